Background: an optimization exercise with open tools, aiming at small area, a short achievable clock period and few clock cycles. Do not read the settings as production practice.
At most, simulation tests tie the RTL to the original design; equivalence was not proved.
Order is by start time. A run may have started before the one above it ended, and the first run may already hold edits.
Some runs may be left out. An edit can pass the tests and still lose a function that they never use.
The RTL of runs 2, 3, 12, 13, 17, 18, 26, 30, 35, 36, 44, 49 and 50 was laid out without a check of its function.
No activity file was given, so power comes from the tool's default toggle rates.

**flow/run.sh**
```bash
#!/bin/bash
# synth_recipe.tcl (not shown) runs the flow's synth.tcl, then flattens the netlist and writes it again
# the make line also repeats each setting of config.mk as NAME=value (left out here)
make -C /OpenROAD-flow-scripts/flow DESIGN_CONFIG=/design/flow/config.mk WORK_HOME=/design/flow/orfs CLKGATE_MAP_FILE= SYNTH_SCRIPT=/design/flow/synth_recipe.tcl finish
```
**flow/config.mk**
```make
export PLATFORM = sky130hd
export DESIGN_NAME = isp_top
export DESIGN_NICKNAME = isp_top
export VERILOG_FILES = /design/flow/design.v
export SDC_FILE = /design/flow/constraint.sdc
export NUM_CORES = 4
export LEC_CHECK = 0
export CAP_MARGIN = 20
export CORE_MARGIN = 2
export CORE_UTILIZATION = 40
export SETUP_SLACK_MARGIN = 0.2
export SLEW_MARGIN = 20
```
**flow/constraint.sdc**
```tcl
create_clock -name core_clock -period 8.0 [get_ports {clk}]
set_input_delay 1.6000 -clock core_clock [delete_from_list [all_inputs] [get_ports {clk}]]
set_output_delay 1.6000 -clock core_clock [all_outputs]
set_load 0.01 [all_outputs]
```
**flow/design.v**
```verilog
`default_nettype none
package isp_pkg;
    localparam int BEATS_PER_PIC  = 192;
    localparam int PIX_PER_BEAT   = 16;
    localparam int PLANE_BEATS    = 64;
    localparam int WIN_SIZE       = 6;
    localparam int WIN_FIRST_ROW  = 13;
    localparam int WIN_FIRST_COL  = 13;
    localparam int EXPO_SHIFT     = 10;
    localparam int RESULT_LATENCY = 16;
    typedef logic [7:0]   pixel_t;
    typedef logic [127:0] beat_t;
    typedef logic [7:0]   beat_idx_t;
    typedef logic [1:0]   ratio_t;
    typedef logic [7:0]   result_t;
    typedef logic [13:0]  diff_sum_t;
endpackage
`default_nettype wire
`timescale 1ns/1ps
`default_nettype none
module isp_top (
    input  logic             clk,
    input  logic             rst_n,
    input  logic             in_valid,
    input  logic             in_mode,
    input  isp_pkg::ratio_t  in_ratio_mode,
    input  logic             pix_valid,
    input  isp_pkg::beat_t   pix_data,
    output logic             busy,
    output logic             out_valid,
    output isp_pkg::result_t out_data
);
    logic [7:0] bcnt;       
    logic       mode_q;
    logic [1:0] ratio_q;
    logic       busy_q;
    logic       rmode;      
    logic [1:0] rratio;
    logic       last0;
    assign last0 = pix_valid && (bcnt == 8'd191);
    always_ff @(posedge clk or negedge rst_n) begin
        if (!rst_n) begin
            bcnt    <= '0;
            mode_q  <= 1'b0;
            ratio_q <= '0;
            busy_q  <= 1'b0;
            rmode   <= 1'b0;
            rratio  <= '0;
        end else begin
            if (in_valid) begin
                bcnt    <= '0;
                mode_q  <= in_mode;
                ratio_q <= in_ratio_mode;
                busy_q  <= 1'b1;
            end else if (pix_valid) begin
                bcnt <= last0 ? 8'd0 : bcnt + 8'd1;
                if (last0) begin
                    busy_q <= 1'b0;
                end
            end
            if (last0) begin
                rmode  <= mode_q;
                rratio <= ratio_q;
            end
        end
    end
    assign busy = busy_q;
    logic red0, green0, blue0, wrow0;
    assign red0   = (bcnt[7:6] == 2'd0);
    assign green0 = (bcnt[7:6] == 2'd1);
    assign blue0  = (bcnt[7:6] == 2'd2);
    assign wrow0  = (bcnt[5:0] >= 6'd26) && (bcnt[5:0] <= 6'd37);
    logic       sat;
    logic [3:0] thr;
    logic [7:0] colmask0;
    logic [4:0] pc0 [8];
    assign sat = mode_q && (ratio_q == 2'd3);
    assign thr = green0 ? 4'(3 - ratio_q) : 4'(4 - ratio_q);
    always_comb begin
        for (int j = 0; j < 8; j++) begin
            colmask0[j] = (4'(j) >= thr) && !(sat && j == 7);
            pc0[j] = '0;
            for (int i = 0; i < 16; i++) begin
                pc0[j] = pc0[j] + 5'(pix_data[8*i + j] | (j < 7 && sat && pix_data[8*i + 7]));
            end
        end
    end
    logic       v1, first1, last1;
    logic       g1;
    logic [7:0] m1;
    logic [4:0] pc1 [8];
    logic       wv1, wred1, wend1;
    logic [6:0] wp1 [3];
    always_ff @(posedge clk or negedge rst_n) begin
        if (!rst_n) begin
            v1     <= 1'b0;
            first1 <= 1'b0;
            last1  <= 1'b0;
            wv1    <= 1'b0;
            wend1  <= 1'b0;
        end else begin
            v1     <= pix_valid;
            first1 <= pix_valid && (bcnt == 8'd0);
            last1  <= last0;
            wv1    <= pix_valid && !mode_q && wrow0;
            wend1  <= pix_valid && !mode_q && blue0 && (bcnt[5:0] == 6'd37);
        end
    end
    always_ff @(posedge clk) begin
        g1    <= green0;
        m1    <= colmask0;
        wred1 <= red0;
        for (int j = 0; j < 8; j++) begin
            pc1[j] <= pc0[j];
        end
        for (int j = 0; j < 3; j++) begin
            if (bcnt[0]) begin
                wp1[j] <= green0 ? pix_data[8*j + 1 +: 7] : {1'b0, pix_data[8*j + 2 +: 6]};
            end else begin
                wp1[j] <= green0 ? pix_data[8*(13 + j) + 1 +: 7] : {1'b0, pix_data[8*(13 + j) + 2 +: 6]};
            end
        end
    end
    logic [11:0] bsum1;
    logic [11:0] bs2;
    logic        v2, first2, last2, g2;
    logic [19:0] acc;     
    logic        e3;      
    always_comb begin
        bsum1 = '0;
        for (int j = 0; j < 8; j++) begin
            bsum1 = bsum1 + (m1[j] ? (12'(pc1[j]) << j) : 12'd0);
        end
    end
    always_ff @(posedge clk or negedge rst_n) begin
        if (!rst_n) begin
            v2    <= 1'b0;
            last2 <= 1'b0;
            e3    <= 1'b0;
        end else begin
            v2    <= v1;
            last2 <= last1;
            e3    <= v2 && last2;
        end
    end
    always_ff @(posedge clk) begin
        bs2    <= bsum1;
        first2 <= first1;
        g2     <= g1;
        if (v2) begin
            acc <= (first2 ? 20'd0 : acc) + (g2 ? 20'(bs2) : 20'(bs2[11:1]));
        end
    end
    logic [7:0] expo_res;
    always_comb begin
        case (rratio)
            2'd0:    expo_res = {1'b0, acc[19:13]};
            2'd1:    expo_res = acc[19:12];
            2'd2:    expo_res = acc[18:11];
            default: expo_res = acc[17:10];
        endcase
    end
    logic [7:0] ch [3][12];
    logic       pact;         
    logic [4:0] pcnt;
    logic       chain_en;
    assign chain_en = wv1 || pact;
    always_ff @(posedge clk) begin
        if (chain_en) begin
            for (int j = 0; j < 3; j++) begin
                ch[j][0] <= (wred1 && wv1 ? 8'd0 : ch[j][11]) + (wv1 ? 8'(wp1[j]) : 8'd0);
                for (int k = 1; k < 12; k++) begin
                    ch[j][k] <= ch[j][k-1];
                end
            end
        end
    end
    logic       phb;           
    logic [3:0] e;             
    logic [2:0] r;
    logic       h;
    logic       r14, r13, r23, r2;
    logic [7:0] opa [3];
    logic [7:0] opb [3];
    logic       val [3];
    logic       c4  [3];
    logic       c2  [3];
    assign phb = (pcnt < 5'd12);
    assign e   = phb ? pcnt[3:0] : 4'(pcnt - 5'd12);
    assign r   = e[3:1];
    assign h   = e[0];
    assign r14 = (r >= 3'd1) && (r <= 3'd4);
    assign r13 = (r >= 3'd1) && (r <= 3'd3);
    assign r23 = (r == 3'd2) || (r == 3'd3);
    assign r2  = (r == 3'd2);
    always_comb begin
        for (int j = 0; j < 3; j++) begin
            opa[j] = ch[j][11];
        end
        if (phb) begin
            opb[0] = ch[1][11];
            opb[1] = ch[2][11];
            opb[2] = ch[0][10];
            val[0] = 1'b1;       c4[0] = h && r14;   c2[0] = 1'b0;
            val[1] = 1'b1;       c4[1] = !h && r14;  c2[1] = 1'b0;
            val[2] = !h;         c4[2] = !h && r14;  c2[2] = !h && r23;
        end else begin
            opb[0] = ch[0][9];
            opb[1] = ch[1][9];
            opb[2] = ch[2][9];
            val[0] = 1'b1;       c4[0] = h && r13;   c2[0] = h && r2;
            val[1] = 1'b1;       c4[1] = r13;        c2[1] = 1'b0;
            val[2] = 1'b1;       c4[2] = !h && r13;  c2[2] = !h && r2;
        end
    end
    logic [7:0] dq  [3];
    logic       iq  [3];
    logic       q4m [3];
    logic       q2m [3];
    logic [8:0] sd [3];
    always_comb begin
        for (int j = 0; j < 3; j++) begin
            sd[j] = {1'b0, opa[j]} + {1'b0, ~opb[j]};
        end
    end
    always_ff @(posedge clk) begin
        for (int j = 0; j < 3; j++) begin
            dq[j]  <= (pact && val[j]) ? (sd[j][7:0] ^ {8{!sd[j][8]}}) : 8'd0;
            iq[j]  <= pact && val[j] && sd[j][8];
            q4m[j] <= c4[j];
            q2m[j] <= c2[j];
        end
    end
    logic [13:0] s6, s4;
    logic [9:0]  s2;
    logic        pstart;
    assign pstart = wv1 && wend1;
    always_ff @(posedge clk) begin
        if (pstart) begin
            s6 <= '0;
            s4 <= '0;
            s2 <= '0;
        end else begin
            s6 <= s6 + 14'(dq[0]) + 14'(dq[1]) + 14'(dq[2])
                     + 14'(iq[0]) + 14'(iq[1]) + 14'(iq[2]);
            s4 <= s4 + (q4m[0] ? 14'(dq[0]) + 14'(iq[0]) : 14'd0)
                     + (q4m[1] ? 14'(dq[1]) + 14'(iq[1]) : 14'd0)
                     + (q4m[2] ? 14'(dq[2]) + 14'(iq[2]) : 14'd0);
            s2 <= s2 + (q2m[0] ? 10'(dq[0]) + 10'(iq[0]) : 10'd0)
                     + (q2m[2] ? 10'(dq[2]) + 10'(iq[2]) : 10'd0);
        end
    end
    logic pd1, pd2, fdone;
    logic [1:0] fres;
    always_ff @(posedge clk or negedge rst_n) begin
        if (!rst_n) begin
            pact <= 1'b0;
            pcnt <= '0;
            pd1  <= 1'b0;
            pd2  <= 1'b0;
        end else begin
            if (pstart) begin
                pact <= 1'b1;
                pcnt <= '0;
            end else if (pact) begin
                pcnt <= pcnt + 5'd1;
                if (pcnt == 5'd21) begin
                    pact <= 1'b0;
                end
            end
            pd1 <= pact && (pcnt == 5'd21);
            pd2 <= pd1;
        end
    end
    logic [7:0]  q2;
    logic [9:0]  q4;
    logic [15:0] lim2, lim4;
    assign q2   = s2[9:2];
    assign q4   = s4[13:4];
    assign lim2 = (16'(q2) << 5) + (16'(q2) << 2) + 16'd36;
    assign lim4 = (16'(q4) << 5) + (16'(q4) << 2) + 16'd36;
    always_ff @(posedge clk) begin
        if (pd2) begin
            if ({2'b0, q2} >= q4 && 16'(s6) < lim2) begin
                fres <= 2'd0;
            end else if (16'(s6) < lim4) begin
                fres <= 2'd1;
            end else begin
                fres <= 2'd2;
            end
        end
    end
    logic pend, fire;
    assign fire = (e3 || pend) && (rmode || fdone);
    always_ff @(posedge clk or negedge rst_n) begin
        if (!rst_n) begin
            pend      <= 1'b0;
            fdone     <= 1'b0;
            out_valid <= 1'b0;
            out_data  <= '0;
        end else begin
            pend      <= !fire && (pend || e3);
            fdone     <= !fire && (fdone || pd2);
            out_valid <= fire;
            out_data  <= fire ? (rmode ? expo_res : {6'd0, fres}) : 8'd0;
        end
    end
endmodule
`default_nettype wire
```
==> results of run 1 <==
==> cells by family (layout without fill, tap and decap cells) <==
logic type	count (synthesis)	after routing
simple gates	604	604
flops	507	507
fa+ha+maj	373	373
compound gates	322	322
buf+inv	283	501
xor+xnor	149	149
mux	74	74
other cells	0	1
==> power by group through the flow <==
stage                     clock, mW  sequential [mW]  combinational [mW]
after floorplan                   0             3.09                1.86
after global placement            0             3.13                2.35
after detailed placement          0             3.14                2.44
after CTS                      2.54             3.08                2.47
after global routing           2.65             3.10                2.79
final                          2.47             3.08                2.44
==> registers in the layout (all words and copies together) (netlist names), 10 cells and up <==
register and flops:
pc1 40, dq 24, ch 288, wp1 21, bs2 12, s2 10, acc 20, s4 14
s6 14
==> worst max-delay path by stage <==
stage,cells past startpoint,start,end,slack (ns)
floorplan,14,pix_data[63],pc1[4][4],3.06
global placement,14,pix_data[7],pc1[4][4],2.32
detailed placement,14,pix_data[7],pc1[2][4],2.29
CTS,14,pix_data[7],pc1[2][4],2.94
global route,15,pix_data[63],pc1[4][4],2.72
finish,14,pix_data[7],pc1[4][4],2.89
==> cell usage after synthesis (all sizes together) (7+ instances only) <==
library cell / n / area share [%]
and3: 12 / 0.27
and2: 96 / 2.2
o21bai: 7 / 0.19
or2: 9 / 0.20
dfrtp: 42 / 3.8
mux2i: 34 / 1.2
nor2b: 38 / 0.85
a21boi: 9 / 0.24
a2111oi: 8 / 0.30
xnor2: 103 / 3.2
nand3: 35 / 0.63
edfxtp: 310 / 33
mux4: 23 / 1.9
o21a: 20 / 0.54
dfxtp: 155 / 11
buf: 12 / 0.18
clkbuf: 24 / 0.32
nand2: 121 / 1.6
nor3: 26 / 0.50
o21ai: 63 / 1.1
nand2b: 79 / 1.8
mux2: 17 / 0.70
nor2: 155 / 2.1
a21o: 34 / 0.92
ha: 221 / 9.9
a211oi: 19 / 0.51
a21oi: 110 / 2.1
nand4: 7 / 0.16
fa: 152 / 11
inv: 247 / 3.3
xor2: 46 / 1.4
==> area by class of cell <==
type                            count  area (µm²)
Fill cell                        6155       36600
Sequential cell                   507       13500
Multi-Input combinational cell   1522       13300
Timing Repair Buffer              151        1520
Clock buffer                       67        1450
Tap cell                          931        1160
Inverter                          247         927
Clock inverter                     36         322
Antenna cell                        1        2.50
==> through the flow <==
step	setup slack (ns)	util, %	power, mW	instances
4_1_cts	2.94	46.7	8.10	3460
2_1_floorplan	3.06	-	4.95	2312
3_5_place_dp	2.29	44.2	5.58	3357
5_1_grt	2.72	46.8	8.54	3462
3_3_place_gp	2.32	44.2	5.48	3357
6_report	2.89	46.8	7.99	3462
==> layout by cell type, fill, tap and decap left out, types with 5 or more instances in the layout <==
master,netlist,layout
a2111oi_0,5,5
a211oi_1,19,19
a21boi_0,9,9
a21o_1,34,34
a21oi_1,107,106
and2_1,96,96
and3_1,12,12
buf_4,0,5
clkbuf_1,24,10
clkbuf_16,0,56
clkdlybuf4s50_1,0,143
clkinv_1,0,12
clkinv_2,0,8
dfrtp_1,42,42
dfxtp_1,155,155
edfxtp_1,310,310
fa_1,152,152
ha_1,221,221
inv_1,247,247
mux2_2,16,16
mux2i_1,34,34
mux4_2,23,23
nand2_1,121,121
nand2b_1,79,79
nand3_1,35,35
nand4_1,7,7
nor2_1,155,155
nor2b_1,38,38
nor3_1,24,24
o2111ai_1,5,5
o211ai_1,6,6
o21a_1,20,20
o21ai_0,61,61
o21bai_1,7,7
o41ai_1,6,6
or2_2,9,8
or3_1,6,6
xnor2_1,103,103
xor2_1,46,46
==> worst max-delay path: cells and delay by family <==
kind,cells,cell delay (ns)
fa+ha+maj,6,2.48
buf+inv,4,0.90
simple gates,3,0.57
compound gates,1,0.13
==> layer usage <==
layer  part of all wire [%]  wire [µm]  vias to the layer above
met1                     44      28000                     8393
met3                    3.8       2390                       87
met5                      0          0                        -
met2                     50      31500                      373
li1                       -          -                     8314
met4                    2.5       1600                        0
==> run_results.csv, run 1 <==
group,metric,value,unit
sta,hold_viol_final,0,
detailed_routing,wl_per_cell,18.3,µm
worst_hold_path,hold_depth,0,
worst_hold_path,hold_end,"g2",
placement,place_area,0.0304,mm²
power_and_ir_drop,p_comb_share,30.5,%
synth,netlist_area,0.0279,mm²
setup_path,r2r-start,"ratio_q[0]",
power_and_ir_drop,leakage,13.3,nW
synth,synth-seq-cells,507,
grt,globalRouteMet1Util,23.2,%
sta,rsz0062_at_grt,"no",
sta,fin_crit,5.11,ns
setup_path,cpMostUsedCell,"fa_1",
floorplan,start_util,40.5,%
synth,syn-instance-count,2312,
synth,syn_area_per_cell,12.0,µm²
setup_path,crit_required,8.56,ns
final_layout,fin_area,0.0322,mm²
setup_path,worst_r2r_endpoint,"pc1[4][4]",
setup_path,critPathKind,"input pin to flip-flop",
synth,synthXorXnorAreaFrac,4.68,%
floorplan,coreArea,0.0688,mm²
power_and_ir_drop,pwr-share-clk,30.9,%
cts,cts_resized,0,
setup_path,r2r_setup_slack,3.12,ns
power_and_ir_drop,switching_share,31.0,%
detailed_routing,drt-pass1-iter-count,5,
cts,post-cts-setup-buffer-count,0,
floorplan,rows,96,
cts,ctsHoldBuffers,0,
setup_path,startpoint_type,"input pin",
floorplan,num_io_pins,145,
grt,top_usage_layer,"met2",
placement,place_congestion,0.955,
synth,async_flop_share,8.28,%
sta,worstMarginPinSlew,1.03,ns
grt,grt_pass1_vias,18174,
floorplan,dieWidth,268,µm
cts,clock_latency,0.65,ns
sta,finalCritPeriodShare,63.9,%
floorplan,die_y,268,µm
grt,antenna_found_initial,1,
setup_path,max_stage_delay,0.72,ns
synth,synth_adder_area_share,20.9,%
sta,slew_headroom,30.5,%
cts,cts_tree,"built",
setup_path,critPathSlowestCell,"clkdlybuf4s50_1",
setup_path,critPathCaptureType,"flip-flop",
setup_path,crit_path_cell_trace,"clkdlybuf4s50_1 > nand2_1 > nand2b_1 > fa_1 > fa_1 > inv_1 > fa_1 > fa_1 > inv_1 > ha_1 > inv_1 > fa_1 > nor2b_1 > o21a_1",
synth,synth-compound-area-share,7.51,%
synth,yosys.area_share.simple,11.0,%
power_and_ir_drop,powerDensity,248,mW/mm²
setup_path,reg2reg_depth,17,
grt,met2_usage,31.5,%
sta,drv_slew,0,
run_status,outcome,"finished clean",
power_and_ir_drop,p_int,5.51,mW
detailed_routing,final_antenna_net_count,0,
placement,dp_hpwl,49900,µm
final_layout,finalNetCount,2992,
grt,grt_use_met3,2.62,%
detailed_routing,drt_iter0_markers,1164,
cts,clock_sinks,507,
floorplan,dieArea,0.0718,mm²
sta,setup_violations,0,
final_layout,layout-drive-gt1-share,6.09,%
synth,yosys_warnings,15,
synth,seq_area_frac_synth,48.3,%
detailed_routing,via_per_inst,4.96,
cts,root_buffer,"clkbuf_16",
sta,skew,0.0566,ns
grt,grt_first_pass_wirelength,99500,µm
grt,overflow,0,
detailed_routing,vias,17167,
synth,synth_comb_area_leader,"adder cells",
synth,ys_types,72,
synth,synthFlopType,"edfxtp_1",
power_and_ir_drop,peakVddDrop,301,µV
grt,grt_use_total,18.0,%
grt,grt_max_degree,195,
cts,cts_buffer_depth,3,
power_and_ir_drop,p_seq_share,38.6,%
worst_hold_path,holdCritPathClass,"flip-flop to flip-flop",
setup_path,cp.arrival,5.67,ns
synth,synth-edff-count,310,
cts,clkTransAtPathRegs,0.06,ns
cts,htree_levels,2,
setup_path,cp_max_fo,6,
detailed_routing,wl,63500,µm
detailed_routing,drc,0,
placement,io_buffers,144,
cts,cts_buffers,55,
worst_hold_path,hp-start,"g1",
sta,hold_ws,0.331,ns
final_layout,area.growth.synth_to_final,15.6,%
run,max_cap_violations,0,
power_and_ir_drop,p_switching,2.48,mW
sta,fmax,196,MHz
sta,fin_setup_tns,0,ns
synth,muxShareOfSynthArea,3.78,%
Testbench counts, summed over its fixed seeds: cycles 18,560.
==> run 2: too many edits to list; what changed since run 1 <==
flow/design.v: 309 -> 885 lines; modules unchanged: 0
  isp_exposure_acc: new, 579 lines, shown in part
  isp_top: edited, 288 -> 282 lines, not shown
  code outside the modules changed too, not shown
==> module isp_exposure_acc as of run 2, first 48 of 579 lines <==
module isp_exposure_acc (
    input  logic          clk,
    input  logic [127:0]  x,
    output logic [10:0]   sa,
    output logic [10:0]   sb
);
    logic s1;
    logic c2;
    logic s3;
    logic c4;
    logic s5;
    logic c6;
    logic s7;
    logic c8;
    logic s9;
    logic c10;
    logic s11;
    logic c12;
    logic s13;
    logic c14;
    logic s15;
    logic c16;
    logic s17;
    logic c18;
    logic s19;
    logic c20;
    logic s21;
    logic c22;
    logic s23;
    logic c24;
    logic s25;
    logic c26;
    logic s27;
    logic c28;
    logic s29;
    logic c30;
    logic s31;
    logic c32;
    logic s33;
    logic c34;
    logic s35;
    logic c36;
    logic s37;
    logic c38;
    logic s39;
    logic c40;
    logic s41;
    logic c42;
--- a/flow/config.mk
+++ b/flow/config.mk
@@ -8,5 +8,5 @@
 export CAP_MARGIN = 20
 export CORE_MARGIN = 2
 export CORE_UTILIZATION = 40
-export SETUP_SLACK_MARGIN = 0.2
+export SETUP_SLACK_MARGIN = 5
 export SLEW_MARGIN = 20
==> run 2 against run 1 <==
Critical endpoint is now s4[10]; worst hold slack got worse by 0.0063 ns; clock power decreased by 2%; sequential share of layout area decreased by 0.83 points; synthesized cell count decreased by 7.4%; maximum frequency increased by 37%; highest routed layer is now met5; first-iteration DRC count decreased by 18%; via count decreased by 1.4%; clock skew increased by 0.0077 ns; count of clock-buffer cells in the layout increased by 11; global-route usage increased by 0.69 points; non-clock buffer count increased by 127; critical path type is now flip-flop to flip-flop; core utilization increased by 3.8 points.
==> run_results.csv, run 2 <==
group,metric,value,unit
final_layout,layout-drive-gt1-share,23.5,%
power_and_ir_drop,switching_share,37.6,%
cts,clkTransAtPathRegs,0.06,ns
sta,drv_slew,0,
cts,cts_tree,"built",
final_layout,multi_input_area,0.0139,mm²
detailed_routing,drt_iter0_markers,959,
floorplan,rows,95,
power_and_ir_drop,p_switching,5.28,mW
synth,yosys-top-cells-count,"312 x edfxtp_1, 174 x dfxtp_1, 170 x fa_1, 170 x ha_1, 164 x inv_1",
floorplan,start_util,40.6,%
synth,synth-seq-cells,528,
cts,root_buffer,"clkbuf_16",
detailed_routing,drc,0,
power_and_ir_drop,leakage,13.7,nW
floorplan,dieWidth,265,µm
setup_path,crit_required,8.46,ns
power_and_ir_drop,peakVddDrop,260,µV
cts,cts_buffers,55,
sta,hold_viol_final,0,
synth,synth-edff-count,312,
power_and_ir_drop,p_seq_share,32.1,%
sta,fmax,268,MHz
cts,clock_sinks,528,
sta,slew_headroom,37.7,%
synth,syn-instance-count,2141,
placement,place_congestion,0.907,
setup_path,startpoint_type,"flip-flop",
setup_path,critPathCaptureType,"flip-flop",
synth,ys_types,67,
cts,cts_buffer_depth,3,
grt,antenna_found_initial,3,
floorplan,dieArea,0.0704,mm²
run,max_cap_violations,0,
synth,netlist_area,0.0273,mm²
setup_path,crit_path_cell_trace,"ha_4 > and3_4 > nand3_4 > nor2_4 > xor2_2 > and2_4 > fa_1 > inv_1 > fa_1 > inv_2 > ha_4 > or3_4 > o22a_1 > o31ai_4 > o21ai_1 > xnor2_1 > nor2_1",
sta,skew,0.0643,ns
final_layout,largest_reg_flops,288,
grt,grt_use_total,18.7,%
power_and_ir_drop,p_comb_share,50.7,%
detailed_routing,wl,66700,µm
setup_path,max_stage_delay,0.55,ns
detailed_routing,vias,16923,
cts,clock_latency,0.65,ns
synth,async_flop_share,7.95,%
floorplan,die_y,265,µm
worst_hold_path,holdCritPathClass,"flip-flop to flip-flop",
placement,io_buffers,144,
grt,grt_first_pass_wirelength,101000,µm
final_layout,fin_area,0.0341,mm²
power_and_ir_drop,p_int,8.76,mW
final_layout,finalNetCount,2892,
placement,place_area,0.0300,mm²
synth,synthFlopType,"edfxtp_1",
setup_path,critPathBufInv,2,
grt,grt_max_degree,128,
run_status,outcome,"finished clean",
sta,fin_setup_tns,0,ns
detailed_routing,drt-pass1-iter-count,7,
setup_path,cp_max_fo,3,
sta,rsz0062_at_grt,"yes",
grt,overflow,0,
synth,synthTopCellsByArea,"edfxtp_1 34%, dfxtp_1 13%, fa_1 12%, ha_1 7.8%, dfrtp_1 3.8%",
placement,dp_hpwl,48500,µm
sta,setup_violations,0,
power_and_ir_drop,powerDensity,412,mW/mm²
detailed_routing,via_per_inst,5.07,
final_layout,final_common_cell,"edfxtp_1",
final_layout,top_regs,"ch x288, dq x24, wp1 x21",
detailed_routing,wl_per_cell,20.0,µm
final_layout,area.growth.synth_to_final,24.7,%
sta,fin_crit,3.74,ns
synth,synth_area_leader_cell,"edfxtp_1",
setup_path,cp_top_family,"adder cells",
cts,htree_levels,2,
final_layout,regArea,0.0140,mm²
final_layout,top_register,"ch",
setup_path,critPathKind,"flip-flop to flip-flop",
detailed_routing,final_antenna_net_count,0,
final_layout,final_cell_mix,"312 x edfxtp_1, 145 x dfxtp_1, 134 x ha_1",
floorplan,coreArea,0.0674,mm²
sta,finalCritPeriodShare,46.7,%
synth,synth.most_common_cell,"edfxtp_1",
synth,syn_area_per_cell,12.8,µm²
grt,grt_pass1_vias,17778,
setup_path,critPathSlowestCell,"fa_1",
final_layout,fillers,5696,
synth,netlist.area_leader.share,34.3,%
floorplan,num_io_pins,145,
power_and_ir_drop,pwr-share-clk,17.2,%
synth,seq_area_frac_synth,50.9,%
setup_path,cp.arrival,4.20,ns
synth,yosys_warnings,14,
sta,worstMarginPinSlew,0.935,ns
## run 2: final timing paths
path,from,endpoint,slack (ns),cells past startpoint
max in group asynchronous,rst_n,pcnt[4],6.58,1
worst max-delay path,dq[2][0],s4[10],4.26,17
worst min register to register,g1,g2,0.32,0
min in group asynchronous,rst_n,mode_q,0.97,1
worst max register to register,dq[2][0],s4[10],4.26,17
worst min-delay path,g1,g2,0.32,0
## run 2: power groups by stage
stage,logic (mW),registers [mW],clock network [mW]
5_1_grt,7.96,4.59,2.59
3_3_place_gp,5.64,4.51,0
2_1_floorplan,4.57,4.31,0
6_report,7.12,4.50,2.42
4_1_cts,6.68,4.50,2.49
3_5_place_dp,5.85,4.53,0
## run 2: kinds of logic (layout without fill, tap and decap cells)
group / Yosys count / after routing / share of synthesized area [%]
and+or+nand+nor: 477 / 478 / 8.66
buffers and inverters: 228 / 549 / 3.23
other: 0 / 1 / 0
AOI/OAI and AO/OA: 355 / 356 / 8.76
DFF: 528 / 528 / 50.9
adders and majority gates: 340 / 340 / 20.2
muxes: 83 / 83 / 4.08
xor gates and xnor gates: 130 / 130 / 4.17
## run 2: through the flow
step | instances | utilization, % | power [mW] | setup WS (ns) | hold slack [ns]
6_report | 3338 | 50.6 | 14.0 | 4.26 | 0.324
3_5_place_dp | 3105 | 44.6 | 10.4 | 3.50 | 0.312
4_1_cts | 3301 | 49.2 | 13.7 | 4.32 | 0.324
5_1_grt | 3338 | 50.6 | 15.1 | 4.12 | 0.328
3_3_place_gp | 3105 | 44.6 | 10.2 | 3.54 | 0.313
2_1_floorplan | 2141 | - | 8.88 | 4.36 | 0.310
## run 2: layout make-up
cell class | instances | area share (%)
multi-input cells | 1387 | 40.9
repair buffers | 278 | 7.95
diodes | 1 | 0.00734
clock buffers | 78 | 4.41
inverters | 167 | 1.88
flip-flops and latches | 528 | 41.0
clock inverters | 26 | 0.664
well taps | 873 | 3.20
## run 2: metal layers
layer,wire length (µm),GRT usage (%),vias up
met5,13,0,-
met1,29100,24.7,8383
met3,2860,2.93,125
met2,32400,31.4,386
met4,2290,6.58,2
li1,-,-,8027
## run 2: timing repair
item                       4_1_cts  5_1_grt
hold buffers                     0        0
resized for setup              301      147
pin swaps                      138      118
cloned                           2        4
setup buffers                   90       32
setup endpoints to repair      126      170
==> run 3: changes to the inputs <==
--- a/flow/config.mk
+++ b/flow/config.mk
@@ -8,5 +8,5 @@
 export CAP_MARGIN = 20
 export CORE_MARGIN = 2
 export CORE_UTILIZATION = 40
-export SETUP_SLACK_MARGIN = 5
+export SETUP_SLACK_MARGIN = 0.2
 export SLEW_MARGIN = 20
==> run 3 against run 2 <==
Core utilization fell by 3.6 points; via count is 4.3% lower; clock skew decreased by 0.0086 ns; combinational power is 19% lower; maximum frequency decreased by 8.9%; cell count decreased by 3.9%; clock power is 15% higher; synthesized area did not move; first-iteration DRC count increased by 10%; sequential power decreased by 1%; synthesized cell count did not move.
==> run_results.csv, run 3 <==
group,metric,value,unit
run_status,outcome,"finished clean",
synth,syn-instance-count,2141,
synth,yosys_warnings,14,
cts,post-cts-setup-buffer-count,0,
final_layout,regArea,0.0139,mm²
detailed_routing,via_per_inst,5.05,
final_layout,top_register,"ch",
setup_path,cp.arrival,4.58,ns
floorplan,dieWidth,265,µm
synth,seq_area_frac_synth,50.9,%
run,max_cap_violations,0,
synth,synth-edff-count,312,
sta,fmax,244,MHz
detailed_routing,drt_iter0_markers,1059,
cts,cts_tree,"built",
grt,antenna_found_initial,1,
detailed_routing,drt-pass1-iter-count,5,
cts,clkTransAtPathRegs,0.06,ns
setup_path,r2r_setup_slack,3.90,ns
detailed_routing,wl,61000,µm
detailed_routing,wl_met3,2690,µm
setup_path,critPathSlowestCell,"fa_1",
final_layout,largest_reg_flops,288,
sta,fin_crit,4.10,ns
placement,place_congestion,0.888,
sta,worstMarginPinSlew,1.14,ns
sta,drv_slew,0,
synth,synthFlopType,"edfxtp_1",
synth,netlist.area_leader.share,34.3,%
power_and_ir_drop,peakVddDrop,223,µV
setup_path,crit_path_cell_trace,"ha_1 > and3_1 > nand3_1 > nor2_1 > xor2_1 > and2_1 > fa_1 > inv_1 > fa_1 > inv_1 > ha_1 > or3_1 > o31ai_1 > o21ai_0 > a41o_1",
setup_path,r2r-start,"iq[0]",
final_layout,finalNetCount,2763,
floorplan,die_y,265,µm
synth,syn_area_per_cell,12.8,µm²
grt,grt_use_total,17.5,%
placement,dp_hpwl,47000,µm
floorplan,num_io_pins,145,
setup_path,crit_required,8.48,ns
placement,io_buffers,144,
final_layout,final_common_cell,"edfxtp_1",
setup_path,critPathCaptureType,"flip-flop",
synth,yosys-top-cells-count,"312 x edfxtp_1, 174 x dfxtp_1, 170 x fa_1, 170 x ha_1, 164 x inv_1",
detailed_routing,met1_length,27200,µm
final_layout,antennaDiodeCount,0,
worst_hold_path,hold_depth,0,
power_and_ir_drop,leakage,12.8,nW
floorplan,coreArea,0.0674,mm²
floorplan,rows,95,
cts,htree_levels,2,
synth,synth.most_common_cell,"edfxtp_1",
sta,hold_viol_final,0,
placement,place_ws,3.56,ns
detailed_routing,final_antenna_net_count,0,
synth,synthTopCellsByArea,"edfxtp_1 34%, dfxtp_1 13%, fa_1 12%, ha_1 7.8%, dfrtp_1 3.8%",
setup_path,reg2reg_depth,15,
final_layout,final_cell_mix,"312 x edfxtp_1, 174 x dfxtp_1, 170 x fa_1, 170 x ha_1, 164 x inv_1",
synth,async_flop_share,7.95,%
worst_hold_path,hp-start,"first1",
floorplan,start_util,40.6,%
final_layout,area.growth.synth_to_final,15.9,%
sta,fin_setup_tns,0,ns
worst_hold_path,holdCritPathClass,"flip-flop to flip-flop",
power_and_ir_drop,powerDensity,409,mW/mm²
final_layout,fillers,5890,
synth,synth_area_leader_cell,"edfxtp_1",
cts,cts_buffers,55,
sta,finalCritPeriodShare,51.3,%
detailed_routing,top_layer_used,"met5",
final_layout,top_regs,"ch x288, dq x24, wp1 x21",
floorplan,dieArea,0.0704,mm²
cts,clock_latency,0.65,ns
setup_path,worst_r2r_endpoint,"s4[12]",
synth,netlist_area,0.0273,mm²
cts,cts_resized,0,
cts,ctsHoldBuffers,0,
sta,setup_ws,3.90,ns
grt,grt_max_degree,207,
detailed_routing,drc,0,
setup_path,startpoint_type,"flip-flop",
cts,cts_buffer_depth,3,
detailed_routing,dr_wl_met2,29000,µm
grt,overflow,0,
sta,skew,0.0556,ns
synth,synth-seq-cells,528,
sta,slew_headroom,23.8,%
final_layout,multi_input_area,0.0126,mm²
cts,root_buffer,"clkbuf_16",
grt,grt_pass1_vias,16875,
setup_path,max_stage_delay,0.53,ns
sta,rsz0062_at_grt,"no",
detailed_routing,wl_per_cell,19.0,µm
sta,setup_violations,0,
detailed_routing,vias,16190,
final_layout,layout-drive-gt1-share,7.24,%
setup_path,cp_max_fo,4,
worst_hold_path,hold_end,"first2",
cts,clock_sinks,528,
grt,grt_first_pass_wirelength,94800,µm
setup_path,critPathKind,"flip-flop to flip-flop",
synth,ys_types,67,
## run 3: cell counts after synthesis
No cell type changed its count.
## run 3: cells by family (layout without fill, tap and decap cells)
group	count (synthesis)	count (layout)	synth area share, %
flip-flops	528	528	50.9
AO/OA/AOI/OAI	355	355	8.76
adder cells (fa/ha/maj)	340	340	20.2
AND/OR/NAND/NOR	477	477	8.66
XOR/XNOR	130	130	4.17
buffers and inverters	228	421	3.23
multiplexers	83	83	4.08
## run 3: layout make-up
type | instances | area share (%)
Tap cell | 873 | 3.45
Inverter | 167 | 1.99
Clock buffer | 58 | 4.38
Multi-Input combinational cell | 1385 | 39.6
Timing Repair Buffer | 151 | 4.74
Clock inverter | 45 | 1.94
Sequential cell | 528 | 43.9
## run 3: report_power, final
part	switching, mW	internal [mW]	total [mW]
sequential	0.499	3.95	4.45
clock	1.12	1.66	2.78
combinational	3.16	2.58	5.74
## run 3: worst max path at each step
stage                            from          end  slack [ns]  cells after the start
after global routing         dq[0][0]       s4[10]        3.57                     16
after floorplan                  pact     ch[0][0]        3.36                      2
after detailed placement  pix_data[7]  i_tree.q161        3.56                      7
after CTS                       iq[0]       s4[12]        3.88                     15
final                           iq[0]       s4[12]        3.90                     15
after global placement    pix_data[7]  i_tree.q161        3.62                      7
## run 3: worst max-delay path, delay by kind of cell, from the launching register on
kind / cells / cell delay (ns)
compound gates: 3 / 0.92
simple gates: 5 / 1.03
buf+inv: 2 / 0.09
xor+xnor: 1 / 0.09
fa+ha+maj: 4 / 1.45
flops: 1 / 0.37
## run 3: layer usage
metal  vias to the layer above  track usage, %
li1                       7764               -
met4                         2            6.08
met3                       112            3.14
met2                       346            29.3
met1                      7966            23.0
met5                         -               0
## run 3: metrics by stage
| stage | total power, mW | hold WS [ns] | instances | util, % | instance area (µm²) |
|---|---|---|---|---|---|
| 6_report | 13.0 | 0.329 | 3207 | 47.0 | 31700 |
| 2_1_floorplan | 8.78 | 0.310 | 2141 | - | 27300 |
| 5_1_grt | 14.0 | 0.343 | 3207 | 47.0 | 31700 |
| 3_3_place_gp | 10.1 | 0.313 | 3104 | 44.0 | 29700 |
| 3_5_place_dp | 10.3 | 0.317 | 3104 | 44.0 | 29700 |
| 4_1_cts | 13.1 | 0.332 | 3207 | 47.0 | 31700 |
==> run 4: too many edits to list; what changed since run 3 <==
flow/design.v: 885 -> 929 lines; modules unchanged: 0
  isp_exposure_acc: edited, 579 -> 627 lines, shown in part
  isp_top: edited, 282 -> 278 lines, not shown
==> module isp_exposure_acc, changes in run 4, first 40 of 742 lines <==
@@ -1,6 +1,8 @@
 module isp_exposure_acc (
     input  logic          clk,
     input  logic [127:0]  x,
+    input  logic          en,      
+    input  logic          sh,      
     output logic [10:0]   sa,
     output logic [10:0]   sb
 );
@@ -108,56 +110,56 @@
     logic c102;
     logic s103;
     logic c104;
-    logic s105;
-    logic c106;
-    logic s107;
-    logic c108;
-    logic s109;
-    logic c110;
-    logic s111;
-    logic c112;
-    logic s113;
-    logic c114;
-    logic s115;
-    logic c116;
-    logic s117;
-    logic c118;
-    logic s119;
-    logic c120;
-    logic s121;
-    logic c122;
-    logic s123;
-    logic c124;
-    logic s125;
-    logic c126;
-    logic s127;
-    logic c128;
-    logic s129;
-    logic c130;
-    logic s131;
--- a/flow/config.mk
+++ b/flow/config.mk
@@ -8,5 +8,5 @@
 export CAP_MARGIN = 20
 export CORE_MARGIN = 2
 export CORE_UTILIZATION = 40
-export SETUP_SLACK_MARGIN = 0.2
+export SETUP_SLACK_MARGIN = 5
 export SLEW_MARGIN = 20
==> run 4 against run 3 <==
Synthesized cell count increased by 3.2%; largest cell class unchanged; wire length rose by 5.5%; register-to-register slack better by 0.87 ns; setup slack improved by 0.87 ns; clock skew shrank 0.025 ns; worst hold slack got worse by 0.00080 ns; critical endpoint is now s4[8]; first-iteration DRC count increased by 12%; sequential power down 27%; combinational power fell by 57%.
==> run_results.csv, run 4 <==
group,metric,value,unit
run_status,outcome,"finished clean",
grt,grt_max_degree,100,
sta,skew,0.0307,ns
synth,synthTopCellsByArea,"edfxtp_1 32%, dfxtp_1 16%, fa_1 12%, ha_1 7.4%, dfrtp_1 3.8%",
detailed_routing,vias,17023,
synth,synth.most_common_cell,"edfxtp_1",
power_and_ir_drop,p_comb_share,29.4,%
sta,finalCritPeriodShare,40.5,%
placement,io_buffers,144,
floorplan,num_io_pins,145,
worst_hold_path,holdCritPathClass,"flip-flop to flip-flop",
setup_path,crit_start,"q4m[0]",
setup_path,r2r-start,"q4m[0]",
synth,async_flop_share,7.64,%
setup_path,worst_r2r_endpoint,"s4[8]",
final_layout,antennaDiodeCount,0,
cts,cts_buffers,58,
power_and_ir_drop,peakVddDrop,246,µV
synth,synth-edff-count,293,
synth,yosys_warnings,14,
synth,muxShareOfSynthArea,3.91,%
sta,slew_headroom,26.6,%
sta,hold_viol_final,0,
setup_path,cp_max_fo,6,
grt,met2_usage,31.4,%
cts,clock_sinks,550,
floorplan,rows,96,
setup_path,crit_required,8.47,ns
setup_path,crit_path_cell_trace,"and2_4 > fa_1 > fa_1 > fa_2 > fa_2 > a211oi_4 > o21ai_2 > a21oi_2 > o21bai_1 > xnor2_1 > nor2_1",
detailed_routing,drt_iter0_markers,1187,
worst_hold_path,hp-start,"first1",
synth,yosys.area_share.simple,9.14,%
placement,place_congestion,0.969,
grt,grt_use_total,18.6,%
setup_path,crit_end,"s4[8]",
setup_path,critPathKind,"flip-flop to flip-flop",
power_and_ir_drop,leakage,13.3,nW
setup_path,critPathCaptureType,"flip-flop",
synth,synth_adder_area_share,19.8,%
grt,grt_pass1_vias,18038,
detailed_routing,final_antenna_net_count,0,
synth,netlist_area,0.0274,mm²
synth,synth-compound-area-share,8.47,%
floorplan,die_y,266,µm
setup_path,startpoint_type,"flip-flop",
detailed_routing,wl,64400,µm
grt,antenna_found_initial,0,
power_and_ir_drop,p_seq_share,38.7,%
cts,cts_tree,"built",
grt,top_usage_layer,"met2",
power_and_ir_drop,p_switching,2.56,mW
power_and_ir_drop,switching_share,30.4,%
floorplan,dieWidth,266,µm
final_layout,final_cell_mix,"293 x edfxtp_1, 193 x inv_1, 178 x dfxtp_1",
sta,worstMarginPinSlew,1.10,ns
synth,ys_types,81,
synth,synth_comb_area_leader,"adder cells",
detailed_routing,via_per_inst,5.07,
synth,netlist.area_leader.share,32.1,%
run,max_cap_violations,0,
sta,setup_violations,0,
cts,htree_levels,2,
final_layout,finalNetCount,2893,
setup_path,critPathSlowestCell,"fa_1",
floorplan,dieArea,0.0707,mm²
cts,clock_latency,0.64,ns
grt,grt_first_pass_wirelength,101000,µm
synth,synth-seq-cells,550,
sta,fin_setup_tns,0,ns
power_and_ir_drop,pwr-share-clk,31.9,%
final_layout,largest_reg_flops,288,
setup_path,max_stage_delay,0.52,ns
final_layout,layout-drive-gt1-share,15.4,%
synth,syn-instance-count,2209,
sta,fin_crit,3.24,ns
synth,synthXorXnorAreaFrac,3.32,%
floorplan,start_util,40.2,%
final_layout,area.growth.synth_to_final,20.8,%
power_and_ir_drop,powerDensity,254,mW/mm²
cts,root_buffer,"clkbuf_16",
synth,syn_area_per_cell,12.4,µm²
grt,overflow,0,
detailed_routing,drc,0,
power_and_ir_drop,p_int,5.86,mW
synth,synth_area_leader_cell,"edfxtp_1",
sta,hold_ws,0.329,ns
grt,globalRouteMet1Util,25.0,%
final_layout,top_regs,"ch x288, dq x24, wp1 x21",
setup_path,cp.arrival,3.71,ns
synth,seq_area_frac_synth,51.6,%
sta,rsz0062_at_grt,"yes",
cts,clkTransAtPathRegs,0.06,ns
placement,dp_hpwl,48100,µm
synth,yosys-top-cells-count,"293 x edfxtp_1, 215 x dfxtp_1, 203 x inv_1",
cts,cts_buffer_depth,3,
detailed_routing,drt-pass1-iter-count,5,
setup_path,reg2reg_depth,11,
sta,drv_slew,0,
detailed_routing,wl_per_cell,19.2,µm
grt,grt_use_met3,2.62,%
final_layout,top_register,"ch",
setup_path,r2r_setup_slack,4.76,ns
floorplan,coreArea,0.0682,mm²
sta,fmax,309,MHz
final_layout,final_common_cell,"edfxtp_1",
synth,synthFlopType,"edfxtp_1",
-- run 4: cell families (layout without fill, tap and decap cells) --
group / Yosys count / count (layout)
compound gates: 356 / 356
xor+xnor: 104 / 104
fa+ha+maj: 332 / 332
buf+inv: 272 / 537
flops: 550 / 550
mux: 81 / 81
simple gates: 514 / 514
-- run 4: through the flow --
step / instance area [µm²] / utilization, % / worst slack, ns / cells / power, mW
finish: 33200 / 48.6 / 4.76 / 3356 / 8.41
global route: 33200 / 48.6 / 4.63 / 3356 / 8.97
CTS: 32700 / 47.9 / 4.69 / 3326 / 8.48
detailed placement: 29900 / 43.8 / 4.04 / 3176 / 5.72
global placement: 29900 / 43.8 / 4.05 / 3176 / 5.67
floorplan: 27700 / - / 4.86 / 2209 / 5.00
-- run 4: critical path: cells and delay by family (launching register included) --
| family | cells | cell delay [ns] |
|---|---|---|
| fa+ha+maj | 4 | 1.72 |
| flops | 1 | 0.37 |
| compound gates | 4 | 0.65 |
| simple gates | 2 | 0.20 |
| xor+xnor | 1 | 0.13 |
-- run 4: layout make-up --
class	count	area (µm²)
clock buffer	77	1560
clock inverter	31	360
fill	6012	35100
inverter	206	788
multi-input combinational	1387	12900
sequential	550	14200
tap	882	1100
timing repair buffer	223	2170
-- run 4: worst min path at each step --
stage | endpoint | slack, ns | cells past startpoint
global route | first2 | 0.35 | 0
global placement | first2 | 0.32 | 0
finish | first2 | 0.33 | 0
floorplan | first2 | 0.31 | 0
detailed placement | first2 | 0.32 | 0
CTS | first2 | 0.33 | 0
-- run 4: power groups by stage --
stage | logic [mW] | clock network (mW) | registers (mW)
after CTS | 2.46 | 2.76 | 3.26
after global routing | 2.83 | 2.87 | 3.27
after floorplan | 1.73 | 0 | 3.28
after detailed placement | 2.40 | 0 | 3.32
after global placement | 2.35 | 0 | 3.32
final | 2.48 | 2.68 | 3.26
-- run 4: metal layers --
metal / up-vias / wire (µm)
li1: 8040 / -
met1: 8468 / 28700
met2: 403 / 31200
met3: 112 / 2760
met4: 0 / 1690
met5: - / 0
-- run 4: what timing repair did --
item / in CTS / in global routing
pin swaps: 45 / 46
endpoints found under the hold margin: 0 / 0
endpoints found under the setup margin: 152 / 75
hold buffers: 0 / 0
setup buffers: 40 / 30
cloned: 2 / 0
resized for setup: 162 / 73
Testbench counts for the RTL of run 4, summed over its fixed seeds: cycles 18,560.
==> run 5: changes to the inputs <==
--- a/flow/config.mk
+++ b/flow/config.mk
@@ -5,6 +5,7 @@
 export SDC_FILE = /design/flow/constraint.sdc
 export NUM_CORES = 4
 export LEC_CHECK = 0
+export ABC_AREA = 1
 export CAP_MARGIN = 20
 export CORE_MARGIN = 2
 export CORE_UTILIZATION = 40
==> run 5 against run 4 <==
Largest power group unchanged; highest routed layer is now met5; critical endpoint is now i_tree.q141; count of clock-buffer cells in the layout grew 2; critical path type is now input pin to flip-flop; clock power rose by 7%; sequential power is essentially flat; largest cell class unchanged; sequential share of layout area down 0.58 points.
==> run_results.csv, run 5 <==
group,metric,value,unit
synth,synthFlopType,"edfxtp_1",
detailed_routing,via_per_inst,4.84,
sta,setup_ws,5.03,ns
grt,grt_use_total,18.6,%
final_layout,top_regs,"ch x288, dq x24, wp1 x21",
final_layout,area.growth.synth_to_final,17.7,%
sta,skew,0.0373,ns
sta,fin_setup_tns,0,ns
synth,async_flop_share,7.64,%
final_layout,largest_reg_flops,288,
run_status,outcome,"finished clean",
cts,clock_sinks,550,
floorplan,coreArea,0.0703,mm²
final_layout,fin_area,0.0335,mm²
cts,htree_levels,2,
setup_path,r2r-start,"s4[12]",
detailed_routing,drt_iter0_markers,1407,
synth,netlist_area,0.0285,mm²
cts,clock_latency,0.63,ns
detailed_routing,vias,19561,
worst_hold_path,hold_depth,0,
synth,synth-edff-count,293,
power_and_ir_drop,leakage,15.1,nW
placement,place_ws,4.16,ns
detailed_routing,wl,67600,µm
floorplan,dieWidth,271,µm
synth,synthTopCellsByArea,"edfxtp_1 31%, dfxtp_1 15%, fa_1 12%, nand2_1 7.7%, ha_1 7.1%",
setup_path,cp.arrival,3.47,ns
floorplan,die_y,271,µm
final_layout,layout-drive-gt1-share,8.45,%
synth,ys_types,51,
sta,drv_slew,0,
setup_path,r2r_setup_slack,5.10,ns
synth,yosys_warnings,14,
sta,worstMarginPinSlew,0.895,ns
final_layout,final_cell_mix,"570 x nand2_1, 457 x inv_1, 293 x edfxtp_1",
power_and_ir_drop,peakVddDrop,229,µV
cts,cts_tree,"built",
synth,syn_area_per_cell,9.96,µm²
setup_path,crit_required,8.49,ns
sta,fmax,336,MHz
floorplan,start_util,40.5,%
detailed_routing,wl_per_cell,16.7,µm
sta,rsz0062_at_grt,"yes",
run,max_cap_violations,0,
sta,setup_violations,0,
setup_path,cp_max_fo,6,
power_and_ir_drop,powerDensity,254,mW/mm²
synth,synth.most_common_cell,"nand2_1",
setup_path,startpoint_type,"input pin",
worst_hold_path,hold_end,"first2",
final_layout,final_common_cell,"nand2_1",
sta,slew_headroom,40.3,%
final_layout,finalNetCount,3515,
detailed_routing,final_antenna_net_count,0,
worst_hold_path,hp-start,"first1",
setup_path,critPathKind,"input pin to flip-flop",
placement,io_buffers,144,
setup_path,worst_r2r_endpoint,"cc",
synth,seq_area_frac_synth,49.7,%
placement,place_area,0.0309,mm²
synth,netlist.area_leader.share,30.9,%
detailed_routing,drt-pass1-iter-count,5,
grt,grt_pass1_vias,19955,
floorplan,dieArea,0.0733,mm²
detailed_routing,drc,0,
cts,clkTransAtPathRegs,0.06,ns
grt,antenna_found_initial,2,
synth,synth_area_leader_cell,"edfxtp_1",
grt,grt_max_degree,171,
placement,dp_hpwl,52100,µm
setup_path,critPathCaptureType,"flip-flop",
synth,syn-instance-count,2859,
worst_hold_path,holdCritPathClass,"flip-flop to flip-flop",
setup_path,reg2reg_depth,12,
sta,fin_crit,2.97,ns
synth,yosys-top-cells-count,"583 x nand2_1, 470 x inv_1, 293 x edfxtp_1",
cts,root_buffer,"clkbuf_16",
cts,ctsHoldBuffers,0,
synth,synth-seq-cells,550,
grt,overflow,0,
cts,cts_buffer_depth,3,
cts,cts_buffers,59,
floorplan,rows,97,
final_layout,top_register,"ch",
sta,hold_viol_final,0,
sta,finalCritPeriodShare,37.2,%
grt,grt_first_pass_wirelength,108000,µm
floorplan,num_io_pins,145,
placement,place_congestion,0.908,
## run 5: report_power, final
part,switching [mW],internal (mW)
Sequential,0.0985,3.15
Clock,1.15,1.71
Combinational,1.39,1.01
Total,2.64,5.88
## run 5: final cells by class
class	instances	area, µm²
fillers	6439	36800
flip-flops and latches	550	14200
multi-input cells	1780	12500
inverters	481	1850
repair buffers	176	1690
clock buffers	79	1680
well taps	940	1180
clock inverters	33	403
diodes	1	2.50
## run 5: worst max-delay path, cell delays in order
cell,delay [ns]
clkdlybuf4s50_1,0.49
nand2_2,0.09
inv_6,0.11
o21ai_1,0.09
fa_1,0.56
inv_1,0.06
fa_1,0.46
## run 5: repair_timing
| item | 4_1_cts | 5_1_grt |
|---|---|---|
| setup endpoints to repair | 103 | 76 |
| setup buffers | 16 | 12 |
| pin swaps | 10 | 20 |
| gates resized for setup | 50 | 90 |
## run 5: cells by family (layout without fill, tap and decap cells)
family	count (synthesis)	in the layout	synth area share [%]
buf+inv	529	769	7.15
fa+ha+maj	332	332	19.1
mux	13	13	0.457
flops	550	550	49.7
compound gates	388	388	7.69
simple gates	992	992	14.2
xor+xnor	55	55	1.76
other cells	0	1	0
## run 5: how the worst max path moves through the flow
stage	from	endpoint	slack [ns]	cells past startpoint
floorplan	pact	ch[0][0]	4.96	2
global placement	pix_data[71]	i_tree.q141	4.18	7
detailed placement	pix_data[71]	i_tree.q141	4.16	7
CTS	pix_data[7]	i_tree.q132	4.99	7
global route	s4[12]	cc	4.87	13
finish	pix_data[55]	i_tree.q141	5.03	7
## run 5: per-layer routing
layer	GRT usage (%)	wire, µm	vias up
met5	0	13	-
met4	6.88	2270	2
met3	3.03	3300	127
met2	31.4	32800	502
met1	24.2	29300	9321
li1	-	-	9609
## run 5: stage by stage
step	power (mW)	util [%]	hold WS [ns]	instances
6_report	8.52	47.7	0.332	4040
5_1_grt	9.02	47.7	0.337	4040
4_1_cts	8.56	47.2	0.339	4027
3_5_place_dp	5.64	44.0	0.321	3899
3_3_place_gp	5.60	44.0	0.315	3899
2_1_floorplan	4.81	-	0.310	2859
==> run 6: changes to the inputs <==
--- a/flow/config.mk
+++ b/flow/config.mk
@@ -9,5 +9,6 @@
 export CAP_MARGIN = 20
 export CORE_MARGIN = 2
 export CORE_UTILIZATION = 40
+export CTS_BUF_LIST = sky130_fd_sc_hd__clkbuf_4
 export SETUP_SLACK_MARGIN = 5
 export SLEW_MARGIN = 20
==> run 6 against run 5 <==
Critical path depth is 6 lower; sequential power hardly changed; still clean on timing, DRC and antenna; global-route usage is 0.41 points higher.
==> run_results.csv, run 6 <==
group,metric,value,unit
power_and_ir_drop,leakage,15.2,nW
sta,worstMarginPinSlew,0.997,ns
detailed_routing,wl_per_cell,16.3,µm
run,max_cap_violations,0,
final_layout,top_register,"ch",
sta,skew,0.0558,ns
cts,clock_latency,0.97,ns
cts,htree_levels,4,
synth,synthTopCellsByArea,"edfxtp_1 31%, dfxtp_1 15%, fa_1 12%, nand2_1 7.7%, ha_1 7.1%",
placement,dp_hpwl,52100,µm
setup_path,crit_cells,1,
setup_path,max_stage_delay,0.42,ns
grt,top_usage_layer,"met2",
setup_path,r2r_setup_slack,5.01,ns
placement,dp_cells,3899,
sta,hold_ws,0.321,ns
synth,synth.most_common_cell,"nand2_1",
placement,place_congestion,0.908,
final_layout,final_cell_mix,"573 x nand2_1, 459 x inv_1, 293 x edfxtp_1",
synth,netlist.area_leader.share,30.9,%
floorplan,rows,97,
placement,place_area,0.0309,mm²
setup_path,critPathCaptureType,"primary output",
sta,drv_slew,0,
floorplan,dieWidth,271,µm
detailed_routing,vias,20100,
grt,grt_first_pass_wirelength,109000,µm
final_layout,finalCoreUtilization,47.4,%
synth,synth-seq-cells,550,
grt,grt_use_total,19.1,%
sta,fmax,321,MHz
synth,ys_types,51,
grt,globalRouteMet1Util,24.1,%
detailed_routing,final_antenna_net_count,0,
detailed_routing,wl,68400,µm
sta,setup_violations,0,
detailed_routing,via_per_inst,4.80,
synth,syn-instance-count,2859,
setup_path,cp_max_fo,2,
setup_path,crit_path_cell_trace,"buf_2",
final_layout,final_common_cell,"nand2_1",
setup_path,reg2reg_depth,12,
sta,finalCritPeriodShare,38.9,%
sta,fin_setup_tns,0,ns
placement,io_buffers,144,
floorplan,coreArea,0.0703,mm²
cts,cts_buffers,149,
setup_path,critPathSlowestCell,"dfrtp_1",
run_status,outcome,"finished clean",
power_and_ir_drop,total_power,8.24,mW
cts,cts_buffer_depth,3,
setup_path,startpoint_type,"flip-flop",
cts,clock_sinks,550,
grt,grt_use_met3,4.56,%
grt,antenna_found_initial,3,
final_layout,area.growth.synth_to_final,17.0,%
synth,synthFlopType,"edfxtp_1",
final_layout,layout-drive-gt1-share,12.4,%
power_and_ir_drop,powerDensity,247,mW/mm²
grt,grt_pass1_vias,20595,
cts,root_buffer,"clkbuf_4",
floorplan,die_y,271,µm
setup_path,worst_r2r_endpoint,"cc",
floorplan,start_util,40.5,%
synth,synth-edff-count,293,
detailed_routing,drt_iter0_markers,1224,
floorplan,dieArea,0.0733,mm²
synth,synth_area_leader_cell,"edfxtp_1",
cts,ctsHoldBuffers,0,
detailed_routing,drt-pass1-iter-count,5,
setup_path,critPathBufInv,1,
cts,clkTransAtPathRegs,0.07,ns
setup_path,cp.arrival,1.51,ns
synth,yosys-top-cells-count,"583 x nand2_1, 470 x inv_1, 293 x edfxtp_1",
setup_path,critPathKind,"flip-flop to primary output",
sta,rsz0062_at_grt,"yes",
synth,netlist_area,0.0285,mm²
grt,overflow,0,
sta,setup_ws,4.89,ns
power_and_ir_drop,peakVddDrop,224,µV
final_layout,fin_area,0.0333,mm²
grt,met2_usage,32.1,%
sta,fin_crit,3.11,ns
worst_hold_path,holdCritPathClass,"flip-flop to flip-flop",
detailed_routing,drc,0,
placement,place_ws,4.16,ns
grt,grt_max_degree,171,
setup_path,crit_end,"busy",
final_layout,finalNetCount,3600,
cts,cts_tree,"built",
setup_path,crit_required,6.40,ns
synth,yosys_warnings,14,
setup_path,r2r-start,"s4[12]",
floorplan,num_io_pins,145,
synth,async_flop_share,7.64,%
setup_path,crit_start,"busy_q",
synth,seq_area_frac_synth,49.7,%
final_layout,top_regs,"ch x288, dq x24, wp1 x21",
final_layout,largest_reg_flops,288,
sta,slew_headroom,33.3,%
setup_path,cp_top_family,"flip-flops",
synth,syn_area_per_cell,9.96,µm²
final_layout,final_cells,4191,
sta,hold_viol_final,0,
[run 6: cells by family after synthesis]
logic type,count (synthesis),share of synthesized area [%]
simple gates,992,14.2
flops,550,49.7
buf+inv,529,7.15
compound gates,388,7.69
fa+ha+maj,332,19.1
xor+xnor,55,1.76
mux,13,0.457
[run 6: final cells by class]
type,instances,area [µm²]
multi-input combinational,1780,12500
inverter,481,1820
tap,940,1180
timing repair buffer,171,1630
antenna,2,5.00
sequential,550,14200
clock inverter,47,345
fill,6515,37000
clock buffer,220,1650
[run 6: what timing repair did]
action | in CTS | in global routing
setup endpoints to repair | 107 | 83
pin swaps | 8 | 20
setup buffers | 10 | 13
resized for setup | 66 | 70
[run 6: how the worst min path moves through the flow]
stage,startpoint,endpoint,cells past startpoint
4_1_cts,pd1,pd2,0
2_1_floorplan,first1,first2,0
5_1_grt,pd1,pd2,0
3_5_place_dp,first1,first2,0
3_3_place_gp,first1,first2,0
6_report,pd1,pd2,0
[run 6: power by group]
part	switching (mW)	leakage [nW]	internal (mW)	total (mW)
combinational	1.37	9.00	1.01	2.38
sequential	0.0973	4.99	3.15	3.25
clock	1.20	1.18	1.41	2.61
[run 6: per-layer routing]
metal,wire length [µm],part of all wire [%],vias to the layer above
li1,-,-,9888
met1,29500,43,9583
met2,33800,49,528
met3,3650,5.3,99
met4,1400,2.1,2
met5,11,0.016,-
==> run 7: changes to the inputs <==
--- a/flow/config.mk
+++ b/flow/config.mk
@@ -9,6 +9,6 @@
 export CAP_MARGIN = 20
 export CORE_MARGIN = 2
 export CORE_UTILIZATION = 40
-export CTS_BUF_LIST = sky130_fd_sc_hd__clkbuf_4
+export CTS_BUF_LIST = sky130_fd_sc_hd__clkbuf_8
 export SETUP_SLACK_MARGIN = 5
 export SLEW_MARGIN = 20
==> run 7 against run 6 <==
Still clean; critical path depth rose by 6; global-route usage fell by 0.20 points; core utilization barely moved; die area stayed put; sequential power about the same; sequential share of layout area is essentially flat; synthesized cell count is the same; setup slack better by 0.16 ns; clock power about the same; total power down 0.37%; largest cell class unchanged; largest power group unchanged.
==> run_results.csv, run 7 <==
group,metric,value,unit
run_status,outcome,"finished clean",
grt,antenna_found_initial,4,
sta,hold_ws,0.330,ns
final_layout,final_common_cell,"nand2_1",
sta,hold_viol_final,0,
synth,async_flop_share,7.64,%
detailed_routing,drt-pass1-iter-count,7,
floorplan,num_io_pins,145,
synth,netlist_area,0.0285,mm²
cts,cts_buffers,93,
final_layout,fin_area,0.0333,mm²
detailed_routing,final_antenna_net_count,0,
cts,cts_tree,"built",
grt,grt_first_pass_wirelength,108000,µm
cts,clock_latency,0.70,ns
placement,io_buffers,144,
floorplan,die_y,271,µm
synth,synth.most_common_cell,"nand2_1",
floorplan,start_util,40.5,%
setup_path,cp_max_fo,7,
final_layout,layout-drive-gt1-share,9.02,%
power_and_ir_drop,leakage,15.1,nW
synth,ys_types,51,
sta,drv_slew,0,
final_layout,final_cell_mix,"570 x nand2_1, 491 x inv_1, 293 x edfxtp_1",
placement,dp_hpwl,52100,µm
sta,rsz0062_at_grt,"yes",
grt,overflow,0,
synth,yosys-top-cells-count,"583 x nand2_1, 470 x inv_1, 293 x edfxtp_1",
synth,yosys_warnings,14,
worst_hold_path,holdCritPathClass,"flip-flop to flip-flop",
floorplan,coreArea,0.0703,mm²
final_layout,fillers,6466,
synth,seq_area_frac_synth,49.7,%
grt,grt_max_degree,171,
synth,synthFlopType,"edfxtp_1",
cts,clock_sinks,550,
final_layout,largest_reg_flops,288,
sta,worstMarginPinSlew,0.910,ns
cts,htree_levels,3,
placement,place_ws,4.16,ns
detailed_routing,drc,0,
setup_path,critPathCaptureType,"flip-flop",
detailed_routing,wl_per_cell,16.7,µm
sta,skew,0.0465,ns
floorplan,rows,97,
setup_path,cp.arrival,3.52,ns
synth,netlist.area_leader.share,30.9,%
grt,grt_use_total,18.9,%
detailed_routing,via_per_inst,4.81,
placement,dp_cells,3899,
sta,fin_crit,2.96,ns
synth,synth-edff-count,293,
detailed_routing,drt_iter0_markers,1303,
setup_path,critPathKind,"input pin to flip-flop",
setup_path,startpoint_type,"input pin",
sta,finalCritPeriodShare,36.9,%
power_and_ir_drop,powerDensity,247,mW/mm²
final_layout,top_register,"ch",
final_layout,finalNetCount,3541,
placement,place_congestion,0.908,
synth,synth_area_leader_cell,"edfxtp_1",
synth,synth-seq-cells,550,
cts,clkTransAtPathRegs,0.06,ns
run,max_cap_violations,0,
final_layout,area.growth.synth_to_final,16.9,%
final_layout,top_regs,"ch x288, dq x24, wp1 x21",
synth,syn-instance-count,2859,
floorplan,dieWidth,271,µm
placement,place_area,0.0309,mm²
sta,setup_violations,0,
floorplan,dieArea,0.0733,mm²
cts,root_buffer,"clkbuf_8",
detailed_routing,wl,68200,µm
detailed_routing,vias,19669,
synth,syn_area_per_cell,9.96,µm²
power_and_ir_drop,peakVddDrop,218,µV
sta,fmax,338,MHz
final_layout,final_cells,4092,
sta,fin_setup_tns,0,ns
grt,grt_pass1_vias,20166,
setup_path,crit_required,8.57,ns
sta,slew_headroom,39.3,%
sta,setup_ws,5.04,ns
cts,cts_buffer_depth,3,
synth,synthTopCellsByArea,"edfxtp_1 31%, dfxtp_1 15%, fa_1 12%, nand2_1 7.7%, ha_1 7.1%",
-- run 7: critical path, cell delays in order --
cell and delay, ns:
clkdlybuf4s50_1 0.51, nand2_1 0.10, inv_4 0.12, o21ai_0 0.12
fa_1 0.55, inv_1 0.06, fa_1 0.46
-- run 7: final cells by class --
class / instances / area [µm²] / share of cell area, %
Antenna cell: 3 / 7.51 / 0.0225
Multi-Input combinational cell: 1780 / 12500 / 37.6
Sequential cell: 550 / 14200 / 42.7
Clock inverter: 69 / 532 / 1.60
Tap cell: 940 / 1180 / 3.53
Timing Repair Buffer: 168 / 1630 / 4.90
Clock buffer: 101 / 1390 / 4.18
Inverter: 481 / 1840 / 5.53
-- run 7: power by group --
group | internal (mW) | switching [mW] | leakage, nW
Combinational | 1.00 | 1.36 | 9.02
Sequential | 3.15 | 0.100 | 4.99
Clock | 1.43 | 1.16 | 1.11
-- run 7: logic make-up (layout without fill, tap and decap cells) --
logic type	after synthesis	count (layout)	synth area share (%)
flip-flops	550	550	49.7
AO/OA/AOI/OAI	388	388	7.69
buffers and inverters	529	819	7.15
AND/OR/NAND/NOR	992	992	14.2
other	0	3	0
multiplexers	13	13	0.457
XOR/XNOR	55	55	1.76
adder cells (fa/ha/maj)	332	332	19.1
-- run 7: layer usage --
| metal | wire, µm | track usage [%] | vias to the layer above |
|---|---|---|---|
| met4 | 2200 | 7.55 | 2 |
| met1 | 29500 | 24.2 | 9366 |
| met3 | 3530 | 3.36 | 117 |
| li1 | - | - | 9681 |
| met5 | 13 | 0 | - |
| met2 | 32900 | 31.6 | 503 |
-- run 7: worst paths after layout --
| check | startpoint | endpoint | slack [ns] | cells after the start |
|---|---|---|---|---|
| max reg2reg | q4m[0] | s4[12] | 5.05 | 13 |
| min reg2reg | first1 | first2 | 0.33 | 0 |
| max in group asynchronous | rst_n | wv1 | 6.66 | 1 |
| max | pix_data[15] | i_tree.q141 | 5.04 | 7 |
| min | first1 | first2 | 0.33 | 0 |
| min in group asynchronous | rst_n | out_data[7] | 0.92 | 1 |
-- run 7: per-stage QoR --
stage,util [%],power (mW)
3_5_place_dp,44.0,5.64
3_3_place_gp,44.0,5.60
4_1_cts,46.9,8.26
6_report,47.4,8.21
5_1_grt,47.4,8.74
2_1_floorplan,-,4.81
-- run 7: what timing repair did --
item                                    4_1_cts  5_1_grt
resized for setup                            47       86
gates cloned                                  0        0
pin swaps                                     7       22
endpoints found under the setup margin      108       71
hold buffers                                  0        0
setup buffers                                13        7
==> run 8: changes to the inputs <==
--- a/flow/config.mk
+++ b/flow/config.mk
@@ -9,6 +9,7 @@
 export CAP_MARGIN = 20
 export CORE_MARGIN = 2
 export CORE_UTILIZATION = 40
-export CTS_BUF_LIST = sky130_fd_sc_hd__clkbuf_8
+export CTS_CLUSTER_DIAMETER = 80
+export CTS_CLUSTER_SIZE = 30
 export SETUP_SLACK_MARGIN = 5
 export SLEW_MARGIN = 20
==> run 8 against run 7 <==
Largest cell class unchanged; highest routed layer unchanged; worst hold slack improved by 0.0063 ns; still clean; sequential share of layout area increased by 0.91 points; register-to-register slack improved by 0.03 ns; critical endpoint is now i_tree.q159.
==> run_results.csv, run 8 <==
group,metric,value,unit
setup_path,cpMostUsedCell,"fa_1",
run,max_cap_violations,0,
detailed_routing,via_per_inst,4.85,
placement,dp_cells,3899,
setup_path,reg2reg_depth,12,
setup_path,crit_required,8.49,ns
sta,drv_slew,0,
worst_hold_path,hold_depth,0,
grt,grt_first_pass_wirelength,106000,µm
sta,setup_ws,5.03,ns
sta,rsz0062_at_grt,"yes",
final_layout,layout-drive-gt1-share,7.33,%
synth,async_flop_share,7.64,%
synth,synth.most_common_cell,"nand2_1",
sta,setup_violations,0,
synth,yosys-top-cells-count,"583 x nand2_1, 470 x inv_1, 293 x edfxtp_1",
setup_path,startpoint_type,"input pin",
sta,fin_setup_tns,0,ns
synth,synthTopCellsByArea,"edfxtp_1 31%, dfxtp_1 15%, fa_1 12%, nand2_1 7.7%, ha_1 7.1%",
setup_path,critPathKind,"input pin to flip-flop",
floorplan,coreArea,0.0703,mm²
run_status,outcome,"finished clean",
synth,ys_types,51,
cts,cts_buffers,30,
sta,skew,0.0417,ns
grt,grt_use_total,18.3,%
final_layout,area.growth.synth_to_final,14.5,%
power_and_ir_drop,total_power,7.52,mW
final_layout,fin_area,0.0326,mm²
setup_path,critPathBufInv,4,
cts,cts_tree,"built",
synth,synth_area_leader_cell,"edfxtp_1",
worst_hold_path,hp-start,"first1",
sta,fmax,337,MHz
placement,place_area,0.0309,mm²
synth,netlist_area,0.0285,mm²
cts,clock_latency,0.62,ns
final_layout,top_regs,"ch x288, dq x24, wp1 x21",
setup_path,critPathSlowestCell,"fa_1",
floorplan,num_io_pins,145,
setup_path,max_stage_delay,0.50,ns
sta,worstMarginPinSlew,0.910,ns
synth,yosys_warnings,14,
setup_path,r2r-start,"dq[0][0]",
final_layout,largest_reg_flops,288,
synth,synth-edff-count,293,
sta,fin_crit,2.97,ns
cts,clock_sinks,550,
detailed_routing,drc,0,
synth,synthFlopType,"edfxtp_1",
sta,hold_viol_final,0,
final_layout,final_cells,3985,
setup_path,cp.arrival,3.46,ns
sta,slew_headroom,39.3,%
power_and_ir_drop,leakage,14.6,nW
setup_path,cp_top_family,"adder cells",
detailed_routing,wl_met3,3030,µm
synth,seq_area_frac_synth,49.7,%
final_layout,final_common_cell,"nand2_1",
placement,place_congestion,0.908,
detailed_routing,drt_iter0_markers,1352,
grt,grt_pass1_vias,19576,
setup_path,critPathCaptureType,"flip-flop",
detailed_routing,final_antenna_net_count,0,
power_and_ir_drop,powerDensity,231,mW/mm²
cts,clkTransAtPathRegs,0.10,ns
detailed_routing,wl_per_cell,16.8,µm
power_and_ir_drop,peakVddDrop,248,µV
final_layout,top_register,"ch",
detailed_routing,top_layer_used,"met5",
detailed_routing,vias,19324,
cts,cts_buffer_depth,3,
detailed_routing,met1_length,29300,µm
setup_path,worst_r2r_endpoint,"s6[8]",
setup_path,r2r_setup_slack,5.08,ns
final_layout,final_cell_mix,"571 x nand2_1, 455 x inv_1, 293 x edfxtp_1",
grt,antenna_found_initial,3,
grt,grt_max_degree,171,
synth,synth-seq-cells,550,
synth,syn_area_per_cell,9.96,µm²
placement,dp_hpwl,52100,µm
final_layout,finalNetCount,3487,
detailed_routing,drt-pass1-iter-count,6,
detailed_routing,wl,66800,µm
floorplan,die_y,271,µm
synth,netlist.area_leader.share,30.9,%
placement,place_ws,4.16,ns
worst_hold_path,holdCritPathClass,"flip-flop to flip-flop",
setup_path,cp_max_fo,6,
cts,htree_levels,1,
floorplan,dieArea,0.0733,mm²
floorplan,dieWidth,271,µm
placement,io_buffers,144,
setup_path,crit_path_cell_trace,"clkdlybuf4s50_1 > nand2_1 > inv_4 > buf_4 > o21ai_2 > fa_1 > inv_1 > fa_1",
detailed_routing,dr_wl_met2,32400,µm
final_layout,fillers,6516,
grt,overflow,0,
synth,syn-instance-count,2859,
worst_hold_path,hold_end,"first2",
sta,finalCritPeriodShare,37.1,%
cts,root_buffer,"clkbuf_16",
floorplan,start_util,40.5,%
floorplan,rows,97,
-- run 8: timing repair --
item                       in CTS  in global routing
setup endpoints to repair     107                 69
setup buffers                  12                 17
resized for setup              53                 95
pin swaps                       9                 18
hold buffers                    0                  0
-- run 8: worst max-delay path by stage --
stage                 startpoint     endpoint  cells after the start
floorplan                   pact     ch[0][0]                      2
global placement    pix_data[71]  i_tree.q141                      7
detailed placement  pix_data[71]  i_tree.q141                      7
CTS                  pix_data[7]  i_tree.q141                      7
global route              q4m[0]       s4[13]                     13
finish              pix_data[63]  i_tree.q159                      8
-- run 8: cell type report --
type | count | area (µm²) | share of cell area [%]
sequential | 550 | 14200 | 43.6
multi-input combinational | 1780 | 12500 | 38.4
inverter | 481 | 1850 | 5.66
timing repair buffer | 177 | 1700 | 5.21
tap | 940 | 1180 | 3.61
clock buffer | 37 | 820 | 2.51
clock inverter | 19 | 340 | 1.04
antenna | 1 | 2.50 | 0.00767
-- run 8: cells by family (layout without fill, tap and decap cells) --
family	after synthesis	count (layout)	share of synthesized area, %
buffers and inverters	529	714	7.15
multiplexers	13	13	0.457
flip-flops	550	550	49.7
XOR/XNOR	55	55	1.76
other	0	1	0
AO/OA/AOI/OAI	388	388	7.69
AND/OR/NAND/NOR	992	992	14.2
adder cells (fa/ha/maj)	332	332	19.1
-- run 8: where the power goes --
group,leakage (nW),internal [mW],switching [mW]
combinational,9.07,1.01,1.38
clock,0.540,0.837,1.05
sequential,4.99,3.15,0.0972
total,14.6,4.99,2.53
-- run 8: layer usage --
layer / track usage, % / up-vias
li1: - / 9528
met1: 24.0 / 9271
met2: 31.1 / 409
met5: 0 / -
met4: 5.73 / 4
met3: 2.59 / 112
-- run 8: per-stage QoR --
step,util [%],hold slack (ns)
floorplan,-,0.310
global placement,44.0,0.315
detailed placement,44.0,0.321
CTS,45.9,0.346
global route,46.4,0.340
finish,46.4,0.336
==> run 9: changes to the inputs <==
--- a/flow/config.mk
+++ b/flow/config.mk
@@ -8,7 +8,7 @@
 export ABC_AREA = 1
 export CAP_MARGIN = 20
 export CORE_MARGIN = 2
-export CORE_UTILIZATION = 40
+export CORE_UTILIZATION = 60
 export CTS_CLUSTER_DIAMETER = 80
 export CTS_CLUSTER_SIZE = 30
 export SETUP_SLACK_MARGIN = 5
==> run 9 against run 8 <==
Worst hold slack is essentially flat; synthesized area is the same; design area shrank 2.0%; die area shrank 33%; critical path type unchanged; sequential cell count is the same; count of clock-buffer cells in the layout shrank 1; combinational power shrank 6%; still clean on timing, DRC and antenna; via count grew 0.45%.
==> run_results.csv, run 9 <==
group,metric,value,unit
detailed_routing,wl_per_cell,17.9,µm
setup_path,crit_required,8.50,ns
synth,synthFlopType,"edfxtp_1",
synth,netlist.area_leader.share,30.9,%
power_and_ir_drop,total_power,7.29,mW
cts,clock_latency,0.61,ns
sta,worstMarginPinSlew,0.989,ns
synth,synth_area_leader_cell,"edfxtp_1",
final_layout,largest_reg_flops,288,
synth,synth-edff-count,293,
detailed_routing,drt_iter0_markers,1474,
cts,cts_buffer_depth,3,
sta,drv_slew,0,
setup_path,critPathKind,"input pin to flip-flop",
final_layout,layout-drive-gt1-share,6.39,%
synth,yosys_warnings,14,
grt,overflow,0,
floorplan,start_util,61.0,%
synth,netlist_area,0.0285,mm²
detailed_routing,wl,65300,µm
cts,root_buffer,"clkbuf_16",
floorplan,dieArea,0.0492,mm²
floorplan,dieWidth,222,µm
grt,grt_pass1_vias,19594,
synth,syn_area_per_cell,9.96,µm²
synth,yosys-top-cells-count,"583 x nand2_1, 470 x inv_1, 293 x edfxtp_1",
run_status,outcome,"finished clean",
final_layout,top_register,"ch",
setup_path,r2r_setup_slack,5.08,ns
detailed_routing,vias,19411,
setup_path,reg2reg_depth,11,
sta,slew_headroom,34.0,%
synth,syn-instance-count,2859,
power_and_ir_drop,pwr-share-clk,24.7,%
sta,fin_crit,2.97,ns
synth,synth.most_common_cell,"nand2_1",
sta,fmax,337,MHz
detailed_routing,drc,0,
detailed_routing,via_per_inst,5.33,
setup_path,cp.arrival,3.48,ns
power_and_ir_drop,p_switching,2.39,mW
synth,synthTopCellsByArea,"edfxtp_1 31%, dfxtp_1 15%, fa_1 12%, nand2_1 7.7%, ha_1 7.1%",
final_layout,finalNetCount,3481,
cts,htree_levels,1,
worst_hold_path,hold_depth,0,
synth,seq_area_frac_synth,49.7,%
floorplan,die_y,222,µm
cts,cts_buffers,29,
sta,skew,0.0263,ns
synth,async_flop_share,7.64,%
floorplan,num_io_pins,145,
power_and_ir_drop,peakVddDrop,262,µV
sta,fin_setup_tns,0,ns
placement,place_congestion,0.933,
setup_path,r2r-start,"q4m[2]",
cts,clock_sinks,550,
worst_hold_path,hp-start,"first1",
setup_path,critPathCaptureType,"flip-flop",
final_layout,top_regs,"ch x288, dq x24, wp1 x21",
power_and_ir_drop,p_comb_share,30.8,%
power_and_ir_drop,powerDensity,228,mW/mm²
detailed_routing,drt-pass1-iter-count,6,
placement,dp_hpwl,51500,µm
setup_path,startpoint_type,"input pin",
grt,grt_first_pass_wirelength,103000,µm
grt,antenna_found_initial,1,
synth,ys_types,51,
power_and_ir_drop,p_int,4.90,mW
final_layout,final_common_cell,"nand2_1",
placement,dp_cells,3568,
cts,ctsHoldBuffers,0,
final_layout,area.growth.synth_to_final,12.3,%
cts,cts_tree,"built",
worst_hold_path,holdCritPathClass,"flip-flop to flip-flop",
power_and_ir_drop,switching_share,32.8,%
power_and_ir_drop,leakage,14.5,nW
floorplan,coreArea,0.0467,mm²
synth,synth-seq-cells,550,
grt,grt_use_total,26.8,%
setup_path,worst_r2r_endpoint,"s4[6]",
final_layout,final_cells,3645,
power_and_ir_drop,p_seq_share,44.5,%
placement,io_buffers,144,
run,max_cap_violations,0,
sta,setup_violations,0,
sta,hold_viol_final,0,
final_layout,final_cell_mix,"577 x nand2_1, 456 x inv_1, 293 x edfxtp_1",
floorplan,rows,79,
sta,rsz0062_at_grt,"no",
grt,grt_max_degree,80,
cts,clkTransAtPathRegs,0.11,ns
setup_path,cp_max_fo,7,
sta,finalCritPeriodShare,37.1,%
worst_hold_path,hold_end,"first2",
detailed_routing,final_antenna_net_count,0,
==> run 9: kinds of logic after synthesis <==
| logic type | after synthesis | share of synthesized area [%] |
|---|---|---|
| AND/OR/NAND/NOR | 992 | 14.2 |
| AO/OA/AOI/OAI | 388 | 7.69 |
| multiplexers | 13 | 0.457 |
| buffers and inverters | 529 | 7.15 |
| flip-flops | 550 | 49.7 |
| XOR/XNOR | 55 | 1.76 |
| adder cells (fa/ha/maj) | 332 | 19.1 |
==> run 9: critical path, cell delays in order <==
cell and delay (ns):
clkdlybuf4s50_1 0.49, nand2_1 0.10, inv_4 0.14, o21ai_1 0.10, fa_1 0.55, inv_1 0.05
fa_1 0.43
==> run 9: power groups by stage <==
| stage | clock network (mW) | logic [mW] | registers, mW |
|---|---|---|---|
| 3_3_place_gp | 0 | 2.14 | 3.31 |
| 2_1_floorplan | 0 | 1.53 | 3.28 |
| 3_5_place_dp | 0 | 2.20 | 3.32 |
| 4_1_cts | 1.84 | 2.23 | 3.25 |
| 5_1_grt | 1.93 | 2.56 | 3.27 |
| 6_report | 1.80 | 2.24 | 3.25 |
==> run 9: stage by stage <==
step	hold WS (ns)	instance area, µm²	util, %	worst slack [ns]
6_report	0.336	32000	68.5	5.03
5_1_grt	0.346	32000	68.5	4.97
4_1_cts	0.348	31700	67.9	5.00
3_5_place_dp	0.322	30500	65.4	4.19
3_3_place_gp	0.317	30500	65.4	4.20
2_1_floorplan	0.310	28500	-	4.96
==> run 9: layout make-up <==
class | count | area (µm²)
clock inverters | 18 | 309
clock buffers | 36 | 752
inverters | 481 | 1830
diodes | 1 | 2.50
well taps | 607 | 759
fillers | 3585 | 14700
flip-flops and latches | 550 | 14200
repair buffers | 171 | 1650
multi-input cells | 1781 | 12500
==> run 9: timing repair <==
action | CTS | global route
gates resized for setup | 41 | 83
endpoints found under the setup margin | 221 | 81
setup buffers | 12 | 9
pin swaps | 9 | 15
cloned | 1 | 0
==> run 9: worst max-delay path by stage <==
stage	startpoint	to	slack, ns	cells after the start
2_1_floorplan	pact	ch[0][0]	4.96	2
3_3_place_gp	pix_data[71]	i_tree.q141	4.20	7
3_5_place_dp	pix_data[71]	i_tree.q141	4.19	7
4_1_cts	s4[4]	cc	5.00	17
5_1_grt	q4m[2]	s4[6]	4.97	11
6_report	pix_data[55]	i_tree.q132	5.03	7
==> run 9: per-layer routing <==
layer  GRT usage (%)  wire length (µm)  part of all wire [%]  vias to the layer above
met5               0                 0                     0                        -
met4            10.4              2640                   4.0                        0
met3            3.83              3490                   5.3                      115
met2            45.1             31000                    48                      550
met1            35.5             28100                    43                     9239
li1                -                 -                     -                     9507
==> run 10: changes to the inputs <==
--- a/flow/design.v
+++ b/flow/design.v
@@ -18,6 +18,253 @@
 `default_nettype wire
 `timescale 1ns/1ps
 `default_nettype none
+module isp_focus_contrast (
+    input  logic       clk,
+    input  logic       rst_n,
+    input  logic       start,
+    input  logic [7:0] t0,
+    input  logic [7:0] t1,
+    input  logic [7:0] t2,
+    input  logic [7:0] n0,
+    input  logic [7:0] u0,
+    input  logic [7:0] u1,
+    input  logic [7:0] u2,
+    output logic       rot,
+    output logic       done,
+    output logic [1:0] res
+);
+    typedef enum logic [1:0] {
+        PH_IDLE,
+        PH_ROT,       
+        PH_SETTLE,    
+        PH_DIV        
+    } phase_t;
+    phase_t     phase;
+    logic [1:0] pass;
+    logic [3:0] e;            
+    logic [3:0] cnt;
+    assign rot = (phase == PH_ROT);
+    always_ff @(posedge clk or negedge rst_n) begin
+        if (!rst_n) begin
+            phase <= PH_IDLE;
+            pass  <= '0;
+            e     <= '0;
+            cnt   <= '0;
+            done  <= 1'b0;
+        end else begin
+            done <= 1'b0;
+            if (start) begin
+                phase <= PH_ROT;
+                pass  <= '0;
+                e     <= '0;
+            end else begin
+                case (phase)
+                    PH_ROT: begin
+                        e <= (e == 4'd11) ? 4'd0 : e + 4'd1;
+                        if (e == 4'd11) begin
+                            pass <= pass + 2'd1;
+                        end
+                        if (pass == 2'd2 && e == 4'd10) begin
+                            phase <= PH_SETTLE;
+                            cnt   <= '0;
+                        end
+                    end
+                    PH_SETTLE: begin
+                        cnt <= cnt + 4'd1;
+                        if (cnt == 4'd4) begin
+                            phase <= PH_DIV;
+                            cnt   <= 4'd8;
+                        end
+                    end
+                    PH_DIV: begin
+                        cnt <= cnt - 4'd1;
+                        if (cnt == 4'd0) begin
+                            phase <= PH_IDLE;
+                            done  <= 1'b1;
+                        end
+                    end
+                    default: ;
+                endcase
+            end
+        end
+    end
+    logic [2:0] r;
+    logic       h;
+    logic       r14, r13, r23, r2;
+    logic [7:0] opa [2];
+    logic [7:0] opb [2];
+    logic       val [2];
+    logic       c4  [2];
+    logic       c2  [2];
+    assign r   = e[3:1];
+    assign h   = e[0];
+    assign r14 = (r >= 3'd1) && (r <= 3'd4);
+    assign r13 = (r >= 3'd1) && (r <= 3'd3);
+    assign r23 = (r == 3'd2) || (r == 3'd3);
+    assign r2  = (r == 3'd2);
+    always_comb begin
+        case (pass)
+            2'd0: begin
+                opa[0] = t0;  opb[0] = t1;
+                opa[1] = t1;  opb[1] = t2;
+                val[0] = 1'b1;  c4[0] = h && r14;   c2[0] = 1'b0;
+                val[1] = 1'b1;  c4[1] = !h && r14;  c2[1] = 1'b0;
+            end
+            2'd1: begin
+                opa[0] = t0;  opb[0] = u0;
+                opa[1] = t2;  opb[1] = u2;
+                val[0] = (r <= 3'd4);  c4[0] = h && r13;   c2[0] = h && r2;
+                val[1] = (r <= 3'd4);  c4[1] = !h && r13;  c2[1] = !h && r2;
+            end
+            default: begin
+                opa[0] = t2;  opb[0] = n0;
+                opa[1] = t1;  opb[1] = u1;
+                val[0] = !h;           c4[0] = !h && r14;  c2[0] = !h && r23;
+                val[1] = (r <= 3'd4);  c4[1] = r13;        c2[1] = 1'b0;
+            end
+        endcase
+    end
+    logic [8:0] sd  [2];
+    logic [7:0] dq  [2];
+    logic       iq  [2];
+    logic       q4m [2];
+    logic       q2m [2];
+    always_comb begin
+        for (int j = 0; j < 2; j++) begin
+            sd[j] = {1'b0, opa[j]} + {1'b0, ~opb[j]};
+        end
+    end
+    always_ff @(posedge clk) begin
+        for (int j = 0; j < 2; j++) begin
+            dq[j]  <= (rot && val[j]) ? (sd[j][7:0] ^ {8{!sd[j][8]}}) : 8'd0;
+            iq[j]  <= rot && val[j] && sd[j][8];
+            q4m[j] <= c4[j];
+            q2m[j] <= c2[j];
+        end
+    end
+    logic [13:0] s6, s4;
+    logic [9:0]  s2;
+    logic [2:0]  k6, k4;      
+    logic [1:0]  k2;          
+    logic [13:0] a6x, a6y, a4x, a4y;
+    logic [9:0]  a2x;
+    logic        a2i;
+    logic [13:0] n6, n4;
+    logic [9:0]  n2;
+    logic [2:0]  m6, m4;
+    logic [1:0]  m2;
+    logic [13:0] cs6, cc6, cs4, cc4;
+    logic [14:0] cy6, cy4;
+    logic [10:0] cy2;
+    logic [13:0] b6, b4;
+    always_comb begin
+        a6x = 14'(dq[0]);
+        a6y = 14'(dq[1]);
+        a4x = 14'(dq[0] & {8{q4m[0]}});
+        a4y = 14'(dq[1] & {8{q4m[1]}});
+        a2x = 10'((dq[0] & {8{q2m[0]}}) | (dq[1] & {8{q2m[1]}}));
+        a2i = (iq[0] && q2m[0]) || (iq[1] && q2m[1]);
+        for (int k = 0; k < 14; k++) begin
+            cs6[k] = s6[k] ^ a6x[k] ^ a6y[k];
+            cc6[k] = (s6[k] & a6x[k]) | (s6[k] & a6y[k]) | (a6x[k] & a6y[k]);
+            b6[k]  = (k == 0) ? iq[0] : cc6[k == 0 ? 0 : k - 1];
+        end
+        cy6[0] = iq[1];
+        for (int k = 0; k < 14; k++) begin
+            n6[k]     = cs6[k] ^ b6[k] ^ cy6[k];
+            cy6[k+1]  = (cs6[k] & b6[k]) | (cs6[k] & cy6[k]) | (b6[k] & cy6[k]);
+            if (k == 3 || k == 7 || k == 11) begin
+                m6[k/4]  = cy6[k+1];
+                cy6[k+1] = k6[k/4];
+            end
+        end
+        for (int k = 0; k < 14; k++) begin
+            cs4[k] = s4[k] ^ a4x[k] ^ a4y[k];
+            cc4[k] = (s4[k] & a4x[k]) | (s4[k] & a4y[k]) | (a4x[k] & a4y[k]);
+            b4[k]  = (k == 0) ? (iq[0] && q4m[0]) : cc4[k == 0 ? 0 : k - 1];
+        end
+        cy4[0] = iq[1] && q4m[1];
+        for (int k = 0; k < 14; k++) begin
+            n4[k]     = cs4[k] ^ b4[k] ^ cy4[k];
+            cy4[k+1]  = (cs4[k] & b4[k]) | (cs4[k] & cy4[k]) | (b4[k] & cy4[k]);
+            if (k == 3 || k == 7 || k == 11) begin
+                m4[k/4]  = cy4[k+1];
+                cy4[k+1] = k4[k/4];
+            end
+        end
+        cy2[0] = a2i;
+        for (int k = 0; k < 10; k++) begin
+            n2[k]    = s2[k] ^ a2x[k] ^ cy2[k];
+            cy2[k+1] = (s2[k] & a2x[k]) | (s2[k] & cy2[k]) | (a2x[k] & cy2[k]);
+            if (k == 3 || k == 7) begin
+                m2[k/4]  = cy2[k+1];
+                cy2[k+1] = k2[k/4];
+            end
+        end
+    end
+    always_ff @(posedge clk) begin
+        if (start) begin
+            s6 <= '0;
+            s4 <= '0;
+            s2 <= '0;
+            k6 <= '0;
+            k4 <= '0;
+            k2 <= '0;
+        end else begin
+            s6 <= n6;
+            s4 <= n4;
+            s2 <= n2;
+            k6 <= m6;
+            k4 <= m4;
+            k2 <= m2;
+        end
+    end
+    logic [5:0] rem;           
+    logic [6:0] rem2;
+    logic       qb6, qb2, qb4;
+    logic       eq26, gt26, eq46, gt46, eq24, gt24;
+    assign qb2  = (cnt <= 4'd7) ? s2[cnt + 4'd2] : 1'b0;
+    assign qb4  = s4[cnt + 4'd4];
+    assign rem2 = {rem, s6[cnt]};
+    assign qb6  = (rem2 >= 7'd36);
+    always_ff @(posedge clk) begin
+        if (phase == PH_SETTLE) begin
+            rem  <= {1'b0, s6[13:9]};
+            eq26 <= 1'b1;
+            gt26 <= 1'b0;
+            eq46 <= 1'b1;
+            gt46 <= 1'b0;
+            eq24 <= 1'b1;
+            gt24 <= 1'b0;
+        end else if (phase == PH_DIV) begin
+            rem <= 6'(qb6 ? rem2 - 7'd36 : rem2);
+            if (eq26 && qb2 != qb6) begin
+                eq26 <= 1'b0;
+                gt26 <= qb2;
+            end
+            if (eq46 && qb4 != qb6) begin
+                eq46 <= 1'b0;
+                gt46 <= qb4;
+            end
+            if (eq24 && qb2 != qb4) begin
+                eq24 <= 1'b0;
+                gt24 <= qb2;
+            end
+        end
+    end
+    always_comb begin
+        if ((eq24 || gt24) && (eq26 || gt26)) begin
+            res = 2'd0;
+        end else if (eq46 || gt46) begin
+            res = 2'd1;
+        end else begin
+            res = 2'd2;
+        end
+    end
+endmodule
+`default_nettype wire
+`timescale 1ns/1ps
+`default_nettype none
 module isp_exposure_acc (
     input  logic          clk,
     input  logic [127:0]  x,
@@ -781,7 +1028,6 @@
     end
     logic [7:0] ch [3][12];
     logic       pact;         
-    logic [4:0] pcnt;
     logic       chain_en;
     assign chain_en = wv1 || pact;
     always_ff @(posedge clk) begin
@@ -794,123 +1040,24 @@
             end
         end
     end
-    logic       phb;           
-    logic [3:0] e;             
-    logic [2:0] r;
-    logic       h;
-    logic       r14, r13, r23, r2;
-    logic [7:0] opa [3];
-    logic [7:0] opb [3];
-    logic       val [3];
-    logic       c4  [3];
-    logic       c2  [3];
-    assign phb = (pcnt < 5'd12);
-    assign e   = phb ? pcnt[3:0] : 4'(pcnt - 5'd12);
-    assign r   = e[3:1];
-    assign h   = e[0];
-    assign r14 = (r >= 3'd1) && (r <= 3'd4);
-    assign r13 = (r >= 3'd1) && (r <= 3'd3);
-    assign r23 = (r == 3'd2) || (r == 3'd3);
-    assign r2  = (r == 3'd2);
-    always_comb begin
-        for (int j = 0; j < 3; j++) begin
-            opa[j] = ch[j][11];
-        end
-        if (phb) begin
-            opb[0] = ch[1][11];
-            opb[1] = ch[2][11];
-            opb[2] = ch[0][10];
-            val[0] = 1'b1;       c4[0] = h && r14;   c2[0] = 1'b0;
-            val[1] = 1'b1;       c4[1] = !h && r14;  c2[1] = 1'b0;
-            val[2] = !h;         c4[2] = !h && r14;  c2[2] = !h && r23;
-        end else begin
-            opb[0] = ch[0][9];
-            opb[1] = ch[1][9];
-            opb[2] = ch[2][9];
-            val[0] = 1'b1;       c4[0] = h && r13;   c2[0] = h && r2;
-            val[1] = 1'b1;       c4[1] = r13;        c2[1] = 1'b0;
-            val[2] = 1'b1;       c4[2] = !h && r13;  c2[2] = !h && r2;
-        end
-    end
-    logic [7:0] dq  [3];
-    logic       iq  [3];
-    logic       q4m [3];
-    logic       q2m [3];
-    logic [8:0] sd [3];
-    always_comb begin
-        for (int j = 0; j < 3; j++) begin
-            sd[j] = {1'b0, opa[j]} + {1'b0, ~opb[j]};
-        end
-    end
-    always_ff @(posedge clk) begin
-        for (int j = 0; j < 3; j++) begin
-            dq[j]  <= (pact && val[j]) ? (sd[j][7:0] ^ {8{!sd[j][8]}}) : 8'd0;
-            iq[j]  <= pact && val[j] && sd[j][8];
-            q4m[j] <= c4[j];
-            q2m[j] <= c2[j];
-        end
-    end
-    logic [13:0] s6, s4;
-    logic [9:0]  s2;
-    logic        pstart;
-    assign pstart = wv1 && wend1;
-    always_ff @(posedge clk) begin
-        if (pstart) begin
-            s6 <= '0;
-            s4 <= '0;
-            s2 <= '0;
-        end else begin
-            s6 <= s6 + 14'(dq[0]) + 14'(dq[1]) + 14'(dq[2])
-                     + 14'(iq[0]) + 14'(iq[1]) + 14'(iq[2]);
-            s4 <= s4 + 14'(dq[0] & {8{q4m[0]}}) + 14'(dq[1] & {8{q4m[1]}}) + 14'(dq[2] & {8{q4m[2]}})
-                     + 14'(iq[0] & q4m[0]) + 14'(iq[1] & q4m[1]) + 14'(iq[2] & q4m[2]);
-            s2 <= s2 + 10'(dq[0] & {8{q2m[0]}}) + 10'(dq[2] & {8{q2m[2]}})
-                     + 10'(iq[0] & q2m[0]) + 10'(iq[2] & q2m[2]);
-        end
-    end
-    logic pd1, pd2, pd3, fdone;
+    logic       fdone_p;
     logic [1:0] fres;
-    always_ff @(posedge clk or negedge rst_n) begin
-        if (!rst_n) begin
-            pact <= 1'b0;
-            pcnt <= '0;
-            pd1  <= 1'b0;
-            pd2  <= 1'b0;
-            pd3  <= 1'b0;
-        end else begin
-            if (pstart) begin
-                pact <= 1'b1;
-                pcnt <= '0;
-            end else if (pact) begin
-                pcnt <= pcnt + 5'd1;
-                if (pcnt == 5'd21) begin
-                    pact <= 1'b0;
-                end
-            end
-            pd1 <= pact && (pcnt == 5'd21);
-            pd2 <= pd1;
-            pd3 <= pd2;
-        end
-    end
-    logic [7:0]  q2;
-    logic [9:0]  q4;
-    logic [15:0] lim2, lim4;
-    assign q2   = s2[9:2];
-    assign q4   = s4[13:4];
-    assign lim2 = (16'(q2) << 5) + (16'(q2) << 2) + 16'd36;
-    assign lim4 = (16'(q4) << 5) + (16'(q4) << 2) + 16'd36;
-    logic ca, cb, cc;
-    always_ff @(posedge clk) begin
-        if (pd2) begin
-            ca <= {2'b0, q2} >= q4;
-            cb <= 16'(s6) < lim2;
-            cc <= 16'(s6) < lim4;
-        end
-        if (pd3) begin
-            fres <= (ca && cb) ? 2'd0 : (cc ? 2'd1 : 2'd2);
-        end
-    end
-    logic pend, fire;
+    isp_focus_contrast i_contrast (
+        .clk   (clk),
+        .rst_n (rst_n),
+        .start (wv1 && wend1),
+        .t0    (ch[0][11]),
+        .t1    (ch[1][11]),
+        .t2    (ch[2][11]),
+        .n0    (ch[0][10]),
+        .u0    (ch[0][9]),
+        .u1    (ch[1][9]),
+        .u2    (ch[2][9]),
+        .rot   (pact),
+        .done  (fdone_p),
+        .res   (fres)
+    );
+    logic pend, fire, fdone;
     assign fire = (e3 || pend) && (rmode || fdone);
     always_ff @(posedge clk or negedge rst_n) begin
         if (!rst_n) begin
@@ -920,7 +1067,7 @@
             out_data  <= '0;
         end else begin
             pend      <= !fire && (pend || e3);
-            fdone     <= !fire && (fdone || pd3);
+            fdone     <= !fire && (fdone || fdone_p);
             out_valid <= fire;
             out_data  <= fire ? (rmode ? expo_res : {6'd0, fres}) : 8'd0;
         end
--- a/flow/config.mk
+++ b/flow/config.mk
@@ -8,7 +8,7 @@
 export ABC_AREA = 1
 export CAP_MARGIN = 20
 export CORE_MARGIN = 2
-export CORE_UTILIZATION = 60
+export CORE_UTILIZATION = 70
 export CTS_CLUSTER_DIAMETER = 80
 export CTS_CLUSTER_SIZE = 30
 export SETUP_SLACK_MARGIN = 5
==> run 10 against run 9 <==
Maximum frequency fell by 0.58%; design area fell by 8.2%; count of clock-buffer cells in the layout rose by 1; critical path depth did not move; setup slack got worse by 0.017 ns; register-to-register slack got worse by 0.06 ns; combinational power rose by 4%; die area fell by 22%; core utilization rose by 12 points; cell count fell by 17%; clock skew rose by 0.0066 ns; non-clock buffer count rose by 17.
==> run_results.csv, run 10 <==
group,metric,value,unit
placement,dp_hpwl,42900,µm
sta,finalCritPeriodShare,37.4,%
grt,grt_use_total,31.9,%
final_layout,finalNetCount,2923,
placement,io_buffers,144,
detailed_routing,via_per_inst,5.72,
setup_path,startpoint_type,"input pin",
cts,post-cts-setup-buffer-count,22,
synth,seq_area_frac_synth,55.6,%
final_layout,layout-drive-gt1-share,7.03,%
synth,synth.most_common_cell,"inv_1",
synth,synth-edff-count,293,
final_layout,largest_reg_flops,288,
grt,globalRouteMet1Util,42.6,%
grt,top_usage_layer,"met2",
setup_path,cp_max_fo,7,
cts,clock_latency,0.61,ns
detailed_routing,wl,60800,µm
floorplan,coreArea,0.0365,mm²
synth,synthTopCellsByArea,"edfxtp_1 34%, dfxtp_1 17%, fa_1 13%, inv_1 5.6%, nand2_1 5.3%",
detailed_routing,wl_per_cell,20.1,µm
synth,synth-seq-cells,559,
cts,clkTransAtPathRegs,0.11,ns
grt,grt_first_pass_wirelength,93600,µm
placement,place_congestion,0.948,
final_layout,top_register,"ch",
cts,cts_buffers,28,
final_layout,finalCoreUtilization,80.3,%
cts,cts_resized,65,
setup_path,crit_required,8.47,ns
sta,setup_violations,0,
synth,netlist.area_leader.share,34.1,%
sta,drv_slew,0,
worst_hold_path,holdCritPathClass,"flip-flop to flip-flop",
setup_path,cp.arrival,3.46,ns
synth,synthFlopType,"edfxtp_1",
power_and_ir_drop,peakVddDrop,308,µV
floorplan,dieWidth,196,µm
detailed_routing,drc,0,
power_and_ir_drop,leakage,12.7,nW
detailed_routing,vias,17315,
synth,netlist_area,0.0258,mm²
cts,clock_sinks,559,
synth,ys_types,60,
floorplan,start_util,70.7,%
cts,htree_levels,1,
grt,met2_usage,54.5,%
sta,slew_headroom,37.9,%
synth,yosys_warnings,17,
sta,worstMarginPinSlew,0.931,ns
grt,overflow,0,
final_layout,area.growth.synth_to_final,13.6,%
synth,async_flop_share,8.23,%
sta,fin_crit,2.99,ns
detailed_routing,final_antenna_net_count,0,
grt,grt_max_degree,165,
cts,root_buffer,"clkbuf_16",
run,max_cap_violations,0,
power_and_ir_drop,powerDensity,252,mW/mm²
synth,synth_area_leader_cell,"edfxtp_1",
cts,cts_tree,"built",
floorplan,dieArea,0.0385,mm²
grt,grt_pass1_vias,17740,
sta,fin_setup_tns,0,ns
cts,ctsHoldBuffers,0,
cts,cts_buffer_depth,3,
floorplan,rows,70,
sta,skew,0.0330,ns
setup_path,r2r_setup_slack,5.02,ns
sta,hold_viol_final,0,
final_layout,top_regs,"ch x288, wp1 x21, acc x19",
synth,syn_area_per_cell,10.9,µm²
sta,fmax,335,MHz
detailed_routing,drt_iter0_markers,1312,
final_layout,antennaDiodeCount,0,
floorplan,die_y,196,µm
detailed_routing,drt-pass1-iter-count,6,
grt,grt_use_met3,3.95,%
setup_path,critPathCaptureType,"flip-flop",
floorplan,num_io_pins,145,
grt,antenna_found_initial,1,
run_status,outcome,"finished clean",
synth,yosys-top-cells-count,"385 x inv_1, 367 x nand2_1, 293 x edfxtp_1",
sta,rsz0062_at_grt,"yes",
final_layout,final_common_cell,"inv_1",
setup_path,critPathKind,"input pin to flip-flop",
final_layout,final_cell_mix,"370 x inv_1, 361 x nand2_1, 293 x edfxtp_1",
power_and_ir_drop,total_power,7.39,mW
synth,syn-instance-count,2377,
## run 10: changes by cell type in the layout (fill, tap and decap cells not counted), sizes merged, moves of 14 or more
| cell | before | now |
|---|---|---|
| nand2 | 589 | 373 |
| nor2 | 232 | 212 |
| buf | 28 | 42 |
| nand4 | 25 | 8 |
| a21oi | 125 | 96 |
| nand3 | 114 | 60 |
| inv | 489 | 398 |
| ha | 162 | 86 |
## run 10: cell families (layout without fill, tap and decap cells)
| family | count (synthesis) | in the layout | synth area share, % |
|---|---|---|---|
| AND/OR/NAND/NOR | 682 | 683 | 10.8 |
| flip-flops | 559 | 559 | 55.6 |
| buffers and inverters | 457 | 638 | 6.78 |
| AO/OA/AOI/OAI | 376 | 376 | 8.18 |
| adder cells (fa/ha/maj) | 251 | 251 | 16.9 |
| XOR/XNOR | 50 | 50 | 1.69 |
| multiplexers | 2 | 2 | 0.0775 |
## run 10: metrics by stage
step,setup WS (ns),instance area (µm²),hold slack (ns),cells
finish,5.01,29300,0.325,3027
global route,4.93,29300,0.339,3027
CTS,4.89,29000,0.334,3011
detailed placement,4.11,27700,0.314,2933
global placement,4.17,27700,0.313,2933
floorplan,4.84,25900,0.310,2377
## run 10: routing by layer
metal | vias to the layer above | share of wire, %
li1 | 7984 | -
met1 | 8387 | 40
met2 | 778 | 49
met3 | 164 | 6.6
met4 | 2 | 4.3
met5 | - | 0.013
## run 10: path summary, 6_finish.rpt
kind                                         start                   to  depth (start not counted)
min in group asynchronous                    rst_n           ratio_q[1]                          1
worst min register to register              first1               first2                          0
worst max register to register  i_contrast.pass[1]  i_contrast.dq[1][5]                         15
worst min-delay path                        first1               first2                          0
worst max-delay path                  pix_data[55]          i_tree.q150                          7
max in group asynchronous                    rst_n                  wv1                          1
## run 10: area by class of cell
class	count	area [µm²]
Multi-Input combinational cell	1362	9960
Timing Repair Buffer	188	1870
Clock buffer	37	777
Fill cell	2162	7180
Timing Repair inverter	2	12.5
Sequential cell	559	14400
Inverter	396	1530
Clock inverter	15	244
Tap cell	468	586
## run 10: where the power goes
part / leakage [nW] / switching [mW] / internal [mW]
sequential: 5.05 / 0.110 / 3.20
clock: 0.495 / 0.991 / 0.765
combinational: 7.11 / 1.32 / 1.01
total: 12.7 / 2.42 / 4.97
## run 10: worst max-delay path, cell delays in order
cell	delay (ns)
clkdlybuf4s50_1	0.43
nand2_1	0.13
clkinv_4	0.13
o21ai_0	0.26
fa_1	0.43
inv_1	0.08
fa_1	0.40
Testbench counts for the RTL of run 10, summed over its fixed seeds: cycles 18,629.
==> run 11: changes to the inputs <==
--- a/flow/config.mk
+++ b/flow/config.mk
@@ -8,7 +8,7 @@
 export ABC_AREA = 1
 export CAP_MARGIN = 20
 export CORE_MARGIN = 2
-export CORE_UTILIZATION = 70
+export CORE_UTILIZATION = 60
 export CTS_CLUSTER_DIAMETER = 80
 export CTS_CLUSTER_SIZE = 30
 export SETUP_SLACK_MARGIN = 5
==> run 11 against run 10 <==
Synthesized cell count is the same; highest routed layer is now met4; global-route usage fell by 6.0 points; cell count grew 2.1%; register-to-register slack improved by 0.07 ns; largest cell class unchanged; worst hold slack better by 0.012 ns; clock power decreased by 3%; sequential cell count did not move; largest power group unchanged; synthesized area unchanged; total power barely moved; setup slack improved by 0.021 ns; sequential share of layout area up 0.14 points.
==> run_results.csv, run 11 <==
group,metric,value,unit
synth,yosys_warnings,17,
setup_path,r2r-start,"i_tree.q179",
run_status,outcome,"finished clean",
sta,fin_crit,2.97,ns
detailed_routing,drc,0,
synth,syn_area_per_cell,10.9,µm²
detailed_routing,vias,16492,
floorplan,num_io_pins,145,
floorplan,dieArea,0.0447,mm²
cts,ctsHoldBuffers,0,
synth,synth.most_common_cell,"inv_1",
synth,synth-seq-cells,559,
synth,ys_types,60,
placement,place_congestion,0.974,
sta,hold_viol_final,0,
floorplan,dieWidth,212,µm
placement,place_ws,4.07,ns
detailed_routing,final_antenna_net_count,0,
power_and_ir_drop,powerDensity,252,mW/mm²
setup_path,cp_max_fo,7,
synth,seq_area_frac_synth,55.6,%
setup_path,reg2reg_depth,8,
grt,overflow,0,
cts,clkTransAtPathRegs,0.10,ns
sta,slew_headroom,25.9,%
run,max_cap_violations,0,
grt,grt_first_pass_wirelength,88800,µm
placement,io_buffers,144,
setup_path,cp.arrival,3.45,ns
synth,synth_area_leader_cell,"edfxtp_1",
synth,synth-edff-count,293,
floorplan,die_y,212,µm
cts,htree_levels,1,
setup_path,crit_end,"i_tree.q150",
placement,dp_hpwl,41500,µm
detailed_routing,drt-pass1-iter-count,5,
sta,rsz0062_at_grt,"yes",
power_and_ir_drop,leakage,12.6,nW
setup_path,critPathKind,"input pin to flip-flop",
final_layout,largest_reg_flops,288,
final_layout,final_cell_mix,"370 x inv_1, 361 x nand2_1, 293 x edfxtp_1",
sta,worstMarginPinSlew,1.11,ns
final_layout,layout-drive-gt1-share,6.21,%
cts,clock_latency,0.61,ns
setup_path,cp_top_family,"adder cells",
final_layout,finalNetCount,2908,
sta,setup_violations,0,
sta,setup_ws,5.03,ns
setup_path,startpoint_type,"input pin",
setup_path,max_stage_delay,0.56,ns
setup_path,r2r_setup_slack,5.09,ns
synth,netlist.area_leader.share,34.1,%
detailed_routing,wl,56700,µm
detailed_routing,drt_iter0_markers,1104,
setup_path,crit_start,"pix_data[55]",
synth,async_flop_share,8.23,%
sta,drv_slew,0,
setup_path,cpMostUsedCell,"fa_1",
sta,fmax,337,MHz
sta,skew,0.0313,ns
setup_path,critPathCaptureType,"flip-flop",
detailed_routing,via_per_inst,5.34,
power_and_ir_drop,total_power,7.39,mW
cts,cts_buffer_depth,3,
setup_path,worst_r2r_endpoint,"i_tree.sa[9]",
setup_path,critPathSlowestCell,"fa_1",
synth,syn-instance-count,2377,
cts,cts_buffers,28,
synth,netlist_area,0.0258,mm²
power_and_ir_drop,peakVddDrop,236,µV
floorplan,start_util,60.4,%
sta,fin_setup_tns,0,ns
setup_path,crit_required,8.49,ns
grt,grt_pass1_vias,16790,
cts,clock_sinks,559,
cts,root_buffer,"clkbuf_16",
final_layout,area.growth.synth_to_final,13.2,%
floorplan,coreArea,0.0428,mm²
cts,cts_tree,"built",
sta,finalCritPeriodShare,37.1,%
setup_path,critPathBufInv,3,
grt,antenna_found_initial,0,
grt,grt_max_degree,100,
detailed_routing,wl_per_cell,18.4,µm
final_layout,top_regs,"ch x288, wp1 x21, acc x19",
synth,synthFlopType,"edfxtp_1",
grt,grt_use_total,25.9,%
floorplan,rows,76,
final_layout,antennaDiodeCount,0,
setup_path,crit_path_cell_trace,"clkdlybuf4s50_1 > nand2_1 > clkinv_4 > o21ai_0 > fa_1 > inv_1 > fa_1",
final_layout,top_register,"ch",
final_layout,final_common_cell,"inv_1",
setup_path,crit_cells,7,
synth,synthTopCellsByArea,"edfxtp_1 34%, dfxtp_1 17%, fa_1 13%, inv_1 5.6%, nand2_1 5.3%",
synth,yosys-top-cells-count,"385 x inv_1, 367 x nand2_1, 293 x edfxtp_1",
worst_hold_path,holdCritPathClass,"flip-flop to flip-flop",
[run 11: layout make-up]
type                       count  area (µm²)
sequential                   559       14400
inverter                     396        1530
clock buffer                  37         756
multi-input combinational   1362        9910
clock inverter                15         209
timing repair buffer         173        1790
timing repair inverter         2        15.0
fill                        3254       13500
tap                          546         683
[run 11: stage by stage]
step	hold WS, ns	utilization [%]	instance area, µm²	cells
6_report	0.337	68.4	29300	3090
3_3_place_gp	0.313	64.9	27800	3011
3_5_place_dp	0.318	64.9	27800	3011
4_1_cts	0.346	67.7	29000	3081
2_1_floorplan	0.310	-	25900	2377
5_1_grt	0.356	68.4	29300	3090
[run 11: kinds of logic after synthesis]
family | Yosys count | share of synthesized area [%]
buffers and inverters | 457 | 6.78
multiplexers | 2 | 0.0775
XOR/XNOR | 50 | 1.69
AO/OA/AOI/OAI | 376 | 8.18
flip-flops | 559 | 55.6
adder cells (fa/ha/maj) | 251 | 16.9
AND/OR/NAND/NOR | 682 | 10.8
[run 11: what timing repair did]
item                       4_1_cts  5_1_grt
cloned                           4        1
setup endpoints to repair      277      152
pin swaps                        5       10
setup buffers                   14        8
gates resized for setup         55       54
[run 11: worst min-delay path by stage]
stage | start | end | slack (ns) | cells after the start
4_1_cts | first1 | first2 | 0.35 | 0
3_3_place_gp | first1 | first2 | 0.31 | 0
2_1_floorplan | first1 | first2 | 0.31 | 0
3_5_place_dp | first1 | first2 | 0.32 | 0
5_1_grt | first1 | first2 | 0.36 | 0
6_report | first1 | first2 | 0.34 | 0
[run 11: report_power, final]
group | switching [mW] | internal [mW]
Sequential | 0.107 | 3.20
Combinational | 1.35 | 1.03
Clock | 0.973 | 0.727
[run 11: metal layers]
layer / wire length (µm) / global-route usage (%) / up-vias
met2: 27100 / 43.4 / 446
met3: 2520 / 3.07 / 83
met5: 0 / 0 / -
li1: - / - / 7962
met4: 1530 / 6.85 / 0
met1: 25500 / 36.2 / 8001
[run 11: worst register-to-register path, cell delays in order, from the launching register on]
cell	delay, ns
dfxtp_2	0.33
inv_1	0.05
fa_1	0.55
inv_1	0.07
fa_2	0.39
fa_1	0.53
fa_2	0.64
o21ai_1	0.10
a21oi_2	0.16
==> run 12: changes to the inputs <==
--- a/flow/design.v
+++ b/flow/design.v
@@ -47,37 +47,16 @@
     always_ff @(posedge clk or negedge rst_n) begin
         if (!rst_n) begin
             phase <= PH_IDLE;
-            pass  <= '0;
-            e     <= '0;
-            cnt   <= '0;
             done  <= 1'b0;
         end else begin
             done <= 1'b0;
             if (start) begin
                 phase <= PH_ROT;
-                pass  <= '0;
-                e     <= '0;
             end else begin
                 case (phase)
-                    PH_ROT: begin
-                        e <= (e == 4'd11) ? 4'd0 : e + 4'd1;
-                        if (e == 4'd11) begin
-                            pass <= pass + 2'd1;
-                        end
-                        if (pass == 2'd2 && e == 4'd10) begin
-                            phase <= PH_SETTLE;
-                            cnt   <= '0;
-                        end
-                    end
-                    PH_SETTLE: begin
-                        cnt <= cnt + 4'd1;
-                        if (cnt == 4'd4) begin
-                            phase <= PH_DIV;
-                            cnt   <= 4'd8;
-                        end
-                    end
+                    PH_ROT:    if (pass == 2'd2 && e == 4'd10) phase <= PH_SETTLE;
+                    PH_SETTLE: if (cnt == 4'd4) phase <= PH_DIV;
                     PH_DIV: begin
-                        cnt <= cnt - 4'd1;
                         if (cnt == 4'd0) begin
                             phase <= PH_IDLE;
                             done  <= 1'b1;
@@ -88,6 +67,29 @@
             end
         end
     end
+    always_ff @(posedge clk) begin
+        if (start) begin
+            pass <= '0;
+            e    <= '0;
+        end else begin
+            case (phase)
+                PH_ROT: begin
+                    e <= (e == 4'd11) ? 4'd0 : e + 4'd1;
+                    if (e == 4'd11) begin
+                        pass <= pass + 2'd1;
+                    end
+                    cnt <= '0;
+                end
+                PH_SETTLE: begin
+                    cnt <= (cnt == 4'd4) ? 4'd8 : cnt + 4'd1;
+                end
+                PH_DIV: begin
+                    cnt <= cnt - 4'd1;
+                end
+                default: ;
+            endcase
+        end
+    end
     logic [2:0] r;
     logic       h;
     logic       r14, r13, r23, r2;
@@ -917,28 +919,24 @@
     assign last0 = pix_valid && (bcnt == 8'd191);
     always_ff @(posedge clk or negedge rst_n) begin
         if (!rst_n) begin
+            busy_q <= 1'b0;
+        end else if (in_valid) begin
+            busy_q <= 1'b1;
+        end else if (last0) begin
+            busy_q <= 1'b0;
+        end
+    end
+    always_ff @(posedge clk) begin
+        if (in_valid) begin
             bcnt    <= '0;
-            mode_q  <= 1'b0;
-            ratio_q <= '0;
-            busy_q  <= 1'b0;
-            rmode   <= 1'b0;
-            rratio  <= '0;
-        end else begin
-            if (in_valid) begin
-                bcnt    <= '0;
-                mode_q  <= in_mode;
-                ratio_q <= in_ratio_mode;
-                busy_q  <= 1'b1;
-            end else if (pix_valid) begin
-                bcnt <= last0 ? 8'd0 : bcnt + 8'd1;
-                if (last0) begin
-                    busy_q <= 1'b0;
-                end
-            end
-            if (last0) begin
-                rmode  <= mode_q;
-                rratio <= ratio_q;
-            end
+            mode_q  <= in_mode;
+            ratio_q <= in_ratio_mode;
+        end else if (pix_valid) begin
+            bcnt <= last0 ? 8'd0 : bcnt + 8'd1;
+        end
+        if (last0) begin
+            rmode  <= mode_q;
+            rratio <= ratio_q;
         end
     end
     assign busy = busy_q;
@@ -955,12 +953,13 @@
     assign thr = green0 ? 4'(3 - ratio_q) : 4'(4 - ratio_q);
     always_comb begin
         for (int j = 0; j < 8; j++) begin
-            colmask0[j] = (4'(j) >= thr) && !(sat && j == 7);
+            colmask0[j] = (j >= 4) || (4'(j) >= thr);
         end
         for (int i = 0; i < 16; i++) begin
-            for (int j = 0; j < 8; j++) begin
-                xbits[8*i + j] = colmask0[j] && (pix_data[8*i + j] || (j < 7 && sat && pix_data[8*i + 7]));
+            for (int j = 0; j < 7; j++) begin
+                xbits[8*i + j] = colmask0[j] && (pix_data[8*i + j] || (sat && pix_data[8*i + 7]));
             end
+            xbits[8*i + 7] = !sat && pix_data[8*i + 7];
         end
     end
     logic [10:0] sa, sb;
@@ -1005,35 +1004,27 @@
             default: expo_res = acc[17:10];
         endcase
     end
-    logic       wv1, wred1, wend1;
-    logic [6:0] wp1 [3];
-    always_ff @(posedge clk or negedge rst_n) begin
-        if (!rst_n) begin
-            wv1    <= 1'b0;
-            wend1  <= 1'b0;
-        end else begin
-            wv1    <= pix_valid && !mode_q && wrow0;
-            wend1  <= pix_valid && !mode_q && blue0 && (bcnt[5:0] == 6'd37);
-        end
-    end
-    always_ff @(posedge clk) begin
-        wred1 <= red0;
+    logic       wv0, wend0;
+    logic [6:0] wp0 [3];
+    assign wv0   = pix_valid && !mode_q && wrow0;
+    assign wend0 = blue0 && (bcnt[5:0] == 6'd37);
+    always_comb begin
         for (int j = 0; j < 3; j++) begin
             if (bcnt[0]) begin
-                wp1[j] <= green0 ? pix_data[8*j + 1 +: 7] : {1'b0, pix_data[8*j + 2 +: 6]};
+                wp0[j] = green0 ? pix_data[8*j + 1 +: 7] : {1'b0, pix_data[8*j + 2 +: 6]};
             end else begin
-                wp1[j] <= green0 ? pix_data[8*(13 + j) + 1 +: 7] : {1'b0, pix_data[8*(13 + j) + 2 +: 6]};
+                wp0[j] = green0 ? pix_data[8*(13 + j) + 1 +: 7] : {1'b0, pix_data[8*(13 + j) + 2 +: 6]};
             end
         end
     end
     logic [7:0] ch [3][12];
     logic       pact;         
     logic       chain_en;
-    assign chain_en = wv1 || pact;
+    assign chain_en = wv0 || pact;
     always_ff @(posedge clk) begin
         if (chain_en) begin
             for (int j = 0; j < 3; j++) begin
-                ch[j][0] <= (wred1 && wv1 ? 8'd0 : ch[j][11]) + (wv1 ? 8'(wp1[j]) : 8'd0);
+                ch[j][0] <= (red0 && wv0 ? 8'd0 : ch[j][11]) + (wv0 ? 8'(wp0[j]) : 8'd0);
                 for (int k = 1; k < 12; k++) begin
                     ch[j][k] <= ch[j][k-1];
                 end
@@ -1045,7 +1036,7 @@
     isp_focus_contrast i_contrast (
         .clk   (clk),
         .rst_n (rst_n),
-        .start (wv1 && wend1),
+        .start (wv0 && wend0),
         .t0    (ch[0][11]),
         .t1    (ch[1][11]),
         .t2    (ch[2][11]),
==> run 12 against run 11 <==
Non-clock buffer count increased by 55; maximum frequency decreased by 4.6%; die area shrank 2.5%; sequential power decreased by 5%; worst hold slack better by 0.0082 ns; critical path type unchanged; first-iteration DRC count grew 37%; largest cell class unchanged; global-route usage shrank 0.28 points; design area up 2.1%; via count shrank 0.42%.
==> run_results.csv, run 12 <==
group,metric,value,unit
synth,async_flop_share,3.74,%
detailed_routing,vias,16423,
synth,synth.most_common_cell,"inv_1",
final_layout,finalNetCount,2888,
final_layout,largest_reg_flops,288,
cts,cts_buffers,29,
power_and_ir_drop,powerDensity,239,mW/mm²
run_status,outcome,"finished clean",
final_layout,finalCoreUtilization,71.7,%
final_layout,final_common_cell,"inv_1",
placement,dp_cells,2925,
grt,grt_use_total,25.6,%
synth,netlist.area_leader.share,36.1,%
final_layout,top_register,"ch",
floorplan,dieArea,0.0436,mm²
detailed_routing,final_antenna_net_count,0,
sta,slew_headroom,38.9,%
synth,syn-instance-count,2293,
floorplan,start_util,60.4,%
detailed_routing,drc,0,
synth,synthTopCellsByArea,"edfxtp_1 36%, dfxtp_1 17%, fa_1 13%, inv_1 5.5%, nand2_1 4.5%",
cts,clock_sinks,535,
detailed_routing,wl,56100,µm
setup_path,startpoint_type,"input pin",
setup_path,crit_required,8.37,ns
final_layout,layout-drive-gt1-share,15.1,%
detailed_routing,via_per_inst,5.36,
sta,fin_setup_tns,0,ns
sta,rsz0062_at_grt,"yes",
floorplan,rows,75,
worst_hold_path,hp-start,"first1",
final_layout,top_regs,"ch x288, acc x19, i_contrast.dq x16",
sta,hold_viol_final,0,
grt,grt_first_pass_wirelength,86800,µm
synth,synth-seq-cells,535,
floorplan,dieWidth,209,µm
cts,clkTransAtPathRegs,0.10,ns
detailed_routing,drt_iter0_markers,1508,
sta,finalCritPeriodShare,38.9,%
cts,root_buffer,"clkbuf_16",
setup_path,cp.arrival,3.48,ns
placement,place_area,0.0274,mm²
grt,grt_pass1_vias,16581,
worst_hold_path,holdCritPathClass,"flip-flop to flip-flop",
floorplan,die_y,209,µm
sta,worstMarginPinSlew,0.916,ns
cts,ctsHoldBuffers,0,
synth,synthFlopType,"edfxtp_1",
setup_path,critPathKind,"input pin to flip-flop",
detailed_routing,drt-pass1-iter-count,6,
worst_hold_path,hold_end,"first2",
run,max_cap_violations,0,
power_and_ir_drop,leakage,12.5,nW
grt,antenna_found_initial,4,
final_layout,final_cells,3066,
cts,htree_levels,1,
synth,yosys-top-cells-count,"372 x inv_1, 303 x edfxtp_1, 300 x nand2_1",
sta,setup_violations,0,
synth,seq_area_frac_synth,55.0,%
synth,netlist_area,0.0252,mm²
setup_path,r2r_setup_slack,4.96,ns
synth,synth-edff-count,303,
placement,io_buffers,144,
detailed_routing,wl_per_cell,18.3,µm
cts,cts_tree,"built",
cts,clock_latency,0.62,ns
floorplan,coreArea,0.0417,mm²
sta,fmax,321,MHz
sta,fin_crit,3.11,ns
final_layout,final_cell_mix,"323 x inv_1, 303 x edfxtp_1, 286 x nand2_1",
setup_path,worst_r2r_endpoint,"ch[12][6]",
setup_path,r2r-start,"bcnt[0]",
setup_path,cp_max_fo,3,
synth,syn_area_per_cell,11.0,µm²
sta,drv_slew,0,
setup_path,reg2reg_depth,15,
sta,skew,0.0182,ns
grt,overflow,0,
power_and_ir_drop,peakVddDrop,261,µV
power_and_ir_drop,total_power,7.12,mW
cts,cts_buffer_depth,3,
worst_hold_path,hold_depth,0,
setup_path,critPathCaptureType,"flip-flop",
final_layout,area.growth.synth_to_final,18.6,%
synth,ys_types,47,
placement,place_congestion,0.913,
final_layout,fin_area,0.0299,mm²
synth,yosys_warnings,17,
grt,grt_max_degree,88,
floorplan,num_io_pins,145,
placement,dp_hpwl,38900,µm
synth,synth_area_leader_cell,"edfxtp_1",
[run 12: cell types whose count changed after synthesis, sizes merged, moves of 10 or more]
cell | before | now
nand2 | 373 | 302
o21ai | 199 | 152
inv | 395 | 375
nor3 | 14 | 32
or2 | 4 | 53
dfrtp | 46 | 20
a21oi | 96 | 134
edfxtp | 293 | 303
[run 12: where the power goes]
part           internal, mW  switching (mW)
clock network         0.808            1.02
registers              3.06          0.0817
logic                 0.933            1.22
[run 12: per-stage QoR]
stage / setup slack (ns) / hold WS (ns)
global route: 4.81 / 0.362
floorplan: 4.51 / 0.310
finish: 4.89 / 0.346
global placement: 3.21 / 0.315
CTS: 4.79 / 0.353
detailed placement: 3.15 / 0.314
[run 12: logic make-up (layout without fill, tap and decap cells)]
kind of cell               count (synthesis)  count (layout)  share of synthesized area, %
AOI/OAI and AO/OA                        361             361                          8.00
xor gates and xnor gates                  52              52                          1.81
adders and majority gates                251             251                          17.4
buffers and inverters                    432             655                          6.73
DFF                                      535             535                          55.0
other                                      0               4                             0
and+or+nand+nor                          662             669                          11.1
[run 12: worst max path at each step]
stage                        from   endpoint  slack [ns]  depth (start not counted)
floorplan               pix_valid   ch[0][0]        4.51                          5
global placement        pix_valid   ch[0][6]        3.21                         14
detailed placement      pix_valid  ch[24][6]        3.15                         13
CTS                 pix_data[105]   ch[0][6]        4.79                         10
global route              bcnt[0]  ch[12][6]        4.81                         17
finish               pix_data[10]  ch[12][6]        4.89                         12
[run 12: per-layer routing]
| metal | share of wire (%) | track usage, % |
|---|---|---|
| met1 | 43 | 35.5 |
| met2 | 49 | 43.2 |
| met3 | 5.9 | 2.95 |
| met4 | 2.6 | 7.14 |
| met5 | 0 | 0 |
[run 12: critical path, cell delays in order]
cell and delay [ns]:
dlygate4sd2_1 0.28, inv_2 0.09, a21oi_1 0.07, o21ai_1 0.12, a21oi_1 0.09, ha_2 0.22
fa_2 0.42, a31oi_4 0.18, nor2_1 0.07, o21ai_1 0.13, nand2_1 0.08, xor2_1 0.14
[run 12: what timing repair did]
| action | 4_1_cts | 5_1_grt |
|---|---|---|
| pin swaps | 54 | 52 |
| gates resized for setup | 157 | 103 |
| gates cloned | 7 | 6 |
| setup endpoints to repair | 443 | 99 |
| setup buffers | 46 | 26 |
[run 12: final cells by class]
type / count / area, µm²
Clock inverter: 22 / 358
Multi-Input combinational cell: 1333 / 10500
Fill cell: 2955 / 11800
Antenna cell: 4 / 10.0
Timing Repair Buffer: 228 / 2290
Clock buffer: 30 / 729
Inverter: 375 / 1470
Sequential cell: 535 / 13900
Tap cell: 539 / 674
==> run 13: changes to the inputs <==
--- a/flow/design.v
+++ b/flow/design.v
@@ -1004,27 +1004,35 @@
             default: expo_res = acc[17:10];
         endcase
     end
-    logic       wv0, wend0;
-    logic [6:0] wp0 [3];
-    assign wv0   = pix_valid && !mode_q && wrow0;
-    assign wend0 = blue0 && (bcnt[5:0] == 6'd37);
-    always_comb begin
+    logic       wv1, wred1, wend1;
+    logic [6:0] wp1 [3];
+    always_ff @(posedge clk or negedge rst_n) begin
+        if (!rst_n) begin
+            wv1    <= 1'b0;
+            wend1  <= 1'b0;
+        end else begin
+            wv1    <= pix_valid && !mode_q && wrow0;
+            wend1  <= pix_valid && !mode_q && blue0 && (bcnt[5:0] == 6'd37);
+        end
+    end
+    always_ff @(posedge clk) begin
+        wred1 <= red0;
         for (int j = 0; j < 3; j++) begin
             if (bcnt[0]) begin
-                wp0[j] = green0 ? pix_data[8*j + 1 +: 7] : {1'b0, pix_data[8*j + 2 +: 6]};
+                wp1[j] <= green0 ? pix_data[8*j + 1 +: 7] : {1'b0, pix_data[8*j + 2 +: 6]};
             end else begin
-                wp0[j] = green0 ? pix_data[8*(13 + j) + 1 +: 7] : {1'b0, pix_data[8*(13 + j) + 2 +: 6]};
+                wp1[j] <= green0 ? pix_data[8*(13 + j) + 1 +: 7] : {1'b0, pix_data[8*(13 + j) + 2 +: 6]};
             end
         end
     end
     logic [7:0] ch [3][12];
     logic       pact;         
     logic       chain_en;
-    assign chain_en = wv0 || pact;
+    assign chain_en = wv1 || pact;
     always_ff @(posedge clk) begin
         if (chain_en) begin
             for (int j = 0; j < 3; j++) begin
-                ch[j][0] <= (red0 && wv0 ? 8'd0 : ch[j][11]) + (wv0 ? 8'(wp0[j]) : 8'd0);
+                ch[j][0] <= (wred1 && wv1 ? 8'd0 : ch[j][11]) + (wv1 ? 8'(wp1[j]) : 8'd0);
                 for (int k = 1; k < 12; k++) begin
                     ch[j][k] <= ch[j][k-1];
                 end
@@ -1036,7 +1044,7 @@
     isp_focus_contrast i_contrast (
         .clk   (clk),
         .rst_n (rst_n),
-        .start (wv0 && wend0),
+        .start (wv1 && wend1),
         .t0    (ch[0][11]),
         .t1    (ch[1][11]),
         .t2    (ch[2][11]),
==> run 13 against run 12 <==
Clock power is 5% lower; critical path depth shrank 5; synthesized cell count is 3.2% higher; global-route usage fell by 0.16 points; still clean on timing, DRC and antenna; critical path type unchanged; worst hold slack worse by 0.011 ns; core utilization decreased by 3.1 points; total power is 57% higher; setup slack better by 0.11 ns.
==> run_results.csv, run 13 <==
group,metric,value,unit
run_status,outcome,"finished clean",
cts,cts_buffer_depth,3,
detailed_routing,wl_per_cell,17.9,µm
setup_path,cp_max_fo,7,
final_layout,final_common_cell,"inv_1",
setup_path,critPathCaptureType,"flip-flop",
cts,clkTransAtPathRegs,0.11,ns
final_layout,finalNetCount,2908,
cts,htree_levels,1,
sta,setup_violations,0,
floorplan,num_io_pins,145,
detailed_routing,final_antenna_net_count,0,
final_layout,finalCoreUtilization,68.5,%
grt,grt_first_pass_wirelength,87600,µm
final_layout,top_regs,"ch x288, wp1 x21, acc x19",
floorplan,start_util,60.4,%
sta,slew_headroom,28.4,%
worst_hold_path,hold_depth,0,
synth,synth.most_common_cell,"inv_1",
placement,io_buffers,144,
sta,drv_slew,0,
setup_path,startpoint_type,"input pin",
synth,yosys-top-cells-count,"394 x inv_1, 361 x nand2_1, 303 x edfxtp_1",
synth,seq_area_frac_synth,55.3,%
final_layout,area.growth.synth_to_final,13.5,%
run,max_cap_violations,0,
final_layout,layout-drive-gt1-share,9.44,%
power_and_ir_drop,powerDensity,381,mW/mm²
floorplan,coreArea,0.0429,mm²
setup_path,reg2reg_depth,9,
placement,dp_hpwl,42100,µm
power_and_ir_drop,leakage,12.8,nW
sta,rsz0062_at_grt,"yes",
sta,skew,0.0316,ns
final_layout,fillers,3248,
synth,synth-edff-count,303,
grt,grt_pass1_vias,16464,
cts,root_buffer,"clkbuf_16",
cts,cts_buffers,28,
sta,fin_crit,3.00,ns
synth,async_flop_share,3.94,%
synth,synth_area_leader_cell,"edfxtp_1",
grt,grt_use_total,25.4,%
synth,netlist.area_leader.share,35.1,%
detailed_routing,wl,55900,µm
detailed_routing,drt_iter0_markers,1476,
sta,hold_viol_final,0,
final_layout,antennaDiodeCount,0,
grt,overflow,0,
synth,netlist_area,0.0259,mm²
synth,ys_types,56,
sta,fin_setup_tns,0,ns
grt,grt_max_degree,183,
power_and_ir_drop,peakVddDrop,266,µV
setup_path,cp.arrival,3.48,ns
final_layout,top_register,"ch",
grt,antenna_found_initial,0,
synth,synthTopCellsByArea,"edfxtp_1 35%, dfxtp_1 18%, fa_1 13%, inv_1 5.7%, nand2_1 5.2%",
synth,synth-seq-cells,559,
synth,syn_area_per_cell,10.9,µm²
final_layout,final_cell_mix,"365 x inv_1, 350 x nand2_1, 303 x edfxtp_1",
sta,finalCritPeriodShare,37.5,%
detailed_routing,via_per_inst,5.21,
cts,ctsHoldBuffers,0,
floorplan,dieWidth,212,µm
detailed_routing,drt-pass1-iter-count,6,
detailed_routing,vias,16301,
sta,fmax,334,MHz
detailed_routing,drc,0,
setup_path,r2r_setup_slack,5.06,ns
floorplan,rows,76,
setup_path,crit_required,8.48,ns
final_layout,largest_reg_flops,288,
floorplan,die_y,212,µm
synth,yosys_warnings,17,
cts,cts_tree,"built",
synth,synthFlopType,"edfxtp_1",
placement,place_congestion,0.953,
worst_hold_path,holdCritPathClass,"flip-flop to flip-flop",
floorplan,dieArea,0.0449,mm²
setup_path,critPathKind,"input pin to flip-flop",
synth,syn-instance-count,2367,
sta,worstMarginPinSlew,1.07,ns
cts,clock_latency,0.61,ns
power_and_ir_drop,total_power,11.2,mW
cts,clock_sinks,559,
==> run 13: cell type report <==
class                           count  area, µm²  share of cell area [%]
Sequential cell                   559      14300                    48.8
Multi-Input combinational cell   1345       9980                    33.9
Timing Repair Buffer              176       1740                    5.92
Inverter                          410       1590                    5.40
Tap cell                          585        732                    2.49
Clock buffer                       36        731                    2.49
Clock inverter                     16        269                   0.915
Timing Repair inverter              1       5.00                  0.0170
==> run 13: cells by family after synthesis <==
kind of cell,count (synthesis),synth area share (%)
and+or+nand+nor,720,11.8
adders and majority gates,252,17.0
AOI/OAI and AO/OA,320,7.11
DFF,559,55.3
muxes,2,0.0773
buffers and inverters,464,6.97
xor gates and xnor gates,50,1.72
==> run 13: per-layer routing <==
metal | track usage, % | wire, µm | share of wire, % | vias to the layer above
met4 | 5.90 | 1100 | 2.0 | 0
met5 | 0 | 0 | 0 | -
met1 | 37.3 | 25600 | 46 | 7903
met2 | 40.6 | 25900 | 46 | 455
met3 | 3.68 | 3320 | 5.9 | 69
li1 | - | - | - | 7874
==> run 13: worst max-delay path: stages <==
cell and delay [ns]:
clkdlybuf4s50_1 0.45, nand2_2 0.12, clkinv_4 0.09, o21ai_2 0.13, inv_1 0.08, fa_1 0.57, fa_1 0.43
==> run 13: worst paths after layout <==
kind	start	to
min in group asynchronous	rst_n	busy_q
max in group asynchronous	rst_n	wv1
setup / recovery	pix_data[31]	i_tree.q132
hold reg to reg	first1	first2
hold / removal	first1	first2
setup reg to reg	ratio_q[0]	i_tree.q114
==> run 13: what timing repair did <==
action	4_1_cts	5_1_grt
setup endpoints to repair	72	49
pin swaps	3	11
gates resized for setup	32	52
hold endpoints to repair	0	0
gates cloned	2	2
setup buffers	9	15
==> run 13: per-stage QoR <==
stage	cells	hold WS, ns	setup WS, ns	cell area, µm²
2_1_floorplan	2367	0.310	4.85	26000
3_3_place_gp	3048	0.313	4.31	28000
3_5_place_dp	3048	0.318	4.26	28000
4_1_cts	3111	0.338	5.01	29100
5_1_grt	3128	0.348	4.95	29400
6_report	3128	0.335	5.00	29400
==> run 13: power by group <==
group          internal (mW)  switching, mW  total, mW
Combinational           1.94           2.94       4.88
Sequential              4.14          0.443       4.58
Clock                  0.745          0.996       1.74
Total                   6.83           4.37       11.2
==> run 14: changes to the inputs <==
==> flow/design.v: back to that of run 10 <==
==> flow/flow/run.sh (new file) <==
#!/bin/bash
# The standard layout (standard.sh), with plain buffers (buf_2) on the
# ports instead of the delay buffers buffer_ports picks by default.
set -euo pipefail
mkdir -p logs
export BUFFER_PORTS_ARGS="-buffer_cell sky130_fd_sc_hd__buf_2"
bash standard.sh > logs/standard.log 2>&1
==> flow/standard.sh (new file) <==
#!/bin/bash
# synth_recipe.tcl (not shown) runs the flow's synth.tcl, then flattens the netlist and writes it again
# the make line also repeats each setting of config.mk as NAME=value (left out here)
make -C /OpenROAD-flow-scripts/flow DESIGN_CONFIG=/design/flow/config.mk WORK_HOME=/design/flow/orfs CLKGATE_MAP_FILE= SYNTH_SCRIPT=/design/flow/synth_recipe.tcl "${@:-finish}"
removed: flow/run.sh
==> run 14 against run 13 <==
Still clean on timing, DRC and antenna; clock skew fell by 0.0090 ns; setup slack improved by 0.11 ns; cell count is 1.2% lower; total power decreased by 34%; critical endpoint is now i_contrast.dq[0][0].
==> run_results.csv, run 14 <==
group,metric,value,unit
cts,root_buffer,"clkbuf_16",
sta,fmax,346,MHz
detailed_routing,final_antenna_net_count,0,
cts,cts_tree,"built",
synth,syn-instance-count,2377,
final_layout,regArea,0.0144,mm²
final_layout,buf_share,3.54,%
final_layout,seq_cells,559,
detailed_routing,drt_iter0_markers,1333,
placement,io_buffers,144,
synth,synthFlopType,"edfxtp_1",
cts,post-cts-setup-buffer-count,7,
synth,yosys-top-cells-count,"385 x inv_1, 367 x nand2_1, 293 x edfxtp_1",
synth,seq_area_frac_synth,55.6,%
floorplan,nWellTaps,546,
detailed_routing,drc,0,
grt,overflow,0,
run,max_cap_violations,0,
power_and_ir_drop,powerDensity,258,mW/mm²
final_layout,top_register,"ch",
setup_path,worst_r2r_endpoint,"i_contrast.dq[0][0]",
setup_path,reg2reg_depth,15,
run_status,outcome,"finished clean",
final_layout,multi_input_gates,1362,
detailed_routing,wl_per_cell,17.9,µm
sta,fin_setup_tns,0,ns
final_layout,final_common_cell,"inv_1",
cts,ctsHoldBuffers,0,
worst_hold_path,hold_depth,0,
floorplan,coreArea,0.0428,mm²
final_layout,antennaDiodeCount,0,
final_layout,seq_share,50.5,%
grt,grt_first_pass_wirelength,85400,µm
final_layout,inv_count,398,
placement,dp_hpwl,40400,µm
placement,dp_cells,3012,
final_layout,largest_reg_flops,288,
worst_hold_path,hp-start,"first1",
sta,hold_viol_final,0,
detailed_routing,drt-pass1-iter-count,5,
final_layout,multi_input_area_share,34.7,%
cts,cts_buffers,28,
grt,grt_pass1_vias,16262,
grt,grt_max_degree,158,
floorplan,dieWidth,212,µm
grt,globalRouteMet1Util,35.3,%
grt,antenna_found_initial,0,
setup_path,r2r-start,"i_contrast.pass[0]",
synth,synth.most_common_cell,"inv_1",
synth,synth_area_leader_cell,"edfxtp_1",
sta,skew,0.0226,ns
worst_hold_path,holdCritPathClass,"flip-flop to flip-flop",
placement,place_congestion,0.929,
floorplan,rows,76,
synth,netlist_area,0.0258,mm²
synth,syn_area_per_cell,10.9,µm²
sta,finalCritPeriodShare,36.2,%
sta,setup_violations,0,
power_and_ir_drop,leakage,12.5,nW
setup_path,r2r_setup_slack,5.11,ns
worst_hold_path,hold_end,"first2",
grt,grt_use_met3,3.17,%
synth,async_flop_share,8.23,%
setup_path,startpoint_type,"flip-flop",
grt,met2_usage,40.7,%
final_layout,n_all_buffers,172,
synth,synth-seq-cells,559,
grt,grt_use_total,25.0,%
cts,htree_levels,1,
final_layout,clk_share,3.48,%
detailed_routing,via_per_inst,5.34,
final_layout,layout-drive-gt1-share,11.3,%
final_layout,fillers,3419,
final_layout,biggestCellCategory,"registers",
synth,ys_types,60,
cts,clock_sinks,559,
sta,worstMarginPinSlew,1.12,ns
synth,synthTopCellsByArea,"edfxtp_1 34%, dfxtp_1 17%, fa_1 13%, inv_1 5.6%, nand2_1 5.3%",
synth,netlist.area_leader.share,34.1,%
floorplan,num_io_pins,145,
synth,synth-edff-count,293,
final_layout,area.growth.synth_to_final,10.0,%
sta,drv_slew,0,
detailed_routing,wl,55300,µm
final_layout,finalNetCount,2907,
synth,yosys_warnings,17,
detailed_routing,vias,16481,
setup_path,critPathCaptureType,"flip-flop",
final_layout,top_regs,"ch x288, wp1 x21, acc x19",
floorplan,start_util,60.4,%
floorplan,die_y,212,µm
power_and_ir_drop,peakVddDrop,301,µV
cts,cts_resized,19,
setup_path,cp_max_fo,19,
cts,cts_buffer_depth,3,
sta,rsz0062_at_grt,"yes",
final_layout,n_clock_buffer,38,
floorplan,dieArea,0.0447,mm²
cts,clkTransAtPathRegs,0.11,ns
final_layout,final_cells,3089,
sta,fin_crit,2.89,ns
setup_path,crit_required,8.49,ns
final_layout,final_cell_mix,"373 x inv_1, 363 x nand2_1, 293 x edfxtp_1",
cts,clock_latency,0.61,ns
grt,top_usage_layer,"met2",
setup_path,cp.arrival,3.38,ns
sta,slew_headroom,25.3,%
setup_path,critPathKind,"flip-flop to flip-flop",
final_layout,multi_input_area,0.00987,mm²
run 14: cell types whose count changed in the layout (fill, tap and decap cells not counted), moves of 10 or more:
cell,previous run,this run
dlygate4sd2_1,13,0
or2_4,23,1
clkdlybuf4s50_1,127,0
o21ai_0,121,172
inv_2,29,17
nand2_1,350,363
or2_2,21,0
o21ai_2,15,3
edfxtp_1,303,293
nor2_1,195,206
buf_2,1,144
dfxtp_1,227,217
dfrtp_1,21,42
run 14: report_power, final:
part           switching, mW  internal (mW)
combinational           1.31          0.988
clock                   1.00          0.744
sequential             0.101           3.20
total                   2.41           4.93
run 14: kinds of logic after synthesis:
kind of cell	Yosys count	share of synthesized area [%]
AOI/OAI and AO/OA	376	8.18
and+or+nand+nor	682	10.8
buffers and inverters	457	6.78
adders and majority gates	251	16.9
muxes	2	0.0775
xor gates and xnor gates	50	1.69
DFF	559	55.6
run 14: metrics by stage:
step | power (mW) | utilization (%) | setup WS [ns] | instance area (µm²) | hold WS [ns]
finish | 7.34 | 66.4 | 5.11 | 28400 | 0.357
global route | 7.80 | 66.4 | 4.93 | 28400 | 0.377
CTS | 7.37 | 65.8 | 4.96 | 28200 | 0.349
detailed placement | 5.62 | 63.2 | 4.55 | 27000 | 0.318
global placement | 5.57 | 63.2 | 4.64 | 27000 | 0.313
floorplan | 4.87 | - | 4.84 | 25900 | 0.310
run 14: worst max path at each step:
| stage | depth (start not counted) | from | end | slack (ns) |
|---|---|---|---|---|
| after floorplan | 3 | i_contrast.phase[1] | ch[0][0] | 4.84 |
| after global placement | 7 | pix_data[71] | i_tree.q141 | 4.64 |
| after CTS | 11 | ratio_q[0] | i_tree.q105 | 4.96 |
| after detailed placement | 7 | pix_data[71] | i_tree.q141 | 4.55 |
| final | 15 | i_contrast.pass[0] | i_contrast.dq[0][0] | 5.11 |
| after global routing | 15 | i_contrast.pass[0] | i_contrast.dq[0][0] | 4.93 |
run 14: worst max-delay path: stages, from the launching register on:
cell     delay (ns)
dfrtp_1        0.44
ha_4           0.21
buf_12         0.16
nor2_4         0.17
buf_12         0.18
nand2_1        0.06
o21ai_1        0.09
ha_1           0.20
inv_1          0.06
fa_2           0.38
o21ai_4        0.19
nand2_1        0.11
nand2_4        0.12
inv_2          0.09
o21ai_0        0.25
a21oi_2        0.08
run 14: routing by layer:
layer,share of wire [%],wire (µm)
met5,0,0
met2,47,25800
met1,44,24400
met3,5.8,3210
met4,3.4,1850
Testbench counts for the RTL of run 14, summed over its fixed seeds: cycles 18,629.
==> run 15: changes to the inputs <==
==> flow/flow/run.sh (replaced) <==
#!/bin/bash
# The standard layout (standard.sh), with plain buffers (buf_1) on the
# ports instead of the delay buffers buffer_ports picks by default.
set -euo pipefail
mkdir -p logs
export BUFFER_PORTS_ARGS="-buffer_cell sky130_fd_sc_hd__buf_1"
bash standard.sh > logs/standard.log 2>&1
==> run 15 against run 14 <==
Sequential cell count did not move; design area fell by 0.70%; cell count barely moved; wire length rose by 0.36%; synthesized cell count did not move; core utilization fell by 0.46 points; sequential share of layout area rose by 0.35 points; still clean on timing, DRC and antenna; sequential power barely moved; setup slack got worse by 0.0035 ns; synthesized area did not move; first-iteration DRC count fell by 2.0%; highest routed layer unchanged; combinational power barely moved.
==> run_results.csv, run 15 <==
group,metric,value,unit
final_layout,regArea,0.0144,mm²
final_layout,antennaDiodeCount,0,
synth,syn-instance-count,2377,
sta,fin_setup_tns,0,ns
grt,overflow,0,
sta,rsz0062_at_grt,"yes",
setup_path,r2r-start,"i_tree.q179",
sta,fin_crit,2.90,ns
sta,finalCritPeriodShare,36.2,%
worst_hold_path,hold_end,"first2",
cts,cts_buffers,28,
final_layout,top_register,"ch",
synth,seq_area_frac_synth,55.6,%
detailed_routing,drt_iter0_markers,1306,
cts,clock_sinks,559,
setup_path,r2r_setup_slack,5.10,ns
setup_path,startpoint_type,"flip-flop",
grt,grt_first_pass_wirelength,86000,µm
cts,clock_latency,0.61,ns
worst_hold_path,hold_depth,0,
grt,grt_pass1_vias,16213,
setup_path,worst_r2r_endpoint,"i_tree.sa[9]",
sta,fmax,345,MHz
sta,hold_ws,0.317,ns
final_layout,finalCoreUtilization,66.0,%
placement,io_buffers,144,
detailed_routing,wl_per_cell,18.0,µm
synth,async_flop_share,8.23,%
setup_path,critPathBufInv,2,
detailed_routing,drc,0,
grt,grt_use_total,25.1,%
synth,synthTopCellsByArea,"edfxtp_1 34%, dfxtp_1 17%, fa_1 13%, inv_1 5.6%, nand2_1 5.3%",
power_and_ir_drop,p_switching,2.40,mW
cts,cts_buffer_depth,3,
final_layout,top_regs,"ch x288, wp1 x21, acc x19",
power_and_ir_drop,peakVddDrop,226,µV
detailed_routing,wl,55500,µm
synth,netlist_area,0.0258,mm²
floorplan,dieWidth,212,µm
synth,synth.most_common_cell,"inv_1",
setup_path,reg2reg_depth,8,
grt,antenna_found_initial,0,
cts,ctsHoldBuffers,0,
synth,synth-edff-count,293,
cts,root_buffer,"clkbuf_16",
setup_path,max_stage_delay,0.62,ns
synth,yosys-top-cells-count,"385 x inv_1, 367 x nand2_1, 293 x edfxtp_1",
setup_path,cpMostUsedCell,"fa_1",
detailed_routing,vias,16465,
synth,synthFlopType,"edfxtp_1",
sta,skew,0.0278,ns
sta,hold_viol_final,0,
detailed_routing,drt-pass1-iter-count,8,
final_layout,layout-drive-gt1-share,5.39,%
floorplan,start_util,60.4,%
power_and_ir_drop,p_comb_share,31.0,%
setup_path,critPathSlowestCell,"fa_1",
sta,setup_violations,0,
sta,slew_headroom,22.5,%
setup_path,crit_path_cell_trace,"inv_1 > fa_1 > inv_1 > fa_1 > fa_2 > fa_1 > o21ai_0 > a21oi_1",
sta,worstMarginPinSlew,1.16,ns
detailed_routing,via_per_inst,5.33,
final_layout,final_cell_mix,"373 x inv_1, 364 x nand2_1, 293 x edfxtp_1",
run,max_cap_violations,0,
setup_path,cp.arrival,3.42,ns
final_layout,multi_input_area,0.00984,mm²
synth,yosys_warnings,17,
final_layout,largest_reg_flops,288,
floorplan,die_y,212,µm
worst_hold_path,holdCritPathClass,"flip-flop to flip-flop",
final_layout,final_common_cell,"inv_1",
floorplan,coreArea,0.0428,mm²
floorplan,num_io_pins,145,
sta,drv_slew,0,
cts,clkTransAtPathRegs,0.11,ns
detailed_routing,final_antenna_net_count,0,
grt,grt_max_degree,191,
floorplan,dieArea,0.0447,mm²
cts,htree_levels,1,
placement,dp_cells,3012,
worst_hold_path,hp-start,"first1",
setup_path,cp_top_family,"adder cells",
power_and_ir_drop,powerDensity,259,mW/mm²
final_layout,final_cells,3087,
synth,synth-seq-cells,559,
synth,synth_area_leader_cell,"edfxtp_1",
setup_path,critPathKind,"flip-flop to flip-flop",
power_and_ir_drop,p_int,4.91,mW
power_and_ir_drop,leakage,12.1,nW
synth,ys_types,60,
cts,cts_tree,"built",
final_layout,finalNetCount,2905,
run_status,outcome,"finished clean",
placement,place_congestion,0.932,
placement,dp_hpwl,40600,µm
floorplan,rows,76,
power_and_ir_drop,pwr-share-clk,23.9,%
synth,syn_area_per_cell,10.9,µm²
synth,netlist.area_leader.share,34.1,%
final_layout,fillers,3433,
power_and_ir_drop,switching_share,32.8,%
setup_path,cp_max_fo,2,
setup_path,critPathCaptureType,"flip-flop",
power_and_ir_drop,p_seq_share,45.1,%
setup_path,crit_required,8.53,ns
final_layout,area.growth.synth_to_final,9.25,%
[run 15: final cells by class]
type | count | share of cell area (%)
multi-input cells | 1362 | 34.9
repair inverters | 2 | 0.0443
inverters | 396 | 5.33
clock buffers | 38 | 2.77
well taps | 546 | 2.42
flip-flops and latches | 559 | 50.9
repair buffers | 170 | 2.89
clock inverters | 14 | 0.785
[run 15: through the flow]
step	instance area [µm²]	total power, mW	setup WS (ns)
global route	28200	7.75	4.99
finish	28200	7.31	5.10
floorplan	25900	4.87	4.84
global placement	26900	5.55	4.54
detailed placement	26900	5.61	4.54
CTS	28000	7.35	5.00
[run 15: worst register-to-register path: cells and delay by family (launching register included)]
kind / cells / cell delay [ns]
fa+ha+maj: 4 / 2.09
flops: 1 / 0.32
compound gates: 2 / 0.30
buf+inv: 2 / 0.11
[run 15: timing repair]
item,4_1_cts,5_1_grt
gates resized for setup,16,33
pin swaps,3,7
gates cloned,3,2
endpoints found under the setup margin,50,45
setup buffers,7,11
[run 15: cell families after synthesis]
group / after synthesis / share of synthesized area (%)
xor gates and xnor gates: 50 / 1.69
and+or+nand+nor: 682 / 10.8
muxes: 2 / 0.0775
DFF: 559 / 55.6
adders and majority gates: 251 / 16.9
AOI/OAI and AO/OA: 376 / 8.18
buffers and inverters: 457 / 6.78
[run 15: power groups by stage]
stage	Clock, mW	Sequential, mW	Combinational (mW)
2_1_floorplan	0	3.33	1.54
3_3_place_gp	0	3.37	2.18
3_5_place_dp	0	3.37	2.24
4_1_cts	1.79	3.30	2.26
5_1_grt	1.88	3.32	2.54
6_report	1.74	3.30	2.27
[run 15: how the worst max path moves through the flow]
stage                                   start                   to  slack, ns  cells after the start
after floorplan           i_contrast.phase[1]             ch[0][0]       4.84                      3
after global placement           pix_data[71]          i_tree.q141       4.54                      7
after detailed placement         pix_data[71]          i_tree.q159       4.54                      7
after CTS                          ratio_q[0]          i_tree.q141       5.00                      7
after global routing       i_contrast.pass[0]  i_contrast.dq[0][0]       4.99                     13
final                             i_tree.q179         i_tree.sa[9]       5.10                      8
[run 15: routing by layer]
metal | wire, µm | global-route usage [%] | vias to the layer above
li1 | - | - | 7937
met1 | 24800 | 35.7 | 7958
met2 | 25500 | 40.3 | 461
met3 | 3130 | 3.77 | 109
met4 | 1990 | 7.87 | 0
met5 | 0 | 0 | -
==> run 16: changes to the inputs <==
--- a/flow/config.mk
+++ b/flow/config.mk
@@ -9,6 +9,7 @@
 export CAP_MARGIN = 20
 export CORE_MARGIN = 2
 export CORE_UTILIZATION = 60
+export CTS_BUF_LIST = sky130_fd_sc_hd__clkbuf_16 sky130_fd_sc_hd__clkbuf_8 sky130_fd_sc_hd__clkbuf_4
 export CTS_CLUSTER_DIAMETER = 80
 export CTS_CLUSTER_SIZE = 30
 export SETUP_SLACK_MARGIN = 5
==> run 16 against run 15 <==
Still clean; worst hold slack got worse by 0.0012 ns; global-route usage about the same; critical path depth unchanged; clock power about the same; design area up 0.11%; maximum frequency up 0.25%; die area is the same; setup slack improved by 0.0071 ns; clock skew about the same; largest power group unchanged.
==> run_results.csv, run 16 <==
group,metric,value,unit
power_and_ir_drop,peakVddDrop,223,µV
final_layout,largest_reg_flops,288,
cts,clock_latency,0.61,ns
floorplan,die_y,212,µm
synth,syn_area_per_cell,10.9,µm²
placement,dp_hpwl,40600,µm
setup_path,cpMostUsedCell,"fa_1",
final_layout,layout-drive-gt1-share,5.71,%
worst_hold_path,hold_end,"first2",
cts,root_buffer,"clkbuf_16",
synth,synth_comb_area_leader,"adder cells",
power_and_ir_drop,p_int,4.94,mW
synth,synth_area_leader_cell,"edfxtp_1",
setup_path,crit_required,8.53,ns
setup_path,cp.arrival,3.42,ns
final_layout,top_regs,"ch x288, wp1 x21, acc x19",
setup_path,critPathBufInv,2,
sta,fin_crit,2.89,ns
detailed_routing,wl,55500,µm
run_status,outcome,"finished clean",
cts,clock_sinks,559,
power_and_ir_drop,total_power,7.34,mW
power_and_ir_drop,p_switching,2.40,mW
setup_path,critPathCaptureType,"flip-flop",
cts,clkTransAtPathRegs,0.11,ns
cts,htree_levels,1,
detailed_routing,wl_per_cell,18.0,µm
run,max_cap_violations,0,
sta,setup_violations,0,
power_and_ir_drop,p_comb_share,30.9,%
synth,ys_types,60,
cts,cts_buffer_depth,3,
placement,io_buffers,144,
cts,cts_buffers,28,
synth,yosys-top-cells-count,"385 x inv_1, 367 x nand2_1, 293 x edfxtp_1",
setup_path,cp_max_fo,2,
sta,rsz0062_at_grt,"yes",
worst_hold_path,hp-start,"first1",
final_layout,final_cell_mix,"373 x inv_1, 364 x nand2_1, 293 x edfxtp_1",
grt,grt_max_degree,191,
sta,hold_viol_final,0,
setup_path,max_stage_delay,0.62,ns
setup_path,cp_top_family,"adder cells",
grt,grt_first_pass_wirelength,86000,µm
power_and_ir_drop,switching_share,32.7,%
worst_hold_path,hold_depth,0,
floorplan,coreArea,0.0428,mm²
sta,drv_slew,0,
sta,finalCritPeriodShare,36.1,%
setup_path,r2r-start,"i_tree.q179",
synth,netlist_area,0.0258,mm²
grt,antenna_found_initial,0,
detailed_routing,via_per_inst,5.34,
final_layout,top_register,"ch",
synth,netlist.area_leader.share,34.1,%
sta,fmax,346,MHz
synth,synthFlopType,"edfxtp_1",
detailed_routing,final_antenna_net_count,0,
sta,worstMarginPinSlew,1.17,ns
power_and_ir_drop,leakage,12.1,nW
setup_path,critPathSlowestCell,"fa_1",
grt,grt_pass1_vias,16219,
synth,synthXorXnorAreaFrac,1.69,%
setup_path,crit_path_cell_trace,"inv_1 > fa_1 > inv_1 > fa_1 > fa_2 > fa_1 > o21ai_0 > a21oi_1",
setup_path,worst_r2r_endpoint,"i_tree.sa[9]",
grt,overflow,0,
floorplan,start_util,60.4,%
final_layout,area.growth.synth_to_final,9.37,%
sta,fin_setup_tns,0,ns
synth,synth-compound-area-share,8.18,%
synth,synth_adder_area_share,16.9,%
final_layout,finalNetCount,2905,
synth,synthTopCellsByArea,"edfxtp_1 34%, dfxtp_1 17%, fa_1 13%, inv_1 5.6%, nand2_1 5.3%",
placement,place_congestion,0.932,
detailed_routing,drt_iter0_markers,1347,
synth,yosys.area_share.simple,10.8,%
grt,grt_use_total,25.1,%
power_and_ir_drop,p_seq_share,45.0,%
synth,muxShareOfSynthArea,0.0775,%
floorplan,dieWidth,212,µm
floorplan,num_io_pins,145,
final_layout,final_common_cell,"inv_1",
cts,cts_tree,"built",
synth,synth-edff-count,293,
floorplan,dieArea,0.0447,mm²
setup_path,critPathKind,"flip-flop to flip-flop",
sta,skew,0.0277,ns
synth,synth.most_common_cell,"inv_1",
detailed_routing,drt-pass1-iter-count,7,
floorplan,rows,76,
synth,synth-seq-cells,559,
synth,async_flop_share,8.23,%
sta,slew_headroom,22.3,%
synth,syn-instance-count,2377,
setup_path,startpoint_type,"flip-flop",
detailed_routing,vias,16480,
detailed_routing,drc,0,
synth,seq_area_frac_synth,55.6,%
power_and_ir_drop,powerDensity,260,mW/mm²
final_layout,antennaDiodeCount,0,
worst_hold_path,holdCritPathClass,"flip-flop to flip-flop",
setup_path,reg2reg_depth,8,
setup_path,r2r_setup_slack,5.11,ns
synth,yosys_warnings,17,
power_and_ir_drop,pwr-share-clk,24.2,%
final_layout,fillers,3433,
==> run 16: cell counts after synthesis <==
Identical to the previous run, type by type.
==> run 16: what timing repair did <==
action | 4_1_cts | 5_1_grt
pin swaps | 3 | 7
setup buffers | 7 | 11
hold buffers | 0 | 0
gates cloned | 3 | 2
endpoints found under the setup margin | 50 | 45
resized for setup | 16 | 33
==> run 16: final cells by class <==
class / count / area [µm²] / area share, %
repair buffers: 170 / 817 / 2.89
multi-input cells: 1362 / 9840 / 34.8
repair inverters: 2 / 12.5 / 0.0443
well taps: 546 / 683 / 2.42
clock buffers: 38 / 811 / 2.87
inverters: 396 / 1510 / 5.33
flip-flops and latches: 559 / 14400 / 50.8
clock inverters: 14 / 221 / 0.784
==> run 16: worst register-to-register path, cell delays in order (launching register included) <==
cell     delay (ns)
dfxtp_1        0.32
inv_1          0.05
fa_1           0.54
inv_1          0.06
fa_1           0.52
fa_2           0.41
fa_1           0.62
o21ai_0        0.11
a21oi_1        0.19
==> run 16: power groups by stage <==
| stage | combinational (mW) | clock (mW) | sequential, mW |
|---|---|---|---|
| after CTS | 2.26 | 1.82 | 3.30 |
| after global placement | 2.18 | 0 | 3.37 |
| after global routing | 2.54 | 1.91 | 3.32 |
| after floorplan | 1.54 | 0 | 3.33 |
| final | 2.26 | 1.77 | 3.30 |
| after detailed placement | 2.24 | 0 | 3.37 |
==> run 16: layer usage <==
layer | routed length, µm | global-route usage [%] | vias to the layer above
met5 | 0 | 0 | -
met4 | 1970 | 7.87 | 0
met3 | 3180 | 3.77 | 108
met2 | 25600 | 40.4 | 451
met1 | 24700 | 35.7 | 7979
li1 | - | - | 7942
==> run 16: how the worst max path moves through the flow <==
stage / start / end / slack [ns] / cells after the start
finish: i_tree.q179 / i_tree.sa[9] / 5.11 / 8
CTS: ratio_q[0] / i_tree.q141 / 5.00 / 7
global route: i_contrast.pass[0] / i_contrast.dq[0][0] / 4.99 / 13
detailed placement: pix_data[71] / i_tree.q159 / 4.54 / 7
global placement: pix_data[71] / i_tree.q141 / 4.54 / 7
floorplan: i_contrast.phase[1] / ch[0][0] / 4.84 / 3
==> run 16: metrics by stage <==
step           util (%)  setup WS (ns)  area, µm²  hold WS (ns)  std cells
3_5_place_dp       62.8           4.54      26900         0.323       3012
3_3_place_gp       62.8           4.54      26900         0.316       3012
6_report           66.0           5.11      28300         0.316       3087
4_1_cts            65.6           5.00      28100         0.325       3074
2_1_floorplan         -           4.84      25900         0.310       2377
5_1_grt            66.0           4.99      28300         0.322       3087
==> run 17: too many edits to list; what changed since run 16 <==
flow/design.v: 1076 -> 1039 lines; modules unchanged: 1
  isp_exposure_acc: edited, 627 -> 581 lines, shown in part
  isp_top: edited, 178 -> 187 lines, not shown
==> module isp_exposure_acc, changes in run 17, first 38 of 733 lines <==
@@ -110,56 +110,56 @@
     logic c102;
     logic s103;
     logic c104;
-    logic q105;
-    logic q106;
-    logic q107;
-    logic q108;
-    logic q109;
-    logic q110;
-    logic q111;
-    logic q112;
-    logic q113;
-    logic q114;
-    logic q115;
-    logic q116;
-    logic q117;
-    logic q118;
-    logic q119;
-    logic q120;
-    logic q121;
-    logic q122;
-    logic q123;
-    logic q124;
-    logic q125;
-    logic q126;
-    logic q127;
-    logic q128;
-    logic q129;
-    logic q130;
-    logic q131;
-    logic q132;
-    logic q133;
-    logic q134;
-    logic q135;
-    logic q136;
-    logic q137;
-    logic q138;
--- a/flow/config.mk
+++ b/flow/config.mk
@@ -9,7 +9,6 @@
 export CAP_MARGIN = 20
 export CORE_MARGIN = 2
 export CORE_UTILIZATION = 60
-export CTS_BUF_LIST = sky130_fd_sc_hd__clkbuf_16 sky130_fd_sc_hd__clkbuf_8 sky130_fd_sc_hd__clkbuf_4
 export CTS_CLUSTER_DIAMETER = 80
 export CTS_CLUSTER_SIZE = 30
 export SETUP_SLACK_MARGIN = 5
==> run 17 against run 16 <==
First-iteration DRC count increased by 3.6%; count of clock-buffer cells in the layout shrank 2; clock skew increased by 0.0024 ns; maximum frequency down 7.7%; global-route usage down 0.12 points; sequential cell count fell by 18; core utilization is 2.0 points higher; still clean; non-clock buffer count up 28; via count down 0.89%; worst hold slack improved by 0.014 ns; largest cell class unchanged; cell count grew 0.68%.
==> run_results.csv, run 17 <==
group,metric,value,unit
run_status,outcome,"finished clean",
setup_path,cp_max_fo,7,
floorplan,num_io_pins,145,
final_layout,layout-drive-gt1-share,10.1,%
power_and_ir_drop,leakage,12.3,nW
cts,root_buffer,"clkbuf_16",
synth,synthFlopType,"edfxtp_1",
placement,dp_hpwl,40200,µm
sta,fmax,319,MHz
floorplan,rows,75,
setup_path,critPathKind,"input pin to flip-flop",
setup_path,reg2reg_depth,9,
cts,clkTransAtPathRegs,0.11,ns
cts,clock_sinks,541,
synth,yosys_warnings,17,
setup_path,critPathBufInv,4,
detailed_routing,drt_iter0_markers,1395,
sta,setup_violations,0,
final_layout,final_cells,3108,
floorplan,die_y,210,µm
grt,grt_max_degree,173,
detailed_routing,vias,16333,
setup_path,worst_r2r_endpoint,"i_tree.q173",
setup_path,cpMostUsedCell,"fa_2",
setup_path,critPathSlowestCell,"fa_2",
synth,ys_types,55,
final_layout,finalCoreUtilization,68.0,%
setup_path,r2r-start,"sat",
setup_path,cp_top_family,"adder cells",
detailed_routing,drc,0,
sta,finalCritPeriodShare,39.1,%
sta,hold_viol_final,0,
sta,skew,0.0300,ns
cts,clock_latency,0.60,ns
setup_path,r2r_setup_slack,5.07,ns
power_and_ir_drop,powerDensity,314,mW/mm²
placement,io_buffers,144,
worst_hold_path,holdCritPathClass,"flip-flop to flip-flop",
synth,netlist_area,0.0254,mm²
grt,grt_first_pass_wirelength,85000,µm
setup_path,startpoint_type,"input pin",
final_layout,final_common_cell,"inv_1",
sta,rsz0062_at_grt,"yes",
power_and_ir_drop,peakVddDrop,208,µV
synth,yosys-top-cells-count,"375 x inv_1, 350 x nand2_1, 317 x nor2_1",
detailed_routing,drt-pass1-iter-count,6,
worst_hold_path,hp-start,"first1",
synth,syn-instance-count,2370,
setup_path,crit_required,8.55,ns
synth,syn_area_per_cell,10.7,µm²
final_layout,antennaDiodeCount,0,
synth,async_flop_share,8.50,%
synth,seq_area_frac_synth,55.2,%
detailed_routing,wl_per_cell,17.4,µm
run,max_cap_violations,0,
floorplan,start_util,60.6,%
setup_path,crit_cells,9,
sta,slew_headroom,38.1,%
placement,dp_cells,3011,
final_layout,largest_reg_flops,288,
grt,grt_use_total,25.0,%
worst_hold_path,hold_depth,0,
setup_path,crit_start,"pix_data[31]",
grt,grt_pass1_vias,16341,
synth,synth.most_common_cell,"inv_1",
synth,synth-seq-cells,541,
synth,netlist.area_leader.share,34.7,%
sta,fin_crit,3.13,ns
final_layout,final_cell_mix,"348 x inv_1, 340 x nand2_1, 293 x edfxtp_1",
cts,cts_tree,"built",
final_layout,fillers,3214,
synth,synth_area_leader_cell,"edfxtp_1",
setup_path,critPathCaptureType,"flip-flop",
final_layout,top_register,"ch",
floorplan,dieWidth,210,µm
grt,overflow,0,
floorplan,dieArea,0.0439,mm²
cts,cts_buffers,28,
floorplan,coreArea,0.0419,mm²
sta,fin_setup_tns,0,ns
final_layout,finalNetCount,2933,
setup_path,crit_path_cell_trace,"buf_6 > nand2_2 > clkinv_4 > buf_6 > o21ai_4 > fa_2 > inv_1 > fa_2 > fa_2",
cts,cts_buffer_depth,3,
detailed_routing,via_per_inst,5.26,
setup_path,cp.arrival,3.68,ns
detailed_routing,wl,54000,µm
setup_path,crit_end,"i_tree.q173",
placement,place_congestion,0.936,
final_layout,area.growth.synth_to_final,12.3,%
synth,synth-edff-count,293,
synth,synthTopCellsByArea,"edfxtp_1 35%, dfxtp_1 16%, fa_1 13%, inv_1 5.5%, nand2_1 5.2%",
detailed_routing,final_antenna_net_count,0,
grt,antenna_found_initial,0,
cts,htree_levels,1,
sta,drv_slew,0,
sta,worstMarginPinSlew,0.929,ns
setup_path,max_stage_delay,0.57,ns
final_layout,top_regs,"ch x288, wp1 x21, acc x19",
## run 17: final cells by class
type | instances | area, µm² | area share, %
Clock inverter | 16 | 245 | 0.861
Tap cell | 539 | 674 | 2.37
Inverter | 381 | 1510 | 5.29
Clock buffer | 36 | 746 | 2.62
Multi-Input combinational cell | 1395 | 10100 | 35.6
Sequential cell | 541 | 14000 | 49.2
Timing Repair inverter | 2 | 15.0 | 0.0527
Timing Repair Buffer | 198 | 1160 | 4.07
## run 17: what timing repair did
item,CTS,global route
cloned,2,2
endpoints found under the setup margin,52,46
gates resized for setup,65,76
setup buffers,20,21
pin swaps,16,27
hold buffers,0,0
## run 17: per-layer routing
| layer | up-vias | track usage (%) | share of wire, % | routed length [µm] |
|---|---|---|---|---|
| met5 | - | 0 | 0 | 0 |
| met4 | 0 | 7.31 | 2.7 | 1470 |
| met3 | 74 | 3.70 | 5.8 | 3150 |
| met2 | 391 | 40.4 | 47 | 25400 |
| met1 | 7924 | 35.7 | 44 | 24000 |
| li1 | 7944 | - | - | - |
## run 17: cells by family after synthesis
| group | count (synthesis) | share of synthesized area [%] |
|---|---|---|
| AOI/OAI and AO/OA | 300 | 6.51 |
| buffers and inverters | 434 | 6.50 |
| adders and majority gates | 251 | 17.3 |
| xor gates and xnor gates | 55 | 1.90 |
| and+or+nand+nor | 789 | 12.7 |
| DFF | 541 | 55.2 |
## run 17: per-stage QoR
stage,cell area [µm²],total power [mW],setup slack (ns),hold WS [ns]
floorplan,25500,6.07,4.54,0.310
global placement,26600,6.89,4.02,0.314
detailed placement,26600,7.02,3.98,0.315
CTS,28000,8.85,4.93,0.333
global route,28500,9.68,4.86,0.339
finish,28500,8.96,4.87,0.330
## run 17: worst min path at each step
stage	end	slack [ns]
finish	first2	0.33
detailed placement	first2	0.32
CTS	first2	0.33
global route	last2	0.34
floorplan	first2	0.31
global placement	first2	0.31
## run 17: where the power goes
part,internal (mW),switching (mW)
clock network,0.733,0.978
logic,1.51,2.08
registers,3.38,0.266
==> run 18: changes to the inputs <==
--- a/flow/design.v
+++ b/flow/design.v
@@ -377,56 +377,56 @@
     logic c102;
     logic s103;
     logic c104;
-    logic s105;
-    logic c106;
-    logic s107;
-    logic c108;
-    logic s109;
-    logic c110;
-    logic s111;
-    logic c112;
-    logic s113;
-    logic c114;
-    logic s115;
-    logic c116;
-    logic s117;
-    logic c118;
-    logic s119;
-    logic c120;
-    logic s121;
-    logic c122;
-    logic s123;
-    logic c124;
-    logic s125;
-    logic c126;
-    logic s127;
-    logic c128;
-    logic s129;
-    logic c130;
-    logic s131;
-    logic c132;
-    logic s133;
-    logic c134;
-    logic s135;
-    logic c136;
-    logic s137;
-    logic c138;
-    logic s139;
-    logic c140;
-    logic s141;
-    logic c142;
-    logic s143;
-    logic c144;
-    logic s145;
-    logic c146;
-    logic s147;
-    logic c148;
-    logic s149;
-    logic c150;
-    logic s151;
-    logic c152;
-    logic s153;
-    logic c154;
+    logic q105;
+    logic q106;
+    logic q107;
+    logic q108;
+    logic q109;
+    logic q110;
+    logic q111;
+    logic q112;
+    logic q113;
+    logic q114;
+    logic q115;
+    logic q116;
+    logic q117;
+    logic q118;
+    logic q119;
+    logic q120;
+    logic q121;
+    logic q122;
+    logic q123;
+    logic q124;
+    logic q125;
+    logic q126;
+    logic q127;
+    logic q128;
+    logic q129;
+    logic q130;
+    logic q131;
+    logic q132;
+    logic q133;
+    logic q134;
+    logic q135;
+    logic q136;
+    logic q137;
+    logic q138;
+    logic q139;
+    logic q140;
+    logic q141;
+    logic q142;
+    logic q143;
+    logic q144;
+    logic q145;
+    logic q146;
+    logic q147;
+    logic q148;
+    logic q149;
+    logic q150;
+    logic q151;
+    logic q152;
+    logic q153;
+    logic q154;
     logic q155;
     logic q156;
     logic q157;
@@ -456,107 +456,130 @@
     logic q181;
     logic q182;
     logic q183;
-    logic q184;
-    logic q185;
-    logic q186;
-    logic q187;
-    logic q188;
-    logic q189;
-    logic q190;
-    logic q191;
-    logic q192;
-    logic q193;
-    logic q194;
-    logic q195;
-    logic q196;
-    logic q197;
-    logic q198;
-    logic q199;
-    logic q200;
-    logic q201;
-    logic q202;
-    logic q203;
-    logic q204;
-    logic q205;
-    logic q206;
-    logic q207;
-    logic q208;
-    logic q209;
-    logic q210;
-    logic s211;
-    logic c212;
-    logic s213;
-    logic c214;
-    logic s215;
-    logic c216;
-    logic s217;
-    logic c218;
-    logic s219;
-    logic c220;
-    logic s221;
-    logic c222;
-    logic s223;
-    logic c224;
-    logic s225;
-    logic c226;
-    logic s227;
-    logic c228;
-    logic s229;
-    logic c230;
-    logic s231;
-    logic c232;
-    logic s233;
-    logic c234;
-    logic s235;
-    logic c236;
-    logic s237;
-    logic c238;
-    logic s239;
-    logic c240;
-    logic s241;
-    logic c242;
-    logic s243;
-    logic c244;
-    logic s245;
-    logic c246;
-    logic s247;
-    logic c248;
-    logic s249;
-    logic c250;
-    logic s251;
-    logic c252;
-    logic s253;
-    logic c254;
-    logic s255;
-    logic c256;
-    logic s257;
-    logic c258;
-    logic s259;
-    logic c260;
-    logic s261;
-    logic c262;
-    logic s263;
-    logic c264;
-    logic s265;
-    logic c266;
-    logic s267;
-    logic c268;
-    logic s269;
-    logic c270;
-    logic s271;
-    logic c272;
-    logic s273;
-    logic c274;
-    logic s275;
-    logic c276;
-    logic s277;
-    logic c278;
-    logic s279;
-    logic c280;
-    logic s281;
-    logic c282;
-    logic s283;
-    logic c284;
+    logic s184;
+    logic c185;
+    logic s186;
+    logic c187;
+    logic s188;
+    logic c189;
+    logic s190;
+    logic c191;
+    logic s192;
+    logic c193;
+    logic s194;
+    logic c195;
+    logic s196;
+    logic c197;
+    logic s198;
+    logic c199;
+    logic s200;
+    logic c201;
+    logic s202;
+    logic c203;
+    logic s204;
+    logic c205;
+    logic s206;
+    logic c207;
+    logic s208;
+    logic c209;
+    logic s210;
+    logic c211;
+    logic s212;
+    logic c213;
+    logic s214;
+    logic c215;
+    logic s216;
+    logic c217;
+    logic s218;
+    logic c219;
+    logic s220;
+    logic c221;
+    logic s222;
+    logic c223;
+    logic s224;
+    logic c225;
+    logic s226;
+    logic c227;
+    logic s228;
+    logic c229;
+    logic s230;
+    logic c231;
+    logic s232;
+    logic c233;
+    logic s234;
+    logic c235;
+    logic s236;
+    logic c237;
+    logic s238;
+    logic c239;
+    logic s240;
+    logic c241;
+    logic s242;
+    logic c243;
+    logic s244;
+    logic c245;
+    logic s246;
+    logic c247;
+    logic s248;
+    logic c249;
+    logic s250;
+    logic c251;
+    logic s252;
+    logic c253;
+    logic s254;
+    logic c255;
+    logic s256;
+    logic c257;
+    logic s258;
+    logic c259;
+    logic s260;
+    logic c261;
+    logic s262;
+    logic c263;
+    logic s264;
+    logic c265;
+    logic s266;
+    logic c267;
+    logic s268;
+    logic c269;
+    logic s270;
+    logic c271;
+    logic s272;
+    logic c273;
+    logic s274;
+    logic c275;
+    logic s276;
+    logic c277;
+    logic s278;
+    logic c279;
+    logic s280;
+    logic c281;
+    logic s282;
+    logic c283;
+    logic s284;
+    logic c285;
+    logic s286;
+    logic c287;
+    logic s288;
+    logic c289;
+    logic s290;
+    logic c291;
+    logic s292;
+    logic c293;
+    logic s294;
+    logic c295;
+    logic s296;
+    logic c297;
+    logic s298;
+    logic c299;
+    logic s300;
+    logic c301;
+    logic s302;
+    logic c303;
+    logic s304;
+    logic c305;
+    logic s306;
+    logic c307;
     assign s1 = x[0] ^ x[8] ^ x[16];
     assign c2 = (x[0] & x[8]) | (x[0] & x[16]) | (x[8] & x[16]);
     assign s3 = x[24] ^ x[32];
@@ -661,189 +684,212 @@
     assign c102 = (x[103] & x[111]) | (x[103] & x[119]) | (x[111] & x[119]);
     assign s103 = x[127] ^ c36 ^ c38;
     assign c104 = (x[127] & c36) | (x[127] & c38) | (c36 & c38);
-    assign s105 = s47 ^ s49 ^ x[72];
-    assign c106 = (s47 & s49) | (s47 & x[72]) | (s49 & x[72]);
-    assign s107 = x[80] ^ x[88];
-    assign c108 = x[80] & x[88];
-    assign s109 = s51 ^ s53 ^ s55;
-    assign c110 = (s51 & s53) | (s51 & s55) | (s53 & s55);
-    assign s111 = x[113] ^ x[121] ^ c2;
-    assign c112 = (x[113] & x[121]) | (x[113] & c2) | (x[121] & c2);
-    assign s113 = c4 ^ c48;
-    assign c114 = c4 & c48;
-    assign s115 = s57 ^ s59 ^ s61;
-    assign c116 = (s57 & s59) | (s57 & s61) | (s59 & s61);
-    assign s117 = s63 ^ c8 ^ c10;
-    assign c118 = (s63 & c8) | (s63 & c10) | (c8 & c10);
-    assign s119 = c52 ^ c54 ^ c56;
-    assign c120 = (c52 & c54) | (c52 & c56) | (c54 & c56);
-    assign s121 = s65 ^ s67 ^ s69;
-    assign c122 = (s65 & s67) | (s65 & s69) | (s67 & s69);
-    assign s123 = s71 ^ c16 ^ c58;
-    assign c124 = (s71 & c16) | (s71 & c58) | (c16 & c58);
-    assign s125 = c60 ^ c62 ^ c64;
-    assign c126 = (c60 & c62) | (c60 & c64) | (c62 & c64);
-    assign s127 = s73 ^ s75 ^ s77;
-    assign c128 = (s73 & s75) | (s73 & s77) | (s75 & s77);
-    assign s129 = s79 ^ c22 ^ c66;
-    assign c130 = (s79 & c22) | (s79 & c66) | (c22 & c66);
-    assign s131 = c68 ^ c70 ^ c72;
-    assign c132 = (c68 & c70) | (c68 & c72) | (c70 & c72);
-    assign s133 = s81 ^ s83 ^ s85;
-    assign c134 = (s81 & s83) | (s81 & s85) | (s83 & s85);
-    assign s135 = s87 ^ c28 ^ c74;
-    assign c136 = (s87 & c28) | (s87 & c74) | (c28 & c74);
-    assign s137 = c76 ^ c78 ^ c80;
-    assign c138 = (c76 & c78) | (c76 & c80) | (c78 & c80);
-    assign s139 = s89 ^ s91 ^ s93;
-    assign c140 = (s89 & s91) | (s89 & s93) | (s91 & s93);
-    assign s141 = s95 ^ c34 ^ c82;
-    assign c142 = (s95 & c34) | (s95 & c82) | (c34 & c82);
-    assign s143 = c84 ^ c86 ^ c88;
-    assign c144 = (c84 & c86) | (c84 & c88) | (c86 & c88);
-    assign s145 = s97 ^ s99 ^ s101;
-    assign c146 = (s97 & s99) | (s97 & s101) | (s99 & s101);
-    assign s147 = s103 ^ c40 ^ c90;
-    assign c148 = (s103 & c40) | (s103 & c90) | (c40 & c90);
-    assign s149 = c92 ^ c94 ^ c96;
-    assign c150 = (c92 & c94) | (c92 & c96) | (c94 & c96);
-    assign s151 = c42 ^ c44 ^ c46;
-    assign c152 = (c42 & c44) | (c42 & c46) | (c44 & c46);
-    assign s153 = c98 ^ c100 ^ c102;
-    assign c154 = (c98 & c100) | (c98 & c102) | (c100 & c102);
-    assign s211 = q155 ^ q156 ^ q157;
-    assign c212 = (q155 & q156) | (q155 & q157) | (q156 & q157);
-    assign s213 = q161 ^ q162 ^ q163;
-    assign c214 = (q161 & q162) | (q161 & q163) | (q162 & q163);
-    assign s215 = q164 ^ q165;
-    assign c216 = q164 & q165;
-    assign s217 = q167 ^ q168 ^ q169;
-    assign c218 = (q167 & q168) | (q167 & q169) | (q168 & q169);
-    assign s219 = q170 ^ q171 ^ q172;
-    assign c220 = (q170 & q171) | (q170 & q172) | (q171 & q172);
-    assign s221 = q173 ^ q174 ^ q175;
-    assign c222 = (q173 & q174) | (q173 & q175) | (q174 & q175);
-    assign s223 = q176 ^ q177 ^ q178;
-    assign c224 = (q176 & q177) | (q176 & q178) | (q177 & q178);
-    assign s225 = q179 ^ q180 ^ q181;
-    assign c226 = (q179 & q180) | (q179 & q181) | (q180 & q181);
-    assign s227 = q182 ^ q183 ^ q184;
-    assign c228 = (q182 & q183) | (q182 & q184) | (q183 & q184);
-    assign s229 = q185 ^ q186 ^ q187;
-    assign c230 = (q185 & q186) | (q185 & q187) | (q186 & q187);
-    assign s231 = q188 ^ q189 ^ q190;
-    assign c232 = (q188 & q189) | (q188 & q190) | (q189 & q190);
-    assign s233 = q191 ^ q192 ^ q193;
-    assign c234 = (q191 & q192) | (q191 & q193) | (q192 & q193);
-    assign s235 = q194 ^ q195 ^ q196;
-    assign c236 = (q194 & q195) | (q194 & q196) | (q195 & q196);
-    assign s237 = q197 ^ q198 ^ q199;
-    assign c238 = (q197 & q198) | (q197 & q199) | (q198 & q199);
-    assign s239 = q200 ^ q201 ^ q202;
-    assign c240 = (q200 & q201) | (q200 & q202) | (q201 & q202);
-    assign s241 = q203 ^ q204 ^ q205;
-    assign c242 = (q203 & q204) | (q203 & q205) | (q204 & q205);
-    assign s243 = q206 ^ q207 ^ q208;
-    assign c244 = (q206 & q207) | (q206 & q208) | (q207 & q208);
-    assign s245 = s211 ^ q158;
-    assign c246 = s211 & q158;
-    assign s247 = s213 ^ s215 ^ q166;
-    assign c248 = (s213 & s215) | (s213 & q166) | (s215 & q166);
-    assign s249 = s217 ^ s219 ^ c214;
-    assign c250 = (s217 & s219) | (s217 & c214) | (s219 & c214);
-    assign s251 = s221 ^ s223 ^ c218;
-    assign c252 = (s221 & s223) | (s221 & c218) | (s223 & c218);
-    assign s253 = s225 ^ s227 ^ c222;
-    assign c254 = (s225 & s227) | (s225 & c222) | (s227 & c222);
-    assign s255 = s229 ^ s231 ^ c226;
-    assign c256 = (s229 & s231) | (s229 & c226) | (s231 & c226);
-    assign s257 = s233 ^ s235 ^ c230;
-    assign c258 = (s233 & s235) | (s233 & c230) | (s235 & c230);
-    assign s259 = s237 ^ s239 ^ c234;
-    assign c260 = (s237 & s239) | (s237 & c234) | (s239 & c234);
-    assign s261 = s241 ^ s243 ^ c238;
-    assign c262 = (s241 & s243) | (s241 & c238) | (s243 & c238);
-    assign s263 = q209 ^ q210 ^ c242;
-    assign c264 = (q209 & q210) | (q209 & c242) | (q210 & c242);
-    assign s265 = s245 ^ q159;
-    assign c266 = s245 & q159;
-    assign s267 = s247 ^ c212 ^ c246;
-    assign c268 = (s247 & c212) | (s247 & c246) | (c212 & c246);
-    assign s269 = s249 ^ c216 ^ c248;
-    assign c270 = (s249 & c216) | (s249 & c248) | (c216 & c248);
-    assign s271 = s251 ^ c220 ^ c250;
-    assign c272 = (s251 & c220) | (s251 & c250) | (c220 & c250);
-    assign s273 = s253 ^ c224 ^ c252;
-    assign c274 = (s253 & c224) | (s253 & c252) | (c224 & c252);
-    assign s275 = s255 ^ c228 ^ c254;
-    assign c276 = (s255 & c228) | (s255 & c254) | (c228 & c254);
-    assign s277 = s257 ^ c232 ^ c256;
-    assign c278 = (s257 & c232) | (s257 & c256) | (c232 & c256);
-    assign s279 = s259 ^ c236 ^ c258;
-    assign c280 = (s259 & c236) | (s259 & c258) | (c236 & c258);
-    assign s281 = s261 ^ c240 ^ c260;
-    assign c282 = (s261 & c240) | (s261 & c260) | (c240 & c260);
-    assign s283 = s263 ^ c244 ^ c262;
-    assign c284 = (s263 & c244) | (s263 & c262) | (c244 & c262);
+    assign s184 = q105 ^ q106 ^ q107;
+    assign c185 = (q105 & q106) | (q105 & q107) | (q106 & q107);
+    assign s186 = q108 ^ q109;
+    assign c187 = q108 & q109;
+    assign s188 = q114 ^ q115 ^ q116;
+    assign c189 = (q114 & q115) | (q114 & q116) | (q115 & q116);
+    assign s190 = q117 ^ q118 ^ q119;
+    assign c191 = (q117 & q118) | (q117 & q119) | (q118 & q119);
+    assign s192 = q120 ^ q121;
+    assign c193 = q120 & q121;
+    assign s194 = q123 ^ q124 ^ q125;
+    assign c195 = (q123 & q124) | (q123 & q125) | (q124 & q125);
+    assign s196 = q126 ^ q127 ^ q128;
+    assign c197 = (q126 & q127) | (q126 & q128) | (q127 & q128);
+    assign s198 = q129 ^ q130 ^ q131;
+    assign c199 = (q129 & q130) | (q129 & q131) | (q130 & q131);
+    assign s200 = q132 ^ q133 ^ q134;
+    assign c201 = (q132 & q133) | (q132 & q134) | (q133 & q134);
+    assign s202 = q135 ^ q136 ^ q137;
+    assign c203 = (q135 & q136) | (q135 & q137) | (q136 & q137);
+    assign s204 = q138 ^ q139 ^ q140;
+    assign c205 = (q138 & q139) | (q138 & q140) | (q139 & q140);
+    assign s206 = q141 ^ q142 ^ q143;
+    assign c207 = (q141 & q142) | (q141 & q143) | (q142 & q143);
+    assign s208 = q144 ^ q145 ^ q146;
+    assign c209 = (q144 & q145) | (q144 & q146) | (q145 & q146);
+    assign s210 = q147 ^ q148 ^ q149;
+    assign c211 = (q147 & q148) | (q147 & q149) | (q148 & q149);
+    assign s212 = q150 ^ q151 ^ q152;
+    assign c213 = (q150 & q151) | (q150 & q152) | (q151 & q152);
+    assign s214 = q153 ^ q154 ^ q155;
+    assign c215 = (q153 & q154) | (q153 & q155) | (q154 & q155);
+    assign s216 = q156 ^ q157 ^ q158;
+    assign c217 = (q156 & q157) | (q156 & q158) | (q157 & q158);
+    assign s218 = q159 ^ q160 ^ q161;
+    assign c219 = (q159 & q160) | (q159 & q161) | (q160 & q161);
+    assign s220 = q162 ^ q163 ^ q164;
+    assign c221 = (q162 & q163) | (q162 & q164) | (q163 & q164);
+    assign s222 = q165 ^ q166 ^ q167;
+    assign c223 = (q165 & q166) | (q165 & q167) | (q166 & q167);
+    assign s224 = q168 ^ q169 ^ q170;
+    assign c225 = (q168 & q169) | (q168 & q170) | (q169 & q170);
+    assign s226 = q171 ^ q172 ^ q173;
+    assign c227 = (q171 & q172) | (q171 & q173) | (q172 & q173);
+    assign s228 = q174 ^ q175 ^ q176;
+    assign c229 = (q174 & q175) | (q174 & q176) | (q175 & q176);
+    assign s230 = q177 ^ q178 ^ q179;
+    assign c231 = (q177 & q178) | (q177 & q179) | (q178 & q179);
+    assign s232 = q180 ^ q181 ^ q182;
+    assign c233 = (q180 & q181) | (q180 & q182) | (q181 & q182);
+    assign s234 = s184 ^ s186 ^ q110;
+    assign c235 = (s184 & s186) | (s184 & q110) | (s186 & q110);
+    assign s236 = s188 ^ s190 ^ s192;
+    assign c237 = (s188 & s190) | (s188 & s192) | (s190 & s192);
+    assign s238 = q122 ^ c185;
+    assign c239 = q122 & c185;
+    assign s240 = s194 ^ s196 ^ s198;
+    assign c241 = (s194 & s196) | (s194 & s198) | (s196 & s198);
+    assign s242 = c189 ^ c191 ^ c193;
+    assign c243 = (c189 & c191) | (c189 & c193) | (c191 & c193);
+    assign s244 = s200 ^ s202 ^ s204;
+    assign c245 = (s200 & s202) | (s200 & s204) | (s202 & s204);
+    assign s246 = c195 ^ c197 ^ c199;
+    assign c247 = (c195 & c197) | (c195 & c199) | (c197 & c199);
+    assign s248 = s206 ^ s208 ^ s210;
+    assign c249 = (s206 & s208) | (s206 & s210) | (s208 & s210);
+    assign s250 = c201 ^ c203 ^ c205;
+    assign c251 = (c201 & c203) | (c201 & c205) | (c203 & c205);
+    assign s252 = s212 ^ s214 ^ s216;
+    assign c253 = (s212 & s214) | (s212 & s216) | (s214 & s216);
+    assign s254 = c207 ^ c209 ^ c211;
+    assign c255 = (c207 & c209) | (c207 & c211) | (c209 & c211);
+    assign s256 = s218 ^ s220 ^ s222;
+    assign c257 = (s218 & s220) | (s218 & s222) | (s220 & s222);
+    assign s258 = c213 ^ c215 ^ c217;
+    assign c259 = (c213 & c215) | (c213 & c217) | (c215 & c217);
+    assign s260 = s224 ^ s226 ^ s228;
+    assign c261 = (s224 & s226) | (s224 & s228) | (s226 & s228);
+    assign s262 = c219 ^ c221 ^ c223;
+    assign c263 = (c219 & c221) | (c219 & c223) | (c221 & c223);
+    assign s264 = s230 ^ s232 ^ q183;
+    assign c265 = (s230 & s232) | (s230 & q183) | (s232 & q183);
+    assign s266 = c225 ^ c227 ^ c229;
+    assign c267 = (c225 & c227) | (c225 & c229) | (c227 & c229);
+    assign s268 = s234 ^ q111;
+    assign c269 = s234 & q111;
+    assign s270 = s236 ^ s238 ^ c187;
+    assign c271 = (s236 & s238) | (s236 & c187) | (s238 & c187);
+    assign s272 = s240 ^ s242 ^ c237;
+    assign c273 = (s240 & s242) | (s240 & c237) | (s242 & c237);
+    assign s274 = s244 ^ s246 ^ c241;
+    assign c275 = (s244 & s246) | (s244 & c241) | (s246 & c241);
+    assign s276 = s248 ^ s250 ^ c245;
+    assign c277 = (s248 & s250) | (s248 & c245) | (s250 & c245);
+    assign s278 = s252 ^ s254 ^ c249;
+    assign c279 = (s252 & s254) | (s252 & c249) | (s254 & c249);
+    assign s280 = s256 ^ s258 ^ c253;
+    assign c281 = (s256 & s258) | (s256 & c253) | (s258 & c253);
+    assign s282 = s260 ^ s262 ^ c257;
+    assign c283 = (s260 & s262) | (s260 & c257) | (s262 & c257);
+    assign s284 = s264 ^ s266 ^ c261;
+    assign c285 = (s264 & s266) | (s264 & c261) | (s266 & c261);
+    assign s286 = c231 ^ c233 ^ c265;
+    assign c287 = (c231 & c233) | (c231 & c265) | (c233 & c265);
+    assign s288 = s268 ^ q112;
+    assign c289 = s268 & q112;
+    assign s290 = s270 ^ c235 ^ c269;
+    assign c291 = (s270 & c235) | (s270 & c269) | (c235 & c269);
+    assign s292 = s272 ^ c239 ^ c271;
+    assign c293 = (s272 & c239) | (s272 & c271) | (c239 & c271);
+    assign s294 = s274 ^ c243 ^ c273;
+    assign c295 = (s274 & c243) | (s274 & c273) | (c243 & c273);
+    assign s296 = s276 ^ c247 ^ c275;
+    assign c297 = (s276 & c247) | (s276 & c275) | (c247 & c275);
+    assign s298 = s278 ^ c251 ^ c277;
+    assign c299 = (s278 & c251) | (s278 & c277) | (c251 & c277);
+    assign s300 = s280 ^ c255 ^ c279;
+    assign c301 = (s280 & c255) | (s280 & c279) | (c255 & c279);
+    assign s302 = s282 ^ c259 ^ c281;
+    assign c303 = (s282 & c259) | (s282 & c281) | (c259 & c281);
+    assign s304 = s284 ^ c263 ^ c283;
+    assign c305 = (s284 & c263) | (s284 & c283) | (c263 & c283);
+    assign s306 = s286 ^ c267 ^ c285;
+    assign c307 = (s286 & c267) | (s286 & c285) | (c267 & c285);
     always_ff @(posedge clk) begin
-        q155 <= s105;
-        q156 <= s107;
-        q157 <= x[96];
-        q158 <= x[104];
-        q159 <= x[112];
-        q160 <= x[120];
-        q161 <= s109;
-        q162 <= s111;
-        q163 <= s113;
-        q164 <= c50;
-        q165 <= c106;
-        q166 <= c108;
-        q167 <= s115;
-        q168 <= s117;
-        q169 <= s119;
-        q170 <= c110;
-        q171 <= c112;
-        q172 <= c114;
-        q173 <= s121;
-        q174 <= s123;
-        q175 <= s125;
-        q176 <= c116;
-        q177 <= c118;
-        q178 <= c120;
-        q179 <= s127;
-        q180 <= s129;
-        q181 <= s131;
-        q182 <= c122;
-        q183 <= c124;
-        q184 <= c126;
-        q185 <= s133;
-        q186 <= s135;
-        q187 <= s137;
-        q188 <= c128;
-        q189 <= c130;
-        q190 <= c132;
-        q191 <= s139;
-        q192 <= s141;
-        q193 <= s143;
-        q194 <= c134;
-        q195 <= c136;
-        q196 <= c138;
-        q197 <= s145;
-        q198 <= s147;
-        q199 <= s149;
-        q200 <= c140;
-        q201 <= c142;
-        q202 <= c144;
-        q203 <= s151;
-        q204 <= s153;
-        q205 <= c104;
-        q206 <= c146;
-        q207 <= c148;
-        q208 <= c150;
-        q209 <= c152;
-        q210 <= c154;
-        sa <= !en ? '0 : sh ? {1'b0, c264, s283, s281, s279, s277, s275, s273, s271, s269, s267} : {c264, s283, s281, s279, s277, s275, s273, s271, s269, s267, s265};
-        sb <= !en ? '0 : sh ? {1'b0, c284, c282, c280, c278, c276, c274, c272, c270, c268, c266} : {c284, c282, c280, c278, c276, c274, c272, c270, c268, c266, q160};
+        q105 <= s47;
+        q106 <= s49;
+        q107 <= x[72];
+        q108 <= x[80];
+        q109 <= x[88];
+        q110 <= x[96];
+        q111 <= x[104];
+        q112 <= x[112];
+        q113 <= x[120];
+        q114 <= s51;
+        q115 <= s53;
+        q116 <= s55;
+        q117 <= x[113];
+        q118 <= x[121];
+        q119 <= c2;
+        q120 <= c4;
+        q121 <= c48;
+        q122 <= c50;
+        q123 <= s57;
+        q124 <= s59;
+        q125 <= s61;
+        q126 <= s63;
+        q127 <= c8;
+        q128 <= c10;
+        q129 <= c52;
+        q130 <= c54;
+        q131 <= c56;
+        q132 <= s65;
+        q133 <= s67;
+        q134 <= s69;
+        q135 <= s71;
+        q136 <= c16;
+        q137 <= c58;
+        q138 <= c60;
+        q139 <= c62;
+        q140 <= c64;
+        q141 <= s73;
+        q142 <= s75;
+        q143 <= s77;
+        q144 <= s79;
+        q145 <= c22;
+        q146 <= c66;
+        q147 <= c68;
+        q148 <= c70;
+        q149 <= c72;
+        q150 <= s81;
+        q151 <= s83;
+        q152 <= s85;
+        q153 <= s87;
+        q154 <= c28;
+        q155 <= c74;
+        q156 <= c76;
+        q157 <= c78;
+        q158 <= c80;
+        q159 <= s89;
+        q160 <= s91;
+        q161 <= s93;
+        q162 <= s95;
+        q163 <= c34;
+        q164 <= c82;
+        q165 <= c84;
+        q166 <= c86;
+        q167 <= c88;
+        q168 <= s97;
+        q169 <= s99;
+        q170 <= s101;
+        q171 <= s103;
+        q172 <= c40;
+        q173 <= c90;
+        q174 <= c92;
+        q175 <= c94;
+        q176 <= c96;
+        q177 <= c42;
+        q178 <= c44;
+        q179 <= c46;
+        q180 <= c98;
+        q181 <= c100;
+        q182 <= c102;
+        q183 <= c104;
+        sa <= !en ? '0 : sh ? {1'b0, c287, s306, s304, s302, s300, s298, s296, s294, s292, s290} : {c287, s306, s304, s302, s300, s298, s296, s294, s292, s290, s288};
+        sb <= !en ? '0 : sh ? {1'b0, c307, c305, c303, c301, c299, c297, c295, c293, c291, c289} : {c307, c305, c303, c301, c299, c297, c295, c293, c291, c289, q113};
     end
 endmodule
 `default_nettype wire
==> run 18 against run 17 <==
Count of clock-buffer cells in the layout decreased by 6; cell count is 0.32% higher; die area rose by 2.5%; first-iteration DRC count down 3.7%; synthesized cell count hardly changed; clock power hardly changed; core utilization fell by 2.0 points; largest power group unchanged.
==> run_results.csv, run 18 <==
group,metric,value,unit
cts,htree_levels,1,
cts,clock_sinks,564,
power_and_ir_drop,peakVddDrop,238,µV
grt,antenna_found_initial,0,
placement,dp_cells,3053,
power_and_ir_drop,p_comb_share,27.3,%
power_and_ir_drop,switching_share,30.9,%
power_and_ir_drop,powerDensity,245,mW/mm²
final_layout,fillers,3397,
sta,rsz0062_at_grt,"yes",
final_layout,final_common_cell,"nand2_1",
sta,slew_headroom,37.4,%
synth,muxShareOfSynthArea,0.154,%
sta,setup_ws,5.11,ns
floorplan,die_y,212,µm
synth,async_flop_share,8.16,%
worst_hold_path,holdCritPathClass,"flip-flop to flip-flop",
synth,synth_adder_area_share,16.8,%
floorplan,dieWidth,212,µm
grt,grt_use_total,23.6,%
sta,drv_slew,0,
power_and_ir_drop,pwr-share-clk,24.8,%
synth,yosys-top-cells-count,"362 x inv_1, 360 x nand2_1, 293 x edfxtp_1",
final_layout,multi_input_area,0.00999,mm²
sta,finalCritPeriodShare,36.1,%
synth,yosys_warnings,17,
synth,synthFlopType,"edfxtp_1",
final_layout,antennaDiodeCount,0,
synth,netlist.area_leader.share,33.8,%
synth,netlist_area,0.0260,mm²
synth,synth-compound-area-share,6.57,%
synth,synth_comb_area_leader,"adder cells",
synth,syn-instance-count,2372,
final_layout,layout-drive-gt1-share,6.83,%
power_and_ir_drop,leakage,12.1,nW
grt,grt_max_degree,201,
final_layout,final_cell_mix,"357 x nand2_1, 354 x inv_1, 293 x edfxtp_1",
sta,fmax,347,MHz
final_layout,regArea,0.0145,mm²
synth,synthXorXnorAreaFrac,1.75,%
final_layout,largest_reg_flops,288,
detailed_routing,wl_per_cell,16.7,µm
setup_path,critPathCaptureType,"flip-flop",
placement,io_buffers,144,
power_and_ir_drop,p_int,4.79,mW
sta,skew,0.0217,ns
floorplan,num_io_pins,145,
final_layout,top_regs,"ch x288, wp1 x21, acc x19",
setup_path,cp_max_fo,25,
grt,overflow,0,
detailed_routing,final_antenna_net_count,0,
run_status,outcome,"finished clean",
synth,seq_area_frac_synth,55.6,%
cts,cts_buffer_depth,3,
final_layout,final_cells,3118,
setup_path,critPathKind,"flip-flop to flip-flop",
sta,fin_setup_tns,0,ns
final_layout,finalNetCount,2901,
synth,ys_types,62,
detailed_routing,via_per_inst,5.15,
placement,place_ws,4.04,ns
final_layout,area.growth.synth_to_final,8.89,%
synth,yosys.area_share.simple,12.7,%
power_and_ir_drop,p_seq_share,47.9,%
cts,cts_tree,"built",
placement,dp_hpwl,39100,µm
floorplan,coreArea,0.0429,mm²
detailed_routing,drc,0,
sta,hold_viol_final,0,
setup_path,startpoint_type,"flip-flop",
floorplan,dieArea,0.0450,mm²
setup_path,cp_top_family,"simple AND/OR/NAND/NOR gates",
floorplan,start_util,60.6,%
synth,synthTopCellsByArea,"edfxtp_1 34%, dfxtp_1 17%, fa_1 13%, inv_1 5.2%, nand2_1 5.2%",
setup_path,crit_path_cell_trace,"nand2_2 > clkinvlp_4 > buf_12 > buf_4 > nor2_1 > ha_1 > nand2_1 > inv_1 > nand4_1 > o211ai_1 > xor2_1",
grt,grt_first_pass_wirelength,82600,µm
synth,synth.most_common_cell,"inv_1",
setup_path,cp.arrival,3.22,ns
synth,synth_area_leader_cell,"edfxtp_1",
synth,synth-edff-count,293,
grt,grt_pass1_vias,15894,
synth,synth-seq-cells,564,
final_layout,finalCoreUtilization,66.0,%
synth,syn_area_per_cell,11.0,µm²
cts,clock_latency,0.61,ns
setup_path,crit_required,8.34,ns
final_layout,top_register,"ch",
detailed_routing,drt_iter0_markers,1343,
detailed_routing,wl,52100,µm
detailed_routing,vias,16072,
setup_path,critPathBufInv,4,
setup_path,max_stage_delay,0.61,ns
sta,setup_violations,0,
cts,clkTransAtPathRegs,0.10,ns
power_and_ir_drop,p_switching,2.14,mW
sta,worstMarginPinSlew,0.938,ns
cts,cts_buffers,29,
run,max_cap_violations,0,
setup_path,critPathSlowestCell,"dfrtp_4",
cts,root_buffer,"clkbuf_16",
detailed_routing,drt-pass1-iter-count,5,
floorplan,rows,76,
sta,fin_crit,2.89,ns
placement,place_congestion,0.937,
## run 18: kinds of logic (layout without fill, tap and decap cells)
kind of cell	Yosys count	in the layout
simple gates	763	765
fa+ha+maj	251	251
mux	4	4
xor+xnor	52	52
compound gates	308	308
buf+inv	430	589
flops	564	564
## run 18: per-stage QoR
stage          area, µm²  power [mW]  hold WS [ns]
2_1_floorplan      26000        4.79         0.310
3_3_place_gp       27100        5.22         0.313
3_5_place_dp       27100        5.29         0.322
4_1_cts            28200        7.00         0.344
5_1_grt            28300        7.44         0.342
6_report           28300        6.93         0.339
## run 18: cell type report
cell class | instances | area share, %
Sequential cell | 564 | 51.1
Multi-Input combinational cell | 1380 | 35.3
Inverter | 376 | 5.02
Tap cell | 585 | 2.58
Clock buffer | 30 | 2.58
Timing Repair Buffer | 161 | 2.49
Clock inverter | 19 | 0.919
Timing Repair inverter | 3 | 0.0707
## run 18: worst register-to-register path, cell delays in order, from the launching register on
cell and delay [ns]:
dfrtp_4 0.61, nand2_2 0.20, clkinvlp_4 0.18, buf_12 0.17
buf_4 0.14, nor2_1 0.32, ha_1 0.33, nand2_1 0.08
inv_1 0.04, nand4_1 0.08, o211ai_1 0.25, xor2_1 0.23
## run 18: what timing repair did
action                                 4_1_cts  5_1_grt
cloned                                       3        2
pin swaps                                    1        2
endpoints found under the hold margin        0        0
setup buffers                                4        7
setup endpoints to repair                   90      214
resized for setup                           11       21
hold buffers                                 0        0
## run 18: power groups by stage
stage               combinational (mW)  clock (mW)  sequential (mW)
floorplan                         1.44           0             3.35
global placement                  1.84           0             3.38
detailed placement                1.90           0             3.39
CTS                               1.92        1.77             3.32
global route                      2.23        1.87             3.34
finish                            1.89        1.72             3.32
## run 18: worst paths after layout
| path | start | end | slack, ns | cells past startpoint |
|---|---|---|---|---|
| worst min register to register | first1 | first2 | 0.34 | 0 |
| min in group asynchronous | rst_n | ratio_q[1] | 1.08 | 2 |
| worst max-delay path | wv1 | ch[24][7] | 5.11 | 11 |
| max in group asynchronous | rst_n | wv1 | 6.46 | 2 |
| worst min-delay path | first1 | first2 | 0.34 | 0 |
| worst max register to register | wv1 | ch[24][7] | 5.11 | 11 |
## run 18: routing by layer
layer / GRT usage (%) / part of all wire [%] / vias to the layer above
li1: - / - / 7891
met1: 34.1 / 45 / 7667
met2: 38.2 / 46 / 431
met3: 2.70 / 5.5 / 83
met4: 6.87 / 2.9 / 0
met5: 0 / 0 / -
==> run 19: changes to the inputs <==
--- a/flow/design.v
+++ b/flow/design.v
@@ -948,28 +948,19 @@
     assign blue0  = (bcnt[7:6] == 2'd2);
     assign wrow0  = (bcnt[5:0] >= 6'd26) && (bcnt[5:0] <= 6'd37);
     logic       sat;
-    logic [3:0] colmask0;
-    logic [7:0] bcnt_n;
-    logic [1:0] ratio_n;
-    logic       mode_n;
-    logic [3:0] thr_n;
+    logic [3:0] thr;
+    logic [7:0] colmask0;
     logic [127:0] xbits;
-    assign bcnt_n  = in_valid ? 8'd0 : (pix_valid ? (last0 ? 8'd0 : bcnt + 8'd1) : bcnt);
-    assign ratio_n = in_valid ? in_ratio_mode : ratio_q;
-    assign mode_n  = in_valid ? in_mode : mode_q;
-    assign thr_n   = (bcnt_n[7:6] == 2'd1) ? 4'(3 - ratio_n) : 4'(4 - ratio_n);
-    always_ff @(posedge clk) begin
-        sat <= mode_n && (ratio_n == 2'd3);
-        for (int j = 0; j < 4; j++) begin
-            colmask0[j] <= (4'(j) >= thr_n);
-        end
-    end
+    assign sat = mode_q && (ratio_q == 2'd3);
+    assign thr = green0 ? 4'(3 - ratio_q) : 4'(4 - ratio_q);
     always_comb begin
+        for (int j = 0; j < 8; j++) begin
+            colmask0[j] = (4'(j) >= thr) && !(sat && j == 7);
+        end
         for (int i = 0; i < 16; i++) begin
-            for (int j = 0; j < 7; j++) begin
-                xbits[8*i + j] = (j >= 4 || colmask0[j % 4]) && (pix_data[8*i + j] || (sat && pix_data[8*i + 7]));
+            for (int j = 0; j < 8; j++) begin
+                xbits[8*i + j] = colmask0[j] && (pix_data[8*i + j] || (j < 7 && sat && pix_data[8*i + 7]));
             end
-            xbits[8*i + 7] = !sat && pix_data[8*i + 7];
         end
     end
     logic [10:0] sa, sb;
--- a/flow/config.mk
+++ b/flow/config.mk
@@ -8,7 +8,7 @@
 export ABC_AREA = 1
 export CAP_MARGIN = 20
 export CORE_MARGIN = 2
-export CORE_UTILIZATION = 60
+export CORE_UTILIZATION = 65
 export CTS_CLUSTER_DIAMETER = 80
 export CTS_CLUSTER_SIZE = 30
 export SETUP_SLACK_MARGIN = 5
==> run 19 against run 18 <==
Critical path type unchanged; maximum frequency decreased by 0.51%; global-route usage is 3.0 points higher; core utilization increased by 5.3 points; clock power decreased by 6%; combinational power increased by 22%; non-clock buffer count up 9; cell count fell by 1.8%; synthesized area shrank 0.65%; register-to-register slack about the same; sequential share of layout area fell by 0.056 points; worst hold slack got worse by 0.0053 ns; critical path depth decreased by 3.
==> run_results.csv, run 19 <==
group,metric,value,unit
detailed_routing,wl_per_cell,18.0,µm
grt,grt_use_total,26.6,%
cts,clock_latency,0.61,ns
synth,netlist.area_leader.share,34.1,%
sta,slew_headroom,27.7,%
final_layout,layout-drive-gt1-share,5.60,%
sta,setup_ws,5.10,ns
synth,syn_area_per_cell,10.9,µm²
final_layout,top_register,"ch",
sta,finalCritPeriodShare,36.3,%
floorplan,coreArea,0.0395,mm²
floorplan,rows,73,
grt,overflow,0,
cts,htree_levels,1,
final_layout,multi_input_area,0.00989,mm²
final_layout,regArea,0.0144,mm²
sta,fmax,345,MHz
grt,antenna_found_initial,1,
power_and_ir_drop,powerDensity,257,mW/mm²
final_layout,antennaDiodeCount,0,
cts,clock_sinks,559,
cts,root_buffer,"clkbuf_16",
setup_path,critPathKind,"flip-flop to flip-flop",
synth,async_flop_share,8.23,%
grt,grt_pass1_vias,16476,
synth,synthTopCellsByArea,"edfxtp_1 34%, dfxtp_1 17%, fa_1 13%, inv_1 5.6%, nand2_1 5.3%",
setup_path,critPathCaptureType,"flip-flop",
sta,rsz0062_at_grt,"no",
synth,synth-edff-count,293,
detailed_routing,final_antenna_net_count,0,
floorplan,start_util,65.5,%
synth,ys_types,60,
synth,synthFlopType,"edfxtp_1",
cts,cts_buffer_depth,3,
final_layout,largest_reg_flops,288,
setup_path,cp_max_fo,2,
sta,fin_crit,2.90,ns
cts,clkTransAtPathRegs,0.10,ns
power_and_ir_drop,p_comb_share,31.8,%
grt,grt_max_degree,175,
setup_path,startpoint_type,"flip-flop",
setup_path,r2r_setup_slack,5.10,ns
power_and_ir_drop,p_switching,2.36,mW
final_layout,finalNetCount,2903,
grt,grt_first_pass_wirelength,85400,µm
final_layout,area.growth.synth_to_final,8.99,%
placement,io_buffers,144,
synth,yosys-top-cells-count,"385 x inv_1, 367 x nand2_1, 293 x edfxtp_1",
placement,place_ws,4.52,ns
power_and_ir_drop,pwr-share-clk,22.5,%
placement,dp_hpwl,40200,µm
cts,cts_tree,"built",
worst_hold_path,holdCritPathClass,"flip-flop to flip-flop",
synth,yosys_warnings,17,
synth,synth-seq-cells,559,
setup_path,crit_required,8.47,ns
synth,netlist_area,0.0258,mm²
sta,skew,0.0440,ns
detailed_routing,wl,55000,µm
power_and_ir_drop,switching_share,32.7,%
floorplan,die_y,203,µm
synth,synth_area_leader_cell,"edfxtp_1",
sta,hold_viol_final,0,
final_layout,fillers,2891,
detailed_routing,drt-pass1-iter-count,5,
placement,place_congestion,0.951,
power_and_ir_drop,p_int,4.87,mW
power_and_ir_drop,total_power,7.23,mW
power_and_ir_drop,leakage,12.1,nW
cts,cts_buffers,26,
power_and_ir_drop,p_seq_share,45.7,%
cts,ctsHoldBuffers,0,
final_layout,final_cell_mix,"373 x inv_1, 363 x nand2_1, 293 x edfxtp_1",
detailed_routing,drc,0,
synth,synth.most_common_cell,"inv_1",
synth,seq_area_frac_synth,55.6,%
detailed_routing,drt_iter0_markers,1355,
run,max_cap_violations,0,
final_layout,top_regs,"ch x288, wp1 x21, acc x19",
detailed_routing,vias,16817,
sta,setup_violations,0,
sta,drv_slew,0,
floorplan,dieWidth,203,µm
run_status,outcome,"finished clean",
final_layout,final_common_cell,"inv_1",
sta,worstMarginPinSlew,1.08,ns
final_layout,finalCoreUtilization,71.4,%
detailed_routing,via_per_inst,5.49,
synth,syn-instance-count,2377,
sta,fin_setup_tns,0,ns
setup_path,cp.arrival,3.38,ns
floorplan,num_io_pins,145,
power_and_ir_drop,peakVddDrop,361,µV
floorplan,dieArea,0.0414,mm²
## run 19: cell types whose count changed in the layout (fill, tap and decap cells not counted), moves of 7 or more
cell     delta
o21ai_1    +15
o21ai_0    +27
or2_2      -19
inv_1      +19
nand3_2    -12
o21a_1     +27
nor2_1     -45
nand3_1     +7
## run 19: worst max-delay path, cell delays in order, from the launching register on
cell and delay, ns:
dfxtp_1 0.36, fa_1 0.51, fa_1 0.55, inv_1 0.06, fa_1 0.53, inv_1 0.06, fa_1 0.49, o21ai_0 0.17
nor2_1 0.05
## run 19: area by class of cell
type	count	share of cell area (%)
repair buffers	170	2.98
clock buffers	33	2.40
repair inverters	2	0.0533
well taps	525	2.33
clock inverters	15	0.751
flip-flops and latches	559	51.0
multi-input cells	1362	35.1
inverters	396	5.34
## run 19: repair_timing
action	in CTS	in global routing
gates cloned	2	4
setup buffers	8	9
pin swaps	4	7
gates resized for setup	15	49
endpoints found under the setup margin	54	49
## run 19: metrics by stage
stage                     std cells  hold WS (ns)  instance area [µm²]
after global routing           3062         0.344                28200
final                          3062         0.333                28200
after detailed placement       2991         0.315                26800
after global placement         2991         0.312                26800
after floorplan                2377         0.310                25900
after CTS                      3049         0.334                27900
## run 19: worst paths after layout
check	from	end	cells past startpoint
max	i_tree.q125	i_tree.sa[1]	8
min	first1	first2	0
max reg2reg	i_tree.q125	i_tree.sa[1]	8
min reg2reg	first1	first2	0
max in group asynchronous	rst_n	wv1	2
min in group asynchronous	rst_n	bcnt[6]	2
## run 19: power groups by stage
stage                     sequential (mW)  combinational (mW)  clock [mW]
after floorplan                      3.33                1.54           0
after global placement               3.37                2.16           0
after detailed placement             3.37                2.23           0
after CTS                            3.30                2.24        1.67
after global routing                 3.32                2.57        1.75
final                                3.30                2.30        1.62
## run 19: cell families after synthesis
family	count (synthesis)	share of synthesized area, %
AOI/OAI and AO/OA	376	8.18
xor gates and xnor gates	50	1.69
adders and majority gates	251	16.9
buffers and inverters	457	6.78
DFF	559	55.6
muxes	2	0.0775
and+or+nand+nor	682	10.8
## run 19: metal layers
layer	track usage [%]	wire length, µm	part of all wire, %	vias to the layer above
met5	0	0	0	-
met4	10.4	2480	4.5	0
met3	4.14	3630	6.6	149
met2	42.6	25400	46	577
met1	37.2	23400	43	8146
li1	-	-	-	7945
Testbench counts for the RTL of run 19, summed over its fixed seeds: cycles 18,629.
==> run 20: changes to the inputs <==
--- a/flow/config.mk
+++ b/flow/config.mk
@@ -8,8 +8,8 @@
 export ABC_AREA = 1
 export CAP_MARGIN = 20
 export CORE_MARGIN = 2
-export CORE_UTILIZATION = 65
+export CORE_UTILIZATION = 60
 export CTS_CLUSTER_DIAMETER = 80
 export CTS_CLUSTER_SIZE = 30
-export SETUP_SLACK_MARGIN = 5
+export SETUP_SLACK_MARGIN = 4.5
 export SLEW_MARGIN = 20
==> run 20 against run 19 <==
Sequential cell count is the same; critical path depth grew 3; maximum frequency shrank 9.8%; combinational power is essentially flat; register-to-register slack lost 0.32 ns; via count shrank 3.0%; global-route usage shrank 2.3 points; synthesized cell count is the same; setup slack lost 0.32 ns; wire length shrank 2.3%; critical path type unchanged.
==> run_results.csv, run 20 <==
group,metric,value,unit
placement,io_buffers,144,
sta,setup_violations,0,
detailed_routing,met1_length,23800,µm
final_layout,largest_reg_flops,288,
setup_path,critPathBufInv,2,
final_layout,final_cell_mix,"382 x inv_1, 366 x nand2_1, 293 x edfxtp_1",
sta,rsz0062_at_grt,"no",
worst_hold_path,hold_depth,0,
synth,async_flop_share,8.23,%
synth,yosys.area_share.simple,10.8,%
worst_hold_path,holdCritPathClass,"flip-flop to flip-flop",
synth,synth-seq-cells,559,
synth,netlist_area,0.0258,mm²
cts,cts_buffers,29,
setup_path,crit_cells,11,
detailed_routing,drc,0,
synth,synthXorXnorAreaFrac,1.69,%
power_and_ir_drop,total_power,7.36,mW
setup_path,cp.arrival,3.60,ns
detailed_routing,vias,16306,
synth,synth-compound-area-share,8.18,%
final_layout,top_regs,"ch x288, wp1 x21, acc x19",
power_and_ir_drop,leakage,12.0,nW
setup_path,crit_path_cell_trace,"nand2_1 > clkinvlp_4 > nor2_1 > ha_1 > inv_1 > fa_1 > o21ai_0 > a21oi_1 > nor2_1 > nor2_1 > xnor2_1",
synth,synth-edff-count,293,
synth,synthFlopType,"edfxtp_1",
detailed_routing,dr_wl_met2,24800,µm
synth,muxShareOfSynthArea,0.0775,%
cts,cts_buffer_depth,3,
setup_path,startpoint_type,"flip-flop",
synth,netlist.area_leader.share,34.1,%
power_and_ir_drop,powerDensity,263,mW/mm²
setup_path,crit_end,"ch[12][6]",
cts,clkTransAtPathRegs,0.10,ns
synth,synth.most_common_cell,"inv_1",
run_status,outcome,"finished clean",
synth,syn_area_per_cell,10.9,µm²
synth,yosys-top-cells-count,"385 x inv_1, 367 x nand2_1, 293 x edfxtp_1",
synth,synth_comb_area_leader,"adder cells",
detailed_routing,top_layer_used,"met4",
floorplan,dieArea,0.0447,mm²
setup_path,r2r_setup_slack,4.78,ns
synth,ys_types,60,
setup_path,critPathCaptureType,"flip-flop",
synth,seq_area_frac_synth,55.6,%
cts,cts_tree,"built",
detailed_routing,final_antenna_net_count,0,
setup_path,max_stage_delay,0.68,ns
setup_path,crit_start,"wv1",
final_layout,fillers,3458,
sta,hold_viol_final,0,
floorplan,rows,76,
floorplan,die_y,212,µm
setup_path,reg2reg_depth,11,
sta,fin_crit,3.22,ns
detailed_routing,wl_per_cell,17.5,µm
setup_path,critPathKind,"flip-flop to flip-flop",
floorplan,num_io_pins,145,
grt,grt_use_total,24.4,%
power_and_ir_drop,peakVddDrop,230,µV
detailed_routing,drt-pass1-iter-count,7,
sta,slew_headroom,22.6,%
final_layout,top_register,"ch",
sta,worstMarginPinSlew,1.16,ns
synth,syn-instance-count,2377,
synth,yosys_warnings,17,
placement,dp_hpwl,39900,µm
detailed_routing,drt_iter0_markers,1547,
sta,drv_slew,0,
setup_path,crit_required,8.38,ns
detailed_routing,wl,53700,µm
setup_path,cp_max_fo,24,
sta,fin_setup_tns,0,ns
grt,grt_first_pass_wirelength,83800,µm
run,max_cap_violations,0,
floorplan,dieWidth,212,µm
synth,synthTopCellsByArea,"edfxtp_1 34%, dfxtp_1 17%, fa_1 13%, inv_1 5.6%, nand2_1 5.3%",
synth,synth_area_leader_cell,"edfxtp_1",
final_layout,finalNetCount,2887,
synth,synth_adder_area_share,16.9,%
sta,fmax,311,MHz
detailed_routing,wl_met3,3130,µm
floorplan,coreArea,0.0428,mm²
sta,finalCritPeriodShare,40.2,%
cts,root_buffer,"clkbuf_16",
final_layout,fin_area,0.0280,mm²
final_layout,antennaDiodeCount,0,
final_layout,area.growth.synth_to_final,8.23,%
sta,skew,0.0329,ns
placement,place_area,0.0269,mm²
setup_path,critPathSlowestCell,"dfrtp_1",
grt,grt_max_degree,197,
floorplan,start_util,60.4,%
grt,antenna_found_initial,0,
cts,clock_latency,0.62,ns
detailed_routing,via_per_inst,5.31,
setup_path,cpMostUsedCell,"nor2_1",
cts,ctsHoldBuffers,0,
setup_path,worst_r2r_endpoint,"ch[12][6]",
setup_path,cp_top_family,"simple AND/OR/NAND/NOR gates",
placement,place_congestion,0.934,
setup_path,r2r-start,"wv1",
final_layout,layout-drive-gt1-share,3.53,%
final_layout,final_common_cell,"inv_1",
cts,clock_sinks,559,
cts,htree_levels,1,
grt,overflow,0,
grt,grt_pass1_vias,15980,
## run 20: area by class of cell
cell class	count	area [µm²]	share of cell area (%)
Inverter	396	1500	5.36
Timing Repair inverter	1	5.00	0.0179
Multi-Input combinational cell	1361	9740	34.8
Tap cell	546	683	2.44
Timing Repair Buffer	153	651	2.33
Clock buffer	38	769	2.75
Sequential cell	559	14400	51.3
Clock inverter	16	262	0.935
## run 20: where the power goes
part / leakage, nW / switching [mW] / internal (mW)
sequential: 5.06 / 0.100 / 3.20
clock: 0.494 / 1.01 / 0.756
combinational: 6.47 / 1.33 / 0.964
total: 12.0 / 2.44 / 4.92
## run 20: per-layer routing
| metal | GRT usage, % | up-vias |
|---|---|---|
| li1 | - | 7908 |
| met1 | 34.2 | 7817 |
| met2 | 39.2 | 485 |
| met3 | 3.60 | 96 |
| met4 | 8.64 | 0 |
| met5 | 0 | - |
## run 20: worst min-delay path by stage
stage                       from  endpoint  slack, ns
after global placement    first1    first2       0.31
after detailed placement  first1    first2       0.32
after CTS                 first1    first2       0.35
final                     first1    first2       0.34
after global routing      first1    first2       0.35
after floorplan           first1    first2       0.31
## run 20: worst register-to-register path: cells and delay by family, from the launching register on
family	cells	cell delay [ns]
AO/OA/AOI/OAI	2	0.45
XOR/XNOR	1	0.12
adder cells (fa/ha/maj)	2	0.60
buffers and inverters	2	0.40
flip-flops	1	0.68
AND/OR/NAND/NOR	4	0.74
## run 20: kinds of logic (layout without fill, tap and decap cells)
group,count (synthesis),after routing
simple gates,682,682
flops,559,559
buf+inv,457,604
compound gates,376,376
fa+ha+maj,251,251
xor+xnor,50,50
mux,2,2
## run 20: metrics by stage
step | setup WS [ns] | util [%] | hold slack [ns] | cells
detailed placement | 4.29 | 62.8 | 0.318 | 3012
finish | 4.78 | 65.4 | 0.343 | 3070
CTS | 4.55 | 65.2 | 0.348 | 3066
floorplan | 4.67 | - | 0.310 | 2377
global placement | 4.36 | 62.8 | 0.314 | 3012
global route | 4.52 | 65.4 | 0.353 | 3070
## run 20: repair_timing
| item | CTS | global route |
|---|---|---|
| setup endpoints to repair | 0 | 66 |
| hold endpoints to repair | 0 | 0 |
| resized for setup | 0 | 7 |
| setup buffers | 0 | 2 |
--- run 21: outline of the changes from run 20 ---
flow/design.v: 1076 -> 1035 lines; modules unchanged: 1
  isp_exposure_acc: edited, 627 -> 577 lines, shown in part
  isp_top: edited, 178 -> 187 lines, not shown
==> module isp_exposure_acc, changes in run 21, first 44 of 876 lines <==
@@ -110,30 +110,30 @@
     logic c102;
     logic s103;
     logic c104;
-    logic q105;
-    logic q106;
-    logic q107;
-    logic q108;
-    logic q109;
-    logic q110;
-    logic q111;
-    logic q112;
-    logic q113;
-    logic q114;
-    logic q115;
-    logic q116;
-    logic q117;
-    logic q118;
-    logic q119;
-    logic q120;
-    logic q121;
-    logic q122;
-    logic q123;
-    logic q124;
-    logic q125;
-    logic q126;
-    logic q127;
-    logic q128;
+    logic s105;
+    logic c106;
+    logic s107;
+    logic c108;
+    logic s109;
+    logic c110;
+    logic s111;
+    logic c112;
+    logic s113;
+    logic c114;
+    logic s115;
+    logic c116;
+    logic s117;
+    logic c118;
+    logic s119;
+    logic c120;
--- a/flow/config.mk
+++ b/flow/config.mk
@@ -11,5 +11,5 @@
 export CORE_UTILIZATION = 60
 export CTS_CLUSTER_DIAMETER = 80
 export CTS_CLUSTER_SIZE = 30
-export SETUP_SLACK_MARGIN = 4.5
+export SETUP_SLACK_MARGIN = 5
 export SLEW_MARGIN = 20
==> run 21 against run 20 <==
Clock skew is 0.0025 ns higher; global-route usage is 0.80 points higher; critical path type unchanged; sequential share of layout area is 0.58 points lower; core utilization is 1.0 points higher; largest cell class unchanged.
==> run_results.csv, run 21 <==
group,metric,value,unit
run_status,outcome,"finished clean",
cts,root_buffer,"clkbuf_16",
detailed_routing,drc,0,
power_and_ir_drop,p_seq_share,45.7,%
power_and_ir_drop,peakVddDrop,208,µV
sta,finalCritPeriodShare,36.1,%
sta,setup_ws,5.11,ns
synth,syn_area_per_cell,10.7,µm²
sta,drv_slew,0,
sta,worstMarginPinSlew,0.968,ns
final_layout,regArea,0.0141,mm²
floorplan,start_util,60.7,%
synth,yosys-top-cells-count,"398 x inv_1, 367 x nand2_1, 293 x edfxtp_1",
detailed_routing,drt_iter0_markers,1281,
detailed_routing,drt-pass1-iter-count,7,
setup_path,critPathKind,"flip-flop to flip-flop",
cts,ctsHoldBuffers,0,
final_layout,multi_input_area,0.00969,mm²
power_and_ir_drop,p_switching,2.35,mW
detailed_routing,vias,16303,
floorplan,coreArea,0.0419,mm²
sta,fin_setup_tns,0,ns
placement,place_congestion,0.917,
synth,ys_types,56,
sta,slew_headroom,35.5,%
final_layout,largest_reg_flops,288,
synth,synth_area_leader_cell,"edfxtp_1",
grt,grt_first_pass_wirelength,86200,µm
sta,setup_violations,0,
synth,synth.most_common_cell,"inv_1",
final_layout,final_cell_mix,"388 x inv_1, 364 x nand2_1, 293 x edfxtp_1",
detailed_routing,final_antenna_net_count,0,
synth,synth-seq-cells,547,
detailed_routing,met1_length,23600,µm
floorplan,die_y,210,µm
cts,cts_tree,"built",
grt,overflow,0,
detailed_routing,wl_per_cell,17.6,µm
power_and_ir_drop,p_int,4.73,mW
sta,hold_ws,0.328,ns
setup_path,critPathCaptureType,"flip-flop",
detailed_routing,top_layer_used,"met4",
detailed_routing,wl_met3,2540,µm
placement,place_ws,4.22,ns
power_and_ir_drop,leakage,11.9,nW
final_layout,layout-drive-gt1-share,5.43,%
synth,syn-instance-count,2371,
floorplan,dieWidth,210,µm
sta,hold_viol_final,0,
synth,synthFlopType,"edfxtp_1",
cts,clock_sinks,547,
setup_path,crit_required,8.51,ns
setup_path,critPathSlowestCell,"fa_1",
synth,yosys_warnings,17,
placement,dp_hpwl,41100,µm
final_layout,final_common_cell,"inv_1",
placement,io_buffers,144,
setup_path,cp.arrival,3.40,ns
final_layout,fillers,3319,
synth,seq_area_frac_synth,55.4,%
sta,fin_crit,2.89,ns
synth,async_flop_share,8.41,%
grt,grt_use_total,25.2,%
floorplan,rows,75,
final_layout,top_register,"ch",
sta,rsz0062_at_grt,"yes",
power_and_ir_drop,powerDensity,254,mW/mm²
floorplan,num_io_pins,145,
cts,cts_buffers,28,
grt,grt_pass1_vias,16423,
grt,antenna_found_initial,0,
power_and_ir_drop,switching_share,33.2,%
run,max_cap_violations,0,
sta,fmax,346,MHz
floorplan,dieArea,0.0441,mm²
setup_path,startpoint_type,"flip-flop",
cts,cts_buffer_depth,3,
worst_hold_path,holdCritPathClass,"flip-flop to flip-flop",
synth,synth-edff-count,293,
cts,htree_levels,1,
setup_path,max_stage_delay,0.57,ns
sta,skew,0.0354,ns
detailed_routing,dr_wl_met2,26700,µm
synth,netlist.area_leader.share,34.5,%
final_layout,top_regs,"ch x288, wp1 x21, acc x19",
power_and_ir_drop,p_comb_share,30.1,%
cts,clkTransAtPathRegs,0.10,ns
cts,clock_latency,0.62,ns
detailed_routing,via_per_inst,5.29,
detailed_routing,wl,54200,µm
synth,netlist_area,0.0255,mm²
setup_path,crit_path_cell_trace,"fa_1 > inv_1 > fa_1 > inv_1 > fa_2 > fa_1 > inv_1 > o22ai_1",
final_layout,finalNetCount,2900,
power_and_ir_drop,pwr-share-clk,24.1,%
setup_path,cp_max_fo,2,
grt,grt_max_degree,222,
synth,synthTopCellsByArea,"edfxtp_1 35%, dfxtp_1 16%, fa_1 13%, inv_1 5.9%, nand2_1 5.4%",
final_layout,area.growth.synth_to_final,9.29,%
==> run 21: worst paths after layout <==
check | end | slack, ns | cells past startpoint | startpoint
hold reg to reg | first2 | 0.33 | 0 | first1
max in group asynchronous | wv1 | 6.45 | 2 | rst_n
min in group asynchronous | i_contrast.cnt[2] | 1.07 | 2 | rst_n
hold / removal | first2 | 0.33 | 0 | first1
setup reg to reg | i_tree.sa[8] | 5.11 | 8 | i_tree.q188
setup / recovery | i_tree.sa[8] | 5.11 | 8 | i_tree.q188
==> run 21: power by group through the flow <==
stage	Combinational, mW	Clock, mW	Sequential, mW
3_3_place_gp	2.07	0	3.30
4_1_cts	2.16	1.76	3.24
6_report	2.13	1.71	3.24
2_1_floorplan	1.49	0	3.26
5_1_grt	2.42	1.84	3.26
3_5_place_dp	2.14	0	3.30
==> run 21: cell families (layout without fill, tap and decap cells) <==
logic type	Yosys count	in the layout	share of synthesized area [%]
AND/OR/NAND/NOR	769	770	12.4
buffers and inverters	460	629	6.93
adder cells (fa/ha/maj)	246	246	17.0
other	0	1	0
flip-flops	547	547	55.4
XOR/XNOR	53	53	1.82
multiplexers	2	2	0.0786
AO/OA/AOI/OAI	294	294	6.40
==> run 21: worst max-delay path: cells and delay by family (launching register included) <==
| family | cells | cell delay (ns) |
|---|---|---|
| fa+ha+maj | 4 | 2.10 |
| flops | 1 | 0.34 |
| compound gates | 1 | 0.18 |
| buf+inv | 3 | 0.18 |
==> run 21: metrics by stage <==
stage / area (µm²) / instances / power [mW] / utilization [%]
after global routing: 27800 / 3080 / 7.52 / 66.3
after detailed placement: 26500 / 3006 / 5.45 / 63.2
final: 27800 / 3081 / 7.08 / 66.4
after floorplan: 25500 / 2371 / 4.75 / -
after CTS: 27700 / 3065 / 7.16 / 66.0
after global placement: 26500 / 3006 / 5.37 / 63.2
==> run 21: cell type report <==
| type | count | share of cell area, % |
|---|---|---|
| clock inverter | 17 | 0.890 |
| sequential | 547 | 50.7 |
| antenna | 1 | 0.00899 |
| tap | 539 | 2.42 |
| inverter | 406 | 5.51 |
| clock buffer | 35 | 2.65 |
| timing repair buffer | 169 | 2.94 |
| timing repair inverter | 2 | 0.0360 |
| multi-input combinational | 1365 | 34.8 |
==> run 21: repair_timing <==
action,in CTS,in global routing
setup buffers,4,13
pin swaps,2,8
gates resized for setup,25,17
setup endpoints to repair,260,247
cloned,3,2
==> run 21: routing by layer <==
layer,vias up,GRT usage [%]
met3,73,3.19
met1,7912,34.0
met4,0,6.80
li1,7881,-
met5,-,0
met2,437,43.5
Testbench counts for the RTL of run 21, summed over its fixed seeds: cycles 18,629.
==> run 22: changes to the inputs <==
==> flow/flow/run.sh (replaced) <==
#!/bin/bash
# The standard layout (standard.sh), with plain buffers (buf_1) on the
# ports instead of the delay buffers buffer_ports picks by default, and
# timing repair aimed at a setup slack of 5.2 ns.
set -euo pipefail
mkdir -p logs
export BUFFER_PORTS_ARGS="-buffer_cell sky130_fd_sc_hd__buf_1"
bash standard.sh SETUP_SLACK_MARGIN=5.2 finish > logs/standard.log 2>&1
==> run 22 against run 21 <==
Sequential share of layout area down 2.1 points; sequential power about the same; count of clock-buffer cells in the layout up 1; register-to-register slack about the same; die area unchanged; sequential cell count unchanged; still clean on timing, DRC and antenna; largest power group unchanged; worst hold slack better by 0.0041 ns; global-route usage up 0.53 points; synthesized cell count unchanged; combinational power up 7%.
==> run_results.csv, run 22 <==
group,metric,value,unit
cts,clock_latency,0.60,ns
power_and_ir_drop,top_power_group,"registers",
run_status,outcome,"finished clean",
final_layout,largest_reg_flops,288,
grt,grt_pass1_vias,16676,
sta,drv_slew,0,
sta,fin_setup_tns,0,ns
placement,io_buffers,144,
final_layout,final_common_cell,"inv_1",
setup_path,crit_required,8.48,ns
sta,hold_viol_final,0,
synth,synth-edff-count,293,
detailed_routing,vias,16611,
worst_hold_path,holdCritPathClass,"flip-flop to flip-flop",
setup_path,critPathBufInv,4,
sta,fmax,345,MHz
sta,rsz0062_at_grt,"yes",
detailed_routing,final_antenna_net_count,0,
final_layout,fillers,3122,
setup_path,reg2reg_depth,15,
final_layout,layout-drive-gt1-share,14.3,%
sta,finalCritPeriodShare,36.2,%
setup_path,crit_path_cell_trace,"buf_6 > ha_4 > buf_12 > nor2_4 > nand2_1 > o21ai_1 > ha_2 > inv_2 > fa_2 > o21ai_4 > nand2_2 > nand2_4 > clkinv_4 > o21ai_0 > a21oi_1",
final_layout,final_cell_mix,"366 x inv_1, 337 x nand2_1, 293 x edfxtp_1",
power_and_ir_drop,powerDensity,250,mW/mm²
sta,skew,0.0291,ns
cts,clkTransAtPathRegs,0.11,ns
cts,cts_buffers,28,
final_layout,antennaDiodeCount,0,
run,max_cap_violations,0,
detailed_routing,drt_iter0_markers,1273,
detailed_routing,via_per_inst,5.33,
sta,worstMarginPinSlew,0.770,ns
final_layout,top_register,"ch",
detailed_routing,drt-pass1-iter-count,5,
final_layout,finalNetCount,2938,
setup_path,critPathSlowestCell,"dfrtp_1",
power_and_ir_drop,p_switching,2.42,mW
worst_hold_path,hold_depth,0,
synth,ys_types,56,
power_and_ir_drop,switching_share,33.4,%
floorplan,coreArea,0.0419,mm²
floorplan,num_io_pins,145,
synth,seq_area_frac_synth,55.4,%
synth,syn-instance-count,2371,
grt,grt_first_pass_wirelength,87700,µm
power_and_ir_drop,p_comb,2.27,mW
setup_path,cp_max_fo,7,
power_and_ir_drop,clock_power,1.74,mW
grt,overflow,0,
floorplan,dieWidth,210,µm
setup_path,max_stage_delay,0.41,ns
placement,dp_hpwl,42100,µm
power_and_ir_drop,p_seq_share,44.8,%
synth,netlist.area_leader.share,34.5,%
worst_hold_path,hp-start,"first1",
power_and_ir_drop,p_comb_share,31.2,%
sta,slew_headroom,48.1,%
cts,clock_sinks,547,
grt,grt_max_degree,151,
setup_path,startpoint_type,"flip-flop",
floorplan,start_util,60.7,%
cts,htree_levels,1,
setup_path,crit_start,"i_contrast.pass[0]",
synth,yosys_warnings,17,
setup_path,cp.arrival,3.37,ns
power_and_ir_drop,total_power,7.27,mW
worst_hold_path,hold_end,"first2",
floorplan,rows,75,
synth,yosys-top-cells-count,"398 x inv_1, 367 x nand2_1, 293 x edfxtp_1",
setup_path,critPathKind,"flip-flop to flip-flop",
detailed_routing,wl,56500,µm
setup_path,r2r-start,"i_contrast.pass[0]",
power_and_ir_drop,pg_seq,3.26,mW
placement,place_congestion,0.956,
floorplan,die_y,210,µm
setup_path,r2r_setup_slack,5.10,ns
power_and_ir_drop,p_int,4.84,mW
power_and_ir_drop,leakage,12.2,nW
final_layout,multi_input_area,0.0105,mm²
synth,synthFlopType,"edfxtp_1",
cts,root_buffer,"clkbuf_16",
grt,grt_use_total,25.7,%
synth,syn_area_per_cell,10.7,µm²
synth,synth-seq-cells,547,
synth,synth_area_leader_cell,"edfxtp_1",
synth,async_flop_share,8.41,%
synth,synthTopCellsByArea,"edfxtp_1 35%, dfxtp_1 16%, fa_1 13%, inv_1 5.9%, nand2_1 5.4%",
final_layout,regArea,0.0141,mm²
floorplan,dieArea,0.0441,mm²
power_and_ir_drop,peakVddDrop,264,µV
sta,fin_crit,2.90,ns
detailed_routing,wl_per_cell,18.1,µm
grt,antenna_found_initial,0,
cts,ctsHoldBuffers,0,
setup_path,critPathCaptureType,"flip-flop",
sta,setup_violations,0,
cts,cts_buffer_depth,3,
final_layout,top_regs,"ch x288, wp1 x21, acc x19",
power_and_ir_drop,pwr-share-clk,24.0,%
setup_path,cp_top_family,"adder cells",
detailed_routing,drc,0,
synth,netlist_area,0.0255,mm²
synth,synth.most_common_cell,"inv_1",
final_layout,area.growth.synth_to_final,14.1,%
cts,cts_tree,"built",
setup_path,worst_r2r_endpoint,"i_contrast.dq[0][0]",
final_layout,finalCoreUtilization,69.3,%
==> run 22: cell counts after synthesis <==
No cell type changed its count.
==> run 22: worst reg2reg max path, delay by kind of cell (launching register included) <==
family,cells,cell delay [ns]
AND/OR/NAND/NOR,4,0.56
flip-flops,1,0.41
buffers and inverters,4,0.41
AO/OA/AOI/OAI,4,0.61
adder cells (fa/ha/maj),3,0.78
==> run 22: layout make-up <==
| cell class | count | share of cell area, % |
|---|---|---|
| Tap cell | 539 | 2.32 |
| Timing Repair Buffer | 205 | 3.95 |
| Clock inverter | 16 | 0.956 |
| Timing Repair inverter | 3 | 0.0732 |
| Clock buffer | 36 | 2.59 |
| Inverter | 406 | 5.48 |
| Multi-Input combinational cell | 1366 | 36.0 |
| Sequential cell | 547 | 48.7 |
==> run 22: worst max-delay path by stage <==
stage                                      to  cells after the start
after floorplan                      ch[0][0]                      5
after global placement            i_tree.q130                      7
after detailed placement          i_tree.q130                      7
after CTS                                busy                      1
after global routing      i_contrast.dq[0][3]                     15
final                     i_contrast.dq[0][0]                     15
==> run 22: timing repair <==
action                                  4_1_cts  5_1_grt
setup buffers                                12       39
endpoints found under the setup margin      136       41
gates cloned                                  4        3
hold endpoints to repair                      0        0
resized for setup                            47      154
pin swaps                                    12       73
==> run 22: kinds of logic (layout without fill, tap and decap cells) <==
logic type / count (synthesis) / count (layout) / synth area share, %
AND/OR/NAND/NOR: 769 / 771 / 12.4
flip-flops: 547 / 547 / 55.4
buffers and inverters: 460 / 666 / 6.93
AO/OA/AOI/OAI: 294 / 294 / 6.40
adder cells (fa/ha/maj): 246 / 246 / 17.0
XOR/XNOR: 53 / 53 / 1.82
multiplexers: 2 / 2 / 0.0786
==> run 22: layer usage <==
metal,wire length (µm),part of all wire [%],global-route usage [%],up-vias
met1,24400,43,34.5,8114
met2,28000,50,45.0,437
li1,-,-,-,7974
met3,2750,4.9,3.35,86
met4,1390,2.5,5.94,0
met5,0,0,0,-
==> run 22: stage by stage <==
| step | cell area [µm²] | worst slack, ns | std cells | hold WS [ns] |
|---|---|---|---|---|
| after floorplan | 25900 | 4.78 | 2371 | 0.310 |
| after global placement | 27000 | 4.62 | 3008 | 0.315 |
| after detailed placement | 27000 | 4.61 | 3008 | 0.315 |
| after CTS | 28300 | 5.16 | 3076 | 0.334 |
| after global routing | 29100 | 5.03 | 3118 | 0.349 |
| final | 29100 | 5.10 | 3118 | 0.332 |
==> run 23: changes to the inputs <==
==> flow/flow/run.sh (replaced) <==
#!/bin/bash
# The standard layout (standard.sh), with plain buffers (buf_1) on the
# ports instead of the delay buffers buffer_ports picks by default, and
# timing repair aimed at a setup slack of 5.5 ns.
set -euo pipefail
mkdir -p logs
export BUFFER_PORTS_ARGS="-buffer_cell sky130_fd_sc_hd__buf_1"
bash standard.sh SETUP_SLACK_MARGIN=5.5 finish > logs/standard.log 2>&1
==> run 23 against run 22 <==
Via count rose by 3.6%; largest cell class unchanged; still clean on timing, DRC and antenna; core utilization rose by 3.8 points; critical path depth unchanged; clock skew down 0.012 ns; total power rose by 4.5%; synthesized cell count is the same; critical endpoint is now i_contrast.dq[1][5]; cell count increased by 1.3%.
==> run_results.csv, run 23 <==
group,metric,value,unit
setup_path,startpoint_type,"flip-flop",
cts,htree_levels,1,
floorplan,die_y,210,µm
sta,worstMarginPinSlew,0.860,ns
sta,skew,0.0168,ns
sta,slew_headroom,42.7,%
run,max_cap_violations,0,
setup_path,reg2reg_depth,15,
setup_path,cp_max_fo,7,
power_and_ir_drop,leakage,12.6,nW
detailed_routing,drt-pass1-iter-count,6,
detailed_routing,wl_per_cell,19.0,µm
power_and_ir_drop,peakVddDrop,266,µV
cts,cts_tree,"built",
setup_path,r2r-start,"i_contrast.pass[1]",
setup_path,r2r_setup_slack,5.13,ns
synth,syn_area_per_cell,10.7,µm²
setup_path,crit_cells,15,
synth,synth-seq-cells,547,
sta,finalCritPeriodShare,35.9,%
final_layout,fillers,2884,
synth,synth.most_common_cell,"inv_1",
synth,synthFlopType,"edfxtp_1",
setup_path,crit_path_cell_trace,"inv_2 > buf_12 > ha_4 > nor2_4 > buf_12 > a21oi_2 > ha_1 > a21oi_1 > nand2_1 > nand2_1 > nand2_1 > a21oi_1 > nand2b_1 > nand3_1 > a21oi_1",
grt,antenna_found_initial,0,
setup_path,worst_r2r_endpoint,"i_contrast.dq[1][5]",
final_layout,area.growth.synth_to_final,20.3,%
setup_path,cp_top_family,"compound AO/OA/AOI/OAI gates",
cts,root_buffer,"clkbuf_16",
final_layout,layout-drive-gt1-share,24.8,%
power_and_ir_drop,powerDensity,248,mW/mm²
floorplan,dieWidth,210,µm
sta,fin_crit,2.87,ns
sta,setup_ws,5.13,ns
synth,netlist_area,0.0255,mm²
setup_path,critPathBufInv,3,
floorplan,start_util,60.7,%
cts,clock_latency,0.60,ns
placement,place_congestion,0.952,
setup_path,critPathKind,"flip-flop to flip-flop",
floorplan,dieArea,0.0441,mm²
sta,drv_slew,0,
synth,synth_area_leader_cell,"edfxtp_1",
final_layout,finalNetCount,2978,
sta,setup_violations,0,
synth,syn-instance-count,2371,
setup_path,critPathCaptureType,"flip-flop",
grt,overflow,0,
synth,synthTopCellsByArea,"edfxtp_1 35%, dfxtp_1 16%, fa_1 13%, inv_1 5.9%, nand2_1 5.4%",
grt,grt_max_degree,121,
final_layout,largest_reg_flops,288,
detailed_routing,via_per_inst,5.45,
floorplan,rows,75,
sta,fin_setup_tns,0,ns
sta,rsz0062_at_grt,"yes",
cts,ctsHoldBuffers,0,
detailed_routing,vias,17203,
synth,yosys-top-cells-count,"398 x inv_1, 367 x nand2_1, 293 x edfxtp_1",
synth,async_flop_share,8.41,%
final_layout,finalCoreUtilization,73.1,%
synth,seq_area_frac_synth,55.4,%
worst_hold_path,holdCritPathClass,"flip-flop to flip-flop",
setup_path,cp.arrival,3.38,ns
final_layout,top_regs,"ch x288, wp1 x21, acc x19",
detailed_routing,final_antenna_net_count,0,
grt,grt_pass1_vias,17393,
cts,cts_buffer_depth,3,
cts,clkTransAtPathRegs,0.10,ns
synth,yosys_warnings,17,
sta,fmax,348,MHz
detailed_routing,drc,0,
floorplan,num_io_pins,145,
synth,netlist.area_leader.share,34.5,%
final_layout,top_register,"ch",
placement,io_buffers,144,
placement,place_ws,4.45,ns
detailed_routing,wl,60100,µm
setup_path,crit_required,8.51,ns
final_layout,final_cell_mix,"329 x inv_1, 319 x nand2_1, 293 x edfxtp_1",
setup_path,critPathSlowestCell,"dfrtp_1",
setup_path,crit_start,"i_contrast.pass[1]",
grt,grt_use_total,27.2,%
setup_path,crit_end,"i_contrast.dq[1][5]",
final_layout,final_common_cell,"inv_1",
placement,dp_hpwl,41800,µm
sta,hold_ws,0.338,ns
sta,hold_viol_final,0,
run_status,outcome,"finished clean",
cts,clock_sinks,547,
cts,cts_buffers,28,
grt,grt_first_pass_wirelength,92800,µm
synth,synth-edff-count,293,
synth,ys_types,56,
floorplan,coreArea,0.0419,mm²
setup_path,max_stage_delay,0.40,ns
detailed_routing,drt_iter0_markers,1466,
## run 23: layout make-up
class	count	area (µm²)	share of cell area, %
clock buffers	33	741	2.42
clock inverters	19	255	0.833
flip-flops and latches	547	14200	46.2
repair inverters	2	15.0	0.0490
repair buffers	242	1680	5.48
inverters	406	1700	5.56
well taps	539	674	2.20
multi-input cells	1370	11400	37.2
diodes	1	2.50	0.00816
## run 23: cell families after synthesis
group | after synthesis | share of synthesized area [%]
AO/OA/AOI/OAI | 294 | 6.40
XOR/XNOR | 53 | 1.82
adder cells (fa/ha/maj) | 246 | 17.0
buffers and inverters | 460 | 6.93
flip-flops | 547 | 55.4
multiplexers | 2 | 0.0786
AND/OR/NAND/NOR | 769 | 12.4
## run 23: power by group
| part | internal, mW | total (mW) | leakage [nW] | switching, mW |
|---|---|---|---|---|
| clock network | 0.762 | 1.75 | 0.489 | 0.983 |
| registers | 3.14 | 3.26 | 4.95 | 0.119 |
| logic | 1.14 | 2.59 | 7.19 | 1.45 |
## run 23: what timing repair did
| action | in CTS | in global routing |
|---|---|---|
| pin swaps | 122 | 94 |
| endpoints found under the hold margin | 0 | 0 |
| gates cloned | 10 | 0 |
| setup buffers | 62 | 27 |
| gates resized for setup | 301 | 207 |
| setup endpoints to repair | 362 | 140 |
## run 23: routing by layer
| layer | track usage [%] | wire, µm | vias to the layer above |
|---|---|---|---|
| li1 | - | - | 8063 |
| met2 | 46.1 | 29300 | 576 |
| met1 | 36.8 | 25000 | 8429 |
| met4 | 9.24 | 2320 | 0 |
| met5 | 0 | 0 | - |
| met3 | 3.26 | 3470 | 135 |
## run 23: worst register-to-register path: stages, from the launching register on
cell and delay, ns:
dfrtp_1 0.40, inv_2 0.11, buf_12 0.11, ha_4 0.26, nor2_4 0.08, buf_12 0.15
a21oi_2 0.18, ha_1 0.30, a21oi_1 0.18, nand2_1 0.13, nand2_1 0.10, nand2_1 0.06
a21oi_1 0.26, nand2b_1 0.21, nand3_1 0.08, a21oi_1 0.19
## run 23: worst min path at each step
stage                     startpoint     end  slack [ns]  cells after the start
after global routing          first1  first2        0.34                      0
after global placement        first1  first2        0.32                      0
final                         first1  first2        0.34                      0
after CTS                     first1  first2        0.34                      0
after detailed placement      first1  first2        0.32                      0
after floorplan               first1  first2        0.31                      0
## run 23: per-stage QoR
step	cells	total power, mW	area, µm²
floorplan	2371	4.77	26200
global placement	3007	5.37	27200
detailed placement	3007	5.41	27200
CTS	3131	7.36	29700
global route	3158	8.05	30600
finish	3159	7.59	30600
==> run 24: changes to the inputs <==
--- a/flow/design.v
+++ b/flow/design.v
@@ -43,41 +43,22 @@
     logic [1:0] pass;
     logic [3:0] e;            
     logic [3:0] cnt;
-    assign rot = (phase == PH_ROT);
+    logic       last_step;
+    assign rot       = (phase == PH_ROT);
+    assign last_step = (pass == 2'd2) && (e == 4'd9);
     always_ff @(posedge clk or negedge rst_n) begin
         if (!rst_n) begin
             phase <= PH_IDLE;
-            pass  <= '0;
-            e     <= '0;
-            cnt   <= '0;
             done  <= 1'b0;
         end else begin
             done <= 1'b0;
             if (start) begin
                 phase <= PH_ROT;
-                pass  <= '0;
-                e     <= '0;
             end else begin
                 case (phase)
-                    PH_ROT: begin
-                        e <= (e == 4'd11) ? 4'd0 : e + 4'd1;
-                        if (e == 4'd11) begin
-                            pass <= pass + 2'd1;
-                        end
-                        if (pass == 2'd2 && e == 4'd10) begin
-                            phase <= PH_SETTLE;
-                            cnt   <= '0;
-                        end
-                    end
-                    PH_SETTLE: begin
-                        cnt <= cnt + 4'd1;
-                        if (cnt == 4'd4) begin
-                            phase <= PH_DIV;
-                            cnt   <= 4'd8;
-                        end
-                    end
+                    PH_ROT:    if (last_step) phase <= PH_SETTLE;
+                    PH_SETTLE: if (cnt == 4'd4) phase <= PH_DIV;
                     PH_DIV: begin
-                        cnt <= cnt - 4'd1;
                         if (cnt == 4'd0) begin
                             phase <= PH_IDLE;
                             done  <= 1'b1;
@@ -88,42 +69,80 @@
             end
         end
     end
-    logic [2:0] r;
-    logic       h;
-    logic       r14, r13, r23, r2;
-    logic [7:0] opa [2];
-    logic [7:0] opb [2];
+    logic [1:0] pass_n;
+    logic [3:0] e_n;
+    always_comb begin
+        pass_n = pass;
+        e_n    = e;
+        if (start) begin
+            pass_n = '0;
+            e_n    = '0;
+        end else if (rot) begin
+            e_n = (e == 4'd11) ? 4'd0 : e + 4'd1;
+            if (e == 4'd11) begin
+                pass_n = pass + 2'd1;
+            end
+        end
+    end
+    always_ff @(posedge clk) begin
+        pass <= pass_n;
+        e    <= e_n;
+        case (phase)
+            PH_ROT:    cnt <= '0;
+            PH_SETTLE: cnt <= (cnt == 4'd4) ? 4'd8 : cnt + 4'd1;
+            PH_DIV:    cnt <= cnt - 4'd1;
+            default: ;
+        endcase
+    end
+    logic [2:0] rn;
+    logic       hn;
+    logic       r14, r13, r23, r2, r04;
+    logic       vd  [2];
+    logic       c4d [2];
+    logic       c2d [2];
+    logic [1:0] sel;          
     logic       val [2];
     logic       c4  [2];
     logic       c2  [2];
-    assign r   = e[3:1];
-    assign h   = e[0];
-    assign r14 = (r >= 3'd1) && (r <= 3'd4);
-    assign r13 = (r >= 3'd1) && (r <= 3'd3);
-    assign r23 = (r == 3'd2) || (r == 3'd3);
-    assign r2  = (r == 3'd2);
+    logic [7:0] opa [2];
+    logic [7:0] opb [2];
+    assign rn  = e_n[3:1];
+    assign hn  = e_n[0];
+    assign r14 = (rn >= 3'd1) && (rn <= 3'd4);
+    assign r13 = (rn >= 3'd1) && (rn <= 3'd3);
+    assign r23 = (rn == 3'd2) || (rn == 3'd3);
+    assign r2  = (rn == 3'd2);
+    assign r04 = (rn <= 3'd4);
     always_comb begin
-        case (pass)
+        case (pass_n)
             2'd0: begin
-                opa[0] = t0;  opb[0] = t1;
-                opa[1] = t1;  opb[1] = t2;
-                val[0] = 1'b1;  c4[0] = h && r14;   c2[0] = 1'b0;
-                val[1] = 1'b1;  c4[1] = !h && r14;  c2[1] = 1'b0;
+                vd[0] = 1'b1;  c4d[0] = hn && r14;   c2d[0] = 1'b0;
+                vd[1] = 1'b1;  c4d[1] = !hn && r14;  c2d[1] = 1'b0;
             end
             2'd1: begin
-                opa[0] = t0;  opb[0] = u0;
-                opa[1] = t2;  opb[1] = u2;
-                val[0] = (r <= 3'd4);  c4[0] = h && r13;   c2[0] = h && r2;
-                val[1] = (r <= 3'd4);  c4[1] = !h && r13;  c2[1] = !h && r2;
+                vd[0] = r04;   c4d[0] = hn && r13;   c2d[0] = hn && r2;
+                vd[1] = !hn;   c4d[1] = !hn && r14;  c2d[1] = !hn && r23;
             end
             default: begin
-                opa[0] = t2;  opb[0] = n0;
-                opa[1] = t1;  opb[1] = u1;
-                val[0] = !h;           c4[0] = !h && r14;  c2[0] = !h && r23;
-                val[1] = (r <= 3'd4);  c4[1] = r13;        c2[1] = 1'b0;
+                vd[0] = r04;   c4d[0] = r13;         c2d[0] = 1'b0;
+                vd[1] = r04;   c4d[1] = !hn && r13;  c2d[1] = !hn && r2;
             end
         endcase
     end
+    always_ff @(posedge clk) begin
+        sel <= {pass_n == 2'd2, pass_n == 2'd1};
+        for (int j = 0; j < 2; j++) begin
+            val[j] <= vd[j];
+            c4[j]  <= c4d[j];
+            c2[j]  <= c2d[j];
+        end
+    end
+    always_comb begin
+        opa[0] = sel[1] ? t1 : t0;
+        opb[0] = sel[1] ? u1 : (sel[0] ? u0 : t1);
+        opa[1] = t2;
+        opb[1] = sel[1] ? u2 : (sel[0] ? n0 : t1);
+    end
     logic [8:0] sd  [2];
     logic [7:0] dq  [2];
     logic       iq  [2];
@@ -268,8 +287,6 @@
 module isp_exposure_acc (
     input  logic          clk,
     input  logic [127:0]  x,
-    input  logic          en,      
-    input  logic          sh,      
     output logic [10:0]   sa,
     output logic [10:0]   sb
 );
@@ -838,8 +855,8 @@
         q190 <= c124;
         q191 <= c126;
         q192 <= c128;
-        sa <= !en ? '0 : sh ? {1'b0, c254, s281, s279, s277, s275, s273, s271, s269, s255, s225} : {c254, s281, s279, s277, s275, s273, s271, s269, s255, s225, q129};
-        sb <= !en ? '0 : sh ? {1'b0, c282, c280, c278, c276, c274, c272, c270, 1'b0, 1'b0, 1'b0} : {c282, c280, c278, c276, c274, c272, c270, 1'b0, 1'b0, 1'b0, q130};
+        sa <= {c254, s281, s279, s277, s275, s273, s271, s269, s255, s225, q129};
+        sb <= {c282, c280, c278, c276, c274, c272, c270, 1'b0, 1'b0, 1'b0, q130};
     end
 endmodule
 `default_nettype wire
@@ -926,13 +943,11 @@
     isp_exposure_acc i_tree (
         .clk (clk),
         .x   (xbits),
-        .en  (v1),
-        .sh  (!g1),
         .sa  (sa),
         .sb  (sb)
     );
     logic        v1, v2, e3;
-    logic        first1, first2, last1, last2, g1;
+    logic        first1, first2, last1, last2, g1, g2;
     logic [18:0] acc;     
     always_ff @(posedge clk or negedge rst_n) begin
         if (!rst_n) begin
@@ -953,7 +968,10 @@
         first1 <= pix_valid && (bcnt == 8'd0);
         first2 <= first1;
         g1     <= green0;
-        acc <= (first2 ? 19'd0 : acc) + 19'(sa) + 19'(sb);
+        g2     <= g1;
+        acc <= (first2 ? 19'd0 : acc)
+             + (!v2 ? 19'd0 : g2 ? 19'(sa) : 19'(sa[10:1]))
+             + (!v2 ? 19'd0 : g2 ? 19'(sb) : 19'(sb[10:1]));
     end
     logic [7:0] expo_res;
     always_comb begin
==> flow/flow/run.sh (replaced) <==
#!/bin/bash
# The standard layout (standard.sh), with plain buffers (buf_1) on the
# ports instead of the delay buffers buffer_ports picks by default, and
# timing repair aimed at a setup slack of 5 ns.
set -euo pipefail
mkdir -p logs
export BUFFER_PORTS_ARGS="-buffer_cell sky130_fd_sc_hd__buf_1"
bash standard.sh SETUP_SLACK_MARGIN=5 finish > logs/standard.log 2>&1
==> run 24 against run 23 <==
Die area about the same; global-route usage shrank 3.3 points; non-clock buffer count decreased by 88; design area is 9.6% lower; still clean; largest cell class unchanged.
==> run_results.csv, run 24 <==
group,metric,value,unit
synth,synth.most_common_cell,"inv_1",
run,max_cap_violations,0,
grt,grt_first_pass_wirelength,82400,µm
sta,hold_viol_final,0,
detailed_routing,met1_length,23600,µm
cts,cts_tree,"built",
synth,netlist.area_leader.share,35.0,%
setup_path,critPathCaptureType,"flip-flop",
synth,syn-instance-count,2329,
sta,setup_ws,5.09,ns
final_layout,top_register,"ch",
floorplan,start_util,60.7,%
synth,seq_area_frac_synth,56.1,%
cts,root_buffer,"clkbuf_16",
final_layout,top_regs,"ch x288, wp1 x21, acc x19",
final_layout,largest_reg_flops,288,
sta,fin_setup_tns,0,ns
synth,ys_types,57,
final_layout,final_cell_mix,"394 x inv_1, 350 x nand2_1, 297 x edfxtp_1",
floorplan,dieWidth,210,µm
sta,slew_headroom,35.3,%
sta,setup_violations,0,
final_layout,multi_input_area,0.00952,mm²
final_layout,antennaDiodeCount,0,
final_layout,finalNetCount,2848,
setup_path,crit_required,8.47,ns
setup_path,cp_max_fo,4,
grt,grt_use_total,23.9,%
cts,clock_latency,0.59,ns
detailed_routing,wl_met3,2860,µm
detailed_routing,via_per_inst,5.16,
detailed_routing,final_antenna_net_count,0,
worst_hold_path,holdCritPathClass,"flip-flop to flip-flop",
detailed_routing,wl,51500,µm
setup_path,critPathKind,"input pin to flip-flop",
placement,io_buffers,144,
setup_path,max_stage_delay,0.47,ns
grt,grt_max_degree,152,
cts,clkTransAtPathRegs,0.10,ns
detailed_routing,wl_per_cell,17.0,µm
power_and_ir_drop,peakVddDrop,157,µV
final_layout,regArea,0.0143,mm²
sta,fin_crit,2.91,ns
synth,synth_area_leader_cell,"edfxtp_1",
synth,yosys-top-cells-count,"401 x inv_1, 352 x nand2_1, 297 x edfxtp_1",
floorplan,num_io_pins,145,
final_layout,fillers,3320,
synth,synth-seq-cells,555,
setup_path,crit_start,"pix_data[111]",
placement,place_ws,4.49,ns
synth,synth-edff-count,297,
setup_path,r2r_setup_slack,5.13,ns
grt,overflow,0,
cts,ctsHoldBuffers,0,
sta,drv_slew,0,
setup_path,cp.arrival,3.38,ns
setup_path,r2r-start,"sat",
sta,worstMarginPinSlew,0.969,ns
cts,cts_buffers,29,
synth,async_flop_share,6.49,%
floorplan,die_y,210,µm
final_layout,layout-drive-gt1-share,5.26,%
detailed_routing,vias,15643,
floorplan,coreArea,0.0419,mm²
grt,grt_pass1_vias,16121,
synth,syn_area_per_cell,10.9,µm²
setup_path,reg2reg_depth,6,
run_status,outcome,"finished clean",
setup_path,critPathSlowestCell,"fa_1",
floorplan,dieArea,0.0441,mm²
synth,synthTopCellsByArea,"edfxtp_1 35%, dfxtp_1 17%, fa_1 13%, inv_1 5.9%, nand2_1 5.2%",
detailed_routing,drt-pass1-iter-count,5,
cts,clock_sinks,555,
sta,skew,0.0229,ns
detailed_routing,top_layer_used,"met4",
setup_path,startpoint_type,"input pin",
sta,fmax,344,MHz
power_and_ir_drop,leakage,11.9,nW
placement,place_congestion,0.966,
final_layout,finalCoreUtilization,66.1,%
setup_path,worst_r2r_endpoint,"i_tree.q130",
detailed_routing,drc,0,
final_layout,area.growth.synth_to_final,8.89,%
cts,cts_buffer_depth,3,
sta,rsz0062_at_grt,"yes",
detailed_routing,dr_wl_met2,23700,µm
setup_path,crit_path_cell_trace,"buf_1 > nand2_1 > inv_1 > nor2_1 > nor2_1 > fa_1 > fa_1",
placement,dp_hpwl,39800,µm
floorplan,rows,75,
setup_path,crit_end,"i_tree.q130",
synth,netlist_area,0.0254,mm²
cts,htree_levels,1,
detailed_routing,drt_iter0_markers,1245,
grt,antenna_found_initial,0,
synth,yosys_warnings,20,
power_and_ir_drop,powerDensity,239,mW/mm²
synth,synthFlopType,"edfxtp_1",
final_layout,final_common_cell,"inv_1",
sta,finalCritPeriodShare,36.3,%
## run 24: how the worst min path moves through the flow
stage,start,cells after the start,end,slack (ns)
after floorplan,first1,0,first2,0.31
after global placement,g1,0,g2,0.31
after detailed placement,first1,0,first2,0.31
after CTS,i_contrast.c2[1],0,i_contrast.q2m[1],0.33
after global routing,i_contrast.c4[0],0,i_contrast.q4m[0],0.34
final,i_contrast.c4[1],0,i_contrast.q4m[1],0.34
## run 24: through the flow
stage | power (mW) | std cells | area (µm²) | hold slack (ns)
after floorplan | 4.48 | 2329 | 25500 | 0.310
after global placement | 4.88 | 2971 | 26500 | 0.312
after detailed placement | 4.95 | 2971 | 26500 | 0.314
after CTS | 6.67 | 3026 | 27600 | 0.334
after global routing | 7.04 | 3030 | 27700 | 0.345
final | 6.61 | 3030 | 27700 | 0.336
## run 24: critical path: cells and delay by family
family | cells | cell delay [ns]
fa+ha+maj | 2 | 0.92
buf+inv | 2 | 0.44
simple gates | 3 | 0.40
## run 24: final cells by class
| class | count | area share, % |
|---|---|---|
| clock buffers | 35 | 2.74 |
| clock inverters | 18 | 0.971 |
| inverters | 414 | 5.65 |
| multi-input cells | 1313 | 34.4 |
| flip-flops and latches | 555 | 51.5 |
| well taps | 539 | 2.43 |
| repair buffers | 154 | 2.28 |
| repair inverters | 2 | 0.0452 |
## run 24: cell families (layout without fill, tap and decap cells)
| logic type | after synthesis | after routing | share of synthesized area, % |
|---|---|---|---|
| AOI/OAI and AO/OA | 273 | 273 | 6.14 |
| xor gates and xnor gates | 62 | 62 | 2.13 |
| adders and majority gates | 244 | 244 | 16.9 |
| buffers and inverters | 461 | 623 | 6.87 |
| DFF | 555 | 555 | 56.1 |
| muxes | 2 | 2 | 0.0787 |
| and+or+nand+nor | 732 | 732 | 11.8 |
## run 24: repair_timing
action | in CTS | in global routing
gates cloned | 1 | 1
setup endpoints to repair | 37 | 105
setup buffers | 1 | 3
pin swaps | 1 | 1
resized for setup | 9 | 24
## run 24: per-layer routing
layer	up-vias	track usage (%)
met5	-	0
met2	392	38.8
met3	80	3.90
met4	0	6.60
li1	7708	-
met1	7463	33.9
## run 24: power by group
group          internal (mW)  switching, mW  total (mW)  leakage [nW]
sequential              3.22          0.116        3.33          4.99
clock                  0.747          0.986        1.73         0.491
combinational          0.686          0.864        1.55          6.41
Testbench counts for the RTL of run 24, summed over its fixed seeds: cycles 18,626.
==> run 25: changes to the inputs <==
==> flow/flow/run.sh (replaced) <==
#!/bin/bash
# The standard layout (standard.sh), with plain buffers (buf_1) on the
# ports instead of the delay buffers buffer_ports picks by default, and
# timing repair aimed at a setup slack of 5.3 ns.
set -euo pipefail
mkdir -p logs
export BUFFER_PORTS_ARGS="-buffer_cell sky130_fd_sc_hd__buf_1"
bash standard.sh SETUP_SLACK_MARGIN=5.3 finish > logs/standard.log 2>&1
==> run 25 against run 24 <==
Still clean on timing, DRC and antenna; critical path depth grew 8; cell count grew 1.2%; sequential power is essentially flat; total power grew 7.4%; critical path type is now flip-flop to flip-flop; maximum frequency grew 4.4%; first-iteration DRC count shrank 3.4%; worst hold slack lost 0.0050 ns; non-clock buffer count grew 31; design area grew 4.7%.
==> run_results.csv, run 25 <==
group,metric,value,unit
setup_path,critPathKind,"flip-flop to flip-flop",
sta,fin_setup_tns,0,ns
synth,synthFlopType,"edfxtp_1",
sta,fin_crit,2.78,ns
setup_path,critPathCaptureType,"flip-flop",
detailed_routing,vias,16154,
floorplan,dieWidth,210,µm
sta,rsz0062_at_grt,"yes",
grt,grt_max_degree,80,
sta,drv_slew,0,
synth,netlist_area,0.0254,mm²
cts,cts_buffers,31,
final_layout,top_regs,"ch x288, wp1 x21, acc x19",
floorplan,coreArea,0.0419,mm²
final_layout,multi_input_area,0.0103,mm²
detailed_routing,via_per_inst,5.27,
sta,hold_ws,0.331,ns
grt,grt_pass1_vias,16171,
placement,place_congestion,0.921,
setup_path,cp_top_family,"adder cells",
setup_path,cp_max_fo,5,
grt,grt_first_pass_wirelength,85300,µm
final_layout,fillers,3113,
detailed_routing,drt_iter0_markers,1203,
placement,dp_hpwl,40000,µm
setup_path,crit_start,"v2",
detailed_routing,drc,0,
sta,setup_violations,0,
final_layout,largest_reg_flops,288,
setup_path,startpoint_type,"flip-flop",
floorplan,num_io_pins,145,
cts,clock_latency,0.62,ns
run,max_cap_violations,0,
floorplan,rows,75,
setup_path,cp.arrival,3.33,ns
setup_path,r2r-start,"v2",
setup_path,r2r_setup_slack,5.22,ns
synth,ys_types,57,
power_and_ir_drop,leakage,12.3,nW
power_and_ir_drop,peakVddDrop,208,µV
synth,seq_area_frac_synth,56.1,%
sta,fmax,359,MHz
worst_hold_path,holdCritPathClass,"flip-flop to flip-flop",
floorplan,dieArea,0.0441,mm²
final_layout,antennaDiodeCount,0,
synth,syn_area_per_cell,10.9,µm²
synth,yosys_warnings,20,
sta,finalCritPeriodShare,34.8,%
setup_path,critPathBufInv,5,
final_layout,regArea,0.0143,mm²
cts,cts_tree,"built",
detailed_routing,final_antenna_net_count,0,
cts,clkTransAtPathRegs,0.10,ns
placement,place_ws,4.52,ns
sta,setup_ws,5.22,ns
final_layout,top_register,"ch",
sta,worstMarginPinSlew,0.940,ns
synth,synth.most_common_cell,"inv_1",
synth,synth-seq-cells,555,
cts,root_buffer,"clkbuf_16",
synth,synthTopCellsByArea,"edfxtp_1 35%, dfxtp_1 17%, fa_1 13%, inv_1 5.9%, nand2_1 5.2%",
sta,skew,0.0263,ns
setup_path,crit_required,8.54,ns
final_layout,layout-drive-gt1-share,14.2,%
setup_path,max_stage_delay,0.47,ns
power_and_ir_drop,powerDensity,245,mW/mm²
synth,syn-instance-count,2329,
detailed_routing,wl_per_cell,17.7,µm
synth,netlist.area_leader.share,35.0,%
synth,synth-edff-count,297,
cts,ctsHoldBuffers,0,
sta,slew_headroom,37.3,%
setup_path,critPathSlowestCell,"fa_1",
cts,htree_levels,1,
final_layout,finalCoreUtilization,69.2,%
cts,clock_sinks,555,
sta,hold_viol_final,0,
setup_path,crit_path_cell_trace,"inv_2 > nor2_4 > clkinvlp_4 > o22ai_2 > fa_1 > ha_4 > nand2_4 > inv_2 > nand4_1 > o211ai_1 > buf_4 > nand3_2 > o211ai_1 > buf_4 > xnor2_2",
floorplan,die_y,210,µm
worst_hold_path,hp-start,"i_contrast.c4[0]",
synth,yosys-top-cells-count,"401 x inv_1, 352 x nand2_1, 297 x edfxtp_1",
final_layout,final_common_cell,"inv_1",
placement,io_buffers,144,
grt,antenna_found_initial,1,
run_status,outcome,"finished clean",
synth,async_flop_share,6.49,%
grt,grt_use_total,25.1,%
detailed_routing,wl,54400,µm
final_layout,final_cell_mix,"376 x inv_1, 325 x nand2_1, 297 x edfxtp_1",
cts,cts_buffer_depth,3,
final_layout,finalNetCount,2883,
detailed_routing,drt-pass1-iter-count,5,
synth,synth_area_leader_cell,"edfxtp_1",
final_layout,area.growth.synth_to_final,14.0,%
floorplan,start_util,60.7,%
grt,overflow,0,
-- run 25: cell families (layout without fill, tap and decap cells) --
| kind of cell | count (synthesis) | after routing | synth area share [%] |
|---|---|---|---|
| mux | 2 | 2 | 0.0787 |
| simple gates | 732 | 733 | 11.8 |
| xor+xnor | 62 | 62 | 2.13 |
| buf+inv | 461 | 658 | 6.87 |
| compound gates | 273 | 273 | 6.14 |
| flops | 555 | 555 | 56.1 |
| fa+ha+maj | 244 | 244 | 16.9 |
-- run 25: final cells by class --
| class | count | share of cell area (%) |
|---|---|---|
| sequential | 555 | 49.3 |
| multi-input combinational | 1314 | 35.5 |
| inverter | 414 | 5.64 |
| timing repair buffer | 185 | 3.14 |
| clock buffer | 34 | 2.86 |
| tap | 539 | 2.32 |
| clock inverter | 22 | 1.23 |
| timing repair inverter | 3 | 0.0690 |
-- run 25: final timing paths --
check / to / depth (start not counted)
max: acc[14] / 15
min: i_contrast.q4m[0] / 0
max reg2reg: acc[14] / 15
min reg2reg: i_contrast.q4m[0] / 0
max in group asynchronous: wv1 / 1
min in group asynchronous: out_data[6] / 1
-- run 25: per-stage QoR --
| step | instances | area (µm²) | total power, mW |
|---|---|---|---|
| finish | 3066 | 29000 | 7.10 |
| global route | 3066 | 29000 | 7.53 |
| CTS | 3047 | 28600 | 7.05 |
| detailed placement | 2973 | 27100 | 5.04 |
| global placement | 2973 | 27100 | 4.95 |
| floorplan | 2329 | 26000 | 4.52 |
-- run 25: per-layer routing --
layer	routed length (µm)	up-vias	track usage [%]
li1	-	7782	-
met4	1590	0	6.97
met1	24200	7918	35.5
met5	0	-	0
met2	26200	370	41.7
met3	2380	84	2.70
-- run 25: power breakdown --
part           internal, mW  total (mW)  switching [mW]
sequential             3.22        3.35           0.136
clock                 0.867        1.93            1.07
combinational         0.817        1.82           0.998
total                  4.90        7.10            2.20
-- run 25: what timing repair did --
item	in CTS	in global routing
cloned	4	0
endpoints found under the hold margin	0	0
pin swaps	11	26
endpoints found under the setup margin	233	142
resized for setup	70	78
setup buffers	14	19
==> run 26: too many edits to list; what changed since run 25 <==
flow/design.v: 1053 -> 954 lines; modules unchanged: 2
  isp_exposure_acc: edited, 575 -> 466 lines, shown in part
  isp_fa: new, 10 lines
==> module isp_exposure_acc as of run 26, first 20 of 466 lines <==
module isp_exposure_acc (
    input  logic          clk,
    input  logic [127:0]  x,
    output logic [10:0]   sa,
    output logic [10:0]   sb
);
    logic s1;
    logic c2;
    logic s3;
    logic c4;
    logic s5;
    logic c6;
    logic s7;
    logic c8;
    logic s9;
    logic c10;
    logic s11;
    logic c12;
    logic s13;
    logic c14;
==> module isp_fa as of run 26 <==
module isp_fa (
    input  logic a,
    input  logic b,
    input  logic c,
    output logic s,
    output logic co
);
    assign s  = a ^ b ^ c;
    assign co = (a & b) | (a & c) | (b & c);
endmodule
==> flow/flow/run.sh (replaced) <==
#!/bin/bash
# The standard layout (standard.sh), with plain buffers (buf_1) on the
# ports instead of the delay buffers buffer_ports picks by default, and
# timing repair aimed at a setup slack of 5 ns.
set -euo pipefail
mkdir -p logs
export BUFFER_PORTS_ARGS="-buffer_cell sky130_fd_sc_hd__buf_1"
bash standard.sh SETUP_SLACK_MARGIN=5 finish > logs/standard.log 2>&1
--- a/flow/config.mk
+++ b/flow/config.mk
@@ -13,3 +13,4 @@
 export CTS_CLUSTER_SIZE = 30
 export SETUP_SLACK_MARGIN = 5
 export SLEW_MARGIN = 20
+export SYNTH_HIERARCHICAL = 1
==> run 26 against run 25 <==
Critical endpoint is now acc[13]; largest power group unchanged; core utilization shrank 3.4 points; cell count grew 1.6%; global-route usage shrank 0.30 points; still clean on timing, DRC and antenna.
==> run_results.csv, run 26 <==
group,metric,value,unit
run_status,outcome,"finished clean",
synth,synth-edff-count,297,
detailed_routing,drt_iter0_markers,1422,
final_layout,top_regs,"ch x288, wp1 x21, acc x19",
setup_path,cp.arrival,3.41,ns
setup_path,critPathCaptureType,"flip-flop",
floorplan,coreArea,0.0428,mm²
final_layout,antennaDiodeCount,0,
power_and_ir_drop,p_seq_share,44.3,%
floorplan,die_y,212,µm
synth,syn_area_per_cell,10.8,µm²
setup_path,crit_required,8.55,ns
power_and_ir_drop,powerDensity,371,mW/mm²
power_and_ir_drop,leakage,12.6,nW
floorplan,rows,76,
setup_path,crit_path_cell_trace,"clkinvlp_4 > buf_4 > nor2_1 > o21ai_0 > fa_1 > inv_1 > ha_1 > a21o_1 > a21oi_1 > nand2_1 > a21oi_2 > xor2_1",
setup_path,crit_start,"v2",
synth,synth-seq-cells,555,
placement,place_ws,4.52,ns
floorplan,dieArea,0.0448,mm²
grt,grt_pass1_vias,16315,
setup_path,reg2reg_depth,12,
setup_path,cp_max_fo,5,
setup_path,r2r_setup_slack,5.14,ns
synth,netlist.area_leader.share,34.5,%
final_layout,finalNetCount,2926,
grt,grt_use_total,24.8,%
detailed_routing,drt-pass1-iter-count,6,
detailed_routing,wl_per_cell,17.4,µm
sta,fmax,350,MHz
grt,grt_first_pass_wirelength,85900,µm
synth,synth_area_leader_cell,"edfxtp_1",
final_layout,largest_reg_flops,288,
grt,overflow,0,
worst_hold_path,holdCritPathClass,"flip-flop to flip-flop",
setup_path,cp_top_family,"adder cells",
synth,syn-instance-count,2403,
cts,clock_latency,0.61,ns
final_layout,final_cell_mix,"435 x nand2_1, 399 x inv_1, 297 x edfxtp_1",
placement,io_buffers,144,
setup_path,crit_cells,12,
sta,rsz0062_at_grt,"yes",
synth,yosys-top-cells-count,"436 x nand2_1, 404 x inv_1, 297 x edfxtp_1",
synth,async_flop_share,6.49,%
power_and_ir_drop,p_switching,4.00,mW
setup_path,startpoint_type,"flip-flop",
final_layout,top_register,"ch",
power_and_ir_drop,peakVddDrop,236,µV
grt,grt_max_degree,157,
sta,setup_ws,5.14,ns
cts,clock_sinks,555,
placement,dp_hpwl,40700,µm
floorplan,num_io_pins,145,
setup_path,critPathKind,"flip-flop to flip-flop",
synth,synthFlopType,"edfxtp_1",
sta,finalCritPeriodShare,35.7,%
cts,ctsHoldBuffers,0,
detailed_routing,final_antenna_net_count,0,
synth,yosys_warnings,26,
placement,place_area,0.0269,mm²
setup_path,crit_end,"acc[13]",
cts,root_buffer,"clkbuf_16",
sta,setup_violations,0,
final_layout,area.growth.synth_to_final,8.83,%
power_and_ir_drop,p_comb_share,38.3,%
final_layout,fin_area,0.0282,mm²
synth,ys_types,57,
sta,fin_crit,2.86,ns
run,max_cap_violations,0,
floorplan,start_util,60.5,%
cts,cts_buffer_depth,3,
detailed_routing,wl,54300,µm
setup_path,max_stage_delay,0.57,ns
sta,slew_headroom,31.9,%
placement,place_congestion,0.911,
final_layout,final_common_cell,"nand2_1",
setup_path,worst_r2r_endpoint,"acc[13]",
synth,seq_area_frac_synth,55.1,%
power_and_ir_drop,p_int,6.45,mW
sta,hold_viol_final,0,
cts,clkTransAtPathRegs,0.11,ns
setup_path,r2r-start,"v2",
cts,htree_levels,1,
sta,worstMarginPinSlew,1.02,ns
cts,cts_buffers,29,
sta,fin_setup_tns,0,ns
grt,antenna_found_initial,1,
setup_path,critPathBufInv,3,
sta,skew,0.0351,ns
detailed_routing,via_per_inst,5.27,
power_and_ir_drop,switching_share,38.3,%
detailed_routing,drc,0,
sta,drv_slew,0,
cts,cts_tree,"built",
detailed_routing,vias,16404,
synth,synthTopCellsByArea,"edfxtp_1 34%, dfxtp_1 17%, fa_1 13%, nand2_1 6.3%, inv_1 5.9%",
floorplan,dieWidth,212,µm
final_layout,layout-drive-gt1-share,5.49,%
synth,synth.most_common_cell,"nand2_1",
setup_path,critPathSlowestCell,"fa_1",
synth,netlist_area,0.0259,mm²
power_and_ir_drop,pwr-share-clk,17.4,%
-- run 26: how the worst min path moves through the flow --
stage,end,cells after the start,start
2_1_floorplan,first2,0,first1
3_3_place_gp,i_contrast.q2m[0],0,i_contrast.c2[0]
3_5_place_dp,first2,0,first1
4_1_cts,first2,0,first1
5_1_grt,first2,0,first1
6_report,first2,0,first1
-- run 26: kinds of logic (layout without fill, tap and decap cells) --
logic type | after synthesis | after routing | share of synthesized area [%]
xor gates and xnor gates | 52 | 52 | 1.76
other | 1 | 3 | 0.0145
AOI/OAI and AO/OA | 298 | 298 | 6.50
and+or+nand+nor | 778 | 778 | 12.8
DFF | 555 | 555 | 55.1
adders and majority gates | 245 | 245 | 16.7
buffers and inverters | 474 | 638 | 7.05
-- run 26: per-layer routing --
layer / up-vias / GRT usage [%] / wire [µm]
li1: 7970 / - / -
met3: 77 / 2.49 / 2390
met1: 7941 / 36.4 / 25300
met2: 416 / 40.1 / 25400
met5: - / 0 / 0
met4: 0 / 6.12 / 1230
-- run 26: area by class of cell --
| class | instances | area, µm² |
|---|---|---|
| Tap cell | 546 | 683 |
| Clock inverter | 19 | 329 |
| Fill cell | 3412 | 14600 |
| Timing Repair Buffer | 164 | 702 |
| Inverter | 418 | 1580 |
| Sequential cell | 555 | 14300 |
| Clock buffer | 35 | 748 |
| Multi-Input combinational cell | 1376 | 9820 |
| Timing Repair inverter | 2 | 12.5 |
-- run 26: modules after synthesis (local to each module, per instance) --
module | flops+latches | copies in the design | cell area (µm²) | cells
isp_focus_contrast | 101 | 1 | 6580 | 859
isp_top | 371 | 1 | 15400 | 1348
isp_fa | 0 | 109 | 20.0 | 1
isp_exposure_acc | 83 | 1 | 1690 | 87
-- run 26: through the flow --
stage	hold slack [ns]	utilization (%)	total power, mW	std cells
CTS	0.337	65.6	10.5	3107
floorplan	0.310	-	7.53	2405
finish	0.334	65.8	10.5	3115
global route	0.340	65.8	11.3	3115
global placement	0.313	62.9	8.49	3047
detailed placement	0.315	62.9	8.69	3047
-- run 26: repair_timing --
action                                  CTS  global route
gates resized for setup                   9            19
endpoints found under the setup margin   26            29
pin swaps                                 0             1
setup buffers                             5             7
cloned                                    1             1
-- run 26: power by group through the flow --
stage          sequential, mW  clock, mW  combinational (mW)
6_report                 4.63       1.82                4.01
5_1_grt                  4.72       1.96                4.64
4_1_cts                  4.63       1.86                4.05
3_5_place_dp             4.70          0                3.99
3_3_place_gp             4.67          0                3.82
2_1_floorplan            4.51          0                3.02
==> run 27: changes to the inputs <==
==> flow/design.v: back to that of run 24 <==
==> flow/flow/run.sh (replaced) <==
#!/bin/bash
# The standard layout (standard.sh), with plain buffers (buf_1) on the
# ports instead of the delay buffers buffer_ports picks by default.
set -euo pipefail
mkdir -p logs
export BUFFER_PORTS_ARGS="-buffer_cell sky130_fd_sc_hd__buf_1"
bash standard.sh > logs/standard.log 2>&1
--- a/flow/config.mk
+++ b/flow/config.mk
@@ -13,4 +13,3 @@
 export CTS_CLUSTER_SIZE = 30
 export SETUP_SLACK_MARGIN = 5
 export SLEW_MARGIN = 20
-export SYNTH_HIERARCHICAL = 1
==> run 27 against run 26 <==
Still clean on timing, DRC and antenna; non-clock buffer count is 10 lower; cell count fell by 2.7%; synthesized area decreased by 1.6%; register-to-register slack about the same; maximum frequency decreased by 1.6%; critical endpoint is now i_tree.q130; largest power group unchanged.
==> run_results.csv, run 27 <==
group,metric,value,unit
final_layout,regArea,0.0143,mm²
run_status,outcome,"finished clean",
final_layout,multi_input_area,0.00952,mm²
floorplan,start_util,60.7,%
cts,htree_levels,1,
sta,fin_setup_tns,0,ns
final_layout,largest_reg_flops,288,
final_layout,top_register,"ch",
final_layout,finalNetCount,2848,
setup_path,r2r_setup_slack,5.13,ns
synth,syn_area_per_cell,10.9,µm²
detailed_routing,vias,15643,
synth,netlist_area,0.0254,mm²
setup_path,crit_path_cell_trace,"buf_1 > nand2_1 > inv_1 > nor2_1 > nor2_1 > fa_1 > fa_1",
detailed_routing,final_antenna_net_count,0,
sta,slew_headroom,35.3,%
setup_path,crit_required,8.47,ns
sta,skew,0.0229,ns
grt,grt_max_degree,152,
synth,yosys-top-cells-count,"401 x inv_1, 352 x nand2_1, 297 x edfxtp_1",
setup_path,startpoint_type,"input pin",
synth,netlist.area_leader.share,35.0,%
final_layout,final_cells,3030,
grt,grt_use_total,23.9,%
placement,dp_cells,2971,
synth,syn-instance-count,2329,
synth,seq_area_frac_synth,56.1,%
floorplan,dieArea,0.0441,mm²
cts,cts_buffer_depth,3,
setup_path,cp_max_fo,4,
grt,antenna_found_initial,0,
run,max_cap_violations,0,
detailed_routing,wl_per_cell,17.0,µm
cts,clkTransAtPathRegs,0.10,ns
setup_path,cp.arrival,3.38,ns
synth,async_flop_share,6.49,%
sta,finalCritPeriodShare,36.3,%
setup_path,max_stage_delay,0.47,ns
cts,ctsHoldBuffers,0,
detailed_routing,drc,0,
detailed_routing,drt-pass1-iter-count,5,
floorplan,rows,75,
detailed_routing,drt_iter0_markers,1245,
sta,hold_viol_final,0,
detailed_routing,wl,51500,µm
synth,ys_types,57,
sta,fin_crit,2.91,ns
final_layout,area.growth.synth_to_final,8.89,%
grt,overflow,0,
floorplan,coreArea,0.0419,mm²
synth,synthFlopType,"edfxtp_1",
setup_path,critPathKind,"input pin to flip-flop",
final_layout,final_cell_mix,"394 x inv_1, 350 x nand2_1, 297 x edfxtp_1",
placement,place_area,0.0265,mm²
placement,place_congestion,0.966,
synth,synth_area_leader_cell,"edfxtp_1",
cts,clock_latency,0.59,ns
final_layout,final_common_cell,"inv_1",
final_layout,top_regs,"ch x288, wp1 x21, acc x19",
placement,io_buffers,144,
power_and_ir_drop,leakage,11.9,nW
sta,rsz0062_at_grt,"yes",
final_layout,layout-drive-gt1-share,5.26,%
setup_path,critPathSlowestCell,"fa_1",
synth,synth.most_common_cell,"inv_1",
floorplan,num_io_pins,145,
synth,synthTopCellsByArea,"edfxtp_1 35%, dfxtp_1 17%, fa_1 13%, inv_1 5.9%, nand2_1 5.2%",
setup_path,critPathCaptureType,"flip-flop",
final_layout,fillers,3320,
synth,yosys_warnings,20,
power_and_ir_drop,peakVddDrop,157,µV
cts,cts_buffers,29,
power_and_ir_drop,powerDensity,239,mW/mm²
floorplan,die_y,210,µm
placement,dp_hpwl,39800,µm
sta,hold_ws,0.336,ns
sta,fmax,344,MHz
cts,cts_tree,"built",
grt,grt_pass1_vias,16121,
cts,root_buffer,"clkbuf_16",
worst_hold_path,holdCritPathClass,"flip-flop to flip-flop",
cts,clock_sinks,555,
final_layout,antennaDiodeCount,0,
sta,setup_violations,0,
synth,synth-seq-cells,555,
detailed_routing,via_per_inst,5.16,
sta,drv_slew,0,
floorplan,dieWidth,210,µm
synth,synth-edff-count,297,
final_layout,fin_area,0.0277,mm²
grt,grt_first_pass_wirelength,82400,µm
sta,worstMarginPinSlew,0.969,ns
-- run 27: logic make-up after synthesis --
| logic type | after synthesis | synth area share (%) |
|---|---|---|
| AND/OR/NAND/NOR | 732 | 11.8 |
| AO/OA/AOI/OAI | 273 | 6.14 |
| multiplexers | 2 | 0.0787 |
| buffers and inverters | 461 | 6.87 |
| flip-flops | 555 | 56.1 |
| XOR/XNOR | 62 | 2.13 |
| adder cells (fa/ha/maj) | 244 | 16.9 |
-- run 27: area by class of cell --
cell class | count | area share [%]
Sequential cell | 555 | 51.5
Multi-Input combinational cell | 1313 | 34.4
Inverter | 414 | 5.65
Clock buffer | 35 | 2.74
Tap cell | 539 | 2.43
Timing Repair Buffer | 154 | 2.28
Clock inverter | 18 | 0.971
Timing Repair inverter | 2 | 0.0452
-- run 27: through the flow --
| stage | setup slack, ns | util (%) | power [mW] |
|---|---|---|---|
| 2_1_floorplan | 4.83 | - | 4.48 |
| 3_3_place_gp | 4.50 | 63.3 | 4.88 |
| 3_5_place_dp | 4.49 | 63.3 | 4.95 |
| 4_1_cts | 4.92 | 65.8 | 6.67 |
| 5_1_grt | 4.89 | 66.1 | 7.04 |
| 6_report | 5.09 | 66.1 | 6.61 |
-- run 27: worst max-delay path: cells and delay by family --
family,cells,cell delay [ns]
buf+inv,2,0.44
simple gates,3,0.40
fa+ha+maj,2,0.92
-- run 27: where the power goes --
part           switching, mW  internal, mW  total, mW
logic                  0.864         0.686       1.55
clock network          0.986         0.747       1.73
registers              0.116          3.22       3.33
total                   1.97          4.65       6.61
-- run 27: metal layers --
metal | global-route usage (%) | vias up | wire length (µm)
met5 | 0 | - | 0
met4 | 6.60 | 0 | 1250
met3 | 3.90 | 80 | 2860
met2 | 38.8 | 392 | 23700
met1 | 33.9 | 7463 | 23600
li1 | - | 7708 | -
-- run 27: repair_timing --
item | in CTS | in global routing
hold endpoints to repair | 0 | 0
gates cloned | 1 | 1
setup buffers | 1 | 3
gates resized for setup | 9 | 24
pin swaps | 1 | 1
setup endpoints to repair | 37 | 105
-- run 27: final timing paths --
path | from | endpoint | cells after the start
setup / recovery | pix_data[111] | i_tree.q130 | 7
hold / removal | i_contrast.c4[1] | i_contrast.q4m[1] | 0
setup reg to reg | sat | i_tree.q130 | 6
hold reg to reg | i_contrast.c4[1] | i_contrast.q4m[1] | 0
max in group asynchronous | rst_n | wv1 | 1
min in group asynchronous | rst_n | mode_q | 1
Testbench counts for the RTL of run 27, summed over its fixed seeds: cycles 18,626.
==> run 28: changes to the inputs <==
==> flow/flow/run.sh (replaced) <==
#!/bin/bash
# The standard layout (standard.sh), with plain buffers (buf_1) on the
# ports instead of the delay buffers buffer_ports picks by default, and
# timing repair aimed at a setup slack of 5 ns.
set -euo pipefail
mkdir -p logs
export BUFFER_PORTS_ARGS="-buffer_cell sky130_fd_sc_hd__buf_1"
bash standard.sh SETUP_SLACK_MARGIN=5 finish > logs/standard.log 2>&1
--- a/flow/config.mk
+++ b/flow/config.mk
@@ -13,3 +13,4 @@
 export CTS_CLUSTER_SIZE = 30
 export SETUP_SLACK_MARGIN = 5
 export SLEW_MARGIN = 20
+export TNS_END_PERCENT = 30
==> run 28 against run 27 <==
Count of clock-buffer cells in the layout did not move; clock power rose by 5%; synthesized cell count did not move.
==> run_results.csv, run 28 <==
group,metric,value,unit
cts,clock_sinks,555,
synth,synth_adder_area_share,16.9,%
synth,netlist_area,0.0254,mm²
sta,slew_headroom,37.0,%
final_layout,multi_input_area,0.00950,mm²
setup_path,cp.arrival,3.38,ns
synth,async_flop_share,6.49,%
floorplan,dieArea,0.0441,mm²
synth,synthTopCellsByArea,"edfxtp_1 35%, dfxtp_1 17%, fa_1 13%, inv_1 5.9%, nand2_1 5.2%",
power_and_ir_drop,peakVddDrop,170,µV
setup_path,startpoint_type,"input pin",
placement,place_congestion,0.958,
grt,grt_first_pass_wirelength,83400,µm
floorplan,num_io_pins,145,
worst_hold_path,holdCritPathClass,"flip-flop to flip-flop",
cts,cts_buffer_depth,3,
final_layout,final_cells,3033,
sta,rsz0062_at_grt,"yes",
sta,fin_setup_tns,0,ns
sta,hold_viol_final,0,
detailed_routing,wl,51800,µm
run,max_cap_violations,0,
grt,grt_pass1_vias,16033,
synth,syn-instance-count,2329,
setup_path,critPathKind,"input pin to flip-flop",
final_layout,top_register,"ch",
final_layout,area.growth.synth_to_final,9.03,%
synth,yosys-top-cells-count,"401 x inv_1, 352 x nand2_1, 297 x edfxtp_1",
final_layout,regArea,0.0143,mm²
synth,synth-compound-area-share,6.14,%
setup_path,max_stage_delay,0.56,ns
detailed_routing,drc,0,
synth,synth-seq-cells,555,
final_layout,top_regs,"ch x288, wp1 x21, acc x19",
detailed_routing,via_per_inst,5.19,
setup_path,critPathCaptureType,"flip-flop",
grt,overflow,0,
setup_path,critPathSlowestCell,"fa_1",
power_and_ir_drop,powerDensity,243,mW/mm²
cts,root_buffer,"clkbuf_16",
detailed_routing,wl_per_cell,17.1,µm
placement,dp_hpwl,39700,µm
synth,ys_types,57,
run_status,outcome,"finished clean",
setup_path,crit_required,8.47,ns
final_layout,final_common_cell,"inv_1",
final_layout,layout-drive-gt1-share,5.29,%
placement,dp_cells,2971,
floorplan,rows,75,
synth,netlist.area_leader.share,35.0,%
cts,cts_buffers,29,
grt,grt_max_degree,180,
detailed_routing,vias,15747,
sta,setup_violations,0,
final_layout,fillers,3320,
synth,muxShareOfSynthArea,0.0787,%
floorplan,start_util,60.7,%
floorplan,coreArea,0.0419,mm²
final_layout,antennaDiodeCount,0,
synth,synthFlopType,"edfxtp_1",
synth,syn_area_per_cell,10.9,µm²
synth,synth-edff-count,297,
cts,htree_levels,1,
detailed_routing,drt-pass1-iter-count,6,
final_layout,final_cell_mix,"397 x inv_1, 350 x nand2_1, 297 x edfxtp_1",
synth,synth.most_common_cell,"inv_1",
cts,clock_latency,0.60,ns
floorplan,die_y,210,µm
cts,clkTransAtPathRegs,0.10,ns
sta,worstMarginPinSlew,0.944,ns
final_layout,largest_reg_flops,288,
synth,yosys.area_share.simple,11.8,%
detailed_routing,drt_iter0_markers,1164,
sta,fin_crit,2.91,ns
cts,cts_tree,"built",
detailed_routing,final_antenna_net_count,0,
setup_path,cp_max_fo,7,
power_and_ir_drop,total_power,6.73,mW
synth,synthXorXnorAreaFrac,2.13,%
grt,antenna_found_initial,0,
sta,skew,0.0173,ns
setup_path,crit_path_cell_trace,"buf_1 > nand2_1 > inv_1 > o21ai_0 > fa_1 > inv_1 > fa_1",
final_layout,finalNetCount,2851,
synth,synth_area_leader_cell,"edfxtp_1",
synth,yosys_warnings,20,
grt,grt_use_total,24.1,%
sta,drv_slew,0,
sta,finalCritPeriodShare,36.4,%
synth,seq_area_frac_synth,56.1,%
power_and_ir_drop,leakage,11.9,nW
synth,synth_comb_area_leader,"adder cells",
floorplan,dieWidth,210,µm
sta,fmax,343,MHz
placement,io_buffers,144,
[run 28: cell counts after synthesis]
No cell type changed its count.
[run 28: cells by family (layout without fill, tap and decap cells)]
family,after synthesis,after routing
xor+xnor,62,62
buf+inv,461,626
flops,555,555
simple gates,732,732
compound gates,273,273
mux,2,2
fa+ha+maj,244,244
[run 28: worst paths after layout]
check | from | end | slack, ns | cells past startpoint
min in group asynchronous | rst_n | bcnt[1] | 1.13 | 1
setup reg to reg | sat | i_tree.q130 | 5.15 | 6
hold reg to reg | i_contrast.c4[0] | i_contrast.q4m[0] | 0.33 | 0
setup / recovery | pix_data[79] | i_tree.q132 | 5.09 | 7
max in group asynchronous | rst_n | v2 | 6.27 | 1
hold / removal | i_contrast.c4[0] | i_contrast.q4m[0] | 0.33 | 0
[run 28: layout make-up]
class                           count  area share (%)
Tap cell                          539            2.43
Multi-Input combinational cell   1313            34.2
Clock inverter                     18            1.16
Timing Repair inverter              2          0.0451
Sequential cell                   555            51.4
Timing Repair Buffer              157            2.35
Clock buffer                       35            2.70
Inverter                          414            5.64
[run 28: where the power goes]
part,switching [mW],leakage [nW],internal [mW]
registers,0.114,4.99,3.22
clock network,0.999,0.513,0.808
logic,0.894,6.42,0.701
total,2.01,11.9,4.73
[run 28: critical path, delay by kind of cell]
family	cells	cell delay (ns)
simple gates	1	0.08
buf+inv	3	0.48
compound gates	1	0.19
fa+ha+maj	2	1.03
[run 28: layer usage]
metal / part of all wire [%] / up-vias / wire length (µm) / GRT usage, %
met3: 4.8 / 69 / 2490 / 2.44
met4: 1.9 / 0 / 971 / 5.21
li1: - / 7717 / - / -
met2: 48 / 382 / 24700 / 40.3
met5: 0 / - / 0 / 0
met1: 46 / 7579 / 23600 / 34.8
[run 28: repair_timing]
action	in CTS	in global routing
hold buffers	0	0
gates cloned	1	1
pin swaps	1	2
gates resized for setup	8	22
setup endpoints to repair	39	50
setup buffers	2	5
[run 28: through the flow]
stage / utilization [%] / instance area [µm²] / setup WS (ns) / hold WS [ns]
floorplan: - / 25400 / 4.83 / 0.310
global placement: 63.2 / 26500 / 4.51 / 0.312
finish: 66.1 / 27700 / 5.09 / 0.331
detailed placement: 63.2 / 26500 / 4.51 / 0.314
CTS: 65.9 / 27600 / 4.84 / 0.338
global route: 66.1 / 27700 / 4.97 / 0.336
==> run 29: changes to the inputs <==
--- a/flow/config.mk
+++ b/flow/config.mk
@@ -13,4 +13,4 @@
 export CTS_CLUSTER_SIZE = 30
 export SETUP_SLACK_MARGIN = 5
 export SLEW_MARGIN = 20
-export TNS_END_PERCENT = 30
+export TNS_END_PERCENT = 10
==> run 29 against run 28 <==
Largest cell class unchanged; count of clock-buffer cells in the layout is the same; wire length about the same; synthesized area did not move; clock skew is essentially flat; via count is 0.11% higher; sequential share of layout area barely moved; setup slack better by 0.012 ns; critical endpoint unchanged; sequential cell count is the same.
==> run_results.csv, run 29 <==
group,metric,value,unit
setup_path,cp_top_family,"adder cells",
setup_path,critPathSlowestCell,"fa_1",
placement,dp_cells,2971,
detailed_routing,final_antenna_net_count,0,
synth,netlist_area,0.0254,mm²
detailed_routing,wl,51800,µm
setup_path,critPathBufInv,3,
setup_path,critPathCaptureType,"flip-flop",
synth,synthFlopType,"edfxtp_1",
sta,slew_headroom,36.8,%
worst_hold_path,holdCritPathClass,"flip-flop to flip-flop",
synth,ys_types,57,
sta,rsz0062_at_grt,"yes",
synth,yosys-top-cells-count,"401 x inv_1, 352 x nand2_1, 297 x edfxtp_1",
placement,io_buffers,144,
floorplan,start_util,60.7,%
setup_path,r2r_setup_slack,5.13,ns
sta,skew,0.0177,ns
power_and_ir_drop,total_power,6.73,mW
grt,grt_max_degree,180,
run_status,outcome,"finished clean",
sta,worstMarginPinSlew,0.947,ns
placement,place_congestion,0.958,
final_layout,final_cell_mix,"397 x inv_1, 350 x nand2_1, 297 x edfxtp_1",
sta,setup_violations,0,
sta,fmax,345,MHz
floorplan,dieWidth,210,µm
setup_path,cp_max_fo,7,
final_layout,final_cells,3031,
setup_path,crit_required,8.47,ns
final_layout,final_common_cell,"inv_1",
power_and_ir_drop,leakage,11.9,nW
cts,cts_buffers,29,
sta,hold_viol_final,0,
synth,syn_area_per_cell,10.9,µm²
final_layout,antennaDiodeCount,0,
cts,root_buffer,"clkbuf_16",
synth,synth-edff-count,297,
sta,fin_setup_tns,0,ns
detailed_routing,drt_iter0_markers,1169,
cts,clkTransAtPathRegs,0.10,ns
final_layout,area.growth.synth_to_final,8.96,%
floorplan,die_y,210,µm
sta,setup_ws,5.10,ns
grt,grt_pass1_vias,16023,
final_layout,layout-drive-gt1-share,5.22,%
sta,drv_slew,0,
final_layout,top_register,"ch",
floorplan,dieArea,0.0441,mm²
run,max_cap_violations,0,
placement,place_ws,4.51,ns
synth,async_flop_share,6.49,%
synth,yosys_warnings,20,
setup_path,startpoint_type,"input pin",
placement,place_area,0.0265,mm²
floorplan,num_io_pins,145,
setup_path,max_stage_delay,0.56,ns
detailed_routing,wl_per_cell,17.1,µm
grt,grt_use_total,24.1,%
synth,syn-instance-count,2329,
sta,finalCritPeriodShare,36.3,%
synth,netlist.area_leader.share,35.0,%
placement,dp_hpwl,39700,µm
final_layout,largest_reg_flops,288,
cts,cts_tree,"built",
synth,synthTopCellsByArea,"edfxtp_1 35%, dfxtp_1 17%, fa_1 13%, inv_1 5.9%, nand2_1 5.2%",
power_and_ir_drop,powerDensity,243,mW/mm²
cts,cts_buffer_depth,3,
detailed_routing,drc,0,
final_layout,fin_area,0.0277,mm²
detailed_routing,vias,15765,
grt,antenna_found_initial,0,
synth,synth_area_leader_cell,"edfxtp_1",
floorplan,coreArea,0.0419,mm²
final_layout,top_regs,"ch x288, wp1 x21, acc x19",
setup_path,cp.arrival,3.37,ns
detailed_routing,via_per_inst,5.20,
cts,htree_levels,1,
synth,seq_area_frac_synth,56.1,%
grt,grt_first_pass_wirelength,83300,µm
grt,overflow,0,
final_layout,finalNetCount,2849,
setup_path,crit_path_cell_trace,"buf_1 > nand2_1 > inv_1 > o21ai_0 > fa_1 > inv_1 > fa_1",
detailed_routing,drt-pass1-iter-count,6,
setup_path,critPathKind,"input pin to flip-flop",
cts,clock_latency,0.60,ns
power_and_ir_drop,peakVddDrop,170,µV
synth,synth-seq-cells,555,
synth,synth.most_common_cell,"inv_1",
floorplan,rows,75,
sta,fin_crit,2.90,ns
cts,clock_sinks,555,
## run 29: changes by cell type in the layout (fill, tap and decap cells not counted), sizes merged
| cell | before | now |
|---|---|---|
| buf | 157 | 155 |
## run 29: stage by stage
step           util [%]  hold slack (ns)
4_1_cts            65.8            0.338
3_3_place_gp       63.2            0.312
5_1_grt            66.1            0.336
6_report           66.1            0.331
2_1_floorplan         -            0.310
3_5_place_dp       63.2            0.314
## run 29: cell type report
| cell class | instances | area, µm² |
|---|---|---|
| clock buffers | 35 | 748 |
| clock inverters | 18 | 323 |
| fillers | 3318 | 14200 |
| repair inverters | 2 | 12.5 |
| repair buffers | 155 | 637 |
| well taps | 539 | 674 |
| flip-flops and latches | 555 | 14300 |
| inverters | 414 | 1560 |
| multi-input cells | 1313 | 9500 |
## run 29: layer usage
| metal | GRT usage [%] | vias up | share of wire [%] |
|---|---|---|---|
| met2 | 40.3 | 399 | 48 |
| li1 | - | 7713 | - |
| met1 | 34.8 | 7578 | 45 |
| met3 | 2.44 | 75 | 5.0 |
| met4 | 5.21 | 0 | 1.9 |
| met5 | 0 | - | 0 |
## run 29: power breakdown
part	leakage [nW]	internal, mW	switching (mW)	total (mW)
Clock	0.513	0.808	0.999	1.81
Combinational	6.42	0.697	0.894	1.59
Sequential	4.99	3.22	0.115	3.33
Total	11.9	4.72	2.01	6.73
## run 29: cells by family after synthesis
logic type	Yosys count	synth area share [%]
and+or+nand+nor	732	11.8
muxes	2	0.0787
adders and majority gates	244	16.9
DFF	555	56.1
AOI/OAI and AO/OA	273	6.14
xor gates and xnor gates	62	2.13
buffers and inverters	461	6.87
## run 29: worst paths after layout
kind                                   from           endpoint  depth (start not counted)
setup / recovery               pix_data[79]        i_tree.q132                          7
hold / removal             i_contrast.c4[0]  i_contrast.q4m[0]                          0
setup reg to reg                     first2            acc[17]                         11
hold reg to reg            i_contrast.c4[0]  i_contrast.q4m[0]                          0
max in group asynchronous             rst_n                wv1                          1
min in group asynchronous             rst_n            bcnt[1]                          1
## run 29: repair_timing
item | in CTS | in global routing
resized for setup | 7 | 21
setup buffers | 0 | 5
hold buffers | 0 | 0
setup endpoints to repair | 39 | 50
cloned | 1 | 1
pin swaps | 0 | 2
==> run 30: changes to the inputs <==
--- a/flow/design.v
+++ b/flow/design.v
@@ -91,7 +91,7 @@
             PH_ROT:    cnt <= '0;
             PH_SETTLE: cnt <= (cnt == 4'd4) ? 4'd8 : cnt + 4'd1;
             PH_DIV:    cnt <= cnt - 4'd1;
-            default: ;
+            default:   cnt <= '0;
         endcase
     end
     logic [2:0] rn;
@@ -247,8 +247,12 @@
     assign rem2 = {rem, s6[cnt]};
     assign qb6  = (rem2 >= 7'd36);
     always_ff @(posedge clk) begin
-        if (phase == PH_SETTLE) begin
+        if (phase != PH_DIV) begin
             rem  <= {1'b0, s6[13:9]};
+        end else begin
+            rem <= 6'(qb6 ? rem2 - 7'd36 : rem2);
+        end
+        if (phase == PH_SETTLE) begin
             eq26 <= 1'b1;
             gt26 <= 1'b0;
             eq46 <= 1'b1;
@@ -256,7 +260,6 @@
             eq24 <= 1'b1;
             gt24 <= 1'b0;
         end else if (phase == PH_DIV) begin
-            rem <= 6'(qb6 ? rem2 - 7'd36 : rem2);
             if (eq26 && qb2 != qb6) begin
                 eq26 <= 1'b0;
                 gt26 <= qb2;
@@ -884,28 +887,24 @@
     assign last0 = pix_valid && (bcnt == 8'd191);
     always_ff @(posedge clk or negedge rst_n) begin
         if (!rst_n) begin
+            busy_q <= 1'b0;
+        end else if (in_valid) begin
+            busy_q <= 1'b1;
+        end else if (last0) begin
+            busy_q <= 1'b0;
+        end
+    end
+    always_ff @(posedge clk) begin
+        if (in_valid) begin
             bcnt    <= '0;
-            mode_q  <= 1'b0;
-            ratio_q <= '0;
-            busy_q  <= 1'b0;
-            rmode   <= 1'b0;
-            rratio  <= '0;
-        end else begin
-            if (in_valid) begin
-                bcnt    <= '0;
-                mode_q  <= in_mode;
-                ratio_q <= in_ratio_mode;
-                busy_q  <= 1'b1;
-            end else if (pix_valid) begin
-                bcnt <= last0 ? 8'd0 : bcnt + 8'd1;
-                if (last0) begin
-                    busy_q <= 1'b0;
-                end
-            end
-            if (last0) begin
-                rmode  <= mode_q;
-                rratio <= ratio_q;
-            end
+            mode_q  <= in_mode;
+            ratio_q <= in_ratio_mode;
+        end else if (pix_valid) begin
+            bcnt <= last0 ? 8'd0 : bcnt + 8'd1;
+        end
+        if (last0) begin
+            rmode  <= mode_q;
+            rratio <= ratio_q;
         end
     end
     assign busy = busy_q;
@@ -953,18 +952,18 @@
         if (!rst_n) begin
             v1    <= 1'b0;
             v2    <= 1'b0;
-            last1 <= 1'b0;
-            last2 <= 1'b0;
             e3    <= 1'b0;
         end else begin
             v1    <= pix_valid;
             v2    <= v1;
-            last1 <= last0;
-            last2 <= last1;
             e3    <= v2 && last2;
         end
     end
     always_ff @(posedge clk) begin
+        last1 <= last0;
+        last2 <= last1;
+    end
+    always_ff @(posedge clk) begin
         first1 <= pix_valid && (bcnt == 8'd0);
         first2 <= first1;
         g1     <= green0;
@@ -987,14 +986,13 @@
     always_ff @(posedge clk or negedge rst_n) begin
         if (!rst_n) begin
             wv1    <= 1'b0;
-            wend1  <= 1'b0;
         end else begin
             wv1    <= pix_valid && !mode_q && wrow0;
-            wend1  <= pix_valid && !mode_q && blue0 && (bcnt[5:0] == 6'd37);
         end
     end
     always_ff @(posedge clk) begin
         wred1 <= red0;
+        wend1 <= blue0 && (bcnt[5:0] == 6'd37);
         for (int j = 0; j < 3; j++) begin
             if (bcnt[0]) begin
                 wp1[j] <= green0 ? pix_data[8*j + 1 +: 7] : {1'b0, pix_data[8*j + 2 +: 6]};
--- a/flow/config.mk
+++ b/flow/config.mk
@@ -13,4 +13,3 @@
 export CTS_CLUSTER_SIZE = 30
 export SETUP_SLACK_MARGIN = 5
 export SLEW_MARGIN = 20
-export TNS_END_PERCENT = 10
==> run 30 against run 29 <==
Design area shrank 0.26%; maximum frequency grew 0.40%; first-iteration DRC count grew 3.9%; highest routed layer unchanged; via count grew 1.6%; non-clock buffer count grew 4; largest cell class unchanged; global-route usage grew 0.39 points; sequential power is essentially flat.
==> run_results.csv, run 30 <==
group,metric,value,unit
final_layout,top_register,"ch",
setup_path,critPathBufInv,1,
cts,ctsHoldBuffers,0,
synth,synth-edff-count,291,
power_and_ir_drop,powerDensity,244,mW/mm²
placement,dp_cells,2993,
detailed_routing,final_antenna_net_count,0,
final_layout,finalNetCount,2876,
setup_path,critPathCaptureType,"flip-flop",
setup_path,critPathKind,"input pin to flip-flop",
detailed_routing,wl_per_cell,17.3,µm
synth,netlist_area,0.0254,mm²
final_layout,top_regs,"ch x288, wp1 x21, acc x19",
sta,rsz0062_at_grt,"yes",
run,max_cap_violations,0,
detailed_routing,drc,0,
floorplan,dieWidth,210,µm
run_status,outcome,"finished clean",
final_layout,antennaDiodeCount,0,
synth,ys_types,52,
detailed_routing,via_per_inst,5.24,
setup_path,cpMostUsedCell,"fa_1",
synth,synth-seq-cells,555,
cts,cts_buffers,28,
sta,finalCritPeriodShare,36.1,%
setup_path,critPathSlowestCell,"fa_1",
synth,yosys-top-cells-count,"394 x inv_1, 374 x nand2_1, 291 x edfxtp_1",
synth,synthFlopType,"edfxtp_1",
cts,root_buffer,"clkbuf_16",
sta,setup_violations,0,
placement,place_congestion,0.927,
setup_path,r2r_setup_slack,5.15,ns
final_layout,layout-drive-gt1-share,5.88,%
setup_path,cp_max_fo,7,
final_layout,multi_input_area,0.00961,mm²
floorplan,coreArea,0.0419,mm²
power_and_ir_drop,total_power,6.76,mW
sta,fin_crit,2.89,ns
floorplan,die_y,210,µm
grt,antenna_found_initial,0,
cts,cts_tree,"built",
grt,grt_use_total,24.5,%
final_layout,final_cell_mix,"387 x inv_1, 372 x nand2_1, 291 x edfxtp_1",
synth,synth.most_common_cell,"inv_1",
final_layout,fillers,3299,
final_layout,largest_reg_flops,288,
final_layout,final_cells,3057,
detailed_routing,wl,53000,µm
floorplan,num_io_pins,145,
power_and_ir_drop,leakage,11.9,nW
cts,clock_latency,0.60,ns
cts,htree_levels,1,
worst_hold_path,hp-start,"i_contrast.c4[0]",
cts,cts_buffer_depth,3,
floorplan,rows,75,
sta,skew,0.0170,ns
grt,grt_max_degree,72,
final_layout,area.growth.synth_to_final,9.06,%
setup_path,startpoint_type,"input pin",
setup_path,max_stage_delay,0.50,ns
floorplan,dieArea,0.0439,mm²
synth,yosys_warnings,20,
grt,grt_first_pass_wirelength,83400,µm
grt,grt_pass1_vias,16012,
floorplan,start_util,60.6,%
sta,drv_slew,0,
final_layout,final_common_cell,"inv_1",
worst_hold_path,hold_depth,0,
detailed_routing,drt-pass1-iter-count,5,
cts,clkTransAtPathRegs,0.10,ns
setup_path,reg2reg_depth,13,
setup_path,worst_r2r_endpoint,"acc[17]",
worst_hold_path,holdCritPathClass,"flip-flop to flip-flop",
placement,dp_hpwl,40900,µm
synth,seq_area_frac_synth,55.7,%
placement,io_buffers,144,
setup_path,crit_start,"pix_data[23]",
sta,hold_viol_final,0,
synth,netlist.area_leader.share,34.5,%
setup_path,r2r-start,"v2",
sta,fmax,346,MHz
cts,clock_sinks,555,
detailed_routing,drt_iter0_markers,1215,
grt,overflow,0,
synth,syn-instance-count,2351,
sta,worstMarginPinSlew,0.974,ns
setup_path,crit_required,8.46,ns
sta,fin_setup_tns,0,ns
sta,slew_headroom,35.0,%
synth,async_flop_share,3.42,%
setup_path,crit_path_cell_trace,"buf_1 > nand2_1 > a21oi_1 > fa_1 > fa_1",
final_layout,regArea,0.0141,mm²
synth,synthTopCellsByArea,"edfxtp_1 34%, dfxtp_1 19%, fa_1 13%, inv_1 5.8%, nand2_1 5.5%",
synth,syn_area_per_cell,10.8,µm²
detailed_routing,vias,16012,
worst_hold_path,hold_end,"i_contrast.q4m[0]",
setup_path,cp_top_family,"adder cells",
setup_path,cp.arrival,3.35,ns
synth,synth_area_leader_cell,"edfxtp_1",
power_and_ir_drop,peakVddDrop,234,µV
## run 30: cell count changes in the layout (fill, tap and decap cells not counted), sizes merged, moves of 8 or more
cell and delta:
dfxtp +23, nand2 +20, inv -12, o21ai +8, a21oi +14, o22ai -13
dfrtp -17
## run 30: metrics by stage
step	hold WS, ns	setup WS (ns)	utilization [%]	instance area [µm²]
floorplan	0.310	4.82	-	25400
detailed placement	0.312	4.44	63.2	26400
global route	0.339	4.83	66.1	27700
finish	0.332	5.11	66.1	27700
CTS	0.335	5.01	65.7	27500
global placement	0.313	4.41	63.2	26400
## run 30: power by group
part           leakage [nW]  switching (mW)  internal, mW
clock                 0.494           0.976         0.784
sequential             4.89           0.127          3.21
combinational          6.51           0.938         0.725
## run 30: layout make-up
class                           count  area share [%]
Timing Repair inverter              3          0.0724
Sequential cell                   555            51.1
Tap cell                          539            2.44
Multi-Input combinational cell   1345            34.8
Clock buffer                       34            2.81
Inverter                          404            5.54
Timing Repair Buffer              159            2.39
Clock inverter                     18           0.891
## run 30: worst max-delay path by stage
stage                  end  slack, ns  depth (start not counted)
2_1_floorplan     ch[0][0]       4.82                          3
3_3_place_gp   i_tree.q143       4.41                          5
3_5_place_dp      ch[9][6]       4.44                          3
4_1_cts            acc[17]       5.01                         13
5_1_grt            acc[14]       4.83                         14
6_report       i_tree.q143       5.11                          5
## run 30: repair_timing
item / CTS / global route
gates cloned: 2 / 2
gates resized for setup: 10 / 28
setup buffers: 0 / 8
pin swaps: 1 / 0
setup endpoints to repair: 148 / 43
endpoints found under the hold margin: 0 / 0
## run 30: cells by family after synthesis
logic type	after synthesis	share of synthesized area, %
buffers and inverters	452	6.79
DFF	555	55.7
xor gates and xnor gates	54	1.87
AOI/OAI and AO/OA	276	6.04
muxes	2	0.0789
adders and majority gates	245	17.0
and+or+nand+nor	767	12.5
## run 30: routing by layer
metal | global-route usage [%] | vias to the layer above | part of all wire, %
met3 | 3.08 | 83 | 5.6
met1 | 34.1 | 7723 | 44
met5 | 0 | - | 0
met4 | 6.65 | 0 | 3.0
li1 | - | 7777 | -
met2 | 41.2 | 429 | 48
==> run 31: changes to the inputs <==
--- a/flow/design.v
+++ b/flow/design.v
@@ -948,6 +948,9 @@
     logic        v1, v2, e3;
     logic        first1, first2, last1, last2, g1, g2;
     logic [18:0] acc;     
+    logic [10:0] acc_lo;
+    logic [7:0]  acc_hi;
+    logic [1:0]  acc_k;
     always_ff @(posedge clk or negedge rst_n) begin
         if (!rst_n) begin
             v1    <= 1'b0;
@@ -968,10 +971,12 @@
         first2 <= first1;
         g1     <= green0;
         g2     <= g1;
-        acc <= (first2 ? 19'd0 : acc)
-             + (!v2 ? 19'd0 : g2 ? 19'(sa) : 19'(sa[10:1]))
-             + (!v2 ? 19'd0 : g2 ? 19'(sb) : 19'(sb[10:1]));
+        {acc_k, acc_lo} <= 13'(first2 ? 11'd0 : acc_lo)
+                         + (!v2 ? 13'd0 : g2 ? 13'(sa) : 13'(sa[10:1]))
+                         + (!v2 ? 13'd0 : g2 ? 13'(sb) : 13'(sb[10:1]));
+        acc_hi <= first2 ? 8'd0 : acc_hi + 8'(acc_k);
     end
+    assign acc = {acc_hi + 8'(acc_k), acc_lo};
     logic [7:0] expo_res;
     always_comb begin
         case (rratio)
==> run 31 against run 30 <==
Sequential share of layout area rose by 0.42 points; cell count shrank 1.0%; via count fell by 1.4%; still clean; worst hold slack about the same; register-to-register slack worse by 0.13 ns; count of clock-buffer cells in the layout stayed put; global-route usage is 0.17 points higher; core utilization decreased by 0.23 points.
==> run_results.csv, run 31 <==
group,metric,value,unit
sta,finalCritPeriodShare,37.2,%
synth,yosys_warnings,20,
setup_path,crit_path_cell_trace,"buf_4 > nand2_2 > clkinvlp_4 > nor2_1 > inv_1 > fa_1 > o21ai_0 > a21oi_1 > nor2_1 > nor2_1 > xnor2_1",
setup_path,crit_end,"ch[0][6]",
placement,dp_hpwl,40900,µm
cts,root_buffer,"clkbuf_16",
synth,yosys-top-cells-count,"386 x inv_1, 366 x nand2_1, 291 x edfxtp_1",
sta,fin_setup_tns,0,ns
final_layout,final_cell_mix,"380 x inv_1, 364 x nand2_1, 291 x edfxtp_1",
setup_path,cp_max_fo,24,
setup_path,startpoint_type,"flip-flop",
grt,grt_pass1_vias,15681,
sta,fin_crit,2.98,ns
worst_hold_path,hp-start,"last1",
sta,skew,0.0244,ns
final_layout,top_regs,"ch x288, wp1 x21, i_contrast.dq x16",
synth,synth-seq-cells,557,
synth,ys_types,52,
power_and_ir_drop,powerDensity,240,mW/mm²
synth,synth_area_leader_cell,"edfxtp_1",
final_layout,finalCoreUtilization,65.9,%
sta,drv_slew,0,
power_and_ir_drop,peakVddDrop,230,µV
placement,place_congestion,0.935,
final_layout,finalNetCount,2849,
detailed_routing,drc,0,
placement,io_buffers,144,
placement,dp_cells,2967,
grt,grt_use_total,24.7,%
cts,cts_tree,"built",
final_layout,final_cells,3026,
detailed_routing,top_layer_used,"met4",
setup_path,worst_r2r_endpoint,"ch[0][6]",
setup_path,critPathCaptureType,"flip-flop",
floorplan,coreArea,0.0418,mm²
setup_path,critPathKind,"flip-flop to flip-flop",
detailed_routing,met1_length,23800,µm
detailed_routing,final_antenna_net_count,0,
cts,ctsHoldBuffers,0,
detailed_routing,wl_per_cell,17.5,µm
final_layout,top_register,"ch",
setup_path,r2r-start,"wv1",
run,max_cap_violations,0,
sta,setup_violations,0,
final_layout,final_common_cell,"inv_1",
setup_path,crit_required,8.35,ns
synth,syn_area_per_cell,10.9,µm²
synth,syn-instance-count,2322,
synth,synth-edff-count,291,
detailed_routing,drt-pass1-iter-count,7,
detailed_routing,wl,53100,µm
sta,hold_viol_final,0,
sta,worstMarginPinSlew,0.955,ns
synth,synthTopCellsByArea,"edfxtp_1 35%, dfxtp_1 20%, fa_1 13%, inv_1 5.7%, nand2_1 5.4%",
detailed_routing,drt_iter0_markers,1327,
cts,clock_latency,0.59,ns
cts,clock_sinks,557,
floorplan,start_util,60.4,%
setup_path,r2r_setup_slack,5.02,ns
setup_path,reg2reg_depth,11,
grt,antenna_found_initial,0,
cts,cts_buffers,28,
sta,rsz0062_at_grt,"yes",
detailed_routing,wl_met3,3390,µm
setup_path,cpMostUsedCell,"nor2_1",
setup_path,cp.arrival,3.33,ns
setup_path,critPathSlowestCell,"fa_1",
final_layout,antennaDiodeCount,0,
cts,cts_buffer_depth,3,
grt,grt_max_degree,131,
floorplan,rows,75,
run_status,outcome,"finished clean",
synth,async_flop_share,3.41,%
synth,seq_area_frac_synth,56.1,%
sta,slew_headroom,36.3,%
floorplan,die_y,209,µm
setup_path,max_stage_delay,0.44,ns
detailed_routing,via_per_inst,5.22,
cts,htree_levels,1,
power_and_ir_drop,leakage,11.9,nW
detailed_routing,vias,15785,
synth,synthFlopType,"edfxtp_1",
sta,fmax,336,MHz
synth,synth.most_common_cell,"inv_1",
floorplan,dieWidth,209,µm
final_layout,largest_reg_flops,288,
synth,netlist.area_leader.share,34.6,%
sta,hold_ws,0.332,ns
grt,grt_first_pass_wirelength,83300,µm
synth,netlist_area,0.0252,mm²
worst_hold_path,holdCritPathClass,"flip-flop to flip-flop",
setup_path,crit_start,"wv1",
cts,clkTransAtPathRegs,0.10,ns
final_layout,area.growth.synth_to_final,8.99,%
grt,overflow,0,
floorplan,dieArea,0.0437,mm²
final_layout,layout-drive-gt1-share,5.19,%
floorplan,num_io_pins,145,
detailed_routing,dr_wl_met2,24600,µm
[run 31: worst min-delay path by stage]
stage / endpoint / slack (ns) / depth (start not counted)
after floorplan: first2 / 0.31 / 0
after global placement: g2 / 0.31 / 0
after detailed placement: i_contrast.q4m[0] / 0.31 / 0
after CTS: last2 / 0.34 / 0
after global routing: i_contrast.q4m[1] / 0.34 / 0
final: last2 / 0.33 / 0
[run 31: where the power goes]
part,switching (mW),internal (mW)
Sequential,0.130,3.22
Combinational,0.867,0.680
Clock,0.914,0.801
[run 31: critical path, delay by kind of cell (launching register included)]
kind / cells / cell delay (ns)
AO/OA/AOI/OAI: 2 / 0.42
adder cells (fa/ha/maj): 1 / 0.44
flip-flops: 1 / 0.36
XOR/XNOR: 1 / 0.12
AND/OR/NAND/NOR: 4 / 0.81
buffers and inverters: 3 / 0.58
[run 31: cells by family (layout without fill, tap and decap cells)]
family | count (synthesis) | count (layout) | share of synthesized area [%]
simple gates | 769 | 769 | 12.5
flops | 557 | 557 | 56.1
buf+inv | 436 | 601 | 6.54
compound gates | 264 | 264 | 5.99
fa+ha+maj | 246 | 246 | 17.2
xor+xnor | 49 | 49 | 1.70
mux | 1 | 1 | 0.0397
[run 31: per-stage QoR]
step / setup WS (ns) / power (mW) / area [µm²]
after floorplan: 4.85 / 4.47 / 25300
after global placement: 4.56 / 4.89 / 26400
after detailed placement: 4.55 / 4.97 / 26400
after CTS: 4.77 / 6.67 / 27400
after global routing: 4.87 / 7.01 / 27500
final: 5.02 / 6.61 / 27500
[run 31: timing repair]
action | in CTS | in global routing
endpoints found under the setup margin | 31 | 120
cloned | 2 | 1
gates resized for setup | 7 | 26
setup buffers | 0 | 6
pin swaps | 0 | 1
[run 31: layer usage]
layer | GRT usage, % | vias up
li1 | - | 7698
met1 | 35.4 | 7577
met2 | 40.0 | 442
met3 | 3.91 | 68
met4 | 5.84 | 0
met5 | 0 | -
[run 31: layout make-up]
| class | count | area [µm²] |
|---|---|---|
| tap | 539 | 674 |
| clock inverter | 15 | 183 |
| timing repair buffer | 159 | 686 |
| timing repair inverter | 3 | 17.5 |
| sequential | 557 | 14200 |
| inverter | 390 | 1470 |
| clock buffer | 34 | 797 |
| multi-input combinational | 1329 | 9500 |
| fill | 3316 | 14300 |
Testbench counts for the RTL of run 31, summed over its fixed seeds: cycles 18,626.
==> run 32: changes to the inputs <==
==> flow/flow/run.sh (replaced) <==
#!/bin/bash
# The standard layout (standard.sh), with plain buffers (buf_1) on the
# ports instead of the delay buffers buffer_ports picks by default, and
# timing repair aimed at a setup slack of 5.4 ns.
set -euo pipefail
mkdir -p logs
export BUFFER_PORTS_ARGS="-buffer_cell sky130_fd_sc_hd__buf_1"
bash standard.sh SETUP_SLACK_MARGIN=5.4 finish > logs/standard.log 2>&1
==> run 32 against run 31 <==
Still clean; synthesized area unchanged; wire length increased by 6.8%; sequential share of layout area shrank 3.5 points; global-route usage increased by 1.1 points; clock skew is 0.0068 ns higher.
==> run_results.csv, run 32 <==
group,metric,value,unit
run_status,outcome,"finished clean",
setup_path,cp.arrival,1.12,ns
synth,synth.most_common_cell,"inv_1",
sta,drv_slew,0,
detailed_routing,drt_iter0_markers,1408,
final_layout,layout-drive-gt1-share,19.4,%
detailed_routing,via_per_inst,5.30,
grt,grt_max_degree,122,
grt,overflow,0,
synth,netlist.area_leader.share,34.6,%
detailed_routing,drt-pass1-iter-count,6,
power_and_ir_drop,p_int,4.92,mW
synth,yosys-top-cells-count,"386 x inv_1, 366 x nand2_1, 291 x edfxtp_1",
setup_path,cp_max_fo,2,
final_layout,area.growth.synth_to_final,17.2,%
final_layout,top_regs,"ch x288, wp1 x21, i_contrast.dq x16",
synth,async_flop_share,3.41,%
detailed_routing,final_antenna_net_count,0,
cts,htree_levels,1,
floorplan,dieWidth,209,µm
setup_path,startpoint_type,"flip-flop",
worst_hold_path,holdCritPathClass,"flip-flop to flip-flop",
setup_path,critPathKind,"flip-flop to primary output",
cts,cts_tree,"built",
cts,cts_buffer_depth,3,
power_and_ir_drop,pwr-share-clk,26.0,%
placement,io_buffers,144,
grt,grt_first_pass_wirelength,87500,µm
sta,worstMarginPinSlew,0.850,ns
synth,synthTopCellsByArea,"edfxtp_1 35%, dfxtp_1 20%, fa_1 13%, inv_1 5.7%, nand2_1 5.4%",
cts,clkTransAtPathRegs,0.10,ns
power_and_ir_drop,peakVddDrop,212,µV
cts,root_buffer,"clkbuf_16",
synth,netlist_area,0.0252,mm²
floorplan,dieArea,0.0437,mm²
synth,synthFlopType,"edfxtp_1",
synth,ys_types,52,
final_layout,fin_area,0.0296,mm²
setup_path,crit_path_cell_trace,"clkbuf_2",
placement,place_area,0.0270,mm²
floorplan,num_io_pins,145,
cts,clock_sinks,557,
final_layout,top_register,"ch",
sta,skew,0.0311,ns
sta,finalCritPeriodShare,34.0,%
floorplan,start_util,60.4,%
cts,clock_latency,0.62,ns
power_and_ir_drop,p_switching,2.22,mW
grt,antenna_found_initial,1,
synth,synth_area_leader_cell,"edfxtp_1",
placement,dp_hpwl,40900,µm
grt,grt_pass1_vias,16478,
cts,cts_buffers,30,
sta,fmax,367,MHz
synth,syn_area_per_cell,10.9,µm²
placement,dp_cells,2967,
final_layout,final_common_cell,"inv_1",
setup_path,crit_required,6.40,ns
power_and_ir_drop,switching_share,31.1,%
grt,grt_use_total,25.8,%
synth,synth-seq-cells,557,
cts,ctsHoldBuffers,0,
power_and_ir_drop,leakage,12.4,nW
synth,yosys_warnings,20,
final_layout,final_cells,3086,
sta,fin_crit,2.72,ns
detailed_routing,drc,0,
detailed_routing,wl_per_cell,18.4,µm
placement,place_congestion,0.884,
final_layout,largest_reg_flops,288,
detailed_routing,wl,56700,µm
synth,seq_area_frac_synth,56.1,%
setup_path,critPathBufInv,1,
run,max_cap_violations,0,
floorplan,coreArea,0.0418,mm²
setup_path,critPathCaptureType,"primary output",
sta,fin_setup_tns,0,ns
power_and_ir_drop,p_seq_share,46.9,%
power_and_ir_drop,total_power,7.14,mW
final_layout,final_cell_mix,"346 x inv_1, 327 x nand2_1, 291 x edfxtp_1",
detailed_routing,vias,16348,
sta,hold_viol_final,0,
floorplan,die_y,209,µm
sta,slew_headroom,43.4,%
power_and_ir_drop,powerDensity,241,mW/mm²
final_layout,finalCoreUtilization,70.8,%
sta,setup_violations,0,
final_layout,finalNetCount,2904,
setup_path,cp_top_family,"flip-flops",
synth,synth-edff-count,291,
setup_path,max_stage_delay,0.39,ns
sta,rsz0062_at_grt,"yes",
synth,syn-instance-count,2322,
setup_path,critPathSlowestCell,"dfrtp_1",
floorplan,rows,75,
power_and_ir_drop,p_comb_share,27.1,%
final_layout,antennaDiodeCount,0,
final_layout,fillers,2971,
==> run 32: cell count changes in the layout (fill, tap and decap cells not counted), sizes merged <==
cell / change
clkinvlp: -2
o311ai: +1
clkbuf: +18
nor2: +1
buf: +33
or2: +2
bufinv: -2
clkinv: +9
==> run 32: metal layers <==
metal / track usage [%] / share of wire (%)
met2: 43.2 / 48
met4: 7.29 / 3.0
met3: 2.80 / 4.4
met1: 36.1 / 44
met5: 0 / 0.023
==> run 32: repair_timing <==
| action | 4_1_cts | 5_1_grt |
|---|---|---|
| resized for setup | 153 | 135 |
| setup buffers | 32 | 23 |
| pin swaps | 51 | 76 |
| gates cloned | 5 | 3 |
| setup endpoints to repair | 158 | 115 |
==> run 32: area by class of cell <==
cell class	instances	area [µm²]	share of cell area, %
Sequential cell	557	14200	48.0
Tap cell	539	674	2.28
Clock buffer	36	826	2.79
Timing Repair Buffer	208	1200	4.07
Timing Repair inverter	3	22.5	0.0761
Multi-Input combinational cell	1333	10700	36.3
Clock inverter	20	290	0.981
Inverter	390	1620	5.48
==> run 32: through the flow <==
step                hold WS [ns]  worst slack, ns
floorplan                  0.310             4.85
global placement           0.310             4.49
detailed placement         0.313             4.46
CTS                        0.334             5.26
global route               0.333             5.20
finish                     0.332             5.28
==> run 32: kinds of logic (layout without fill, tap and decap cells) <==
group | Yosys count | in the layout | share of synthesized area (%)
buffers and inverters | 436 | 657 | 6.54
AO/OA/AOI/OAI | 264 | 265 | 5.99
multiplexers | 1 | 1 | 0.0397
adder cells (fa/ha/maj) | 246 | 246 | 17.2
AND/OR/NAND/NOR | 769 | 772 | 12.5
flip-flops | 557 | 557 | 56.1
XOR/XNOR | 49 | 49 | 1.70
==> run 32: final timing paths <==
kind                                  startpoint                  end  slack [ns]  cells after the start
min in group asynchronous                  rst_n          out_data[6]        0.92                      1
worst max register to register                v2             acc_k[1]        5.31                     13
worst min-delay path            i_contrast.c4[1]    i_contrast.q4m[1]        0.33                      0
max in group asynchronous                  rst_n  i_contrast.phase[1]        6.72                      1
worst max-delay path                      busy_q                 busy        5.28                      1
worst min register to register  i_contrast.c4[1]    i_contrast.q4m[1]        0.33                      0
==> run 32: power groups by stage <==
stage,clock [mW],combinational [mW],sequential [mW]
2_1_floorplan,0,1.16,3.36
3_3_place_gp,0,1.57,3.41
3_5_place_dp,0,1.68,3.41
4_1_cts,1.90,1.85,3.35
5_1_grt,1.98,2.17,3.37
6_report,1.85,1.93,3.35
==> run 33: changes to the inputs <==
==> flow/flow/run.sh (replaced) <==
#!/bin/bash
# The standard layout (standard.sh), with plain buffers (buf_1) on the
# ports instead of the delay buffers buffer_ports picks by default, and
# timing repair aimed at a setup slack of 5.2 ns.
set -euo pipefail
mkdir -p logs
export BUFFER_PORTS_ARGS="-buffer_cell sky130_fd_sc_hd__buf_1"
bash standard.sh SETUP_SLACK_MARGIN=5.2 finish > logs/standard.log 2>&1
==> run 33 against run 32 <==
Critical path depth rose by 6; design area shrank 4.4%; total power decreased by 5.9%; sequential cell count unchanged; wire length down 4.0%; combinational power decreased by 14%; cell count fell by 1.2%; first-iteration DRC count down 18%; non-clock buffer count shrank 30; critical endpoint is now i_tree.q130; sequential power hardly changed; still clean on timing, DRC and antenna.
==> run_results.csv, run 33 <==
group,metric,value,unit
cts,clock_sinks,557,
synth,yosys-top-cells-count,"386 x inv_1, 366 x nand2_1, 291 x edfxtp_1",
placement,place_area,0.0268,mm²
sta,fin_setup_tns,0,ns
sta,fin_crit,2.77,ns
detailed_routing,final_antenna_net_count,0,
detailed_routing,vias,16058,
final_layout,multi_input_area,0.0101,mm²
placement,dp_cells,2969,
sta,skew,0.0239,ns
power_and_ir_drop,p_seq_share,49.8,%
placement,io_buffers,144,
floorplan,coreArea,0.0418,mm²
synth,synth-edff-count,291,
grt,antenna_found_initial,0,
setup_path,crit_path_cell_trace,"buf_1 > nand2_8 > inv_8 > o21ai_2 > fa_1 > inv_1 > fa_2",
setup_path,max_stage_delay,0.56,ns
power_and_ir_drop,pwr-share-clk,25.5,%
synth,ys_types,52,
final_layout,fin_area,0.0283,mm²
final_layout,top_register,"ch",
run,max_cap_violations,0,
synth,yosys_warnings,20,
setup_path,cp_top_family,"adder cells",
detailed_routing,wl,54400,µm
sta,setup_violations,0,
synth,synth-seq-cells,557,
synth,seq_area_frac_synth,56.1,%
worst_hold_path,holdCritPathClass,"flip-flop to flip-flop",
setup_path,crit_required,8.53,ns
detailed_routing,wl_per_cell,17.9,µm
power_and_ir_drop,peakVddDrop,183,µV
cts,clkTransAtPathRegs,0.10,ns
sta,rsz0062_at_grt,"yes",
final_layout,area.growth.synth_to_final,12.1,%
cts,root_buffer,"clkbuf_16",
final_layout,largest_reg_flops,288,
grt,grt_pass1_vias,16170,
placement,place_congestion,0.885,
final_layout,finalCoreUtilization,67.7,%
placement,place_ws,4.57,ns
synth,netlist.area_leader.share,34.6,%
cts,cts_buffers,27,
floorplan,rows,75,
cts,htree_levels,1,
setup_path,cp.arrival,3.30,ns
grt,overflow,0,
floorplan,dieArea,0.0437,mm²
synth,netlist_area,0.0252,mm²
synth,synthFlopType,"edfxtp_1",
synth,synth.most_common_cell,"inv_1",
detailed_routing,drc,0,
final_layout,top_regs,"ch x288, wp1 x21, i_contrast.dq x16",
synth,synthTopCellsByArea,"edfxtp_1 35%, dfxtp_1 20%, fa_1 13%, inv_1 5.7%, nand2_1 5.4%",
setup_path,cp_max_fo,7,
grt,grt_max_degree,122,
power_and_ir_drop,switching_share,29.8,%
power_and_ir_drop,total_power,6.72,mW
final_layout,layout-drive-gt1-share,11.0,%
final_layout,final_cells,3048,
sta,hold_viol_final,0,
final_layout,fillers,3212,
power_and_ir_drop,p_comb_share,24.7,%
setup_path,critPathCaptureType,"flip-flop",
cts,ctsHoldBuffers,0,
synth,syn_area_per_cell,10.9,µm²
sta,setup_ws,5.23,ns
setup_path,critPathKind,"input pin to flip-flop",
sta,slew_headroom,50.2,%
floorplan,die_y,209,µm
detailed_routing,drt-pass1-iter-count,6,
detailed_routing,drt_iter0_markers,1152,
setup_path,critPathBufInv,3,
floorplan,dieWidth,209,µm
final_layout,final_cell_mix,"367 x inv_1, 348 x nand2_1, 291 x edfxtp_1",
power_and_ir_drop,leakage,12.0,nW
final_layout,final_common_cell,"inv_1",
final_layout,finalNetCount,2869,
run_status,outcome,"finished clean",
detailed_routing,via_per_inst,5.27,
grt,grt_first_pass_wirelength,85900,µm
setup_path,critPathSlowestCell,"fa_1",
cts,cts_tree,"built",
power_and_ir_drop,powerDensity,238,mW/mm²
setup_path,startpoint_type,"input pin",
sta,worstMarginPinSlew,0.747,ns
power_and_ir_drop,p_switching,2.00,mW
sta,drv_slew,0,
floorplan,start_util,60.4,%
final_layout,regArea,0.0142,mm²
cts,clock_latency,0.59,ns
cts,cts_buffer_depth,3,
sta,hold_ws,0.328,ns
placement,dp_hpwl,41200,µm
sta,fmax,360,MHz
floorplan,num_io_pins,145,
synth,async_flop_share,3.41,%
sta,finalCritPeriodShare,34.7,%
power_and_ir_drop,p_int,4.71,mW
synth,syn-instance-count,2322,
synth,synth_area_leader_cell,"edfxtp_1",
grt,grt_use_total,25.3,%
[run 33: cells by family after synthesis]
group | share of synthesized area, %
buf+inv | 6.54
flops | 56.1
mux | 0.0397
simple gates | 12.5
xor+xnor | 1.70
compound gates | 5.99
fa+ha+maj | 17.2
[run 33: path summary, 6_finish.rpt]
path | slack, ns | depth (start not counted) | end | from
max | 5.23 | 7 | i_tree.q130 | pix_data[95]
min | 0.33 | 0 | first2 | first1
max reg2reg | 5.30 | 7 | i_contrast.s6[3] | i_contrast.dq[1][0]
min reg2reg | 0.33 | 0 | first2 | first1
max in group asynchronous | 6.71 | 1 | i_contrast.phase[1] | rst_n
min in group asynchronous | 0.94 | 1 | busy_q | rst_n
[run 33: layout make-up]
cell class / count / area share [%]
Antenna cell: 1 / 0.00885
Clock buffer: 32 / 2.53
Clock inverter: 17 / 0.863
Inverter: 390 / 5.41
Multi-Input combinational cell: 1331 / 35.6
Sequential cell: 557 / 50.2
Tap cell: 539 / 2.39
Timing Repair Buffer: 178 / 2.99
Timing Repair inverter: 3 / 0.0708
[run 33: power groups by stage]
stage          Sequential [mW]  Clock, mW  Combinational (mW)
2_1_floorplan             3.36          0                1.14
3_3_place_gp              3.40          0                1.55
3_5_place_dp              3.41          0                1.61
4_1_cts                   3.34       1.75                1.64
5_1_grt                   3.37       1.84                1.93
6_report                  3.35       1.71                1.66
[run 33: repair_timing]
item | 4_1_cts | 5_1_grt
pin swaps | 3 | 8
gates cloned | 4 | 1
setup buffers | 11 | 13
gates resized for setup | 40 | 61
setup endpoints to repair | 114 | 100
[run 33: per-layer routing]
metal / part of all wire (%) / vias to the layer above / track usage [%]
met5: 0 / - / 0
met4: 2.2 / 0 / 6.06
met3: 4.9 / 68 / 2.72
met2: 48 / 387 / 42.1
met1: 45 / 7844 / 36.2
li1: - / 7759 / -
==> run 34: changes to the inputs <==
==> flow/flow/run.sh (replaced) <==
#!/bin/bash
# The standard layout (standard.sh), with plain buffers (buf_1) on the
# ports instead of the delay buffers buffer_ports picks by default, and
# timing repair aimed at a setup slack of 5.3 ns.
set -euo pipefail
mkdir -p logs
export BUFFER_PORTS_ARGS="-buffer_cell sky130_fd_sc_hd__buf_1"
bash standard.sh SETUP_SLACK_MARGIN=5.3 finish > logs/standard.log 2>&1
==> run 34 against run 33 <==
Still clean on timing, DRC and antenna; synthesized cell count is the same; sequential power is essentially flat; count of clock-buffer cells in the layout grew 3; register-to-register slack gained 0.04 ns; maximum frequency grew 1.9%.
==> run_results.csv, run 34 <==
group,metric,value,unit
grt,antenna_found_initial,0,
synth,synth-seq-cells,557,
detailed_routing,wl_met3,3020,µm
synth,yosys_warnings,20,
detailed_routing,drc,0,
detailed_routing,drt_iter0_markers,1245,
power_and_ir_drop,leakage,12.2,nW
grt,grt_use_total,25.2,%
setup_path,cp_max_fo,2,
final_layout,antennaDiodeCount,0,
synth,synth-compound-area-share,5.99,%
worst_hold_path,holdCritPathClass,"flip-flop to flip-flop",
detailed_routing,drt-pass1-iter-count,8,
setup_path,cp.arrival,1.12,ns
synth,synthFlopType,"edfxtp_1",
setup_path,crit_path_cell_trace,"clkbuf_2",
floorplan,start_util,60.4,%
sta,fin_crit,2.72,ns
grt,grt_max_degree,126,
cts,clkTransAtPathRegs,0.10,ns
sta,finalCritPeriodShare,34.0,%
run,max_cap_violations,0,
sta,fin_setup_tns,0,ns
detailed_routing,top_layer_used,"met4",
setup_path,critPathSlowestCell,"dfrtp_1",
setup_path,critPathCaptureType,"primary output",
sta,drv_slew,0,
synth,syn_area_per_cell,10.9,µm²
power_and_ir_drop,powerDensity,240,mW/mm²
final_layout,final_cell_mix,"353 x inv_1, 337 x nand2_1, 291 x edfxtp_1",
synth,synth_adder_area_share,17.2,%
sta,setup_violations,0,
placement,io_buffers,144,
placement,dp_hpwl,40500,µm
floorplan,dieWidth,209,µm
synth,async_flop_share,3.41,%
floorplan,dieArea,0.0437,mm²
detailed_routing,wl_per_cell,17.8,µm
setup_path,startpoint_type,"flip-flop",
cts,clock_sinks,557,
synth,seq_area_frac_synth,56.1,%
grt,grt_pass1_vias,16174,
floorplan,die_y,209,µm
cts,cts_buffer_depth,3,
synth,syn-instance-count,2322,
cts,cts_tree,"built",
synth,synthTopCellsByArea,"edfxtp_1 35%, dfxtp_1 20%, fa_1 13%, inv_1 5.7%, nand2_1 5.4%",
synth,synth.most_common_cell,"inv_1",
grt,overflow,0,
cts,root_buffer,"clkbuf_16",
final_layout,fillers,3121,
detailed_routing,dr_wl_met2,25800,µm
synth,netlist.area_leader.share,34.6,%
sta,worstMarginPinSlew,0.741,ns
synth,synthXorXnorAreaFrac,1.70,%
cts,htree_levels,1,
detailed_routing,final_antenna_net_count,0,
final_layout,layout-drive-gt1-share,15.2,%
floorplan,coreArea,0.0418,mm²
final_layout,top_regs,"ch x288, wp1 x21, i_contrast.dq x16",
floorplan,rows,75,
setup_path,cp_top_family,"flip-flops",
sta,rsz0062_at_grt,"yes",
cts,ctsHoldBuffers,0,
detailed_routing,via_per_inst,5.31,
run_status,outcome,"finished clean",
cts,cts_buffers,30,
floorplan,num_io_pins,145,
setup_path,critPathBufInv,1,
power_and_ir_drop,peakVddDrop,174,µV
final_layout,finalNetCount,2884,
setup_path,critPathKind,"flip-flop to primary output",
final_layout,largest_reg_flops,288,
worst_hold_path,hold_depth,0,
setup_path,crit_cells,1,
synth,synth_area_leader_cell,"edfxtp_1",
synth,synth-edff-count,291,
synth,netlist_area,0.0252,mm²
synth,yosys.area_share.simple,12.5,%
synth,yosys-top-cells-count,"386 x inv_1, 366 x nand2_1, 291 x edfxtp_1",
sta,fmax,367,MHz
setup_path,crit_required,6.40,ns
power_and_ir_drop,total_power,6.91,mW
synth,ys_types,52,
setup_path,reg2reg_depth,11,
detailed_routing,met1_length,23900,µm
synth,synth_comb_area_leader,"adder cells",
placement,place_congestion,0.912,
detailed_routing,wl,54500,µm
cts,clock_latency,0.62,ns
final_layout,final_common_cell,"inv_1",
detailed_routing,vias,16281,
grt,grt_first_pass_wirelength,85100,µm
final_layout,area.growth.synth_to_final,14.1,%
sta,hold_viol_final,0,
synth,muxShareOfSynthArea,0.0397,%
sta,skew,0.0297,ns
final_layout,top_register,"ch",
sta,slew_headroom,50.6,%
setup_path,max_stage_delay,0.38,ns
run 34: cell counts after synthesis:
No cell type changed its count.
run 34: layer usage:
metal  GRT usage, %  up-vias
met3           3.25       98
met1           35.4     7878
met5              0        -
met4           7.91        0
met2           41.2      502
li1               -     7803
run 34: final cells by class:
class                      count  area [µm²]  area share (%)
tap                          539         674            2.34
inverter                     390        1550            5.39
clock inverter                21         304            1.06
multi-input combinational   1331       10300            35.7
clock buffer                  35         779            2.71
sequential                   557       14200            49.3
timing repair buffer         190         993            3.45
timing repair inverter         3        22.5          0.0782
run 34: path summary, 6_finish.rpt:
path,from,endpoint,slack [ns]
max in group asynchronous,rst_n,i_contrast.phase[1],6.72
max,busy_q,busy,5.28
min in group asynchronous,rst_n,v1,0.92
min,i_contrast.c4[0],i_contrast.q4m[0],0.33
max reg2reg,i_contrast.q4m[0],i_contrast.s4[7],5.34
min reg2reg,i_contrast.c4[0],i_contrast.q4m[0],0.33
run 34: metrics by stage:
| stage | hold slack (ns) | setup WS [ns] | utilization (%) | cells | area [µm²] |
|---|---|---|---|---|---|
| finish | 0.328 | 5.28 | 68.9 | 3066 | 28800 |
| global route | 0.333 | 5.20 | 68.9 | 3066 | 28800 |
| CTS | 0.328 | 5.24 | 67.9 | 3044 | 28400 |
| detailed placement | 0.312 | 4.53 | 64.4 | 2968 | 26900 |
| global placement | 0.311 | 4.55 | 64.4 | 2968 | 26900 |
| floorplan | 0.310 | 4.85 | - | 2322 | 25800 |
run 34: what timing repair did:
action,4_1_cts,5_1_grt
endpoints found under the setup margin,275,257
setup buffers,15,21
resized for setup,87,80
pin swaps,6,22
gates cloned,5,1
run 34: kinds of logic after synthesis:
| group | Yosys count |
|---|---|
| simple gates | 769 |
| flops | 557 |
| buf+inv | 436 |
| compound gates | 264 |
| fa+ha+maj | 246 |
| xor+xnor | 49 |
| mux | 1 |
run 34: power breakdown:
part	internal, mW	leakage (nW)	switching [mW]
logic	0.774	6.79	0.970
registers	3.22	4.91	0.131
clock network	0.781	0.525	1.03
==> run 35: changes to the inputs <==
--- a/flow/design.v
+++ b/flow/design.v
@@ -885,14 +885,8 @@
     logic [1:0] rratio;
     logic       last0;
     assign last0 = pix_valid && (bcnt == 8'd191);
-    always_ff @(posedge clk or negedge rst_n) begin
-        if (!rst_n) begin
-            busy_q <= 1'b0;
-        end else if (in_valid) begin
-            busy_q <= 1'b1;
-        end else if (last0) begin
-            busy_q <= 1'b0;
-        end
+    always_ff @(posedge clk) begin
+        busy_q <= rst_n && (in_valid || (busy_q && !last0));
     end
     always_ff @(posedge clk) begin
         if (in_valid) begin
@@ -1041,16 +1035,16 @@
     assign fire = (e3 || pend) && (rmode || fdone);
     always_ff @(posedge clk or negedge rst_n) begin
         if (!rst_n) begin
-            pend      <= 1'b0;
-            fdone     <= 1'b0;
-            out_valid <= 1'b0;
-            out_data  <= '0;
+            pend  <= 1'b0;
+            fdone <= 1'b0;
         end else begin
-            pend      <= !fire && (pend || e3);
-            fdone     <= !fire && (fdone || fdone_p);
-            out_valid <= fire;
-            out_data  <= fire ? (rmode ? expo_res : {6'd0, fres}) : 8'd0;
+            pend  <= !fire && (pend || e3);
+            fdone <= !fire && (fdone || fdone_p);
         end
     end
+    always_ff @(posedge clk) begin
+        out_valid <= fire;
+        out_data  <= fire ? (rmode ? expo_res : {6'd0, fres}) : 8'd0;
+    end
 endmodule
 `default_nettype wire
==> flow/flow/run.sh (replaced) <==
#!/bin/bash
# The standard layout (standard.sh), with plain buffers (buf_1) on the
# ports instead of the delay buffers buffer_ports picks by default, and
# timing repair aimed at a setup slack of 5.4 ns.
set -euo pipefail
mkdir -p logs
export BUFFER_PORTS_ARGS="-buffer_cell sky130_fd_sc_hd__buf_1"
bash standard.sh SETUP_SLACK_MARGIN=5.4 finish > logs/standard.log 2>&1
==> run 35 against run 34 <==
Via count is 0.95% lower; still clean; design area is 1.5% higher; total power is 1.9% higher; wire length is 0.74% higher; sequential cell count stayed put; register-to-register slack worse by 0.04 ns; clock skew is 0.0019 ns lower; combinational power is 5% higher; cell count is 0.82% higher; setup slack better by 0.026 ns; clock power is 3% higher; global-route usage is 0.38 points higher.
==> run_results.csv, run 35 <==
group,metric,value,unit
run_status,outcome,"finished clean",
floorplan,rows,75,
setup_path,worst_r2r_endpoint,"acc_k[0]",
grt,grt_use_total,25.5,%
power_and_ir_drop,peakVddDrop,234,µV
sta,rsz0062_at_grt,"yes",
sta,hold_viol_final,0,
setup_path,critPathCaptureType,"flip-flop",
floorplan,die_y,209,µm
sta,fmax,371,MHz
setup_path,max_stage_delay,0.47,ns
grt,grt_first_pass_wirelength,86000,µm
placement,dp_hpwl,41200,µm
floorplan,num_io_pins,145,
detailed_routing,vias,16127,
final_layout,regArea,0.0142,mm²
final_layout,final_cell_mix,"353 x inv_1, 327 x nand2_1, 291 x edfxtp_1",
setup_path,crit_required,8.57,ns
detailed_routing,wl,54900,µm
sta,fin_crit,2.70,ns
final_layout,antennaDiodeCount,0,
sta,finalCritPeriodShare,33.7,%
power_and_ir_drop,switching_share,30.7,%
sta,skew,0.0278,ns
run,max_cap_violations,0,
final_layout,finalNetCount,2909,
setup_path,crit_path_cell_trace,"nand2_4 > clkinvlp_4 > buf_6 > buf_6 > a22oi_2 > fa_1 > inv_2 > ha_4 > nand2_1 > nor2_1 > nand2_1 > nand2_1 > a21oi_2 > nor2_1 > nor2_1 > xor2_1",
setup_path,critPathBufInv,4,
floorplan,start_util,60.4,%
sta,fin_setup_tns,0,ns
synth,synth_area_leader_cell,"edfxtp_1",
setup_path,critPathKind,"flip-flop to flip-flop",
detailed_routing,wl_per_cell,17.8,µm
setup_path,reg2reg_depth,16,
synth,async_flop_share,1.62,%
final_layout,layout-drive-gt1-share,17.6,%
synth,synthFlopType,"edfxtp_1",
synth,ys_types,47,
synth,syn_area_per_cell,10.8,µm²
floorplan,dieWidth,209,µm
synth,seq_area_frac_synth,55.9,%
final_layout,fin_area,0.0292,mm²
setup_path,startpoint_type,"flip-flop",
detailed_routing,via_per_inst,5.22,
power_and_ir_drop,p_seq_share,47.6,%
setup_path,r2r-start,"v2",
synth,synth-edff-count,291,
grt,grt_pass1_vias,16169,
power_and_ir_drop,powerDensity,241,mW/mm²
detailed_routing,drt_iter0_markers,1284,
setup_path,cp_max_fo,8,
final_layout,fillers,3066,
floorplan,coreArea,0.0418,mm²
placement,place_area,0.0270,mm²
detailed_routing,drc,0,
setup_path,cp_top_family,"adder cells",
setup_path,cp.arrival,3.27,ns
sta,drv_slew,0,
cts,cts_tree,"built",
grt,overflow,0,
power_and_ir_drop,leakage,12.3,nW
synth,synth.most_common_cell,"inv_1",
final_layout,final_common_cell,"inv_1",
power_and_ir_drop,p_switching,2.16,mW
synth,netlist_area,0.0252,mm²
power_and_ir_drop,pwr-share-clk,26.5,%
power_and_ir_drop,p_comb_share,25.9,%
worst_hold_path,holdCritPathClass,"flip-flop to flip-flop",
cts,cts_buffer_depth,3,
placement,place_congestion,0.904,
cts,clkTransAtPathRegs,0.11,ns
cts,cts_buffers,30,
detailed_routing,drt-pass1-iter-count,4,
sta,worstMarginPinSlew,0.925,ns
cts,root_buffer,"clkbuf_16",
synth,synth-seq-cells,557,
worst_hold_path,hold_depth,0,
final_layout,area.growth.synth_to_final,15.8,%
synth,netlist.area_leader.share,34.6,%
setup_path,critPathSlowestCell,"dfrtp_2",
final_layout,top_regs,"ch x288, wp1 x21, i_contrast.dq x16",
sta,setup_ws,5.30,ns
synth,yosys-top-cells-count,"393 x inv_1, 360 x nand2_1, 291 x edfxtp_1, 291 x nor2_1, 257 x dfxtp_1",
cts,clock_latency,0.62,ns
placement,io_buffers,144,
synth,synthTopCellsByArea,"edfxtp_1 35%, dfxtp_1 20%, fa_1 13%, inv_1 5.8%, nand2_1 5.4%",
synth,yosys_warnings,20,
sta,setup_violations,0,
placement,place_ws,4.44,ns
final_layout,top_register,"ch",
power_and_ir_drop,p_int,4.88,mW
final_layout,multi_input_area,0.0105,mm²
detailed_routing,final_antenna_net_count,0,
cts,clock_sinks,557,
cts,htree_levels,1,
final_layout,largest_reg_flops,288,
setup_path,crit_start,"v2",
synth,syn-instance-count,2341,
worst_hold_path,hp-start,"first1",
floorplan,dieArea,0.0437,mm²
grt,grt_max_degree,134,
sta,slew_headroom,38.3,%
worst_hold_path,hold_end,"first2",
setup_path,r2r_setup_slack,5.30,ns
grt,antenna_found_initial,0,
run 35: changes by cell type in the layout (fill, tap and decap cells not counted), moves of 10 or more:
cell / change
buf_6: +15
clkbuf_2: -15
dfrtp_1: -10
dfxtp_2: +10
nand2_1: -10
nor2_4: +12
run 35: stage by stage:
step | hold WS, ns | instances | power (mW) | utilization, %
finish | 0.313 | 3091 | 7.04 | 70.0
global route | 0.317 | 3091 | 7.42 | 70.0
CTS | 0.325 | 3072 | 7.05 | 68.8
detailed placement | 0.312 | 2986 | 5.08 | 64.7
global placement | 0.312 | 2986 | 5.00 | 64.7
floorplan | 0.310 | 2341 | 4.50 | -
run 35: how the worst max path moves through the flow:
stage                             end  slack, ns  depth (start not counted)
after detailed placement  i_tree.q129       4.44                          7
after CTS                    acc_k[0]       5.27                         15
final                        acc_k[0]       5.30                         16
after global placement    i_tree.q146       4.49                          7
after global routing         acc_k[1]       5.16                         14
after floorplan              ch[0][0]       4.81                          3
run 35: cells by family (layout without fill, tap and decap cells):
logic type	Yosys count	count (layout)	share of synthesized area, %
and+or+nand+nor	784	786	12.8
DFF	557	557	55.9
AOI/OAI and AO/OA	261	261	5.78
buffers and inverters	444	653	6.64
xor gates and xnor gates	48	48	1.67
adders and majority gates	246	246	17.2
muxes	1	1	0.0397
run 35: layer usage:
metal | GRT usage [%] | vias up | share of wire (%)
met5 | 0 | - | 0
met4 | 8.23 | 0 | 3.4
met3 | 4.01 | 97 | 4.8
met2 | 41.6 | 387 | 47
met1 | 35.6 | 7802 | 45
li1 | - | 7841 | -
run 35: power groups by stage:
| stage | logic, mW | registers, mW | clock network, mW |
|---|---|---|---|
| global route | 2.04 | 3.37 | 2.00 |
| global placement | 1.60 | 3.40 | 0 |
| floorplan | 1.15 | 3.36 | 0 |
| finish | 1.82 | 3.35 | 1.87 |
| detailed placement | 1.68 | 3.41 | 0 |
| CTS | 1.80 | 3.35 | 1.91 |
run 35: what timing repair did:
item	CTS	global route
setup buffers	27	18
hold buffers	0	0
pin swaps	36	53
resized for setup	117	118
gates cloned	3	1
endpoints found under the setup margin	325	146
run 35: area by class of cell:
class	instances	share of cell area (%)
timing repair inverter	2	0.0428
inverter	400	5.69
clock buffer	34	2.84
tap	539	2.31
timing repair buffer	195	3.80
clock inverter	22	0.997
multi-input combinational	1342	35.9
sequential	557	48.4
==> run 36: changes to the inputs <==
==> flow/flow/run.sh (replaced) <==
#!/bin/bash
# The standard layout (standard.sh), with plain buffers (buf_1) on the
# ports instead of the delay buffers buffer_ports picks by default, and
# timing repair aimed at a setup slack of 5.3 ns.
set -euo pipefail
mkdir -p logs
export BUFFER_PORTS_ARGS="-buffer_cell sky130_fd_sc_hd__buf_1"
bash standard.sh SETUP_SLACK_MARGIN=5.3 finish > logs/standard.log 2>&1
==> run 36 against run 35 <==
Sequential power about the same; worst hold slack improved by 0.018 ns; wire length decreased by 0.23%; global-route usage decreased by 0.35 points; critical path depth decreased by 1; design area decreased by 1.8%; register-to-register slack got worse by 0.098 ns; first-iteration DRC count increased by 6.9%; largest cell class unchanged; sequential share of layout area increased by 0.90 points; count of clock-buffer cells in the layout unchanged; critical endpoint unchanged; clock skew decreased by 0.0042 ns.
==> run_results.csv, run 36 <==
group,metric,value,unit
setup_path,cp_max_fo,6,
synth,syn_area_per_cell,10.8,µm²
final_layout,area.growth.synth_to_final,13.7,%
sta,setup_violations,0,
synth,synth_area_leader_cell,"edfxtp_1",
sta,rsz0062_at_grt,"yes",
power_and_ir_drop,p_seq_share,47.8,%
floorplan,die_y,209,µm
placement,place_area,0.0269,mm²
final_layout,layout-drive-gt1-share,14.7,%
placement,io_buffers,144,
final_layout,final_cells,3068,
synth,netlist_area,0.0252,mm²
floorplan,dieArea,0.0437,mm²
floorplan,dieWidth,209,µm
power_and_ir_drop,p_switching,2.16,mW
power_and_ir_drop,peakVddDrop,203,µV
floorplan,num_io_pins,145,
detailed_routing,drc,0,
cts,cts_buffers,29,
worst_hold_path,hp-start,"first1",
cts,clock_latency,0.61,ns
synth,syn-instance-count,2341,
cts,htree_levels,1,
sta,fin_setup_tns,0,ns
grt,grt_first_pass_wirelength,84900,µm
cts,root_buffer,"clkbuf_16",
setup_path,critPathCaptureType,"flip-flop",
setup_path,critPathKind,"flip-flop to flip-flop",
sta,fin_crit,2.80,ns
placement,dp_hpwl,40400,µm
setup_path,critPathSlowestCell,"fa_1",
final_layout,multi_input_area,0.0103,mm²
final_layout,top_regs,"ch x288, wp1 x21, i_contrast.dq x16",
sta,hold_ws,0.331,ns
synth,synthFlopType,"edfxtp_1",
synth,synthTopCellsByArea,"edfxtp_1 35%, dfxtp_1 20%, fa_1 13%, inv_1 5.8%, nand2_1 5.4%",
detailed_routing,vias,16162,
power_and_ir_drop,total_power,7.00,mW
setup_path,reg2reg_depth,15,
setup_path,r2r_setup_slack,5.20,ns
final_layout,fillers,3171,
detailed_routing,wl,54800,µm
synth,yosys_warnings,20,
sta,slew_headroom,43.1,%
synth,synth.most_common_cell,"inv_1",
floorplan,rows,75,
cts,cts_tree,"built",
cts,clock_sinks,557,
grt,antenna_found_initial,0,
setup_path,startpoint_type,"flip-flop",
detailed_routing,drt-pass1-iter-count,8,
synth,ys_types,47,
setup_path,cp.arrival,3.30,ns
worst_hold_path,hold_end,"first2",
placement,place_congestion,0.867,
power_and_ir_drop,powerDensity,244,mW/mm²
setup_path,cp_top_family,"adder cells",
cts,cts_buffer_depth,3,
sta,setup_ws,5.20,ns
final_layout,largest_reg_flops,288,
grt,grt_max_degree,217,
synth,async_flop_share,1.62,%
sta,fmax,358,MHz
synth,yosys-top-cells-count,"393 x inv_1, 360 x nand2_1, 291 x edfxtp_1, 291 x nor2_1, 257 x dfxtp_1",
detailed_routing,final_antenna_net_count,0,
worst_hold_path,holdCritPathClass,"flip-flop to flip-flop",
final_layout,top_register,"ch",
sta,worstMarginPinSlew,0.854,ns
final_layout,final_common_cell,"inv_1",
power_and_ir_drop,switching_share,30.8,%
sta,finalCritPeriodShare,34.9,%
power_and_ir_drop,p_comb_share,26.9,%
setup_path,critPathBufInv,3,
run,max_cap_violations,0,
final_layout,finalCoreUtilization,68.7,%
synth,seq_area_frac_synth,55.9,%
setup_path,cpMostUsedCell,"nor2_1",
grt,grt_use_total,25.2,%
sta,drv_slew,0,
detailed_routing,wl_per_cell,17.9,µm
power_and_ir_drop,leakage,12.2,nW
run_status,outcome,"finished clean",
worst_hold_path,hold_depth,0,
setup_path,worst_r2r_endpoint,"acc_k[0]",
grt,grt_pass1_vias,16415,
grt,overflow,0,
final_layout,final_cell_mix,"357 x inv_1, 331 x nand2_1, 291 x edfxtp_1",
detailed_routing,drt_iter0_markers,1372,
final_layout,antennaDiodeCount,0,
synth,netlist.area_leader.share,34.6,%
sta,hold_viol_final,0,
placement,place_ws,4.48,ns
final_layout,fin_area,0.0287,mm²
setup_path,crit_path_cell_trace,"inv_2 > nor2_4 > buf_12 > a22oi_2 > fa_1 > inv_2 > ha_4 > nand2_2 > a21oi_2 > nor2_1 > nand2_2 > a21oi_2 > nor2_1 > nor2_1 > xor2_1",
setup_path,crit_required,8.51,ns
power_and_ir_drop,pwr-share-clk,25.3,%
detailed_routing,via_per_inst,5.27,
power_and_ir_drop,p_int,4.84,mW
synth,synth-edff-count,291,
floorplan,start_util,60.4,%
floorplan,coreArea,0.0418,mm²
setup_path,r2r-start,"v2",
cts,clkTransAtPathRegs,0.10,ns
final_layout,regArea,0.0141,mm²
final_layout,finalNetCount,2887,
cts,ctsHoldBuffers,0,
synth,synth-seq-cells,557,
sta,skew,0.0236,ns
setup_path,max_stage_delay,0.55,ns
placement,dp_cells,2984,
-- run 36: how the worst max path moves through the flow --
stage / from / end / slack [ns] / cells past startpoint
after floorplan: i_contrast.phase[0] / ch[0][0] / 4.81 / 3
after global placement: pix_data[95] / i_tree.q139 / 4.54 / 7
after detailed placement: pix_data[55] / i_tree.q131 / 4.48 / 7
after CTS: v2 / acc_k[0] / 5.16 / 14
after global routing: v2 / acc_k[0] / 5.07 / 15
final: v2 / acc_k[0] / 5.20 / 15
-- run 36: worst register-to-register path: stages, from the launching register on --
cell and delay, ns:
dfrtp_2 0.45, inv_2 0.06, nor2_4 0.22, buf_12 0.16, a22oi_2 0.06, fa_1 0.55, inv_2 0.05, ha_4 0.23
nand2_2 0.07, a21oi_2 0.05, nor2_1 0.12, nand2_2 0.09, a21oi_2 0.16, nor2_1 0.07, nor2_1 0.13, xor2_1 0.23
-- run 36: area by class of cell --
cell class,instances,share of cell area [%]
clock buffers,34,2.67
flip-flops and latches,557,49.3
repair inverters,2,0.0436
clock inverters,20,0.885
repair buffers,175,3.30
inverters,400,5.66
multi-input cells,1341,35.8
well taps,539,2.35
-- run 36: logic make-up (layout without fill, tap and decap cells) --
kind of cell             Yosys count  after routing  synth area share, %
buffers and inverters            444            631                 6.64
AND/OR/NAND/NOR                  784            785                 12.8
AO/OA/AOI/OAI                    261            261                 5.78
multiplexers                       1              1               0.0397
flip-flops                       557            557                 55.9
adder cells (fa/ha/maj)          246            246                 17.2
XOR/XNOR                          48             48                 1.67
-- run 36: routing by layer --
layer / global-route usage (%) / wire length, µm / share of wire (%)
met4: 7.12 / 1590 / 2.9
met1: 35.0 / 24100 / 44
met2: 41.8 / 26200 / 48
met5: 0 / 0 / 0
met3: 3.74 / 3000 / 5.5
-- run 36: power by group through the flow --
| stage | clock network [mW] | logic, mW | registers [mW] |
|---|---|---|---|
| detailed placement | 0 | 1.70 | 3.40 |
| floorplan | 0 | 1.14 | 3.36 |
| global route | 1.90 | 2.13 | 3.37 |
| CTS | 1.82 | 1.77 | 3.34 |
| finish | 1.77 | 1.88 | 3.35 |
| global placement | 0 | 1.63 | 3.40 |
-- run 36: what timing repair did --
action	CTS	global route
pin swaps	9	41
gates cloned	3	2
setup buffers	16	9
hold endpoints to repair	0	0
setup endpoints to repair	306	251
resized for setup	76	88
==> run 37: changes to the inputs <==
--- a/flow/design.v
+++ b/flow/design.v
@@ -940,7 +940,7 @@
         .sb  (sb)
     );
     logic        v1, v2, e3;
-    logic        first1, first2, last1, last2, g1, g2;
+    logic        first1, first2, last1, last2, g1, sf2, sh2;
     logic [18:0] acc;     
     logic [10:0] acc_lo;
     logic [7:0]  acc_hi;
@@ -964,10 +964,11 @@
         first1 <= pix_valid && (bcnt == 8'd0);
         first2 <= first1;
         g1     <= green0;
-        g2     <= g1;
+        sf2    <= v1 && g1;
+        sh2    <= v1 && !g1;
         {acc_k, acc_lo} <= 13'(first2 ? 11'd0 : acc_lo)
-                         + (!v2 ? 13'd0 : g2 ? 13'(sa) : 13'(sa[10:1]))
-                         + (!v2 ? 13'd0 : g2 ? 13'(sb) : 13'(sb[10:1]));
+                         + (13'(sa & {11{sf2}}) | 13'(sa[10:1] & {10{sh2}}))
+                         + (13'(sb & {11{sf2}}) | 13'(sb[10:1] & {10{sh2}}));
         acc_hi <= first2 ? 8'd0 : acc_hi + 8'(acc_k);
     end
     assign acc = {acc_hi + 8'(acc_k), acc_lo};
==> flow/flow/run.sh (replaced) <==
#!/bin/bash
# The standard layout (standard.sh), with plain buffers (buf_1) on the
# ports instead of the delay buffers buffer_ports picks by default, and
# timing repair aimed at a setup slack of 5.4 ns.
set -euo pipefail
mkdir -p logs
export BUFFER_PORTS_ARGS="-buffer_cell sky130_fd_sc_hd__buf_1"
bash standard.sh SETUP_SLACK_MARGIN=5.4 finish > logs/standard.log 2>&1
==> run 37 against run 36 <==
Critical path type is now flip-flop to primary output; synthesized area is 0.46% higher; combinational power fell by 8%; core utilization increased by 0.98 points; synthesized cell count is 1.2% higher; still clean; largest power group unchanged.
==> run_results.csv, run 37 <==
group,metric,value,unit
synth,synth.most_common_cell,"inv_1",
floorplan,coreArea,0.0419,mm²
cts,cts_tree,"built",
sta,hold_viol_final,0,
power_and_ir_drop,p_int,4.77,mW
power_and_ir_drop,pwr-share-clk,26.2,%
grt,antenna_found_initial,0,
synth,yosys_warnings,20,
setup_path,critPathBufInv,1,
sta,skew,0.0422,ns
synth,syn-instance-count,2370,
setup_path,cp.arrival,1.07,ns
setup_path,cp_top_family,"flip-flops",
final_layout,top_regs,"ch x288, wp1 x21, i_contrast.dq x16",
detailed_routing,met1_length,23900,µm
cts,clock_latency,0.63,ns
floorplan,rows,75,
cts,cts_buffer_depth,3,
power_and_ir_drop,p_switching,2.09,mW
cts,htree_levels,1,
grt,grt_max_degree,108,
setup_path,critPathCaptureType,"primary output",
cts,cts_buffers,29,
power_and_ir_drop,peakVddDrop,181,µV
power_and_ir_drop,switching_share,30.5,%
synth,netlist_area,0.0254,mm²
synth,seq_area_frac_synth,55.7,%
power_and_ir_drop,powerDensity,235,mW/mm²
synth,synth-edff-count,291,
cts,ctsHoldBuffers,0,
power_and_ir_drop,p_comb_share,25.3,%
final_layout,final_common_cell,"inv_1",
sta,fin_setup_tns,0,ns
sta,fin_crit,2.67,ns
placement,io_buffers,144,
setup_path,crit_path_cell_trace,"buf_6",
detailed_routing,drt-pass1-iter-count,7,
power_and_ir_drop,total_power,6.86,mW
setup_path,crit_required,6.40,ns
cts,clkTransAtPathRegs,0.10,ns
cts,clock_sinks,558,
floorplan,dieWidth,210,µm
floorplan,num_io_pins,145,
final_layout,antennaDiodeCount,0,
detailed_routing,drt_iter0_markers,1344,
worst_hold_path,holdCritPathClass,"flip-flop to flip-flop",
final_layout,top_register,"ch",
grt,grt_use_total,25.4,%
synth,synth_area_leader_cell,"edfxtp_1",
placement,dp_hpwl,40200,µm
sta,setup_violations,0,
setup_path,max_stage_delay,0.33,ns
final_layout,finalNetCount,2936,
synth,yosys-top-cells-count,"418 x inv_1, 362 x nand2_1, 292 x nor2_1",
detailed_routing,vias,16305,
synth,synth-seq-cells,558,
setup_path,startpoint_type,"flip-flop",
detailed_routing,via_per_inst,5.23,
power_and_ir_drop,p_seq_share,48.5,%
sta,slew_headroom,39.9,%
grt,grt_pass1_vias,16790,
synth,ys_types,47,
synth,async_flop_share,1.61,%
placement,place_congestion,0.964,
final_layout,largest_reg_flops,288,
grt,grt_first_pass_wirelength,86900,µm
detailed_routing,top_layer_used,"met4",
sta,rsz0062_at_grt,"yes",
floorplan,die_y,210,µm
run_status,outcome,"finished clean",
setup_path,critPathSlowestCell,"dfxtp_2",
sta,drv_slew,0,
setup_path,critPathKind,"flip-flop to primary output",
final_layout,finalCoreUtilization,69.7,%
cts,root_buffer,"clkbuf_16",
detailed_routing,wl,54700,µm
sta,finalCritPeriodShare,33.3,%
synth,syn_area_per_cell,10.7,µm²
synth,synthTopCellsByArea,"edfxtp_1 34%, dfxtp_1 20%, fa_1 13%, inv_1 6.2%, nand2_1 5.4%",
floorplan,start_util,60.6,%
detailed_routing,drc,0,
synth,netlist.area_leader.share,34.5,%
grt,overflow,0,
sta,fmax,375,MHz
run,max_cap_violations,0,
final_layout,layout-drive-gt1-share,16.7,%
setup_path,cp_max_fo,1,
detailed_routing,wl_met3,2960,µm
final_layout,area.growth.synth_to_final,15.1,%
final_layout,fillers,3127,
floorplan,dieArea,0.0439,mm²
synth,synthFlopType,"edfxtp_1",
detailed_routing,final_antenna_net_count,0,
detailed_routing,wl_per_cell,17.5,µm
detailed_routing,dr_wl_met2,26400,µm
power_and_ir_drop,leakage,12.4,nW
final_layout,final_cell_mix,"373 x inv_1, 330 x nand2_1, 291 x edfxtp_1",
sta,worstMarginPinSlew,0.902,ns
run 37: power by group through the flow:
stage                     registers, mW  logic (mW)  clock network [mW]
final                              3.33        1.73                1.80
after detailed placement           3.40        1.67                   0
after CTS                          3.33        1.68                1.84
after global placement             3.40        1.58                   0
after global routing               3.35        2.02                1.93
after floorplan                    3.36        1.16                   0
run 37: timing repair:
action                                  4_1_cts  5_1_grt
endpoints found under the setup margin      308       99
pin swaps                                    29       62
gates resized for setup                     111      135
setup buffers                                21       22
gates cloned                                  5        2
run 37: per-layer routing:
| layer | vias to the layer above | global-route usage [%] |
|---|---|---|
| li1 | 7888 | - |
| met1 | 7863 | 34.6 |
| met4 | 0 | 6.07 |
| met2 | 462 | 43.3 |
| met5 | - | 0 |
| met3 | 92 | 4.07 |
run 37: worst reg2reg max path, delay by kind of cell, from the launching register on:
family	cells	cell delay, ns
and+or+nand+nor	2	0.14
adders and majority gates	5	1.89
buffers and inverters	4	0.20
DFF	1	0.39
run 37: logic make-up after synthesis:
group / after synthesis / share of synthesized area (%)
simple gates: 777 / 12.4
flops: 558 / 55.7
buf+inv: 472 / 7.14
compound gates: 265 / 5.82
fa+ha+maj: 247 / 17.1
xor+xnor: 49 / 1.69
mux: 2 / 0.0790
run 37: metrics by stage:
step	instances	setup slack, ns	instance area [µm²]	hold slack (ns)
final	3116	5.33	29200	0.329
after global routing	3116	5.27	29200	0.335
after CTS	3092	5.27	28600	0.331
after detailed placement	3012	4.48	27000	0.312
after global placement	3012	4.54	27000	0.313
after floorplan	2370	4.78	26000	0.310
run 37: cell type report:
type | instances | area (µm²) | share of cell area (%)
clock inverters | 21 | 320 | 1.10
repair inverters | 3 | 20.0 | 0.0686
flip-flops and latches | 558 | 14200 | 48.6
repair buffers | 194 | 1120 | 3.84
clock buffers | 33 | 741 | 2.54
multi-input cells | 1343 | 10400 | 35.5
well taps | 539 | 674 | 2.31
inverters | 425 | 1750 | 5.99
run 37: path summary, 6_finish.rpt:
check / start / endpoint / slack (ns) / depth (start not counted)
hold reg to reg: i_contrast.c2[0] / i_contrast.q2m[0] / 0.33 / 0
setup reg to reg: i_contrast.q4m[0] / i_contrast.s4[3] / 5.36 / 11
min in group asynchronous: rst_n / fdone / 0.96 / 1
setup / recovery: out_valid / out_valid / 5.33 / 1
hold / removal: i_contrast.c2[0] / i_contrast.q2m[0] / 0.33 / 0
max in group asynchronous: rst_n / wv1 / 6.54 / 1
Testbench counts for the RTL of run 37, summed over its fixed seeds: cycles 18,626.
==> run 38: changes to the inputs <==
==> flow/flow/run.sh (replaced) <==
#!/bin/bash
# The standard layout (standard.sh), with plain buffers (buf_1) on the
# ports instead of the delay buffers buffer_ports picks by default, and
# timing repair aimed at a setup slack of 5.3 ns.
set -euo pipefail
mkdir -p logs
export BUFFER_PORTS_ARGS="-buffer_cell sky130_fd_sc_hd__buf_1"
bash standard.sh SETUP_SLACK_MARGIN=5.3 finish > logs/standard.log 2>&1
==> run 38 against run 37 <==
Still clean on timing, DRC and antenna; cell count shrank 0.71%; total power shrank 2.7%; via count shrank 0.84%; setup slack lost 0.030 ns; first-iteration DRC count shrank 7.2%; sequential power is essentially flat; synthesized area is the same; sequential share of layout area grew 1.1 points; global-route usage shrank 0.18 points; critical path type unchanged; largest cell class unchanged; highest routed layer unchanged.
==> run_results.csv, run 38 <==
group,metric,value,unit
final_layout,largest_reg_flops,288,
setup_path,critPathBufInv,1,
detailed_routing,drt-pass1-iter-count,5,
synth,syn-instance-count,2370,
cts,cts_buffers,27,
setup_path,critPathCaptureType,"primary output",
setup_path,r2r-start,"i_contrast.q4m[0]",
synth,synthFlopType,"edfxtp_1",
synth,yosys-top-cells-count,"418 x inv_1, 362 x nand2_1, 292 x nor2_1",
setup_path,worst_r2r_endpoint,"i_contrast.s4[7]",
placement,dp_cells,3013,
setup_path,cp_top_family,"flip-flops",
placement,io_buffers,144,
final_layout,fillers,3151,
final_layout,finalCoreUtilization,68.1,%
grt,grt_first_pass_wirelength,86300,µm
final_layout,finalNetCount,2916,
grt,grt_max_degree,99,
grt,met2_usage,42.9,%
grt,top_usage_layer,"met2",
setup_path,crit_end,"busy",
sta,worstMarginPinSlew,0.704,ns
synth,syn_area_per_cell,10.7,µm²
setup_path,startpoint_type,"flip-flop",
sta,skew,0.0218,ns
floorplan,num_io_pins,145,
final_layout,top_regs,"ch x288, wp1 x21, i_contrast.dq x16",
synth,synth_comb_area_leader,"adder cells",
final_layout,top_register,"ch",
synth,yosys_warnings,20,
final_layout,area.growth.synth_to_final,12.4,%
sta,fmax,371,MHz
final_layout,antennaDiodeCount,0,
floorplan,start_util,60.6,%
setup_path,r2r_setup_slack,5.35,ns
detailed_routing,wl,54300,µm
grt,antenna_found_initial,0,
setup_path,critPathKind,"flip-flop to primary output",
synth,netlist_area,0.0254,mm²
run,max_cap_violations,0,
grt,globalRouteMet1Util,35.4,%
sta,drv_slew,0,
grt,grt_pass1_vias,16443,
synth,synth-compound-area-share,5.82,%
floorplan,dieWidth,210,µm
synth,synth_adder_area_share,17.1,%
cts,root_buffer,"clkbuf_16",
setup_path,crit_required,6.40,ns
detailed_routing,wl_per_cell,17.6,µm
placement,dp_hpwl,41400,µm
setup_path,crit_path_cell_trace,"buf_6",
power_and_ir_drop,peakVddDrop,234,µV
sta,rsz0062_at_grt,"yes",
detailed_routing,vias,16168,
power_and_ir_drop,powerDensity,234,mW/mm²
run_status,outcome,"finished clean",
grt,grt_use_met3,3.20,%
setup_path,reg2reg_depth,11,
synth,synth.most_common_cell,"inv_1",
setup_path,max_stage_delay,0.38,ns
detailed_routing,via_per_inst,5.23,
final_layout,fin_area,0.0285,mm²
synth,synth-seq-cells,558,
power_and_ir_drop,total_power,6.67,mW
final_layout,final_cell_mix,"388 x inv_1, 339 x nand2_1, 291 x edfxtp_1",
sta,hold_viol_final,0,
worst_hold_path,holdCritPathClass,"flip-flop to flip-flop",
sta,fin_setup_tns,0,ns
synth,synth_area_leader_cell,"edfxtp_1",
synth,seq_area_frac_synth,55.7,%
setup_path,crit_start,"busy_q",
synth,synthTopCellsByArea,"edfxtp_1 34%, dfxtp_1 20%, fa_1 13%, inv_1 6.2%, nand2_1 5.4%",
final_layout,final_common_cell,"inv_1",
setup_path,critPathSlowestCell,"dfxtp_4",
synth,synthXorXnorAreaFrac,1.69,%
synth,yosys.area_share.simple,12.4,%
floorplan,coreArea,0.0419,mm²
synth,netlist.area_leader.share,34.5,%
cts,htree_levels,1,
detailed_routing,drc,0,
floorplan,die_y,210,µm
final_layout,final_cells,3094,
setup_path,cp.arrival,1.10,ns
detailed_routing,final_antenna_net_count,0,
synth,ys_types,47,
sta,setup_violations,0,
sta,fin_crit,2.70,ns
cts,cts_tree,"built",
cts,clock_latency,0.61,ns
grt,grt_use_total,25.2,%
floorplan,dieArea,0.0439,mm²
sta,finalCritPeriodShare,33.7,%
cts,clkTransAtPathRegs,0.11,ns
placement,place_area,0.0270,mm²
synth,async_flop_share,1.61,%
setup_path,cp_max_fo,2,
cts,clock_sinks,558,
synth,muxShareOfSynthArea,0.0790,%
power_and_ir_drop,leakage,12.2,nW
sta,slew_headroom,52.5,%
detailed_routing,drt_iter0_markers,1247,
cts,cts_buffer_depth,3,
placement,place_congestion,0.921,
final_layout,layout-drive-gt1-share,12.8,%
synth,synth-edff-count,291,
floorplan,rows,75,
grt,overflow,0,
setup_path,crit_cells,1,
==> run 38: cell counts after synthesis <==
Identical to the previous run, type by type.
==> run 38: cell families after synthesis <==
logic type / after synthesis
xor+xnor: 49
simple gates: 777
buf+inv: 472
flops: 558
mux: 2
compound gates: 265
fa+ha+maj: 247
==> run 38: metal layers <==
metal | part of all wire (%) | wire length (µm)
met1 | 45 | 24400
met2 | 48 | 26000
met3 | 5.0 | 2700
met4 | 2.2 | 1170
met5 | 0 | 0
==> run 38: timing repair <==
| item | CTS | global route |
|---|---|---|
| gates cloned | 6 | 1 |
| pin swaps | 1 | 17 |
| endpoints found under the hold margin | 0 | 0 |
| setup buffers | 9 | 15 |
| gates resized for setup | 57 | 69 |
| hold buffers | 0 | 0 |
| endpoints found under the setup margin | 266 | 53 |
==> run 38: worst min path at each step <==
stage / start / endpoint / slack, ns / cells past startpoint
finish: i_contrast.c4[1] / i_contrast.q4m[1] / 0.33 / 0
global route: first1 / first2 / 0.34 / 0
CTS: first1 / first2 / 0.33 / 0
detailed placement: first1 / first2 / 0.31 / 0
global placement: first1 / first2 / 0.31 / 0
floorplan: first1 / first2 / 0.31 / 0
==> run 38: per-stage QoR <==
step                      setup WS (ns)  hold WS (ns)
after floorplan                    4.78         0.310
after global placement             4.57         0.311
after detailed placement           4.55         0.312
after CTS                          5.28         0.333
after global routing               5.25         0.340
final                              5.30         0.333
==> run 38: report_power, final <==
group / leakage (nW) / internal (mW) / total, mW / switching, mW
combinational: 6.83 / 0.712 / 1.62 / 0.905
sequential: 4.87 / 3.22 / 3.34 / 0.115
clock: 0.465 / 0.753 / 1.72 / 0.965
==> run 38: cell type report <==
type                            instances  area (µm²)  share of cell area (%)
Timing Repair Buffer                  176         897                    3.15
Tap cell                              539         674                    2.37
Clock inverter                         16         251                   0.883
Multi-Input combinational cell       1343       10100                    35.4
Timing Repair inverter                  3        20.0                  0.0703
Inverter                              425        1680                    5.90
Clock buffer                           34         712                    2.50
Sequential cell                       558       14200                    49.7
==> run 39: changes to the inputs <==
--- a/flow/design.v
+++ b/flow/design.v
@@ -859,7 +859,7 @@
         q191 <= c126;
         q192 <= c128;
         sa <= {c254, s281, s279, s277, s275, s273, s271, s269, s255, s225, q129};
-        sb <= {c282, c280, c278, c276, c274, c272, c270, 1'b0, 1'b0, 1'b0, q130};
+        sb <= {c282, c280, c278, c276, c274, c272, c270, 1'b1, 1'b1, 1'b1, q130};
     end
 endmodule
 `default_nettype wire
@@ -932,13 +932,15 @@
             xbits[8*i + 7] = !sat && pix_data[8*i + 7];
         end
     end
-    logic [10:0] sa, sb;
+    logic [10:0] sa, sb, sa_n, sb_n;
     isp_exposure_acc i_tree (
         .clk (clk),
-        .x   (xbits),
-        .sa  (sa),
-        .sb  (sb)
+        .x   (~xbits),
+        .sa  (sa_n),
+        .sb  (sb_n)
     );
+    assign sa = ~sa_n;
+    assign sb = ~sb_n;
     logic        v1, v2, e3;
     logic        first1, first2, last1, last2, g1, sf2, sh2;
     logic [18:0] acc;     
--- a/flow/config.mk
+++ b/flow/config.mk
@@ -8,7 +8,7 @@
 export ABC_AREA = 1
 export CAP_MARGIN = 20
 export CORE_MARGIN = 2
-export CORE_UTILIZATION = 60
+export CORE_UTILIZATION = 66
 export CTS_CLUSTER_DIAMETER = 80
 export CTS_CLUSTER_SIZE = 30
 export SETUP_SLACK_MARGIN = 5
==> run 39 against run 38 <==
Largest power group unchanged; synthesized area fell by 0.38%; design area barely moved; count of clock-buffer cells in the layout rose by 1; cell count fell by 2.5%; critical path type is now input pin to flip-flop; clock power rose by 2%; sequential power barely moved; via count fell by 0.36%.
==> run_results.csv, run 39 <==
group,metric,value,unit
run_status,outcome,"finished clean",
floorplan,dieArea,0.0398,mm²
sta,fin_crit,2.68,ns
final_layout,multi_input_area,0.0101,mm²
cts,ctsHoldBuffers,0,
synth,yosys.area_share.simple,12.0,%
floorplan,rows,71,
final_layout,final_common_cell,"nand2_1",
floorplan,dieWidth,200,µm
power_and_ir_drop,p_seq_share,49.0,%
grt,overflow,0,
power_and_ir_drop,peakVddDrop,230,µV
sta,fmax,373,MHz
sta,drv_slew,0,
synth,synth-seq-cells,558,
synth,synth_adder_area_share,17.2,%
synth,synthTopCellsByArea,"edfxtp_1 35%, dfxtp_1 20%, fa_1 13%, inv_1 5.7%, nand2_1 5.5%",
grt,globalRouteMet1Util,37.1,%
final_layout,antennaDiodeCount,0,
power_and_ir_drop,switching_share,30.3,%
synth,yosys_warnings,20,
synth,netlist_area,0.0253,mm²
setup_path,reg2reg_depth,11,
placement,place_congestion,0.931,
placement,dp_hpwl,38500,µm
sta,finalCritPeriodShare,33.5,%
synth,syn-instance-count,2310,
setup_path,crit_end,"i_tree.q139",
detailed_routing,drc,0,
setup_path,worst_r2r_endpoint,"i_contrast.s4[7]",
setup_path,r2r_setup_slack,5.36,ns
final_layout,fillers,2523,
setup_path,r2r-start,"i_contrast.q4m[1]",
placement,place_area,0.0269,mm²
power_and_ir_drop,p_int,4.76,mW
final_layout,top_register,"ch",
grt,grt_max_degree,175,
power_and_ir_drop,p_switching,2.07,mW
sta,fin_setup_tns,0,ns
grt,top_usage_layer,"met2",
cts,root_buffer,"clkbuf_16",
setup_path,crit_start,"pix_data[119]",
power_and_ir_drop,leakage,11.8,nW
setup_path,cp.arrival,3.16,ns
synth,ys_types,55,
synth,seq_area_frac_synth,55.9,%
grt,grt_first_pass_wirelength,82400,µm
final_layout,finalNetCount,2867,
synth,netlist.area_leader.share,34.6,%
floorplan,die_y,200,µm
final_layout,largest_reg_flops,288,
synth,synthXorXnorAreaFrac,1.80,%
placement,io_buffers,144,
power_and_ir_drop,pg_seq,3.34,mW
synth,synth-compound-area-share,6.12,%
synth,synth_comb_area_leader,"adder cells",
grt,met2_usage,46.8,%
setup_path,cp_max_fo,7,
power_and_ir_drop,clock_power,1.76,mW
final_layout,regArea,0.0142,mm²
setup_path,critPathCaptureType,"flip-flop",
final_layout,top_regs,"ch x288, wp1 x21, i_contrast.dq x16",
detailed_routing,drt-pass1-iter-count,5,
synth,syn_area_per_cell,10.9,µm²
cts,clkTransAtPathRegs,0.11,ns
sta,slew_headroom,44.6,%
detailed_routing,final_antenna_net_count,0,
detailed_routing,via_per_inst,5.34,
synth,synth.most_common_cell,"inv_1",
power_and_ir_drop,top_power_group,"registers",
power_and_ir_drop,pwr-share-clk,25.8,%
cts,cts_buffers,28,
floorplan,start_util,67.0,%
cts,clock_sinks,558,
setup_path,critPathKind,"input pin to flip-flop",
detailed_routing,vias,16110,
detailed_routing,wl,52200,µm
sta,rsz0062_at_grt,"yes",
power_and_ir_drop,powerDensity,240,mW/mm²
setup_path,crit_required,8.48,ns
detailed_routing,wl_per_cell,17.3,µm
setup_path,startpoint_type,"input pin",
worst_hold_path,hold_depth,0,
cts,htree_levels,1,
grt,grt_use_met3,2.55,%
synth,yosys-top-cells-count,"383 x inv_1, 372 x nand2_1, 291 x edfxtp_1",
detailed_routing,drt_iter0_markers,1154,
synth,muxShareOfSynthArea,0.0793,%
synth,synthFlopType,"edfxtp_1",
cts,clock_latency,0.60,ns
power_and_ir_drop,p_comb,1.72,mW
sta,skew,0.0210,ns
synth,synth_area_leader_cell,"edfxtp_1",
final_layout,fin_area,0.0285,mm²
sta,setup_violations,0,
run,max_cap_violations,0,
grt,grt_use_total,26.9,%
grt,antenna_found_initial,1,
grt,grt_pass1_vias,16187,
worst_hold_path,holdCritPathClass,"flip-flop to flip-flop",
floorplan,coreArea,0.0377,mm²
final_layout,area.growth.synth_to_final,12.8,%
power_and_ir_drop,p_comb_share,25.2,%
synth,synth-edff-count,291,
final_layout,layout-drive-gt1-share,14.0,%
cts,cts_tree,"built",
floorplan,num_io_pins,145,
sta,hold_viol_final,0,
final_layout,final_cell_mix,"357 x nand2_1, 356 x inv_1, 291 x edfxtp_1",
sta,worstMarginPinSlew,0.831,ns
cts,cts_buffer_depth,3,
synth,async_flop_share,1.61,%
run 39: cell count changes after synthesis, moves of 4 or more:
cell	previous run	this run
a21oi_1	95	89
clkbuf_1	36	32
inv_1	418	383
inv_2	4	9
nand2_1	362	372
nor2_1	292	232
o21ai_0	94	110
o22ai_1	36	31
run 39: logic make-up (layout without fill, tap and decap cells):
group | after synthesis | in the layout
and+or+nand+nor | 732 | 734
DFF | 558 | 558
buffers and inverters | 443 | 638
muxes | 2 | 2
AOI/OAI and AO/OA | 276 | 276
xor gates and xnor gates | 52 | 52
adders and majority gates | 247 | 247
run 39: cell type report:
type	instances	area share, %
Inverter	398	5.64
Timing Repair Buffer	186	3.27
Timing Repair inverter	2	0.0439
Sequential cell	558	49.7
Clock inverter	17	0.865
Clock buffer	35	2.78
Multi-Input combinational cell	1311	35.4
Tap cell	511	2.24
run 39: worst max-delay path: stages:
cell and delay (ns):
buf_2 0.20, nand2_4 0.16, a21oi_1 0.22, fa_1 0.44, inv_1 0.09, fa_2 0.43
run 39: worst min path at each step:
stage | start | to | slack [ns]
2_1_floorplan | first1 | first2 | 0.31
3_3_place_gp | i_contrast.c4[1] | i_contrast.q4m[1] | 0.31
3_5_place_dp | i_tree.q129 | i_tree.sa[0] | 0.31
4_1_cts | i_contrast.c4[0] | i_contrast.q4m[0] | 0.32
5_1_grt | i_contrast.c4[0] | i_contrast.q4m[0] | 0.32
6_report | i_contrast.c4[0] | i_contrast.q4m[0] | 0.32
run 39: through the flow:
| stage | hold slack, ns | power, mW | setup slack (ns) | std cells | util (%) |
|---|---|---|---|---|---|
| 2_1_floorplan | 0.310 | 4.52 | 4.76 | 2310 | - |
| 3_3_place_gp | 0.312 | 5.03 | 4.51 | 2926 | 71.5 |
| 3_5_place_dp | 0.312 | 5.13 | 4.44 | 2926 | 71.5 |
| 4_1_cts | 0.319 | 6.87 | 5.30 | 2991 | 74.7 |
| 5_1_grt | 0.324 | 7.20 | 5.25 | 3018 | 75.6 |
| 6_report | 0.318 | 6.82 | 5.32 | 3018 | 75.6 |
run 39: what timing repair did:
| item | 4_1_cts | 5_1_grt |
|---|---|---|
| setup buffers | 10 | 25 |
| pin swaps | 3 | 20 |
| gates cloned | 3 | 2 |
| endpoints found under the setup margin | 308 | 235 |
| gates resized for setup | 39 | 70 |
| hold endpoints to repair | 0 | 0 |
run 39: routing by layer:
metal | routed length (µm) | up-vias
met4 | 1010 | 0
met5 | 0 | -
met3 | 2240 | 72
met1 | 22900 | 7832
met2 | 26000 | 459
li1 | - | 7747
Testbench counts for the RTL of run 39, summed over its fixed seeds: cycles 18,626.
==> run 40: changes to the inputs <==
--- a/flow/config.mk
+++ b/flow/config.mk
@@ -5,10 +5,10 @@
 export SDC_FILE = /design/flow/constraint.sdc
 export NUM_CORES = 4
 export LEC_CHECK = 0
-export ABC_AREA = 1
+export ABC_AREA = 0
 export CAP_MARGIN = 20
 export CORE_MARGIN = 2
-export CORE_UTILIZATION = 66
+export CORE_UTILIZATION = 60
 export CTS_CLUSTER_DIAMETER = 80
 export CTS_CLUSTER_SIZE = 30
 export SETUP_SLACK_MARGIN = 5
==> run 40 against run 39 <==
Sequential share of layout area is 0.37 points higher; still clean; sequential cell count stayed put; critical path type is now flip-flop to flip-flop; highest routed layer unchanged; largest cell class unchanged; largest power group unchanged; core utilization is 6.5 points lower; synthesized cell count is 19% lower.
==> run_results.csv, run 40 <==
group,metric,value,unit
sta,fin_setup_tns,0,ns
cts,ctsHoldBuffers,0,
detailed_routing,drt_iter0_markers,1034,
synth,netlist.area_leader.share,35.1,%
setup_path,crit_required,8.47,ns
floorplan,dieArea,0.0432,mm²
sta,fin_crit,2.84,ns
setup_path,r2r_setup_slack,5.16,ns
placement,io_buffers,144,
final_layout,antennaDiodeCount,0,
grt,antenna_found_initial,0,
detailed_routing,vias,14122,
setup_path,critPathBufInv,2,
floorplan,dieWidth,208,µm
sta,drv_slew,0,
synth,synthFlopType,"edfxtp_1",
synth,syn-instance-count,1861,
final_layout,final_common_cell,"edfxtp_1",
cts,root_buffer,"clkbuf_16",
synth,synth-edff-count,291,
setup_path,cp_top_family,"compound AO/OA/AOI/OAI gates",
grt,met2_usage,40.2,%
grt,grt_use_total,24.2,%
grt,grt_max_degree,142,
sta,rsz0062_at_grt,"yes",
final_layout,area.growth.synth_to_final,13.5,%
power_and_ir_drop,powerDensity,235,mW/mm²
sta,hold_ws,0.323,ns
run_status,outcome,"finished clean",
synth,netlist_area,0.0249,mm²
final_layout,top_register,"ch",
sta,fmax,353,MHz
setup_path,critPathSlowestCell,"dfxtp_4",
floorplan,die_y,208,µm
synth,synth_area_leader_cell,"edfxtp_1",
power_and_ir_drop,leakage,10.9,nW
setup_path,critPathCaptureType,"flip-flop",
sta,setup_violations,0,
power_and_ir_drop,total_power,6.64,mW
synth,async_flop_share,1.61,%
sta,worstMarginPinSlew,0.888,ns
sta,skew,0.0275,ns
synth,synth.most_common_cell,"edfxtp_1",
power_and_ir_drop,peakVddDrop,187,µV
setup_path,max_stage_delay,0.40,ns
final_layout,finalNetCount,2408,
cts,clkTransAtPathRegs,0.11,ns
synth,synth-seq-cells,558,
final_layout,final_cell_mix,"291 x edfxtp_1, 242 x dfxtp_1, 148 x inv_1",
setup_path,startpoint_type,"flip-flop",
grt,globalRouteMet1Util,34.4,%
synth,yosys_warnings,20,
grt,grt_pass1_vias,14459,
synth,synthTopCellsByArea,"edfxtp_1 35%, dfxtp_1 21%, fa_1 13%, ha_1 4.0%, and2_1 2.7%",
setup_path,cp_max_fo,8,
setup_path,critPathKind,"flip-flop to flip-flop",
setup_path,worst_r2r_endpoint,"i_contrast.dq[0][5]",
detailed_routing,wl,52000,µm
setup_path,cp.arrival,3.30,ns
setup_path,crit_end,"i_contrast.dq[0][5]",
synth,syn_area_per_cell,13.4,µm²
setup_path,reg2reg_depth,12,
sta,slew_headroom,40.8,%
setup_path,cpMostUsedCell,"buf_12",
floorplan,start_util,60.9,%
detailed_routing,via_per_inst,5.47,
synth,seq_area_frac_synth,56.7,%
final_layout,largest_reg_flops,288,
floorplan,rows,74,
final_layout,layout-drive-gt1-share,17.8,%
cts,htree_levels,1,
cts,clock_latency,0.60,ns
grt,top_usage_layer,"met2",
detailed_routing,drt-pass1-iter-count,7,
cts,cts_tree,"built",
run,max_cap_violations,0,
synth,yosys-top-cells-count,"291 x edfxtp_1, 258 x dfxtp_1, 167 x fa_1",
cts,clock_sinks,558,
detailed_routing,drc,0,
sta,finalCritPeriodShare,35.4,%
grt,grt_first_pass_wirelength,80300,µm
setup_path,r2r-start,"i_contrast.sel[1]",
cts,cts_buffers,29,
synth,ys_types,77,
placement,dp_hpwl,38600,µm
placement,place_congestion,0.951,
final_layout,top_regs,"ch x288, wp1 x21, i_contrast.dq x16",
setup_path,crit_start,"i_contrast.sel[1]",
floorplan,num_io_pins,145,
setup_path,crit_path_cell_trace,"buf_12 > mux2_4 > ha_4 > fa_2 > a21o_1 > a21oi_4 > o21bai_1 > o21ba_2 > o31ai_4 > buf_12 > xnor2_2 > nor2_2",
setup_path,crit_cells,12,
grt,grt_use_met3,2.72,%
final_layout,finalCoreUtilization,69.1,%
sta,hold_viol_final,0,
cts,cts_buffer_depth,3,
floorplan,coreArea,0.0409,mm²
detailed_routing,final_antenna_net_count,0,
detailed_routing,wl_per_cell,20.1,µm
worst_hold_path,holdCritPathClass,"flip-flop to flip-flop",
grt,overflow,0,
[run 40: area by class of cell]
class,instances,area (µm²)
well taps,532,666
inverters,155,594
clock buffers,37,759
clock inverters,16,264
fillers,2896,12600
flip-flops and latches,558,14200
multi-input cells,1091,10800
repair buffers,191,1050
[run 40: per-stage QoR]
step / instances / instance area (µm²) / worst slack, ns
2_1_floorplan: 1861 / 25600 / 4.74
3_3_place_gp: 2485 / 26400 / 4.53
3_5_place_dp: 2485 / 26400 / 4.50
4_1_cts: 2565 / 28000 / 5.18
5_1_grt: 2580 / 28300 / 5.09
6_report: 2580 / 28300 / 5.16
[run 40: cell families (layout without fill, tap and decap cells)]
kind of cell | Yosys count | in the layout | synth area share, %
mux | 60 | 60 | 3.85
xor+xnor | 73 | 73 | 2.57
simple gates | 443 | 445 | 9.14
flops | 558 | 558 | 56.7
fa+ha+maj | 247 | 247 | 17.4
buf+inv | 214 | 399 | 3.38
compound gates | 266 | 266 | 6.95
[run 40: repair_timing]
item,CTS,global route
setup buffers,24,14
gates cloned,3,1
endpoints found under the setup margin,285,269
pin swaps,24,24
gates resized for setup,78,69
[run 40: how the worst min path moves through the flow]
stage,slack [ns],start,to,depth (start not counted)
6_report,0.32,i_contrast.c2[1],i_contrast.q2m[1],0
2_1_floorplan,0.31,first1,first2,0
5_1_grt,0.33,i_contrast.c2[1],i_contrast.q2m[1],0
3_5_place_dp,0.31,first1,first2,0
4_1_cts,0.33,i_contrast.c2[1],i_contrast.q2m[1],0
3_3_place_gp,0.31,first1,first2,0
[run 40: report_power, final]
part / internal, mW / switching [mW] / leakage, nW
sequential: 3.22 / 0.128 / 4.87
combinational: 0.737 / 0.810 / 5.50
clock: 0.747 / 0.994 / 0.491
[run 40: routing by layer]
layer	routed length, µm	vias up	part of all wire, %
li1	-	6665	-
met1	23000	7057	44
met2	25100	329	48
met3	2500	71	4.8
met4	1350	0	2.6
met5	0	-	0
==> run 41: changes to the inputs <==
--- a/flow/config.mk
+++ b/flow/config.mk
@@ -5,7 +5,7 @@
 export SDC_FILE = /design/flow/constraint.sdc
 export NUM_CORES = 4
 export LEC_CHECK = 0
-export ABC_AREA = 0
+export ABC_AREA = 1
 export CAP_MARGIN = 20
 export CORE_MARGIN = 2
 export CORE_UTILIZATION = 60
==> run 41 against run 40 <==
Still clean; core utilization fell by 1.2 points; cell count rose by 17%; count of clock-buffer cells in the layout fell by 4; worst hold slack improved by 0.0053 ns; design area rose by 0.31%; clock power barely moved; global-route usage fell by 0.27 points; synthesized cell count rose by 24%; sequential share of layout area fell by 0.19 points; setup slack improved by 0.15 ns; sequential power barely moved; total power rose by 2.2%; largest cell class unchanged; highest routed layer unchanged.
==> run_results.csv, run 41 <==
group,metric,value,unit
run,max_cap_violations,0,
setup_path,critPathBufInv,3,
synth,synth.most_common_cell,"inv_1",
detailed_routing,via_per_inst,5.22,
final_layout,fillers,3158,
grt,grt_pass1_vias,15941,
final_layout,area.growth.synth_to_final,12.4,%
setup_path,cp.arrival,3.23,ns
sta,fin_crit,2.69,ns
sta,fmax,372,MHz
grt,grt_first_pass_wirelength,82000,µm
setup_path,startpoint_type,"input pin",
power_and_ir_drop,leakage,11.7,nW
floorplan,coreArea,0.0418,mm²
synth,synthTopCellsByArea,"edfxtp_1 35%, dfxtp_1 20%, fa_1 13%, inv_1 5.7%, nand2_1 5.5%",
setup_path,r2r_setup_slack,5.33,ns
power_and_ir_drop,p_switching,2.06,mW
cts,root_buffer,"clkbuf_16",
run_status,outcome,"finished clean",
detailed_routing,drt-pass1-iter-count,7,
floorplan,rows,75,
floorplan,start_util,60.5,%
grt,top_usage_layer,"met2",
cts,htree_levels,1,
detailed_routing,vias,15823,
cts,cts_buffer_depth,3,
placement,place_congestion,0.884,
worst_hold_path,hold_end,"i_tree.sa[0]",
setup_path,r2r-start,"i_contrast.q4m[0]",
grt,antenna_found_initial,0,
synth,seq_area_frac_synth,55.9,%
synth,synth-edff-count,291,
grt,globalRouteMet1Util,33.0,%
setup_path,crit_required,8.54,ns
detailed_routing,wl_per_cell,17.0,µm
setup_path,cp_max_fo,7,
sta,rsz0062_at_grt,"yes",
floorplan,num_io_pins,145,
detailed_routing,wl_met3,2160,µm
synth,netlist_area,0.0253,mm²
synth,synth_area_leader_cell,"edfxtp_1",
synth,syn_area_per_cell,10.9,µm²
sta,fin_setup_tns,0,ns
placement,place_area,0.0270,mm²
sta,worstMarginPinSlew,0.801,ns
final_layout,final_common_cell,"inv_1",
power_and_ir_drop,powerDensity,239,mW/mm²
grt,grt_max_degree,170,
power_and_ir_drop,p_seq_share,49.4,%
synth,yosys-top-cells-count,"383 x inv_1, 372 x nand2_1, 291 x edfxtp_1",
worst_hold_path,hp-start,"i_tree.q129",
final_layout,finalNetCount,2851,
detailed_routing,wl,51400,µm
detailed_routing,drc,0,
grt,grt_use_met3,3.23,%
final_layout,top_register,"ch",
sta,skew,0.0217,ns
power_and_ir_drop,switching_share,30.3,%
power_and_ir_drop,peakVddDrop,241,µV
detailed_routing,dr_wl_met2,25000,µm
final_layout,antennaDiodeCount,0,
synth,synth-seq-cells,558,
sta,finalCritPeriodShare,33.6,%
placement,dp_hpwl,38200,µm
detailed_routing,final_antenna_net_count,0,
setup_path,max_stage_delay,0.54,ns
power_and_ir_drop,pwr-share-clk,25.7,%
setup_path,critPathCaptureType,"flip-flop",
final_layout,fin_area,0.0284,mm²
final_layout,top_regs,"ch x288, wp1 x21, i_contrast.dq x16",
grt,met2_usage,40.9,%
power_and_ir_drop,p_int,4.73,mW
floorplan,dieWidth,209,µm
worst_hold_path,hold_depth,0,
setup_path,crit_path_cell_trace,"buf_2 > nand2_8 > inv_6 > or2_4 > fa_1 > inv_1 > fa_2",
sta,slew_headroom,46.6,%
synth,ys_types,55,
synth,async_flop_share,1.61,%
sta,setup_violations,0,
detailed_routing,top_layer_used,"met4",
grt,grt_use_total,24.0,%
placement,io_buffers,144,
synth,synthFlopType,"edfxtp_1",
sta,hold_viol_final,0,
sta,drv_slew,0,
setup_path,critPathSlowestCell,"fa_1",
cts,cts_buffers,28,
worst_hold_path,holdCritPathClass,"flip-flop to flip-flop",
final_layout,largest_reg_flops,288,
cts,clock_latency,0.60,ns
final_layout,layout-drive-gt1-share,12.8,%
floorplan,die_y,209,µm
synth,syn-instance-count,2310,
cts,clkTransAtPathRegs,0.10,ns
grt,overflow,0,
setup_path,critPathKind,"input pin to flip-flop",
setup_path,worst_r2r_endpoint,"i_contrast.s4[7]",
synth,yosys_warnings,20,
power_and_ir_drop,p_comb_share,25.0,%
synth,netlist.area_leader.share,34.6,%
cts,clock_sinks,558,
setup_path,reg2reg_depth,11,
final_layout,final_cell_mix,"358 x inv_1, 357 x nand2_1, 291 x edfxtp_1",
cts,cts_tree,"built",
setup_path,cp_top_family,"adder cells",
floorplan,dieArea,0.0437,mm²
detailed_routing,drt_iter0_markers,1130,
detailed_routing,met1_length,23100,µm
==> run 41: changes by cell type in the layout (fill, tap and decap cells not counted), moves of 25 or more <==
cell	delta
nor2b_1	-26
o22ai_1	+25
xnor2_1	-25
and2_1	-86
o21ai_0	+46
nand2_1	+285
nand3_1	+47
nand2b_1	-33
inv_1	+210
nor2_1	+114
==> run 41: final cells by class <==
type                    instances  area, µm²  share of cell area, %
repair buffers                168        818                   2.88
clock buffers                  33        741                   2.61
repair inverters                4       25.0                 0.0882
inverters                     398       1600                   5.64
multi-input cells            1311      10100                   35.5
clock inverters                19        272                  0.957
well taps                     539        674                   2.38
flip-flops and latches        558      14200                   49.9
==> run 41: worst max-delay path by stage <==
stage,end,cells past startpoint,startpoint
2_1_floorplan,ch[0][0],3,i_contrast.phase[1]
3_3_place_gp,i_tree.q130,6,pix_data[119]
3_5_place_dp,i_tree.q130,6,pix_data[119]
4_1_cts,i_tree.q129,8,pix_data[63]
5_1_grt,i_contrast.s4[7],11,i_contrast.q4m[0]
6_report,i_tree.q171,7,pix_data[79]
==> run 41: power groups by stage <==
stage | sequential [mW] | combinational [mW] | clock (mW)
6_report | 3.35 | 1.69 | 1.74
5_1_grt | 3.37 | 1.96 | 1.88
4_1_cts | 3.35 | 1.71 | 1.79
3_5_place_dp | 3.41 | 1.71 | 0
3_3_place_gp | 3.41 | 1.62 | 0
2_1_floorplan | 3.36 | 1.16 | 0
==> run 41: timing repair <==
item | 4_1_cts | 5_1_grt
endpoints found under the setup margin | 295 | 258
hold buffers | 0 | 0
pin swaps | 3 | 12
setup buffers | 6 | 10
gates resized for setup | 37 | 49
cloned | 3 | 4
==> run 41: stage by stage <==
step | total power, mW | hold slack, ns | setup slack [ns] | instances | utilization, %
after detailed placement | 5.12 | 0.315 | 4.45 | 2955 | 64.6
after global placement | 5.03 | 0.314 | 4.49 | 2955 | 64.6
final | 6.78 | 0.328 | 5.31 | 3030 | 67.9
after global routing | 7.21 | 0.332 | 5.22 | 3030 | 67.9
after floorplan | 4.52 | 0.310 | 4.76 | 2310 | -
after CTS | 6.85 | 0.333 | 5.31 | 3016 | 67.4
==> run 41: kinds of logic (layout without fill, tap and decap cells) <==
group,count (synthesis),count (layout),share of synthesized area (%)
AOI/OAI and AO/OA,276,276,6.12
xor gates and xnor gates,52,52,1.80
adders and majority gates,247,247,17.2
buffers and inverters,443,622,6.80
DFF,558,558,55.9
muxes,2,2,0.0793
and+or+nand+nor,732,734,12.0
==> run 42: changes to the inputs <==
--- a/flow/config.mk
+++ b/flow/config.mk
@@ -8,8 +8,9 @@
 export ABC_AREA = 1
 export CAP_MARGIN = 20
 export CORE_MARGIN = 2
-export CORE_UTILIZATION = 60
+export CORE_UTILIZATION = 50
 export CTS_CLUSTER_DIAMETER = 80
 export CTS_CLUSTER_SIZE = 30
+export PLACE_DENSITY = 0.9
 export SETUP_SLACK_MARGIN = 5
 export SLEW_MARGIN = 20
==> run 42 against run 41 <==
Count of clock-buffer cells in the layout increased by 2; largest power group unchanged; via count increased by 6.3%; critical path depth increased by 6.
==> run_results.csv, run 42 <==
group,metric,value,unit
run_status,outcome,"finished clean",
sta,setup_violations,0,
worst_hold_path,hold_depth,0,
placement,dp_hpwl,42800,µm
cts,cts_buffer_depth,3,
sta,skew,0.0330,ns
run,max_cap_violations,0,
synth,synth_comb_area_leader,"adder cells",
grt,grt_max_degree,97,
floorplan,start_util,50.5,%
power_and_ir_drop,pwr-share-clk,25.2,%
sta,rsz0062_at_grt,"yes",
sta,fin_setup_tns,0,ns
grt,grt_first_pass_wirelength,91400,µm
synth,synth-seq-cells,558,
synth,synth_adder_area_share,17.2,%
cts,clkTransAtPathRegs,0.12,ns
synth,synthFlopType,"edfxtp_1",
synth,synthTopCellsByArea,"edfxtp_1 35%, dfxtp_1 20%, fa_1 13%, inv_1 5.7%, nand2_1 5.5%",
setup_path,crit_required,8.53,ns
cts,htree_levels,1,
floorplan,rows,82,
detailed_routing,drt-pass1-iter-count,6,
sta,fin_crit,2.72,ns
detailed_routing,final_antenna_net_count,0,
power_and_ir_drop,peakVddDrop,224,µV
grt,overflow,0,
final_layout,final_common_cell,"inv_1",
placement,io_buffers,144,
detailed_routing,drc,0,
final_layout,final_cell_mix,"358 x inv_1, 356 x nand2_1, 291 x edfxtp_1",
floorplan,dieWidth,229,µm
sta,fmax,368,MHz
final_layout,layout-drive-gt1-share,13.4,%
cts,clock_sinks,558,
cts,clock_latency,0.62,ns
final_layout,finalNetCount,2853,
grt,grt_use_total,22.2,%
power_and_ir_drop,total_power,6.89,mW
placement,place_congestion,0.936,
setup_path,critPathKind,"flip-flop to flip-flop",
final_layout,top_regs,"ch x288, wp1 x21, i_contrast.dq x16",
synth,async_flop_share,1.61,%
power_and_ir_drop,p_int,4.77,mW
setup_path,startpoint_type,"flip-flop",
setup_path,critPathCaptureType,"flip-flop",
setup_path,cp_max_fo,12,
final_layout,area.growth.synth_to_final,13.1,%
setup_path,reg2reg_depth,13,
power_and_ir_drop,clock_power,1.74,mW
detailed_routing,vias,16820,
power_and_ir_drop,switching_share,30.9,%
power_and_ir_drop,leakage,11.7,nW
synth,synth-compound-area-share,6.12,%
power_and_ir_drop,powerDensity,241,mW/mm²
synth,synth_area_leader_cell,"edfxtp_1",
final_layout,regArea,0.0142,mm²
detailed_routing,wl,58800,µm
sta,worstMarginPinSlew,0.838,ns
floorplan,coreArea,0.0500,mm²
detailed_routing,wl_per_cell,18.6,µm
synth,yosys_warnings,20,
floorplan,die_y,229,µm
power_and_ir_drop,pg_seq,3.35,mW
synth,ys_types,55,
sta,drv_slew,0,
detailed_routing,via_per_inst,5.32,
cts,root_buffer,"clkbuf_16",
cts,cts_tree,"built",
setup_path,cp.arrival,3.25,ns
grt,grt_pass1_vias,17320,
final_layout,largest_reg_flops,288,
sta,slew_headroom,44.2,%
synth,netlist_area,0.0253,mm²
synth,synth-edff-count,291,
final_layout,fillers,3861,
power_and_ir_drop,p_comb_share,26.2,%
synth,yosys.area_share.simple,12.0,%
power_and_ir_drop,top_power_group,"registers",
floorplan,dieArea,0.0523,mm²
final_layout,top_register,"ch",
sta,hold_viol_final,0,
synth,synth.most_common_cell,"inv_1",
sta,finalCritPeriodShare,34.0,%
grt,antenna_found_initial,0,
power_and_ir_drop,p_switching,2.13,mW
synth,muxShareOfSynthArea,0.0793,%
cts,cts_buffers,27,
synth,syn_area_per_cell,10.9,µm²
final_layout,antennaDiodeCount,0,
synth,seq_area_frac_synth,55.9,%
detailed_routing,drt_iter0_markers,1680,
power_and_ir_drop,p_comb,1.80,mW
synth,synthXorXnorAreaFrac,1.80,%
final_layout,multi_input_area,0.0101,mm²
power_and_ir_drop,p_seq_share,48.6,%
cts,ctsHoldBuffers,0,
synth,netlist.area_leader.share,34.6,%
worst_hold_path,holdCritPathClass,"flip-flop to flip-flop",
sta,hold_ws,0.337,ns
synth,yosys-top-cells-count,"383 x inv_1, 372 x nand2_1, 291 x edfxtp_1",
synth,syn-instance-count,2310,
floorplan,num_io_pins,145,
[run 42: cell counts after synthesis]
Identical to the previous run, type by type.
[run 42: repair_timing]
item | 4_1_cts | 5_1_grt
setup endpoints to repair | 259 | 224
gates resized for setup | 45 | 69
cloned | 4 | 1
setup buffers | 11 | 11
pin swaps | 2 | 15
[run 42: metal layers]
layer | GRT usage [%] | vias up | part of all wire, %
li1 | - | 7707 | -
met1 | 28.0 | 8229 | 38
met2 | 38.8 | 717 | 50
met3 | 3.46 | 167 | 7.5
met4 | 7.90 | 0 | 4.1
met5 | 0 | - | 0
[run 42: kinds of logic (layout without fill, tap and decap cells)]
kind of cell / count (synthesis) / after routing
buffers and inverters: 443 / 623
DFF: 558 / 558
AOI/OAI and AO/OA: 276 / 276
xor gates and xnor gates: 52 / 52
muxes: 2 / 2
adders and majority gates: 247 / 247
and+or+nand+nor: 732 / 734
[run 42: area by class of cell]
cell class | count | share of cell area [%]
Clock inverter | 15 | 0.933
Inverter | 398 | 5.59
Tap cell | 672 | 2.94
Clock buffer | 35 | 2.47
Sequential cell | 558 | 49.6
Multi-Input combinational cell | 1311 | 35.4
Timing Repair Buffer | 173 | 3.01
Timing Repair inverter | 2 | 0.0438
[run 42: path summary, 6_finish.rpt]
check / start / endpoint / slack (ns)
max: i_contrast.sel[1] / i_contrast.dq[1][2] / 5.28
min: i_contrast.c4[0] / i_contrast.q4m[0] / 0.34
max reg2reg: i_contrast.sel[1] / i_contrast.dq[1][2] / 5.28
min reg2reg: i_contrast.c4[0] / i_contrast.q4m[0] / 0.34
max in group asynchronous: rst_n / wv1 / 6.56
min in group asynchronous: rst_n / wv1 / 0.96
[run 42: worst max-delay path, cell delays in order, from the launching register on]
cell and delay [ns]:
dfxtp_4 0.40, clkinvlp_4 0.10, buf_4 0.20, o21ai_1 0.16, o22ai_2 0.15, ha_1 0.38, inv_1 0.11, o21ai_0 0.19
a31oi_1 0.14, buf_4 0.16, nand2_2 0.10, inv_1 0.11, or2_2 0.30, a21oi_1 0.15
[run 42: stage by stage]
stage | util [%] | instances | setup WS [ns] | instance area, µm²
final | 57.2 | 3164 | 5.28 | 28600
after global routing | 57.2 | 3164 | 5.13 | 28600
after global placement | 54.3 | 3087 | 4.48 | 27100
after CTS | 56.7 | 3152 | 5.28 | 28300
after detailed placement | 54.3 | 3087 | 4.44 | 27100
after floorplan | - | 2310 | 4.76 | 25900
==> run 43: changes to the inputs <==
--- a/flow/config.mk
+++ b/flow/config.mk
@@ -8,9 +8,9 @@
 export ABC_AREA = 1
 export CAP_MARGIN = 20
 export CORE_MARGIN = 2
-export CORE_UTILIZATION = 50
+export CORE_UTILIZATION = 60
 export CTS_CLUSTER_DIAMETER = 80
 export CTS_CLUSTER_SIZE = 30
-export PLACE_DENSITY = 0.9
+export PLACE_DENSITY = 0.75
 export SETUP_SLACK_MARGIN = 5
 export SLEW_MARGIN = 20
==> run 43 against run 42 <==
Global-route usage rose by 1.9 points; die area fell by 16%; highest routed layer unchanged; critical endpoint is now busy; synthesized area did not move.
==> run_results.csv, run 43 <==
group,metric,value,unit
synth,synthXorXnorAreaFrac,1.80,%
sta,worstMarginPinSlew,0.830,ns
floorplan,dieWidth,209,µm
placement,place_ws,4.44,ns
final_layout,regArea,0.0142,mm²
detailed_routing,drt_iter0_markers,1351,
synth,yosys.area_share.simple,12.0,%
floorplan,rows,75,
synth,yosys_warnings,20,
cts,cts_tree,"built",
setup_path,startpoint_type,"flip-flop",
final_layout,layout-drive-gt1-share,12.9,%
synth,synth-edff-count,291,
final_layout,multi_input_area,0.0101,mm²
final_layout,fillers,3112,
setup_path,critPathCaptureType,"primary output",
final_layout,finalNetCount,2853,
final_layout,area.growth.synth_to_final,12.2,%
detailed_routing,drc,0,
synth,synth-seq-cells,558,
run_status,outcome,"finished clean",
synth,synth_area_leader_cell,"edfxtp_1",
final_layout,final_cells,3032,
sta,skew,0.0370,ns
final_layout,top_regs,"ch x288, wp1 x21, i_contrast.dq x16",
worst_hold_path,hold_depth,0,
synth,synth.most_common_cell,"inv_1",
floorplan,start_util,60.5,%
placement,place_congestion,0.945,
sta,setup_violations,0,
worst_hold_path,holdCritPathClass,"flip-flop to flip-flop",
synth,muxShareOfSynthArea,0.0793,%
detailed_routing,drt-pass1-iter-count,6,
final_layout,final_cell_mix,"357 x inv_1, 357 x nand2_1, 291 x edfxtp_1",
placement,io_buffers,144,
sta,fin_crit,2.68,ns
worst_hold_path,hold_end,"i_contrast.q4m[0]",
synth,netlist_area,0.0253,mm²
grt,overflow,0,
final_layout,antennaDiodeCount,0,
setup_path,critPathKind,"flip-flop to primary output",
synth,synth_adder_area_share,17.2,%
synth,async_flop_share,1.61,%
detailed_routing,wl_per_cell,16.9,µm
sta,setup_ws,5.32,ns
setup_path,cp_top_family,"flip-flops",
final_layout,top_register,"ch",
synth,ys_types,55,
cts,clkTransAtPathRegs,0.10,ns
sta,hold_viol_final,0,
synth,synth-compound-area-share,6.12,%
cts,clock_latency,0.61,ns
grt,grt_use_total,24.1,%
setup_path,critPathSlowestCell,"dfxtp_4",
setup_path,max_stage_delay,0.37,ns
synth,netlist.area_leader.share,34.6,%
sta,fin_setup_tns,0,ns
cts,ctsHoldBuffers,0,
setup_path,crit_required,6.40,ns
synth,syn_area_per_cell,10.9,µm²
grt,antenna_found_initial,0,
cts,htree_levels,1,
sta,drv_slew,0,
sta,slew_headroom,44.7,%
synth,yosys-top-cells-count,"383 x inv_1, 372 x nand2_1, 291 x edfxtp_1",
setup_path,critPathBufInv,1,
run,max_cap_violations,0,
detailed_routing,via_per_inst,5.29,
final_layout,largest_reg_flops,288,
floorplan,num_io_pins,145,
synth,syn-instance-count,2310,
worst_hold_path,hp-start,"i_contrast.c4[0]",
synth,synthTopCellsByArea,"edfxtp_1 35%, dfxtp_1 20%, fa_1 13%, inv_1 5.7%, nand2_1 5.5%",
sta,finalCritPeriodShare,33.5,%
synth,seq_area_frac_synth,55.9,%
floorplan,die_y,209,µm
floorplan,dieArea,0.0437,mm²
detailed_routing,vias,16049,
power_and_ir_drop,leakage,11.7,nW
power_and_ir_drop,powerDensity,239,mW/mm²
final_layout,finalCoreUtilization,67.9,%
synth,synth_comb_area_leader,"adder cells",
grt,grt_first_pass_wirelength,82900,µm
placement,dp_cells,2954,
placement,dp_hpwl,38100,µm
sta,rsz0062_at_grt,"yes",
setup_path,r2r_setup_slack,5.35,ns
setup_path,reg2reg_depth,11,
cts,root_buffer,"clkbuf_16",
grt,grt_pass1_vias,16333,
sta,fmax,373,MHz
detailed_routing,wl,51200,µm
setup_path,cp_max_fo,2,
placement,place_area,0.0270,mm²
setup_path,crit_path_cell_trace,"buf_6",
grt,grt_max_degree,91,
floorplan,coreArea,0.0418,mm²
cts,cts_buffer_depth,3,
setup_path,cp.arrival,1.08,ns
setup_path,r2r-start,"i_contrast.q4m[1]",
synth,synthFlopType,"edfxtp_1",
power_and_ir_drop,peakVddDrop,279,µV
cts,cts_buffers,28,
cts,clock_sinks,558,
setup_path,worst_r2r_endpoint,"i_contrast.s4[7]",
detailed_routing,final_antenna_net_count,0,
final_layout,fin_area,0.0283,mm²
run 43: cell counts after synthesis:
Identical to the previous run, type by type.
run 43: cell type report:
cell class	count	area share [%]
Sequential cell	558	50.0
Multi-Input combinational cell	1311	35.6
Inverter	398	5.65
Timing Repair Buffer	172	3.02
Clock buffer	38	2.68
Tap cell	539	2.38
Clock inverter	14	0.671
Timing Repair inverter	2	0.0441
run 43: through the flow:
stage | hold slack (ns) | power, mW
floorplan | 0.310 | 4.52
global placement | 0.313 | 5.06
detailed placement | 0.313 | 5.17
CTS | 0.331 | 6.83
global route | 0.336 | 7.16
finish | 0.330 | 6.77
run 43: cell families after synthesis:
family                     Yosys count
AOI/OAI and AO/OA                  276
adders and majority gates          247
DFF                                558
xor gates and xnor gates            52
muxes                                2
and+or+nand+nor                    732
buffers and inverters              443
run 43: what timing repair did:
| item | 4_1_cts | 5_1_grt |
|---|---|---|
| gates cloned | 4 | 1 |
| resized for setup | 39 | 58 |
| pin swaps | 3 | 16 |
| setup buffers | 11 | 10 |
| setup endpoints to repair | 244 | 163 |
run 43: power breakdown:
group	total [mW]	internal (mW)	leakage, nW	switching [mW]
sequential	3.35	3.22	4.86	0.126
clock	1.68	0.717	0.449	0.967
combinational	1.73	0.757	6.40	0.975
run 43: worst max path at each step:
| stage | start | to | slack, ns | cells past startpoint |
|---|---|---|---|---|
| floorplan | i_contrast.phase[1] | ch[0][0] | 4.76 | 3 |
| global placement | pix_data[71] | i_tree.q129 | 4.48 | 8 |
| detailed placement | pix_data[71] | i_tree.q129 | 4.44 | 8 |
| CTS | busy_q | busy | 5.30 | 1 |
| global route | i_contrast.q4m[1] | i_contrast.s4[7] | 5.25 | 11 |
| finish | busy_q | busy | 5.32 | 1 |
run 43: metal layers:
metal / track usage [%] / vias up / routed length (µm)
met2: 41.4 / 392 / 25200
met4: 6.06 / 0 / 1260
met3: 2.46 / 90 / 2190
li1: - / 7707 / -
met5: 0 / - / 0
met1: 33.3 / 7860 / 22500
==> run 44: changes to the inputs <==
--- a/flow/design.v
+++ b/flow/design.v
@@ -941,7 +941,7 @@
     );
     assign sa = ~sa_n;
     assign sb = ~sb_n;
-    logic        v1, v2, e3;
+    logic        v1, v2, e3, e4;    
     logic        first1, first2, last1, last2, g1, sf2, sh2;
     logic [18:0] acc;     
     logic [10:0] acc_lo;
@@ -952,10 +952,12 @@
             v1    <= 1'b0;
             v2    <= 1'b0;
             e3    <= 1'b0;
+            e4    <= 1'b0;
         end else begin
             v1    <= pix_valid;
             v2    <= v1;
             e3    <= v2 && last2;
+            e4    <= e3;
         end
     end
     always_ff @(posedge clk) begin
@@ -973,7 +975,7 @@
                          + (13'(sb & {11{sf2}}) | 13'(sb[10:1] & {10{sh2}}));
         acc_hi <= first2 ? 8'd0 : acc_hi + 8'(acc_k);
     end
-    assign acc = {acc_hi + 8'(acc_k), acc_lo};
+    assign acc = {acc_hi, acc_lo};
     logic [7:0] expo_res;
     always_comb begin
         case (rratio)
@@ -1035,13 +1037,13 @@
         .res   (fres)
     );
     logic pend, fire, fdone;
-    assign fire = (e3 || pend) && (rmode || fdone);
+    assign fire = (e4 || pend) && (rmode || fdone);
     always_ff @(posedge clk or negedge rst_n) begin
         if (!rst_n) begin
             pend  <= 1'b0;
             fdone <= 1'b0;
         end else begin
-            pend  <= !fire && (pend || e3);
+            pend  <= !fire && (pend || e4);
             fdone <= !fire && (fdone || fdone_p);
         end
     end
--- a/flow/config.mk
+++ b/flow/config.mk
@@ -11,6 +11,5 @@
 export CORE_UTILIZATION = 60
 export CTS_CLUSTER_DIAMETER = 80
 export CTS_CLUSTER_SIZE = 30
-export PLACE_DENSITY = 0.75
 export SETUP_SLACK_MARGIN = 5
 export SLEW_MARGIN = 20
==> run 44 against run 43 <==
Still clean; maximum frequency decreased by 0.49%; first-iteration DRC count fell by 4.8%; count of clock-buffer cells in the layout is 1 lower; core utilization grew 0.55 points; non-clock buffer count down 4; sequential share of layout area shrank 0.35 points; design area increased by 0.80%; clock power increased by 9%; setup slack worse by 0.013 ns; global-route usage rose by 0.45 points; combinational power down 7%; register-to-register slack hardly changed; highest routed layer unchanged.
==> run_results.csv, run 44 <==
group,metric,value,unit
sta,fmax,371,MHz
grt,globalRouteMet1Util,35.4,%
synth,seq_area_frac_synth,56.0,%
run,max_cap_violations,0,
synth,async_flop_share,1.79,%
sta,fin_setup_tns,0,ns
setup_path,cp.arrival,3.24,ns
grt,grt_max_degree,216,
power_and_ir_drop,leakage,11.8,nW
grt,top_usage_layer,"met2",
cts,clkTransAtPathRegs,0.09,ns
setup_path,critPathKind,"input pin to flip-flop",
floorplan,coreArea,0.0418,mm²
placement,io_buffers,144,
sta,rsz0062_at_grt,"yes",
placement,place_area,0.0270,mm²
setup_path,startpoint_type,"input pin",
setup_path,critPathSlowestCell,"fa_1",
floorplan,die_y,209,µm
synth,syn-instance-count,2310,
sta,finalCritPeriodShare,33.7,%
power_and_ir_drop,peakVddDrop,179,µV
synth,synth-seq-cells,559,
grt,grt_use_total,24.6,%
synth,ys_types,51,
floorplan,start_util,60.6,%
run_status,outcome,"finished clean",
detailed_routing,drt_iter0_markers,1286,
sta,worstMarginPinSlew,1.06,ns
final_layout,largest_reg_flops,288,
cts,clock_sinks,559,
synth,synth_area_leader_cell,"edfxtp_1",
synth,netlist.area_leader.share,34.6,%
setup_path,max_stage_delay,0.55,ns
sta,slew_headroom,29.1,%
synth,synthFlopType,"edfxtp_1",
final_layout,final_cell_mix,"353 x inv_1, 334 x nand2_1, 291 x edfxtp_1",
detailed_routing,final_antenna_net_count,0,
floorplan,dieWidth,209,µm
setup_path,crit_required,8.54,ns
grt,antenna_found_initial,1,
grt,met2_usage,39.1,%
grt,grt_pass1_vias,15731,
sta,setup_violations,0,
setup_path,cp_max_fo,7,
synth,synthTopCellsByArea,"edfxtp_1 35%, dfxtp_1 20%, fa_1 13%, inv_1 5.6%, nand2_1 5.2%",
synth,synth.most_common_cell,"inv_1",
synth,syn_area_per_cell,10.9,µm²
grt,overflow,0,
cts,cts_tree,"built",
floorplan,rows,75,
sta,fin_crit,2.70,ns
synth,yosys-top-cells-count,"377 x inv_1, 350 x nand2_1, 291 x edfxtp_1",
detailed_routing,wl,53200,µm
cts,htree_levels,1,
placement,dp_hpwl,40100,µm
cts,cts_buffer_depth,3,
synth,synth-edff-count,291,
setup_path,critPathCaptureType,"flip-flop",
final_layout,fillers,3204,
setup_path,critPathBufInv,3,
cts,root_buffer,"clkbuf_16",
detailed_routing,vias,15944,
worst_hold_path,holdCritPathClass,"flip-flop to flip-flop",
sta,drv_slew,0,
placement,place_congestion,0.972,
final_layout,top_regs,"ch x288, wp1 x21, i_contrast.dq x16",
grt,grt_use_met3,3.22,%
final_layout,finalCoreUtilization,68.4,%
power_and_ir_drop,powerDensity,238,mW/mm²
floorplan,num_io_pins,145,
cts,cts_buffers,30,
synth,yosys_warnings,20,
sta,skew,0.0175,ns
detailed_routing,wl_per_cell,17.5,µm
final_layout,layout-drive-gt1-share,13.6,%
setup_path,cp_top_family,"adder cells",
final_layout,fin_area,0.0286,mm²
cts,clock_latency,0.60,ns
sta,hold_viol_final,0,
setup_path,crit_path_cell_trace,"buf_4 > nand2_8 > inv_8 > or2_4 > fa_1 > inv_2 > fa_2",
detailed_routing,drt-pass1-iter-count,5,
detailed_routing,drc,0,
final_layout,finalNetCount,2849,
final_layout,area.growth.synth_to_final,13.0,%
grt,grt_first_pass_wirelength,83400,µm
synth,netlist_area,0.0253,mm²
final_layout,final_common_cell,"inv_1",
final_layout,top_register,"ch",
detailed_routing,via_per_inst,5.26,
floorplan,dieArea,0.0438,mm²
run 44: cell count changes after synthesis, sizes merged, moves of 3 or more:
cell	previous run	this run
o22ai	31	41
o21ai	112	116
nand4	11	7
nand2	380	359
clkinv	6	3
nor2	239	248
a21oi	91	88
nor3	10	14
clkbuf	33	36
nand3	65	69
o2111ai	1	5
run 44: layout make-up:
| class | count | area (µm²) | area share (%) |
|---|---|---|---|
| flip-flops and latches | 559 | 14200 | 49.6 |
| multi-input cells | 1311 | 10200 | 35.7 |
| repair inverters | 2 | 15.0 | 0.0526 |
| clock inverters | 19 | 285 | 0.999 |
| clock buffers | 37 | 810 | 2.83 |
| diodes | 1 | 2.50 | 0.00876 |
| inverters | 395 | 1600 | 5.60 |
| repair buffers | 168 | 810 | 2.83 |
| well taps | 539 | 674 | 2.36 |
run 44: cell families after synthesis:
| logic type | synth area share [%] |
|---|---|
| compound gates | 6.50 |
| simple gates | 11.9 |
| fa+ha+maj | 17.2 |
| flops | 56.0 |
| mux | 0.0792 |
| buf+inv | 6.70 |
| xor+xnor | 1.69 |
run 44: repair_timing:
action	4_1_cts	5_1_grt
pin swaps	3	13
setup endpoints to repair	274	118
gates resized for setup	54	57
cloned	3	1
setup buffers	8	11
hold buffers	0	0
run 44: power breakdown:
group / total (mW) / internal, mW / leakage [nW] / switching [mW]
registers: 3.37 / 3.23 / 4.88 / 0.140
logic: 1.61 / 0.718 / 6.38 / 0.893
clock network: 1.83 / 0.797 / 0.519 / 1.03
total: 6.81 / 4.74 / 11.8 / 2.07
run 44: layer usage:
metal  part of all wire, %  vias up  wire, µm
li1                      -     7745         -
met5                     0        -         0
met4                   3.7        0      1970
met2                    46      449     24400
met3                   5.0       97      2680
met1                    45     7653     24200
run 44: stage by stage:
stage / hold WS, ns / setup WS [ns] / power (mW) / std cells
after floorplan: 0.310 / 4.80 / 4.52 / 2310
after global placement: 0.312 / 4.44 / 5.00 / 2951
after detailed placement: 0.312 / 4.43 / 5.06 / 2951
after CTS: 0.331 / 5.30 / 6.87 / 3018
after global routing: 0.335 / 5.25 / 7.20 / 3031
final: 0.331 / 5.30 / 6.81 / 3031
run 44: worst paths after layout:
kind,from,to,slack [ns],cells after the start
worst max register to register,wv1,ch[12][7],5.34,12
min in group asynchronous,rst_n,i_contrast.phase[1],1.02,1
max in group asynchronous,rst_n,i_contrast.phase[1],6.49,1
worst min-delay path,first1,first2,0.33,0
worst min register to register,first1,first2,0.33,0
worst max-delay path,pix_data[95],i_tree.q155,5.30,7
==> run 45: changes to the inputs <==
--- a/flow/design.v
+++ b/flow/design.v
@@ -941,7 +941,7 @@
     );
     assign sa = ~sa_n;
     assign sb = ~sb_n;
-    logic        v1, v2, e3, e4;    
+    logic        v1, v2, e3;
     logic        first1, first2, last1, last2, g1, sf2, sh2;
     logic [18:0] acc;     
     logic [10:0] acc_lo;
@@ -952,12 +952,10 @@
             v1    <= 1'b0;
             v2    <= 1'b0;
             e3    <= 1'b0;
-            e4    <= 1'b0;
         end else begin
             v1    <= pix_valid;
             v2    <= v1;
             e3    <= v2 && last2;
-            e4    <= e3;
         end
     end
     always_ff @(posedge clk) begin
@@ -975,7 +973,7 @@
                          + (13'(sb & {11{sf2}}) | 13'(sb[10:1] & {10{sh2}}));
         acc_hi <= first2 ? 8'd0 : acc_hi + 8'(acc_k);
     end
-    assign acc = {acc_hi, acc_lo};
+    assign acc = {acc_hi + 8'(acc_k), acc_lo};
     logic [7:0] expo_res;
     always_comb begin
         case (rratio)
@@ -1037,13 +1035,13 @@
         .res   (fres)
     );
     logic pend, fire, fdone;
-    assign fire = (e4 || pend) && (rmode || fdone);
+    assign fire = (e3 || pend) && (rmode || fdone);
     always_ff @(posedge clk or negedge rst_n) begin
         if (!rst_n) begin
             pend  <= 1'b0;
             fdone <= 1'b0;
         end else begin
-            pend  <= !fire && (pend || e4);
+            pend  <= !fire && (pend || e3);
             fdone <= !fire && (fdone || fdone_p);
         end
     end
--- a/flow/config.mk
+++ b/flow/config.mk
@@ -9,7 +9,8 @@
 export CAP_MARGIN = 20
 export CORE_MARGIN = 2
 export CORE_UTILIZATION = 60
-export CTS_CLUSTER_DIAMETER = 80
-export CTS_CLUSTER_SIZE = 30
+export CTS_BUF_LIST = sky130_fd_sc_hd__clkbuf_8
+export CTS_CLUSTER_DIAMETER = 60
+export CTS_CLUSTER_SIZE = 20
 export SETUP_SLACK_MARGIN = 5
 export SLEW_MARGIN = 20
==> run 45 against run 44 <==
Still clean; clock power is 17% lower; maximum frequency hardly changed; die area is 0.14% lower; non-clock buffer count is 2 lower; sequential share of layout area is 0.79 points higher; count of clock-buffer cells in the layout is 2 higher; via count is 0.92% lower; wire length is 3.8% lower; design area is 1.7% lower; critical path depth is 6 lower; synthesized cell count stayed put; largest power group unchanged; highest routed layer unchanged.
==> run_results.csv, run 45 <==
group,metric,value,unit
power_and_ir_drop,p_int,4.53,mW
sta,hold_ws,0.333,ns
floorplan,num_io_pins,145,
cts,clock_latency,0.66,ns
detailed_routing,vias,15797,
setup_path,critPathSlowestCell,"dfxtp_2",
synth,seq_area_frac_synth,55.9,%
grt,overflow,0,
power_and_ir_drop,p_seq_share,51.2,%
setup_path,cp.arrival,1.10,ns
final_layout,antennaDiodeCount,0,
synth,synthTopCellsByArea,"edfxtp_1 35%, dfxtp_1 20%, fa_1 13%, inv_1 5.7%, nand2_1 5.5%",
sta,worstMarginPinSlew,0.790,ns
run,max_cap_violations,0,
final_layout,top_register,"ch",
setup_path,r2r-start,"i_contrast.q4m[0]",
final_layout,top_regs,"ch x288, wp1 x21, i_contrast.dq x16",
grt,antenna_found_initial,0,
power_and_ir_drop,leakage,11.6,nW
placement,dp_cells,2955,
floorplan,rows,75,
placement,dp_hpwl,38200,µm
setup_path,max_stage_delay,0.34,ns
setup_path,crit_path_cell_trace,"buf_6",
detailed_routing,wl,51100,µm
setup_path,critPathBufInv,1,
power_and_ir_drop,pwr-share-clk,23.0,%
worst_hold_path,holdCritPathClass,"flip-flop to flip-flop",
placement,place_area,0.0270,mm²
placement,place_congestion,0.884,
power_and_ir_drop,switching_share,30.8,%
run_status,outcome,"finished clean",
setup_path,crit_start,"out_data[0]",
power_and_ir_drop,p_switching,2.01,mW
sta,fin_setup_tns,0,ns
setup_path,cp_top_family,"flip-flops",
power_and_ir_drop,p_comb_share,25.8,%
grt,grt_pass1_vias,16064,
synth,syn-instance-count,2310,
final_layout,final_cell_mix,"367 x inv_1, 356 x nand2_1, 291 x edfxtp_1",
sta,fmax,371,MHz
final_layout,finalCoreUtilization,67.3,%
synth,yosys-top-cells-count,"383 x inv_1, 372 x nand2_1, 291 x edfxtp_1",
synth,synth.most_common_cell,"inv_1",
sta,rsz0062_at_grt,"yes",
detailed_routing,final_antenna_net_count,0,
worst_hold_path,hp-start,"i_contrast.c4[1]",
sta,fin_crit,2.70,ns
synth,synth_area_leader_cell,"edfxtp_1",
sta,setup_ws,5.30,ns
synth,synth-edff-count,291,
floorplan,start_util,60.5,%
sta,drv_slew,0,
synth,synth-seq-cells,558,
final_layout,fin_area,0.0281,mm²
grt,grt_max_degree,86,
cts,cts_tree,"built",
sta,hold_viol_final,0,
final_layout,largest_reg_flops,288,
floorplan,die_y,209,µm
final_layout,layout-drive-gt1-share,12.7,%
cts,root_buffer,"clkbuf_8",
power_and_ir_drop,total_power,6.54,mW
placement,place_ws,4.45,ns
synth,ys_types,55,
sta,finalCritPeriodShare,33.7,%
synth,syn_area_per_cell,10.9,µm²
detailed_routing,drc,0,
synth,yosys_warnings,20,
final_layout,finalNetCount,2857,
floorplan,dieArea,0.0437,mm²
floorplan,dieWidth,209,µm
setup_path,critPathKind,"flip-flop to primary output",
power_and_ir_drop,peakVddDrop,246,µV
synth,synthFlopType,"edfxtp_1",
sta,skew,0.0373,ns
cts,htree_levels,2,
setup_path,startpoint_type,"flip-flop",
cts,cts_buffer_depth,3,
cts,clkTransAtPathRegs,0.11,ns
grt,grt_use_total,24.3,%
synth,netlist_area,0.0253,mm²
floorplan,coreArea,0.0418,mm²
final_layout,final_cells,3038,
synth,netlist.area_leader.share,34.6,%
sta,slew_headroom,47.3,%
sta,setup_violations,0,
detailed_routing,via_per_inst,5.20,
detailed_routing,wl_per_cell,16.8,µm
final_layout,final_common_cell,"inv_1",
setup_path,cp_max_fo,1,
setup_path,crit_required,6.40,ns
cts,cts_buffers,39,
synth,async_flop_share,1.61,%
placement,io_buffers,144,
power_and_ir_drop,powerDensity,233,mW/mm²
setup_path,critPathCaptureType,"primary output",
grt,grt_first_pass_wirelength,82500,µm
detailed_routing,drt_iter0_markers,1148,
detailed_routing,drt-pass1-iter-count,5,
final_layout,area.growth.synth_to_final,11.2,%
cts,clock_sinks,558,
-- run 45: layer usage --
layer	global-route usage [%]	wire length (µm)
met2	40.8	24700
met4	6.63	1160
met5	0	0
met1	33.0	22900
met3	4.33	2390
-- run 45: cells by family (layout without fill, tap and decap cells) --
group / after synthesis / after routing / synth area share (%)
multiplexers: 2 / 2 / 0.0793
adder cells (fa/ha/maj): 247 / 247 / 17.2
AND/OR/NAND/NOR: 732 / 733 / 12.0
buffers and inverters: 443 / 631 / 6.80
flip-flops: 558 / 558 / 55.9
XOR/XNOR: 52 / 52 / 1.80
AO/OA/AOI/OAI: 276 / 276 / 6.12
-- run 45: final timing paths --
kind / cells after the start / to / slack [ns]
min in group asynchronous: 1 / pend / 0.97
worst max-delay path: 1 / out_data[0] / 5.30
worst min register to register: 0 / i_contrast.q4m[1] / 0.33
max in group asynchronous: 1 / wv1 / 6.47
worst min-delay path: 0 / i_contrast.q4m[1] / 0.33
worst max register to register: 11 / i_contrast.s4[7] / 5.34
-- run 45: layout make-up --
class / instances / area, µm²
multi-input combinational: 1310 / 10100
inverter: 398 / 1590
fill: 3199 / 13700
timing repair buffer: 166 / 798
timing repair inverter: 2 / 12.5
clock buffer: 39 / 537
tap: 539 / 674
clock inverter: 26 / 254
sequential: 558 / 14200
-- run 45: what timing repair did --
item | CTS | global route
hold buffers | 0 | 0
setup buffers | 6 | 8
pin swaps | 2 | 9
cloned | 4 | 0
endpoints found under the setup margin | 302 | 201
gates resized for setup | 41 | 29
-- run 45: power groups by stage --
stage          clock, mW  sequential [mW]  combinational (mW)
5_1_grt             1.65             3.37                1.95
3_5_place_dp           0             3.41                1.71
2_1_floorplan          0             3.36                1.16
6_report            1.51             3.35                1.69
3_3_place_gp           0             3.41                1.62
4_1_cts             1.56             3.35                1.70
Testbench counts for the RTL of run 45, summed over its fixed seeds: cycles 18,626.
==> run 46: changes to the inputs <==
--- a/flow/config.mk
+++ b/flow/config.mk
@@ -9,8 +9,8 @@
 export CAP_MARGIN = 20
 export CORE_MARGIN = 2
 export CORE_UTILIZATION = 60
-export CTS_BUF_LIST = sky130_fd_sc_hd__clkbuf_8
-export CTS_CLUSTER_DIAMETER = 60
-export CTS_CLUSTER_SIZE = 20
+export CTS_BUF_LIST = sky130_fd_sc_hd__clkbuf_16 sky130_fd_sc_hd__clkbuf_8
+export CTS_CLUSTER_DIAMETER = 120
+export CTS_CLUSTER_SIZE = 30
 export SETUP_SLACK_MARGIN = 5
 export SLEW_MARGIN = 20
==> run 46 against run 45 <==
Combinational power barely moved; core utilization down 0.40 points; critical path type is now input pin to flip-flop; cell count down 0.86%; critical path depth grew 6; wire length is 1.2% lower; register-to-register slack is essentially flat; via count decreased by 1.2%; die area stayed put; clock skew decreased by 0.019 ns; design area fell by 0.59%; maximum frequency rose by 0.30%; synthesized cell count unchanged.
==> run_results.csv, run 46 <==
group,metric,value,unit
synth,synth-compound-area-share,6.12,%
synth,syn-instance-count,2310,
cts,cts_tree,"built",
synth,yosys.area_share.simple,12.0,%
final_layout,final_cell_mix,"373 x inv_1, 356 x nand2_1, 291 x edfxtp_1",
setup_path,critPathSlowestCell,"fa_1",
grt,grt_first_pass_wirelength,81600,µm
final_layout,fin_area,0.0279,mm²
detailed_routing,via_per_inst,5.18,
setup_path,r2r_setup_slack,5.33,ns
power_and_ir_drop,peakVddDrop,247,µV
detailed_routing,drc,0,
detailed_routing,vias,15607,
worst_hold_path,holdCritPathClass,"flip-flop to flip-flop",
power_and_ir_drop,leakage,11.6,nW
setup_path,startpoint_type,"input pin",
final_layout,top_regs,"ch x288, wp1 x21, i_contrast.dq x16",
detailed_routing,final_antenna_net_count,0,
setup_path,cp_max_fo,7,
synth,synthTopCellsByArea,"edfxtp_1 35%, dfxtp_1 20%, fa_1 13%, inv_1 5.7%, nand2_1 5.5%",
synth,synthXorXnorAreaFrac,1.80,%
detailed_routing,drt_iter0_markers,1247,
final_layout,largest_reg_flops,288,
final_layout,area.growth.synth_to_final,10.6,%
cts,ctsHoldBuffers,0,
cts,cts_buffers,22,
sta,fin_setup_tns,0,ns
floorplan,num_io_pins,145,
final_layout,top_register,"ch",
setup_path,reg2reg_depth,11,
power_and_ir_drop,total_power,6.39,mW
run,max_cap_violations,0,
setup_path,critPathCaptureType,"flip-flop",
sta,worstMarginPinSlew,0.848,ns
setup_path,critPathBufInv,3,
synth,ys_types,55,
floorplan,dieArea,0.0437,mm²
synth,yosys-top-cells-count,"383 x inv_1, 372 x nand2_1, 291 x edfxtp_1",
grt,grt_pass1_vias,15902,
grt,grt_use_met3,3.02,%
worst_hold_path,hold_depth,0,
grt,globalRouteMet1Util,32.8,%
synth,muxShareOfSynthArea,0.0793,%
setup_path,cp.arrival,3.22,ns
placement,io_buffers,144,
setup_path,cp_top_family,"adder cells",
sta,setup_violations,0,
floorplan,dieWidth,209,µm
setup_path,critPathKind,"input pin to flip-flop",
sta,fmax,372,MHz
worst_hold_path,hp-start,"i_contrast.c2[1]",
setup_path,max_stage_delay,0.54,ns
final_layout,final_common_cell,"inv_1",
floorplan,rows,75,
placement,dp_hpwl,38200,µm
cts,htree_levels,1,
sta,fin_crit,2.69,ns
synth,netlist_area,0.0253,mm²
worst_hold_path,hold_end,"i_contrast.q2m[1]",
floorplan,die_y,209,µm
run_status,outcome,"finished clean",
placement,place_congestion,0.884,
grt,overflow,0,
sta,hold_viol_final,0,
final_layout,layout-drive-gt1-share,11.7,%
grt,grt_max_degree,170,
final_layout,finalNetCount,2840,
sta,slew_headroom,43.5,%
synth,yosys_warnings,20,
detailed_routing,wl,50500,µm
sta,rsz0062_at_grt,"yes",
placement,place_area,0.0270,mm²
synth,netlist.area_leader.share,34.6,%
synth,synth-seq-cells,558,
synth,synthFlopType,"edfxtp_1",
cts,clkTransAtPathRegs,0.12,ns
grt,grt_use_total,23.8,%
synth,synth_area_leader_cell,"edfxtp_1",
floorplan,start_util,60.5,%
cts,cts_buffer_depth,3,
sta,finalCritPeriodShare,33.6,%
setup_path,crit_required,8.54,ns
sta,drv_slew,0,
synth,synth_adder_area_share,17.2,%
synth,syn_area_per_cell,10.9,µm²
synth,synth_comb_area_leader,"adder cells",
synth,synth.most_common_cell,"inv_1",
detailed_routing,wl_per_cell,16.8,µm
setup_path,crit_path_cell_trace,"buf_2 > nand2_8 > inv_6 > or2_4 > fa_1 > inv_1 > fa_2",
cts,clock_sinks,558,
cts,clock_latency,0.58,ns
synth,synth-edff-count,291,
grt,met2_usage,40.9,%
sta,skew,0.0181,ns
sta,hold_ws,0.331,ns
floorplan,coreArea,0.0418,mm²
grt,top_usage_layer,"met2",
power_and_ir_drop,powerDensity,229,mW/mm²
final_layout,antennaDiodeCount,0,
setup_path,r2r-start,"i_contrast.q4m[0]",
grt,antenna_found_initial,0,
cts,root_buffer,"clkbuf_16",
setup_path,worst_r2r_endpoint,"i_contrast.s4[7]",
detailed_routing,drt-pass1-iter-count,5,
synth,seq_area_frac_synth,55.9,%
synth,async_flop_share,1.61,%
run 46: timing repair:
action                                 in CTS  in global routing
setup endpoints to repair                 294                218
pin swaps                                   3                 12
endpoints found under the hold margin       0                  0
setup buffers                               7                  8
gates cloned                                3                  0
gates resized for setup                    35                 46
run 46: layout make-up:
type                    instances  area, µm²
well taps                     539        674
clock buffers                  22        551
repair buffers                166        766
repair inverters                2       12.5
inverters                     398       1600
fillers                      3208      13800
clock inverters                17       88.8
multi-input cells            1310      10100
flip-flops and latches        558      14200
run 46: where the power goes:
| group | leakage, nW | internal, mW | switching (mW) |
|---|---|---|---|
| registers | 4.86 | 3.22 | 0.123 |
| clock network | 0.365 | 0.516 | 0.835 |
| logic | 6.34 | 0.746 | 0.950 |
run 46: per-layer routing:
layer,up-vias,share of wire [%]
li1,7652,-
met1,7577,44
met5,-,0
met4,0,2.3
met2,313,49
met3,65,4.2
run 46: logic make-up (layout without fill, tap and decap cells):
group | Yosys count | in the layout
flops | 558 | 558
compound gates | 276 | 276
simple gates | 732 | 733
buf+inv | 443 | 605
xor+xnor | 52 | 52
mux | 2 | 2
fa+ha+maj | 247 | 247
run 46: stage by stage:
stage,instances,worst slack (ns),utilization [%]
6_report,3012,5.31,66.9
5_1_grt,3012,5.21,66.9
4_1_cts,3004,5.29,66.5
3_5_place_dp,2955,4.45,64.6
3_3_place_gp,2955,4.49,64.6
2_1_floorplan,2310,4.76,-
run 46: how the worst max path moves through the flow:
| stage | start | endpoint | slack, ns | depth (start not counted) |
|---|---|---|---|---|
| after floorplan | i_contrast.phase[1] | ch[0][0] | 4.76 | 3 |
| after global placement | pix_data[119] | i_tree.q130 | 4.49 | 6 |
| after detailed placement | pix_data[119] | i_tree.q130 | 4.45 | 6 |
| after CTS | pix_data[119] | i_tree.q130 | 5.29 | 6 |
| after global routing | i_contrast.q4m[0] | i_contrast.s4[7] | 5.21 | 11 |
| final | pix_data[79] | i_tree.q171 | 5.31 | 7 |
run 46: worst reg2reg max path, delay by kind of cell, from the launching register on:
kind / cells / cell delay, ns
and+or+nand+nor: 2 / 0.16
adders and majority gates: 5 / 1.85
DFF: 1 / 0.39
buffers and inverters: 4 / 0.22
==> run 47: changes to the inputs <==
--- a/flow/config.mk
+++ b/flow/config.mk
@@ -10,7 +10,7 @@
 export CORE_MARGIN = 2
 export CORE_UTILIZATION = 60
 export CTS_BUF_LIST = sky130_fd_sc_hd__clkbuf_16 sky130_fd_sc_hd__clkbuf_8
-export CTS_CLUSTER_DIAMETER = 120
-export CTS_CLUSTER_SIZE = 30
+export CTS_CLUSTER_DIAMETER = 150
+export CTS_CLUSTER_SIZE = 25
 export SETUP_SLACK_MARGIN = 5
 export SLEW_MARGIN = 20
==> run 47 against run 46 <==
Still clean; critical path depth fell by 1; via count rose by 0.79%; wire length rose by 0.96%; clock power rose by 9.6%; die area did not move; synthesized area did not move; global-route usage rose by 0.15 points; design area rose by 0.41%; first-iteration DRC count fell by 8.1%; largest power group unchanged.
==> run_results.csv, run 47 <==
group,metric,value,unit
placement,place_congestion,0.884,
synth,ys_types,55,
synth,synth_area_leader_cell,"edfxtp_1",
grt,grt_max_degree,170,
setup_path,worst_r2r_endpoint,"i_tree.sa[8]",
power_and_ir_drop,p_int,4.57,mW
setup_path,critPathCaptureType,"flip-flop",
synth,synth-seq-cells,558,
floorplan,dieArea,0.0437,mm²
setup_path,startpoint_type,"flip-flop",
sta,finalCritPeriodShare,33.5,%
grt,grt_use_total,24.0,%
final_layout,area.growth.synth_to_final,11.0,%
floorplan,coreArea,0.0418,mm²
synth,syn_area_per_cell,10.9,µm²
final_layout,layout-drive-gt1-share,11.8,%
power_and_ir_drop,powerDensity,232,mW/mm²
final_layout,final_cells,3020,
setup_path,cp_max_fo,1,
sta,worstMarginPinSlew,0.892,ns
placement,io_buffers,144,
detailed_routing,drt_iter0_markers,1146,
cts,cts_buffers,26,
power_and_ir_drop,p_seq_share,51.4,%
final_layout,largest_reg_flops,288,
sta,fin_setup_tns,0,ns
floorplan,dieWidth,209,µm
placement,dp_hpwl,38200,µm
power_and_ir_drop,p_switching,1.94,mW
synth,synthTopCellsByArea,"edfxtp_1 35%, dfxtp_1 20%, fa_1 13%, inv_1 5.7%, nand2_1 5.5%",
detailed_routing,wl,51000,µm
run,max_cap_violations,0,
sta,rsz0062_at_grt,"yes",
synth,netlist_area,0.0253,mm²
detailed_routing,vias,15730,
floorplan,num_io_pins,145,
setup_path,r2r-start,"i_tree.q186",
setup_path,cp.arrival,3.12,ns
run_status,outcome,"finished clean",
floorplan,rows,75,
detailed_routing,drt-pass1-iter-count,5,
synth,seq_area_frac_synth,55.9,%
setup_path,crit_start,"i_tree.q186",
grt,antenna_found_initial,1,
cts,htree_levels,1,
cts,root_buffer,"clkbuf_16",
setup_path,reg2reg_depth,6,
final_layout,top_register,"ch",
power_and_ir_drop,pwr-share-clk,22.6,%
sta,fin_crit,2.68,ns
grt,grt_first_pass_wirelength,82300,µm
synth,synthFlopType,"edfxtp_1",
grt,grt_pass1_vias,15973,
power_and_ir_drop,switching_share,29.8,%
synth,yosys_warnings,20,
sta,slew_headroom,40.5,%
sta,skew,0.0264,ns
power_and_ir_drop,total_power,6.52,mW
worst_hold_path,holdCritPathClass,"flip-flop to flip-flop",
synth,netlist.area_leader.share,34.6,%
power_and_ir_drop,leakage,11.6,nW
synth,yosys-top-cells-count,"383 x inv_1, 372 x nand2_1, 291 x edfxtp_1",
final_layout,final_cell_mix,"376 x inv_1, 356 x nand2_1, 291 x edfxtp_1",
setup_path,r2r_setup_slack,5.32,ns
detailed_routing,via_per_inst,5.21,
cts,cts_tree,"built",
synth,synth.most_common_cell,"inv_1",
detailed_routing,wl_per_cell,16.9,µm
synth,syn-instance-count,2310,
sta,fmax,373,MHz
cts,clock_sinks,558,
detailed_routing,drc,0,
cts,clkTransAtPathRegs,0.09,ns
synth,async_flop_share,1.61,%
power_and_ir_drop,peakVddDrop,257,µV
worst_hold_path,hp-start,"first1",
final_layout,top_regs,"ch x288, wp1 x21, i_contrast.dq x16",
placement,dp_cells,2955,
cts,ctsHoldBuffers,0,
final_layout,final_common_cell,"inv_1",
sta,drv_slew,0,
final_layout,fin_area,0.0280,mm²
final_layout,finalNetCount,2844,
floorplan,die_y,209,µm
sta,hold_viol_final,0,
worst_hold_path,hold_end,"first2",
final_layout,antennaDiodeCount,0,
power_and_ir_drop,p_comb_share,26.0,%
cts,clock_latency,0.60,ns
detailed_routing,final_antenna_net_count,0,
worst_hold_path,hold_depth,0,
cts,cts_buffer_depth,3,
sta,setup_violations,0,
floorplan,start_util,60.5,%
setup_path,crit_required,8.44,ns
placement,place_area,0.0270,mm²
synth,synth-edff-count,291,
grt,overflow,0,
setup_path,critPathKind,"flip-flop to flip-flop",
==> run 47: worst max-delay path, stage by stage (launching register included) <==
cell and delay (ns):
dfxtp_2 0.34, fa_1 0.55, inv_1 0.07, fa_1 0.53, inv_1 0.05, fa_1 0.51, fa_1 0.49
==> run 47: per-layer routing <==
layer  wire length, µm  track usage, %  part of all wire [%]  up-vias
li1                  -               -                     -     7662
met1             23300            33.4                    46     7704
met2             25000            41.6                    49      295
met3              1810            2.39                   3.6       69
met4               952            4.75                   1.9        0
met5                 0               0                     0        -
==> run 47: how the worst max path moves through the flow <==
stage,to,cells after the start
floorplan,ch[0][0],3
global placement,i_tree.q130,6
detailed placement,i_tree.q130,6
CTS,i_tree.q130,6
global route,i_contrast.s4[3],11
finish,i_tree.sa[8],6
==> run 47: cell families after synthesis <==
kind of cell,synth area share [%]
AO/OA/AOI/OAI,6.12
XOR/XNOR,1.80
adder cells (fa/ha/maj),17.2
buffers and inverters,6.80
flip-flops,55.9
multiplexers,0.0793
AND/OR/NAND/NOR,12.0
==> run 47: metrics by stage <==
stage               setup slack [ns]  utilization [%]  hold WS (ns)
finish                          5.32             67.1         0.332
CTS                             5.30             66.7         0.336
global route                    5.23             67.1         0.338
floorplan                       4.76                -         0.310
detailed placement              4.45             64.6         0.315
global placement                4.49             64.6         0.314
==> run 47: power groups by stage <==
stage	Sequential (mW)	Combinational (mW)	Clock [mW]
final	3.35	1.69	1.48
after floorplan	3.36	1.16	0
after CTS	3.35	1.71	1.52
after global placement	3.41	1.62	0
after global routing	3.37	1.96	1.60
after detailed placement	3.41	1.71	0
==> run 47: area by class of cell <==
| class | instances | area [µm²] |
|---|---|---|
| repair buffers | 165 | 758 |
| clock inverters | 21 | 108 |
| multi-input cells | 1310 | 10100 |
| clock buffers | 26 | 651 |
| fillers | 3215 | 13700 |
| inverters | 398 | 1600 |
| well taps | 539 | 674 |
| flip-flops and latches | 558 | 14200 |
| repair inverters | 3 | 17.5 |
==> run 47: timing repair <==
action	4_1_cts	5_1_grt
cloned	3	1
setup buffers	7	7
endpoints found under the setup margin	295	219
pin swaps	5	8
gates resized for setup	33	48
==> run 48: changes to the inputs <==
--- a/flow/config.mk
+++ b/flow/config.mk
@@ -10,7 +10,7 @@
 export CORE_MARGIN = 2
 export CORE_UTILIZATION = 60
 export CTS_BUF_LIST = sky130_fd_sc_hd__clkbuf_16 sky130_fd_sc_hd__clkbuf_8
-export CTS_CLUSTER_DIAMETER = 150
+export CTS_CLUSTER_DIAMETER = 100
 export CTS_CLUSTER_SIZE = 25
 export SETUP_SLACK_MARGIN = 5
 export SLEW_MARGIN = 20
==> run 48 against run 47 <==
Largest cell class unchanged; clock skew decreased by 0.0047 ns; total power about the same; register-to-register slack improved by 0.03 ns; wire length decreased by 0.20%; cell count about the same; design area about the same; maximum frequency about the same; count of clock-buffer cells in the layout unchanged; clock power about the same; die area unchanged; sequential cell count unchanged; synthesized area unchanged.
==> run_results.csv, run 48 <==
group,metric,value,unit
cts,cts_buffers,26,
final_layout,final_common_cell,"inv_1",
setup_path,r2r_setup_slack,5.35,ns
final_layout,final_cell_mix,"376 x inv_1, 356 x nand2_1, 291 x edfxtp_1",
detailed_routing,wl_met3,2040,µm
final_layout,layout-drive-gt1-share,11.9,%
sta,rsz0062_at_grt,"yes",
synth,synth_area_leader_cell,"edfxtp_1",
grt,grt_use_total,24.0,%
sta,slew_headroom,46.3,%
synth,synth-edff-count,291,
worst_hold_path,holdCritPathClass,"flip-flop to flip-flop",
placement,dp_hpwl,38200,µm
floorplan,die_y,209,µm
grt,top_usage_layer,"met2",
power_and_ir_drop,p_switching,1.94,mW
power_and_ir_drop,p_int,4.57,mW
setup_path,cp.arrival,3.21,ns
setup_path,critPathSlowestCell,"fa_2",
final_layout,finalCoreUtilization,67.2,%
final_layout,largest_reg_flops,288,
cts,ctsHoldBuffers,0,
cts,root_buffer,"clkbuf_16",
detailed_routing,wl,50900,µm
sta,fin_setup_tns,0,ns
placement,dp_cells,2955,
setup_path,crit_required,8.53,ns
grt,antenna_found_initial,0,
synth,async_flop_share,1.61,%
grt,grt_use_met3,3.35,%
detailed_routing,top_layer_used,"met4",
power_and_ir_drop,powerDensity,232,mW/mm²
sta,drv_slew,0,
setup_path,reg2reg_depth,11,
worst_hold_path,hold_depth,0,
power_and_ir_drop,switching_share,29.9,%
floorplan,start_util,60.5,%
floorplan,num_io_pins,145,
final_layout,regArea,0.0142,mm²
worst_hold_path,hold_end,"first2",
placement,io_buffers,144,
synth,synth-seq-cells,558,
power_and_ir_drop,total_power,6.51,mW
final_layout,antennaDiodeCount,0,
setup_path,r2r-start,"i_contrast.q4m[0]",
final_layout,area.growth.synth_to_final,11.1,%
sta,setup_violations,0,
cts,cts_buffer_depth,3,
synth,yosys_warnings,20,
setup_path,startpoint_type,"input pin",
setup_path,critPathCaptureType,"flip-flop",
cts,cts_tree,"built",
synth,ys_types,55,
synth,synthFlopType,"edfxtp_1",
final_layout,fillers,3199,
synth,synthTopCellsByArea,"edfxtp_1 35%, dfxtp_1 20%, fa_1 13%, inv_1 5.7%, nand2_1 5.5%",
power_and_ir_drop,p_seq_share,51.4,%
setup_path,critPathBufInv,3,
cts,clock_sinks,558,
detailed_routing,drt_iter0_markers,1067,
floorplan,dieWidth,209,µm
synth,netlist.area_leader.share,34.6,%
sta,fin_crit,2.68,ns
detailed_routing,via_per_inst,5.21,
final_layout,multi_input_area,0.0101,mm²
grt,met2_usage,40.9,%
power_and_ir_drop,p_comb_share,26.0,%
detailed_routing,dr_wl_met2,24800,µm
run_status,outcome,"finished clean",
floorplan,rows,75,
grt,overflow,0,
setup_path,max_stage_delay,0.55,ns
sta,worstMarginPinSlew,0.806,ns
grt,grt_first_pass_wirelength,81900,µm
run,max_cap_violations,0,
synth,netlist_area,0.0253,mm²
detailed_routing,drc,0,
grt,globalRouteMet1Util,32.8,%
setup_path,cp_max_fo,7,
sta,hold_ws,0.332,ns
setup_path,crit_path_cell_trace,"buf_4 > nand2_8 > clkinv_8 > nor2_1 > nor2_1 > fa_2 > inv_1 > fa_2",
detailed_routing,met1_length,22800,µm
cts,htree_levels,1,
final_layout,top_register,"ch",
cts,clock_latency,0.59,ns
synth,yosys-top-cells-count,"383 x inv_1, 372 x nand2_1, 291 x edfxtp_1",
synth,seq_area_frac_synth,55.9,%
sta,hold_viol_final,0,
power_and_ir_drop,pwr-share-clk,22.6,%
detailed_routing,drt-pass1-iter-count,5,
setup_path,worst_r2r_endpoint,"i_contrast.s4[7]",
grt,grt_max_degree,170,
final_layout,finalNetCount,2843,
worst_hold_path,hp-start,"first1",
detailed_routing,vias,15720,
synth,syn_area_per_cell,10.9,µm²
final_layout,top_regs,"ch x288, wp1 x21, i_contrast.dq x16",
power_and_ir_drop,leakage,11.6,nW
synth,syn-instance-count,2310,
sta,skew,0.0217,ns
setup_path,cp_top_family,"adder cells",
floorplan,dieArea,0.0437,mm²
synth,synth.most_common_cell,"inv_1",
detailed_routing,wl_per_cell,16.9,µm
detailed_routing,final_antenna_net_count,0,
setup_path,critPathKind,"input pin to flip-flop",
grt,grt_pass1_vias,15892,
placement,place_congestion,0.884,
sta,finalCritPeriodShare,33.5,%
floorplan,coreArea,0.0418,mm²
sta,fmax,373,MHz
final_layout,final_cells,3018,
cts,clkTransAtPathRegs,0.10,ns
power_and_ir_drop,peakVddDrop,259,µV
run 48: cell types whose count changed in the layout (fill, tap and decap cells not counted), moves of 2 or more:
| cell | before | now |
|---|---|---|
| buf_2 | 5 | 7 |
| inv_2 | 19 | 17 |
| inv_8 | 2 | 4 |
| nor2_1 | 208 | 206 |
| nor2_2 | 18 | 20 |
run 48: what timing repair did:
action | CTS | global route
endpoints found under the setup margin | 296 | 235
setup buffers | 6 | 7
gates cloned | 3 | 1
pin swaps | 4 | 6
gates resized for setup | 36 | 50
run 48: logic make-up after synthesis:
| family | synth area share [%] |
|---|---|
| adder cells (fa/ha/maj) | 17.2 |
| XOR/XNOR | 1.80 |
| AO/OA/AOI/OAI | 6.12 |
| buffers and inverters | 6.80 |
| flip-flops | 55.9 |
| AND/OR/NAND/NOR | 12.0 |
| multiplexers | 0.0793 |
run 48: per-stage QoR:
| stage | instance area [µm²] | setup WS [ns] |
|---|---|---|
| 2_1_floorplan | 25900 | 4.76 |
| 3_3_place_gp | 27000 | 4.49 |
| 3_5_place_dp | 27000 | 4.45 |
| 4_1_cts | 27900 | 5.30 |
| 5_1_grt | 28100 | 5.23 |
| 6_report | 28100 | 5.32 |
run 48: how the worst max path moves through the flow:
| stage | from | to | slack (ns) | cells after the start |
|---|---|---|---|---|
| floorplan | i_contrast.phase[1] | ch[0][0] | 4.76 | 3 |
| global placement | pix_data[119] | i_tree.q130 | 4.49 | 6 |
| detailed placement | pix_data[119] | i_tree.q130 | 4.45 | 6 |
| CTS | pix_data[63] | i_tree.q129 | 5.30 | 8 |
| global route | i_contrast.q4m[0] | i_contrast.s4[7] | 5.23 | 11 |
| finish | pix_data[71] | i_tree.q129 | 5.32 | 8 |
run 48: power groups by stage:
| stage | Clock [mW] | Sequential (mW) | Combinational, mW |
|---|---|---|---|
| floorplan | 0 | 3.36 | 1.16 |
| detailed placement | 0 | 3.41 | 1.71 |
| finish | 1.47 | 3.35 | 1.70 |
| global placement | 0 | 3.41 | 1.62 |
| global route | 1.60 | 3.37 | 1.96 |
| CTS | 1.51 | 3.35 | 1.71 |
run 48: layout make-up:
class | instances | share of cell area [%]
Sequential cell | 558 | 50.5
Tap cell | 539 | 2.40
Timing Repair inverter | 2 | 0.0446
Timing Repair Buffer | 165 | 2.77
Multi-Input combinational cell | 1310 | 35.9
Clock buffer | 26 | 2.32
Clock inverter | 20 | 0.357
Inverter | 398 | 5.73
==> run 49: changes to the inputs <==
--- a/flow/design.v
+++ b/flow/design.v
@@ -161,26 +161,32 @@
             q2m[j] <= c2[j];
         end
     end
-    logic [13:0] s6, s4;
+    logic [13:0] s6;
+    logic [12:0] s4;          
     logic [9:0]  s2;
     logic [2:0]  k6, k4;      
     logic [1:0]  k2;          
-    logic [13:0] a6x, a6y, a4x, a4y;
+    logic [13:0] a6x, a6y;
+    logic [12:0] a4x, a4y;
     logic [9:0]  a2x;
     logic        a2i;
-    logic [13:0] n6, n4;
+    logic [13:0] n6;
+    logic [12:0] n4;
     logic [9:0]  n2;
     logic [2:0]  m6, m4;
     logic [1:0]  m2;
-    logic [13:0] cs6, cc6, cs4, cc4;
-    logic [14:0] cy6, cy4;
+    logic [13:0] cs6, cc6;
+    logic [12:0] cs4, cc4;
+    logic [14:0] cy6;
+    logic [13:0] cy4;
     logic [10:0] cy2;
-    logic [13:0] b6, b4;
+    logic [13:0] b6;
+    logic [12:0] b4;
     always_comb begin
         a6x = 14'(dq[0]);
         a6y = 14'(dq[1]);
-        a4x = 14'(dq[0] & {8{q4m[0]}});
-        a4y = 14'(dq[1] & {8{q4m[1]}});
+        a4x = 13'(dq[0] & {8{q4m[0]}});
+        a4y = 13'(dq[1] & {8{q4m[1]}});
         a2x = 10'((dq[0] & {8{q2m[0]}}) | (dq[1] & {8{q2m[1]}}));
         a2i = (iq[0] && q2m[0]) || (iq[1] && q2m[1]);
         for (int k = 0; k < 14; k++) begin
@@ -197,13 +203,13 @@
                 cy6[k+1] = k6[k/4];
             end
         end
-        for (int k = 0; k < 14; k++) begin
+        for (int k = 0; k < 13; k++) begin
             cs4[k] = s4[k] ^ a4x[k] ^ a4y[k];
             cc4[k] = (s4[k] & a4x[k]) | (s4[k] & a4y[k]) | (a4x[k] & a4y[k]);
             b4[k]  = (k == 0) ? (iq[0] && q4m[0]) : cc4[k == 0 ? 0 : k - 1];
         end
         cy4[0] = iq[1] && q4m[1];
-        for (int k = 0; k < 14; k++) begin
+        for (int k = 0; k < 13; k++) begin
             n4[k]     = cs4[k] ^ b4[k] ^ cy4[k];
             cy4[k+1]  = (cs4[k] & b4[k]) | (cs4[k] & cy4[k]) | (b4[k] & cy4[k]);
             if (k == 3 || k == 7 || k == 11) begin
==> flow/flow/run.sh (replaced) <==
#!/bin/bash
# The standard layout (standard.sh), with plain buffers (buf_1) on the
# ports instead of the delay buffers buffer_ports picks by default, and
# timing repair aimed at a setup slack of 5.35 ns.
set -euo pipefail
mkdir -p logs
export BUFFER_PORTS_ARGS="-buffer_cell sky130_fd_sc_hd__buf_1"
bash standard.sh SETUP_SLACK_MARGIN=5.35 finish > logs/standard.log 2>&1
==> run 49 against run 48 <==
Global-route usage increased by 0.83 points; maximum frequency fell by 0.57%; wire length grew 5.9%; setup slack worse by 0.015 ns; clock power about the same; largest cell class unchanged; highest routed layer unchanged.
==> run_results.csv, run 49 <==
group,metric,value,unit
floorplan,rows,74,
final_layout,final_cell_mix,"368 x inv_1, 354 x nand2_1, 291 x edfxtp_1",
final_layout,fillers,2980,
grt,grt_use_total,24.8,%
setup_path,reg2reg_depth,11,
synth,netlist.area_leader.share,34.9,%
synth,syn-instance-count,2288,
synth,yosys-top-cells-count,"380 x inv_1, 372 x nand2_1, 291 x edfxtp_1",
power_and_ir_drop,peakVddDrop,264,µV
synth,muxShareOfSynthArea,0.0799,%
setup_path,cp_top_family,"adder cells",
cts,clock_latency,0.60,ns
cts,cts_buffers,26,
run_status,outcome,"finished clean",
detailed_routing,wl_met3,2250,µm
grt,grt_first_pass_wirelength,83000,µm
placement,dp_hpwl,39700,µm
placement,io_buffers,144,
detailed_routing,drc,0,
worst_hold_path,holdCritPathClass,"flip-flop to flip-flop",
floorplan,num_io_pins,145,
setup_path,r2r-start,"i_contrast.q4m[1]",
setup_path,crit_cells,8,
setup_path,cp.arrival,3.24,ns
setup_path,r2r_setup_slack,5.33,ns
floorplan,coreArea,0.0410,mm²
sta,fin_setup_tns,0,ns
sta,skew,0.0314,ns
sta,setup_violations,0,
setup_path,critPathCaptureType,"flip-flop",
final_layout,top_regs,"ch x288, wp1 x21, i_contrast.dq x16",
setup_path,crit_end,"i_tree.q138",
grt,grt_max_degree,113,
detailed_routing,drt-pass1-iter-count,5,
floorplan,dieArea,0.0434,mm²
setup_path,critPathBufInv,3,
sta,drv_slew,0,
cts,clkTransAtPathRegs,0.11,ns
sta,slew_headroom,40.4,%
setup_path,critPathKind,"input pin to flip-flop",
final_layout,largest_reg_flops,288,
final_layout,area.growth.synth_to_final,14.7,%
detailed_routing,via_per_inst,5.25,
sta,worstMarginPinSlew,0.894,ns
detailed_routing,met1_length,24200,µm
detailed_routing,drt_iter0_markers,1186,
synth,synth.most_common_cell,"inv_1",
floorplan,start_util,61.1,%
setup_path,crit_start,"pix_data[55]",
synth,synthXorXnorAreaFrac,1.75,%
final_layout,antennaDiodeCount,0,
cts,cts_tree,"built",
synth,synth_adder_area_share,17.3,%
setup_path,critPathSlowestCell,"fa_2",
synth,synth_area_leader_cell,"edfxtp_1",
synth,yosys_warnings,20,
grt,grt_pass1_vias,15767,
setup_path,max_stage_delay,0.56,ns
sta,hold_viol_final,0,
cts,htree_levels,1,
floorplan,dieWidth,208,µm
synth,synthFlopType,"edfxtp_1",
synth,syn_area_per_cell,10.9,µm²
detailed_routing,final_antenna_net_count,0,
sta,finalCritPeriodShare,33.7,%
setup_path,worst_r2r_endpoint,"i_contrast.s4[3]",
run,max_cap_violations,0,
setup_path,crit_path_cell_trace,"buf_2 > nand2_8 > clkinv_8 > nor2_2 > nor2_1 > fa_2 > inv_1 > fa_2",
final_layout,layout-drive-gt1-share,15.6,%
setup_path,crit_required,8.55,ns
grt,overflow,0,
setup_path,cpMostUsedCell,"fa_2",
placement,place_area,0.0269,mm²
sta,rsz0062_at_grt,"yes",
final_layout,fin_area,0.0287,mm²
detailed_routing,top_layer_used,"met4",
cts,cts_buffer_depth,3,
final_layout,final_common_cell,"inv_1",
synth,synth-compound-area-share,5.91,%
sta,fin_crit,2.69,ns
synth,synth-edff-count,291,
detailed_routing,wl_per_cell,17.8,µm
synth,netlist_area,0.0250,mm²
placement,place_congestion,0.916,
cts,root_buffer,"clkbuf_16",
synth,seq_area_frac_synth,56.3,%
setup_path,cp_max_fo,7,
setup_path,startpoint_type,"input pin",
sta,fmax,371,MHz
final_layout,top_register,"ch",
synth,async_flop_share,1.62,%
grt,antenna_found_initial,1,
power_and_ir_drop,leakage,11.9,nW
synth,yosys.area_share.simple,12.0,%
synth,ys_types,51,
cts,clock_sinks,557,
synth,synth_comb_area_leader,"adder cells",
synth,synth-seq-cells,557,
detailed_routing,wl,53900,µm
detailed_routing,dr_wl_met2,26200,µm
synth,synthTopCellsByArea,"edfxtp_1 35%, dfxtp_1 21%, fa_1 13%, inv_1 5.7%, nand2_1 5.6%",
floorplan,die_y,208,µm
final_layout,finalNetCount,2857,
power_and_ir_drop,powerDensity,234,mW/mm²
detailed_routing,vias,15890,
[run 49: cell types whose count changed after synthesis, sizes merged, moves of 3 or more]
cell,delta
a21oi,-4
a31oi,-3
buf,-5
nand2,-4
nand3,+5
nor2,-9
nor3,+3
o22ai,+4
or2,+4
[run 49: timing repair]
item,4_1_cts,5_1_grt
hold buffers,0,0
resized for setup,84,93
endpoints found under the setup margin,311,167
pin swaps,9,32
setup buffers,12,36
cloned,3,2
[run 49: cell families after synthesis]
kind of cell | count (synthesis)
DFF | 557
muxes | 2
adders and majority gates | 246
buffers and inverters | 438
xor gates and xnor gates | 50
and+or+nand+nor | 729
AOI/OAI and AO/OA | 266
[run 49: cell type report]
cell class | instances | area, µm² | area share (%)
tap | 532 | 666 | 2.32
multi-input combinational | 1295 | 10300 | 36.0
clock inverter | 21 | 108 | 0.375
clock buffer | 26 | 651 | 2.27
timing repair inverter | 3 | 17.5 | 0.0610
inverter | 396 | 1650 | 5.74
timing repair buffer | 197 | 1140 | 3.97
sequential | 557 | 14200 | 49.3
[run 49: per-stage QoR]
step           instances  utilization [%]  hold slack, ns  power [mW]  worst slack [ns]
2_1_floorplan       2288                -           0.310        4.50              4.82
3_3_place_gp        2927             65.7           0.311        5.07              4.52
3_5_place_dp        2927             65.7           0.312        5.15              4.46
4_1_cts             2989             68.3           0.322        6.66              5.31
5_1_grt             3027             70.0           0.337        7.11              5.21
6_report            3027             70.0           0.319        6.73              5.31
[run 49: report_power, final]
group	switching (mW)	internal, mW	leakage [nW]
Combinational	1.03	0.862	6.58
Clock	0.877	0.605	0.438
Sequential	0.138	3.22	4.86
Total	2.04	4.69	11.9
[run 49: metal layers]
layer | up-vias | GRT usage, %
met3 | 62 | 2.91
met5 | - | 0
met1 | 7785 | 34.9
met2 | 356 | 42.1
met4 | 0 | 5.14
li1 | 7687 | -
[run 49: worst min path at each step]
stage | start | end | slack [ns] | cells after the start
global placement | first1 | first2 | 0.31 | 0
floorplan | first1 | first2 | 0.31 | 0
finish | i_contrast.c4[1] | i_contrast.q4m[1] | 0.32 | 0
global route | i_contrast.c2[1] | i_contrast.q2m[1] | 0.34 | 0
CTS | i_contrast.c4[1] | i_contrast.q4m[1] | 0.32 | 0
detailed placement | i_contrast.c4[1] | i_contrast.q4m[1] | 0.31 | 0
==> run 50: changes to the inputs <==
==> flow/flow/run.sh (replaced) <==
#!/bin/bash
# The standard layout (standard.sh), with plain buffers (buf_1) on the
# ports instead of the delay buffers buffer_ports picks by default, and
# timing repair aimed at a setup slack of 5.3 ns.
set -euo pipefail
mkdir -p logs
export BUFFER_PORTS_ARGS="-buffer_cell sky130_fd_sc_hd__buf_1"
bash standard.sh SETUP_SLACK_MARGIN=5.3 finish > logs/standard.log 2>&1
==> run 50 against run 49 <==
Synthesized area is the same; clock skew shrank 0.0096 ns; maximum frequency is essentially flat; core utilization shrank 1.5 points; count of clock-buffer cells in the layout is the same; still clean; largest power group unchanged; critical endpoint unchanged; cell count shrank 1.1%; combinational power shrank 5%.
==> run_results.csv, run 50 <==
group,metric,value,unit
sta,drv_slew,0,
cts,clock_latency,0.59,ns
grt,overflow,0,
grt,grt_max_degree,111,
synth,async_flop_share,1.62,%
floorplan,rows,74,
synth,yosys-top-cells-count,"380 x inv_1, 372 x nand2_1, 291 x edfxtp_1",
power_and_ir_drop,peakVddDrop,187,µV
final_layout,area.growth.synth_to_final,12.3,%
run_status,outcome,"finished clean",
synth,seq_area_frac_synth,56.3,%
synth,synthTopCellsByArea,"edfxtp_1 35%, dfxtp_1 21%, fa_1 13%, inv_1 5.7%, nand2_1 5.6%",
synth,yosys.area_share.simple,12.0,%
synth,netlist_area,0.0250,mm²
cts,clock_sinks,557,
power_and_ir_drop,powerDensity,235,mW/mm²
final_layout,top_register,"ch",
sta,worstMarginPinSlew,0.972,ns
synth,synth.most_common_cell,"inv_1",
floorplan,dieWidth,208,µm
final_layout,top_regs,"ch x288, wp1 x21, i_contrast.dq x16",
grt,grt_first_pass_wirelength,82400,µm
synth,netlist.area_leader.share,34.9,%
sta,finalCritPeriodShare,33.6,%
detailed_routing,vias,15739,
synth,synth_adder_area_share,17.3,%
final_layout,final_cell_mix,"368 x inv_1, 355 x nand2_1, 291 x edfxtp_1",
grt,grt_pass1_vias,15735,
final_layout,largest_reg_flops,288,
cts,root_buffer,"clkbuf_16",
synth,synth-seq-cells,557,
placement,place_congestion,0.925,
detailed_routing,drc,0,
grt,antenna_found_initial,1,
cts,cts_tree,"built",
setup_path,cp.arrival,3.22,ns
synth,syn_area_per_cell,10.9,µm²
sta,rsz0062_at_grt,"yes",
floorplan,dieArea,0.0434,mm²
placement,dp_hpwl,40100,µm
placement,dp_cells,2926,
setup_path,critPathCaptureType,"flip-flop",
synth,synth_area_leader_cell,"edfxtp_1",
setup_path,startpoint_type,"input pin",
setup_path,critPathKind,"input pin to flip-flop",
synth,syn-instance-count,2288,
sta,setup_violations,0,
final_layout,finalNetCount,2823,
floorplan,die_y,208,µm
synth,synth-compound-area-share,5.91,%
synth,synth-edff-count,291,
detailed_routing,wl,53000,µm
synth,yosys_warnings,20,
worst_hold_path,holdCritPathClass,"flip-flop to flip-flop",
setup_path,cp_max_fo,7,
placement,io_buffers,144,
sta,fin_crit,2.69,ns
sta,skew,0.0219,ns
detailed_routing,drt_iter0_markers,1167,
sta,slew_headroom,35.2,%
cts,clkTransAtPathRegs,0.10,ns
setup_path,crit_required,8.52,ns
detailed_routing,drt-pass1-iter-count,7,
synth,synth_comb_area_leader,"adder cells",
floorplan,coreArea,0.0410,mm²
run,max_cap_violations,0,
synth,synthFlopType,"edfxtp_1",
detailed_routing,via_per_inst,5.26,
detailed_routing,wl_per_cell,17.7,µm
synth,ys_types,51,
final_layout,layout-drive-gt1-share,12.7,%
synth,muxShareOfSynthArea,0.0799,%
floorplan,start_util,61.1,%
cts,htree_levels,1,
cts,cts_buffer_depth,3,
final_layout,final_cells,2994,
cts,cts_buffers,26,
final_layout,final_common_cell,"inv_1",
sta,fin_setup_tns,0,ns
grt,grt_use_total,24.6,%
synth,synthXorXnorAreaFrac,1.75,%
detailed_routing,final_antenna_net_count,0,
power_and_ir_drop,leakage,11.6,nW
sta,fmax,372,MHz
sta,hold_viol_final,0,
floorplan,num_io_pins,145,
==> run 50: repair_timing <==
| action | CTS | global route |
|---|---|---|
| pin swaps | 1 | 8 |
| resized for setup | 46 | 66 |
| gates cloned | 3 | 2 |
| hold buffers | 0 | 0 |
| setup buffers | 6 | 9 |
| endpoints found under the setup margin | 292 | 156 |
==> run 50: final timing paths <==
kind / from / endpoint / slack (ns) / depth (start not counted)
setup / recovery: pix_data[71] / i_tree.q138 / 5.31 / 8
hold reg to reg: i_contrast.c2[0] / i_contrast.q2m[0] / 0.33 / 0
hold / removal: i_contrast.c2[0] / i_contrast.q2m[0] / 0.33 / 0
min in group asynchronous: rst_n / fdone / 1.09 / 1
setup reg to reg: i_contrast.q4m[0] / i_contrast.s4[7] / 5.34 / 11
max in group asynchronous: rst_n / wv1 / 6.30 / 1
==> run 50: per-stage QoR <==
stage	hold WS [ns]	power, mW	utilization (%)	setup slack [ns]	cell area, µm²
6_report	0.333	6.61	68.5	5.31	28100
4_1_cts	0.335	6.62	67.9	5.30	27800
5_1_grt	0.338	6.98	68.5	5.17	28100
3_5_place_dp	0.312	5.15	65.6	4.49	26900
2_1_floorplan	0.310	4.50	-	4.82	25800
3_3_place_gp	0.312	5.06	65.6	4.53	26900
==> run 50: power by group <==
group          switching (mW)  internal [mW]  total [mW]
Sequential              0.139           3.22        3.36
Combinational           0.980          0.812        1.79
Clock                   0.854          0.603        1.46
==> run 50: worst max-delay path, cell delays in order <==
cell      delay (ns)
clkbuf_4        0.18
nand2_8         0.10
inv_8           0.07
nor2_1          0.12
nor2_1          0.07
fa_2            0.52
inv_1           0.05
fa_2            0.51
==> run 50: area by class of cell <==
class                           instances  area (µm²)
Tap cell                              532         666
Sequential cell                       557       14100
Timing Repair inverter                  3        17.5
Inverter                              396        1610
Antenna cell                            1        2.50
Clock inverter                         21         109
Timing Repair Buffer                  164         772
Fill cell                            3096       12900
Multi-Input combinational cell       1294       10100
Clock buffer                           26         651
==> run 50: kinds of logic (layout without fill, tap and decap cells) <==
group,after synthesis,in the layout
compound gates,266,266
simple gates,729,730
flops,557,557
xor+xnor,50,50
mux,2,2
buf+inv,438,610
fa+ha+maj,246,246
other cells,0,1
==> run 50: per-layer routing <==
metal	vias to the layer above	wire length [µm]	track usage, %
met3	81	2860	3.29
met5	-	0	0
met1	7609	23200	33.7
li1	7626	-	-
met2	423	25500	41.6
met4	0	1510	6.72

[port drivers added, routing unchanged]
In the flow no input, the clock included, has a driving cell. The finished layouts below were timed again as built, in two steps.
Step 1: set_driving_cell puts a clkbuf_16 on clk and a buf_2 on each other input, an assumption about the parent block.
Step 2, shift: input delay + t, output delay - t, t = (earliest + latest rising clock arrival at the registers) / 2. This alone moves slack from input paths to output paths.
Three values: ideal ports, drivers, drivers and shift; two values: the first two.
run | t, ns | setup slack, ns | hold slack, ns | clock arrival spread, ns | worst slew at a driven data input, ns
run 1 | 0.680 | 2.891 / 2.927 / 2.247 | 0.331 / 0.331 / 0.331 | 0.058 / 0.058 | 0.08
run 2 | 0.675 | 4.262 / 4.262 / 4.090 | 0.324 / 0.324 / 0.324 | 0.065 / 0.065 | 0.07
run 3 | 0.674 | 3.897 / 3.897 / 3.558 | 0.329 / 0.329 / 0.329 | 0.061 / 0.060 | 0.07
run 4 | 0.691 | 4.763 / 4.763 / 4.379 | 0.329 / 0.329 / 0.329 | 0.032 / 0.031 | 0.06
run 5 | 0.675 | 5.026 / 5.007 / 4.390 | 0.332 / 0.332 / 0.332 | 0.037 / 0.037 | 0.09
run 6 | 0.992 | 4.889 / 4.832 / 4.179 | 0.321 / 0.321 / 0.321 | 0.063 / 0.063 | 0.08
run 7 | 0.734 | 5.045 / 5.033 / 4.335 | 0.330 / 0.330 / 0.330 | 0.051 / 0.051 | 0.09
run 8 | 0.664 | 5.029 / 5.020 / 4.401 | 0.336 / 0.336 / 0.336 | 0.048 / 0.047 | 0.07
run 9 | 0.655 | 5.029 / 4.992 / 4.406 | 0.336 / 0.336 / 0.336 | 0.030 / 0.030 | 0.05
run 10 | 0.649 | 5.012 / 5.014 / 4.388 | 0.325 / 0.325 / 0.325 | 0.037 / 0.036 | 0.05
run 11 | 0.645 | 5.033 / 5.053 / 4.415 | 0.337 / 0.337 / 0.337 | 0.036 / 0.036 | 0.05
run 12 | 0.669 | 4.889 / 4.869 / 4.201 | 0.346 / 0.346 / 0.346 | 0.023 / 0.023 | 0.09
run 13 | 0.651 | 5.002 / 5.009 / 4.382 | 0.335 / 0.335 / 0.335 | 0.047 / 0.047 | 0.05
run 14 | 0.660 | 5.107 / 5.107 / 4.546 | 0.357 / 0.357 / 0.357 | 0.026 / 0.026 | 0.06
run 15 | 0.655 | 5.104 / 5.104 / 4.527 | 0.317 / 0.317 / 0.317 | 0.031 / 0.031 | 0.06
run 16 | 0.655 | 5.111 / 5.111 / 4.541 | 0.316 / 0.316 / 0.316 | 0.033 / 0.032 | 0.06
run 17 | 0.647 | 4.869 / 4.885 / 4.237 | 0.330 / 0.330 / 0.330 | 0.045 / 0.045 | 0.06
run 18 | 0.653 | 5.114 / 5.114 / 4.551 | 0.339 / 0.339 / 0.339 | 0.025 / 0.024 | 0.04
run 19 | 0.645 | 5.100 / 5.100 / 4.492 | 0.333 / 0.333 / 0.333 | 0.047 / 0.047 | 0.06
run 20 | 0.661 | 4.783 / 4.783 / 4.213 | 0.343 / 0.343 / 0.343 | 0.037 / 0.037 | 0.06
run 21 | 0.653 | 5.109 / 5.109 / 4.528 | 0.328 / 0.328 / 0.328 | 0.041 / 0.041 | 0.06
run 22 | 0.644 | 5.102 / 5.102 / 4.649 | 0.332 / 0.332 / 0.332 | 0.031 / 0.030 | 0.06
run 23 | 0.644 | 5.128 / 5.128 / 4.754 | 0.338 / 0.338 / 0.338 | 0.020 / 0.020 | 0.07
run 24 | 0.633 | 5.094 / 5.115 / 4.483 | 0.336 / 0.336 / 0.336 | 0.034 / 0.033 | 0.05
run 25 | 0.667 | 5.216 / 5.209 / 4.684 | 0.331 / 0.331 / 0.331 | 0.027 / 0.027 | 0.04
run 26 | 0.651 | 5.141 / 5.141 / 4.539 | 0.334 / 0.334 / 0.334 | 0.035 / 0.035 | 0.06
run 27 | 0.633 | 5.094 / 5.115 / 4.483 | 0.336 / 0.336 / 0.336 | 0.034 / 0.033 | 0.05
run 28 | 0.645 | 5.088 / 5.115 / 4.470 | 0.331 / 0.331 / 0.331 | 0.019 / 0.019 | 0.07
run 29 | 0.646 | 5.100 / 5.127 / 4.481 | 0.331 / 0.331 / 0.331 | 0.020 / 0.020 | 0.07
run 30 | 0.653 | 5.112 / 5.142 / 4.490 | 0.332 / 0.332 / 0.332 | 0.021 / 0.021 | 0.06
run 31 | 0.640 | 5.025 / 5.025 / 4.620 | 0.332 / 0.332 / 0.332 | 0.028 / 0.028 | 0.06
run 32 | 0.666 | 5.278 / 5.219 / 4.746 | 0.332 / 0.332 / 0.332 | 0.032 / 0.032 | 0.05
run 33 | 0.640 | 5.225 / 5.235 / 4.608 | 0.328 / 0.328 / 0.328 | 0.024 / 0.024 | 0.05
run 34 | 0.663 | 5.276 / 5.215 / 4.701 | 0.328 / 0.328 / 0.328 | 0.031 / 0.031 | 0.04
run 35 | 0.671 | 5.302 / 5.263 / 4.731 | 0.313 / 0.313 / 0.313 | 0.031 / 0.031 | 0.06
run 36 | 0.659 | 5.204 / 5.204 / 4.679 | 0.331 / 0.331 / 0.331 | 0.024 / 0.024 | 0.06
run 37 | 0.671 | 5.334 / 5.276 / 4.696 | 0.329 / 0.329 / 0.329 | 0.044 / 0.044 | 0.07
run 38 | 0.659 | 5.304 / 5.246 / 4.702 | 0.333 / 0.333 / 0.333 | 0.025 / 0.026 | 0.07
run 39 | 0.644 | 5.321 / 5.291 / 4.692 | 0.318 / 0.318 / 0.318 | 0.024 / 0.024 | 0.05
run 40 | 0.641 | 5.165 / 5.165 / 4.687 | 0.323 / 0.323 / 0.323 | 0.028 / 0.028 | 0.06
run 41 | 0.645 | 5.313 / 5.297 / 4.704 | 0.328 / 0.328 / 0.328 | 0.022 / 0.021 | 0.04
run 42 | 0.657 | 5.280 / 5.242 / 4.691 | 0.337 / 0.337 / 0.337 | 0.042 / 0.043 | 0.09
run 43 | 0.649 | 5.318 / 5.265 / 4.705 | 0.330 / 0.330 / 0.330 | 0.039 / 0.039 | 0.05
run 44 | 0.649 | 5.305 / 5.278 / 4.670 | 0.331 / 0.331 / 0.331 | 0.022 / 0.022 | 0.08
run 45 | 0.692 | 5.304 / 5.251 / 4.644 | 0.333 / 0.333 / 0.333 | 0.046 / 0.046 | 0.04
run 46 | 0.626 | 5.312 / 5.306 / 4.713 | 0.331 / 0.331 / 0.331 | 0.020 / 0.020 | 0.04
run 47 | 0.645 | 5.319 / 5.299 / 4.699 | 0.332 / 0.332 / 0.332 | 0.027 / 0.027 | 0.04
run 48 | 0.639 | 5.321 / 5.297 / 4.708 | 0.332 / 0.332 / 0.332 | 0.027 / 0.027 | 0.04
run 49 | 0.636 | 5.306 / 5.301 / 4.700 | 0.319 / 0.319 / 0.319 | 0.033 / 0.034 | 0.06
run 50 | 0.633 | 5.309 / 5.290 / 4.709 | 0.333 / 0.333 / 0.333 | 0.024 / 0.024 | 0.06
After both steps every run listed still meets setup and hold.
